This is an optimization exercise on Yosys and OpenROAD, whose aim is small area and a short achievable clock period, not a production implementation. RTL that was checked went through simulation tests only; none was proved equivalent to the original. The runs stand in the order in which they began. Some may have run side by side, so a run need not build on the results above it, and the first need not be the original design. The series may have gaps, and a smaller design here may also do less where the tests do not look. No functional check of the RTL was part of runs 12, 13 and 36. Power and IR drop assume default switching activity.

==> design.v <==
`default_nettype none
package alu_fmt_pkg;
    localparam int lane_count = 4;
    localparam int opnd_w = 8;
    localparam int prod_w = 16;
    localparam int part_w = 17;
    localparam int res_w = 26;
    typedef logic signed [opnd_w-1:0] opnd_t;
    typedef logic signed [prod_w-1:0] prod_t;
    typedef logic signed [part_w-1:0] part_t;
    typedef logic signed [res_w-1:0]  res_t;
endpackage
`default_nettype wire
`default_nettype none
module product_stage (
    input  logic                                                   clk,
    input  logic                                                   rst,
    input  logic                                                   in_valid,
    input  logic [alu_fmt_pkg::lane_count*alu_fmt_pkg::opnd_w-1:0] mat_lanes,
    input  logic [alu_fmt_pkg::lane_count*alu_fmt_pkg::opnd_w-1:0] vec_lanes,
    input  logic [alu_fmt_pkg::lane_count-2:0]                     pattern,
    output logic [alu_fmt_pkg::lane_count*alu_fmt_pkg::prod_w-1:0] prod_lanes,
    output logic [alu_fmt_pkg::lane_count-2:0]                     prod_pattern,
    output logic                                                   prod_valid
);
    logic [alu_fmt_pkg::lane_count*alu_fmt_pkg::prod_w-1:0] prod;
    always_comb begin
        for (int i = 0; i < alu_fmt_pkg::lane_count; i++) begin
            prod[i*alu_fmt_pkg::prod_w +: alu_fmt_pkg::prod_w] =
                $signed(mat_lanes[i*alu_fmt_pkg::opnd_w +: alu_fmt_pkg::opnd_w])
              * $signed(vec_lanes[i*alu_fmt_pkg::opnd_w +: alu_fmt_pkg::opnd_w]);
        end
    end
    always_ff @(posedge clk or negedge rst) begin
        if (!rst) begin
            prod_valid <= 1'b0;
        end else begin
            prod_valid <= in_valid;
        end
    end
    always_ff @(posedge clk) begin
        prod_lanes   <= prod;
        prod_pattern <= pattern;
    end
endmodule
`default_nettype wire
`default_nettype none
module pair_merge_stage (
    input  logic                                                   clk,
    input  logic                                                   rst,
    input  logic [alu_fmt_pkg::lane_count*alu_fmt_pkg::prod_w-1:0] prod_lanes,
    input  logic [alu_fmt_pkg::lane_count-2:0]                     prod_pattern,
    input  logic                                                   prod_valid,
    output logic [alu_fmt_pkg::lane_count*alu_fmt_pkg::part_w-1:0] pair_lanes,
    output logic [alu_fmt_pkg::lane_count-2:0]                     pair_pattern,
    output logic                                                   pair_valid
);
    localparam int pair_count = alu_fmt_pkg::lane_count / 2;
    localparam int pw = alu_fmt_pkg::prod_w;
    localparam int qw = alu_fmt_pkg::part_w;
    logic [alu_fmt_pkg::lane_count*qw-1:0] merged;
    alu_fmt_pkg::part_t                    lo;
    alu_fmt_pkg::part_t                    hi;
    always_comb begin
        merged = '0;
        for (int k = 0; k < pair_count; k++) begin
            lo = alu_fmt_pkg::part_t'($signed(prod_lanes[(2*k)*pw +: pw]));
            hi = alu_fmt_pkg::part_t'($signed(prod_lanes[(2*k+1)*pw +: pw]));
            if (!prod_pattern[2*k]) begin
                merged[(2*k)*qw +: qw]   = lo + hi;
                merged[(2*k+1)*qw +: qw] = '0;
            end else begin
                merged[(2*k)*qw +: qw]   = lo;
                merged[(2*k+1)*qw +: qw] = hi;
            end
        end
    end
    always_ff @(posedge clk or negedge rst) begin
        if (!rst) begin
            pair_valid <= 1'b0;
        end else begin
            pair_valid <= prod_valid;
        end
    end
    always_ff @(posedge clk) begin
        pair_lanes   <= merged;
        pair_pattern <= prod_pattern;
    end
endmodule
`default_nettype wire
`default_nettype none
module segment_pack_stage (
    input  logic                                                   clk,
    input  logic                                                   rst,
    input  logic [alu_fmt_pkg::lane_count*alu_fmt_pkg::part_w-1:0] pair_lanes,
    input  logic [alu_fmt_pkg::lane_count-2:0]                     pair_pattern,
    input  logic                                                   pair_valid,
    output logic                                                   out_valid,
    output logic [alu_fmt_pkg::lane_count*alu_fmt_pkg::res_w-1:0]  res_slots
);
    localparam int n  = alu_fmt_pkg::lane_count;
    localparam int qw = alu_fmt_pkg::part_w;
    localparam int rw = alu_fmt_pkg::res_w;
    alu_fmt_pkg::res_t       grp [n];
    logic [n*rw-1:0]         slots_next;
    logic [n-1:0]            seg_start;
    int                      breaks_below;
    always_comb begin
        for (int i = 0; i < n; i++) begin
            grp[i] = alu_fmt_pkg::res_t'($signed(pair_lanes[i*qw +: qw]));
        end
        if (!pair_pattern[1]) begin
            if (pair_pattern[0]) begin
                grp[1] = grp[1] + grp[2];
            end else begin
                grp[0] = grp[0] + grp[2];
            end
            grp[2] = '0;
        end
    end
    always_comb begin
        seg_start[0] = 1'b1;
        for (int i = 1; i < n; i++) begin
            seg_start[i] = pair_pattern[i-1];
        end
    end
    always_comb begin
        slots_next = '0;
        for (int i = 0; i < n; i++) begin
            breaks_below = 0;
            for (int j = 0; j < n - 1; j++) begin
                if (j < i && pair_pattern[j]) begin
                    breaks_below = breaks_below + 1;
                end
            end
            for (int s = 0; s < n; s++) begin
                if (seg_start[i] && breaks_below == s) begin
                    slots_next[s*rw +: rw] = grp[i];
                end
            end
        end
    end
    always_ff @(posedge clk or negedge rst) begin
        if (!rst) begin
            out_valid <= 1'b0;
            res_slots <= '0;
        end else begin
            out_valid <= pair_valid;
            res_slots <= slots_next;
        end
    end
endmodule
`default_nettype wire
`default_nettype none
module matvec_alu_top (
    input  logic                                                   clk,
    input  logic                                                   rst,
    input  logic                                                   in_valid,
    input  logic [alu_fmt_pkg::lane_count*alu_fmt_pkg::opnd_w-1:0] mat_word,
    input  logic [alu_fmt_pkg::lane_count*alu_fmt_pkg::opnd_w-1:0] vec_word,
    input  logic [alu_fmt_pkg::lane_count-2:0]                     pattern,
    output logic                                                   out_valid,
    output logic [alu_fmt_pkg::res_w-1:0]                          res_0,
    output logic [alu_fmt_pkg::res_w-1:0]                          res_1,
    output logic [alu_fmt_pkg::res_w-1:0]                          res_2,
    output logic [alu_fmt_pkg::res_w-1:0]                          res_3
);
    localparam int n  = alu_fmt_pkg::lane_count;
    localparam int ow = alu_fmt_pkg::opnd_w;
    localparam int rw = alu_fmt_pkg::res_w;
    logic [n*ow-1:0]                    mat_lanes;
    logic [n*ow-1:0]                    vec_lanes;
    logic [n*rw-1:0]                    res_slots;
    logic [n*alu_fmt_pkg::prod_w-1:0]   prod_lanes;
    logic [n-2:0]                       prod_pattern;
    logic                               prod_valid;
    logic [n*alu_fmt_pkg::part_w-1:0]   pair_lanes;
    logic [n-2:0]                       pair_pattern;
    logic                               pair_valid;
    for (genvar gi = 0; gi < n; gi++) begin : g_unpack
        localparam int top_bit = ow * (n - gi) - 1;
        assign mat_lanes[gi*ow +: ow] = mat_word[top_bit -: ow];
        assign vec_lanes[gi*ow +: ow] = vec_word[top_bit -: ow];
    end
    product_stage u_product (
        .clk          (clk),
        .rst          (rst),
        .in_valid     (in_valid),
        .mat_lanes    (mat_lanes),
        .vec_lanes    (vec_lanes),
        .pattern      (pattern),
        .prod_lanes   (prod_lanes),
        .prod_pattern (prod_pattern),
        .prod_valid   (prod_valid)
    );
    pair_merge_stage u_pair_merge (
        .clk          (clk),
        .rst          (rst),
        .prod_lanes   (prod_lanes),
        .prod_pattern (prod_pattern),
        .prod_valid   (prod_valid),
        .pair_lanes   (pair_lanes),
        .pair_pattern (pair_pattern),
        .pair_valid   (pair_valid)
    );
    segment_pack_stage u_segment_pack (
        .clk          (clk),
        .rst          (rst),
        .pair_lanes   (pair_lanes),
        .pair_pattern (pair_pattern),
        .pair_valid   (pair_valid),
        .out_valid    (out_valid),
        .res_slots    (res_slots)
    );
    assign res_0 = res_slots[0*rw +: rw];
    assign res_1 = res_slots[1*rw +: rw];
    assign res_2 = res_slots[2*rw +: rw];
    assign res_3 = res_slots[3*rw +: rw];
endmodule
`default_nettype wire
==> run.sh <==
#!/bin/bash
# synth_recipe.tcl (not shown) runs the flow's synth.tcl, then flattens the netlist and writes it again
# the make line also repeats each setting of config.mk as NAME=value (left out here)
make -C /OpenROAD-flow-scripts/flow DESIGN_CONFIG=/design/flow/config.mk WORK_HOME=/design/flow/orfs CLKGATE_MAP_FILE= SYNTH_SCRIPT=/design/flow/synth_recipe.tcl finish
==> config.mk <==
export PLATFORM = sky130hd
export DESIGN_NAME = matvec_alu_top
export DESIGN_NICKNAME = matvec_alu_top
export VERILOG_FILES = /design/flow/design.v
export SDC_FILE = /design/flow/constraint.sdc
export NUM_CORES = 4
export LEC_CHECK = 0
export CAP_MARGIN = 20
export CORE_MARGIN = 2
export CORE_UTILIZATION = 40
export SLEW_MARGIN = 20
==> constraint.sdc <==
create_clock -name core_clock -period 5.2 [get_ports {clk}]
set_input_delay 1.0400 -clock core_clock [delete_from_list [all_inputs] [get_ports {clk}]]
set_output_delay 1.0400 -clock core_clock [all_outputs]
set_load 0.01 [all_outputs]
==> results of run 1 <==
-- placed cells by master (no fill, tap or decap), types with 8 or more instances in the layout --
cell	Yosys	layout
sky130_fd_sc_hd__a21o_1	24	24
sky130_fd_sc_hd__a21oi_1	63	63
sky130_fd_sc_hd__a221oi_1	11	11
sky130_fd_sc_hd__a22o_1	31	31
sky130_fd_sc_hd__a22oi_1	10	10
sky130_fd_sc_hd__a31oi_1	17	16
sky130_fd_sc_hd__and2_1	194	194
sky130_fd_sc_hd__buf_4	34	185
sky130_fd_sc_hd__clkbuf_16	0	24
sky130_fd_sc_hd__clkdlybuf4s50_1	0	172
sky130_fd_sc_hd__dfrtp_1	73	73
sky130_fd_sc_hd__dfxtp_1	136	136
sky130_fd_sc_hd__fa_1	224	224
sky130_fd_sc_hd__ha_1	187	187
sky130_fd_sc_hd__inv_1	355	355
sky130_fd_sc_hd__mux2_2	10	10
sky130_fd_sc_hd__mux2i_1	14	14
sky130_fd_sc_hd__nand2_1	175	175
sky130_fd_sc_hd__nand2b_1	16	16
sky130_fd_sc_hd__nand3_1	8	8
sky130_fd_sc_hd__nor2_1	82	81
sky130_fd_sc_hd__nor2b_1	31	31
sky130_fd_sc_hd__nor3b_1	9	9
sky130_fd_sc_hd__o21a_1	20	20
sky130_fd_sc_hd__o21ai_0	84	82
sky130_fd_sc_hd__o21ai_1	6	8
sky130_fd_sc_hd__xnor2_1	83	83
sky130_fd_sc_hd__xor2_1	28	28
-- per-layer routing --
layer,part of all wire [%],wire [µm],vias up
li1,-,-,7347
met1,48,22400,7227
met2,45,21300,355
met3,5.1,2410,44
met4,1.8,842,0
met5,0,0,-
-- metrics by stage --
step	utilization, %	cell area, µm²
floorplan	-	19600
CTS	49.1	23900
global route	49.1	23900
detailed placement	47.5	23100
finish	49.1	23900
global placement	47.5	23100
-- report_power, final --
part | leakage (nW) | internal, mW | switching (mW)
combinational | 9.02 | 4.37 | 4.24
clock | 0.376 | 0.971 | 0.636
sequential | 2.09 | 2.24 | 0.626
-- worst min-delay path by stage --
stage / slack, ps / startpoint / end
floorplan: 310 / u_product.prod_pattern[1] / u_pair_merge.pair_pattern[1]
detailed placement: 330 / u_product.prod_pattern[1] / u_pair_merge.pair_pattern[1]
finish: 330 / u_product.prod_pattern[1] / u_pair_merge.pair_pattern[1]
CTS: 340 / u_product.prod_pattern[1] / u_pair_merge.pair_pattern[1]
global placement: 330 / u_product.prod_pattern[1] / u_pair_merge.pair_pattern[1]
global route: 350 / u_product.prod_pattern[1] / u_pair_merge.pair_pattern[1]
-- flip-flops by register name, indices dropped and copies added, names as in the netlist --
name,count
u_product.prod_lanes,64
u_product.prod_pattern,3
u_segment_pack.res_slots,70
u_pair_merge.pair_lanes,66
u_segment_pack.out_valid,1
u_pair_merge.pair_valid,1
u_pair_merge.pair_pattern,3
u_product.prod_valid,1
-- cells by family after synthesis --
logic type	share of synthesized area, %
buf+inv	8.88
xor+xnor	4.95
compound gates	12.2
fa+ha+maj	34.8
mux	1.29
simple gates	14.7
flops	23.2
-- layout make-up --
cell class / count / area, µm²
clock buffer: 36 / 696
tap: 622 / 778
clock inverter: 5 / 65.1
timing repair buffer: 359 / 3130
inverter: 356 / 1340
multi-input combinational: 1456 / 13400
sequential: 209 / 4550
fill: 4589 / 24700
-- worst max-delay path, delay by kind of cell --
family | cells | cell delay (ps)
and+or+nand+nor | 2 | 280
muxes | 1 | 220
adders and majority gates | 5 | 2280
AOI/OAI and AO/OA | 5 | 830
buffers and inverters | 5 | 670
-- repair_timing --
action | CTS | global route
setup buffers | 0 | 1
resized for setup | 0 | 6
endpoints found under the hold margin | 0 | 0
endpoints found under the setup margin | 0 | 3
==> results_tabular.tex, run 1 <==
\begin{tabular}{lr}
\hline
Metric & Value \\
\hline
\multicolumn{2}{l}{\textbf{Status}} \\
Status & finished clean \\
\multicolumn{2}{l}{\textbf{Clock network}} \\
Maximum count of clock buffers along a single path & 3 \\
Clock tree from TritonCTS & done \\
Hold buffer count at CTS & 0 \\
Root cell of the clock tree & sky130\_fd\_sc\_hd\_\_clkbuf\_16 \\
CTS sink cnt & 209 \\
Number of buffers created by CTS & 23 \\
Clock edge transition at the registers on the reported setup and hold paths & 60 ps \\
H-tree Lvls & 1 \\
Worst-Skew Late Latency & 530 ps \\
\multicolumn{2}{l}{\textbf{Cells and area}} \\
Share of layout cells above drive strength 1 & 10.4\% \\
Area growth from synthesis to layout & 21.8\% \\
Final Instance Count excl. Fillers & 3,043 \\
Final antenna diode count & 0 \\
Net count, final & 2,886 \\
\multicolumn{2}{l}{\textbf{Critical path}} \\
Worst Path Arrival & 5330 ps \\
Delay of the slowest cell on the worst path & 530 ps \\
Worst r2r src & u\_pair\_merge.pair\_pattern[0] \\
Critical path endpoint category & flip-flop \\
Peak fanout along the critical path & 5 \\
Data required time of the worst path & 5590 ps \\
Source of the critical timing path & vec\_word[2] \\
Critical setup path kind & primary input to flip-flop \\
Worst Reg2Reg Path Length in Cells & 7 \\
Max stage delay cell, worst path & sky130\_fd\_sc\_hd\_\_fa\_1 \\
Critical path, cell by cell & clkdlybuf4s50\_1 -> and2\_1 -> fa\_1 -> inv\_1 -> fa\_1 -> inv\_1 -> fa\_1 -> inv\_1 -> fa\_1 -> inv\_1 -> ha\_1 -> o21ai\_1 -> a21boi\_0 -> o21ai\_0 -> nand2\_1 -> a31oi\_1 -> mux2i\_1 -> o2111ai\_1 \\
Worst reg2reg setup slack & 1780 ps \\
Reg-to-reg endpoint & u\_segment\_pack.res\_slots[38] \\
Critical path capture point & u\_product.prod\_lanes[62] \\
CP startpoint kind & primary input \\
\multicolumn{2}{l}{\textbf{Synthesis}} \\
Number of enable flip-flop cells after synthesis & 0 \\
Proportion of register bits with asynchronous set or reset after synthesis & 34.9\% \\
Count of state elements after synthesis & 209 \\
Area share of the largest cell type after synthesis & 22.8\% \\
Commonest cells post-synth & sky130\_fd\_sc\_hd\_\_inv\_1 (355), sky130\_fd\_sc\_hd\_\_fa\_1 (224), sky130\_fd\_sc\_hd\_\_and2\_1 (194), sky130\_fd\_sc\_hd\_\_ha\_1 (187), sky130\_fd\_sc\_hd\_\_nand2\_1 (175) \\
Main synth FF type & sky130\_fd\_sc\_hd\_\_dfxtp\_1 \\
Post-synth cell types & 73 \\
Cell taking the most area after synthesis & sky130\_fd\_sc\_hd\_\_fa\_1 \\
Synth top area cells & sky130\_fd\_sc\_hd\_\_fa\_1 (23\%), sky130\_fd\_sc\_hd\_\_dfxtp\_1 (14\%), sky130\_fd\_sc\_hd\_\_ha\_1 (12\%) \\
Syn\_area\_per\_cell & 9.37 µm² \\
Synthesized instance count & 2,095 \\
Count of synthesis-stage warnings from yosys & 4 \\
Post-synthesis cell area & 19,600 µm² \\
Sequential-to-total area share from yosys stat & 23.2\% \\
Leading cell type by number of instances after synthesis & sky130\_fd\_sc\_hd\_\_inv\_1 \\
\multicolumn{2}{l}{\textbf{Global route}} \\
Vias in the first global route & 15,200 \\
GR Layer Usage met1 & 27.1\% \\
Met3 track demand over resource in global routing & 1.84\% \\
Global route total overflow & 0 \\
Top Usage Layer GRT & met2 \\
Initial antenna violation count & 0 \\
Global-route wire length before repair & 77,400 µm \\
Total track usage & 18.8\% \\
Largest net degree at the start of global routing & 65 \\
Routing usage on met2 & 30.8\% \\
\multicolumn{2}{l}{\textbf{Detailed routing}} \\
Detailed Route WL & 47,000 µm \\
Initial DRC Count & 688 \\
Count of vias placed by the detailed router & 15,000 \\
Remaining routing DRC violations & 0 \\
DRT antenna net count & 0 \\
Post-DR wirelength/cell & 15.4 µm \\
Per-cell via count in the routed design & 4.92 \\
Number of iterations in the first detailed-routing pass & 7 \\
\multicolumn{2}{l}{\textbf{Timing}} \\
Relative slew slack & 38.0\% \\
Highest achievable clock rate & 202 MHz \\
Final max-slew violation count & 0 \\
Period Utilization, post-route & 95.0\% \\
Actual slew at the worst max-slew pin & 927 ps \\
Clk\_skew & 10.3 ps \\
Final count of hold timing violations & 0 \\
Accumulated negative setup slack & 0 ps \\
Post-route worst hold slack & 333 ps \\
RSZ-0062 raised after global routing & no \\
Setup violation total in the final timing report & 0 \\
Setup slack of the critical path after layout & 261 ps \\
Final worst path period need & 4940 ps \\
\multicolumn{2}{l}{\textbf{Floorplanning}} \\
Area of the core region & 48,600 µm² \\
Top-level I/O count & 175 \\
Starting utilization of the core area & 40.4\% \\
Placement Rows & 81 \\
Die Outline Area & 50,900 µm² \\
Die outline width & 226 µm \\
Die H & 226 µm \\
\multicolumn{2}{l}{\textbf{Power}} \\
Worst-case vdd ir drop & 258 µV \\
Power per cell area & 547 nW/µm² \\
Leakage component of the power & 11.5 nW \\
Total power & 13.1 mW \\
\multicolumn{2}{l}{\textbf{Placed design}} \\
Estimated wirelength of the detail-placed design & 39,800 µm \\
Worst setup slack after placement & -332 ps \\
Number of placed instances, taps included & 3,001 \\
Quantity of I/O buffers inserted on ports & 174 \\
RD Place Congestion & 0.903 \\
\multicolumn{2}{l}{\textbf{Min path}} \\
Worst Hold Depth & 0 \\
Class of the most critical hold timing path & flip-flop to flip-flop \\
\multicolumn{2}{l}{\textbf{Job}} \\
Max-cap viol count & 0 \\
\hline
\end{tabular}
==> run 2, diff against run 1 <==
==> design.v (replaced) <==
`default_nettype none
package alu_fmt_pkg;
    localparam int lane_count = 4;
    localparam int opnd_w = 8;
    localparam int prod_w = 16;
    localparam int part_w = 17;
    localparam int res_w = 26;
endpackage
`default_nettype wire
`default_nettype none
module mul8s (
    input  logic [7:0]  a,
    input  logic [7:0]  b,
    output logic [15:0] p
);
    logic c100, c102, c104, c106, c108, c110, c112, c114, c116, c118, c120, c122, c124, c126, c128, c130, c132, c134, c136, c138, c140, c142, c144, c146, c148, c66, c68, c70, c72, c74, c76, c78, c80, c82, c84, c86, c88, c90, c92, c94, c96, c98, pp1, pp10, pp11, pp12, pp13, pp14, pp15, pp16, pp17, pp18, pp19, pp2, pp20, pp21, pp22, pp23, pp24, pp25, pp26, pp27, pp28, pp29, pp3, pp30, pp31, pp32, pp33, pp34, pp35, pp36, pp37, pp38, pp39, pp4, pp40, pp41, pp42, pp43, pp44, pp45, pp46, pp47, pp48, pp49, pp5, pp50, pp51, pp52, pp53, pp54, pp55, pp56, pp57, pp58, pp59, pp6, pp60, pp61, pp62, pp63, pp64, pp7, pp8, pp9, s101, s103, s105, s107, s109, s111, s113, s115, s117, s119, s121, s123, s125, s127, s129, s131, s133, s135, s137, s139, s141, s143, s145, s147, s65, s67, s69, s71, s73, s75, s77, s79, s81, s83, s85, s87, s89, s91, s93, s95, s97, s99;
    logic [15:0] r0, r1;
    assign pp1 = a[0] & b[0];
    assign pp2 = a[0] & b[1];
    assign pp3 = a[0] & b[2];
    assign pp4 = a[0] & b[3];
    assign pp5 = a[0] & b[4];
    assign pp6 = a[0] & b[5];
    assign pp7 = a[0] & b[6];
    assign pp8 = ~(a[0] & b[7]);
    assign pp9 = a[1] & b[0];
    assign pp10 = a[1] & b[1];
    assign pp11 = a[1] & b[2];
    assign pp12 = a[1] & b[3];
    assign pp13 = a[1] & b[4];
    assign pp14 = a[1] & b[5];
    assign pp15 = a[1] & b[6];
    assign pp16 = ~(a[1] & b[7]);
    assign pp17 = a[2] & b[0];
    assign pp18 = a[2] & b[1];
    assign pp19 = a[2] & b[2];
    assign pp20 = a[2] & b[3];
    assign pp21 = a[2] & b[4];
    assign pp22 = a[2] & b[5];
    assign pp23 = a[2] & b[6];
    assign pp24 = ~(a[2] & b[7]);
    assign pp25 = a[3] & b[0];
    assign pp26 = a[3] & b[1];
    assign pp27 = a[3] & b[2];
    assign pp28 = a[3] & b[3];
    assign pp29 = a[3] & b[4];
    assign pp30 = a[3] & b[5];
    assign pp31 = a[3] & b[6];
    assign pp32 = ~(a[3] & b[7]);
    assign pp33 = a[4] & b[0];
    assign pp34 = a[4] & b[1];
    assign pp35 = a[4] & b[2];
    assign pp36 = a[4] & b[3];
    assign pp37 = a[4] & b[4];
    assign pp38 = a[4] & b[5];
    assign pp39 = a[4] & b[6];
    assign pp40 = ~(a[4] & b[7]);
    assign pp41 = a[5] & b[0];
    assign pp42 = a[5] & b[1];
    assign pp43 = a[5] & b[2];
    assign pp44 = a[5] & b[3];
    assign pp45 = a[5] & b[4];
    assign pp46 = a[5] & b[5];
    assign pp47 = a[5] & b[6];
    assign pp48 = ~(a[5] & b[7]);
    assign pp49 = a[6] & b[0];
    assign pp50 = a[6] & b[1];
    assign pp51 = a[6] & b[2];
    assign pp52 = a[6] & b[3];
    assign pp53 = a[6] & b[4];
    assign pp54 = a[6] & b[5];
    assign pp55 = a[6] & b[6];
    assign pp56 = ~(a[6] & b[7]);
    assign pp57 = ~(a[7] & b[0]);
    assign pp58 = ~(a[7] & b[1]);
    assign pp59 = ~(a[7] & b[2]);
    assign pp60 = ~(a[7] & b[3]);
    assign pp61 = ~(a[7] & b[4]);
    assign pp62 = ~(a[7] & b[5]);
    assign pp63 = ~(a[7] & b[6]);
    assign pp64 = a[7] & b[7];
    assign s65 = pp7 ^ pp14;
    assign c66 = pp7 & pp14;
    assign s67 = pp8 ^ pp15 ^ pp22;
    assign c68 = (pp8 & pp15) | (pp8 & pp22) | (pp15 & pp22);
    assign s69 = pp29 ^ pp36;
    assign c70 = pp29 & pp36;
    assign s71 = pp16 ^ pp23 ^ pp30;
    assign c72 = (pp16 & pp23) | (pp16 & pp30) | (pp23 & pp30);
    assign s73 = pp37 ^ pp44 ^ pp51;
    assign c74 = (pp37 & pp44) | (pp37 & pp51) | (pp44 & pp51);
    assign s75 = pp24 ^ pp31 ^ pp38;
    assign c76 = (pp24 & pp31) | (pp24 & pp38) | (pp31 & pp38);
    assign s77 = pp5 ^ pp12;
    assign c78 = pp5 & pp12;
    assign s79 = pp6 ^ pp13 ^ pp20;
    assign c80 = (pp6 & pp13) | (pp6 & pp20) | (pp13 & pp20);
    assign s81 = pp27 ^ pp34;
    assign c82 = pp27 & pp34;
    assign s83 = s65 ^ pp21 ^ pp28;
    assign c84 = (s65 & pp21) | (s65 & pp28) | (pp21 & pp28);
    assign s85 = pp35 ^ pp42 ^ pp49;
    assign c86 = (pp35 & pp42) | (pp35 & pp49) | (pp42 & pp49);
    assign s87 = c66 ^ s67 ^ s69;
    assign c88 = (c66 & s67) | (c66 & s69) | (s67 & s69);
    assign s89 = pp43 ^ pp50 ^ pp57;
    assign c90 = (pp43 & pp50) | (pp43 & pp57) | (pp50 & pp57);
    assign s91 = c68 ^ c70 ^ s71;
    assign c92 = (c68 & c70) | (c68 & s71) | (c70 & s71);
    assign s93 = s73 ^ pp58 ^ 1'b1;
    assign c94 = (s73 & pp58) | (s73 & 1'b1) | (pp58 & 1'b1);
    assign s95 = c72 ^ c74 ^ s75;
    assign c96 = (c72 & c74) | (c72 & s75) | (c74 & s75);
    assign s97 = pp45 ^ pp52 ^ pp59;
    assign c98 = (pp45 & pp52) | (pp45 & pp59) | (pp52 & pp59);
    assign s99 = c76 ^ pp32 ^ pp39;
    assign c100 = (c76 & pp32) | (c76 & pp39) | (pp32 & pp39);
    assign s101 = pp46 ^ pp53 ^ pp60;
    assign c102 = (pp46 & pp53) | (pp46 & pp60) | (pp53 & pp60);
    assign s103 = pp40 ^ pp47 ^ pp54;
    assign c104 = (pp40 & pp47) | (pp40 & pp54) | (pp47 & pp54);
    assign s105 = pp4 ^ pp11;
    assign c106 = pp4 & pp11;
    assign s107 = s77 ^ pp19 ^ pp26;
    assign c108 = (s77 & pp19) | (s77 & pp26) | (pp19 & pp26);
    assign s109 = c78 ^ s79 ^ s81;
    assign c110 = (c78 & s79) | (c78 & s81) | (s79 & s81);
    assign s111 = c80 ^ c82 ^ s83;
    assign c112 = (c80 & c82) | (c80 & s83) | (c82 & s83);
    assign s113 = c84 ^ c86 ^ s87;
    assign c114 = (c84 & c86) | (c84 & s87) | (c86 & s87);
    assign s115 = c88 ^ c90 ^ s91;
    assign c116 = (c88 & c90) | (c88 & s91) | (c90 & s91);
    assign s117 = c92 ^ c94 ^ s95;
    assign c118 = (c92 & c94) | (c92 & s95) | (c94 & s95);
    assign s119 = c96 ^ c98 ^ s99;
    assign c120 = (c96 & c98) | (c96 & s99) | (c98 & s99);
    assign s121 = c100 ^ c102 ^ s103;
    assign c122 = (c100 & c102) | (c100 & s103) | (c102 & s103);
    assign s123 = c104 ^ pp48 ^ pp55;
    assign c124 = (c104 & pp48) | (c104 & pp55) | (pp48 & pp55);
    assign s125 = pp3 ^ pp10;
    assign c126 = pp3 & pp10;
    assign s127 = s105 ^ pp18 ^ pp25;
    assign c128 = (s105 & pp18) | (s105 & pp25) | (pp18 & pp25);
    assign s129 = c106 ^ s107 ^ pp33;
    assign c130 = (c106 & s107) | (c106 & pp33) | (s107 & pp33);
    assign s131 = c108 ^ s109 ^ pp41;
    assign c132 = (c108 & s109) | (c108 & pp41) | (s109 & pp41);
    assign s133 = c110 ^ s111 ^ s85;
    assign c134 = (c110 & s111) | (c110 & s85) | (s111 & s85);
    assign s135 = c112 ^ s113 ^ s89;
    assign c136 = (c112 & s113) | (c112 & s89) | (s113 & s89);
    assign s137 = c114 ^ s115 ^ s93;
    assign c138 = (c114 & s115) | (c114 & s93) | (s115 & s93);
    assign s139 = c116 ^ s117 ^ s97;
    assign c140 = (c116 & s117) | (c116 & s97) | (s117 & s97);
    assign s141 = c118 ^ s119 ^ s101;
    assign c142 = (c118 & s119) | (c118 & s101) | (s119 & s101);
    assign s143 = c120 ^ s121 ^ pp61;
    assign c144 = (c120 & s121) | (c120 & pp61) | (s121 & pp61);
    assign s145 = c122 ^ s123 ^ pp62;
    assign c146 = (c122 & s123) | (c122 & pp62) | (s123 & pp62);
    assign s147 = c124 ^ pp56 ^ pp63;
    assign c148 = (c124 & pp56) | (c124 & pp63) | (pp56 & pp63);
    assign r0 = {1'b1, c148, c146, c144, c142, c140, c138, c136, c134, c132, c130, c128, c126, s125, pp2, pp1};
    assign r1 = {1'b0, pp64, s147, s145, s143, s141, s139, s137, s135, s133, s131, s129, s127, pp17, pp9, 1'b0};
    assign p = r0 + r1;
endmodule
`default_nettype wire
`default_nettype none
module matvec_alu_top (
    input  logic        clk,
    input  logic        rst,
    input  logic        in_valid,
    input  logic [31:0] mat_word,
    input  logic [31:0] vec_word,
    input  logic [2:0]  pattern,
    output logic        out_valid,
    output logic [25:0] res_0,
    output logic [25:0] res_1,
    output logic [25:0] res_2,
    output logic [25:0] res_3
);
    logic        v1, v2;
    logic [31:0] m1, x1;
    logic [2:0]  b1, b2, b3;
    always_ff @(posedge clk or negedge rst) begin
        if (!rst) begin
            v1        <= 1'b0;
            v2        <= 1'b0;
            out_valid <= 1'b0;
        end else begin
            v1        <= in_valid;
            v2        <= v1;
            out_valid <= v2;
        end
    end
    always_ff @(posedge clk) begin
        m1 <= mat_word;
        x1 <= vec_word;
        b1 <= pattern;
    end
    logic signed [15:0] q0, q1, q2, q3;
    logic signed [15:0] p0, p1, p2, p3;
    mul8s u_m0 (.a(m1[31:24]), .b(x1[31:24]), .p(q0));
    mul8s u_m1 (.a(m1[23:16]), .b(x1[23:16]), .p(q1));
    mul8s u_m2 (.a(m1[15:8]),  .b(x1[15:8]),  .p(q2));
    mul8s u_m3 (.a(m1[7:0]),   .b(x1[7:0]),   .p(q3));
    always_ff @(posedge clk) begin
        p0 <= q0;
        p1 <= q1;
        p2 <= q2;
        p3 <= q3;
        b2 <= b1;
    end
    logic signed [16:0] w_n, u_n;
    logic signed [16:0] w3, u3;
    logic signed [15:0] p0_3, p3_3;
    assign w_n = 17'(p1) + (b2[0] ? 17'sd0 : 17'(p0));
    assign u_n = 17'(p2) + (b2[2] ? 17'sd0 : 17'(p3));
    always_ff @(posedge clk) begin
        w3   <= w_n;
        u3   <= u_n;
        p0_3 <= p0;
        p3_3 <= p3;
        b3   <= b2;
    end
    logic signed [17:0] y;
    logic signed [17:0] s0, s1, s2, s3;
    assign y = 18'(w3) + (b3[1] ? 18'sd0 : 18'(u3));
    always_comb begin
        s0 = b3[0] ? 18'(p0_3) : y;
        s1 = b3[0] ? y : (b3[1] ? 18'(u3) : (b3[2] ? 18'(p3_3) : 18'sd0));
        s2 = (b3[0] & b3[1]) ? 18'(u3) : ((b3[2] & (b3[0] ^ b3[1])) ? 18'(p3_3) : 18'sd0);
        s3 = (&b3) ? 18'(p3_3) : 18'sd0;
    end
    assign res_0 = 26'(s0);
    assign res_1 = 26'(s1);
    assign res_2 = 26'(s2);
    assign res_3 = 26'(s3);
endmodule
`default_nettype wire
==> results_tabular.tex, run 2 <==
\begin{tabular}{lr}
\hline
Metric & Value \\
\hline
\multicolumn{2}{l}{\textbf{Status}} \\
Status & finished clean \\
\multicolumn{2}{l}{\textbf{Critical path}} \\
Data required time of the worst path & 4160 ps (-1430 ps) \\
Worst reg2reg setup slack & 710 ps (-1070 ps) \\
Critical setup path kind & flip-flop to output pin \\
Worst Reg2Reg Path Length in Cells & 17 (+10) \\
Reg-to-reg endpoint & p0[15] \\
Worst r2r src & m1[26] \\
CP startpoint kind & flip-flop \\
Peak fanout along the critical path & 24 (+19) \\
Worst Path Arrival & 3880 ps (-1450 ps) \\
Critical path endpoint category & output pin \\
\multicolumn{2}{l}{\textbf{Timing}} \\
Final worst path period need & 4920 ps (-19.9 ps) \\
Clk\_skew & 13.0 ps (+2.67 ps) \\
Final max-slew violation count & 0 (unchanged) \\
Accumulated negative setup slack & 0 ps (unchanged) \\
Period Utilization, post-route & 94.6\% (-0.38 points) \\
Relative slew slack & 50.6\% (+13 points) \\
Setup violation total in the final timing report & 0 (unchanged) \\
Highest achievable clock rate & 203 MHz (+0.40\%) \\
RSZ-0062 raised after global routing & no \\
Final count of hold timing violations & 0 (unchanged) \\
Actual slew at the worst max-slew pin & 741 ps (-186 ps) \\
\multicolumn{2}{l}{\textbf{Power}} \\
Combinational share of power & 56.1\% (-9.7 points) \\
Switching share of power & 41.1\% (-0.96 points) \\
Leakage component of the power & 8.66 nW (-25\%) \\
Power per cell area & 529 nW/µm² (-3.4\%) \\
Total power & 9.68 mW (-26\%) \\
Clk network pwr share & 18.0\% (+5.7 points) \\
Portion of total power attributed to sequential cells & 25.9\% (+4.0 points) \\
Internal Dissipation & 5.70 mW (-25\%) \\
Worst-case vdd ir drop & 249 µV (-3.5\%) \\
Net Sw Power & 3.98 mW (-28\%) \\
\multicolumn{2}{l}{\textbf{Global route}} \\
Global-route wire length before repair & 61,000 µm (-21\%) \\
Global route total overflow & 0 (unchanged) \\
Vias in the first global route & 11,900 (-21\%) \\
Initial antenna violation count & 0 (unchanged) \\
Total track usage & 18.8\% (-0.033 points) \\
Largest net degree at the start of global routing & 41 (-37\%) \\
\multicolumn{2}{l}{\textbf{Floorplanning}} \\
Starting utilization of the core area & 40.7\% (+0.38 points) \\
Die outline width & 200 µm (-11\%) \\
Die Outline Area & 40,100 µm² (-21\%) \\
Die H & 200 µm (-11\%) \\
Top-level I/O count & 175 (unchanged) \\
Area of the core region & 37,800 µm² (-22\%) \\
Placement Rows & 71 (-12\%) \\
\multicolumn{2}{l}{\textbf{Clock network}} \\
CTS sink cnt & 206 (-1.4\%) \\
Root cell of the clock tree & sky130\_fd\_sc\_hd\_\_clkbuf\_16 \\
Maximum count of clock buffers along a single path & 3 (unchanged) \\
Hold buffer count at CTS & 0 (unchanged) \\
Clock tree from TritonCTS & done \\
Worst-Skew Late Latency & 550 ps (+20 ps) \\
Number of buffers created by CTS & 25 (+8.7\%) \\
Gates resized, CTS repair & 1 (+1) \\
H-tree Lvls & 1 (unchanged) \\
Post-CTS Setup Repair Bufs & 0 (unchanged) \\
Clock edge transition at the registers on the reported setup and hold paths & 60 ps (about the same) \\
\multicolumn{2}{l}{\textbf{Cells and area}} \\
Final Instance Count excl. Fillers & 2,370 (-22\%) \\
Share of layout cells above drive strength 1 & 3.82\% (-6.5 points) \\
Final antenna diode count & 0 (unchanged) \\
Area growth from synthesis to layout & 18.8\% \\
Post-Route Utilization & 48.4\% (-0.77 points) \\
Largest registers ranked by flip-flop count & m1: 32 flops, x1: 32 flops \\
Finished Cell Area & 18,300 µm² (-23\%) \\
Net count, final & 2,191 (-24\%) \\
Most frequent cells in the layout & sky130\_fd\_sc\_hd\_\_inv\_1 (252), sky130\_fd\_sc\_hd\_\_dfxtp\_1 (202), sky130\_fd\_sc\_hd\_\_clkdlybuf4s50\_1 (174) \\
Most common cell after layout, fill and taps aside & sky130\_fd\_sc\_hd\_\_inv\_1 \\
\multicolumn{2}{l}{\textbf{Synthesis}} \\
Number of enable flip-flop cells after synthesis & 0 (unchanged) \\
Cell taking the most area after synthesis & sky130\_fd\_sc\_hd\_\_dfxtp\_1 \\
Main synth FF type & sky130\_fd\_sc\_hd\_\_dfxtp\_1 \\
Proportion of register bits with asynchronous set or reset after synthesis & 1.46\% (-33 points) \\
Area share of the largest cell type after synthesis & 26.4\% (+3.5 points) \\
Count of state elements after synthesis & 206 (-1.4\%) \\
Commonest cells post-synth & sky130\_fd\_sc\_hd\_\_inv\_1 (252), sky130\_fd\_sc\_hd\_\_dfxtp\_1 (203), sky130\_fd\_sc\_hd\_\_and2\_1 (167), sky130\_fd\_sc\_hd\_\_nand2\_1 (152), sky130\_fd\_sc\_hd\_\_fa\_1 (147) \\
Count of synthesis-stage warnings from yosys & 1 (-3) \\
Sequential-to-total area share from yosys stat & 26.8\% (+3.7 points) \\
Leading cell type by number of instances after synthesis & sky130\_fd\_sc\_hd\_\_inv\_1 \\
Synthesized instance count & 1,691 (-19\%) \\
Syn\_area\_per\_cell & 9.12 µm² (-2.7\%) \\
Synth top area cells & sky130\_fd\_sc\_hd\_\_dfxtp\_1 (26\%), sky130\_fd\_sc\_hd\_\_fa\_1 (19\%), sky130\_fd\_sc\_hd\_\_ha\_1 (11\%) \\
Post-synthesis cell area & 15,400 µm² (-21\%) \\
Post-synth cell types & 60 (-18\%) \\
\multicolumn{2}{l}{\textbf{Placed design}} \\
Number of placed instances, taps included & 2,324 (-23\%) \\
Quantity of I/O buffers inserted on ports & 174 (unchanged) \\
Placed cell area & 17,500 µm² (-24\%) \\
RD Place Congestion & 0.888 (-1.7\%) \\
Estimated wirelength of the detail-placed design & 30,300 µm (-24\%) \\
\multicolumn{2}{l}{\textbf{Detailed routing}} \\
Detailed Route WL & 37,200 µm (-21\%) \\
Number of iterations in the first detailed-routing pass & 5 (-2) \\
DRT antenna net count & 0 (unchanged) \\
Post-DR wirelength/cell & 15.7 µm (+1.6\%) \\
Count of vias placed by the detailed router & 11,700 (-22\%) \\
Per-cell via count in the routed design & 4.93 (+0.17\%) \\
Remaining routing DRC violations & 0 (unchanged) \\
Initial DRC Count & 639 (-7.1\%) \\
\multicolumn{2}{l}{\textbf{Min path}} \\
Hold wc startpoint & b1[1] \\
End of the worst hold path & b2[1] \\
Class of the most critical hold timing path & flip-flop to flip-flop \\
Worst Hold Depth & 0 (unchanged) \\
\multicolumn{2}{l}{\textbf{Job}} \\
Max-cap viol count & 0 (unchanged) \\
\hline
\end{tabular}
-- run 2: worst max-delay path, stage by stage (launching register included) --
cell and delay, ps:
sky130_fd_sc_hd__dfxtp_1 330, sky130_fd_sc_hd__buf_6 190, sky130_fd_sc_hd__nand2b_1 170, sky130_fd_sc_hd__inv_1 60
sky130_fd_sc_hd__ha_1 290, sky130_fd_sc_hd__a211oi_1 210, sky130_fd_sc_hd__nor2_1 110, sky130_fd_sc_hd__o21ai_2 240
sky130_fd_sc_hd__o2111ai_1 130, sky130_fd_sc_hd__o211a_1 170, sky130_fd_sc_hd__a2111o_1 440, sky130_fd_sc_hd__o21ai_2 360
sky130_fd_sc_hd__clkdlybuf4s50_1 630
-- run 2: cell families (layout without fill, tap and decap cells) --
family                     Yosys count  in the layout  share of synthesized area [%]
DFF                                206            206                           26.8
AOI/OAI and AO/OA                  271            271                           11.5
buffers and inverters              312            480                           8.62
xor gates and xnor gates            82             82                           4.66
and+or+nand+nor                    531            531                           17.8
adders and majority gates          281            281                           30.0
muxes                                8              8                          0.552
-- run 2: worst max-delay path by stage --
stage	from	endpoint	cells after the start
3_3_place_gp	b3[1]	res_0[24]	12
4_1_cts	b3[1]	res_0[16]	13
5_1_grt	b3[1]	res_0[21]	12
2_1_floorplan	b3[1]	res_1[18]	13
3_5_place_dp	b3[1]	res_0[17]	12
6_report	b3[1]	res_0[17]	12
-- run 2: layer usage --
layer,wire [µm],track usage (%),up-vias,share of wire [%]
met5,0,0,-,0
met4,592,4.02,0,1.6
met3,2060,3.11,33,5.5
met2,17500,31.7,241,47
met1,17000,25.4,5688,46
li1,-,-,5719,-
-- run 2: final cells by class --
| class | instances | area [µm²] |
|---|---|---|
| inverters | 253 | 950 |
| multi-input cells | 1173 | 9960 |
| well taps | 511 | 639 |
| clock inverters | 15 | 146 |
| repair buffers | 181 | 1800 |
| fillers | 3708 | 19500 |
| clock buffers | 31 | 678 |
| flip-flops and latches | 206 | 4140 |
-- run 2: power by group through the flow --
stage	registers, mW	logic, mW	clock network, mW
5_1_grt	2.55	6.12	1.86
6_report	2.51	5.43	1.74
3_5_place_dp	2.53	5.42	0
4_1_cts	2.51	5.46	1.80
2_1_floorplan	2.32	3.96	0
3_3_place_gp	2.53	5.37	0
-- run 2: per-stage QoR --
step	hold WS, ps	setup WS [ps]
after CTS	326	122
final	325	281
after global placement	312	591
after global routing	340	12.0
after detailed placement	312	523
after floorplan	310	755
==> run 3, diff against run 2 <==
==> design.v (replaced) <==
`default_nettype none
package alu_fmt_pkg;
    localparam int lane_count = 4;
    localparam int opnd_w = 8;
    localparam int prod_w = 16;
    localparam int res_w = 26;
endpackage
`default_nettype wire
`default_nettype none
module mul8s (
    input  logic [7:0]  a,
    input  logic [3:0]  one,
    input  logic [3:0]  two,
    input  logic [3:0]  neg,
    output logic [15:0] p
);
    logic pp1, pp2, pp3, pp4, pp5, pp6, pp7, pp8, pp9, pp10, pp11, pp12, pp13, pp14, pp15, pp16, pp17, pp18, pp19, pp20, pp21, pp22, pp23, pp24, pp25, pp26, pp27, pp28, pp29, pp30, pp31, pp32, pp33, pp34, pp35, pp36, s37, c38, s39, c40, s41, c42, s43, c44, s45, c46, s47, c48, s49, c50, s51, c52, s53, c54, s55, c56, s57, c58, s59, c60, s61, c62, s63, c64, s65, c66, s67, c68, s69, c70, s71, c72, s73, c74, s75, c76, s77, c78, s79, c80, s81, c82, s83, c84;
    logic [15:0] r0, r1;
    assign pp1 = ((one[0] & a[0])) ^ neg[0];
    assign pp2 = ((one[0] & a[1]) | (two[0] & a[0])) ^ neg[0];
    assign pp3 = ((one[0] & a[2]) | (two[0] & a[1])) ^ neg[0];
    assign pp4 = ((one[0] & a[3]) | (two[0] & a[2])) ^ neg[0];
    assign pp5 = ((one[0] & a[4]) | (two[0] & a[3])) ^ neg[0];
    assign pp6 = ((one[0] & a[5]) | (two[0] & a[4])) ^ neg[0];
    assign pp7 = ((one[0] & a[6]) | (two[0] & a[5])) ^ neg[0];
    assign pp8 = ((one[0] & a[7]) | (two[0] & a[6])) ^ neg[0];
    assign pp9 = ~(((one[0] & a[7]) | (two[0] & a[7])) ^ neg[0]);
    assign pp10 = ((one[1] & a[0])) ^ neg[1];
    assign pp11 = ((one[1] & a[1]) | (two[1] & a[0])) ^ neg[1];
    assign pp12 = ((one[1] & a[2]) | (two[1] & a[1])) ^ neg[1];
    assign pp13 = ((one[1] & a[3]) | (two[1] & a[2])) ^ neg[1];
    assign pp14 = ((one[1] & a[4]) | (two[1] & a[3])) ^ neg[1];
    assign pp15 = ((one[1] & a[5]) | (two[1] & a[4])) ^ neg[1];
    assign pp16 = ((one[1] & a[6]) | (two[1] & a[5])) ^ neg[1];
    assign pp17 = ((one[1] & a[7]) | (two[1] & a[6])) ^ neg[1];
    assign pp18 = ~(((one[1] & a[7]) | (two[1] & a[7])) ^ neg[1]);
    assign pp19 = ((one[2] & a[0])) ^ neg[2];
    assign pp20 = ((one[2] & a[1]) | (two[2] & a[0])) ^ neg[2];
    assign pp21 = ((one[2] & a[2]) | (two[2] & a[1])) ^ neg[2];
    assign pp22 = ((one[2] & a[3]) | (two[2] & a[2])) ^ neg[2];
    assign pp23 = ((one[2] & a[4]) | (two[2] & a[3])) ^ neg[2];
    assign pp24 = ((one[2] & a[5]) | (two[2] & a[4])) ^ neg[2];
    assign pp25 = ((one[2] & a[6]) | (two[2] & a[5])) ^ neg[2];
    assign pp26 = ((one[2] & a[7]) | (two[2] & a[6])) ^ neg[2];
    assign pp27 = ~(((one[2] & a[7]) | (two[2] & a[7])) ^ neg[2]);
    assign pp28 = ((one[3] & a[0])) ^ neg[3];
    assign pp29 = ((one[3] & a[1]) | (two[3] & a[0])) ^ neg[3];
    assign pp30 = ((one[3] & a[2]) | (two[3] & a[1])) ^ neg[3];
    assign pp31 = ((one[3] & a[3]) | (two[3] & a[2])) ^ neg[3];
    assign pp32 = ((one[3] & a[4]) | (two[3] & a[3])) ^ neg[3];
    assign pp33 = ((one[3] & a[5]) | (two[3] & a[4])) ^ neg[3];
    assign pp34 = ((one[3] & a[6]) | (two[3] & a[5])) ^ neg[3];
    assign pp35 = ((one[3] & a[7]) | (two[3] & a[6])) ^ neg[3];
    assign pp36 = ~(((one[3] & a[7]) | (two[3] & a[7])) ^ neg[3]);
    assign s37 = neg[3] ^ pp7;
    assign c38 = neg[3] & pp7;
    assign s39 = pp8 ^ pp15;
    assign c40 = pp8 & pp15;
    assign s41 = 1'b1 ^ pp9 ^ pp16;
    assign c42 = (1'b1 & pp9) | (1'b1 & pp16) | (pp9 & pp16);
    assign s43 = 1'b1 ^ pp17;
    assign c44 = 1'b1 & pp17;
    assign s45 = neg[2] ^ pp5;
    assign c46 = neg[2] & pp5;
    assign s47 = pp6 ^ pp13;
    assign c48 = pp6 & pp13;
    assign s49 = pp14 ^ pp21 ^ pp28;
    assign c50 = (pp14 & pp21) | (pp14 & pp28) | (pp21 & pp28);
    assign s51 = pp22 ^ pp29 ^ c38;
    assign c52 = (pp22 & pp29) | (pp22 & c38) | (pp29 & c38);
    assign s53 = pp23 ^ pp30 ^ c40;
    assign c54 = (pp23 & pp30) | (pp23 & c40) | (pp30 & c40);
    assign s55 = pp24 ^ pp31 ^ s43;
    assign c56 = (pp24 & pp31) | (pp24 & s43) | (pp31 & s43);
    assign s57 = pp18 ^ pp25 ^ pp32;
    assign c58 = (pp18 & pp25) | (pp18 & pp32) | (pp25 & pp32);
    assign s59 = 1'b1 ^ pp26;
    assign c60 = 1'b1 & pp26;
    assign s61 = neg[1] ^ pp3;
    assign c62 = neg[1] & pp3;
    assign s63 = pp4 ^ pp11;
    assign c64 = pp4 & pp11;
    assign s65 = pp12 ^ pp19 ^ s45;
    assign c66 = (pp12 & pp19) | (pp12 & s45) | (pp19 & s45);
    assign s67 = pp20 ^ c46 ^ s47;
    assign c68 = (pp20 & c46) | (pp20 & s47) | (c46 & s47);
    assign s69 = c48 ^ s37 ^ s49;
    assign c70 = (c48 & s37) | (c48 & s49) | (s37 & s49);
    assign s71 = s39 ^ c50 ^ s51;
    assign c72 = (s39 & c50) | (s39 & s51) | (c50 & s51);
    assign s73 = s41 ^ c52 ^ s53;
    assign c74 = (s41 & c52) | (s41 & s53) | (c52 & s53);
    assign s75 = c42 ^ c54 ^ s55;
    assign c76 = (c42 & c54) | (c42 & s55) | (c54 & s55);
    assign s77 = c44 ^ s57 ^ c56;
    assign c78 = (c44 & s57) | (c44 & c56) | (s57 & c56);
    assign s79 = pp33 ^ s59 ^ c58;
    assign c80 = (pp33 & s59) | (pp33 & c58) | (s59 & c58);
    assign s81 = pp27 ^ pp34 ^ c60;
    assign c82 = (pp27 & pp34) | (pp27 & c60) | (pp34 & c60);
    assign s83 = 1'b1 ^ pp35;
    assign c84 = 1'b1 & pp35;
    assign r0 = {1'b1, c84, c82, c80, c78, c76, c74, c72, c70, c68, c66, c64, c62, s61, pp2, neg[0]};
    assign r1 = {1'b0, pp36, s83, s81, s79, s77, s75, s73, s71, s69, s67, s65, s63, pp10, 1'b0, pp1};
    assign p = r0 + r1;
endmodule
module booth_enc (
    input  logic [7:0] x,
    output logic [3:0] one,
    output logic [3:0] two,
    output logic [3:0] neg
);
    logic [8:0] xe;
    assign xe = {x, 1'b0};
    always_comb begin
        for (int j = 0; j < 4; j++) begin
            one[j] = xe[2*j+1] ^ xe[2*j];
            two[j] = (xe[2*j+2] & ~xe[2*j+1] & ~xe[2*j]) | (~xe[2*j+2] & xe[2*j+1] & xe[2*j]);
            neg[j] = xe[2*j+2];
        end
    end
endmodule
`default_nettype wire
`default_nettype none
module sum4g (
    input  logic [15:0] t0,
    input  logic [15:0] t1,
    input  logic [15:0] t2,
    input  logic [15:0] t3,
    input  logic [3:0]  e,
    output logic [17:0] y
);
    logic g1, g2, g3, g4, g5, g6, g7, g8, g9, g10, g11, g12, g13, g14, g15, g16, g17, g18, g19, g20, g21, g22, g23, g24, g25, g26, g27, g28, g29, g30, g31, g32, g33, g34, g35, g36, g37, g38, g39, g40, g41, g42, g43, g44, g45, g46, g47, g48, g49, g50, g51, g52, g53, g54, g55, g56, g57, g58, g59, g60, g61, g62, g63, g64, s65, c66, s67, c68, s69, c70, s71, c72, s73, c74, s75, c76, s77, c78, s79, c80, s81, c82, s83, c84, s85, c86, s87, c88, s89, c90, s91, c92, s93, c94, s95, c96, s97, c98, s99, c100, s101, c102, s103, c104, s105, c106, s107, c108, s109, c110, s111, c112, s113, c114, s115, c116, s117, c118, s119, c120, s121, c122, s123, c124, s125, c126, s127, c128;
    logic [17:0] r0, r1;
    assign g1 = e[0] & t0[0];
    assign g2 = e[0] & t0[1];
    assign g3 = e[0] & t0[2];
    assign g4 = e[0] & t0[3];
    assign g5 = e[0] & t0[4];
    assign g6 = e[0] & t0[5];
    assign g7 = e[0] & t0[6];
    assign g8 = e[0] & t0[7];
    assign g9 = e[0] & t0[8];
    assign g10 = e[0] & t0[9];
    assign g11 = e[0] & t0[10];
    assign g12 = e[0] & t0[11];
    assign g13 = e[0] & t0[12];
    assign g14 = e[0] & t0[13];
    assign g15 = e[0] & t0[14];
    assign g16 = ~(e[0] & t0[15]);
    assign g17 = e[1] & t1[0];
    assign g18 = e[1] & t1[1];
    assign g19 = e[1] & t1[2];
    assign g20 = e[1] & t1[3];
    assign g21 = e[1] & t1[4];
    assign g22 = e[1] & t1[5];
    assign g23 = e[1] & t1[6];
    assign g24 = e[1] & t1[7];
    assign g25 = e[1] & t1[8];
    assign g26 = e[1] & t1[9];
    assign g27 = e[1] & t1[10];
    assign g28 = e[1] & t1[11];
    assign g29 = e[1] & t1[12];
    assign g30 = e[1] & t1[13];
    assign g31 = e[1] & t1[14];
    assign g32 = ~(e[1] & t1[15]);
    assign g33 = e[2] & t2[0];
    assign g34 = e[2] & t2[1];
    assign g35 = e[2] & t2[2];
    assign g36 = e[2] & t2[3];
    assign g37 = e[2] & t2[4];
    assign g38 = e[2] & t2[5];
    assign g39 = e[2] & t2[6];
    assign g40 = e[2] & t2[7];
    assign g41 = e[2] & t2[8];
    assign g42 = e[2] & t2[9];
    assign g43 = e[2] & t2[10];
    assign g44 = e[2] & t2[11];
    assign g45 = e[2] & t2[12];
    assign g46 = e[2] & t2[13];
    assign g47 = e[2] & t2[14];
    assign g48 = ~(e[2] & t2[15]);
    assign g49 = e[3] & t3[0];
    assign g50 = e[3] & t3[1];
    assign g51 = e[3] & t3[2];
    assign g52 = e[3] & t3[3];
    assign g53 = e[3] & t3[4];
    assign g54 = e[3] & t3[5];
    assign g55 = e[3] & t3[6];
    assign g56 = e[3] & t3[7];
    assign g57 = e[3] & t3[8];
    assign g58 = e[3] & t3[9];
    assign g59 = e[3] & t3[10];
    assign g60 = e[3] & t3[11];
    assign g61 = e[3] & t3[12];
    assign g62 = e[3] & t3[13];
    assign g63 = e[3] & t3[14];
    assign g64 = ~(e[3] & t3[15]);
    assign s65 = g1 ^ g17;
    assign c66 = g1 & g17;
    assign s67 = g2 ^ g18 ^ g34;
    assign c68 = (g2 & g18) | (g2 & g34) | (g18 & g34);
    assign s69 = g3 ^ g19 ^ g35;
    assign c70 = (g3 & g19) | (g3 & g35) | (g19 & g35);
    assign s71 = g4 ^ g20 ^ g36;
    assign c72 = (g4 & g20) | (g4 & g36) | (g20 & g36);
    assign s73 = g5 ^ g21 ^ g37;
    assign c74 = (g5 & g21) | (g5 & g37) | (g21 & g37);
    assign s75 = g6 ^ g22 ^ g38;
    assign c76 = (g6 & g22) | (g6 & g38) | (g22 & g38);
    assign s77 = g7 ^ g23 ^ g39;
    assign c78 = (g7 & g23) | (g7 & g39) | (g23 & g39);
    assign s79 = g8 ^ g24 ^ g40;
    assign c80 = (g8 & g24) | (g8 & g40) | (g24 & g40);
    assign s81 = g9 ^ g25 ^ g41;
    assign c82 = (g9 & g25) | (g9 & g41) | (g25 & g41);
    assign s83 = g10 ^ g26 ^ g42;
    assign c84 = (g10 & g26) | (g10 & g42) | (g26 & g42);
    assign s85 = g11 ^ g27 ^ g43;
    assign c86 = (g11 & g27) | (g11 & g43) | (g27 & g43);
    assign s87 = g12 ^ g28 ^ g44;
    assign c88 = (g12 & g28) | (g12 & g44) | (g28 & g44);
    assign s89 = g13 ^ g29 ^ g45;
    assign c90 = (g13 & g29) | (g13 & g45) | (g29 & g45);
    assign s91 = g14 ^ g30 ^ g46;
    assign c92 = (g14 & g30) | (g14 & g46) | (g30 & g46);
    assign s93 = g15 ^ g31 ^ g47;
    assign c94 = (g15 & g31) | (g15 & g47) | (g31 & g47);
    assign s95 = g16 ^ g32 ^ g48;
    assign c96 = (g16 & g32) | (g16 & g48) | (g32 & g48);
    assign s97 = g33 ^ g49;
    assign c98 = g33 & g49;
    assign s99 = g50 ^ c66 ^ s67;
    assign c100 = (g50 & c66) | (g50 & s67) | (c66 & s67);
    assign s101 = g51 ^ c68 ^ s69;
    assign c102 = (g51 & c68) | (g51 & s69) | (c68 & s69);
    assign s103 = g52 ^ c70 ^ s71;
    assign c104 = (g52 & c70) | (g52 & s71) | (c70 & s71);
    assign s105 = g53 ^ c72 ^ s73;
    assign c106 = (g53 & c72) | (g53 & s73) | (c72 & s73);
    assign s107 = g54 ^ c74 ^ s75;
    assign c108 = (g54 & c74) | (g54 & s75) | (c74 & s75);
    assign s109 = g55 ^ c76 ^ s77;
    assign c110 = (g55 & c76) | (g55 & s77) | (c76 & s77);
    assign s111 = g56 ^ c78 ^ s79;
    assign c112 = (g56 & c78) | (g56 & s79) | (c78 & s79);
    assign s113 = g57 ^ c80 ^ s81;
    assign c114 = (g57 & c80) | (g57 & s81) | (c80 & s81);
    assign s115 = g58 ^ c82 ^ s83;
    assign c116 = (g58 & c82) | (g58 & s83) | (c82 & s83);
    assign s117 = g59 ^ c84 ^ s85;
    assign c118 = (g59 & c84) | (g59 & s85) | (c84 & s85);
    assign s119 = g60 ^ c86 ^ s87;
    assign c120 = (g60 & c86) | (g60 & s87) | (c86 & s87);
    assign s121 = g61 ^ c88 ^ s89;
    assign c122 = (g61 & c88) | (g61 & s89) | (c88 & s89);
    assign s123 = g62 ^ c90 ^ s91;
    assign c124 = (g62 & c90) | (g62 & s91) | (c90 & s91);
    assign s125 = g63 ^ c92 ^ s93;
    assign c126 = (g63 & c92) | (g63 & s93) | (c92 & s93);
    assign s127 = g64 ^ c94 ^ s95;
    assign c128 = (g64 & c94) | (g64 & s95) | (c94 & s95);
    assign r0 = {1'b1, c128, c126, c124, c122, c120, c118, c116, c114, c112, c110, c108, c106, c104, c102, c100, c98, s97};
    assign r1 = {1'b0, c96, s127, s125, s123, s121, s119, s117, s115, s113, s111, s109, s107, s105, s103, s101, s99, s65};
    assign y = r0 + r1;
endmodule
module sum3g (
    input  logic [15:0] t0,
    input  logic [15:0] t1,
    input  logic [15:0] t2,
    input  logic [2:0]  e,
    output logic [16:0] y
);
    logic g1, g2, g3, g4, g5, g6, g7, g8, g9, g10, g11, g12, g13, g14, g15, g16, g17, g18, g19, g20, g21, g22, g23, g24, g25, g26, g27, g28, g29, g30, g31, g32, g33, g34, g35, g36, g37, g38, g39, g40, g41, g42, g43, g44, g45, g46, g47, g48, s49, c50, s51, c52, s53, c54, s55, c56, s57, c58, s59, c60, s61, c62, s63, c64, s65, c66, s67, c68, s69, c70, s71, c72, s73, c74, s75, c76, s77, c78, s79, c80, s81, c82;
    logic [16:0] r0, r1;
    assign g1 = e[0] & t0[0];
    assign g2 = e[0] & t0[1];
    assign g3 = e[0] & t0[2];
    assign g4 = e[0] & t0[3];
    assign g5 = e[0] & t0[4];
    assign g6 = e[0] & t0[5];
    assign g7 = e[0] & t0[6];
    assign g8 = e[0] & t0[7];
    assign g9 = e[0] & t0[8];
    assign g10 = e[0] & t0[9];
    assign g11 = e[0] & t0[10];
    assign g12 = e[0] & t0[11];
    assign g13 = e[0] & t0[12];
    assign g14 = e[0] & t0[13];
    assign g15 = e[0] & t0[14];
    assign g16 = ~(e[0] & t0[15]);
    assign g17 = e[1] & t1[0];
    assign g18 = e[1] & t1[1];
    assign g19 = e[1] & t1[2];
    assign g20 = e[1] & t1[3];
    assign g21 = e[1] & t1[4];
    assign g22 = e[1] & t1[5];
    assign g23 = e[1] & t1[6];
    assign g24 = e[1] & t1[7];
    assign g25 = e[1] & t1[8];
    assign g26 = e[1] & t1[9];
    assign g27 = e[1] & t1[10];
    assign g28 = e[1] & t1[11];
    assign g29 = e[1] & t1[12];
    assign g30 = e[1] & t1[13];
    assign g31 = e[1] & t1[14];
    assign g32 = ~(e[1] & t1[15]);
    assign g33 = e[2] & t2[0];
    assign g34 = e[2] & t2[1];
    assign g35 = e[2] & t2[2];
    assign g36 = e[2] & t2[3];
    assign g37 = e[2] & t2[4];
    assign g38 = e[2] & t2[5];
    assign g39 = e[2] & t2[6];
    assign g40 = e[2] & t2[7];
    assign g41 = e[2] & t2[8];
    assign g42 = e[2] & t2[9];
    assign g43 = e[2] & t2[10];
    assign g44 = e[2] & t2[11];
    assign g45 = e[2] & t2[12];
    assign g46 = e[2] & t2[13];
    assign g47 = e[2] & t2[14];
    assign g48 = ~(e[2] & t2[15]);
    assign s49 = 1'b1 ^ g16;
    assign c50 = 1'b1 & g16;
    assign s51 = g1 ^ g17;
    assign c52 = g1 & g17;
    assign s53 = g2 ^ g18 ^ g34;
    assign c54 = (g2 & g18) | (g2 & g34) | (g18 & g34);
    assign s55 = g3 ^ g19 ^ g35;
    assign c56 = (g3 & g19) | (g3 & g35) | (g19 & g35);
    assign s57 = g4 ^ g20 ^ g36;
    assign c58 = (g4 & g20) | (g4 & g36) | (g20 & g36);
    assign s59 = g5 ^ g21 ^ g37;
    assign c60 = (g5 & g21) | (g5 & g37) | (g21 & g37);
    assign s61 = g6 ^ g22 ^ g38;
    assign c62 = (g6 & g22) | (g6 & g38) | (g22 & g38);
    assign s63 = g7 ^ g23 ^ g39;
    assign c64 = (g7 & g23) | (g7 & g39) | (g23 & g39);
    assign s65 = g8 ^ g24 ^ g40;
    assign c66 = (g8 & g24) | (g8 & g40) | (g24 & g40);
    assign s67 = g9 ^ g25 ^ g41;
    assign c68 = (g9 & g25) | (g9 & g41) | (g25 & g41);
    assign s69 = g10 ^ g26 ^ g42;
    assign c70 = (g10 & g26) | (g10 & g42) | (g26 & g42);
    assign s71 = g11 ^ g27 ^ g43;
    assign c72 = (g11 & g27) | (g11 & g43) | (g27 & g43);
    assign s73 = g12 ^ g28 ^ g44;
    assign c74 = (g12 & g28) | (g12 & g44) | (g28 & g44);
    assign s75 = g13 ^ g29 ^ g45;
    assign c76 = (g13 & g29) | (g13 & g45) | (g29 & g45);
    assign s77 = g14 ^ g30 ^ g46;
    assign c78 = (g14 & g30) | (g14 & g46) | (g30 & g46);
    assign s79 = g15 ^ g31 ^ g47;
    assign c80 = (g15 & g31) | (g15 & g47) | (g31 & g47);
    assign s81 = g32 ^ g48 ^ s49;
    assign c82 = (g32 & g48) | (g32 & s49) | (g48 & s49);
    assign r0 = {c82, c80, c78, c76, c74, c72, c70, c68, c66, c64, c62, c60, c58, c56, c54, c52, s51};
    assign r1 = {c50, s81, s79, s77, s75, s73, s71, s69, s67, s65, s63, s61, s59, s57, s55, s53, g33};
    assign y = r0 + r1;
endmodule
module sum2g (
    input  logic [15:0] t0,
    input  logic [15:0] t1,
    input  logic [1:0]  e,
    output logic [16:0] y
);
    logic g1, g2, g3, g4, g5, g6, g7, g8, g9, g10, g11, g12, g13, g14, g15, g16, g17, g18, g19, g20, g21, g22, g23, g24, g25, g26, g27, g28, g29, g30, g31, g32;
    logic [16:0] r0, r1;
    assign g1 = e[0] & t0[0];
    assign g2 = e[0] & t0[1];
    assign g3 = e[0] & t0[2];
    assign g4 = e[0] & t0[3];
    assign g5 = e[0] & t0[4];
    assign g6 = e[0] & t0[5];
    assign g7 = e[0] & t0[6];
    assign g8 = e[0] & t0[7];
    assign g9 = e[0] & t0[8];
    assign g10 = e[0] & t0[9];
    assign g11 = e[0] & t0[10];
    assign g12 = e[0] & t0[11];
    assign g13 = e[0] & t0[12];
    assign g14 = e[0] & t0[13];
    assign g15 = e[0] & t0[14];
    assign g16 = ~(e[0] & t0[15]);
    assign g17 = e[1] & t1[0];
    assign g18 = e[1] & t1[1];
    assign g19 = e[1] & t1[2];
    assign g20 = e[1] & t1[3];
    assign g21 = e[1] & t1[4];
    assign g22 = e[1] & t1[5];
    assign g23 = e[1] & t1[6];
    assign g24 = e[1] & t1[7];
    assign g25 = e[1] & t1[8];
    assign g26 = e[1] & t1[9];
    assign g27 = e[1] & t1[10];
    assign g28 = e[1] & t1[11];
    assign g29 = e[1] & t1[12];
    assign g30 = e[1] & t1[13];
    assign g31 = e[1] & t1[14];
    assign g32 = ~(e[1] & t1[15]);
    assign r0 = {1'b1, g16, g15, g14, g13, g12, g11, g10, g9, g8, g7, g6, g5, g4, g3, g2, g1};
    assign r1 = {1'b0, g32, g31, g30, g29, g28, g27, g26, g25, g24, g23, g22, g21, g20, g19, g18, g17};
    assign y = r0 + r1;
endmodule
`default_nettype wire
`default_nettype none
module matvec_alu_top (
    input  logic        clk,
    input  logic        rst,
    input  logic        in_valid,
    input  logic [31:0] mat_word,
    input  logic [31:0] vec_word,
    input  logic [2:0]  pattern,
    output logic        out_valid,
    output logic [25:0] res_0,
    output logic [25:0] res_1,
    output logic [25:0] res_2,
    output logic [25:0] res_3
);
    logic        v1, v2;
    logic [2:0]  b1;
    always_ff @(posedge clk or negedge rst) begin
        if (!rst) begin
            v1        <= 1'b0;
            v2        <= 1'b0;
            out_valid <= 1'b0;
        end else begin
            v1        <= in_valid;
            v2        <= v1;
            out_valid <= v2;
        end
    end
    logic [31:0] m1;
    logic [3:0]  e_one [4], e_two [4], e_neg [4];
    logic [3:0]  one1 [4], two1 [4], neg1 [4];
    for (genvar gi = 0; gi < 4; gi++) begin : g_enc
        booth_enc u_enc (.x(vec_word[31-8*gi -: 8]), .one(e_one[gi]), .two(e_two[gi]), .neg(e_neg[gi]));
    end
    always_ff @(posedge clk) begin
        m1 <= mat_word;
        for (int i = 0; i < 4; i++) begin
            one1[i] <= e_one[i];
            two1[i] <= e_two[i];
            neg1[i] <= e_neg[i];
        end
        b1 <= pattern;
    end
    logic [15:0] q [4];
    logic [15:0] p [4];
    for (genvar gi = 0; gi < 4; gi++) begin : g_mul
        mul8s u_mul (.a(m1[31-8*gi -: 8]), .one(one1[gi]), .two(two1[gi]), .neg(neg1[gi]), .p(q[gi]));
    end
    always_ff @(posedge clk) begin
        for (int i = 0; i < 4; i++) begin
            p[i] <= q[i];
        end
    end
    logic [1:0]  seg1, seg2, seg3;
    logic [2:0]  f0, f1;
    logic [1:0]  f2;
    logic        f3;
    logic [2:0]  e0;
    logic [2:0]  e1;
    logic [1:0]  e2;
    logic        e3;
    logic [17:0] s0;
    logic [16:0] s1, s2;
    logic [17:0] r0;
    logic [16:0] r1, r2;
    logic [15:0] r3;
    assign seg1 = {1'b0, b1[0]};
    assign seg2 = seg1 + b1[1];
    assign seg3 = seg2 + b1[2];
    assign f0 = {seg3 == 2'd0, seg2 == 2'd0, seg1 == 2'd0};
    assign f1 = {seg3 == 2'd1, seg2 == 2'd1, seg1 == 2'd1};
    assign f2 = {seg3 == 2'd2, seg2 == 2'd2};
    assign f3 = seg3 == 2'd3;
    always_ff @(posedge clk) begin
        e0 <= f0;
        e1 <= f1;
        e2 <= f2;
        e3 <= f3;
    end
    sum4g u_s0 (.t0(p[0]), .t1(p[1]), .t2(p[2]), .t3(p[3]), .e({e0, 1'b1}), .y(s0));
    sum3g u_s1 (.t0(p[1]), .t1(p[2]), .t2(p[3]), .e(e1), .y(s1));
    sum2g u_s2 (.t0(p[2]), .t1(p[3]), .e(e2), .y(s2));
    always_ff @(posedge clk) begin
        r0 <= s0;
        r1 <= s1;
        r2 <= s2;
        r3 <= e3 ? p[3] : 16'd0;
    end
    assign res_0 = 26'($signed(r0));
    assign res_1 = 26'($signed(r1));
    assign res_2 = 26'($signed(r2));
    assign res_3 = 26'($signed(r3));
endmodule
`default_nettype wire
==> results_tabular.tex, run 3 <==
\begin{tabular}{lr}
\hline
Metric & Value \\
\hline
\multicolumn{2}{l}{\textbf{Floorplanning}} \\
Placement Rows & 74 (+4.2\%) \\
Area of the core region & 40,800 µm² (+7.9\%) \\
Top-level I/O count & 175 (unchanged) \\
Die Outline Area & 43,000 µm² (+7.2\%) \\
Starting utilization of the core area & 40.5\% (-0.20 points) \\
Die outline width & 207 µm (+3.6\%) \\
Die H & 207 µm (+3.6\%) \\
\multicolumn{2}{l}{\textbf{Timing}} \\
Accumulated negative setup slack & 0 ps (unchanged) \\
Final max-slew violation count & 0 (unchanged) \\
Relative slew slack & 46.3\% (-4.3 points) \\
Period Utilization, post-route & 74.0\% (-21 points) \\
Clk\_skew & 23.8 ps (+10.7 ps) \\
Highest achievable clock rate & 260 MHz (+28\%) \\
Actual slew at the worst max-slew pin & 785 ps (+44.5 ps) \\
Setup violation total in the final timing report & 0 (unchanged) \\
RSZ-0062 raised after global routing & no \\
Final worst path period need & 3850 ps (-1070 ps) \\
Final count of hold timing violations & 0 (unchanged) \\
\multicolumn{2}{l}{\textbf{Min path}} \\
Worst Hold Depth & 0 (unchanged) \\
Hold wc startpoint & v1 \\
Class of the most critical hold timing path & flip-flop to flip-flop \\
End of the worst hold path & v2 \\
\multicolumn{2}{l}{\textbf{Clock network}} \\
Clock tree from TritonCTS & done \\
Post-CTS Setup Repair Bufs & 0 (unchanged) \\
Gates resized, CTS repair & 0 (-1) \\
H-tree Lvls & 1 (unchanged) \\
Number of buffers created by CTS & 26 (+4.0\%) \\
Clock edge transition at the registers on the reported setup and hold paths & 60 ps (about the same) \\
Worst-Skew Late Latency & 560 ps (about the same) \\
Root cell of the clock tree & sky130\_fd\_sc\_hd\_\_clkbuf\_16 \\
CTS sink cnt & 227 (+10\%) \\
Hold buffer count at CTS & 0 (unchanged) \\
Maximum count of clock buffers along a single path & 3 (unchanged) \\
\multicolumn{2}{l}{\textbf{Synthesis}} \\
Post-synthesis cell area & 16,600 µm² (+7.4\%) \\
Cell taking the most area after synthesis & sky130\_fd\_sc\_hd\_\_dfxtp\_1 \\
Area share of the largest cell type after synthesis & 27.1\% (+0.73 points) \\
Number of enable flip-flop cells after synthesis & 0 (unchanged) \\
Proportion of register bits with asynchronous set or reset after synthesis & 1.32\% (-0.13 points) \\
Leading cell type by number of instances after synthesis & sky130\_fd\_sc\_hd\_\_dfxtp\_1 \\
Syn\_area\_per\_cell & 9.35 µm² (+2.5\%) \\
Sequential-to-total area share from yosys stat & 27.5\% (+0.69 points) \\
Commonest cells post-synth & sky130\_fd\_sc\_hd\_\_dfxtp\_1 (224), sky130\_fd\_sc\_hd\_\_inv\_1 (188), sky130\_fd\_sc\_hd\_\_xnor2\_1 (157), sky130\_fd\_sc\_hd\_\_ha\_1 (142), sky130\_fd\_sc\_hd\_\_and2\_1 (128) \\
Post-synth cell types & 77 (+28\%) \\
Main synth FF type & sky130\_fd\_sc\_hd\_\_dfxtp\_1 \\
Synth top area cells & sky130\_fd\_sc\_hd\_\_dfxtp\_1 (27\%), sky130\_fd\_sc\_hd\_\_fa\_1 (13\%), sky130\_fd\_sc\_hd\_\_ha\_1 (11\%) \\
Count of state elements after synthesis & 227 (+10\%) \\
Count of synthesis-stage warnings from yosys & 14 (+13) \\
Synthesized instance count & 1,771 (+4.7\%) \\
\multicolumn{2}{l}{\textbf{Global route}} \\
Largest net degree at the start of global routing & 17 (-59\%) \\
Total track usage & 17.3\% (-1.5 points) \\
Initial antenna violation count & 2 (+2) \\
Global route total overflow & 0 (unchanged) \\
Vias in the first global route & 11,800 (-1.5\%) \\
Global-route wire length before repair & 61,200 µm (+0.39\%) \\
\multicolumn{2}{l}{\textbf{Power}} \\
Leakage component of the power & 8.50 nW (-1.8\%) \\
Power per cell area & 622 nW/µm² (+18\%) \\
Internal Dissipation & 6.76 mW (+19\%) \\
Worst-case vdd ir drop & 315 µV (+27\%) \\
Clk network pwr share & 15.5\% (-2.5 points) \\
Combinational share of power & 60.5\% (+4.4 points) \\
Switching share of power & 43.3\% (+2.2 points) \\
Net Sw Power & 5.16 mW (+30\%) \\
Portion of total power attributed to sequential cells & 24.0\% (-1.9 points) \\
Total power & 11.9 mW (+23\%) \\
\multicolumn{2}{l}{\textbf{Cells and area}} \\
Final Instance Count excl. Fillers & 2,396 (+1.1\%) \\
Post-Route Utilization & 47.0\% (-1.4 points) \\
Max reg flops & 64 \\
Most common cell after layout, fill and taps aside & sky130\_fd\_sc\_hd\_\_dfxtp\_1 \\
Number of filler instances in the final layout & 3,868 (+4.3\%) \\
Share of layout cells above drive strength 1 & 4.08\% (+0.26 points) \\
Most frequent cells in the layout & sky130\_fd\_sc\_hd\_\_dfxtp\_1 (224), sky130\_fd\_sc\_hd\_\_inv\_1 (188), sky130\_fd\_sc\_hd\_\_clkdlybuf4s50\_1 (174) \\
Final antenna diode count & 0 (unchanged) \\
Net count, final & 2,162 (-1.3\%) \\
Largest registers ranked by flip-flop count & p: 64 flops, m1: 32 flops, r0: 18 flops \\
Area growth from synthesis to layout & 15.8\% \\
Reg with most FFs & p \\
\multicolumn{2}{l}{\textbf{Critical path}} \\
Peak fanout along the critical path & 8 (-67\%) \\
Data required time of the worst path & 5670 ps (+1510 ps) \\
CP startpoint kind & flip-flop \\
Reg-to-reg endpoint & p[0][13] \\
Delay of the slowest cell on the worst path & 540 ps (-90 ps) \\
Top cell family by delay on the critical path & adder cells \\
Worst reg2reg setup slack & 1350 ps (+640 ps) \\
Max stage delay cell, worst path & sky130\_fd\_sc\_hd\_\_dfxtp\_1 \\
Critical path, cell by cell & a22oi\_1 -> xnor2\_1 -> ha\_1 -> fa\_1 -> inv\_1 -> fa\_1 -> inv\_1 -> ha\_1 -> a21o\_1 -> a21oi\_1 -> o21ai\_0 -> or3\_1 -> a21oi\_2 -> xnor2\_1 \\
Worst r2r src & m1[29] \\
Number of buffer and inverter instances along the worst setup path & 2 (-1) \\
Worst Path Arrival & 4320 ps (+440 ps) \\
Worst Reg2Reg Path Length in Cells & 14 (-3) \\
Critical path endpoint category & flip-flop \\
Critical setup path kind & flip-flop to flip-flop \\
\multicolumn{2}{l}{\textbf{Detailed routing}} \\
Post-DR wirelength/cell & 15.6 µm (-0.64\%) \\
Number of iterations in the first detailed-routing pass & 6 (+1) \\
DRT antenna net count & 0 (unchanged) \\
Count of vias placed by the detailed router & 12,000 (+2.4\%) \\
Initial DRC Count & 564 (-12\%) \\
Detailed Route WL & 37,300 µm (+0.45\%) \\
Remaining routing DRC violations & 0 (unchanged) \\
Per-cell via count in the routed design & 4.99 (+1.3\%) \\
\multicolumn{2}{l}{\textbf{Placed design}} \\
RD Place Congestion & 0.836 (-5.9\%) \\
Quantity of I/O buffers inserted on ports & 174 (unchanged) \\
Number of placed instances, taps included & 2,349 (+1.1\%) \\
Estimated wirelength of the detail-placed design & 30,300 µm (about the same) \\
\multicolumn{2}{l}{\textbf{Status}} \\
Status & finished clean \\
\multicolumn{2}{l}{\textbf{Job}} \\
Max-cap viol count & 0 (unchanged) \\
\hline
\end{tabular}
[run 3: metrics by stage]
| stage | hold WS (ps) | cell area, µm² | setup slack (ps) |
|---|---|---|---|
| 6_report | 351 | 19200 | 1350 |
| 5_1_grt | 358 | 19200 | 1050 |
| 4_1_cts | 354 | 19200 | 1350 |
| 3_5_place_dp | 340 | 18300 | 1380 |
| 3_3_place_gp | 336 | 18300 | 1480 |
| 2_1_floorplan | 331 | 16600 | 1590 |
[run 3: final cells by class]
type                    instances  area (µm²)  area share (%)
clock buffers                  36         748            3.90
clock inverters                11         134           0.698
inverters                     188         706            3.68
multi-input cells            1228       10600            55.4
flip-flops and latches        227        4560            23.8
well taps                     532         666            3.47
repair buffers                174        1740            9.08
[run 3: power groups by stage]
stage / sequential (mW) / clock, mW / combinational, mW
3_5_place_dp: 2.92 / 0 / 7.20
5_1_grt: 2.93 / 1.98 / 8.11
4_1_cts: 2.88 / 1.92 / 7.26
2_1_floorplan: 2.67 / 0 / 5.37
6_report: 2.86 / 1.85 / 7.21
3_3_place_gp: 2.91 / 0 / 7.12
[run 3: layer usage]
layer	part of all wire [%]	up-vias	track usage (%)
met5	0	-	0
met4	1.8	0	4.19
met3	4.4	35	2.25
met2	46	255	28.5
met1	48	5649	23.9
li1	-	6020	-
[run 3: worst max-delay path by stage]
stage,slack (ps),depth (start not counted),from,to
after CTS,1350,14,one1[0][0],p[0][13]
after floorplan,1590,14,neg1[0][1],p[0][13]
after detailed placement,1380,14,one1[0][0],p[0][13]
final,1350,14,m1[29],p[0][13]
after global routing,1050,14,one1[0][0],p[0][13]
after global placement,1480,14,one1[0][0],p[0][13]
[run 3: worst reg2reg max path: cells and delay by family (launching register included)]
| kind | cells | cell delay, ps |
|---|---|---|
| AOI/OAI and AO/OA | 5 | 940 |
| xor gates and xnor gates | 2 | 270 |
| and+or+nand+nor | 1 | 420 |
| buffers and inverters | 2 | 90 |
| DFF | 1 | 540 |
| adders and majority gates | 4 | 1510 |
[run 3: cell families after synthesis]
kind of cell	share of synthesized area, %
compound gates	16.6
simple gates	11.4
buf+inv	8.30
xor+xnor	12.6
mux	0.121
fa+ha+maj	23.4
flops	27.5
==> run 4, diff against run 3 <==
--- a/config.mk
+++ b/config.mk
@@ -8,4 +8,5 @@
 export CAP_MARGIN = 20
 export CORE_MARGIN = 2
 export CORE_UTILIZATION = 40
+export SETUP_SLACK_MARGIN = 2.2
 export SLEW_MARGIN = 20
==> results_tabular.tex, run 4 <==
\begin{tabular}{lr}
\hline
Metric & Value \\
\hline
\multicolumn{2}{l}{\textbf{Cells and area}} \\
Finished Cell Area & 21,300 µm² (+11\%) \\
Net count, final & 2,251 (+4.1\%) \\
Number of filler instances in the final layout & 3,680 (-4.9\%) \\
Max reg flops & 64 (unchanged) \\
Area growth from synthesis to layout & 28.8\% \\
Final antenna diode count & 0 (unchanged) \\
Most common cell after layout, fill and taps aside & sky130\_fd\_sc\_hd\_\_clkdlybuf4s50\_1 \\
Share of layout cells above drive strength 1 & 22.0\% (+18 points) \\
Largest registers ranked by flip-flop count & p: 64 flops, m1: 32 flops, r0: 18 flops \\
Reg with most FFs & p \\
Area taken by multi-input logic gates & 11,800 µm² (+11\%) \\
Most frequent cells in the layout & sky130\_fd\_sc\_hd\_\_clkdlybuf4s50\_1 (174), sky130\_fd\_sc\_hd\_\_inv\_1 (172), sky130\_fd\_sc\_hd\_\_xnor2\_1 (148) \\
Sequential standard cell area & 4800 µm² (+5.3\%) \\
\multicolumn{2}{l}{\textbf{Timing}} \\
Relative slew slack & 63.5\% (+17 points) \\
Highest achievable clock rate & 298 MHz (+15\%) \\
Accumulated negative setup slack & 0 ps (unchanged) \\
Final max-slew violation count & 0 (unchanged) \\
Actual slew at the worst max-slew pin & 547 ps (-238 ps) \\
Final worst path period need & 3360 ps (-491 ps) \\
Period Utilization, post-route & 64.6\% (-9.5 points) \\
Clk\_skew & 17.7 ps (-6.10 ps) \\
Final count of hold timing violations & 0 (unchanged) \\
RSZ-0062 raised after global routing & yes \\
Setup violation total in the final timing report & 0 (unchanged) \\
\multicolumn{2}{l}{\textbf{Synthesis}} \\
Main synth FF type & sky130\_fd\_sc\_hd\_\_dfxtp\_1 \\
Sequential-to-total area share from yosys stat & 27.5\% (unchanged) \\
Synth top area cells & sky130\_fd\_sc\_hd\_\_dfxtp\_1 (27\%), sky130\_fd\_sc\_hd\_\_fa\_1 (13\%), sky130\_fd\_sc\_hd\_\_ha\_1 (11\%) \\
Cell taking the most area after synthesis & sky130\_fd\_sc\_hd\_\_dfxtp\_1 \\
Syn\_area\_per\_cell & 9.35 µm² (unchanged) \\
Count of synthesis-stage warnings from yosys & 14 (unchanged) \\
Synthesized instance count & 1,771 (unchanged) \\
Commonest cells post-synth & sky130\_fd\_sc\_hd\_\_dfxtp\_1 (224), sky130\_fd\_sc\_hd\_\_inv\_1 (188), sky130\_fd\_sc\_hd\_\_xnor2\_1 (157), sky130\_fd\_sc\_hd\_\_ha\_1 (142), sky130\_fd\_sc\_hd\_\_and2\_1 (128) \\
Count of state elements after synthesis & 227 (unchanged) \\
Number of enable flip-flop cells after synthesis & 0 (unchanged) \\
Post-synth cell types & 77 (unchanged) \\
Post-synthesis cell area & 16,600 µm² (unchanged) \\
Proportion of register bits with asynchronous set or reset after synthesis & 1.32\% (unchanged) \\
Area share of the largest cell type after synthesis & 27.1\% (unchanged) \\
Leading cell type by number of instances after synthesis & sky130\_fd\_sc\_hd\_\_dfxtp\_1 \\
\multicolumn{2}{l}{\textbf{Global route}} \\
Global route total overflow & 0 (unchanged) \\
Global-route wire length before repair & 66,300 µm (+8.3\%) \\
Initial antenna violation count & 1 (-1) \\
Vias in the first global route & 12,700 (+8.3\%) \\
Largest net degree at the start of global routing & 17 (unchanged) \\
Total track usage & 18.6\% (+1.3 points) \\
\multicolumn{2}{l}{\textbf{Critical path}} \\
Peak fanout along the critical path & 7 (-1) \\
Worst Path Arrival & 3820 ps (-500 ps) \\
Critical path, cell by cell & and2\_4 -> fa\_1 -> inv\_2 -> fa\_1 -> fa\_2 -> nor2b\_4 -> o21ai\_4 -> a21boi\_2 -> o21ai\_2 -> a2111oi\_4 -> buf\_4 -> nand3\_2 -> and3\_4 \\
Critical setup path kind & flip-flop to flip-flop \\
Critical path endpoint category & flip-flop \\
CP most frequent cell & sky130\_fd\_sc\_hd\_\_fa\_1 \\
CP startpoint kind & flip-flop \\
Data required time of the worst path & 5660 ps (about the same) \\
Max stage delay cell, worst path & sky130\_fd\_sc\_hd\_\_fa\_1 \\
Number of buffer and inverter instances along the worst setup path & 2 (unchanged) \\
Top cell family by delay on the critical path & adder cells \\
Delay of the slowest cell on the worst path & 510 ps (-30 ps) \\
\multicolumn{2}{l}{\textbf{Job}} \\
Max-cap viol count & 0 (unchanged) \\
\multicolumn{2}{l}{\textbf{Clock network}} \\
H-tree Lvls & 1 (unchanged) \\
Maximum count of clock buffers along a single path & 3 (unchanged) \\
Clock tree from TritonCTS & done \\
Hold buffer count at CTS & 0 (unchanged) \\
CTS sink cnt & 227 (unchanged) \\
Root cell of the clock tree & sky130\_fd\_sc\_hd\_\_clkbuf\_16 \\
Clock edge transition at the registers on the reported setup and hold paths & 70 ps (about the same) \\
Worst-Skew Late Latency & 560 ps (about the same) \\
Number of buffers created by CTS & 27 (+3.8\%) \\
\multicolumn{2}{l}{\textbf{Floorplanning}} \\
Placement Rows & 74 (unchanged) \\
Top-level I/O count & 175 (unchanged) \\
Die H & 207 µm (unchanged) \\
Starting utilization of the core area & 40.5\% (unchanged) \\
Die Outline Area & 43,000 µm² (unchanged) \\
Area of the core region & 40,800 µm² (unchanged) \\
Die outline width & 207 µm (unchanged) \\
\multicolumn{2}{l}{\textbf{Detailed routing}} \\
DRT antenna net count & 0 (unchanged) \\
Per-cell via count in the routed design & 5.07 (+1.6\%) \\
Remaining routing DRC violations & 0 (unchanged) \\
Post-DR wirelength/cell & 16.2 µm (+3.8\%) \\
Count of vias placed by the detailed router & 12,600 (+5.4\%) \\
Number of iterations in the first detailed-routing pass & 5 (-1) \\
Detailed Route WL & 40,300 µm (+7.8\%) \\
Initial DRC Count & 572 (+1.4\%) \\
\multicolumn{2}{l}{\textbf{Power}} \\
Total power & 14.2 mW (+19\%) \\
Power per cell area & 665 nW/µm² (+6.9\%) \\
Worst-case vdd ir drop & 336 µV (+6.6\%) \\
Leakage component of the power & 9.13 nW (+7.4\%) \\
\multicolumn{2}{l}{\textbf{Status}} \\
Status & finished clean \\
\multicolumn{2}{l}{\textbf{Min path}} \\
Class of the most critical hold timing path & flip-flop to flip-flop \\
\multicolumn{2}{l}{\textbf{Placed design}} \\
Quantity of I/O buffers inserted on ports & 174 (unchanged) \\
RD Place Congestion & 0.849 (+1.6\%) \\
Estimated wirelength of the detail-placed design & 30,700 µm (+1.3\%) \\
Placed cell area & 18,700 µm² (+2.2\%) \\
\hline
\end{tabular}
[run 4: worst paths after layout]
path	from	to	slack, ps	cells past startpoint
max reg2reg	e0[1]	r0[14]	1840	13
min in group asynchronous	rst	out_valid	660	1
max in group asynchronous	rst	v2	4400	1
max	e0[1]	r0[14]	1840	13
min reg2reg	v1	v2	360	0
min	v1	v2	360	0
[run 4: what timing repair did]
item                                    CTS  global route
resized for setup                       229            78
endpoints found under the setup margin   56            52
setup buffers                            67            21
pin swaps                               120            78
[run 4: logic make-up after synthesis]
family / Yosys count / synth area share, %
mux: 2 / 0.121
compound gates: 391 / 16.6
xor+xnor: 238 / 12.6
flops: 227 / 27.5
fa+ha+maj: 247 / 23.4
buf+inv: 316 / 8.30
simple gates: 350 / 11.4
[run 4: per-stage QoR]
stage	util, %	hold WS [ps]	worst slack [ps]	cells
after floorplan	-	331	1950	1771
after global placement	45.8	339	1600	2349
after detailed placement	45.8	336	1490	2349
after CTS	51.1	359	1820	2466
after global routing	52.2	375	1700	2487
final	52.2	356	1840	2487
[run 4: metal layers]
| metal | vias up | global-route usage (%) | wire [µm] |
|---|---|---|---|
| met3 | 41 | 1.94 | 1660 |
| met5 | - | 0 | 0 |
| met1 | 6063 | 25.1 | 18500 |
| met4 | 0 | 3.99 | 654 |
| met2 | 293 | 32.2 | 19400 |
| li1 | 6210 | - | - |
[run 4: where the power goes]
part | total (mW) | switching [mW] | internal, mW
Combinational | 9.37 | 4.72 | 4.65
Clock | 1.93 | 0.754 | 1.17
Sequential | 2.86 | 0.523 | 2.34
Total | 14.2 | 6.00 | 8.17
[run 4: final cells by class]
class                      count  share of cell area, %
multi-input combinational   1228                   55.2
timing repair buffer         262                   11.5
clock inverter                13                  0.716
sequential                   227                   22.5
tap                          532                   3.12
inverter                     188                   3.31
clock buffer                  37                   3.58
==> run 5, diff against run 4 <==
--- a/config.mk
+++ b/config.mk
@@ -8,5 +8,5 @@
 export CAP_MARGIN = 20
 export CORE_MARGIN = 2
 export CORE_UTILIZATION = 40
-export SETUP_SLACK_MARGIN = 2.2
+export SETUP_SLACK_MARGIN = 1.6
 export SLEW_MARGIN = 20
==> results_tabular.tex, run 5 <==
\begin{tabular}{lr}
\hline
Metric & Value \\
\hline
\multicolumn{2}{l}{\textbf{Critical path}} \\
CP startpoint kind & flip-flop \\
Critical path endpoint category & flip-flop \\
Worst Path Arrival & 3940 ps (+120 ps) \\
Data required time of the worst path & 5630 ps (-30 ps) \\
Critical setup path kind & flip-flop to flip-flop \\
Worst Reg2Reg Path Length in Cells & 14 (+1) \\
Peak fanout along the critical path & 5 (-2) \\
\multicolumn{2}{l}{\textbf{Detailed routing}} \\
Number of iterations in the first detailed-routing pass & 5 (unchanged) \\
DRT antenna net count & 0 (unchanged) \\
Post-DR wirelength/cell & 15.8 µm (-2.7\%) \\
Initial DRC Count & 473 (-17\%) \\
Remaining routing DRC violations & 0 (unchanged) \\
Detailed Route WL & 38,000 µm (-5.7\%) \\
Per-cell via count in the routed design & 5.00 (-1.4\%) \\
Count of vias placed by the detailed router & 12,000 (-4.5\%) \\
\multicolumn{2}{l}{\textbf{Floorplanning}} \\
Die H & 207 µm (unchanged) \\
Starting utilization of the core area & 40.5\% (unchanged) \\
Die Outline Area & 43,000 µm² (unchanged) \\
Top-level I/O count & 175 (unchanged) \\
Placement Rows & 74 (unchanged) \\
Area of the core region & 40,800 µm² (unchanged) \\
Die outline width & 207 µm (unchanged) \\
\multicolumn{2}{l}{\textbf{Cells and area}} \\
Net count, final & 2,173 (-3.5\%) \\
Largest registers ranked by flip-flop count & p: 64 flops, m1: 32 flops, r0: 18 flops \\
Number of filler instances in the final layout & 3,844 (+4.5\%) \\
Max reg flops & 64 (unchanged) \\
Area growth from synthesis to layout & 18.5\% \\
Most common cell after layout, fill and taps aside & sky130\_fd\_sc\_hd\_\_inv\_1 \\
Reg with most FFs & p \\
Post-Route Utilization & 48.0\% (-4.2 points) \\
Finished Cell Area & 19,600 µm² (-8.0\%) \\
Final Instance Count excl. Fillers & 2,409 (-3.1\%) \\
Sequential standard cell area & 4650 µm² (-3.1\%) \\
Share of layout cells above drive strength 1 & 9.81\% (-12 points) \\
Area taken by multi-input logic gates & 10,800 µm² (-8.0\%) \\
Most frequent cells in the layout & sky130\_fd\_sc\_hd\_\_inv\_1 (187), sky130\_fd\_sc\_hd\_\_clkdlybuf4s50\_1 (174), sky130\_fd\_sc\_hd\_\_dfxtp\_1 (163) \\
\multicolumn{2}{l}{\textbf{Timing}} \\
Final worst path period need & 3510 ps (+153 ps) \\
Actual slew at the worst max-slew pin & 879 ps (+332 ps) \\
Setup violation total in the final timing report & 0 (unchanged) \\
Clk\_skew & 29.2 ps (+11.6 ps) \\
RSZ-0062 raised after global routing & yes \\
Accumulated negative setup slack & 0 ps (unchanged) \\
Final count of hold timing violations & 0 (unchanged) \\
Highest achievable clock rate & 285 MHz (-4.3\%) \\
Relative slew slack & 39.9\% (-24 points) \\
Final max-slew violation count & 0 (unchanged) \\
Period Utilization, post-route & 67.5\% (+2.9 points) \\
\multicolumn{2}{l}{\textbf{Synthesis}} \\
Commonest cells post-synth & sky130\_fd\_sc\_hd\_\_dfxtp\_1 (224), sky130\_fd\_sc\_hd\_\_inv\_1 (188), sky130\_fd\_sc\_hd\_\_xnor2\_1 (157), sky130\_fd\_sc\_hd\_\_ha\_1 (142), sky130\_fd\_sc\_hd\_\_and2\_1 (128) \\
Post-synth cell types & 77 (unchanged) \\
Cell taking the most area after synthesis & sky130\_fd\_sc\_hd\_\_dfxtp\_1 \\
Syn\_area\_per\_cell & 9.35 µm² (unchanged) \\
Sequential-to-total area share from yosys stat & 27.5\% (unchanged) \\
Number of enable flip-flop cells after synthesis & 0 (unchanged) \\
Count of synthesis-stage warnings from yosys & 14 (unchanged) \\
Main synth FF type & sky130\_fd\_sc\_hd\_\_dfxtp\_1 \\
Area share of the largest cell type after synthesis & 27.1\% (unchanged) \\
Proportion of register bits with asynchronous set or reset after synthesis & 1.32\% (unchanged) \\
Synthesized instance count & 1,771 (unchanged) \\
Post-synthesis cell area & 16,600 µm² (unchanged) \\
Synth top area cells & sky130\_fd\_sc\_hd\_\_dfxtp\_1 (27\%), sky130\_fd\_sc\_hd\_\_fa\_1 (13\%), sky130\_fd\_sc\_hd\_\_ha\_1 (11\%) \\
Count of state elements after synthesis & 227 (unchanged) \\
Leading cell type by number of instances after synthesis & sky130\_fd\_sc\_hd\_\_dfxtp\_1 \\
\multicolumn{2}{l}{\textbf{Power}} \\
Leakage component of the power & 8.60 nW (-5.8\%) \\
Power per cell area & 631 nW/µm² (-5.1\%) \\
Net Sw Power & 5.33 mW (-11\%) \\
Switching share of power & 43.1\% (+0.71 points) \\
Worst-case vdd ir drop & 305 µV (-9.1\%) \\
Internal Dissipation & 7.04 mW (-14\%) \\
Combinational share of power & 61.1\% (-5.1 points) \\
Clk network pwr share & 15.6\% (+2.0 points) \\
Portion of total power attributed to sequential cells & 23.3\% (+3.1 points) \\
\multicolumn{2}{l}{\textbf{Global route}} \\
Global-route wire length before repair & 62,900 µm (-5.1\%) \\
Initial antenna violation count & 2 (+1) \\
Total track usage & 17.6\% (-0.95 points) \\
Vias in the first global route & 12,100 (-4.9\%) \\
Global route total overflow & 0 (unchanged) \\
Largest net degree at the start of global routing & 17 (unchanged) \\
\multicolumn{2}{l}{\textbf{Clock network}} \\
Worst-Skew Late Latency & 560 ps (about the same) \\
Number of buffers created by CTS & 27 (unchanged) \\
Clock edge transition at the registers on the reported setup and hold paths & 60 ps (about the same) \\
Maximum count of clock buffers along a single path & 3 (unchanged) \\
Hold buffer count at CTS & 0 (unchanged) \\
H-tree Lvls & 1 (unchanged) \\
CTS sink cnt & 227 (unchanged) \\
Clock tree from TritonCTS & done \\
Root cell of the clock tree & sky130\_fd\_sc\_hd\_\_clkbuf\_16 \\
\multicolumn{2}{l}{\textbf{Placed design}} \\
RD Place Congestion & 0.856 (+0.81\%) \\
Estimated wirelength of the detail-placed design & 30,400 µm (-0.96\%) \\
Number of placed instances, taps included & 2,349 (unchanged) \\
Placed cell area & 18,300 µm² (-2.2\%) \\
Quantity of I/O buffers inserted on ports & 174 (unchanged) \\
\multicolumn{2}{l}{\textbf{Job}} \\
Max-cap viol count & 0 (unchanged) \\
\multicolumn{2}{l}{\textbf{Min path}} \\
Class of the most critical hold timing path & flip-flop to flip-flop \\
Worst Hold Depth & 0 (unchanged) \\
\multicolumn{2}{l}{\textbf{Status}} \\
Status & finished clean \\
\hline
\end{tabular}
run 5: cell count changes in the layout (fill, tap and decap cells not counted), sizes merged:
cell      change
clkinv        -2
inv           +2
diode         +1
clkinvlp      +1
clkbuf        -2
buf          -78
run 5: worst paths after layout:
check / startpoint / to / slack (ps)
setup reg to reg: e0[0] / r0[15] / 1690
min in group asynchronous: rst / out_valid / 660
hold reg to reg: v1 / v2 / 350
setup / recovery: e0[0] / r0[15] / 1690
max in group asynchronous: rst / v1 / 4390
hold / removal: v1 / v2 / 350
run 5: final cells by class:
type	instances	share of cell area, %
flip-flops and latches	227	23.7
well taps	532	3.39
multi-input cells	1228	55.2
clock buffers	35	3.86
diodes	1	0.0128
clock inverters	14	0.855
inverters	188	3.60
repair buffers	184	9.38
run 5: routing by layer:
metal  track usage, %  vias up  share of wire [%]
li1                 -     6047                  -
met1             24.1     5675                 47
met2             29.2      262                 46
met4             5.37        0                2.5
met3             2.00       52                4.3
met5                0        -                  0
run 5: repair_timing:
action / 4_1_cts / 5_1_grt
endpoints found under the setup margin: 13 / 31
pin swaps: 4 / 18
gates resized for setup: 30 / 84
setup buffers: 2 / 8
run 5: logic make-up after synthesis:
family,Yosys count,share of synthesized area [%]
compound gates,391,16.6
simple gates,350,11.4
buf+inv,316,8.30
fa+ha+maj,247,23.4
xor+xnor,238,12.6
flops,227,27.5
mux,2,0.121
run 5: worst max-delay path: stages, from the launching register on:
cell and delay (ps):
sky130_fd_sc_hd__dfxtp_4 350, sky130_fd_sc_hd__buf_4 130, sky130_fd_sc_hd__and2_1 140, sky130_fd_sc_hd__fa_1 470
sky130_fd_sc_hd__inv_1 50, sky130_fd_sc_hd__fa_1 530, sky130_fd_sc_hd__inv_1 50, sky130_fd_sc_hd__ha_1 220
sky130_fd_sc_hd__a2111oi_2 390, sky130_fd_sc_hd__o21ai_2 140, sky130_fd_sc_hd__a41oi_2 310, sky130_fd_sc_hd__o31ai_4 140
sky130_fd_sc_hd__o31ai_4 260, sky130_fd_sc_hd__nand3_1 110, sky130_fd_sc_hd__o311ai_0 100
run 5: power groups by stage:
| stage | clock network, mW | logic [mW] | registers (mW) |
|---|---|---|---|
| finish | 1.93 | 7.56 | 2.88 |
| global route | 2.06 | 8.52 | 2.95 |
| CTS | 1.99 | 7.25 | 2.90 |
| detailed placement | 0 | 7.15 | 2.93 |
| global placement | 0 | 7.06 | 2.92 |
| floorplan | 0 | 5.37 | 2.67 |
run 5: stage by stage:
| stage | hold WS, ps | worst slack [ps] | power (mW) |
|---|---|---|---|
| after detailed placement | 337 | 1400 | 10.1 |
| final | 348 | 1690 | 12.4 |
| after CTS | 351 | 1590 | 12.1 |
| after floorplan | 331 | 1640 | 8.04 |
| after global routing | 369 | 1520 | 13.5 |
| after global placement | 333 | 1490 | 9.98 |
==> run 6, diff against run 5 <==
--- a/config.mk
+++ b/config.mk
@@ -5,8 +5,9 @@
 export SDC_FILE = /design/flow/constraint.sdc
 export NUM_CORES = 4
 export LEC_CHECK = 0
+export ABC_AREA = 1
 export CAP_MARGIN = 20
 export CORE_MARGIN = 2
 export CORE_UTILIZATION = 40
-export SETUP_SLACK_MARGIN = 1.6
+export SETUP_SLACK_MARGIN = 1.0
 export SLEW_MARGIN = 20
==> results_tabular.tex, run 6 <==
\begin{tabular}{lr}
\hline
Metric & Value \\
\hline
\multicolumn{2}{l}{\textbf{Detailed routing}} \\
Initial DRC Count & 930 (+97\%) \\
Count of vias placed by the detailed router & 14,900 (+24\%) \\
Remaining routing DRC violations & 0 (unchanged) \\
DRT antenna net count & 0 (unchanged) \\
Post-DR wirelength/cell & 15.1 µm (-3.9\%) \\
Detailed Route WL & 47,700 µm (+26\%) \\
Per-cell via count in the routed design & 4.75 (-5.0\%) \\
Number of iterations in the first detailed-routing pass & 6 (+1) \\
\multicolumn{2}{l}{\textbf{Job}} \\
Max-cap viol count & 0 (unchanged) \\
\multicolumn{2}{l}{\textbf{Synthesis}} \\
Commonest cells post-synth & sky130\_fd\_sc\_hd\_\_inv\_1 (544), sky130\_fd\_sc\_hd\_\_nand2\_1 (541), sky130\_fd\_sc\_hd\_\_dfxtp\_1 (224), sky130\_fd\_sc\_hd\_\_xor2\_1 (172), sky130\_fd\_sc\_hd\_\_ha\_1 (142) \\
Sequential-to-total area share from yosys stat & 25.6\% (-2.0 points) \\
Proportion of register bits with asynchronous set or reset after synthesis & 1.32\% (unchanged) \\
Leading cell type by number of instances after synthesis & sky130\_fd\_sc\_hd\_\_inv\_1 \\
Count of synthesis-stage warnings from yosys & 14 (unchanged) \\
Area share of the largest cell type after synthesis & 25.1\% (-1.9 points) \\
Post-synth cell types & 37 (-52\%) \\
Synth top area cells & sky130\_fd\_sc\_hd\_\_dfxtp\_1 (25\%), sky130\_fd\_sc\_hd\_\_fa\_1 (12\%), sky130\_fd\_sc\_hd\_\_inv\_1 (11\%) \\
Post-synthesis cell area & 17,800 µm² (+7.7\%) \\
Main synth FF type & sky130\_fd\_sc\_hd\_\_dfxtp\_1 \\
Number of enable flip-flop cells after synthesis & 0 (unchanged) \\
Cell taking the most area after synthesis & sky130\_fd\_sc\_hd\_\_dfxtp\_1 \\
Syn\_area\_per\_cell & 7.41 µm² (-21\%) \\
Count of state elements after synthesis & 227 (unchanged) \\
Synthesized instance count & 2,406 (+36\%) \\
\multicolumn{2}{l}{\textbf{Critical path}} \\
Critical setup path kind & flip-flop to flip-flop \\
Peak fanout along the critical path & 6 (+1) \\
CP startpoint kind & flip-flop \\
Data required time of the worst path & 5650 ps (+20 ps) \\
Critical path endpoint category & flip-flop \\
Worst Path Arrival & 3880 ps (-60 ps) \\
\multicolumn{2}{l}{\textbf{Placed design}} \\
Number of placed instances, taps included & 3,102 (+32\%) \\
Estimated wirelength of the detail-placed design & 40,100 µm (+32\%) \\
RD Place Congestion & 0.923 (+7.7\%) \\
Placed cell area & 19,900 µm² (+8.6\%) \\
Worst setup slack after placement & 1770 ps (+371 ps) \\
Quantity of I/O buffers inserted on ports & 174 (unchanged) \\
\multicolumn{2}{l}{\textbf{Timing}} \\
Actual slew at the worst max-slew pin & 825 ps (-53.9 ps) \\
Relative slew slack & 44.9\% (+5.0 points) \\
Highest achievable clock rate & 291 MHz (+2.2\%) \\
Accumulated negative setup slack & 0 ps (unchanged) \\
Final count of hold timing violations & 0 (unchanged) \\
RSZ-0062 raised after global routing & no \\
Setup slack of the critical path after layout & 1770 ps (+77.3 ps) \\
Clk\_skew & 15.7 ps (-13.5 ps) \\
Setup violation total in the final timing report & 0 (unchanged) \\
Post-route worst hold slack & 344 ps (-3.81 ps) \\
Period Utilization, post-route & 66.0\% (-1.5 points) \\
Final worst path period need & 3430 ps (-77.2 ps) \\
Final max-slew violation count & 0 (unchanged) \\
\multicolumn{2}{l}{\textbf{Floorplanning}} \\
Top-level I/O count & 175 (unchanged) \\
Die Outline Area & 46,300 µm² (+7.6\%) \\
Die outline width & 215 µm (+3.7\%) \\
Die H & 215 µm (+3.7\%) \\
Starting utilization of the core area & 40.4\% (-0.12 points) \\
Placement Rows & 77 (+4.1\%) \\
Area of the core region & 44,100 µm² (+8.1\%) \\
\multicolumn{2}{l}{\textbf{Clock network}} \\
Number of buffers created by CTS & 27 (unchanged) \\
CTS sink cnt & 227 (unchanged) \\
Maximum count of clock buffers along a single path & 3 (unchanged) \\
Clock tree from TritonCTS & done \\
Gates resized, CTS repair & 0 (-100\%) \\
Worst-Skew Late Latency & 560 ps (about the same) \\
Post-CTS Setup Repair Bufs & 0 (-2) \\
Hold buffer count at CTS & 0 (unchanged) \\
Root cell of the clock tree & sky130\_fd\_sc\_hd\_\_clkbuf\_16 \\
H-tree Lvls & 1 (unchanged) \\
Clock edge transition at the registers on the reported setup and hold paths & 60 ps (about the same) \\
\multicolumn{2}{l}{\textbf{Cells and area}} \\
Final antenna diode count & 0 (-1) \\
Area growth from synthesis to layout & 16.0\% \\
Post-Route Utilization & 46.9\% (-1.2 points) \\
Finished Cell Area & 20,700 µm² (+5.5\%) \\
Most common cell after layout, fill and taps aside & sky130\_fd\_sc\_hd\_\_inv\_1 \\
Net count, final & 2,856 (+31\%) \\
Max reg flops & 64 (unchanged) \\
Most frequent cells in the layout & sky130\_fd\_sc\_hd\_\_inv\_1 (544), sky130\_fd\_sc\_hd\_\_nand2\_1 (541), sky130\_fd\_sc\_hd\_\_dfxtp\_1 (224) \\
Reg with most FFs & p \\
Share of layout cells above drive strength 1 & 3.79\% (-6.0 points) \\
Final Instance Count excl. Fillers & 3,148 (+31\%) \\
Largest registers ranked by flip-flop count & p: 64 flops, m1: 32 flops, r0: 18 flops \\
\multicolumn{2}{l}{\textbf{Global route}} \\
Global-route wire length before repair & 75,900 µm (+21\%) \\
Total track usage & 20.3\% (+2.7 points) \\
Largest net degree at the start of global routing & 17 (unchanged) \\
Initial antenna violation count & 0 (-2) \\
Vias in the first global route & 14,700 (+22\%) \\
Global route total overflow & 0 (unchanged) \\
\multicolumn{2}{l}{\textbf{Power}} \\
Leakage component of the power & 11.5 nW (+33\%) \\
Total power & 12.2 mW (-1.4\%) \\
Power per cell area & 590 nW/µm² (-6.5\%) \\
Worst-case vdd ir drop & 267 µV (-13\%) \\
\multicolumn{2}{l}{\textbf{Status}} \\
Status & finished clean \\
\multicolumn{2}{l}{\textbf{Min path}} \\
Class of the most critical hold timing path & flip-flop to flip-flop \\
\hline
\end{tabular}
[run 6: cell count changes after synthesis, moves of 57 or more]
cell	delta
sky130_fd_sc_hd__nand2_1	+466
sky130_fd_sc_hd__inv_1	+356
sky130_fd_sc_hd__xnor2_1	-147
sky130_fd_sc_hd__and2_1	-118
sky130_fd_sc_hd__a22oi_1	-109
sky130_fd_sc_hd__o22ai_1	+106
sky130_fd_sc_hd__xor2_1	+92
sky130_fd_sc_hd__nand3_1	+90
sky130_fd_sc_hd__clkbuf_1	-57
[run 6: critical path, cell delays in order, from the launching register on]
cell and delay (ps):
sky130_fd_sc_hd__dfxtp_1 370, sky130_fd_sc_hd__inv_1 130, sky130_fd_sc_hd__o22ai_1 230, sky130_fd_sc_hd__xor2_1 110
sky130_fd_sc_hd__ha_1 260, sky130_fd_sc_hd__fa_1 490, sky130_fd_sc_hd__inv_1 50, sky130_fd_sc_hd__fa_1 470
sky130_fd_sc_hd__inv_1 40, sky130_fd_sc_hd__ha_1 360, sky130_fd_sc_hd__nand2_1 120, sky130_fd_sc_hd__inv_1 60
sky130_fd_sc_hd__a21oi_1 260, sky130_fd_sc_hd__nor2_1 90, sky130_fd_sc_hd__nor2_1 140, sky130_fd_sc_hd__nand2_1 70
sky130_fd_sc_hd__nand2_1 50, sky130_fd_sc_hd__nand2_1 40
[run 6: routing by layer]
layer,up-vias,wire length [µm],GRT usage [%]
met4,0,1640,7.20
met2,391,21300,33.4
met5,-,0,0
li1,7658,-,-
met3,84,2390,2.73
met1,6810,22300,27.3
[run 6: logic make-up (layout without fill, tap and decap cells)]
kind of cell,Yosys count,after routing,share of synthesized area [%]
muxes,12,12,0.758
DFF,227,227,25.6
adders and majority gates,247,247,21.7
and+or+nand+nor,832,832,19.6
AOI/OAI and AO/OA,292,292,9.42
buffers and inverters,614,764,13.9
xor gates and xnor gates,182,182,8.94
[run 6: report_power, final]
part / internal, mW / total (mW) / switching, mW
registers: 2.31 / 2.84 / 0.531
logic: 2.98 / 7.59 / 4.61
clock network: 1.03 / 1.77 / 0.738
total: 6.32 / 12.2 / 5.87
[run 6: cell type report]
class                           count  area [µm²]
Timing Repair Buffer              174        1740
Fill cell                        4539       23400
Tap cell                          592         741
Multi-Input combinational cell   1565       10800
Inverter                          544        2040
Sequential cell                   227        4560
Clock buffer                       38         737
Clock inverter                      8        78.8
[run 6: worst paths after layout]
check	to	slack, ps	cells past startpoint	start
setup / recovery	p[0][13]	1770	17	one1[0][0]
hold / removal	out_valid	340	0	v2
setup reg to reg	p[0][13]	1770	17	one1[0][0]
hold reg to reg	out_valid	340	0	v2
max in group asynchronous	v1	4400	1	rst
min in group asynchronous	out_valid	660	1	rst
==> run 7, diff against run 6 <==
==> flow/run.sh (new file) <==
#!/bin/bash
# standard layout, with plain buf_1 cells as the port buffers
set -euo pipefail
export BUFFER_PORTS_ARGS="-buffer_cell sky130_fd_sc_hd__buf_1"
bash standard.sh > standard.log 2>&1
==> standard.sh (new file) <==
#!/bin/bash
# synth_recipe.tcl (not shown) runs the flow's synth.tcl, then flattens the netlist and writes it again
# the make line also repeats each setting of config.mk as NAME=value (left out here)
make -C /OpenROAD-flow-scripts/flow DESIGN_CONFIG=/design/flow/config.mk WORK_HOME=/design/flow/orfs CLKGATE_MAP_FILE= SYNTH_SCRIPT=/design/flow/synth_recipe.tcl "${@:-finish}"
--- a/config.mk
+++ b/config.mk
@@ -5,9 +5,8 @@
 export SDC_FILE = /design/flow/constraint.sdc
 export NUM_CORES = 4
 export LEC_CHECK = 0
-export ABC_AREA = 1
 export CAP_MARGIN = 20
 export CORE_MARGIN = 2
 export CORE_UTILIZATION = 40
-export SETUP_SLACK_MARGIN = 1.0
+export SETUP_SLACK_MARGIN = 1.6
 export SLEW_MARGIN = 20
removed: run.sh
==> results_tabular.tex, run 7 <==
\begin{tabular}{lr}
\hline
Metric & Value \\
\hline
\multicolumn{2}{l}{\textbf{Global route}} \\
Initial antenna violation count & 0 (unchanged) \\
Largest net degree at the start of global routing & 17 (unchanged) \\
Global route total overflow & 0 (unchanged) \\
Total track usage & 17.3\% (-3.0 points) \\
Vias in the first global route & 11,900 (-19\%) \\
Global-route wire length before repair & 61,500 µm (-19\%) \\
\multicolumn{2}{l}{\textbf{Power}} \\
Power per cell area & 649 nW/µm² (+10\%) \\
Switching share of power & 44.8\% (-3.4 points) \\
Worst-case vdd ir drop & 325 µV (+22\%) \\
Total power & 12.0 mW (-1.5\%) \\
Net Sw Power & 5.38 mW (-8.4\%) \\
Internal Dissipation & 6.63 mW (+4.9\%) \\
Portion of total power attributed to sequential cells & 23.9\% (+0.6 points) \\
Leakage component of the power & 8.13 nW (-29\%) \\
Clk network pwr share & 16.1\% (+1.6 points) \\
Combinational share of power & 60.1\% (-2.1 points) \\
\multicolumn{2}{l}{\textbf{Critical path}} \\
Critical path, cell by cell & and2\_1 -> fa\_1 -> inv\_1 -> fa\_1 -> inv\_1 -> ha\_4 -> nor2b\_4 -> o21ai\_2 -> a21boi\_2 -> o21ai\_2 -> a2111oi\_4 -> buf\_4 -> nand3\_1 -> and3\_1 \\
Critical path endpoint category & flip-flop \\
Data required time of the worst path & 5640 ps (about the same) \\
CP startpoint kind & flip-flop \\
Peak fanout along the critical path & 10 (+4) \\
Max stage delay cell, worst path & sky130\_fd\_sc\_hd\_\_fa\_1 \\
Worst Path Arrival & 3910 ps (+30 ps) \\
Critical setup path kind & flip-flop to flip-flop \\
Number of buffer and inverter instances along the worst setup path & 3 (-1) \\
Delay of the slowest cell on the worst path & 530 ps (+40 ps) \\
Top cell family by delay on the critical path & adder cells \\
\multicolumn{2}{l}{\textbf{Synthesis}} \\
Number of enable flip-flop cells after synthesis & 0 (unchanged) \\
Main synth FF type & sky130\_fd\_sc\_hd\_\_dfxtp\_1 \\
Post-synthesis cell area & 16,600 µm² (-7.2\%) \\
Count of synthesis-stage warnings from yosys & 14 (unchanged) \\
Synthesized instance count & 1,771 (-26\%) \\
Syn\_area\_per\_cell & 9.35 µm² (+26\%) \\
Proportion of register bits with asynchronous set or reset after synthesis & 1.32\% (unchanged) \\
Synth top area cells & sky130\_fd\_sc\_hd\_\_dfxtp\_1 (27\%), sky130\_fd\_sc\_hd\_\_fa\_1 (13\%), sky130\_fd\_sc\_hd\_\_ha\_1 (11\%) \\
Count of state elements after synthesis & 227 (unchanged) \\
Leading cell type by number of instances after synthesis & sky130\_fd\_sc\_hd\_\_dfxtp\_1 \\
Sequential-to-total area share from yosys stat & 27.5\% (+2.0 points) \\
Area share of the largest cell type after synthesis & 27.1\% (+1.9 points) \\
Post-synth cell types & 77 (+110\%) \\
Commonest cells post-synth & sky130\_fd\_sc\_hd\_\_dfxtp\_1 (224), sky130\_fd\_sc\_hd\_\_inv\_1 (188), sky130\_fd\_sc\_hd\_\_xnor2\_1 (157), sky130\_fd\_sc\_hd\_\_ha\_1 (142), sky130\_fd\_sc\_hd\_\_and2\_1 (128) \\
Cell taking the most area after synthesis & sky130\_fd\_sc\_hd\_\_dfxtp\_1 \\
\multicolumn{2}{l}{\textbf{Detailed routing}} \\
DRT antenna net count & 0 (unchanged) \\
Per-cell via count in the routed design & 5.01 (+5.6\%) \\
Number of iterations in the first detailed-routing pass & 7 (+1) \\
Remaining routing DRC violations & 0 (unchanged) \\
Initial DRC Count & 622 (-33\%) \\
Detailed Route WL & 38,000 µm (-20\%) \\
Count of vias placed by the detailed router & 12,100 (-19\%) \\
Post-DR wirelength/cell & 15.8 µm (+4.4\%) \\
\multicolumn{2}{l}{\textbf{Floorplanning}} \\
Placement Rows & 74 (-3.9\%) \\
Top-level I/O count & 175 (unchanged) \\
Starting utilization of the core area & 40.5\% (+0.12 points) \\
Die H & 207 µm (-3.6\%) \\
Die outline width & 207 µm (-3.6\%) \\
Die Outline Area & 43,000 µm² (-7.0\%) \\
Area of the core region & 40,800 µm² (-7.5\%) \\
\multicolumn{2}{l}{\textbf{Timing}} \\
Actual slew at the worst max-slew pin & 825 ps (-0.672 ps) \\
RSZ-0062 raised after global routing & no \\
Final worst path period need & 3470 ps (+33.5 ps) \\
Final max-slew violation count & 0 (unchanged) \\
Clk\_skew & 22.6 ps (+6.84 ps) \\
Setup slack of the critical path after layout & 1730 ps (-33.5 ps) \\
Final count of hold timing violations & 0 (unchanged) \\
Accumulated negative setup slack & 0 ps (unchanged) \\
Relative slew slack & 43.6\% (-1.3 points) \\
Setup violation total in the final timing report & 0 (unchanged) \\
Period Utilization, post-route & 66.7\% (+0.64 points) \\
Highest achievable clock rate & 288 MHz (-0.97\%) \\
\multicolumn{2}{l}{\textbf{Clock network}} \\
CTS sink cnt & 227 (unchanged) \\
Clock edge transition at the registers on the reported setup and hold paths & 60 ps (about the same) \\
H-tree Lvls & 1 (unchanged) \\
Worst-Skew Late Latency & 570 ps (about the same) \\
Maximum count of clock buffers along a single path & 3 (unchanged) \\
Clock tree from TritonCTS & done \\
Number of buffers created by CTS & 25 (-7.4\%) \\
Root cell of the clock tree & sky130\_fd\_sc\_hd\_\_clkbuf\_16 \\
\multicolumn{2}{l}{\textbf{Cells and area}} \\
Post-Route Utilization & 45.3\% (-1.6 points) \\
Largest registers ranked by flip-flop count & p: 64 flops, m1: 32 flops, r0: 18 flops \\
Share of layout cells above drive strength 1 & 9.72\% (+5.9 points) \\
Number of filler instances in the final layout & 3,916 (-14\%) \\
Most frequent cells in the layout & sky130\_fd\_sc\_hd\_\_inv\_1 (188), sky130\_fd\_sc\_hd\_\_buf\_1 (174), sky130\_fd\_sc\_hd\_\_dfxtp\_1 (162) \\
Max reg flops & 64 (unchanged) \\
Net count, final & 2,172 (-24\%) \\
Area growth from synthesis to layout & 11.8\% \\
Most common cell after layout, fill and taps aside & sky130\_fd\_sc\_hd\_\_inv\_1 \\
Reg with most FFs & p \\
\multicolumn{2}{l}{\textbf{Min path}} \\
Class of the most critical hold timing path & primary input to async pin \\
\multicolumn{2}{l}{\textbf{Status}} \\
Status & finished clean \\
\multicolumn{2}{l}{\textbf{Job}} \\
Max-cap viol count & 0 (unchanged) \\
\multicolumn{2}{l}{\textbf{Placed design}} \\
Quantity of I/O buffers inserted on ports & 174 (unchanged) \\
Worst setup slack after placement & 1420 ps (-350 ps) \\
RD Place Congestion & 0.861 (-6.7\%) \\
Estimated wirelength of the detail-placed design & 30,100 µm (-25\%) \\
\hline
\end{tabular}
## run 7: per-layer routing
| layer | vias up | GRT usage, % | routed length (µm) |
|---|---|---|---|
| met1 | 5697 | 24.0 | 18200 |
| met5 | - | 0 | 0 |
| li1 | 6044 | - | - |
| met2 | 277 | 28.8 | 17600 |
| met3 | 44 | 1.94 | 1520 |
| met4 | 0 | 4.29 | 767 |
## run 7: worst paths after layout
| kind | start | end | slack (ps) | depth (start not counted) |
|---|---|---|---|---|
| max in group asynchronous | rst | v1 | 4790 | 1 |
| min in group core_clock | v2 | out_valid | 350 | 0 |
| min | rst | out_valid | 270 | 1 |
| max | e0[1] | r0[14] | 1730 | 14 |
| max reg2reg | e0[1] | r0[14] | 1730 | 14 |
| min reg2reg | v2 | out_valid | 350 | 0 |
## run 7: repair_timing
item / CTS / global route
pin swaps: 4 / 15
endpoints found under the setup margin: 16 / 30
gates resized for setup: 37 / 75
hold buffers: 0 / 0
setup buffers: 4 / 7
## run 7: through the flow
| step | area (µm²) | hold WS, ps | instances |
|---|---|---|---|
| 2_1_floorplan | 16600 | 331 | 1771 |
| 3_3_place_gp | 17200 | 333 | 2349 |
| 3_5_place_dp | 17200 | 335 | 2349 |
| 4_1_cts | 18200 | 244 | 2398 |
| 5_1_grt | 18500 | 261 | 2405 |
| 6_report | 18500 | 267 | 2406 |
## run 7: power groups by stage
| stage | Clock, mW | Sequential (mW) | Combinational [mW] |
|---|---|---|---|
| after floorplan | 0 | 2.67 | 5.37 |
| after global placement | 0 | 2.92 | 6.69 |
| after detailed placement | 0 | 2.92 | 6.80 |
| after CTS | 1.98 | 2.89 | 6.92 |
| after global routing | 2.05 | 2.93 | 8.11 |
| final | 1.93 | 2.87 | 7.21 |
## run 7: logic make-up after synthesis
family / share of synthesized area [%]
AOI/OAI and AO/OA: 16.6
and+or+nand+nor: 11.4
buffers and inverters: 8.30
adders and majority gates: 23.4
xor gates and xnor gates: 12.6
DFF: 27.5
muxes: 0.121
## run 7: cell type report
type / count / area [µm²] / area share (%)
Multi-Input combinational cell: 1228 / 10800 / 58.6
Tap cell: 532 / 666 / 3.60
Clock buffer: 30 / 664 / 3.59
Timing Repair Buffer: 185 / 736 / 3.98
Clock inverter: 15 / 234 / 1.26
Sequential cell: 227 / 4650 / 25.1
Inverter: 188 / 706 / 3.81
Antenna cell: 1 / 2.50 / 0.0135
==> run 8, diff against run 7 <==
--- a/config.mk
+++ b/config.mk
@@ -8,5 +8,6 @@
 export CAP_MARGIN = 20
 export CORE_MARGIN = 2
 export CORE_UTILIZATION = 40
+export CTS_BUF_LIST = sky130_fd_sc_hd__clkbuf_4
 export SETUP_SLACK_MARGIN = 1.6
 export SLEW_MARGIN = 20
==> results_tabular.tex, run 8 <==
\begin{tabular}{lr}
\hline
Metric & Value \\
\hline
\multicolumn{2}{l}{\textbf{Status}} \\
Status & finished clean \\
\multicolumn{2}{l}{\textbf{Cells and area}} \\
Max reg flops & 64 (unchanged) \\
Post-Route Utilization & 45.0\% (-0.30 points) \\
Most common cell after layout, fill and taps aside & sky130\_fd\_sc\_hd\_\_inv\_1 \\
Most frequent cells in the layout & sky130\_fd\_sc\_hd\_\_inv\_1 (188), sky130\_fd\_sc\_hd\_\_buf\_1 (174), sky130\_fd\_sc\_hd\_\_dfxtp\_1 (160) \\
Final Instance Count excl. Fillers & 2,464 (+2.4\%) \\
Area growth from synthesis to layout & 11.0\% \\
Share of layout cells above drive strength 1 & 12.0\% (+2.3 points) \\
Finished Cell Area & 18,400 µm² (-0.67\%) \\
Largest registers ranked by flip-flop count & p: 64 flops, m1: 32 flops, r0: 18 flops \\
Net count, final & 2,206 (+1.6\%) \\
Number of filler instances in the final layout & 3,950 (+0.87\%) \\
Reg with most FFs & p \\
\multicolumn{2}{l}{\textbf{Critical path}} \\
Number of buffer and inverter instances along the worst setup path & 3 (unchanged) \\
Critical setup path kind & flip-flop to flip-flop \\
Data required time of the worst path & 5840 ps (+200 ps) \\
Top cell family by delay on the critical path & adder cells \\
Source of the critical timing path & e0[1] \\
Worst Reg2Reg Path Length in Cells & 14 (unchanged) \\
Worst reg2reg setup slack & 1730 ps (about the same) \\
Peak fanout along the critical path & 11 (+1) \\
Delay of the slowest cell on the worst path & 530 ps (about the same) \\
Max stage delay cell, worst path & sky130\_fd\_sc\_hd\_\_fa\_1 \\
Worst r2r src & e0[1] \\
Reg-to-reg endpoint & r0[14] \\
CP startpoint kind & flip-flop \\
Critical path endpoint category & flip-flop \\
Critical path, cell by cell & and2\_1 -> fa\_1 -> inv\_1 -> fa\_1 -> inv\_1 -> ha\_4 -> nor2b\_2 -> o21ai\_2 -> a21boi\_2 -> o21ai\_2 -> a2111oi\_4 -> buf\_4 -> nand3\_1 -> and3\_1 \\
Worst Path Arrival & 4110 ps (+200 ps) \\
\multicolumn{2}{l}{\textbf{Synthesis}} \\
Count of state elements after synthesis & 227 (unchanged) \\
Post-synth cell types & 77 (unchanged) \\
Count of synthesis-stage warnings from yosys & 14 (unchanged) \\
Main synth FF type & sky130\_fd\_sc\_hd\_\_dfxtp\_1 \\
Post-synthesis cell area & 16,600 µm² (unchanged) \\
Synth top area cells & sky130\_fd\_sc\_hd\_\_dfxtp\_1 (27\%), sky130\_fd\_sc\_hd\_\_fa\_1 (13\%), sky130\_fd\_sc\_hd\_\_ha\_1 (11\%) \\
Area share of the largest cell type after synthesis & 27.1\% (unchanged) \\
Leading cell type by number of instances after synthesis & sky130\_fd\_sc\_hd\_\_dfxtp\_1 \\
Cell taking the most area after synthesis & sky130\_fd\_sc\_hd\_\_dfxtp\_1 \\
Sequential-to-total area share from yosys stat & 27.5\% (unchanged) \\
Number of enable flip-flop cells after synthesis & 0 (unchanged) \\
Synthesized instance count & 1,771 (unchanged) \\
Syn\_area\_per\_cell & 9.35 µm² (unchanged) \\
Commonest cells post-synth & sky130\_fd\_sc\_hd\_\_dfxtp\_1 (224), sky130\_fd\_sc\_hd\_\_inv\_1 (188), sky130\_fd\_sc\_hd\_\_xnor2\_1 (157), sky130\_fd\_sc\_hd\_\_ha\_1 (142), sky130\_fd\_sc\_hd\_\_and2\_1 (128) \\
Proportion of register bits with asynchronous set or reset after synthesis & 1.32\% (unchanged) \\
\multicolumn{2}{l}{\textbf{Power}} \\
Power per cell area & 636 nW/µm² (-2.0\%) \\
Total power & 11.7 mW (-2.6\%) \\
Worst-case vdd ir drop & 291 µV (-10\%) \\
Leakage component of the power & 8.14 nW (+0.23\%) \\
\multicolumn{2}{l}{\textbf{Floorplanning}} \\
Die outline width & 207 µm (unchanged) \\
Area of the core region & 40,800 µm² (unchanged) \\
Placement Rows & 74 (unchanged) \\
Die Outline Area & 43,000 µm² (unchanged) \\
Top-level I/O count & 175 (unchanged) \\
Starting utilization of the core area & 40.5\% (unchanged) \\
Die H & 207 µm (unchanged) \\
\multicolumn{2}{l}{\textbf{Placed design}} \\
Number of placed instances, taps included & 2,349 (unchanged) \\
Placed cell area & 17,200 µm² (unchanged) \\
Worst setup slack after placement & 1420 ps (unchanged) \\
Quantity of I/O buffers inserted on ports & 174 (unchanged) \\
RD Place Congestion & 0.861 (unchanged) \\
Estimated wirelength of the detail-placed design & 30,100 µm (unchanged) \\
\multicolumn{2}{l}{\textbf{Job}} \\
Max-cap viol count & 0 (unchanged) \\
\multicolumn{2}{l}{\textbf{Global route}} \\
Total track usage & 17.6\% (+0.29 points) \\
Global-route wire length before repair & 62,000 µm (+0.82\%) \\
Global route total overflow & 0 (unchanged) \\
Initial antenna violation count & 2 (+2) \\
Vias in the first global route & 12,200 (+2.6\%) \\
Largest net degree at the start of global routing & 18 (+1) \\
\multicolumn{2}{l}{\textbf{Clock network}} \\
Worst-Skew Late Latency & 830 ps (+260 ps) \\
CTS sink cnt & 227 (unchanged) \\
Root cell of the clock tree & sky130\_fd\_sc\_hd\_\_clkbuf\_4 \\
Clock edge transition at the registers on the reported setup and hold paths & 70 ps (about the same) \\
Clock tree from TritonCTS & done \\
Maximum count of clock buffers along a single path & 3 (unchanged) \\
H-tree Lvls & 2 (+1) \\
Number of buffers created by CTS & 60 (+140\%) \\
\multicolumn{2}{l}{\textbf{Detailed routing}} \\
DRT antenna net count & 0 (unchanged) \\
Met3 Wirelength & 1820 µm (+20\%) \\
Number of iterations in the first detailed-routing pass & 7 (unchanged) \\
Initial DRC Count & 589 (-5.3\%) \\
Per-cell via count in the routed design & 5.00 (-0.19\%) \\
M1 WL & 18,000 µm (-1.1\%) \\
Count of vias placed by the detailed router & 12,300 (+2.2\%) \\
Uppermost layer routed & met4 \\
Detailed Route WL & 38,300 µm (+0.88\%) \\
Post-DR wirelength/cell & 15.6 µm (-1.5\%) \\
Met2 wire length & 17,700 µm (+0.74\%) \\
Remaining routing DRC violations & 0 (unchanged) \\
\multicolumn{2}{l}{\textbf{Timing}} \\
Final worst path period need & 3470 ps (+0.230 ps) \\
Final max-slew violation count & 0 (unchanged) \\
Setup slack of the critical path after layout & 1730 ps (-0.230 ps) \\
Final count of hold timing violations & 0 (unchanged) \\
RSZ-0062 raised after global routing & yes \\
Period Utilization, post-route & 66.7\% (about the same) \\
Accumulated negative setup slack & 0 ps (unchanged) \\
Actual slew at the worst max-slew pin & 859 ps (+34.8 ps) \\
Clk\_skew & 94.0 ps (+71.4 ps) \\
Highest achievable clock rate & 288 MHz (about the same) \\
Setup violation total in the final timing report & 0 (unchanged) \\
Post-route worst hold slack & 305 ps (+38.8 ps) \\
Relative slew slack & 41.2\% (-2.4 points) \\
\multicolumn{2}{l}{\textbf{Min path}} \\
Worst Hold Depth & 1 \\
Class of the most critical hold timing path & primary input to flip-flop \\
Hold wc startpoint & mat\_word[6] \\
End of the worst hold path & m1[6] \\
\hline
\end{tabular}
run 8: repair_timing:
item                                    4_1_cts  5_1_grt
endpoints found under the hold margin         3        0
hold buffers                                  1        0
setup buffers                                 3        6
resized for setup                            34       81
pin swaps                                     4       16
endpoints found under the setup margin       14       33
run 8: cell families after synthesis:
kind of cell	after synthesis	synth area share, %
compound gates	391	16.6
xor+xnor	238	12.6
fa+ha+maj	247	23.4
buf+inv	316	8.30
flops	227	27.5
mux	2	0.121
simple gates	350	11.4
run 8: power by group:
part | internal (mW) | switching (mW) | total (mW) | leakage, nW
registers | 2.35 | 0.527 | 2.87 | 1.92
clock network | 0.844 | 0.757 | 1.60 | 0.456
logic | 3.11 | 4.12 | 7.22 | 5.77
run 8: area by class of cell:
cell class	instances	area (µm²)	share of cell area [%]
Multi-Input combinational cell	1228	10800	58.9
Clock buffer	77	578	3.14
Tap cell	532	666	3.62
Sequential cell	227	4660	25.4
Inverter	188	706	3.84
Antenna cell	3	7.51	0.0408
Clock inverter	25	194	1.06
Timing Repair Buffer	184	743	4.04
run 8: layer usage:
metal,up-vias,track usage (%)
met5,-,0
met3,59,3.27
met4,0,5.49
met2,307,28.6
li1,6156,-
met1,5807,23.7
run 8: worst max path at each step:
stage / depth (start not counted) / slack (ps) / end
floorplan: 15 / 1640 / p[0][13]
global placement: 12 / 1470 / r0[13]
detailed placement: 12 / 1420 / r0[16]
CTS: 14 / 1600 / r0[14]
global route: 13 / 1510 / r0[15]
finish: 14 / 1730 / r0[14]
run 8: worst register-to-register path: cells and delay by family (launching register included):
| family | cells | cell delay (ps) |
|---|---|---|
| adders and majority gates | 3 | 1310 |
| DFF | 1 | 370 |
| AOI/OAI and AO/OA | 4 | 750 |
| buffers and inverters | 3 | 310 |
| and+or+nand+nor | 4 | 600 |
==> run 9, diff against run 8 <==
--- a/config.mk
+++ b/config.mk
@@ -7,7 +7,6 @@
 export LEC_CHECK = 0
 export CAP_MARGIN = 20
 export CORE_MARGIN = 2
-export CORE_UTILIZATION = 40
-export CTS_BUF_LIST = sky130_fd_sc_hd__clkbuf_4
+export CORE_UTILIZATION = 60
 export SETUP_SLACK_MARGIN = 1.6
 export SLEW_MARGIN = 20
==> results_tabular.tex, run 9 <==
\begin{tabular}{lr}
\hline
Metric & Value \\
\hline
\multicolumn{2}{l}{\textbf{Cells and area}} \\
Most frequent cells in the layout & sky130\_fd\_sc\_hd\_\_inv\_1 (187), sky130\_fd\_sc\_hd\_\_buf\_1 (174), sky130\_fd\_sc\_hd\_\_dfxtp\_1 (163) \\
Largest registers ranked by flip-flop count & p: 64 flops, m1: 32 flops, r0: 18 flops \\
Reg with most FFs & p \\
Most common cell after layout, fill and taps aside & sky130\_fd\_sc\_hd\_\_inv\_1 \\
Max reg flops & 64 (unchanged) \\
Number of filler instances in the final layout & 2,176 (-45\%) \\
Final antenna diode count & 0 (-3) \\
Share of layout cells above drive strength 1 & 10.0\% (-2.0 points) \\
Net count, final & 2,175 (-1.4\%) \\
Area growth from synthesis to layout & 10.6\% \\
\multicolumn{2}{l}{\textbf{Timing}} \\
Highest achievable clock rate & 286 MHz (-0.87\%) \\
Final worst path period need & 3500 ps (+30.5 ps) \\
RSZ-0062 raised after global routing & no \\
Final count of hold timing violations & 0 (unchanged) \\
Final max-slew violation count & 0 (unchanged) \\
Relative slew slack & 48.1\% (+6.8 points) \\
Period Utilization, post-route & 67.3\% (+0.59 points) \\
Setup violation total in the final timing report & 0 (unchanged) \\
Clk\_skew & 11.3 ps (-82.6 ps) \\
Accumulated negative setup slack & 0 ps (unchanged) \\
Actual slew at the worst max-slew pin & 759 ps (-100 ps) \\
Post-route worst hold slack & 290 ps (-15.2 ps) \\
\multicolumn{2}{l}{\textbf{Floorplanning}} \\
Die H & 170 µm (-18\%) \\
Die outline width & 170 µm (-18\%) \\
Die Outline Area & 28,900 µm² (-33\%) \\
Placement Rows & 60 (-19\%) \\
Top-level I/O count & 175 (unchanged) \\
Starting utilization of the core area & 61.3\% (+21 points) \\
Area of the core region & 27,000 µm² (-34\%) \\
\multicolumn{2}{l}{\textbf{Critical path}} \\
Data required time of the worst path & 5630 ps (-210 ps) \\
Worst Reg2Reg Path Length in Cells & 13 (-1) \\
Critical setup path kind & flip-flop to flip-flop \\
Worst r2r src & e0[1] \\
CP startpoint kind & flip-flop \\
Worst Path Arrival & 3930 ps (-180 ps) \\
Critical path endpoint category & flip-flop \\
Peak fanout along the critical path & 6 (-5) \\
Worst reg2reg setup slack & 1700 ps (-30 ps) \\
Reg-to-reg endpoint & r0[14] \\
\multicolumn{2}{l}{\textbf{Synthesis}} \\
Area share of the largest cell type after synthesis & 27.1\% (unchanged) \\
Commonest cells post-synth & sky130\_fd\_sc\_hd\_\_dfxtp\_1 (224), sky130\_fd\_sc\_hd\_\_inv\_1 (188), sky130\_fd\_sc\_hd\_\_xnor2\_1 (157), sky130\_fd\_sc\_hd\_\_ha\_1 (142), sky130\_fd\_sc\_hd\_\_and2\_1 (128) \\
Synth top area cells & sky130\_fd\_sc\_hd\_\_dfxtp\_1 (27\%), sky130\_fd\_sc\_hd\_\_fa\_1 (13\%), sky130\_fd\_sc\_hd\_\_ha\_1 (11\%) \\
Syn\_area\_per\_cell & 9.35 µm² (unchanged) \\
Post-synth cell types & 77 (unchanged) \\
Post-synthesis cell area & 16,600 µm² (unchanged) \\
Cell taking the most area after synthesis & sky130\_fd\_sc\_hd\_\_dfxtp\_1 \\
Synthesized instance count & 1,771 (unchanged) \\
Sequential-to-total area share from yosys stat & 27.5\% (unchanged) \\
Main synth FF type & sky130\_fd\_sc\_hd\_\_dfxtp\_1 \\
Leading cell type by number of instances after synthesis & sky130\_fd\_sc\_hd\_\_dfxtp\_1 \\
Proportion of register bits with asynchronous set or reset after synthesis & 1.32\% (unchanged) \\
Count of synthesis-stage warnings from yosys & 14 (unchanged) \\
Count of state elements after synthesis & 227 (unchanged) \\
Number of enable flip-flop cells after synthesis & 0 (unchanged) \\
\multicolumn{2}{l}{\textbf{Clock network}} \\
Worst-Skew Late Latency & 550 ps (-280 ps) \\
Maximum count of clock buffers along a single path & 3 (unchanged) \\
CTS sink cnt & 227 (unchanged) \\
Clock tree from TritonCTS & done \\
Hold buffer count at CTS & 0 (-1) \\
Clock edge transition at the registers on the reported setup and hold paths & 60 ps (about the same) \\
Number of buffers created by CTS & 26 (-57\%) \\
H-tree Lvls & 1 (-1) \\
Root cell of the clock tree & sky130\_fd\_sc\_hd\_\_clkbuf\_16 \\
\multicolumn{2}{l}{\textbf{Detailed routing}} \\
DRT antenna net count & 0 (unchanged) \\
Remaining routing DRC violations & 0 (unchanged) \\
Count of vias placed by the detailed router & 12,100 (-1.9\%) \\
Detailed Route WL & 35,700 µm (-7.0\%) \\
Initial DRC Count & 749 (+27\%) \\
Number of iterations in the first detailed-routing pass & 6 (-1) \\
Per-cell via count in the routed design & 5.45 (+8.9\%) \\
Post-DR wirelength/cell & 16.1 µm (+3.2\%) \\
\multicolumn{2}{l}{\textbf{Status}} \\
Status & finished clean \\
\multicolumn{2}{l}{\textbf{Power}} \\
Worst-case vdd ir drop & 399 µV (+37\%) \\
Leakage component of the power & 8.16 nW (+0.24\%) \\
Power per cell area & 657 nW/µm² (+3.2\%) \\
\multicolumn{2}{l}{\textbf{Placed design}} \\
Quantity of I/O buffers inserted on ports & 174 (unchanged) \\
Estimated wirelength of the detail-placed design & 27,600 µm (-8.5\%) \\
RD Place Congestion & 0.911 (+5.9\%) \\
\multicolumn{2}{l}{\textbf{Global route}} \\
Global-route wire length before repair & 56,900 µm (-8.2\%) \\
Global route total overflow & 0 (unchanged) \\
Total track usage & 24.3\% (+6.7 points) \\
Initial antenna violation count & 1 (-1) \\
Largest net degree at the start of global routing & 17 (-1) \\
Vias in the first global route & 11,300 (-7.8\%) \\
\multicolumn{2}{l}{\textbf{Job}} \\
Max-cap viol count & 0 (unchanged) \\
\multicolumn{2}{l}{\textbf{Min path}} \\
Class of the most critical hold timing path & primary input to async pin \\
\hline
\end{tabular}
[run 9: cell types whose count changed in the layout (fill, tap and decap cells not counted), moves of 4 or more]
cell and delta:
sky130_fd_sc_hd__clkbuf_4 -77, sky130_fd_sc_hd__clkbuf_16 +27, sky130_fd_sc_hd__clkinv_1 -10, sky130_fd_sc_hd__clkinv_2 -6
sky130_fd_sc_hd__dfxtp_4 -5, sky130_fd_sc_hd__clkinvlp_4 +4
[run 9: layer usage]
layer  track usage (%)  share of wire [%]
met5                 0                  0
met4              6.13                2.5
met3              3.23                5.5
met2              38.0                 43
met1              35.6                 49
[run 9: through the flow]
| step | cells | setup slack [ps] | power [mW] | util (%) | cell area [µm²] |
|---|---|---|---|---|---|
| 3_3_place_gp | 2158 | 1500 | 9.52 | 62.8 | 17000 |
| 4_1_cts | 2207 | 1580 | 11.6 | 66.4 | 18000 |
| 2_1_floorplan | 1771 | 1640 | 8.04 | - | 16600 |
| 3_5_place_dp | 2158 | 1440 | 9.56 | 62.8 | 17000 |
| 6_report | 2219 | 1700 | 12.0 | 67.7 | 18300 |
| 5_1_grt | 2219 | 1540 | 13.0 | 67.7 | 18300 |
[run 9: cells by family (layout without fill, tap and decap cells)]
| kind of cell | after synthesis | count (layout) | share of synthesized area [%] |
|---|---|---|---|
| buffers and inverters | 316 | 423 | 8.30 |
| and+or+nand+nor | 350 | 350 | 11.4 |
| DFF | 227 | 227 | 27.5 |
| muxes | 2 | 2 | 0.121 |
| adders and majority gates | 247 | 247 | 23.4 |
| AOI/OAI and AO/OA | 391 | 391 | 16.6 |
| xor gates and xnor gates | 238 | 238 | 12.6 |
[run 9: repair_timing]
action	in CTS	in global routing
setup endpoints to repair	14	28
setup buffers	1	12
pin swaps	2	17
resized for setup	19	93
[run 9: where the power goes]
part           total [mW]  switching, mW  internal (mW)
Sequential           2.89          0.544           2.35
Clock                1.97          0.765           1.20
Combinational        7.16           4.04           3.13
[run 9: how the worst max path moves through the flow]
| stage | startpoint | to | slack, ps | depth (start not counted) |
|---|---|---|---|---|
| detailed placement | one1[0][0] | p[0][13] | 1440 | 14 |
| CTS | one1[0][0] | p[0][13] | 1580 | 14 |
| finish | e0[1] | r0[14] | 1700 | 13 |
| global placement | one1[0][0] | p[0][13] | 1500 | 14 |
| floorplan | one1[0][1] | p[0][13] | 1640 | 15 |
| global route | e0[1] | r0[14] | 1540 | 14 |
[run 9: final cells by class]
type	count	area (µm²)	area share, %
sequential	227	4650	25.4
multi-input combinational	1228	10800	59.1
clock buffer	30	717	3.92
inverter	188	706	3.86
timing repair buffer	187	764	4.18
clock inverter	18	234	1.28
tap	341	427	2.33
[run 9: critical path: stages (launching register included)]
cell,delay [ps]
sky130_fd_sc_hd__dfxtp_4,360
sky130_fd_sc_hd__and2_4,160
sky130_fd_sc_hd__fa_1,490
sky130_fd_sc_hd__inv_1,50
sky130_fd_sc_hd__fa_1,500
sky130_fd_sc_hd__fa_2,420
sky130_fd_sc_hd__nor2b_4,130
sky130_fd_sc_hd__o21ai_2,70
sky130_fd_sc_hd__a21boi_2,190
sky130_fd_sc_hd__o21ai_2,110
sky130_fd_sc_hd__a2111oi_4,480
sky130_fd_sc_hd__buf_4,190
sky130_fd_sc_hd__nand3_1,60
sky130_fd_sc_hd__and3_1,180
==> run 10, diff against run 9 <==
--- a/config.mk
+++ b/config.mk
@@ -7,6 +7,6 @@
 export LEC_CHECK = 0
 export CAP_MARGIN = 20
 export CORE_MARGIN = 2
-export CORE_UTILIZATION = 60
-export SETUP_SLACK_MARGIN = 1.6
+export CORE_UTILIZATION = 40
+export SETUP_SLACK_MARGIN = 2.0
 export SLEW_MARGIN = 20
==> results_tabular.tex, run 10 <==
\begin{tabular}{lr}
\hline
Metric & Value \\
\hline
\multicolumn{2}{l}{\textbf{Status}} \\
Status & finished clean \\
\multicolumn{2}{l}{\textbf{Synthesis}} \\
Proportion of register bits with asynchronous set or reset after synthesis & 1.32\% (unchanged) \\
Count of state elements after synthesis & 227 (unchanged) \\
Sequential-to-total area share from yosys stat & 27.5\% (unchanged) \\
Cell taking the most area after synthesis & sky130\_fd\_sc\_hd\_\_dfxtp\_1 \\
Synth top area cells & sky130\_fd\_sc\_hd\_\_dfxtp\_1 (27\%), sky130\_fd\_sc\_hd\_\_fa\_1 (13\%), sky130\_fd\_sc\_hd\_\_ha\_1 (11\%) \\
Main synth FF type & sky130\_fd\_sc\_hd\_\_dfxtp\_1 \\
Syn\_area\_per\_cell & 9.35 µm² (unchanged) \\
Commonest cells post-synth & sky130\_fd\_sc\_hd\_\_dfxtp\_1 (224), sky130\_fd\_sc\_hd\_\_inv\_1 (188), sky130\_fd\_sc\_hd\_\_xnor2\_1 (157), sky130\_fd\_sc\_hd\_\_ha\_1 (142), sky130\_fd\_sc\_hd\_\_and2\_1 (128) \\
Post-synthesis cell area & 16,600 µm² (unchanged) \\
Synthesized instance count & 1,771 (unchanged) \\
Leading cell type by number of instances after synthesis & sky130\_fd\_sc\_hd\_\_dfxtp\_1 \\
Post-synth cell types & 77 (unchanged) \\
Area share of the largest cell type after synthesis & 27.1\% (unchanged) \\
Number of enable flip-flop cells after synthesis & 0 (unchanged) \\
Count of synthesis-stage warnings from yosys & 14 (unchanged) \\
\multicolumn{2}{l}{\textbf{Clock network}} \\
Clock tree from TritonCTS & done \\
Clock edge transition at the registers on the reported setup and hold paths & 60 ps (about the same) \\
H-tree Lvls & 1 (unchanged) \\
CTS sink cnt & 227 (unchanged) \\
Worst-Skew Late Latency & 570 ps (+20 ps) \\
Maximum count of clock buffers along a single path & 3 (unchanged) \\
Root cell of the clock tree & sky130\_fd\_sc\_hd\_\_clkbuf\_16 \\
Number of buffers created by CTS & 26 (unchanged) \\
\multicolumn{2}{l}{\textbf{Detailed routing}} \\
Count of vias placed by the detailed router & 12,500 (+3.4\%) \\
Per-cell via count in the routed design & 5.11 (-6.3\%) \\
Initial DRC Count & 548 (-27\%) \\
Number of iterations in the first detailed-routing pass & 5 (-1) \\
Detailed Route WL & 39,600 µm (+11\%) \\
DRT antenna net count & 0 (unchanged) \\
Post-DR wirelength/cell & 16.2 µm (+0.66\%) \\
Remaining routing DRC violations & 0 (unchanged) \\
\multicolumn{2}{l}{\textbf{Global route}} \\
Vias in the first global route & 12,400 (+10\%) \\
Initial antenna violation count & 0 (-1) \\
Global-route wire length before repair & 63,900 µm (+12\%) \\
Total track usage & 17.9\% (-6.4 points) \\
Global route total overflow & 0 (unchanged) \\
Largest net degree at the start of global routing & 17 (unchanged) \\
\multicolumn{2}{l}{\textbf{Min path}} \\
Class of the most critical hold timing path & primary input to async pin \\
\multicolumn{2}{l}{\textbf{Timing}} \\
Final max-slew violation count & 0 (unchanged) \\
Post-route worst hold slack & 294 ps (+3.64 ps) \\
Highest achievable clock rate & 289 MHz (+1.1\%) \\
RSZ-0062 raised after global routing & yes \\
Clk\_skew & 31.3 ps (+20.0 ps) \\
Relative slew slack & 63.3\% (+15 points) \\
Final count of hold timing violations & 0 (unchanged) \\
Setup slack of the critical path after layout & 1740 ps (+37.4 ps) \\
Setup violation total in the final timing report & 0 (unchanged) \\
Final worst path period need & 3460 ps (-37.4 ps) \\
Actual slew at the worst max-slew pin & 549 ps (-210 ps) \\
Period Utilization, post-route & 66.6\% (-0.72 points) \\
Accumulated negative setup slack & 0 ps (unchanged) \\
\multicolumn{2}{l}{\textbf{Power}} \\
Power per cell area & 666 nW/µm² (+1.4\%) \\
Total power & 13.0 mW (+8.6\%) \\
Leakage component of the power & 8.41 nW (+3.0\%) \\
Worst-case vdd ir drop & 338 µV (-15\%) \\
\multicolumn{2}{l}{\textbf{Placed design}} \\
Quantity of I/O buffers inserted on ports & 174 (unchanged) \\
Worst setup slack after placement & 1580 ps (+141 ps) \\
Estimated wirelength of the detail-placed design & 31,000 µm (+12\%) \\
RD Place Congestion & 0.881 (-3.3\%) \\
Number of placed instances, taps included & 2,349 (+8.9\%) \\
Placed cell area & 17,400 µm² (+2.4\%) \\
\multicolumn{2}{l}{\textbf{Critical path}} \\
Number of buffer and inverter instances along the worst setup path & 4 (+2) \\
Top cell family by delay on the critical path & adder cells \\
Critical path, cell by cell & buf\_12 -> and2\_4 -> fa\_1 -> inv\_2 -> fa\_1 -> inv\_2 -> ha\_4 -> a2111oi\_4 -> o21ai\_2 -> a41oi\_2 -> o31ai\_4 -> o31ai\_4 -> buf\_4 -> o311ai\_2 \\
Source of the critical timing path & e0[1] \\
Worst reg2reg setup slack & 1740 ps (+40 ps) \\
Critical setup path kind & flip-flop to flip-flop \\
Delay of the slowest cell on the worst path & 510 ps (about the same) \\
Worst Reg2Reg Path Length in Cells & 14 (+1) \\
Peak fanout along the critical path & 7 (+1) \\
Data required time of the worst path & 5620 ps (about the same) \\
Reg-to-reg endpoint & r0[15] \\
Worst Path Arrival & 3880 ps (-50 ps) \\
Worst r2r src & e0[1] \\
Max stage delay cell, worst path & sky130\_fd\_sc\_hd\_\_fa\_1 \\
Critical path endpoint category & flip-flop \\
CP startpoint kind & flip-flop \\
\multicolumn{2}{l}{\textbf{Cells and area}} \\
Post-Route Utilization & 48.0\% (-20 points) \\
Share of layout cells above drive strength 1 & 18.5\% (+8.5 points) \\
Finished Cell Area & 19,600 µm² (+7.1\%) \\
Area growth from synthesis to layout & 18.4\% \\
Reg with most FFs & p \\
Most frequent cells in the layout & sky130\_fd\_sc\_hd\_\_inv\_1 (176), sky130\_fd\_sc\_hd\_\_buf\_1 (174), sky130\_fd\_sc\_hd\_\_xnor2\_1 (147) \\
Net count, final & 2,215 (+1.8\%) \\
Most common cell after layout, fill and taps aside & sky130\_fd\_sc\_hd\_\_inv\_1 \\
Largest registers ranked by flip-flop count & p: 64 flops, m1: 32 flops, r0: 18 flops \\
Number of filler instances in the final layout & 3,799 (+75\%) \\
Final antenna diode count & 0 (unchanged) \\
Max reg flops & 64 (unchanged) \\
Final Instance Count excl. Fillers & 2,449 (+10\%) \\
\multicolumn{2}{l}{\textbf{Floorplanning}} \\
Die H & 207 µm (+22\%) \\
Top-level I/O count & 175 (unchanged) \\
Area of the core region & 40,800 µm² (+51\%) \\
Starting utilization of the core area & 40.5\% (-21 points) \\
Placement Rows & 74 (+23\%) \\
Die Outline Area & 43,000 µm² (+49\%) \\
Die outline width & 207 µm (+22\%) \\
\multicolumn{2}{l}{\textbf{Job}} \\
Max-cap viol count & 0 (unchanged) \\
\hline
\end{tabular}
run 10: changes by cell type in the layout (fill, tap and decap cells not counted), moves of 10 or more:
cell,previous run,this run
sky130_fd_sc_hd__inv_1,187,176
sky130_fd_sc_hd__dfxtp_2,57,40
sky130_fd_sc_hd__a21oi_1,72,59
sky130_fd_sc_hd__ha_4,3,22
sky130_fd_sc_hd__dfxtp_4,4,46
sky130_fd_sc_hd__a22oi_2,6,29
sky130_fd_sc_hd__buf_4,10,46
sky130_fd_sc_hd__xnor2_1,157,147
sky130_fd_sc_hd__inv_2,1,12
sky130_fd_sc_hd__dfxtp_1,163,138
sky130_fd_sc_hd__ha_1,137,110
sky130_fd_sc_hd__a22oi_1,105,82
run 10: worst max-delay path by stage:
stage / end / slack (ps) / depth (start not counted)
after floorplan: p[0][13] / 1930 / 15
after global placement: r0[17] / 1650 / 13
after detailed placement: r0[17] / 1580 / 13
after CTS: r0[15] / 1790 / 14
after global routing: r0[15] / 1580 / 14
final: r0[15] / 1740 / 14
run 10: repair_timing:
item | 4_1_cts | 5_1_grt
setup buffers | 28 | 25
hold buffers | 0 | 0
pin swaps | 57 | 93
setup endpoints to repair | 40 | 42
gates resized for setup | 163 | 135
run 10: worst reg2reg max path, stage by stage, from the launching register on:
cell	delay [ps]
sky130_fd_sc_hd__dfxtp_4	370
sky130_fd_sc_hd__buf_12	130
sky130_fd_sc_hd__and2_4	130
sky130_fd_sc_hd__fa_1	510
sky130_fd_sc_hd__inv_2	40
sky130_fd_sc_hd__fa_1	510
sky130_fd_sc_hd__inv_2	50
sky130_fd_sc_hd__ha_4	260
sky130_fd_sc_hd__a2111oi_4	290
sky130_fd_sc_hd__o21ai_2	120
sky130_fd_sc_hd__a41oi_2	250
sky130_fd_sc_hd__o31ai_4	110
sky130_fd_sc_hd__o31ai_4	310
sky130_fd_sc_hd__buf_4	170
sky130_fd_sc_hd__o311ai_2	70
run 10: layer usage:
layer  GRT usage, %  share of wire [%]
met1           24.2                 46
met2           29.8                 47
met3           2.24                4.3
met4           5.62                2.7
met5              0                  0
run 10: cells by family after synthesis:
logic type      count (synthesis)  synth area share (%)
compound gates                391                  16.6
simple gates                  350                  11.4
buf+inv                       316                  8.30
fa+ha+maj                     247                  23.4
xor+xnor                      238                  12.6
flops                         227                  27.5
mux                             2                 0.121
run 10: final cells by class:
type / count / area [µm²] / area share [%]
Multi-Input combinational cell: 1228 / 11600 / 58.9
Sequential cell: 227 / 4780 / 24.4
Timing Repair Buffer: 227 / 1090 / 5.54
Clock buffer: 36 / 708 / 3.61
Inverter: 188 / 706 / 3.60
Tap cell: 532 / 666 / 3.40
Clock inverter: 11 / 98.8 / 0.504
run 10: where the power goes:
group          leakage, nW  switching, mW  internal [mW]
registers             1.94          0.550           2.34
logic                 6.08           4.52           3.91
clock network        0.389          0.720           1.00
total                 8.41           5.79           7.25
==> run 11, diff against run 10 <==
==> design.v (replaced) <==
`default_nettype none
package alu_fmt_pkg;
    localparam int lane_count = 4;
    localparam int opnd_w = 8;
    localparam int prod_w = 16;
    localparam int res_w = 26;
endpackage
`default_nettype wire
`default_nettype none
module mul8s (
    input  logic [7:0]  a,
    input  logic [3:0]  one,
    input  logic [3:0]  two,
    input  logic [3:0]  neg,
    output logic [15:0] p
);
    logic pp1, pp2, pp3, pp4, pp5, pp6, pp7, pp8, pp9, pp10, pp11, pp12, pp13, pp14, pp15, pp16, pp17, pp18, pp19, pp20, pp21, pp22, pp23, pp24, pp25, pp26, pp27, pp28, pp29, pp30, pp31, pp32, pp33, pp34, pp35, pp36, s37, c38, s39, c40, s41, c42, s43, c44, s45, c46, s47, c48, s49, c50, s51, c52, s53, c54, s55, c56, s57, c58, s59, c60, s61, c62, s63, c64, s65, c66, s67, c68, s69, c70, s71, c72, s73, c74, s75, c76, s77, c78, s79, c80, s81, c82, s83, c84;
    logic [15:0] r0, r1;
    assign pp1 = ((one[0] & a[0])) ^ neg[0];
    assign pp2 = ((one[0] & a[1]) | (two[0] & a[0])) ^ neg[0];
    assign pp3 = ((one[0] & a[2]) | (two[0] & a[1])) ^ neg[0];
    assign pp4 = ((one[0] & a[3]) | (two[0] & a[2])) ^ neg[0];
    assign pp5 = ((one[0] & a[4]) | (two[0] & a[3])) ^ neg[0];
    assign pp6 = ((one[0] & a[5]) | (two[0] & a[4])) ^ neg[0];
    assign pp7 = ((one[0] & a[6]) | (two[0] & a[5])) ^ neg[0];
    assign pp8 = ((one[0] & a[7]) | (two[0] & a[6])) ^ neg[0];
    assign pp9 = ~(((one[0] & a[7]) | (two[0] & a[7])) ^ neg[0]);
    assign pp10 = ((one[1] & a[0])) ^ neg[1];
    assign pp11 = ((one[1] & a[1]) | (two[1] & a[0])) ^ neg[1];
    assign pp12 = ((one[1] & a[2]) | (two[1] & a[1])) ^ neg[1];
    assign pp13 = ((one[1] & a[3]) | (two[1] & a[2])) ^ neg[1];
    assign pp14 = ((one[1] & a[4]) | (two[1] & a[3])) ^ neg[1];
    assign pp15 = ((one[1] & a[5]) | (two[1] & a[4])) ^ neg[1];
    assign pp16 = ((one[1] & a[6]) | (two[1] & a[5])) ^ neg[1];
    assign pp17 = ((one[1] & a[7]) | (two[1] & a[6])) ^ neg[1];
    assign pp18 = ~(((one[1] & a[7]) | (two[1] & a[7])) ^ neg[1]);
    assign pp19 = ((one[2] & a[0])) ^ neg[2];
    assign pp20 = ((one[2] & a[1]) | (two[2] & a[0])) ^ neg[2];
    assign pp21 = ((one[2] & a[2]) | (two[2] & a[1])) ^ neg[2];
    assign pp22 = ((one[2] & a[3]) | (two[2] & a[2])) ^ neg[2];
    assign pp23 = ((one[2] & a[4]) | (two[2] & a[3])) ^ neg[2];
    assign pp24 = ((one[2] & a[5]) | (two[2] & a[4])) ^ neg[2];
    assign pp25 = ((one[2] & a[6]) | (two[2] & a[5])) ^ neg[2];
    assign pp26 = ((one[2] & a[7]) | (two[2] & a[6])) ^ neg[2];
    assign pp27 = ~(((one[2] & a[7]) | (two[2] & a[7])) ^ neg[2]);
    assign pp28 = ((one[3] & a[0])) ^ neg[3];
    assign pp29 = ((one[3] & a[1]) | (two[3] & a[0])) ^ neg[3];
    assign pp30 = ((one[3] & a[2]) | (two[3] & a[1])) ^ neg[3];
    assign pp31 = ((one[3] & a[3]) | (two[3] & a[2])) ^ neg[3];
    assign pp32 = ((one[3] & a[4]) | (two[3] & a[3])) ^ neg[3];
    assign pp33 = ((one[3] & a[5]) | (two[3] & a[4])) ^ neg[3];
    assign pp34 = ((one[3] & a[6]) | (two[3] & a[5])) ^ neg[3];
    assign pp35 = ((one[3] & a[7]) | (two[3] & a[6])) ^ neg[3];
    assign pp36 = ~(((one[3] & a[7]) | (two[3] & a[7])) ^ neg[3]);
    assign {c38, s37} = neg[3] + pp7;
    assign {c40, s39} = pp8 + pp15;
    assign {c42, s41} = 1'b1 + pp9 + pp16;
    assign {c44, s43} = 1'b1 + pp17;
    assign {c46, s45} = neg[2] + pp5;
    assign {c48, s47} = pp6 + pp13;
    assign {c50, s49} = pp14 + pp21 + pp28;
    assign {c52, s51} = pp22 + pp29 + c38;
    assign {c54, s53} = pp23 + pp30 + c40;
    assign {c56, s55} = pp24 + pp31 + s43;
    assign {c58, s57} = pp18 + pp25 + pp32;
    assign {c60, s59} = 1'b1 + pp26;
    assign {c62, s61} = neg[1] + pp3;
    assign {c64, s63} = pp4 + pp11;
    assign {c66, s65} = pp12 + pp19 + s45;
    assign {c68, s67} = pp20 + c46 + s47;
    assign {c70, s69} = c48 + s37 + s49;
    assign {c72, s71} = s39 + c50 + s51;
    assign {c74, s73} = s41 + c52 + s53;
    assign {c76, s75} = c42 + c54 + s55;
    assign {c78, s77} = c44 + s57 + c56;
    assign {c80, s79} = pp33 + s59 + c58;
    assign {c82, s81} = pp27 + pp34 + c60;
    assign {c84, s83} = 1'b1 + pp35;
    assign r0 = {1'b1, c84, c82, c80, c78, c76, c74, c72, c70, c68, c66, c64, c62, s61, pp2, neg[0]};
    assign r1 = {1'b0, pp36, s83, s81, s79, s77, s75, s73, s71, s69, s67, s65, s63, pp10, 1'b0, pp1};
    logic [15:0] cp, cg, cc;
    assign cp = r0 ^ r1;
    assign cg = r0 & r1;
    logic kg1, kp1;
    assign kg1 = cg[1] | (cp[1] & cg[0]);
    assign kp1 = cp[1] & cp[0];
    logic kg2, kp2;
    assign kg2 = cg[2] | (cp[2] & cg[1]);
    assign kp2 = cp[2] & cp[1];
    logic kg3, kp3;
    assign kg3 = cg[3] | (cp[3] & cg[2]);
    assign kp3 = cp[3] & cp[2];
    logic kg4, kp4;
    assign kg4 = cg[4] | (cp[4] & cg[3]);
    assign kp4 = cp[4] & cp[3];
    logic kg5, kp5;
    assign kg5 = cg[5] | (cp[5] & cg[4]);
    assign kp5 = cp[5] & cp[4];
    logic kg6, kp6;
    assign kg6 = cg[6] | (cp[6] & cg[5]);
    assign kp6 = cp[6] & cp[5];
    logic kg7, kp7;
    assign kg7 = cg[7] | (cp[7] & cg[6]);
    assign kp7 = cp[7] & cp[6];
    logic kg8, kp8;
    assign kg8 = cg[8] | (cp[8] & cg[7]);
    assign kp8 = cp[8] & cp[7];
    logic kg9, kp9;
    assign kg9 = cg[9] | (cp[9] & cg[8]);
    assign kp9 = cp[9] & cp[8];
    logic kg10, kp10;
    assign kg10 = cg[10] | (cp[10] & cg[9]);
    assign kp10 = cp[10] & cp[9];
    logic kg11, kp11;
    assign kg11 = cg[11] | (cp[11] & cg[10]);
    assign kp11 = cp[11] & cp[10];
    logic kg12, kp12;
    assign kg12 = cg[12] | (cp[12] & cg[11]);
    assign kp12 = cp[12] & cp[11];
    logic kg13, kp13;
    assign kg13 = cg[13] | (cp[13] & cg[12]);
    assign kp13 = cp[13] & cp[12];
    logic kg14, kp14;
    assign kg14 = cg[14] | (cp[14] & cg[13]);
    assign kp14 = cp[14] & cp[13];
    logic kg15, kp15;
    assign kg15 = cg[15] | (cp[15] & cg[14]);
    assign kp15 = cp[15] & cp[14];
    logic kg16, kp16;
    assign kg16 = kg2 | (kp2 & cg[0]);
    assign kp16 = kp2 & cp[0];
    logic kg17, kp17;
    assign kg17 = kg3 | (kp3 & kg1);
    assign kp17 = kp3 & kp1;
    logic kg18, kp18;
    assign kg18 = kg4 | (kp4 & kg2);
    assign kp18 = kp4 & kp2;
    logic kg19, kp19;
    assign kg19 = kg5 | (kp5 & kg3);
    assign kp19 = kp5 & kp3;
    logic kg20, kp20;
    assign kg20 = kg6 | (kp6 & kg4);
    assign kp20 = kp6 & kp4;
    logic kg21, kp21;
    assign kg21 = kg7 | (kp7 & kg5);
    assign kp21 = kp7 & kp5;
    logic kg22, kp22;
    assign kg22 = kg8 | (kp8 & kg6);
    assign kp22 = kp8 & kp6;
    logic kg23, kp23;
    assign kg23 = kg9 | (kp9 & kg7);
    assign kp23 = kp9 & kp7;
    logic kg24, kp24;
    assign kg24 = kg10 | (kp10 & kg8);
    assign kp24 = kp10 & kp8;
    logic kg25, kp25;
    assign kg25 = kg11 | (kp11 & kg9);
    assign kp25 = kp11 & kp9;
    logic kg26, kp26;
    assign kg26 = kg12 | (kp12 & kg10);
    assign kp26 = kp12 & kp10;
    logic kg27, kp27;
    assign kg27 = kg13 | (kp13 & kg11);
    assign kp27 = kp13 & kp11;
    logic kg28, kp28;
    assign kg28 = kg14 | (kp14 & kg12);
    assign kp28 = kp14 & kp12;
    logic kg29, kp29;
    assign kg29 = kg15 | (kp15 & kg13);
    assign kp29 = kp15 & kp13;
    logic kg30, kp30;
    assign kg30 = kg18 | (kp18 & cg[0]);
    assign kp30 = kp18 & cp[0];
    logic kg31, kp31;
    assign kg31 = kg19 | (kp19 & kg1);
    assign kp31 = kp19 & kp1;
    logic kg32, kp32;
    assign kg32 = kg20 | (kp20 & kg16);
    assign kp32 = kp20 & kp16;
    logic kg33, kp33;
    assign kg33 = kg21 | (kp21 & kg17);
    assign kp33 = kp21 & kp17;
    logic kg34, kp34;
    assign kg34 = kg22 | (kp22 & kg18);
    assign kp34 = kp22 & kp18;
    logic kg35, kp35;
    assign kg35 = kg23 | (kp23 & kg19);
    assign kp35 = kp23 & kp19;
    logic kg36, kp36;
    assign kg36 = kg24 | (kp24 & kg20);
    assign kp36 = kp24 & kp20;
    logic kg37, kp37;
    assign kg37 = kg25 | (kp25 & kg21);
    assign kp37 = kp25 & kp21;
    logic kg38, kp38;
    assign kg38 = kg26 | (kp26 & kg22);
    assign kp38 = kp26 & kp22;
    logic kg39, kp39;
    assign kg39 = kg27 | (kp27 & kg23);
    assign kp39 = kp27 & kp23;
    logic kg40, kp40;
    assign kg40 = kg28 | (kp28 & kg24);
    assign kp40 = kp28 & kp24;
    logic kg41, kp41;
    assign kg41 = kg29 | (kp29 & kg25);
    assign kp41 = kp29 & kp25;
    logic kg42, kp42;
    assign kg42 = kg34 | (kp34 & cg[0]);
    assign kp42 = kp34 & cp[0];
    logic kg43, kp43;
    assign kg43 = kg35 | (kp35 & kg1);
    assign kp43 = kp35 & kp1;
    logic kg44, kp44;
    assign kg44 = kg36 | (kp36 & kg16);
    assign kp44 = kp36 & kp16;
    logic kg45, kp45;
    assign kg45 = kg37 | (kp37 & kg17);
    assign kp45 = kp37 & kp17;
    logic kg46, kp46;
    assign kg46 = kg38 | (kp38 & kg30);
    assign kp46 = kp38 & kp30;
    logic kg47, kp47;
    assign kg47 = kg39 | (kp39 & kg31);
    assign kp47 = kp39 & kp31;
    logic kg48, kp48;
    assign kg48 = kg40 | (kp40 & kg32);
    assign kp48 = kp40 & kp32;
    logic kg49, kp49;
    assign kg49 = kg41 | (kp41 & kg33);
    assign kp49 = kp41 & kp33;
    assign cc[0] = 1'b0;
    assign cc[1] = cg[0];
    assign cc[2] = kg1;
    assign cc[3] = kg16;
    assign cc[4] = kg17;
    assign cc[5] = kg30;
    assign cc[6] = kg31;
    assign cc[7] = kg32;
    assign cc[8] = kg33;
    assign cc[9] = kg42;
    assign cc[10] = kg43;
    assign cc[11] = kg44;
    assign cc[12] = kg45;
    assign cc[13] = kg46;
    assign cc[14] = kg47;
    assign cc[15] = kg48;
    assign p = cp ^ cc;
endmodule
module booth_enc (
    input  logic [7:0] x,
    output logic [3:0] one,
    output logic [3:0] two,
    output logic [3:0] neg
);
    logic [8:0] xe;
    assign xe = {x, 1'b0};
    always_comb begin
        for (int j = 0; j < 4; j++) begin
            one[j] = xe[2*j+1] ^ xe[2*j];
            two[j] = (xe[2*j+2] & ~xe[2*j+1] & ~xe[2*j]) | (~xe[2*j+2] & xe[2*j+1] & xe[2*j]);
            neg[j] = xe[2*j+2];
        end
    end
endmodule
`default_nettype wire
`default_nettype none
module sum4g (
    input  logic [15:0] t0,
    input  logic [15:0] t1,
    input  logic [15:0] t2,
    input  logic [15:0] t3,
    input  logic [3:0]  e,
    output logic [17:0] y
);
    logic g1, g2, g3, g4, g5, g6, g7, g8, g9, g10, g11, g12, g13, g14, g15, g16, g17, g18, g19, g20, g21, g22, g23, g24, g25, g26, g27, g28, g29, g30, g31, g32, g33, g34, g35, g36, g37, g38, g39, g40, g41, g42, g43, g44, g45, g46, g47, g48, g49, g50, g51, g52, g53, g54, g55, g56, g57, g58, g59, g60, g61, g62, g63, g64, s65, c66, s67, c68, s69, c70, s71, c72, s73, c74, s75, c76, s77, c78, s79, c80, s81, c82, s83, c84, s85, c86, s87, c88, s89, c90, s91, c92, s93, c94, s95, c96, s97, c98, s99, c100, s101, c102, s103, c104, s105, c106, s107, c108, s109, c110, s111, c112, s113, c114, s115, c116, s117, c118, s119, c120, s121, c122, s123, c124, s125, c126, s127, c128;
    logic [17:0] r0, r1;
    assign g1 = e[0] & t0[0];
    assign g2 = e[0] & t0[1];
    assign g3 = e[0] & t0[2];
    assign g4 = e[0] & t0[3];
    assign g5 = e[0] & t0[4];
    assign g6 = e[0] & t0[5];
    assign g7 = e[0] & t0[6];
    assign g8 = e[0] & t0[7];
    assign g9 = e[0] & t0[8];
    assign g10 = e[0] & t0[9];
    assign g11 = e[0] & t0[10];
    assign g12 = e[0] & t0[11];
    assign g13 = e[0] & t0[12];
    assign g14 = e[0] & t0[13];
    assign g15 = e[0] & t0[14];
    assign g16 = ~(e[0] & t0[15]);
    assign g17 = e[1] & t1[0];
    assign g18 = e[1] & t1[1];
    assign g19 = e[1] & t1[2];
    assign g20 = e[1] & t1[3];
    assign g21 = e[1] & t1[4];
    assign g22 = e[1] & t1[5];
    assign g23 = e[1] & t1[6];
    assign g24 = e[1] & t1[7];
    assign g25 = e[1] & t1[8];
    assign g26 = e[1] & t1[9];
    assign g27 = e[1] & t1[10];
    assign g28 = e[1] & t1[11];
    assign g29 = e[1] & t1[12];
    assign g30 = e[1] & t1[13];
    assign g31 = e[1] & t1[14];
    assign g32 = ~(e[1] & t1[15]);
    assign g33 = e[2] & t2[0];
    assign g34 = e[2] & t2[1];
    assign g35 = e[2] & t2[2];
    assign g36 = e[2] & t2[3];
    assign g37 = e[2] & t2[4];
    assign g38 = e[2] & t2[5];
    assign g39 = e[2] & t2[6];
    assign g40 = e[2] & t2[7];
    assign g41 = e[2] & t2[8];
    assign g42 = e[2] & t2[9];
    assign g43 = e[2] & t2[10];
    assign g44 = e[2] & t2[11];
    assign g45 = e[2] & t2[12];
    assign g46 = e[2] & t2[13];
    assign g47 = e[2] & t2[14];
    assign g48 = ~(e[2] & t2[15]);
    assign g49 = e[3] & t3[0];
    assign g50 = e[3] & t3[1];
    assign g51 = e[3] & t3[2];
    assign g52 = e[3] & t3[3];
    assign g53 = e[3] & t3[4];
    assign g54 = e[3] & t3[5];
    assign g55 = e[3] & t3[6];
    assign g56 = e[3] & t3[7];
    assign g57 = e[3] & t3[8];
    assign g58 = e[3] & t3[9];
    assign g59 = e[3] & t3[10];
    assign g60 = e[3] & t3[11];
    assign g61 = e[3] & t3[12];
    assign g62 = e[3] & t3[13];
    assign g63 = e[3] & t3[14];
    assign g64 = ~(e[3] & t3[15]);
    assign {c66, s65} = g1 + g17;
    assign {c68, s67} = g2 + g18 + g34;
    assign {c70, s69} = g3 + g19 + g35;
    assign {c72, s71} = g4 + g20 + g36;
    assign {c74, s73} = g5 + g21 + g37;
    assign {c76, s75} = g6 + g22 + g38;
    assign {c78, s77} = g7 + g23 + g39;
    assign {c80, s79} = g8 + g24 + g40;
    assign {c82, s81} = g9 + g25 + g41;
    assign {c84, s83} = g10 + g26 + g42;
    assign {c86, s85} = g11 + g27 + g43;
    assign {c88, s87} = g12 + g28 + g44;
    assign {c90, s89} = g13 + g29 + g45;
    assign {c92, s91} = g14 + g30 + g46;
    assign {c94, s93} = g15 + g31 + g47;
    assign {c96, s95} = g16 + g32 + g48;
    assign {c98, s97} = g33 + g49;
    assign {c100, s99} = g50 + c66 + s67;
    assign {c102, s101} = g51 + c68 + s69;
    assign {c104, s103} = g52 + c70 + s71;
    assign {c106, s105} = g53 + c72 + s73;
    assign {c108, s107} = g54 + c74 + s75;
    assign {c110, s109} = g55 + c76 + s77;
    assign {c112, s111} = g56 + c78 + s79;
    assign {c114, s113} = g57 + c80 + s81;
    assign {c116, s115} = g58 + c82 + s83;
    assign {c118, s117} = g59 + c84 + s85;
    assign {c120, s119} = g60 + c86 + s87;
    assign {c122, s121} = g61 + c88 + s89;
    assign {c124, s123} = g62 + c90 + s91;
    assign {c126, s125} = g63 + c92 + s93;
    assign {c128, s127} = g64 + c94 + s95;
    assign r0 = {1'b1, c128, c126, c124, c122, c120, c118, c116, c114, c112, c110, c108, c106, c104, c102, c100, c98, s97};
    assign r1 = {1'b0, c96, s127, s125, s123, s121, s119, s117, s115, s113, s111, s109, s107, s105, s103, s101, s99, s65};
    logic [17:0] cp, cg, cc;
    assign cp = r0 ^ r1;
    assign cg = r0 & r1;
    logic kg1, kp1;
    assign kg1 = cg[1] | (cp[1] & cg[0]);
    assign kp1 = cp[1] & cp[0];
    logic kg2, kp2;
    assign kg2 = cg[2] | (cp[2] & cg[1]);
    assign kp2 = cp[2] & cp[1];
    logic kg3, kp3;
    assign kg3 = cg[3] | (cp[3] & cg[2]);
    assign kp3 = cp[3] & cp[2];
    logic kg4, kp4;
    assign kg4 = cg[4] | (cp[4] & cg[3]);
    assign kp4 = cp[4] & cp[3];
    logic kg5, kp5;
    assign kg5 = cg[5] | (cp[5] & cg[4]);
    assign kp5 = cp[5] & cp[4];
    logic kg6, kp6;
    assign kg6 = cg[6] | (cp[6] & cg[5]);
    assign kp6 = cp[6] & cp[5];
    logic kg7, kp7;
    assign kg7 = cg[7] | (cp[7] & cg[6]);
    assign kp7 = cp[7] & cp[6];
    logic kg8, kp8;
    assign kg8 = cg[8] | (cp[8] & cg[7]);
    assign kp8 = cp[8] & cp[7];
    logic kg9, kp9;
    assign kg9 = cg[9] | (cp[9] & cg[8]);
    assign kp9 = cp[9] & cp[8];
    logic kg10, kp10;
    assign kg10 = cg[10] | (cp[10] & cg[9]);
    assign kp10 = cp[10] & cp[9];
    logic kg11, kp11;
    assign kg11 = cg[11] | (cp[11] & cg[10]);
    assign kp11 = cp[11] & cp[10];
    logic kg12, kp12;
    assign kg12 = cg[12] | (cp[12] & cg[11]);
    assign kp12 = cp[12] & cp[11];
    logic kg13, kp13;
    assign kg13 = cg[13] | (cp[13] & cg[12]);
    assign kp13 = cp[13] & cp[12];
    logic kg14, kp14;
    assign kg14 = cg[14] | (cp[14] & cg[13]);
    assign kp14 = cp[14] & cp[13];
    logic kg15, kp15;
    assign kg15 = cg[15] | (cp[15] & cg[14]);
    assign kp15 = cp[15] & cp[14];
    logic kg16, kp16;
    assign kg16 = cg[16] | (cp[16] & cg[15]);
    assign kp16 = cp[16] & cp[15];
    logic kg17, kp17;
    assign kg17 = cg[17] | (cp[17] & cg[16]);
    assign kp17 = cp[17] & cp[16];
    logic kg18, kp18;
    assign kg18 = kg2 | (kp2 & cg[0]);
    assign kp18 = kp2 & cp[0];
    logic kg19, kp19;
    assign kg19 = kg3 | (kp3 & kg1);
    assign kp19 = kp3 & kp1;
    logic kg20, kp20;
    assign kg20 = kg4 | (kp4 & kg2);
    assign kp20 = kp4 & kp2;
    logic kg21, kp21;
    assign kg21 = kg5 | (kp5 & kg3);
    assign kp21 = kp5 & kp3;
    logic kg22, kp22;
    assign kg22 = kg6 | (kp6 & kg4);
    assign kp22 = kp6 & kp4;
    logic kg23, kp23;
    assign kg23 = kg7 | (kp7 & kg5);
    assign kp23 = kp7 & kp5;
    logic kg24, kp24;
    assign kg24 = kg8 | (kp8 & kg6);
    assign kp24 = kp8 & kp6;
    logic kg25, kp25;
    assign kg25 = kg9 | (kp9 & kg7);
    assign kp25 = kp9 & kp7;
    logic kg26, kp26;
    assign kg26 = kg10 | (kp10 & kg8);
    assign kp26 = kp10 & kp8;
    logic kg27, kp27;
    assign kg27 = kg11 | (kp11 & kg9);
    assign kp27 = kp11 & kp9;
    logic kg28, kp28;
    assign kg28 = kg12 | (kp12 & kg10);
    assign kp28 = kp12 & kp10;
    logic kg29, kp29;
    assign kg29 = kg13 | (kp13 & kg11);
    assign kp29 = kp13 & kp11;
    logic kg30, kp30;
    assign kg30 = kg14 | (kp14 & kg12);
    assign kp30 = kp14 & kp12;
    logic kg31, kp31;
    assign kg31 = kg15 | (kp15 & kg13);
    assign kp31 = kp15 & kp13;
    logic kg32, kp32;
    assign kg32 = kg16 | (kp16 & kg14);
    assign kp32 = kp16 & kp14;
    logic kg33, kp33;
    assign kg33 = kg17 | (kp17 & kg15);
    assign kp33 = kp17 & kp15;
    logic kg34, kp34;
    assign kg34 = kg20 | (kp20 & cg[0]);
    assign kp34 = kp20 & cp[0];
    logic kg35, kp35;
    assign kg35 = kg21 | (kp21 & kg1);
    assign kp35 = kp21 & kp1;
    logic kg36, kp36;
    assign kg36 = kg22 | (kp22 & kg18);
    assign kp36 = kp22 & kp18;
    logic kg37, kp37;
    assign kg37 = kg23 | (kp23 & kg19);
    assign kp37 = kp23 & kp19;
    logic kg38, kp38;
    assign kg38 = kg24 | (kp24 & kg20);
    assign kp38 = kp24 & kp20;
    logic kg39, kp39;
    assign kg39 = kg25 | (kp25 & kg21);
    assign kp39 = kp25 & kp21;
    logic kg40, kp40;
    assign kg40 = kg26 | (kp26 & kg22);
    assign kp40 = kp26 & kp22;
    logic kg41, kp41;
    assign kg41 = kg27 | (kp27 & kg23);
    assign kp41 = kp27 & kp23;
    logic kg42, kp42;
    assign kg42 = kg28 | (kp28 & kg24);
    assign kp42 = kp28 & kp24;
    logic kg43, kp43;
    assign kg43 = kg29 | (kp29 & kg25);
    assign kp43 = kp29 & kp25;
    logic kg44, kp44;
    assign kg44 = kg30 | (kp30 & kg26);
    assign kp44 = kp30 & kp26;
    logic kg45, kp45;
    assign kg45 = kg31 | (kp31 & kg27);
    assign kp45 = kp31 & kp27;
    logic kg46, kp46;
    assign kg46 = kg32 | (kp32 & kg28);
    assign kp46 = kp32 & kp28;
    logic kg47, kp47;
    assign kg47 = kg33 | (kp33 & kg29);
    assign kp47 = kp33 & kp29;
    logic kg48, kp48;
    assign kg48 = kg38 | (kp38 & cg[0]);
    assign kp48 = kp38 & cp[0];
    logic kg49, kp49;
    assign kg49 = kg39 | (kp39 & kg1);
    assign kp49 = kp39 & kp1;
    logic kg50, kp50;
    assign kg50 = kg40 | (kp40 & kg18);
    assign kp50 = kp40 & kp18;
    logic kg51, kp51;
    assign kg51 = kg41 | (kp41 & kg19);
    assign kp51 = kp41 & kp19;
    logic kg52, kp52;
    assign kg52 = kg42 | (kp42 & kg34);
    assign kp52 = kp42 & kp34;
    logic kg53, kp53;
    assign kg53 = kg43 | (kp43 & kg35);
    assign kp53 = kp43 & kp35;
    logic kg54, kp54;
    assign kg54 = kg44 | (kp44 & kg36);
    assign kp54 = kp44 & kp36;
    logic kg55, kp55;
    assign kg55 = kg45 | (kp45 & kg37);
    assign kp55 = kp45 & kp37;
    logic kg56, kp56;
    assign kg56 = kg46 | (kp46 & kg38);
    assign kp56 = kp46 & kp38;
    logic kg57, kp57;
    assign kg57 = kg47 | (kp47 & kg39);
    assign kp57 = kp47 & kp39;
    logic kg58, kp58;
    assign kg58 = kg56 | (kp56 & cg[0]);
    assign kp58 = kp56 & cp[0];
    logic kg59, kp59;
    assign kg59 = kg57 | (kp57 & kg1);
    assign kp59 = kp57 & kp1;
    assign cc[0] = 1'b0;
    assign cc[1] = cg[0];
    assign cc[2] = kg1;
    assign cc[3] = kg18;
    assign cc[4] = kg19;
    assign cc[5] = kg34;
    assign cc[6] = kg35;
    assign cc[7] = kg36;
    assign cc[8] = kg37;
    assign cc[9] = kg48;
    assign cc[10] = kg49;
    assign cc[11] = kg50;
    assign cc[12] = kg51;
    assign cc[13] = kg52;
    assign cc[14] = kg53;
    assign cc[15] = kg54;
    assign cc[16] = kg55;
    assign cc[17] = kg58;
    assign y = cp ^ cc;
endmodule
module sum2g (
    input  logic [15:0] t0,
    input  logic [15:0] t1,
    input  logic [1:0]  e,
    output logic [16:0] y
);
    logic g1, g2, g3, g4, g5, g6, g7, g8, g9, g10, g11, g12, g13, g14, g15, g16, g17, g18, g19, g20, g21, g22, g23, g24, g25, g26, g27, g28, g29, g30, g31, g32;
    logic [16:0] r0, r1;
    assign g1 = e[0] & t0[0];
    assign g2 = e[0] & t0[1];
    assign g3 = e[0] & t0[2];
    assign g4 = e[0] & t0[3];
    assign g5 = e[0] & t0[4];
    assign g6 = e[0] & t0[5];
    assign g7 = e[0] & t0[6];
    assign g8 = e[0] & t0[7];
    assign g9 = e[0] & t0[8];
    assign g10 = e[0] & t0[9];
    assign g11 = e[0] & t0[10];
    assign g12 = e[0] & t0[11];
    assign g13 = e[0] & t0[12];
    assign g14 = e[0] & t0[13];
    assign g15 = e[0] & t0[14];
    assign g16 = ~(e[0] & t0[15]);
    assign g17 = e[1] & t1[0];
    assign g18 = e[1] & t1[1];
    assign g19 = e[1] & t1[2];
    assign g20 = e[1] & t1[3];
    assign g21 = e[1] & t1[4];
    assign g22 = e[1] & t1[5];
    assign g23 = e[1] & t1[6];
    assign g24 = e[1] & t1[7];
    assign g25 = e[1] & t1[8];
    assign g26 = e[1] & t1[9];
    assign g27 = e[1] & t1[10];
    assign g28 = e[1] & t1[11];
    assign g29 = e[1] & t1[12];
    assign g30 = e[1] & t1[13];
    assign g31 = e[1] & t1[14];
    assign g32 = ~(e[1] & t1[15]);
    assign r0 = {1'b1, g16, g15, g14, g13, g12, g11, g10, g9, g8, g7, g6, g5, g4, g3, g2, g1};
    assign r1 = {1'b0, g32, g31, g30, g29, g28, g27, g26, g25, g24, g23, g22, g21, g20, g19, g18, g17};
    logic [16:0] cp, cg, cc;
    assign cp = r0 ^ r1;
    assign cg = r0 & r1;
    logic kg1, kp1;
    assign kg1 = cg[1] | (cp[1] & cg[0]);
    assign kp1 = cp[1] & cp[0];
    logic kg2, kp2;
    assign kg2 = cg[2] | (cp[2] & cg[1]);
    assign kp2 = cp[2] & cp[1];
    logic kg3, kp3;
    assign kg3 = cg[3] | (cp[3] & cg[2]);
    assign kp3 = cp[3] & cp[2];
    logic kg4, kp4;
    assign kg4 = cg[4] | (cp[4] & cg[3]);
    assign kp4 = cp[4] & cp[3];
    logic kg5, kp5;
    assign kg5 = cg[5] | (cp[5] & cg[4]);
    assign kp5 = cp[5] & cp[4];
    logic kg6, kp6;
    assign kg6 = cg[6] | (cp[6] & cg[5]);
    assign kp6 = cp[6] & cp[5];
    logic kg7, kp7;
    assign kg7 = cg[7] | (cp[7] & cg[6]);
    assign kp7 = cp[7] & cp[6];
    logic kg8, kp8;
    assign kg8 = cg[8] | (cp[8] & cg[7]);
    assign kp8 = cp[8] & cp[7];
    logic kg9, kp9;
    assign kg9 = cg[9] | (cp[9] & cg[8]);
    assign kp9 = cp[9] & cp[8];
    logic kg10, kp10;
    assign kg10 = cg[10] | (cp[10] & cg[9]);
    assign kp10 = cp[10] & cp[9];
    logic kg11, kp11;
    assign kg11 = cg[11] | (cp[11] & cg[10]);
    assign kp11 = cp[11] & cp[10];
    logic kg12, kp12;
    assign kg12 = cg[12] | (cp[12] & cg[11]);
    assign kp12 = cp[12] & cp[11];
    logic kg13, kp13;
    assign kg13 = cg[13] | (cp[13] & cg[12]);
    assign kp13 = cp[13] & cp[12];
    logic kg14, kp14;
    assign kg14 = cg[14] | (cp[14] & cg[13]);
    assign kp14 = cp[14] & cp[13];
    logic kg15, kp15;
    assign kg15 = cg[15] | (cp[15] & cg[14]);
    assign kp15 = cp[15] & cp[14];
    logic kg16, kp16;
    assign kg16 = cg[16] | (cp[16] & cg[15]);
    assign kp16 = cp[16] & cp[15];
    logic kg17, kp17;
    assign kg17 = kg2 | (kp2 & cg[0]);
    assign kp17 = kp2 & cp[0];
    logic kg18, kp18;
    assign kg18 = kg3 | (kp3 & kg1);
    assign kp18 = kp3 & kp1;
    logic kg19, kp19;
    assign kg19 = kg4 | (kp4 & kg2);
    assign kp19 = kp4 & kp2;
    logic kg20, kp20;
    assign kg20 = kg5 | (kp5 & kg3);
    assign kp20 = kp5 & kp3;
    logic kg21, kp21;
    assign kg21 = kg6 | (kp6 & kg4);
    assign kp21 = kp6 & kp4;
    logic kg22, kp22;
    assign kg22 = kg7 | (kp7 & kg5);
    assign kp22 = kp7 & kp5;
    logic kg23, kp23;
    assign kg23 = kg8 | (kp8 & kg6);
    assign kp23 = kp8 & kp6;
    logic kg24, kp24;
    assign kg24 = kg9 | (kp9 & kg7);
    assign kp24 = kp9 & kp7;
    logic kg25, kp25;
    assign kg25 = kg10 | (kp10 & kg8);
    assign kp25 = kp10 & kp8;
    logic kg26, kp26;
    assign kg26 = kg11 | (kp11 & kg9);
    assign kp26 = kp11 & kp9;
    logic kg27, kp27;
    assign kg27 = kg12 | (kp12 & kg10);
    assign kp27 = kp12 & kp10;
    logic kg28, kp28;
    assign kg28 = kg13 | (kp13 & kg11);
    assign kp28 = kp13 & kp11;
    logic kg29, kp29;
    assign kg29 = kg14 | (kp14 & kg12);
    assign kp29 = kp14 & kp12;
    logic kg30, kp30;
    assign kg30 = kg15 | (kp15 & kg13);
    assign kp30 = kp15 & kp13;
    logic kg31, kp31;
    assign kg31 = kg16 | (kp16 & kg14);
    assign kp31 = kp16 & kp14;
    logic kg32, kp32;
    assign kg32 = kg19 | (kp19 & cg[0]);
    assign kp32 = kp19 & cp[0];
    logic kg33, kp33;
    assign kg33 = kg20 | (kp20 & kg1);
    assign kp33 = kp20 & kp1;
    logic kg34, kp34;
    assign kg34 = kg21 | (kp21 & kg17);
    assign kp34 = kp21 & kp17;
    logic kg35, kp35;
    assign kg35 = kg22 | (kp22 & kg18);
    assign kp35 = kp22 & kp18;
    logic kg36, kp36;
    assign kg36 = kg23 | (kp23 & kg19);
    assign kp36 = kp23 & kp19;
    logic kg37, kp37;
    assign kg37 = kg24 | (kp24 & kg20);
    assign kp37 = kp24 & kp20;
    logic kg38, kp38;
    assign kg38 = kg25 | (kp25 & kg21);
    assign kp38 = kp25 & kp21;
    logic kg39, kp39;
    assign kg39 = kg26 | (kp26 & kg22);
    assign kp39 = kp26 & kp22;
    logic kg40, kp40;
    assign kg40 = kg27 | (kp27 & kg23);
    assign kp40 = kp27 & kp23;
    logic kg41, kp41;
    assign kg41 = kg28 | (kp28 & kg24);
    assign kp41 = kp28 & kp24;
    logic kg42, kp42;
    assign kg42 = kg29 | (kp29 & kg25);
    assign kp42 = kp29 & kp25;
    logic kg43, kp43;
    assign kg43 = kg30 | (kp30 & kg26);
    assign kp43 = kp30 & kp26;
    logic kg44, kp44;
    assign kg44 = kg31 | (kp31 & kg27);
    assign kp44 = kp31 & kp27;
    logic kg45, kp45;
    assign kg45 = kg36 | (kp36 & cg[0]);
    assign kp45 = kp36 & cp[0];
    logic kg46, kp46;
    assign kg46 = kg37 | (kp37 & kg1);
    assign kp46 = kp37 & kp1;
    logic kg47, kp47;
    assign kg47 = kg38 | (kp38 & kg17);
    assign kp47 = kp38 & kp17;
    logic kg48, kp48;
    assign kg48 = kg39 | (kp39 & kg18);
    assign kp48 = kp39 & kp18;
    logic kg49, kp49;
    assign kg49 = kg40 | (kp40 & kg32);
    assign kp49 = kp40 & kp32;
    logic kg50, kp50;
    assign kg50 = kg41 | (kp41 & kg33);
    assign kp50 = kp41 & kp33;
    logic kg51, kp51;
    assign kg51 = kg42 | (kp42 & kg34);
    assign kp51 = kp42 & kp34;
    logic kg52, kp52;
    assign kg52 = kg43 | (kp43 & kg35);
    assign kp52 = kp43 & kp35;
    logic kg53, kp53;
    assign kg53 = kg44 | (kp44 & kg36);
    assign kp53 = kp44 & kp36;
    logic kg54, kp54;
    assign kg54 = kg53 | (kp53 & cg[0]);
    assign kp54 = kp53 & cp[0];
    assign cc[0] = 1'b0;
    assign cc[1] = cg[0];
    assign cc[2] = kg1;
    assign cc[3] = kg17;
    assign cc[4] = kg18;
    assign cc[5] = kg32;
    assign cc[6] = kg33;
    assign cc[7] = kg34;
    assign cc[8] = kg35;
    assign cc[9] = kg45;
    assign cc[10] = kg46;
    assign cc[11] = kg47;
    assign cc[12] = kg48;
    assign cc[13] = kg49;
    assign cc[14] = kg50;
    assign cc[15] = kg51;
    assign cc[16] = kg52;
    assign y = cp ^ cc;
endmodule
`default_nettype wire
`default_nettype none
module matvec_alu_top (
    input  logic        clk,
    input  logic        rst,
    input  logic        in_valid,
    input  logic [31:0] mat_word,
    input  logic [31:0] vec_word,
    input  logic [2:0]  pattern,
    output logic        out_valid,
    output logic [25:0] res_0,
    output logic [25:0] res_1,
    output logic [25:0] res_2,
    output logic [25:0] res_3
);
    logic        v1, v2;
    logic [2:0]  b1, b3;
    always_ff @(posedge clk or negedge rst) begin
        if (!rst) begin
            v1        <= 1'b0;
            v2        <= 1'b0;
            out_valid <= 1'b0;
        end else begin
            v1        <= in_valid;
            v2        <= v1;
            out_valid <= v2;
        end
    end
    logic [31:0] m1;
    logic [3:0]  e_one [4], e_two [4], e_neg [4];
    logic [3:0]  one1 [4], two1 [4], neg1 [4];
    for (genvar gi = 0; gi < 4; gi++) begin : g_enc
        booth_enc u_enc (.x(vec_word[31-8*gi -: 8]), .one(e_one[gi]), .two(e_two[gi]), .neg(e_neg[gi]));
    end
    always_ff @(posedge clk) begin
        m1 <= mat_word;
        for (int i = 0; i < 4; i++) begin
            one1[i] <= e_one[i];
            two1[i] <= e_two[i];
            neg1[i] <= e_neg[i];
        end
        b1 <= pattern;
    end
    logic [15:0] q [4];
    logic [15:0] p [4];
    logic [3:0]  g;
    logic [2:0]  b2;
    for (genvar gi = 0; gi < 4; gi++) begin : g_mul
        mul8s u_mul (.a(m1[31-8*gi -: 8]), .one(one1[gi]), .two(two1[gi]), .neg(neg1[gi]), .p(q[gi]));
    end
    always_ff @(posedge clk) begin
        for (int i = 0; i < 4; i++) begin
            p[i] <= q[i];
        end
        g  <= {~b1[2], ~b1[1] & ~b1[2], ~b1[1], ~b1[0]};
        b2 <= b1;
    end
    logic [17:0] y_n, y3;
    logic [16:0] u_n, u3;
    logic [15:0] p0_3, p3_3;
    sum4g u_y (.t0(p[1]), .t1(p[0]), .t2(p[2]), .t3(p[3]), .e({g[2:0], 1'b1}), .y(y_n));
    sum2g u_u (.t0(p[2]), .t1(p[3]), .e({g[3], 1'b1}), .y(u_n));
    always_ff @(posedge clk) begin
        y3   <= y_n;
        u3   <= u_n;
        p0_3 <= p[0];
        p3_3 <= p[3];
        b3   <= b2;
    end
    logic [17:0] s0, s1, s2, s3;
    always_comb begin
        s0 = b3[0] ? 18'($signed(p0_3)) : y3;
        s1 = b3[0] ? y3 : (b3[1] ? 18'($signed(u3)) : (b3[2] ? 18'($signed(p3_3)) : 18'd0));
        s2 = (b3[0] & b3[1]) ? 18'($signed(u3)) : ((b3[2] & (b3[0] ^ b3[1])) ? 18'($signed(p3_3)) : 18'd0);
        s3 = (&b3) ? 18'($signed(p3_3)) : 18'd0;
    end
    assign res_0 = 26'($signed(s0));
    assign res_1 = 26'($signed(s1));
    assign res_2 = 26'($signed(s2));
    assign res_3 = 26'($signed(s3));
endmodule
`default_nettype wire
--- a/config.mk
+++ b/config.mk
@@ -8,5 +8,5 @@
 export CAP_MARGIN = 20
 export CORE_MARGIN = 2
 export CORE_UTILIZATION = 40
-export SETUP_SLACK_MARGIN = 2.0
+export SETUP_SLACK_MARGIN = 1.6
 export SLEW_MARGIN = 20
==> results_tabular.tex, run 11 <==
\begin{tabular}{lr}
\hline
Metric & Value \\
\hline
\multicolumn{2}{l}{\textbf{Clock network}} \\
Clock edge transition at the registers on the reported setup and hold paths & 60 ps (about the same) \\
Clock tree from TritonCTS & done \\
Hold buffer count at CTS & 0 (unchanged) \\
CTS sink cnt & 227 (unchanged) \\
Maximum count of clock buffers along a single path & 3 (unchanged) \\
Root cell of the clock tree & sky130\_fd\_sc\_hd\_\_clkbuf\_16 \\
Worst-Skew Late Latency & 540 ps (-30 ps) \\
Number of buffers created by CTS & 26 (unchanged) \\
H-tree Lvls & 1 (unchanged) \\
\multicolumn{2}{l}{\textbf{Power}} \\
Leakage component of the power & 7.54 nW (-10\%) \\
Internal Dissipation & 6.78 mW (-6.5\%) \\
Portion of total power attributed to sequential cells & 25.0\% (+2.8 points) \\
Combinational share of power & 58.4\% (-6.3 points) \\
Clk network pwr share & 16.6\% (+3.4 points) \\
Switching share of power & 42.5\% (-1.9 points) \\
Net Sw Power & 5.01 mW (-13\%) \\
Power per cell area & 675 nW/µm² (+1.5\%) \\
Worst-case vdd ir drop & 277 µV (-18\%) \\
\multicolumn{2}{l}{\textbf{Critical path}} \\
Reg-to-reg endpoint & p[0][13] \\
Critical setup path kind & flip-flop to flip-flop \\
CP startpoint kind & flip-flop \\
Source of the critical timing path & m1[30] \\
Critical path endpoint category & flip-flop \\
Worst r2r src & m1[30] \\
Peak fanout along the critical path & 8 (+1) \\
Worst Path Arrival & 3930 ps (+50 ps) \\
Worst reg2reg setup slack & 1680 ps (-60 ps) \\
Worst Reg2Reg Path Length in Cells & 15 (+1) \\
Data required time of the worst path & 5620 ps (about the same) \\
Critical path capture point & p[0][13] \\
\multicolumn{2}{l}{\textbf{Placed design}} \\
Quantity of I/O buffers inserted on ports & 174 (unchanged) \\
Estimated wirelength of the detail-placed design & 29,000 µm (-6.2\%) \\
RD Place Congestion & 0.853 (-3.2\%) \\
Worst setup slack after placement & 1280 ps (-300 ps) \\
\multicolumn{2}{l}{\textbf{Synthesis}} \\
Syn\_area\_per\_cell & 9.28 µm² (-0.71\%) \\
Leading cell type by number of instances after synthesis & sky130\_fd\_sc\_hd\_\_dfxtp\_1 \\
Count of synthesis-stage warnings from yosys & 14 (unchanged) \\
Synthesized instance count & 1,651 (-6.8\%) \\
Cell taking the most area after synthesis & sky130\_fd\_sc\_hd\_\_dfxtp\_1 \\
Count of state elements after synthesis & 227 (unchanged) \\
Proportion of register bits with asynchronous set or reset after synthesis & 1.32\% (unchanged) \\
Post-synthesis cell area & 15,300 µm² (-7.4\%) \\
Area share of the largest cell type after synthesis & 29.3\% (+2.2 points) \\
Synth top area cells & sky130\_fd\_sc\_hd\_\_dfxtp\_1 (29\%), sky130\_fd\_sc\_hd\_\_fa\_1 (11\%), sky130\_fd\_sc\_hd\_\_ha\_1 (10\%) \\
Number of enable flip-flop cells after synthesis & 0 (unchanged) \\
Commonest cells post-synth & sky130\_fd\_sc\_hd\_\_dfxtp\_1 (224), sky130\_fd\_sc\_hd\_\_inv\_1 (186), sky130\_fd\_sc\_hd\_\_a22oi\_1 (125), sky130\_fd\_sc\_hd\_\_ha\_1 (124), sky130\_fd\_sc\_hd\_\_xnor2\_1 (123) \\
Sequential-to-total area share from yosys stat & 29.8\% (+2.2 points) \\
Main synth FF type & sky130\_fd\_sc\_hd\_\_dfxtp\_1 \\
Post-synth cell types & 61 (-21\%) \\
\multicolumn{2}{l}{\textbf{Status}} \\
Status & finished clean \\
\multicolumn{2}{l}{\textbf{Detailed routing}} \\
Number of iterations in the first detailed-routing pass & 5 (unchanged) \\
Count of vias placed by the detailed router & 11,400 (-8.8\%) \\
Post-DR wirelength/cell & 16.1 µm (-0.62\%) \\
Remaining routing DRC violations & 0 (unchanged) \\
DRT antenna net count & 0 (unchanged) \\
Per-cell via count in the routed design & 5.03 (-1.5\%) \\
Detailed Route WL & 36,500 µm (-8.0\%) \\
Initial DRC Count & 554 (+1.1\%) \\
\multicolumn{2}{l}{\textbf{Cells and area}} \\
Largest registers ranked by flip-flop count & p: 64 flops, m1: 32 flops, y3: 18 flops \\
Area growth from synthesis to layout & 14.0\% \\
Post-Route Utilization & 46.4\% (-1.6 points) \\
Most common cell after layout, fill and taps aside & sky130\_fd\_sc\_hd\_\_inv\_1 \\
Max reg flops & 64 (unchanged) \\
Share of layout cells above drive strength 1 & 12.3\% (-6.2 points) \\
Most frequent cells in the layout & sky130\_fd\_sc\_hd\_\_inv\_1 (185), sky130\_fd\_sc\_hd\_\_buf\_1 (174), sky130\_fd\_sc\_hd\_\_dfxtp\_1 (151) \\
Reg with most FFs & p \\
Net count, final & 2,019 (-8.8\%) \\
\multicolumn{2}{l}{\textbf{Timing}} \\
Setup violation total in the final timing report & 0 (unchanged) \\
Final count of hold timing violations & 0 (unchanged) \\
Accumulated negative setup slack & 0 ps (unchanged) \\
Period Utilization, post-route & 67.7\% (+1.1 points) \\
Clk\_skew & 11.2 ps (-20.2 ps) \\
Actual slew at the worst max-slew pin & 682 ps (+133 ps) \\
RSZ-0062 raised after global routing & yes \\
Final worst path period need & 3520 ps (+56.8 ps) \\
Setup slack of the critical path after layout & 1680 ps (-56.8 ps) \\
Relative slew slack & 54.0\% (-9.3 points) \\
Highest achievable clock rate & 284 MHz (-1.6\%) \\
Final max-slew violation count & 0 (unchanged) \\
\multicolumn{2}{l}{\textbf{Global route}} \\
Global route total overflow & 0 (unchanged) \\
Routing usage on met2 & 29.4\% (-0.38 points) \\
Total track usage & 18.2\% (+0.28 points) \\
Largest net degree at the start of global routing & 55 (+38) \\
Met3 track demand over resource in global routing & 2.48\% (+0.24 points) \\
Vias in the first global route & 11,100 (-11\%) \\
GR Layer Usage met1 & 25.4\% (+1.2 points) \\
Initial antenna violation count & 1 (+1) \\
Top Usage Layer GRT & met2 \\
Global-route wire length before repair & 57,600 µm (-9.7\%) \\
\multicolumn{2}{l}{\textbf{Floorplanning}} \\
Starting utilization of the core area & 40.7\% (+0.14 points) \\
Area of the core region & 37,700 µm² (-7.8\%) \\
Die H & 200 µm (-3.7\%) \\
Die Outline Area & 39,900 µm² (-7.3\%) \\
Die outline width & 200 µm (-3.7\%) \\
Placement Rows & 71 (-4.1\%) \\
Top-level I/O count & 175 (unchanged) \\
\multicolumn{2}{l}{\textbf{Min path}} \\
Class of the most critical hold timing path & primary input to async pin \\
\multicolumn{2}{l}{\textbf{Job}} \\
Max-cap viol count & 0 (unchanged) \\
\hline
\end{tabular}
-- run 11: cell count changes in the layout (fill, tap and decap cells not counted), moves of 24 or more --
cell and change:
sky130_fd_sc_hd__xnor2_1 -25, sky130_fd_sc_hd__dfxtp_4 -40, sky130_fd_sc_hd__dfxtp_2 +27, sky130_fd_sc_hd__and2_1 -100, sky130_fd_sc_hd__xor2_1 +27, sky130_fd_sc_hd__buf_4 -30
sky130_fd_sc_hd__a22oi_1 +32, sky130_fd_sc_hd__o21ai_0 +24
-- run 11: cell type report --
type | instances | area (µm²)
antenna | 1 | 2.50
fill | 3639 | 20200
timing repair buffer | 190 | 773
clock buffer | 35 | 757
multi-input combinational | 1106 | 9750
sequential | 227 | 4670
clock inverter | 12 | 180
inverter | 186 | 698
tap | 511 | 639
-- run 11: kinds of logic after synthesis --
group                      after synthesis  synth area share (%)
AOI/OAI and AO/OA                      386                  17.0
buffers and inverters                  318                  8.75
and+or+nand+nor                        260                  8.44
xor gates and xnor gates               230                  13.1
DFF                                    227                  29.8
adders and majority gates              212                  21.6
muxes                                   18                  1.31
-- run 11: worst max-delay path: stages, from the launching register on --
cell and delay (ps):
sky130_fd_sc_hd__dfxtp_2 360, sky130_fd_sc_hd__a22oi_1 230, sky130_fd_sc_hd__xnor2_1 150, sky130_fd_sc_hd__ha_2 180, sky130_fd_sc_hd__inv_1 40, sky130_fd_sc_hd__fa_1 460, sky130_fd_sc_hd__fa_1 540, sky130_fd_sc_hd__inv_1 60
sky130_fd_sc_hd__ha_4 290, sky130_fd_sc_hd__nand2_1 90, sky130_fd_sc_hd__o21ai_4 240, sky130_fd_sc_hd__nor2_4 50, sky130_fd_sc_hd__a211oi_2 230, sky130_fd_sc_hd__o21ai_1 130, sky130_fd_sc_hd__nor3b_2 160, sky130_fd_sc_hd__o32a_1 180
-- run 11: worst min-delay path by stage --
stage / startpoint / end
3_5_place_dp: b2[2] / b3[2]
3_3_place_gp: b2[0] / b3[0]
2_1_floorplan: b2[0] / b3[0]
6_report: rst / out_valid
4_1_cts: rst / out_valid
5_1_grt: rst / v2
-- run 11: metal layers --
layer | up-vias | wire length, µm
met2 | 275 | 16500
li1 | 5687 | -
met5 | - | 0
met3 | 39 | 1800
met4 | 0 | 765
met1 | 5403 | 17400
-- run 11: stage by stage --
| step | area (µm²) | instances | power (mW) | hold slack (ps) |
|---|---|---|---|---|
| after floorplan | 15300 | 1651 | 7.75 | 310 |
| after global placement | 16000 | 2208 | 9.15 | 314 |
| after detailed placement | 16000 | 2208 | 9.26 | 312 |
| after CTS | 17100 | 2261 | 11.4 | 276 |
| after global routing | 17500 | 2267 | 12.8 | 297 |
| final | 17500 | 2268 | 11.8 | 292 |
-- run 11: power by group through the flow --
stage	Clock, mW	Combinational, mW	Sequential (mW)
2_1_floorplan	0	5.14	2.61
3_3_place_gp	0	6.19	2.95
3_5_place_dp	0	6.30	2.96
4_1_cts	2.00	6.49	2.93
5_1_grt	2.07	7.76	3.00
6_report	1.96	6.89	2.95
-- run 11: what timing repair did --
| item | 4_1_cts | 5_1_grt |
|---|---|---|
| resized for setup | 49 | 100 |
| setup endpoints to repair | 59 | 44 |
| setup buffers | 6 | 6 |
| pin swaps | 3 | 25 |
==> run 12, diff against run 11 <==
--- a/design.v
+++ b/design.v
@@ -621,181 +621,100 @@
     assign kg1 = cg[1] | (cp[1] & cg[0]);
     assign kp1 = cp[1] & cp[0];
     logic kg2, kp2;
-    assign kg2 = cg[2] | (cp[2] & cg[1]);
-    assign kp2 = cp[2] & cp[1];
+    assign kg2 = cg[3] | (cp[3] & cg[2]);
+    assign kp2 = cp[3] & cp[2];
     logic kg3, kp3;
-    assign kg3 = cg[3] | (cp[3] & cg[2]);
-    assign kp3 = cp[3] & cp[2];
+    assign kg3 = cg[5] | (cp[5] & cg[4]);
+    assign kp3 = cp[5] & cp[4];
     logic kg4, kp4;
-    assign kg4 = cg[4] | (cp[4] & cg[3]);
-    assign kp4 = cp[4] & cp[3];
+    assign kg4 = cg[7] | (cp[7] & cg[6]);
+    assign kp4 = cp[7] & cp[6];
     logic kg5, kp5;
-    assign kg5 = cg[5] | (cp[5] & cg[4]);
-    assign kp5 = cp[5] & cp[4];
+    assign kg5 = cg[9] | (cp[9] & cg[8]);
+    assign kp5 = cp[9] & cp[8];
     logic kg6, kp6;
-    assign kg6 = cg[6] | (cp[6] & cg[5]);
-    assign kp6 = cp[6] & cp[5];
+    assign kg6 = cg[11] | (cp[11] & cg[10]);
+    assign kp6 = cp[11] & cp[10];
     logic kg7, kp7;
-    assign kg7 = cg[7] | (cp[7] & cg[6]);
-    assign kp7 = cp[7] & cp[6];
+    assign kg7 = cg[13] | (cp[13] & cg[12]);
+    assign kp7 = cp[13] & cp[12];
     logic kg8, kp8;
-    assign kg8 = cg[8] | (cp[8] & cg[7]);
-    assign kp8 = cp[8] & cp[7];
+    assign kg8 = cg[15] | (cp[15] & cg[14]);
+    assign kp8 = cp[15] & cp[14];
     logic kg9, kp9;
-    assign kg9 = cg[9] | (cp[9] & cg[8]);
-    assign kp9 = cp[9] & cp[8];
+    assign kg9 = kg2 | (kp2 & kg1);
+    assign kp9 = kp2 & kp1;
     logic kg10, kp10;
-    assign kg10 = cg[10] | (cp[10] & cg[9]);
-    assign kp10 = cp[10] & cp[9];
+    assign kg10 = kg4 | (kp4 & kg3);
+    assign kp10 = kp4 & kp3;
     logic kg11, kp11;
-    assign kg11 = cg[11] | (cp[11] & cg[10]);
-    assign kp11 = cp[11] & cp[10];
+    assign kg11 = kg6 | (kp6 & kg5);
+    assign kp11 = kp6 & kp5;
     logic kg12, kp12;
-    assign kg12 = cg[12] | (cp[12] & cg[11]);
-    assign kp12 = cp[12] & cp[11];
+    assign kg12 = kg8 | (kp8 & kg7);
+    assign kp12 = kp8 & kp7;
     logic kg13, kp13;
-    assign kg13 = cg[13] | (cp[13] & cg[12]);
-    assign kp13 = cp[13] & cp[12];
+    assign kg13 = kg10 | (kp10 & kg9);
+    assign kp13 = kp10 & kp9;
     logic kg14, kp14;
-    assign kg14 = cg[14] | (cp[14] & cg[13]);
-    assign kp14 = cp[14] & cp[13];
+    assign kg14 = kg12 | (kp12 & kg11);
+    assign kp14 = kp12 & kp11;
     logic kg15, kp15;
-    assign kg15 = cg[15] | (cp[15] & cg[14]);
-    assign kp15 = cp[15] & cp[14];
+    assign kg15 = kg14 | (kp14 & kg13);
+    assign kp15 = kp14 & kp13;
     logic kg16, kp16;
-    assign kg16 = cg[16] | (cp[16] & cg[15]);
-    assign kp16 = cp[16] & cp[15];
+    assign kg16 = kg11 | (kp11 & kg13);
+    assign kp16 = kp11 & kp13;
     logic kg17, kp17;
-    assign kg17 = kg2 | (kp2 & cg[0]);
-    assign kp17 = kp2 & cp[0];
+    assign kg17 = kg3 | (kp3 & kg9);
+    assign kp17 = kp3 & kp9;
     logic kg18, kp18;
-    assign kg18 = kg3 | (kp3 & kg1);
-    assign kp18 = kp3 & kp1;
+    assign kg18 = kg5 | (kp5 & kg13);
+    assign kp18 = kp5 & kp13;
     logic kg19, kp19;
-    assign kg19 = kg4 | (kp4 & kg2);
-    assign kp19 = kp4 & kp2;
+    assign kg19 = kg7 | (kp7 & kg16);
+    assign kp19 = kp7 & kp16;
     logic kg20, kp20;
-    assign kg20 = kg5 | (kp5 & kg3);
-    assign kp20 = kp5 & kp3;
+    assign kg20 = cg[2] | (cp[2] & kg1);
+    assign kp20 = cp[2] & kp1;
     logic kg21, kp21;
-    assign kg21 = kg6 | (kp6 & kg4);
-    assign kp21 = kp6 & kp4;
+    assign kg21 = cg[4] | (cp[4] & kg9);
+    assign kp21 = cp[4] & kp9;
     logic kg22, kp22;
-    assign kg22 = kg7 | (kp7 & kg5);
-    assign kp22 = kp7 & kp5;
+    assign kg22 = cg[6] | (cp[6] & kg17);
+    assign kp22 = cp[6] & kp17;
     logic kg23, kp23;
-    assign kg23 = kg8 | (kp8 & kg6);
-    assign kp23 = kp8 & kp6;
+    assign kg23 = cg[8] | (cp[8] & kg13);
+    assign kp23 = cp[8] & kp13;
     logic kg24, kp24;
-    assign kg24 = kg9 | (kp9 & kg7);
-    assign kp24 = kp9 & kp7;
+    assign kg24 = cg[10] | (cp[10] & kg18);
+    assign kp24 = cp[10] & kp18;
     logic kg25, kp25;
-    assign kg25 = kg10 | (kp10 & kg8);
-    assign kp25 = kp10 & kp8;
+    assign kg25 = cg[12] | (cp[12] & kg16);
+    assign kp25 = cp[12] & kp16;
     logic kg26, kp26;
-    assign kg26 = kg11 | (kp11 & kg9);
-    assign kp26 = kp11 & kp9;
+    assign kg26 = cg[14] | (cp[14] & kg19);
+    assign kp26 = cp[14] & kp19;
     logic kg27, kp27;
-    assign kg27 = kg12 | (kp12 & kg10);
-    assign kp27 = kp12 & kp10;
-    logic kg28, kp28;
-    assign kg28 = kg13 | (kp13 & kg11);
-    assign kp28 = kp13 & kp11;
-    logic kg29, kp29;
-    assign kg29 = kg14 | (kp14 & kg12);
-    assign kp29 = kp14 & kp12;
-    logic kg30, kp30;
-    assign kg30 = kg15 | (kp15 & kg13);
-    assign kp30 = kp15 & kp13;
-    logic kg31, kp31;
-    assign kg31 = kg16 | (kp16 & kg14);
-    assign kp31 = kp16 & kp14;
-    logic kg32, kp32;
-    assign kg32 = kg19 | (kp19 & cg[0]);
-    assign kp32 = kp19 & cp[0];
-    logic kg33, kp33;
-    assign kg33 = kg20 | (kp20 & kg1);
-    assign kp33 = kp20 & kp1;
-    logic kg34, kp34;
-    assign kg34 = kg21 | (kp21 & kg17);
-    assign kp34 = kp21 & kp17;
-    logic kg35, kp35;
-    assign kg35 = kg22 | (kp22 & kg18);
-    assign kp35 = kp22 & kp18;
-    logic kg36, kp36;
-    assign kg36 = kg23 | (kp23 & kg19);
-    assign kp36 = kp23 & kp19;
-    logic kg37, kp37;
-    assign kg37 = kg24 | (kp24 & kg20);
-    assign kp37 = kp24 & kp20;
-    logic kg38, kp38;
-    assign kg38 = kg25 | (kp25 & kg21);
-    assign kp38 = kp25 & kp21;
-    logic kg39, kp39;
-    assign kg39 = kg26 | (kp26 & kg22);
-    assign kp39 = kp26 & kp22;
-    logic kg40, kp40;
-    assign kg40 = kg27 | (kp27 & kg23);
-    assign kp40 = kp27 & kp23;
-    logic kg41, kp41;
-    assign kg41 = kg28 | (kp28 & kg24);
-    assign kp41 = kp28 & kp24;
-    logic kg42, kp42;
-    assign kg42 = kg29 | (kp29 & kg25);
-    assign kp42 = kp29 & kp25;
-    logic kg43, kp43;
-    assign kg43 = kg30 | (kp30 & kg26);
-    assign kp43 = kp30 & kp26;
-    logic kg44, kp44;
-    assign kg44 = kg31 | (kp31 & kg27);
-    assign kp44 = kp31 & kp27;
-    logic kg45, kp45;
-    assign kg45 = kg36 | (kp36 & cg[0]);
-    assign kp45 = kp36 & cp[0];
-    logic kg46, kp46;
-    assign kg46 = kg37 | (kp37 & kg1);
-    assign kp46 = kp37 & kp1;
-    logic kg47, kp47;
-    assign kg47 = kg38 | (kp38 & kg17);
-    assign kp47 = kp38 & kp17;
-    logic kg48, kp48;
-    assign kg48 = kg39 | (kp39 & kg18);
-    assign kp48 = kp39 & kp18;
-    logic kg49, kp49;
-    assign kg49 = kg40 | (kp40 & kg32);
-    assign kp49 = kp40 & kp32;
-    logic kg50, kp50;
-    assign kg50 = kg41 | (kp41 & kg33);
-    assign kp50 = kp41 & kp33;
-    logic kg51, kp51;
-    assign kg51 = kg42 | (kp42 & kg34);
-    assign kp51 = kp42 & kp34;
-    logic kg52, kp52;
-    assign kg52 = kg43 | (kp43 & kg35);
-    assign kp52 = kp43 & kp35;
-    logic kg53, kp53;
-    assign kg53 = kg44 | (kp44 & kg36);
-    assign kp53 = kp44 & kp36;
-    logic kg54, kp54;
-    assign kg54 = kg53 | (kp53 & cg[0]);
-    assign kp54 = kp53 & cp[0];
+    assign kg27 = cg[16] | (cp[16] & kg15);
+    assign kp27 = cp[16] & kp15;
     assign cc[0] = 1'b0;
     assign cc[1] = cg[0];
     assign cc[2] = kg1;
-    assign cc[3] = kg17;
-    assign cc[4] = kg18;
-    assign cc[5] = kg32;
-    assign cc[6] = kg33;
-    assign cc[7] = kg34;
-    assign cc[8] = kg35;
-    assign cc[9] = kg45;
-    assign cc[10] = kg46;
-    assign cc[11] = kg47;
-    assign cc[12] = kg48;
-    assign cc[13] = kg49;
-    assign cc[14] = kg50;
-    assign cc[15] = kg51;
-    assign cc[16] = kg52;
+    assign cc[3] = kg20;
+    assign cc[4] = kg9;
+    assign cc[5] = kg21;
+    assign cc[6] = kg17;
+    assign cc[7] = kg22;
+    assign cc[8] = kg13;
+    assign cc[9] = kg23;
+    assign cc[10] = kg18;
+    assign cc[11] = kg24;
+    assign cc[12] = kg16;
+    assign cc[13] = kg25;
+    assign cc[14] = kg19;
+    assign cc[15] = kg26;
+    assign cc[16] = kg15;
     assign y = cp ^ cc;
 endmodule
 `default_nettype wire
@@ -814,7 +733,7 @@
     output logic [25:0] res_3
 );
     logic        v1, v2;
-    logic [2:0]  b1, b3;
+    logic [2:0]  b1;
     always_ff @(posedge clk or negedge rst) begin
         if (!rst) begin
             v1        <= 1'b0;
@@ -860,19 +779,26 @@
     logic [15:0] p0_3, p3_3;
     sum4g u_y (.t0(p[1]), .t1(p[0]), .t2(p[2]), .t3(p[3]), .e({g[2:0], 1'b1}), .y(y_n));
     sum2g u_u (.t0(p[2]), .t1(p[3]), .e({g[3], 1'b1}), .y(u_n));
+    logic z0n, c1y, c1u, c1p, c2u, c2p, c3p;
     always_ff @(posedge clk) begin
         y3   <= y_n;
         u3   <= u_n;
         p0_3 <= p[0];
         p3_3 <= p[3];
-        b3   <= b2;
+        z0n  <= ~b2[0];
+        c1y  <= b2[0];
+        c1u  <= ~b2[0] & b2[1];
+        c1p  <= ~b2[0] & ~b2[1] & b2[2];
+        c2u  <= b2[0] & b2[1];
+        c2p  <= b2[2] & (b2[0] ^ b2[1]);
+        c3p  <= &b2;
     end
     logic [17:0] s0, s1, s2, s3;
     always_comb begin
-        s0 = b3[0] ? 18'($signed(p0_3)) : y3;
-        s1 = b3[0] ? y3 : (b3[1] ? 18'($signed(u3)) : (b3[2] ? 18'($signed(p3_3)) : 18'd0));
-        s2 = (b3[0] & b3[1]) ? 18'($signed(u3)) : ((b3[2] & (b3[0] ^ b3[1])) ? 18'($signed(p3_3)) : 18'd0);
-        s3 = (&b3) ? 18'($signed(p3_3)) : 18'd0;
+        s0 = z0n ? y3 : 18'($signed(p0_3));
+        s1 = ({18{c1y}} & y3) | ({18{c1u}} & 18'($signed(u3))) | ({18{c1p}} & 18'($signed(p3_3)));
+        s2 = ({18{c2u}} & 18'($signed(u3))) | ({18{c2p}} & 18'($signed(p3_3)));
+        s3 = {18{c3p}} & 18'($signed(p3_3));
     end
     assign res_0 = 26'($signed(s0));
     assign res_1 = 26'($signed(s1));
==> results_tabular.tex, run 12 <==
\begin{tabular}{lr}
\hline
Metric & Value \\
\hline
\multicolumn{2}{l}{\textbf{Timing}} \\
Clk\_skew & 9.58 ps (-1.57 ps) \\
Highest achievable clock rate & 279 MHz (-1.9\%) \\
Accumulated negative setup slack & 0 ps (unchanged) \\
Actual slew at the worst max-slew pin & 895 ps (+213 ps) \\
Final worst path period need & 3590 ps (+68.2 ps) \\
Relative slew slack & 40.3\% (-14 points) \\
RSZ-0062 raised after global routing & yes \\
Final max-slew violation count & 0 (unchanged) \\
Setup violation total in the final timing report & 0 (unchanged) \\
Final count of hold timing violations & 0 (unchanged) \\
Period Utilization, post-route & 69.0\% (+1.3 points) \\
\multicolumn{2}{l}{\textbf{Cells and area}} \\
Max reg flops & 64 (unchanged) \\
Most frequent cells in the layout & sky130\_fd\_sc\_hd\_\_inv\_1 (196), sky130\_fd\_sc\_hd\_\_buf\_1 (174), sky130\_fd\_sc\_hd\_\_dfxtp\_1 (170) \\
Reg with most FFs & p \\
Largest registers ranked by flip-flop count & p: 64 flops, m1: 32 flops, y3: 18 flops \\
Net count, final & 2,006 (-0.64\%) \\
Share of layout cells above drive strength 1 & 10.7\% (-1.6 points) \\
Most common cell after layout, fill and taps aside & sky130\_fd\_sc\_hd\_\_inv\_1 \\
Area growth from synthesis to layout & 13.4\% \\
Final antenna diode count & 0 (-1) \\
\multicolumn{2}{l}{\textbf{Global route}} \\
Vias in the first global route & 11,000 (-1.1\%) \\
Total track usage & 17.8\% (-0.39 points) \\
Global-route wire length before repair & 56,600 µm (-1.8\%) \\
Global route total overflow & 0 (unchanged) \\
Initial antenna violation count & 2 (+1) \\
Largest net degree at the start of global routing & 20 (-64\%) \\
\multicolumn{2}{l}{\textbf{Power}} \\
Power per cell area & 658 nW/µm² (-2.5\%) \\
Leakage component of the power & 7.60 nW (+0.72\%) \\
Worst-case vdd ir drop & 345 µV (+25\%) \\
Total power & 11.5 mW (-2.9\%) \\
\multicolumn{2}{l}{\textbf{Detailed routing}} \\
Met3 Wirelength & 1830 µm (+1.6\%) \\
Met2 wire length & 17,400 µm (+5.5\%) \\
DRT antenna net count & 0 (unchanged) \\
Post-DR wirelength/cell & 16.1 µm (about the same) \\
Number of iterations in the first detailed-routing pass & 7 (+2) \\
Detailed Route WL & 36,000 µm (-1.1\%) \\
Per-cell via count in the routed design & 5.07 (+0.89\%) \\
Initial DRC Count & 594 (+7.2\%) \\
M1 WL & 16,000 µm (-8.2\%) \\
Remaining routing DRC violations & 0 (unchanged) \\
Count of vias placed by the detailed router & 11,400 (-0.18\%) \\
Uppermost layer routed & met4 \\
\multicolumn{2}{l}{\textbf{Synthesis}} \\
Commonest cells post-synth & sky130\_fd\_sc\_hd\_\_dfxtp\_1 (228), sky130\_fd\_sc\_hd\_\_inv\_1 (199), sky130\_fd\_sc\_hd\_\_ha\_1 (125), sky130\_fd\_sc\_hd\_\_xor2\_1 (114), sky130\_fd\_sc\_hd\_\_a22oi\_1 (112) \\
Sequential-to-total area share from yosys stat & 30.2\% (+0.47 points) \\
Compound-cell area share of the yosys netlist & 16.1\% (-0.89 points) \\
Synthesized instance count & 1,622 (-1.8\%) \\
Count of synthesis-stage warnings from yosys & 14 (unchanged) \\
Area share of the largest cell type after synthesis & 29.7\% (+0.47 points) \\
Number of enable flip-flop cells after synthesis & 0 (unchanged) \\
Main synth FF type & sky130\_fd\_sc\_hd\_\_dfxtp\_1 \\
Synth top area cells & sky130\_fd\_sc\_hd\_\_dfxtp\_1 (30\%), sky130\_fd\_sc\_hd\_\_fa\_1 (12\%), sky130\_fd\_sc\_hd\_\_ha\_1 (10\%) \\
Cell taking the most area after synthesis & sky130\_fd\_sc\_hd\_\_dfxtp\_1 \\
Post-synthesis xor/xnor area fraction & 12.6\% (-0.54 points) \\
Post-synthesis cell area & 15,300 µm² (+0.18\%) \\
Post-synth cell types & 53 (-13\%) \\
Area share of and/or/nand/nor cells after synthesis & 8.13\% (-0.31 points) \\
Proportion of register bits with asynchronous set or reset after synthesis & 1.30\% (-0.023 points) \\
Count of state elements after synthesis & 231 (+1.8\%) \\
Mux share of post-synthesis cell area & 1.32\% (+0.014 points) \\
Leading cell type by number of instances after synthesis & sky130\_fd\_sc\_hd\_\_dfxtp\_1 \\
Adder-cell area share of the yosys netlist & 22.6\% (+0.96 points) \\
Largest family of logic cells by synthesized area & adder cells \\
Syn\_area\_per\_cell & 9.46 µm² (+2.0\%) \\
\multicolumn{2}{l}{\textbf{Critical path}} \\
Data required time of the worst path & 5630 ps (about the same) \\
Worst r2r src & m1[21] \\
Peak fanout along the critical path & 4 (-4) \\
Worst Path Arrival & 4020 ps (+90 ps) \\
Critical path endpoint category & flip-flop \\
Delay of the slowest cell on the worst path & 510 ps (-30 ps) \\
Critical setup path kind & flip-flop to flip-flop \\
CP startpoint kind & flip-flop \\
Reg-to-reg endpoint & p[1][13] \\
Max stage delay cell, worst path & sky130\_fd\_sc\_hd\_\_fa\_1 \\
Worst reg2reg setup slack & 1610 ps (-70 ps) \\
Worst Reg2Reg Path Length in Cells & 16 (+1) \\
Critical path, cell by cell & a22oi\_2 -> xnor2\_1 -> ha\_2 -> inv\_2 -> fa\_1 -> fa\_1 -> inv\_2 -> ha\_4 -> buf\_4 -> nand4\_1 -> nor2\_1 -> a211o\_1 -> a221oi\_2 -> o21bai\_1 -> a21o\_1 -> xor2\_1 \\
\multicolumn{2}{l}{\textbf{Clock network}} \\
Root cell of the clock tree & sky130\_fd\_sc\_hd\_\_clkbuf\_16 \\
Worst-Skew Late Latency & 540 ps (about the same) \\
H-tree Lvls & 1 (unchanged) \\
Clock tree from TritonCTS & done \\
CTS sink cnt & 231 (+1.8\%) \\
Maximum count of clock buffers along a single path & 3 (unchanged) \\
Number of buffers created by CTS & 26 (unchanged) \\
Clock edge transition at the registers on the reported setup and hold paths & 60 ps (about the same) \\
\multicolumn{2}{l}{\textbf{Floorplanning}} \\
Die H & 200 µm (about the same) \\
Starting utilization of the core area & 40.7\% (about the same) \\
Die outline width & 200 µm (about the same) \\
Placement Rows & 71 (unchanged) \\
Area of the core region & 37,800 µm² (+0.24\%) \\
Top-level I/O count & 175 (unchanged) \\
Die Outline Area & 40,000 µm² (+0.18\%) \\
\multicolumn{2}{l}{\textbf{Job}} \\
Max-cap viol count & 0 (unchanged) \\
\multicolumn{2}{l}{\textbf{Status}} \\
Status & finished clean \\
\multicolumn{2}{l}{\textbf{Min path}} \\
Class of the most critical hold timing path & primary input to async pin \\
\multicolumn{2}{l}{\textbf{Placed design}} \\
Quantity of I/O buffers inserted on ports & 174 (unchanged) \\
RD Place Congestion & 0.921 (+8.0\%) \\
Estimated wirelength of the detail-placed design & 29,000 µm (about the same) \\
\hline
\end{tabular}
[run 12: changes by cell type in the layout (fill, tap and decap cells not counted), moves of 7 or more]
cell and change:
sky130_fd_sc_hd__dfxtp_2 -25, sky130_fd_sc_hd__and2_1 +19, sky130_fd_sc_hd__dfxtp_1 +19, sky130_fd_sc_hd__a22oi_1 -18
sky130_fd_sc_hd__xnor2_1 -18, sky130_fd_sc_hd__o21ai_0 -17, sky130_fd_sc_hd__a222oi_1 +16, sky130_fd_sc_hd__and3_1 -12
sky130_fd_sc_hd__inv_1 +11, sky130_fd_sc_hd__dfxtp_4 +10, sky130_fd_sc_hd__fa_1 +9, sky130_fd_sc_hd__a21oi_2 -8
sky130_fd_sc_hd__nor2_1 -7, sky130_fd_sc_hd__xor2_1 +7
[run 12: metrics by stage]
| step | util [%] | cell area (µm²) | instances | hold slack [ps] | setup slack (ps) |
|---|---|---|---|---|---|
| floorplan | - | 15400 | 1622 | 323 | 1610 |
| global placement | 42.5 | 16000 | 2179 | 340 | 1450 |
| detailed placement | 42.5 | 16000 | 2179 | 340 | 1370 |
| CTS | 45.1 | 17000 | 2229 | 265 | 1520 |
| global route | 46.1 | 17400 | 2244 | 284 | 1490 |
| finish | 46.1 | 17400 | 2244 | 287 | 1610 |
[run 12: timing repair]
action / 4_1_cts / 5_1_grt
hold buffers: 0 / 0
pin swaps: 11 / 24
setup buffers: 5 / 15
resized for setup: 45 / 71
endpoints found under the setup margin: 11 / 26
[run 12: worst max path at each step]
stage | depth (start not counted) | to | start
floorplan | 16 | p[1][13] | two1[1][0]
global placement | 14 | p[1][13] | neg1[1][0]
detailed placement | 11 | y3[14] | g[1]
CTS | 15 | p[1][13] | m1[21]
global route | 13 | p[1][13] | m1[18]
finish | 16 | p[1][13] | m1[21]
[run 12: area by class of cell]
| cell class | instances | area [µm²] |
|---|---|---|
| inverter | 199 | 747 |
| fill | 3655 | 20300 |
| timing repair buffer | 194 | 828 |
| multi-input combinational | 1064 | 9570 |
| sequential | 231 | 4750 |
| tap | 511 | 639 |
| clock inverter | 12 | 170 |
| clock buffer | 33 | 707 |
[run 12: worst max-delay path, delay by kind of cell, from the launching register on]
family / cells / cell delay, ps
and+or+nand+nor: 2 / 170
adders and majority gates: 4 / 1360
AOI/OAI and AO/OA: 5 / 1080
DFF: 1 / 360
buffers and inverters: 3 / 210
xor gates and xnor gates: 2 / 280
[run 12: cell families (layout without fill, tap and decap cells)]
kind of cell / after synthesis / count (layout)
buffers and inverters: 327 / 438
AOI/OAI and AO/OA: 355 / 355
and+or+nand+nor: 250 / 250
muxes: 18 / 18
xor gates and xnor gates: 221 / 221
adders and majority gates: 220 / 220
DFF: 231 / 231
[run 12: routing by layer]
| layer | GRT usage, % | vias up |
|---|---|---|
| li1 | - | 5591 |
| met1 | 23.2 | 5458 |
| met2 | 30.7 | 284 |
| met3 | 2.72 | 51 |
| met4 | 4.91 | 0 |
| met5 | 0 | - |
[run 12: power breakdown]
part	switching [mW]	leakage [nW]	total [mW]	internal, mW
Combinational	3.58	5.21	6.58	3.00
Clock	0.740	0.422	1.86	1.11
Sequential	0.597	1.96	3.03	2.43
Total	4.92	7.60	11.5	6.54
==> run 13, diff against run 12 <==
--- a/design.v
+++ b/design.v
@@ -14,7 +14,7 @@
     input  logic [3:0]  neg,
     output logic [15:0] p
 );
-    logic pp1, pp2, pp3, pp4, pp5, pp6, pp7, pp8, pp9, pp10, pp11, pp12, pp13, pp14, pp15, pp16, pp17, pp18, pp19, pp20, pp21, pp22, pp23, pp24, pp25, pp26, pp27, pp28, pp29, pp30, pp31, pp32, pp33, pp34, pp35, pp36, s37, c38, s39, c40, s41, c42, s43, c44, s45, c46, s47, c48, s49, c50, s51, c52, s53, c54, s55, c56, s57, c58, s59, c60, s61, c62, s63, c64, s65, c66, s67, c68, s69, c70, s71, c72, s73, c74, s75, c76, s77, c78, s79, c80, s81, c82, s83, c84;
+    logic pp1, pp2, pp3, pp4, pp5, pp6, pp7, pp8, pp9, pp10, pp11, pp12, pp13, pp14, pp15, pp16, pp17, pp18, pp19, pp20, pp21, pp22, pp23, pp24, pp25, pp26, pp27, pp28, pp29, pp30, pp31, pp32, pp33, pp34, pp35, pp36, ns37, ns38, ns39, ns40, s41, c42, s43, c44, s45, c46, s47, c48, s49, c50, s51, c52, s53, c54, s55, c56, s57, c58, s59, c60, s61, c62, s63, c64, s65, c66, s67, c68, s69, c70, s71, c72, s73, c74, s75, c76, s77, c78, s79, c80, s81, c82, s83, c84, s85, c86, s87, c88;
     logic [15:0] r0, r1;
     assign pp1 = ((one[0] & a[0])) ^ neg[0];
     assign pp2 = ((one[0] & a[1]) | (two[0] & a[0])) ^ neg[0];
@@ -24,7 +24,7 @@
     assign pp6 = ((one[0] & a[5]) | (two[0] & a[4])) ^ neg[0];
     assign pp7 = ((one[0] & a[6]) | (two[0] & a[5])) ^ neg[0];
     assign pp8 = ((one[0] & a[7]) | (two[0] & a[6])) ^ neg[0];
-    assign pp9 = ~(((one[0] & a[7]) | (two[0] & a[7])) ^ neg[0]);
+    assign pp9 = ((one[0] & a[7]) | (two[0] & a[7])) ^ neg[0];
     assign pp10 = ((one[1] & a[0])) ^ neg[1];
     assign pp11 = ((one[1] & a[1]) | (two[1] & a[0])) ^ neg[1];
     assign pp12 = ((one[1] & a[2]) | (two[1] & a[1])) ^ neg[1];
@@ -33,7 +33,7 @@
     assign pp15 = ((one[1] & a[5]) | (two[1] & a[4])) ^ neg[1];
     assign pp16 = ((one[1] & a[6]) | (two[1] & a[5])) ^ neg[1];
     assign pp17 = ((one[1] & a[7]) | (two[1] & a[6])) ^ neg[1];
-    assign pp18 = ~(((one[1] & a[7]) | (two[1] & a[7])) ^ neg[1]);
+    assign pp18 = ((one[1] & a[7]) | (two[1] & a[7])) ^ neg[1];
     assign pp19 = ((one[2] & a[0])) ^ neg[2];
     assign pp20 = ((one[2] & a[1]) | (two[2] & a[0])) ^ neg[2];
     assign pp21 = ((one[2] & a[2]) | (two[2] & a[1])) ^ neg[2];
@@ -42,7 +42,7 @@
     assign pp24 = ((one[2] & a[5]) | (two[2] & a[4])) ^ neg[2];
     assign pp25 = ((one[2] & a[6]) | (two[2] & a[5])) ^ neg[2];
     assign pp26 = ((one[2] & a[7]) | (two[2] & a[6])) ^ neg[2];
-    assign pp27 = ~(((one[2] & a[7]) | (two[2] & a[7])) ^ neg[2]);
+    assign pp27 = ((one[2] & a[7]) | (two[2] & a[7])) ^ neg[2];
     assign pp28 = ((one[3] & a[0])) ^ neg[3];
     assign pp29 = ((one[3] & a[1]) | (two[3] & a[0])) ^ neg[3];
     assign pp30 = ((one[3] & a[2]) | (two[3] & a[1])) ^ neg[3];
@@ -51,36 +51,221 @@
     assign pp33 = ((one[3] & a[5]) | (two[3] & a[4])) ^ neg[3];
     assign pp34 = ((one[3] & a[6]) | (two[3] & a[5])) ^ neg[3];
     assign pp35 = ((one[3] & a[7]) | (two[3] & a[6])) ^ neg[3];
-    assign pp36 = ~(((one[3] & a[7]) | (two[3] & a[7])) ^ neg[3]);
-    assign {c38, s37} = neg[3] + pp7;
-    assign {c40, s39} = pp8 + pp15;
-    assign {c42, s41} = 1'b1 + pp9 + pp16;
-    assign {c44, s43} = 1'b1 + pp17;
-    assign {c46, s45} = neg[2] + pp5;
-    assign {c48, s47} = pp6 + pp13;
-    assign {c50, s49} = pp14 + pp21 + pp28;
-    assign {c52, s51} = pp22 + pp29 + c38;
-    assign {c54, s53} = pp23 + pp30 + c40;
-    assign {c56, s55} = pp24 + pp31 + s43;
-    assign {c58, s57} = pp18 + pp25 + pp32;
-    assign {c60, s59} = 1'b1 + pp26;
-    assign {c62, s61} = neg[1] + pp3;
-    assign {c64, s63} = pp4 + pp11;
-    assign {c66, s65} = pp12 + pp19 + s45;
-    assign {c68, s67} = pp20 + c46 + s47;
-    assign {c70, s69} = c48 + s37 + s49;
-    assign {c72, s71} = s39 + c50 + s51;
-    assign {c74, s73} = s41 + c52 + s53;
-    assign {c76, s75} = c42 + c54 + s55;
-    assign {c78, s77} = c44 + s57 + c56;
-    assign {c80, s79} = pp33 + s59 + c58;
-    assign {c82, s81} = pp27 + pp34 + c60;
-    assign {c84, s83} = 1'b1 + pp35;
-    assign r0 = {1'b1, c84, c82, c80, c78, c76, c74, c72, c70, c68, c66, c64, c62, s61, pp2, neg[0]};
-    assign r1 = {1'b0, pp36, s83, s81, s79, s77, s75, s73, s71, s69, s67, s65, s63, pp10, 1'b0, pp1};
+    assign pp36 = ((one[3] & a[7]) | (two[3] & a[7])) ^ neg[3];
+    assign ns37 = ~pp9;
+    assign ns38 = ~pp18;
+    assign ns39 = ~pp27;
+    assign ns40 = ~pp36;
+    assign {c42, s41} = neg[3] + pp7;
+    assign {c44, s43} = pp8 + pp15;
+    assign {c46, s45} = 1'b1 + pp16 + pp23;
+    assign {c48, s47} = 1'b1 + pp17;
+    assign {c50, s49} = neg[2] + pp5;
+    assign {c52, s51} = pp6 + pp13;
+    assign {c54, s53} = pp14 + pp21 + pp28;
+    assign {c56, s55} = pp22 + pp29 + c42;
+    assign {c58, s57} = pp30 + ns37 + c44;
+    assign {c60, s59} = pp24 + pp31 + s47;
+    assign {c62, s61} = pp25 + pp32 + ns38;
+    assign {c64, s63} = 1'b1 + pp26;
+    assign {c66, s65} = neg[1] + pp3;
+    assign {c68, s67} = pp4 + pp11;
+    assign {c70, s69} = pp12 + pp19 + s49;
+    assign {c72, s71} = pp20 + c50 + s51;
+    assign {c74, s73} = c52 + s41 + s53;
+    assign {c76, s75} = s43 + c54 + s55;
+    assign {c78, s77} = s45 + c56 + s57;
+    assign {c80, s79} = c46 + c58 + s59;
+    assign {c82, s81} = c48 + s61 + c60;
+    assign {c84, s83} = pp33 + s63 + c62;
+    assign {c86, s85} = pp34 + ns39 + c64;
+    assign {c88, s87} = 1'b1 + pp35;
+    assign r0 = {1'b1, c88, c86, c84, c82, c80, c78, c76, c74, c72, c70, c68, c66, s65, pp2, neg[0]};
+    assign r1 = {1'b0, ns40, s87, s85, s83, s81, s79, s77, s75, s73, s71, s69, s67, pp10, 1'b0, pp1};
+    cpa16_ks u_cpa (.a(r0), .b(r1), .y(p));
+endmodule
+module booth_enc (
+    input  logic [7:0] x,
+    output logic [3:0] one,
+    output logic [3:0] two,
+    output logic [3:0] neg
+);
+    logic [8:0] xe;
+    assign xe = {x, 1'b0};
+    always_comb begin
+        for (int j = 0; j < 4; j++) begin
+            one[j] = xe[2*j+1] ^ xe[2*j];
+            two[j] = (xe[2*j+2] & ~xe[2*j+1] & ~xe[2*j]) | (~xe[2*j+2] & xe[2*j+1] & xe[2*j]);
+            neg[j] = xe[2*j+2];
+        end
+    end
+endmodule
+`default_nettype wire
+`default_nettype none
+module sum4g (
+    input  logic [15:0] t0,
+    input  logic [15:0] t1,
+    input  logic [15:0] t2,
+    input  logic [15:0] t3,
+    input  logic [3:0]  e,
+    output logic [17:0] y
+);
+    logic g1, g2, g3, g4, g5, g6, g7, g8, g9, g10, g11, g12, g13, g14, g15, g16, g17, g18, g19, g20, g21, g22, g23, g24, g25, g26, g27, g28, g29, g30, g31, g32, g33, g34, g35, g36, g37, g38, g39, g40, g41, g42, g43, g44, g45, g46, g47, g48, g49, g50, g51, g52, g53, g54, g55, g56, g57, g58, g59, g60, g61, g62, g63, g64, s65, c66, s67, c68, s69, c70, s71, c72, s73, c74, s75, c76, s77, c78, s79, c80, s81, c82, s83, c84, s85, c86, s87, c88, s89, c90, s91, c92, s93, c94, s95, c96, s97, c98, s99, c100, s101, c102, s103, c104, s105, c106, s107, c108, s109, c110, s111, c112, s113, c114, s115, c116, s117, c118, s119, c120, s121, c122, s123, c124, s125, c126, s127, c128;
+    logic [17:0] r0, r1;
+    assign g1 = e[0] & t0[0];
+    assign g2 = e[0] & t0[1];
+    assign g3 = e[0] & t0[2];
+    assign g4 = e[0] & t0[3];
+    assign g5 = e[0] & t0[4];
+    assign g6 = e[0] & t0[5];
+    assign g7 = e[0] & t0[6];
+    assign g8 = e[0] & t0[7];
+    assign g9 = e[0] & t0[8];
+    assign g10 = e[0] & t0[9];
+    assign g11 = e[0] & t0[10];
+    assign g12 = e[0] & t0[11];
+    assign g13 = e[0] & t0[12];
+    assign g14 = e[0] & t0[13];
+    assign g15 = e[0] & t0[14];
+    assign g16 = ~(e[0] & t0[15]);
+    assign g17 = e[1] & t1[0];
+    assign g18 = e[1] & t1[1];
+    assign g19 = e[1] & t1[2];
+    assign g20 = e[1] & t1[3];
+    assign g21 = e[1] & t1[4];
+    assign g22 = e[1] & t1[5];
+    assign g23 = e[1] & t1[6];
+    assign g24 = e[1] & t1[7];
+    assign g25 = e[1] & t1[8];
+    assign g26 = e[1] & t1[9];
+    assign g27 = e[1] & t1[10];
+    assign g28 = e[1] & t1[11];
+    assign g29 = e[1] & t1[12];
+    assign g30 = e[1] & t1[13];
+    assign g31 = e[1] & t1[14];
+    assign g32 = ~(e[1] & t1[15]);
+    assign g33 = e[2] & t2[0];
+    assign g34 = e[2] & t2[1];
+    assign g35 = e[2] & t2[2];
+    assign g36 = e[2] & t2[3];
+    assign g37 = e[2] & t2[4];
+    assign g38 = e[2] & t2[5];
+    assign g39 = e[2] & t2[6];
+    assign g40 = e[2] & t2[7];
+    assign g41 = e[2] & t2[8];
+    assign g42 = e[2] & t2[9];
+    assign g43 = e[2] & t2[10];
+    assign g44 = e[2] & t2[11];
+    assign g45 = e[2] & t2[12];
+    assign g46 = e[2] & t2[13];
+    assign g47 = e[2] & t2[14];
+    assign g48 = ~(e[2] & t2[15]);
+    assign g49 = e[3] & t3[0];
+    assign g50 = e[3] & t3[1];
+    assign g51 = e[3] & t3[2];
+    assign g52 = e[3] & t3[3];
+    assign g53 = e[3] & t3[4];
+    assign g54 = e[3] & t3[5];
+    assign g55 = e[3] & t3[6];
+    assign g56 = e[3] & t3[7];
+    assign g57 = e[3] & t3[8];
+    assign g58 = e[3] & t3[9];
+    assign g59 = e[3] & t3[10];
+    assign g60 = e[3] & t3[11];
+    assign g61 = e[3] & t3[12];
+    assign g62 = e[3] & t3[13];
+    assign g63 = e[3] & t3[14];
+    assign g64 = ~(e[3] & t3[15]);
+    assign {c66, s65} = g1 + g17;
+    assign {c68, s67} = g2 + g18 + g34;
+    assign {c70, s69} = g3 + g19 + g35;
+    assign {c72, s71} = g4 + g20 + g36;
+    assign {c74, s73} = g5 + g21 + g37;
+    assign {c76, s75} = g6 + g22 + g38;
+    assign {c78, s77} = g7 + g23 + g39;
+    assign {c80, s79} = g8 + g24 + g40;
+    assign {c82, s81} = g9 + g25 + g41;
+    assign {c84, s83} = g10 + g26 + g42;
+    assign {c86, s85} = g11 + g27 + g43;
+    assign {c88, s87} = g12 + g28 + g44;
+    assign {c90, s89} = g13 + g29 + g45;
+    assign {c92, s91} = g14 + g30 + g46;
+    assign {c94, s93} = g15 + g31 + g47;
+    assign {c96, s95} = g16 + g32 + g48;
+    assign {c98, s97} = g33 + g49;
+    assign {c100, s99} = g50 + c66 + s67;
+    assign {c102, s101} = g51 + c68 + s69;
+    assign {c104, s103} = g52 + c70 + s71;
+    assign {c106, s105} = g53 + c72 + s73;
+    assign {c108, s107} = g54 + c74 + s75;
+    assign {c110, s109} = g55 + c76 + s77;
+    assign {c112, s111} = g56 + c78 + s79;
+    assign {c114, s113} = g57 + c80 + s81;
+    assign {c116, s115} = g58 + c82 + s83;
+    assign {c118, s117} = g59 + c84 + s85;
+    assign {c120, s119} = g60 + c86 + s87;
+    assign {c122, s121} = g61 + c88 + s89;
+    assign {c124, s123} = g62 + c90 + s91;
+    assign {c126, s125} = g63 + c92 + s93;
+    assign {c128, s127} = g64 + c94 + s95;
+    assign r0 = {1'b1, c128, c126, c124, c122, c120, c118, c116, c114, c112, c110, c108, c106, c104, c102, c100, c98, s97};
+    assign r1 = {1'b0, c96, s127, s125, s123, s121, s119, s117, s115, s113, s111, s109, s107, s105, s103, s101, s99, s65};
+    cpa18_ks u_cpa (.a(r0), .b(r1), .y(y));
+endmodule
+module sum2g (
+    input  logic [15:0] t0,
+    input  logic [15:0] t1,
+    input  logic [1:0]  e,
+    output logic [16:0] y
+);
+    logic g1, g2, g3, g4, g5, g6, g7, g8, g9, g10, g11, g12, g13, g14, g15, g16, g17, g18, g19, g20, g21, g22, g23, g24, g25, g26, g27, g28, g29, g30, g31, g32;
+    logic [16:0] r0, r1;
+    assign g1 = e[0] & t0[0];
+    assign g2 = e[0] & t0[1];
+    assign g3 = e[0] & t0[2];
+    assign g4 = e[0] & t0[3];
+    assign g5 = e[0] & t0[4];
+    assign g6 = e[0] & t0[5];
+    assign g7 = e[0] & t0[6];
+    assign g8 = e[0] & t0[7];
+    assign g9 = e[0] & t0[8];
+    assign g10 = e[0] & t0[9];
+    assign g11 = e[0] & t0[10];
+    assign g12 = e[0] & t0[11];
+    assign g13 = e[0] & t0[12];
+    assign g14 = e[0] & t0[13];
+    assign g15 = e[0] & t0[14];
+    assign g16 = ~(e[0] & t0[15]);
+    assign g17 = e[1] & t1[0];
+    assign g18 = e[1] & t1[1];
+    assign g19 = e[1] & t1[2];
+    assign g20 = e[1] & t1[3];
+    assign g21 = e[1] & t1[4];
+    assign g22 = e[1] & t1[5];
+    assign g23 = e[1] & t1[6];
+    assign g24 = e[1] & t1[7];
+    assign g25 = e[1] & t1[8];
+    assign g26 = e[1] & t1[9];
+    assign g27 = e[1] & t1[10];
+    assign g28 = e[1] & t1[11];
+    assign g29 = e[1] & t1[12];
+    assign g30 = e[1] & t1[13];
+    assign g31 = e[1] & t1[14];
+    assign g32 = ~(e[1] & t1[15]);
+    assign r0 = {1'b1, g16, g15, g14, g13, g12, g11, g10, g9, g8, g7, g6, g5, g4, g3, g2, g1};
+    assign r1 = {1'b0, g32, g31, g30, g29, g28, g27, g26, g25, g24, g23, g22, g21, g20, g19, g18, g17};
+    cpa17_bk u_cpa (.a(r0), .b(r1), .y(y));
+endmodule
+`default_nettype wire
+`default_nettype none
+module cpa16_ks (
+    input  logic [15:0] a,
+    input  logic [15:0] b,
+    output logic [15:0] y
+);
     logic [15:0] cp, cg, cc;
-    assign cp = r0 ^ r1;
-    assign cg = r0 & r1;
+    assign cp = a ^ b;
+    assign cg = a & b;
     logic kg1, kp1;
     assign kg1 = cg[1] | (cp[1] & cg[0]);
     assign kp1 = cp[1] & cp[0];
@@ -244,137 +429,124 @@
     assign cc[13] = kg46;
     assign cc[14] = kg47;
     assign cc[15] = kg48;
-    assign p = cp ^ cc;
+    assign y = cp ^ cc;
 endmodule
-module booth_enc (
-    input  logic [7:0] x,
-    output logic [3:0] one,
-    output logic [3:0] two,
-    output logic [3:0] neg
+module cpa17_bk (
+    input  logic [16:0] a,
+    input  logic [16:0] b,
+    output logic [16:0] y
 );
-    logic [8:0] xe;
-    assign xe = {x, 1'b0};
-    always_comb begin
-        for (int j = 0; j < 4; j++) begin
-            one[j] = xe[2*j+1] ^ xe[2*j];
-            two[j] = (xe[2*j+2] & ~xe[2*j+1] & ~xe[2*j]) | (~xe[2*j+2] & xe[2*j+1] & xe[2*j]);
-            neg[j] = xe[2*j+2];
-        end
-    end
+    logic [16:0] cp, cg, cc;
+    assign cp = a ^ b;
+    assign cg = a & b;
+    logic kg1, kp1;
+    assign kg1 = cg[1] | (cp[1] & cg[0]);
+    assign kp1 = cp[1] & cp[0];
+    logic kg2, kp2;
+    assign kg2 = cg[3] | (cp[3] & cg[2]);
+    assign kp2 = cp[3] & cp[2];
+    logic kg3, kp3;
+    assign kg3 = cg[5] | (cp[5] & cg[4]);
+    assign kp3 = cp[5] & cp[4];
+    logic kg4, kp4;
+    assign kg4 = cg[7] | (cp[7] & cg[6]);
+    assign kp4 = cp[7] & cp[6];
+    logic kg5, kp5;
+    assign kg5 = cg[9] | (cp[9] & cg[8]);
+    assign kp5 = cp[9] & cp[8];
+    logic kg6, kp6;
+    assign kg6 = cg[11] | (cp[11] & cg[10]);
+    assign kp6 = cp[11] & cp[10];
+    logic kg7, kp7;
+    assign kg7 = cg[13] | (cp[13] & cg[12]);
+    assign kp7 = cp[13] & cp[12];
+    logic kg8, kp8;
+    assign kg8 = cg[15] | (cp[15] & cg[14]);
+    assign kp8 = cp[15] & cp[14];
+    logic kg9, kp9;
+    assign kg9 = kg2 | (kp2 & kg1);
+    assign kp9 = kp2 & kp1;
+    logic kg10, kp10;
+    assign kg10 = kg4 | (kp4 & kg3);
+    assign kp10 = kp4 & kp3;
+    logic kg11, kp11;
+    assign kg11 = kg6 | (kp6 & kg5);
+    assign kp11 = kp6 & kp5;
+    logic kg12, kp12;
+    assign kg12 = kg8 | (kp8 & kg7);
+    assign kp12 = kp8 & kp7;
+    logic kg13, kp13;
+    assign kg13 = kg10 | (kp10 & kg9);
+    assign kp13 = kp10 & kp9;
+    logic kg14, kp14;
+    assign kg14 = kg12 | (kp12 & kg11);
+    assign kp14 = kp12 & kp11;
+    logic kg15, kp15;
+    assign kg15 = kg14 | (kp14 & kg13);
+    assign kp15 = kp14 & kp13;
+    logic kg16, kp16;
+    assign kg16 = kg11 | (kp11 & kg13);
+    assign kp16 = kp11 & kp13;
+    logic kg17, kp17;
+    assign kg17 = kg3 | (kp3 & kg9);
+    assign kp17 = kp3 & kp9;
+    logic kg18, kp18;
+    assign kg18 = kg5 | (kp5 & kg13);
+    assign kp18 = kp5 & kp13;
+    logic kg19, kp19;
+    assign kg19 = kg7 | (kp7 & kg16);
+    assign kp19 = kp7 & kp16;
+    logic kg20, kp20;
+    assign kg20 = cg[2] | (cp[2] & kg1);
+    assign kp20 = cp[2] & kp1;
+    logic kg21, kp21;
+    assign kg21 = cg[4] | (cp[4] & kg9);
+    assign kp21 = cp[4] & kp9;
+    logic kg22, kp22;
+    assign kg22 = cg[6] | (cp[6] & kg17);
+    assign kp22 = cp[6] & kp17;
+    logic kg23, kp23;
+    assign kg23 = cg[8] | (cp[8] & kg13);
+    assign kp23 = cp[8] & kp13;
+    logic kg24, kp24;
+    assign kg24 = cg[10] | (cp[10] & kg18);
+    assign kp24 = cp[10] & kp18;
+    logic kg25, kp25;
+    assign kg25 = cg[12] | (cp[12] & kg16);
+    assign kp25 = cp[12] & kp16;
+    logic kg26, kp26;
+    assign kg26 = cg[14] | (cp[14] & kg19);
+    assign kp26 = cp[14] & kp19;
+    logic kg27, kp27;
+    assign kg27 = cg[16] | (cp[16] & kg15);
+    assign kp27 = cp[16] & kp15;
+    assign cc[0] = 1'b0;
+    assign cc[1] = cg[0];
+    assign cc[2] = kg1;
+    assign cc[3] = kg20;
+    assign cc[4] = kg9;
+    assign cc[5] = kg21;
+    assign cc[6] = kg17;
+    assign cc[7] = kg22;
+    assign cc[8] = kg13;
+    assign cc[9] = kg23;
+    assign cc[10] = kg18;
+    assign cc[11] = kg24;
+    assign cc[12] = kg16;
+    assign cc[13] = kg25;
+    assign cc[14] = kg19;
+    assign cc[15] = kg26;
+    assign cc[16] = kg15;
+    assign y = cp ^ cc;
 endmodule
-`default_nettype wire
-`default_nettype none
-module sum4g (
-    input  logic [15:0] t0,
-    input  logic [15:0] t1,
-    input  logic [15:0] t2,
-    input  logic [15:0] t3,
-    input  logic [3:0]  e,
+module cpa18_ks (
+    input  logic [17:0] a,
+    input  logic [17:0] b,
     output logic [17:0] y
 );
-    logic g1, g2, g3, g4, g5, g6, g7, g8, g9, g10, g11, g12, g13, g14, g15, g16, g17, g18, g19, g20, g21, g22, g23, g24, g25, g26, g27, g28, g29, g30, g31, g32, g33, g34, g35, g36, g37, g38, g39, g40, g41, g42, g43, g44, g45, g46, g47, g48, g49, g50, g51, g52, g53, g54, g55, g56, g57, g58, g59, g60, g61, g62, g63, g64, s65, c66, s67, c68, s69, c70, s71, c72, s73, c74, s75, c76, s77, c78, s79, c80, s81, c82, s83, c84, s85, c86, s87, c88, s89, c90, s91, c92, s93, c94, s95, c96, s97, c98, s99, c100, s101, c102, s103, c104, s105, c106, s107, c108, s109, c110, s111, c112, s113, c114, s115, c116, s117, c118, s119, c120, s121, c122, s123, c124, s125, c126, s127, c128;
-    logic [17:0] r0, r1;
-    assign g1 = e[0] & t0[0];
-    assign g2 = e[0] & t0[1];
-    assign g3 = e[0] & t0[2];
-    assign g4 = e[0] & t0[3];
-    assign g5 = e[0] & t0[4];
-    assign g6 = e[0] & t0[5];
-    assign g7 = e[0] & t0[6];
-    assign g8 = e[0] & t0[7];
-    assign g9 = e[0] & t0[8];
-    assign g10 = e[0] & t0[9];
-    assign g11 = e[0] & t0[10];
-    assign g12 = e[0] & t0[11];
-    assign g13 = e[0] & t0[12];
-    assign g14 = e[0] & t0[13];
-    assign g15 = e[0] & t0[14];
-    assign g16 = ~(e[0] & t0[15]);
-    assign g17 = e[1] & t1[0];
-    assign g18 = e[1] & t1[1];
-    assign g19 = e[1] & t1[2];
-    assign g20 = e[1] & t1[3];
-    assign g21 = e[1] & t1[4];
-    assign g22 = e[1] & t1[5];
-    assign g23 = e[1] & t1[6];
-    assign g24 = e[1] & t1[7];
-    assign g25 = e[1] & t1[8];
-    assign g26 = e[1] & t1[9];
-    assign g27 = e[1] & t1[10];
-    assign g28 = e[1] & t1[11];
-    assign g29 = e[1] & t1[12];
-    assign g30 = e[1] & t1[13];
-    assign g31 = e[1] & t1[14];
-    assign g32 = ~(e[1] & t1[15]);
-    assign g33 = e[2] & t2[0];
-    assign g34 = e[2] & t2[1];
-    assign g35 = e[2] & t2[2];
-    assign g36 = e[2] & t2[3];
-    assign g37 = e[2] & t2[4];
-    assign g38 = e[2] & t2[5];
-    assign g39 = e[2] & t2[6];
-    assign g40 = e[2] & t2[7];
-    assign g41 = e[2] & t2[8];
-    assign g42 = e[2] & t2[9];
-    assign g43 = e[2] & t2[10];
-    assign g44 = e[2] & t2[11];
-    assign g45 = e[2] & t2[12];
-    assign g46 = e[2] & t2[13];
-    assign g47 = e[2] & t2[14];
-    assign g48 = ~(e[2] & t2[15]);
-    assign g49 = e[3] & t3[0];
-    assign g50 = e[3] & t3[1];
-    assign g51 = e[3] & t3[2];
-    assign g52 = e[3] & t3[3];
-    assign g53 = e[3] & t3[4];
-    assign g54 = e[3] & t3[5];
-    assign g55 = e[3] & t3[6];
-    assign g56 = e[3] & t3[7];
-    assign g57 = e[3] & t3[8];
-    assign g58 = e[3] & t3[9];
-    assign g59 = e[3] & t3[10];
-    assign g60 = e[3] & t3[11];
-    assign g61 = e[3] & t3[12];
-    assign g62 = e[3] & t3[13];
-    assign g63 = e[3] & t3[14];
-    assign g64 = ~(e[3] & t3[15]);
-    assign {c66, s65} = g1 + g17;
-    assign {c68, s67} = g2 + g18 + g34;
-    assign {c70, s69} = g3 + g19 + g35;
-    assign {c72, s71} = g4 + g20 + g36;
-    assign {c74, s73} = g5 + g21 + g37;
-    assign {c76, s75} = g6 + g22 + g38;
-    assign {c78, s77} = g7 + g23 + g39;
-    assign {c80, s79} = g8 + g24 + g40;
-    assign {c82, s81} = g9 + g25 + g41;
-    assign {c84, s83} = g10 + g26 + g42;
-    assign {c86, s85} = g11 + g27 + g43;
-    assign {c88, s87} = g12 + g28 + g44;
-    assign {c90, s89} = g13 + g29 + g45;
-    assign {c92, s91} = g14 + g30 + g46;
-    assign {c94, s93} = g15 + g31 + g47;
-    assign {c96, s95} = g16 + g32 + g48;
-    assign {c98, s97} = g33 + g49;
-    assign {c100, s99} = g50 + c66 + s67;
-    assign {c102, s101} = g51 + c68 + s69;
-    assign {c104, s103} = g52 + c70 + s71;
-    assign {c106, s105} = g53 + c72 + s73;
-    assign {c108, s107} = g54 + c74 + s75;
-    assign {c110, s109} = g55 + c76 + s77;
-    assign {c112, s111} = g56 + c78 + s79;
-    assign {c114, s113} = g57 + c80 + s81;
-    assign {c116, s115} = g58 + c82 + s83;
-    assign {c118, s117} = g59 + c84 + s85;
-    assign {c120, s119} = g60 + c86 + s87;
-    assign {c122, s121} = g61 + c88 + s89;
-    assign {c124, s123} = g62 + c90 + s91;
-    assign {c126, s125} = g63 + c92 + s93;
-    assign {c128, s127} = g64 + c94 + s95;
-    assign r0 = {1'b1, c128, c126, c124, c122, c120, c118, c116, c114, c112, c110, c108, c106, c104, c102, c100, c98, s97};
-    assign r1 = {1'b0, c96, s127, s125, s123, s121, s119, s117, s115, s113, s111, s109, s107, s105, s103, s101, s99, s65};
     logic [17:0] cp, cg, cc;
-    assign cp = r0 ^ r1;
-    assign cg = r0 & r1;
+    assign cp = a ^ b;
+    assign cg = a & b;
     logic kg1, kp1;
     assign kg1 = cg[1] | (cp[1] & cg[0]);
     assign kp1 = cp[1] & cp[0];
@@ -572,151 +744,6 @@
     assign cc[17] = kg58;
     assign y = cp ^ cc;
 endmodule
-module sum2g (
-    input  logic [15:0] t0,
-    input  logic [15:0] t1,
-    input  logic [1:0]  e,
-    output logic [16:0] y
-);
-    logic g1, g2, g3, g4, g5, g6, g7, g8, g9, g10, g11, g12, g13, g14, g15, g16, g17, g18, g19, g20, g21, g22, g23, g24, g25, g26, g27, g28, g29, g30, g31, g32;
-    logic [16:0] r0, r1;
-    assign g1 = e[0] & t0[0];
-    assign g2 = e[0] & t0[1];
-    assign g3 = e[0] & t0[2];
-    assign g4 = e[0] & t0[3];
-    assign g5 = e[0] & t0[4];
-    assign g6 = e[0] & t0[5];
-    assign g7 = e[0] & t0[6];
-    assign g8 = e[0] & t0[7];
-    assign g9 = e[0] & t0[8];
-    assign g10 = e[0] & t0[9];
-    assign g11 = e[0] & t0[10];
-    assign g12 = e[0] & t0[11];
-    assign g13 = e[0] & t0[12];
-    assign g14 = e[0] & t0[13];
-    assign g15 = e[0] & t0[14];
-    assign g16 = ~(e[0] & t0[15]);
-    assign g17 = e[1] & t1[0];
-    assign g18 = e[1] & t1[1];
-    assign g19 = e[1] & t1[2];
-    assign g20 = e[1] & t1[3];
-    assign g21 = e[1] & t1[4];
-    assign g22 = e[1] & t1[5];
-    assign g23 = e[1] & t1[6];
-    assign g24 = e[1] & t1[7];
-    assign g25 = e[1] & t1[8];
-    assign g26 = e[1] & t1[9];
-    assign g27 = e[1] & t1[10];
-    assign g28 = e[1] & t1[11];
-    assign g29 = e[1] & t1[12];
-    assign g30 = e[1] & t1[13];
-    assign g31 = e[1] & t1[14];
-    assign g32 = ~(e[1] & t1[15]);
-    assign r0 = {1'b1, g16, g15, g14, g13, g12, g11, g10, g9, g8, g7, g6, g5, g4, g3, g2, g1};
-    assign r1 = {1'b0, g32, g31, g30, g29, g28, g27, g26, g25, g24, g23, g22, g21, g20, g19, g18, g17};
-    logic [16:0] cp, cg, cc;
-    assign cp = r0 ^ r1;
-    assign cg = r0 & r1;
-    logic kg1, kp1;
-    assign kg1 = cg[1] | (cp[1] & cg[0]);
-    assign kp1 = cp[1] & cp[0];
-    logic kg2, kp2;
-    assign kg2 = cg[3] | (cp[3] & cg[2]);
-    assign kp2 = cp[3] & cp[2];
-    logic kg3, kp3;
-    assign kg3 = cg[5] | (cp[5] & cg[4]);
-    assign kp3 = cp[5] & cp[4];
-    logic kg4, kp4;
-    assign kg4 = cg[7] | (cp[7] & cg[6]);
-    assign kp4 = cp[7] & cp[6];
-    logic kg5, kp5;
-    assign kg5 = cg[9] | (cp[9] & cg[8]);
-    assign kp5 = cp[9] & cp[8];
-    logic kg6, kp6;
-    assign kg6 = cg[11] | (cp[11] & cg[10]);
-    assign kp6 = cp[11] & cp[10];
-    logic kg7, kp7;
-    assign kg7 = cg[13] | (cp[13] & cg[12]);
-    assign kp7 = cp[13] & cp[12];
-    logic kg8, kp8;
-    assign kg8 = cg[15] | (cp[15] & cg[14]);
-    assign kp8 = cp[15] & cp[14];
-    logic kg9, kp9;
-    assign kg9 = kg2 | (kp2 & kg1);
-    assign kp9 = kp2 & kp1;
-    logic kg10, kp10;
-    assign kg10 = kg4 | (kp4 & kg3);
-    assign kp10 = kp4 & kp3;
-    logic kg11, kp11;
-    assign kg11 = kg6 | (kp6 & kg5);
-    assign kp11 = kp6 & kp5;
-    logic kg12, kp12;
-    assign kg12 = kg8 | (kp8 & kg7);
-    assign kp12 = kp8 & kp7;
-    logic kg13, kp13;
-    assign kg13 = kg10 | (kp10 & kg9);
-    assign kp13 = kp10 & kp9;
-    logic kg14, kp14;
-    assign kg14 = kg12 | (kp12 & kg11);
-    assign kp14 = kp12 & kp11;
-    logic kg15, kp15;
-    assign kg15 = kg14 | (kp14 & kg13);
-    assign kp15 = kp14 & kp13;
-    logic kg16, kp16;
-    assign kg16 = kg11 | (kp11 & kg13);
-    assign kp16 = kp11 & kp13;
-    logic kg17, kp17;
-    assign kg17 = kg3 | (kp3 & kg9);
-    assign kp17 = kp3 & kp9;
-    logic kg18, kp18;
-    assign kg18 = kg5 | (kp5 & kg13);
-    assign kp18 = kp5 & kp13;
-    logic kg19, kp19;
-    assign kg19 = kg7 | (kp7 & kg16);
-    assign kp19 = kp7 & kp16;
-    logic kg20, kp20;
-    assign kg20 = cg[2] | (cp[2] & kg1);
-    assign kp20 = cp[2] & kp1;
-    logic kg21, kp21;
-    assign kg21 = cg[4] | (cp[4] & kg9);
-    assign kp21 = cp[4] & kp9;
-    logic kg22, kp22;
-    assign kg22 = cg[6] | (cp[6] & kg17);
-    assign kp22 = cp[6] & kp17;
-    logic kg23, kp23;
-    assign kg23 = cg[8] | (cp[8] & kg13);
-    assign kp23 = cp[8] & kp13;
-    logic kg24, kp24;
-    assign kg24 = cg[10] | (cp[10] & kg18);
-    assign kp24 = cp[10] & kp18;
-    logic kg25, kp25;
-    assign kg25 = cg[12] | (cp[12] & kg16);
-    assign kp25 = cp[12] & kp16;
-    logic kg26, kp26;
-    assign kg26 = cg[14] | (cp[14] & kg19);
-    assign kp26 = cp[14] & kp19;
-    logic kg27, kp27;
-    assign kg27 = cg[16] | (cp[16] & kg15);
-    assign kp27 = cp[16] & kp15;
-    assign cc[0] = 1'b0;
-    assign cc[1] = cg[0];
-    assign cc[2] = kg1;
-    assign cc[3] = kg20;
-    assign cc[4] = kg9;
-    assign cc[5] = kg21;
-    assign cc[6] = kg17;
-    assign cc[7] = kg22;
-    assign cc[8] = kg13;
-    assign cc[9] = kg23;
-    assign cc[10] = kg18;
-    assign cc[11] = kg24;
-    assign cc[12] = kg16;
-    assign cc[13] = kg25;
-    assign cc[14] = kg19;
-    assign cc[15] = kg26;
-    assign cc[16] = kg15;
-    assign y = cp ^ cc;
-endmodule
 `default_nettype wire
 `default_nettype none
 module matvec_alu_top (
--- a/config.mk
+++ b/config.mk
@@ -10,3 +10,4 @@
 export CORE_UTILIZATION = 40
 export SETUP_SLACK_MARGIN = 1.6
 export SLEW_MARGIN = 20
+export SYNTH_HIERARCHICAL = 1
==> results_tabular.tex, run 13 <==
\begin{tabular}{lr}
\hline
Metric & Value \\
\hline
\multicolumn{2}{l}{\textbf{Job}} \\
Max-cap viol count & 0 (unchanged) \\
\multicolumn{2}{l}{\textbf{Detailed routing}} \\
Number of iterations in the first detailed-routing pass & 8 (+1) \\
Remaining routing DRC violations & 0 (unchanged) \\
Initial DRC Count & 713 (+20\%) \\
Post-DR wirelength/cell & 16.6 µm (+3.2\%) \\
Count of vias placed by the detailed router & 11,600 (+1.7\%) \\
DRT antenna net count & 0 (unchanged) \\
Per-cell via count in the routed design & 5.10 (+0.44\%) \\
Detailed Route WL & 37,600 µm (+4.4\%) \\
\multicolumn{2}{l}{\textbf{Critical path}} \\
Worst reg2reg setup slack & 1770 ps (+150 ps) \\
Reg-to-reg endpoint & p[3][14] \\
Data required time of the worst path & 5650 ps (+20 ps) \\
Source of the critical timing path & m1[6] \\
Critical setup path kind & flip-flop to flip-flop \\
Worst Path Arrival & 3880 ps (-140 ps) \\
Worst Reg2Reg Path Length in Cells & 13 (-3) \\
Critical path endpoint category & flip-flop \\
CP startpoint kind & flip-flop \\
Peak fanout along the critical path & 8 (+4) \\
Worst r2r src & m1[6] \\
\multicolumn{2}{l}{\textbf{Global route}} \\
Vias in the first global route & 11,700 (+6.3\%) \\
Global route total overflow & 0 (unchanged) \\
Largest net degree at the start of global routing & 20 (unchanged) \\
Total track usage & 17.3\% (-0.49 points) \\
Global-route wire length before repair & 60,500 µm (+6.9\%) \\
Initial antenna violation count & 0 (-2) \\
\multicolumn{2}{l}{\textbf{Power}} \\
Combinational share of power & 54.5\% (-2.9 points) \\
Total power & 10.8 mW (-5.4\%) \\
Switching share of power & 43.3\% (+0.44 points) \\
Net Sw Power & 4.70 mW (-4.4\%) \\
Portion of total power attributed to sequential cells & 27.2\% (+0.8 points) \\
Power per cell area & 613 nW/µm² (-6.8\%) \\
Internal Dissipation & 6.14 mW (-6.1\%) \\
Worst-case vdd ir drop & 271 µV (-22\%) \\
Clk network pwr share & 18.3\% (+2.1 points) \\
Leakage component of the power & 7.64 nW (+0.59\%) \\
\multicolumn{2}{l}{\textbf{Timing}} \\
Accumulated negative setup slack & 0 ps (unchanged) \\
Setup violation total in the final timing report & 0 (unchanged) \\
Clk\_skew & 34.0 ps (+24.4 ps) \\
Highest achievable clock rate & 291 MHz (+4.5\%) \\
Post-route worst hold slack & 260 ps (-26.7 ps) \\
Period Utilization, post-route & 66.0\% (-3.0 points) \\
Actual slew at the worst max-slew pin & 880 ps (-14.6 ps) \\
Setup slack of the critical path after layout & 1770 ps (+155 ps) \\
RSZ-0062 raised after global routing & no \\
Final worst path period need & 3430 ps (-155 ps) \\
Final max-slew violation count & 0 (unchanged) \\
Relative slew slack & 41.2\% (+0.98 points) \\
Final count of hold timing violations & 0 (unchanged) \\
\multicolumn{2}{l}{\textbf{Floorplanning}} \\
Area of the core region & 40,700 µm² (+7.9\%) \\
Placement Rows & 74 (+4.2\%) \\
Die H & 207 µm (+3.6\%) \\
Top-level I/O count & 175 (unchanged) \\
Starting utilization of the core area & 40.5\% (-0.16 points) \\
Die Outline Area & 42,900 µm² (+7.3\%) \\
Die outline width & 207 µm (+3.6\%) \\
\multicolumn{2}{l}{\textbf{Synthesis}} \\
Main synth FF type & sky130\_fd\_sc\_hd\_\_dfxtp\_1 \\
Count of state elements after synthesis & 231 (unchanged) \\
Synth top area cells & sky130\_fd\_sc\_hd\_\_dfxtp\_1 (28\%), sky130\_fd\_sc\_hd\_\_fa\_1 (12\%), sky130\_fd\_sc\_hd\_\_ha\_1 (9.5\%) \\
Area share of the largest cell type after synthesis & 27.7\% (-2.1 points) \\
Synthesized instance count & 1,648 (+1.6\%) \\
Post-synth cell types & 62 (+17\%) \\
Syn\_area\_per\_cell & 10.0 µm² (+5.8\%) \\
Proportion of register bits with asynchronous set or reset after synthesis & 1.30\% (unchanged) \\
Commonest cells post-synth & sky130\_fd\_sc\_hd\_\_dfxtp\_1 (228), sky130\_fd\_sc\_hd\_\_xnor2\_1 (128), sky130\_fd\_sc\_hd\_\_ha\_1 (125), sky130\_fd\_sc\_hd\_\_xor2\_1 (113), sky130\_fd\_sc\_hd\_\_a22oi\_1 (105) \\
Sequential-to-total area share from yosys stat & 28.1\% (-2.1 points) \\
Number of enable flip-flop cells after synthesis & 0 (unchanged) \\
Count of synthesis-stage warnings from yosys & 20 (+6) \\
Cell taking the most area after synthesis & sky130\_fd\_sc\_hd\_\_dfxtp\_1 \\
Leading cell type by number of instances after synthesis & sky130\_fd\_sc\_hd\_\_dfxtp\_1 \\
Post-synthesis cell area & 16,500 µm² (+7.5\%) \\
\multicolumn{2}{l}{\textbf{Clock network}} \\
Number of buffers created by CTS & 27 (+3.8\%) \\
Clock tree from TritonCTS & done \\
Worst-Skew Late Latency & 570 ps (+30 ps) \\
CTS sink cnt & 231 (unchanged) \\
Hold buffer count at CTS & 0 (unchanged) \\
Maximum count of clock buffers along a single path & 3 (unchanged) \\
H-tree Lvls & 1 (unchanged) \\
Clock edge transition at the registers on the reported setup and hold paths & 70 ps (about the same) \\
Root cell of the clock tree & sky130\_fd\_sc\_hd\_\_clkbuf\_16 \\
\multicolumn{2}{l}{\textbf{Placed design}} \\
Estimated wirelength of the detail-placed design & 30,100 µm (+3.8\%) \\
RD Place Congestion & 0.896 (-2.7\%) \\
Worst setup slack after placement & 1770 ps (+401 ps) \\
Quantity of I/O buffers inserted on ports & 174 (unchanged) \\
Number of placed instances, taps included & 2,221 (+1.9\%) \\
Placed cell area & 16,700 µm² (+4.4\%) \\
\multicolumn{2}{l}{\textbf{Status}} \\
Status & finished clean \\
\multicolumn{2}{l}{\textbf{Min path}} \\
Class of the most critical hold timing path & primary input to async pin \\
\multicolumn{2}{l}{\textbf{Cells and area}} \\
Finished Cell Area & 17,700 µm² (+1.6\%) \\
Most frequent cells in the layout & sky130\_fd\_sc\_hd\_\_dfxtp\_1 (224), sky130\_fd\_sc\_hd\_\_buf\_1 (174), sky130\_fd\_sc\_hd\_\_xnor2\_1 (128) \\
Most common cell after layout, fill and taps aside & sky130\_fd\_sc\_hd\_\_dfxtp\_1 \\
Final Instance Count excl. Fillers & 2,271 (+1.2\%) \\
Largest registers ranked by flip-flop count & p: 64 flops, m1: 32 flops, y3: 18 flops \\
Share of layout cells above drive strength 1 & 9.78\% (-0.96 points) \\
Net count, final & 2,012 (+0.30\%) \\
Max reg flops & 64 (unchanged) \\
Post-Route Utilization & 43.4\% (-2.7 points) \\
Area growth from synthesis to layout & 7.19\% \\
Final antenna diode count & 0 (unchanged) \\
Reg with most FFs & p \\
\hline
\end{tabular}
-- run 13: cell types whose count changed in the layout (fill, tap and decap cells not counted), sizes merged, moves of 7 or more --
cell / change
nand4: +7
o21a: -10
o211ai: +13
nor2: -20
buf: -20
conb: +34
inv: -100
xnor2: +21
nand3: +11
and2: +60
a21o: +12
a211o: +10
-- run 13: repair_timing --
item                                    in CTS  in global routing
setup buffers                                0                  0
gates resized for setup                      0                  4
endpoints found under the setup margin       0                  6
-- run 13: area by class of cell --
type | count | area [µm²]
tap | 532 | 666
clock inverter | 21 | 238
timing repair buffer | 174 | 653
multi-input combinational | 1189 | 10400
inverter | 95 | 357
sequential | 231 | 4640
clock buffer | 29 | 703
fill | 4017 | 23100
-- run 13: power groups by stage --
stage	Sequential [mW]	Combinational [mW]	Clock [mW]
floorplan	2.61	4.90	0
global placement	2.97	5.82	0
detailed placement	2.97	5.87	0
CTS	2.94	5.93	2.05
global route	3.01	6.62	2.11
finish	2.95	5.91	1.99
-- run 13: worst max-delay path by stage --
stage,to,cells past startpoint,slack (ps)
final,p[3][14],13,1770
after global routing,p[1][15],13,1600
after CTS,p[3][14],13,1760
after detailed placement,p[3][14],13,1770
after global placement,p[3][14],13,1820
after floorplan,p[0][14],14,2130
-- run 13: worst max-delay path, cell delays in order (launching register included) --
cell and delay, ps:
sky130_fd_sc_hd__dfxtp_1 540, sky130_fd_sc_hd__a22oi_1 200, sky130_fd_sc_hd__xnor2_1 170, sky130_fd_sc_hd__ha_1 160, sky130_fd_sc_hd__inv_1 50, sky130_fd_sc_hd__fa_1 490
sky130_fd_sc_hd__inv_1 50, sky130_fd_sc_hd__fa_1 440, sky130_fd_sc_hd__ha_1 340, sky130_fd_sc_hd__a21o_1 210, sky130_fd_sc_hd__a31oi_1 190, sky130_fd_sc_hd__nor2_1 70
sky130_fd_sc_hd__nor3_1 220, sky130_fd_sc_hd__xnor2_1 190
-- run 13: modules after synthesis, one instance, submodules excluded --
module          cells  flops+latches  cell area, µm²  copies in the design
booth_enc          18              0             124                     4
cpa16_ks           86              0             674                     4
cpa17_bk           80              0             701                     1
cpa18_ks          112              0             862                     1
matvec_alu_top    384            231            5790                     1
mul8s             127              0            1140                     4
sum2g              36              0             256                     1
sum4g             112              0            1120                     1
-- run 13: kinds of logic after synthesis --
group	after synthesis	synth area share [%]
AOI/OAI and AO/OA	388	17.6
other	13	0.296
adders and majority gates	224	21.5
muxes	15	1.02
buffers and inverters	249	9.18
DFF	231	28.1
and+or+nand+nor	287	9.49
xor gates and xnor gates	241	12.8
-- run 13: layer usage --
layer	share of wire, %	global-route usage [%]
met1	44	21.6
met2	48	30.1
met4	3.5	5.91
met3	4.9	3.06
met5	0	0
==> run 14, diff against run 13 <==
--- a/design.v
+++ b/design.v
@@ -82,7 +82,7 @@
     assign {c88, s87} = 1'b1 + pp35;
     assign r0 = {1'b1, c88, c86, c84, c82, c80, c78, c76, c74, c72, c70, c68, c66, s65, pp2, neg[0]};
     assign r1 = {1'b0, ns40, s87, s85, s83, s81, s79, s77, s75, s73, s71, s69, s67, pp10, 1'b0, pp1};
-    cpa16_ks u_cpa (.a(r0), .b(r1), .y(p));
+    mul8s_add u_add (.a(r0), .b(r1), .y(p));
 endmodule
 module booth_enc (
     input  logic [7:0] x,
@@ -107,165 +107,138 @@
     input  logic [15:0] t1,
     input  logic [15:0] t2,
     input  logic [15:0] t3,
-    input  logic [3:0]  e,
+    input  logic [2:0]  e,
     output logic [17:0] y
 );
-    logic g1, g2, g3, g4, g5, g6, g7, g8, g9, g10, g11, g12, g13, g14, g15, g16, g17, g18, g19, g20, g21, g22, g23, g24, g25, g26, g27, g28, g29, g30, g31, g32, g33, g34, g35, g36, g37, g38, g39, g40, g41, g42, g43, g44, g45, g46, g47, g48, g49, g50, g51, g52, g53, g54, g55, g56, g57, g58, g59, g60, g61, g62, g63, g64, s65, c66, s67, c68, s69, c70, s71, c72, s73, c74, s75, c76, s77, c78, s79, c80, s81, c82, s83, c84, s85, c86, s87, c88, s89, c90, s91, c92, s93, c94, s95, c96, s97, c98, s99, c100, s101, c102, s103, c104, s105, c106, s107, c108, s109, c110, s111, c112, s113, c114, s115, c116, s117, c118, s119, c120, s121, c122, s123, c124, s125, c126, s127, c128;
+    logic g1, g2, g3, g4, g5, g6, g7, g8, g9, g10, g11, g12, g13, g14, g15, g16, g17, g18, g19, g20, g21, g22, g23, g24, g25, g26, g27, g28, g29, g30, g31, g32, g33, g34, g35, g36, g37, g38, g39, g40, g41, g42, g43, g44, g45, g46, g47, g48, g49, s50, c51, s52, c53, s54, c55, s56, c57, s58, c59, s60, c61, s62, c63, s64, c65, s66, c67, s68, c69, s70, c71, s72, c73, s74, c75, s76, c77, s78, c79, s80, c81, s82, c83, s84, c85, s86, c87, s88, c89, s90, c91, s92, c93, s94, c95, s96, c97, s98, c99, s100, c101, s102, c103, s104, c105, s106, c107, s108, c109, s110, c111, s112, c113;
     logic [17:0] r0, r1;
-    assign g1 = e[0] & t0[0];
-    assign g2 = e[0] & t0[1];
-    assign g3 = e[0] & t0[2];
-    assign g4 = e[0] & t0[3];
-    assign g5 = e[0] & t0[4];
-    assign g6 = e[0] & t0[5];
-    assign g7 = e[0] & t0[6];
-    assign g8 = e[0] & t0[7];
-    assign g9 = e[0] & t0[8];
-    assign g10 = e[0] & t0[9];
-    assign g11 = e[0] & t0[10];
-    assign g12 = e[0] & t0[11];
-    assign g13 = e[0] & t0[12];
-    assign g14 = e[0] & t0[13];
-    assign g15 = e[0] & t0[14];
-    assign g16 = ~(e[0] & t0[15]);
-    assign g17 = e[1] & t1[0];
-    assign g18 = e[1] & t1[1];
-    assign g19 = e[1] & t1[2];
-    assign g20 = e[1] & t1[3];
-    assign g21 = e[1] & t1[4];
-    assign g22 = e[1] & t1[5];
-    assign g23 = e[1] & t1[6];
-    assign g24 = e[1] & t1[7];
-    assign g25 = e[1] & t1[8];
-    assign g26 = e[1] & t1[9];
-    assign g27 = e[1] & t1[10];
-    assign g28 = e[1] & t1[11];
-    assign g29 = e[1] & t1[12];
-    assign g30 = e[1] & t1[13];
-    assign g31 = e[1] & t1[14];
-    assign g32 = ~(e[1] & t1[15]);
-    assign g33 = e[2] & t2[0];
-    assign g34 = e[2] & t2[1];
-    assign g35 = e[2] & t2[2];
-    assign g36 = e[2] & t2[3];
-    assign g37 = e[2] & t2[4];
-    assign g38 = e[2] & t2[5];
-    assign g39 = e[2] & t2[6];
-    assign g40 = e[2] & t2[7];
-    assign g41 = e[2] & t2[8];
-    assign g42 = e[2] & t2[9];
-    assign g43 = e[2] & t2[10];
-    assign g44 = e[2] & t2[11];
-    assign g45 = e[2] & t2[12];
-    assign g46 = e[2] & t2[13];
-    assign g47 = e[2] & t2[14];
-    assign g48 = ~(e[2] & t2[15]);
-    assign g49 = e[3] & t3[0];
-    assign g50 = e[3] & t3[1];
-    assign g51 = e[3] & t3[2];
-    assign g52 = e[3] & t3[3];
-    assign g53 = e[3] & t3[4];
-    assign g54 = e[3] & t3[5];
-    assign g55 = e[3] & t3[6];
-    assign g56 = e[3] & t3[7];
-    assign g57 = e[3] & t3[8];
-    assign g58 = e[3] & t3[9];
-    assign g59 = e[3] & t3[10];
-    assign g60 = e[3] & t3[11];
-    assign g61 = e[3] & t3[12];
-    assign g62 = e[3] & t3[13];
-    assign g63 = e[3] & t3[14];
-    assign g64 = ~(e[3] & t3[15]);
-    assign {c66, s65} = g1 + g17;
-    assign {c68, s67} = g2 + g18 + g34;
-    assign {c70, s69} = g3 + g19 + g35;
-    assign {c72, s71} = g4 + g20 + g36;
-    assign {c74, s73} = g5 + g21 + g37;
-    assign {c76, s75} = g6 + g22 + g38;
-    assign {c78, s77} = g7 + g23 + g39;
-    assign {c80, s79} = g8 + g24 + g40;
-    assign {c82, s81} = g9 + g25 + g41;
-    assign {c84, s83} = g10 + g26 + g42;
-    assign {c86, s85} = g11 + g27 + g43;
-    assign {c88, s87} = g12 + g28 + g44;
-    assign {c90, s89} = g13 + g29 + g45;
-    assign {c92, s91} = g14 + g30 + g46;
-    assign {c94, s93} = g15 + g31 + g47;
-    assign {c96, s95} = g16 + g32 + g48;
-    assign {c98, s97} = g33 + g49;
-    assign {c100, s99} = g50 + c66 + s67;
-    assign {c102, s101} = g51 + c68 + s69;
-    assign {c104, s103} = g52 + c70 + s71;
-    assign {c106, s105} = g53 + c72 + s73;
-    assign {c108, s107} = g54 + c74 + s75;
-    assign {c110, s109} = g55 + c76 + s77;
-    assign {c112, s111} = g56 + c78 + s79;
-    assign {c114, s113} = g57 + c80 + s81;
-    assign {c116, s115} = g58 + c82 + s83;
-    assign {c118, s117} = g59 + c84 + s85;
-    assign {c120, s119} = g60 + c86 + s87;
-    assign {c122, s121} = g61 + c88 + s89;
-    assign {c124, s123} = g62 + c90 + s91;
-    assign {c126, s125} = g63 + c92 + s93;
-    assign {c128, s127} = g64 + c94 + s95;
-    assign r0 = {1'b1, c128, c126, c124, c122, c120, c118, c116, c114, c112, c110, c108, c106, c104, c102, c100, c98, s97};
-    assign r1 = {1'b0, c96, s127, s125, s123, s121, s119, s117, s115, s113, s111, s109, s107, s105, s103, s101, s99, s65};
-    cpa18_ks u_cpa (.a(r0), .b(r1), .y(y));
+    assign g1 = ~t0[15];
+    assign g2 = e[0] & t1[0];
+    assign g3 = e[0] & t1[1];
+    assign g4 = e[0] & t1[2];
+    assign g5 = e[0] & t1[3];
+    assign g6 = e[0] & t1[4];
+    assign g7 = e[0] & t1[5];
+    assign g8 = e[0] & t1[6];
+    assign g9 = e[0] & t1[7];
+    assign g10 = e[0] & t1[8];
+    assign g11 = e[0] & t1[9];
+    assign g12 = e[0] & t1[10];
+    assign g13 = e[0] & t1[11];
+    assign g14 = e[0] & t1[12];
+    assign g15 = e[0] & t1[13];
+    assign g16 = e[0] & t1[14];
+    assign g17 = ~(e[0] & t1[15]);
+    assign g18 = e[1] & t2[0];
+    assign g19 = e[1] & t2[1];
+    assign g20 = e[1] & t2[2];
+    assign g21 = e[1] & t2[3];
+    assign g22 = e[1] & t2[4];
+    assign g23 = e[1] & t2[5];
+    assign g24 = e[1] & t2[6];
+    assign g25 = e[1] & t2[7];
+    assign g26 = e[1] & t2[8];
+    assign g27 = e[1] & t2[9];
+    assign g28 = e[1] & t2[10];
+    assign g29 = e[1] & t2[11];
+    assign g30 = e[1] & t2[12];
+    assign g31 = e[1] & t2[13];
+    assign g32 = e[1] & t2[14];
+    assign g33 = ~(e[1] & t2[15]);
+    assign g34 = e[2] & t3[0];
+    assign g35 = e[2] & t3[1];
+    assign g36 = e[2] & t3[2];
+    assign g37 = e[2] & t3[3];
+    assign g38 = e[2] & t3[4];
+    assign g39 = e[2] & t3[5];
+    assign g40 = e[2] & t3[6];
+    assign g41 = e[2] & t3[7];
+    assign g42 = e[2] & t3[8];
+    assign g43 = e[2] & t3[9];
+    assign g44 = e[2] & t3[10];
+    assign g45 = e[2] & t3[11];
+    assign g46 = e[2] & t3[12];
+    assign g47 = e[2] & t3[13];
+    assign g48 = e[2] & t3[14];
+    assign g49 = ~(e[2] & t3[15]);
+    assign {c51, s50} = t0[0] + g2;
+    assign {c53, s52} = t0[1] + g3 + g19;
+    assign {c55, s54} = t0[2] + g4 + g20;
+    assign {c57, s56} = t0[3] + g5 + g21;
+    assign {c59, s58} = t0[4] + g6 + g22;
+    assign {c61, s60} = t0[5] + g7 + g23;
+    assign {c63, s62} = t0[6] + g8 + g24;
+    assign {c65, s64} = t0[7] + g9 + g25;
+    assign {c67, s66} = t0[8] + g10 + g26;
+    assign {c69, s68} = t0[9] + g11 + g27;
+    assign {c71, s70} = t0[10] + g12 + g28;
+    assign {c73, s72} = t0[11] + g13 + g29;
+    assign {c75, s74} = t0[12] + g14 + g30;
+    assign {c77, s76} = t0[13] + g15 + g31;
+    assign {c79, s78} = t0[14] + g16 + g32;
+    assign {c81, s80} = g1 + g17 + g33;
+    assign {c83, s82} = g18 + g34;
+    assign {c85, s84} = g35 + c51 + s52;
+    assign {c87, s86} = g36 + c53 + s54;
+    assign {c89, s88} = g37 + c55 + s56;
+    assign {c91, s90} = g38 + c57 + s58;
+    assign {c93, s92} = g39 + c59 + s60;
+    assign {c95, s94} = g40 + c61 + s62;
+    assign {c97, s96} = g41 + c63 + s64;
+    assign {c99, s98} = g42 + c65 + s66;
+    assign {c101, s100} = g43 + c67 + s68;
+    assign {c103, s102} = g44 + c69 + s70;
+    assign {c105, s104} = g45 + c71 + s72;
+    assign {c107, s106} = g46 + c73 + s74;
+    assign {c109, s108} = g47 + c75 + s76;
+    assign {c111, s110} = g48 + c77 + s78;
+    assign {c113, s112} = g49 + c79 + s80;
+    assign r0 = {1'b1, c113, c111, c109, c107, c105, c103, c101, c99, c97, c95, c93, c91, c89, c87, c85, c83, s82};
+    assign r1 = {1'b0, c81, s112, s110, s108, s106, s104, s102, s100, s98, s96, s94, s92, s90, s88, s86, s84, s50};
+    sum4g_add u_add (.a(r0), .b(r1), .y(y));
 endmodule
 module sum2g (
     input  logic [15:0] t0,
     input  logic [15:0] t1,
-    input  logic [1:0]  e,
+    input  logic [0:0]  e,
     output logic [16:0] y
 );
-    logic g1, g2, g3, g4, g5, g6, g7, g8, g9, g10, g11, g12, g13, g14, g15, g16, g17, g18, g19, g20, g21, g22, g23, g24, g25, g26, g27, g28, g29, g30, g31, g32;
+    logic g1, g2, g3, g4, g5, g6, g7, g8, g9, g10, g11, g12, g13, g14, g15, g16, g17;
     logic [16:0] r0, r1;
-    assign g1 = e[0] & t0[0];
-    assign g2 = e[0] & t0[1];
-    assign g3 = e[0] & t0[2];
-    assign g4 = e[0] & t0[3];
-    assign g5 = e[0] & t0[4];
-    assign g6 = e[0] & t0[5];
-    assign g7 = e[0] & t0[6];
-    assign g8 = e[0] & t0[7];
-    assign g9 = e[0] & t0[8];
-    assign g10 = e[0] & t0[9];
-    assign g11 = e[0] & t0[10];
-    assign g12 = e[0] & t0[11];
-    assign g13 = e[0] & t0[12];
-    assign g14 = e[0] & t0[13];
-    assign g15 = e[0] & t0[14];
-    assign g16 = ~(e[0] & t0[15]);
-    assign g17 = e[1] & t1[0];
-    assign g18 = e[1] & t1[1];
-    assign g19 = e[1] & t1[2];
-    assign g20 = e[1] & t1[3];
-    assign g21 = e[1] & t1[4];
-    assign g22 = e[1] & t1[5];
-    assign g23 = e[1] & t1[6];
-    assign g24 = e[1] & t1[7];
-    assign g25 = e[1] & t1[8];
-    assign g26 = e[1] & t1[9];
-    assign g27 = e[1] & t1[10];
-    assign g28 = e[1] & t1[11];
-    assign g29 = e[1] & t1[12];
-    assign g30 = e[1] & t1[13];
-    assign g31 = e[1] & t1[14];
-    assign g32 = ~(e[1] & t1[15]);
-    assign r0 = {1'b1, g16, g15, g14, g13, g12, g11, g10, g9, g8, g7, g6, g5, g4, g3, g2, g1};
-    assign r1 = {1'b0, g32, g31, g30, g29, g28, g27, g26, g25, g24, g23, g22, g21, g20, g19, g18, g17};
-    cpa17_bk u_cpa (.a(r0), .b(r1), .y(y));
+    assign g1 = ~t0[15];
+    assign g2 = e[0] & t1[0];
+    assign g3 = e[0] & t1[1];
+    assign g4 = e[0] & t1[2];
+    assign g5 = e[0] & t1[3];
+    assign g6 = e[0] & t1[4];
+    assign g7 = e[0] & t1[5];
+    assign g8 = e[0] & t1[6];
+    assign g9 = e[0] & t1[7];
+    assign g10 = e[0] & t1[8];
+    assign g11 = e[0] & t1[9];
+    assign g12 = e[0] & t1[10];
+    assign g13 = e[0] & t1[11];
+    assign g14 = e[0] & t1[12];
+    assign g15 = e[0] & t1[13];
+    assign g16 = e[0] & t1[14];
+    assign g17 = ~(e[0] & t1[15]);
+    assign r0 = {1'b1, g1, t0[14], t0[13], t0[12], t0[11], t0[10], t0[9], t0[8], t0[7], t0[6], t0[5], t0[4], t0[3], t0[2], t0[1], t0[0]};
+    assign r1 = {1'b0, g17, g16, g15, g14, g13, g12, g11, g10, g9, g8, g7, g6, g5, g4, g3, g2};
+    sum2g_add u_add (.a(r0), .b(r1), .y(y));
 endmodule
 `default_nettype wire
 `default_nettype none
-module cpa16_ks (
+module mul8s_add (
     input  logic [15:0] a,
     input  logic [15:0] b,
     output logic [15:0] y
 );
+    logic [15:0] ai, bi;
+    assign ai = {1'b1, a[14], a[13], a[12], a[11], a[10], a[9], a[8], a[7], a[6], a[5], a[4], a[3], a[2], a[1], a[0]};
+    assign bi = {1'b0, b[14], b[13], b[12], b[11], b[10], b[9], b[8], b[7], b[6], b[5], b[4], b[3], b[2], 1'b0, b[0]};
     logic [15:0] cp, cg, cc;
-    assign cp = a ^ b;
-    assign cg = a & b;
+    assign cp = ai ^ bi;
+    assign cg = ai & bi;
     logic kg1, kp1;
     assign kg1 = cg[1] | (cp[1] & cg[0]);
     assign kp1 = cp[1] & cp[0];
@@ -431,122 +404,17 @@
     assign cc[15] = kg48;
     assign y = cp ^ cc;
 endmodule
-module cpa17_bk (
-    input  logic [16:0] a,
-    input  logic [16:0] b,
-    output logic [16:0] y
-);
-    logic [16:0] cp, cg, cc;
-    assign cp = a ^ b;
-    assign cg = a & b;
-    logic kg1, kp1;
-    assign kg1 = cg[1] | (cp[1] & cg[0]);
-    assign kp1 = cp[1] & cp[0];
-    logic kg2, kp2;
-    assign kg2 = cg[3] | (cp[3] & cg[2]);
-    assign kp2 = cp[3] & cp[2];
-    logic kg3, kp3;
-    assign kg3 = cg[5] | (cp[5] & cg[4]);
-    assign kp3 = cp[5] & cp[4];
-    logic kg4, kp4;
-    assign kg4 = cg[7] | (cp[7] & cg[6]);
-    assign kp4 = cp[7] & cp[6];
-    logic kg5, kp5;
-    assign kg5 = cg[9] | (cp[9] & cg[8]);
-    assign kp5 = cp[9] & cp[8];
-    logic kg6, kp6;
-    assign kg6 = cg[11] | (cp[11] & cg[10]);
-    assign kp6 = cp[11] & cp[10];
-    logic kg7, kp7;
-    assign kg7 = cg[13] | (cp[13] & cg[12]);
-    assign kp7 = cp[13] & cp[12];
-    logic kg8, kp8;
-    assign kg8 = cg[15] | (cp[15] & cg[14]);
-    assign kp8 = cp[15] & cp[14];
-    logic kg9, kp9;
-    assign kg9 = kg2 | (kp2 & kg1);
-    assign kp9 = kp2 & kp1;
-    logic kg10, kp10;
-    assign kg10 = kg4 | (kp4 & kg3);
-    assign kp10 = kp4 & kp3;
-    logic kg11, kp11;
-    assign kg11 = kg6 | (kp6 & kg5);
-    assign kp11 = kp6 & kp5;
-    logic kg12, kp12;
-    assign kg12 = kg8 | (kp8 & kg7);
-    assign kp12 = kp8 & kp7;
-    logic kg13, kp13;
-    assign kg13 = kg10 | (kp10 & kg9);
-    assign kp13 = kp10 & kp9;
-    logic kg14, kp14;
-    assign kg14 = kg12 | (kp12 & kg11);
-    assign kp14 = kp12 & kp11;
-    logic kg15, kp15;
-    assign kg15 = kg14 | (kp14 & kg13);
-    assign kp15 = kp14 & kp13;
-    logic kg16, kp16;
-    assign kg16 = kg11 | (kp11 & kg13);
-    assign kp16 = kp11 & kp13;
-    logic kg17, kp17;
-    assign kg17 = kg3 | (kp3 & kg9);
-    assign kp17 = kp3 & kp9;
-    logic kg18, kp18;
-    assign kg18 = kg5 | (kp5 & kg13);
-    assign kp18 = kp5 & kp13;
-    logic kg19, kp19;
-    assign kg19 = kg7 | (kp7 & kg16);
-    assign kp19 = kp7 & kp16;
-    logic kg20, kp20;
-    assign kg20 = cg[2] | (cp[2] & kg1);
-    assign kp20 = cp[2] & kp1;
-    logic kg21, kp21;
-    assign kg21 = cg[4] | (cp[4] & kg9);
-    assign kp21 = cp[4] & kp9;
-    logic kg22, kp22;
-    assign kg22 = cg[6] | (cp[6] & kg17);
-    assign kp22 = cp[6] & kp17;
-    logic kg23, kp23;
-    assign kg23 = cg[8] | (cp[8] & kg13);
-    assign kp23 = cp[8] & kp13;
-    logic kg24, kp24;
-    assign kg24 = cg[10] | (cp[10] & kg18);
-    assign kp24 = cp[10] & kp18;
-    logic kg25, kp25;
-    assign kg25 = cg[12] | (cp[12] & kg16);
-    assign kp25 = cp[12] & kp16;
-    logic kg26, kp26;
-    assign kg26 = cg[14] | (cp[14] & kg19);
-    assign kp26 = cp[14] & kp19;
-    logic kg27, kp27;
-    assign kg27 = cg[16] | (cp[16] & kg15);
-    assign kp27 = cp[16] & kp15;
-    assign cc[0] = 1'b0;
-    assign cc[1] = cg[0];
-    assign cc[2] = kg1;
-    assign cc[3] = kg20;
-    assign cc[4] = kg9;
-    assign cc[5] = kg21;
-    assign cc[6] = kg17;
-    assign cc[7] = kg22;
-    assign cc[8] = kg13;
-    assign cc[9] = kg23;
-    assign cc[10] = kg18;
-    assign cc[11] = kg24;
-    assign cc[12] = kg16;
-    assign cc[13] = kg25;
-    assign cc[14] = kg19;
-    assign cc[15] = kg26;
-    assign cc[16] = kg15;
-    assign y = cp ^ cc;
-endmodule
-module cpa18_ks (
+module sum4g_add (
     input  logic [17:0] a,
     input  logic [17:0] b,
     output logic [17:0] y
 );
+    logic [17:0] ai, bi;
+    assign ai = {1'b1, a[16], a[15], a[14], a[13], a[12], a[11], a[10], a[9], a[8], a[7], a[6], a[5], a[4], a[3], a[2], a[1], a[0]};
+    assign bi = {1'b0, b[16], b[15], b[14], b[13], b[12], b[11], b[10], b[9], b[8], b[7], b[6], b[5], b[4], b[3], b[2], b[1], b[0]};
     logic [17:0] cp, cg, cc;
-    assign cp = a ^ b;
-    assign cg = a & b;
+    assign cp = ai ^ bi;
+    assign cg = ai & bi;
     logic kg1, kp1;
     assign kg1 = cg[1] | (cp[1] & cg[0]);
     assign kp1 = cp[1] & cp[0];
@@ -744,6 +612,117 @@
     assign cc[17] = kg58;
     assign y = cp ^ cc;
 endmodule
+module sum2g_add (
+    input  logic [16:0] a,
+    input  logic [16:0] b,
+    output logic [16:0] y
+);
+    logic [16:0] ai, bi;
+    assign ai = {1'b1, a[15], a[14], a[13], a[12], a[11], a[10], a[9], a[8], a[7], a[6], a[5], a[4], a[3], a[2], a[1], a[0]};
+    assign bi = {1'b0, b[15], b[14], b[13], b[12], b[11], b[10], b[9], b[8], b[7], b[6], b[5], b[4], b[3], b[2], b[1], b[0]};
+    logic [16:0] cp, cg, cc;
+    assign cp = ai ^ bi;
+    assign cg = ai & bi;
+    logic kg1, kp1;
+    assign kg1 = cg[1] | (cp[1] & cg[0]);
+    assign kp1 = cp[1] & cp[0];
+    logic kg2, kp2;
+    assign kg2 = cg[3] | (cp[3] & cg[2]);
+    assign kp2 = cp[3] & cp[2];
+    logic kg3, kp3;
+    assign kg3 = cg[5] | (cp[5] & cg[4]);
+    assign kp3 = cp[5] & cp[4];
+    logic kg4, kp4;
+    assign kg4 = cg[7] | (cp[7] & cg[6]);
+    assign kp4 = cp[7] & cp[6];
+    logic kg5, kp5;
+    assign kg5 = cg[9] | (cp[9] & cg[8]);
+    assign kp5 = cp[9] & cp[8];
+    logic kg6, kp6;
+    assign kg6 = cg[11] | (cp[11] & cg[10]);
+    assign kp6 = cp[11] & cp[10];
+    logic kg7, kp7;
+    assign kg7 = cg[13] | (cp[13] & cg[12]);
+    assign kp7 = cp[13] & cp[12];
+    logic kg8, kp8;
+    assign kg8 = cg[15] | (cp[15] & cg[14]);
+    assign kp8 = cp[15] & cp[14];
+    logic kg9, kp9;
+    assign kg9 = kg2 | (kp2 & kg1);
+    assign kp9 = kp2 & kp1;
+    logic kg10, kp10;
+    assign kg10 = kg4 | (kp4 & kg3);
+    assign kp10 = kp4 & kp3;
+    logic kg11, kp11;
+    assign kg11 = kg6 | (kp6 & kg5);
+    assign kp11 = kp6 & kp5;
+    logic kg12, kp12;
+    assign kg12 = kg8 | (kp8 & kg7);
+    assign kp12 = kp8 & kp7;
+    logic kg13, kp13;
+    assign kg13 = kg10 | (kp10 & kg9);
+    assign kp13 = kp10 & kp9;
+    logic kg14, kp14;
+    assign kg14 = kg12 | (kp12 & kg11);
+    assign kp14 = kp12 & kp11;
+    logic kg15, kp15;
+    assign kg15 = kg14 | (kp14 & kg13);
+    assign kp15 = kp14 & kp13;
+    logic kg16, kp16;
+    assign kg16 = kg11 | (kp11 & kg13);
+    assign kp16 = kp11 & kp13;
+    logic kg17, kp17;
+    assign kg17 = kg3 | (kp3 & kg9);
+    assign kp17 = kp3 & kp9;
+    logic kg18, kp18;
+    assign kg18 = kg5 | (kp5 & kg13);
+    assign kp18 = kp5 & kp13;
+    logic kg19, kp19;
+    assign kg19 = kg7 | (kp7 & kg16);
+    assign kp19 = kp7 & kp16;
+    logic kg20, kp20;
+    assign kg20 = cg[2] | (cp[2] & kg1);
+    assign kp20 = cp[2] & kp1;
+    logic kg21, kp21;
+    assign kg21 = cg[4] | (cp[4] & kg9);
+    assign kp21 = cp[4] & kp9;
+    logic kg22, kp22;
+    assign kg22 = cg[6] | (cp[6] & kg17);
+    assign kp22 = cp[6] & kp17;
+    logic kg23, kp23;
+    assign kg23 = cg[8] | (cp[8] & kg13);
+    assign kp23 = cp[8] & kp13;
+    logic kg24, kp24;
+    assign kg24 = cg[10] | (cp[10] & kg18);
+    assign kp24 = cp[10] & kp18;
+    logic kg25, kp25;
+    assign kg25 = cg[12] | (cp[12] & kg16);
+    assign kp25 = cp[12] & kp16;
+    logic kg26, kp26;
+    assign kg26 = cg[14] | (cp[14] & kg19);
+    assign kp26 = cp[14] & kp19;
+    logic kg27, kp27;
+    assign kg27 = cg[16] | (cp[16] & kg15);
+    assign kp27 = cp[16] & kp15;
+    assign cc[0] = 1'b0;
+    assign cc[1] = cg[0];
+    assign cc[2] = kg1;
+    assign cc[3] = kg20;
+    assign cc[4] = kg9;
+    assign cc[5] = kg21;
+    assign cc[6] = kg17;
+    assign cc[7] = kg22;
+    assign cc[8] = kg13;
+    assign cc[9] = kg23;
+    assign cc[10] = kg18;
+    assign cc[11] = kg24;
+    assign cc[12] = kg16;
+    assign cc[13] = kg25;
+    assign cc[14] = kg19;
+    assign cc[15] = kg26;
+    assign cc[16] = kg15;
+    assign y = cp ^ cc;
+endmodule
 `default_nettype wire
 `default_nettype none
 module matvec_alu_top (
@@ -804,8 +783,8 @@
     logic [17:0] y_n, y3;
     logic [16:0] u_n, u3;
     logic [15:0] p0_3, p3_3;
-    sum4g u_y (.t0(p[1]), .t1(p[0]), .t2(p[2]), .t3(p[3]), .e({g[2:0], 1'b1}), .y(y_n));
-    sum2g u_u (.t0(p[2]), .t1(p[3]), .e({g[3], 1'b1}), .y(u_n));
+    sum4g u_y (.t0(p[1]), .t1(p[0]), .t2(p[2]), .t3(p[3]), .e(g[2:0]), .y(y_n));
+    sum2g u_u (.t0(p[2]), .t1(p[3]), .e(g[3]), .y(u_n));
     logic z0n, c1y, c1u, c1p, c2u, c2p, c3p;
     always_ff @(posedge clk) begin
         y3   <= y_n;
==> results_tabular.tex, run 14 <==
\begin{tabular}{lr}
\hline
Metric & Value \\
\hline
\multicolumn{2}{l}{\textbf{Placed design}} \\
Number of placed instances, taps included & 2,098 (-5.5\%) \\
Worst setup slack after placement & 1570 ps (-198 ps) \\
Quantity of I/O buffers inserted on ports & 174 (unchanged) \\
RD Place Congestion & 0.875 (-2.4\%) \\
Estimated wirelength of the detail-placed design & 29,700 µm (-1.3\%) \\
\multicolumn{2}{l}{\textbf{Floorplanning}} \\
Starting utilization of the core area & 40.8\% (+0.31 points) \\
Placement Rows & 72 (-2.7\%) \\
Die H & 203 µm (-1.9\%) \\
Die Outline Area & 41,300 µm² (-3.7\%) \\
Area of the core region & 38,900 µm² (-4.5\%) \\
Die outline width & 203 µm (-1.9\%) \\
Top-level I/O count & 175 (unchanged) \\
\multicolumn{2}{l}{\textbf{Global route}} \\
Largest net degree at the start of global routing & 20 (unchanged) \\
Vias in the first global route & 11,000 (-5.3\%) \\
Total track usage & 17.7\% (+0.40 points) \\
Routing usage on met2 & 29.7\% (-0.40 points) \\
Global-route wire length before repair & 58,500 µm (-3.3\%) \\
Met3 track demand over resource in global routing & 2.84\% (-0.22 points) \\
Initial antenna violation count & 0 (unchanged) \\
Global route total overflow & 0 (unchanged) \\
Top Usage Layer GRT & met2 \\
GR Layer Usage met1 & 23.0\% (+1.4 points) \\
\multicolumn{2}{l}{\textbf{Job}} \\
Max-cap viol count & 0 (unchanged) \\
\multicolumn{2}{l}{\textbf{Cells and area}} \\
Max reg flops & 64 (unchanged) \\
Most frequent cells in the layout & sky130\_fd\_sc\_hd\_\_dfxtp\_1 (190), sky130\_fd\_sc\_hd\_\_buf\_1 (174), sky130\_fd\_sc\_hd\_\_ha\_1 (122) \\
Most common cell after layout, fill and taps aside & sky130\_fd\_sc\_hd\_\_dfxtp\_1 \\
Largest registers ranked by flip-flop count & p: 64 flops, m1: 32 flops, y3: 18 flops \\
Share of layout cells above drive strength 1 & 10.4\% (+0.61 points) \\
Area growth from synthesis to layout & 8.26\% \\
Reg with most FFs & p \\
Final antenna diode count & 0 (unchanged) \\
Final Instance Count excl. Fillers & 2,146 (-5.5\%) \\
Net count, final & 1,899 (-5.6\%) \\
Number of filler instances in the final layout & 3,771 (-6.1\%) \\
\multicolumn{2}{l}{\textbf{Critical path}} \\
CP startpoint kind & flip-flop \\
Worst r2r src & one1[0][0] \\
Source of the critical timing path & one1[0][0] \\
Worst Reg2Reg Path Length in Cells & 13 (unchanged) \\
Max stage delay cell, worst path & sky130\_fd\_sc\_hd\_\_fa\_1 \\
Delay of the slowest cell on the worst path & 550 ps (about the same) \\
Peak fanout along the critical path & 9 (+1) \\
Reg-to-reg endpoint & p[0][13] \\
Critical path capture point & p[0][13] \\
Critical setup path kind & flip-flop to flip-flop \\
Critical path endpoint category & flip-flop \\
Data required time of the worst path & 5620 ps (-30 ps) \\
Worst Path Arrival & 3910 ps (+30 ps) \\
Worst reg2reg setup slack & 1710 ps (-60 ps) \\
Critical path, cell by cell & a22oi\_1 -> xnor2\_1 -> ha\_1 -> inv\_1 -> fa\_1 -> inv\_1 -> fa\_1 -> ha\_4 -> or2\_1 -> a311o\_1 -> a211oi\_2 -> a21oi\_1 -> xor2\_1 \\
\multicolumn{2}{l}{\textbf{Clock network}} \\
CTS sink cnt & 231 (unchanged) \\
Clock edge transition at the registers on the reported setup and hold paths & 60 ps (about the same) \\
H-tree Lvls & 1 (unchanged) \\
Root cell of the clock tree & sky130\_fd\_sc\_hd\_\_clkbuf\_16 \\
Post-CTS Setup Repair Bufs & 0 (unchanged) \\
Number of buffers created by CTS & 27 (unchanged) \\
Maximum count of clock buffers along a single path & 3 (unchanged) \\
Clock tree from TritonCTS & done \\
Worst-Skew Late Latency & 550 ps (-20 ps) \\
\multicolumn{2}{l}{\textbf{Timing}} \\
Post-route worst hold slack & 289 ps (+29.2 ps) \\
Final count of hold timing violations & 0 (unchanged) \\
Accumulated negative setup slack & 0 ps (unchanged) \\
Final worst path period need & 3490 ps (+55.6 ps) \\
RSZ-0062 raised after global routing & yes \\
Setup violation total in the final timing report & 0 (unchanged) \\
Relative slew slack & 44.3\% (+3.1 points) \\
Actual slew at the worst max-slew pin & 834 ps (-46.6 ps) \\
Highest achievable clock rate & 287 MHz (-1.6\%) \\
Final max-slew violation count & 0 (unchanged) \\
Period Utilization, post-route & 67.1\% (+1.1 points) \\
Clk\_skew & 16.2 ps (-17.8 ps) \\
Setup slack of the critical path after layout & 1710 ps (-55.6 ps) \\
\multicolumn{2}{l}{\textbf{Detailed routing}} \\
Initial DRC Count & 661 (-7.3\%) \\
Per-cell via count in the routed design & 5.13 (+0.68\%) \\
Number of iterations in the first detailed-routing pass & 6 (-2) \\
Detailed Route WL & 36,900 µm (-1.9\%) \\
Count of vias placed by the detailed router & 11,000 (-4.9\%) \\
Post-DR wirelength/cell & 17.2 µm (+3.8\%) \\
Remaining routing DRC violations & 0 (unchanged) \\
DRT antenna net count & 0 (unchanged) \\
\multicolumn{2}{l}{\textbf{Synthesis}} \\
Count of synthesis-stage warnings from yosys & 20 (unchanged) \\
Synthesized instance count & 1,554 (-5.7\%) \\
Syn\_area\_per\_cell & 10.2 µm² (+2.1\%) \\
Post-synthesis cell area & 15,900 µm² (-3.7\%) \\
\multicolumn{2}{l}{\textbf{Min path}} \\
Class of the most critical hold timing path & primary input to async pin \\
\multicolumn{2}{l}{\textbf{Power}} \\
Leakage component of the power & 7.31 nW (-4.4\%) \\
Power per cell area & 685 nW/µm² (+12\%) \\
Total power & 11.8 mW (+8.6\%) \\
Worst-case vdd ir drop & 269 µV (-0.81\%) \\
\multicolumn{2}{l}{\textbf{Status}} \\
Status & finished clean \\
\hline
\end{tabular}
==> run 14: worst min path at each step <==
stage          slack, ps  cells past startpoint  startpoint         to
6_report             290                      1         rst  out_valid
5_1_grt              290                      1         rst         v2
4_1_cts              270                      1         rst  out_valid
3_5_place_dp         330                      0     p[0][6]    p0_3[6]
3_3_place_gp         340                      0     p[0][5]    p0_3[5]
2_1_floorplan        320                      0     p[0][3]    p0_3[3]
==> run 14: cell type report <==
type / count / area (µm²) / area share [%]
multi-input combinational: 1074 / 9840 / 57.2
tap: 518 / 648 / 3.77
timing repair buffer: 174 / 653 / 3.80
clock buffer: 30 / 707 / 4.11
clock inverter: 18 / 278 / 1.62
inverter: 101 / 379 / 2.21
sequential: 231 / 4690 / 27.3
==> run 14: what timing repair did <==
| action | 4_1_cts | 5_1_grt |
|---|---|---|
| endpoints found under the setup margin | 2 | 21 |
| hold buffers | 0 | 0 |
| hold endpoints to repair | 0 | 0 |
| resized for setup | 2 | 47 |
==> run 14: through the flow <==
step           cell area [µm²]  utilization (%)
6_report                 17200             44.2
5_1_grt                  17200             44.2
4_1_cts                  17100             43.8
3_5_place_dp             16100             41.3
3_3_place_gp             16100             41.3
2_1_floorplan            15900                -
==> run 14: metal layers <==
metal  wire length, µm  part of all wire [%]  up-vias
li1                  -                     -     5384
met1             16400                    44     5239
met2             17300                    47      314
met3              1870                   5.1       72
met4              1300                   3.5        0
met5                 0                     0        -
==> run 14: critical path, delay by kind of cell (launching register included) <==
family                     cells  cell delay, ps
AOI/OAI and AO/OA              4             920
xor gates and xnor gates       2             310
adders and majority gates      4            1440
buffers and inverters          2             110
DFF                            1             360
and+or+nand+nor                1             240
==> run 14: power by group <==
| part | total [mW] | leakage [nW] | switching (mW) | internal (mW) |
|---|---|---|---|---|
| Clock | 2.07 | 0.477 | 0.779 | 1.29 |
| Sequential | 3.01 | 1.96 | 0.575 | 2.44 |
| Combinational | 6.69 | 4.87 | 3.73 | 2.97 |
==> run 15, diff against run 14 <==
--- a/config.mk
+++ b/config.mk
@@ -8,6 +8,8 @@
 export CAP_MARGIN = 20
 export CORE_MARGIN = 2
 export CORE_UTILIZATION = 40
+export CTS_BUF_LIST = sky130_fd_sc_hd__clkbuf_4
+export CTS_CLUSTER_SIZE = 30
 export SETUP_SLACK_MARGIN = 1.6
 export SLEW_MARGIN = 20
 export SYNTH_HIERARCHICAL = 1
==> results_tabular.tex, run 15 <==
\begin{tabular}{lr}
\hline
Metric & Value \\
\hline
\multicolumn{2}{l}{\textbf{Clock network}} \\
Maximum count of clock buffers along a single path & 3 (unchanged) \\
H-tree Lvls & 3 (+2) \\
Clock edge transition at the registers on the reported setup and hold paths & 60 ps (about the same) \\
Root cell of the clock tree & sky130\_fd\_sc\_hd\_\_clkbuf\_4 \\
Hold buffer count at CTS & 0 (unchanged) \\
CTS sink cnt & 231 (unchanged) \\
Clock tree from TritonCTS & done \\
Worst-Skew Late Latency & 740 ps (+190 ps) \\
Number of buffers created by CTS & 66 (+140\%) \\
\multicolumn{2}{l}{\textbf{Global route}} \\
Global route total overflow & 0 (unchanged) \\
Initial antenna violation count & 1 (+1) \\
Vias in the first global route & 11,400 (+3.6\%) \\
Global-route wire length before repair & 59,500 µm (+1.7\%) \\
Total track usage & 18.3\% (+0.59 points) \\
Largest net degree at the start of global routing & 20 (unchanged) \\
\multicolumn{2}{l}{\textbf{Floorplanning}} \\
Starting utilization of the core area & 40.8\% (unchanged) \\
Top-level I/O count & 175 (unchanged) \\
Die outline width & 203 µm (unchanged) \\
Die Outline Area & 41,300 µm² (unchanged) \\
Area of the core region & 38,900 µm² (unchanged) \\
Die H & 203 µm (unchanged) \\
Placement Rows & 72 (unchanged) \\
\multicolumn{2}{l}{\textbf{Cells and area}} \\
Largest registers ranked by flip-flop count & p: 64 flops, m1: 32 flops, y3: 18 flops \\
Share of layout cells above drive strength 1 & 12.8\% (+2.5 points) \\
Net count, final & 1,938 (+2.1\%) \\
Most frequent cells in the layout & sky130\_fd\_sc\_hd\_\_dfxtp\_1 (191), sky130\_fd\_sc\_hd\_\_buf\_1 (174), sky130\_fd\_sc\_hd\_\_ha\_1 (121) \\
Number of filler instances in the final layout & 3,825 (+1.4\%) \\
Final Instance Count excl. Fillers & 2,217 (+3.3\%) \\
Max reg flops & 64 (unchanged) \\
Post-Route Utilization & 43.9\% (-0.32 points) \\
Area growth from synthesis to layout & 7.49\% \\
Most common cell after layout, fill and taps aside & sky130\_fd\_sc\_hd\_\_dfxtp\_1 \\
Reg with most FFs & p \\
\multicolumn{2}{l}{\textbf{Timing}} \\
Clk\_skew & 34.8 ps (+18.6 ps) \\
Setup violation total in the final timing report & 0 (unchanged) \\
Setup slack of the critical path after layout & 1720 ps (+11.3 ps) \\
Final count of hold timing violations & 0 (unchanged) \\
Final max-slew violation count & 0 (unchanged) \\
Actual slew at the worst max-slew pin & 820 ps (-13.8 ps) \\
Accumulated negative setup slack & 0 ps (unchanged) \\
Period Utilization, post-route & 66.8\% (-0.22 points) \\
RSZ-0062 raised after global routing & yes \\
Final worst path period need & 3480 ps (-11.3 ps) \\
Relative slew slack & 45.3\% (+0.92 points) \\
Highest achievable clock rate & 288 MHz (+0.32\%) \\
\multicolumn{2}{l}{\textbf{Power}} \\
Leakage component of the power & 7.32 nW (+0.12\%) \\
Clk network pwr share & 15.1\% (-2.4 points) \\
Internal Dissipation & 6.34 mW (-5.2\%) \\
Combinational share of power & 58.6\% (+1.7 points) \\
Worst-case vdd ir drop & 253 µV (-5.7\%) \\
Net Sw Power & 5.12 mW (+0.82\%) \\
Switching share of power & 44.7\% (+1.5 points) \\
Total power & 11.5 mW (-2.6\%) \\
Portion of total power attributed to sequential cells & 26.3\% (+0.7 points) \\
Power per cell area & 672 nW/µm² (-1.9\%) \\
\multicolumn{2}{l}{\textbf{Job}} \\
Max-cap viol count & 0 (unchanged) \\
\multicolumn{2}{l}{\textbf{Critical path}} \\
Data required time of the worst path & 5800 ps (+180 ps) \\
Critical setup path kind & flip-flop to flip-flop \\
CP startpoint kind & flip-flop \\
Worst reg2reg setup slack & 1720 ps (about the same) \\
Worst Path Arrival & 4080 ps (+170 ps) \\
Peak fanout along the critical path & 9 (unchanged) \\
Critical path endpoint category & flip-flop \\
\multicolumn{2}{l}{\textbf{Placed design}} \\
Quantity of I/O buffers inserted on ports & 174 (unchanged) \\
Estimated wirelength of the detail-placed design & 29,700 µm (unchanged) \\
RD Place Congestion & 0.875 (unchanged) \\
Number of placed instances, taps included & 2,098 (unchanged) \\
Worst setup slack after placement & 1570 ps (unchanged) \\
\multicolumn{2}{l}{\textbf{Detailed routing}} \\
Per-cell via count in the routed design & 5.08 (-0.97\%) \\
DRT antenna net count & 0 (unchanged) \\
Post-DR wirelength/cell & 16.9 µm (-1.5\%) \\
Remaining routing DRC violations & 0 (unchanged) \\
Detailed Route WL & 37,600 µm (+1.7\%) \\
Count of vias placed by the detailed router & 11,300 (+2.3\%) \\
Number of iterations in the first detailed-routing pass & 6 (unchanged) \\
Initial DRC Count & 606 (-8.3\%) \\
\multicolumn{2}{l}{\textbf{Synthesis}} \\
Count of synthesis-stage warnings from yosys & 20 (unchanged) \\
Synthesized instance count & 1,554 (unchanged) \\
Syn\_area\_per\_cell & 10.2 µm² (unchanged) \\
Post-synthesis cell area & 15,900 µm² (unchanged) \\
\multicolumn{2}{l}{\textbf{Status}} \\
Status & finished clean \\
\multicolumn{2}{l}{\textbf{Min path}} \\
Class of the most critical hold timing path & primary input to async pin \\
\hline
\end{tabular}
run 15: routing by layer:
| metal | vias up | share of wire, % | track usage [%] |
|---|---|---|---|
| met5 | - | 0 | 0 |
| met4 | 0 | 4.0 | 8.65 |
| met3 | 96 | 5.6 | 3.87 |
| met2 | 343 | 46 | 30.1 |
| met1 | 5315 | 44 | 22.9 |
| li1 | 5509 | - | - |
run 15: path summary, 6_finish.rpt:
| kind | endpoint | from | depth (start not counted) |
|---|---|---|---|
| worst min-delay path | out_valid | rst | 1 |
| worst min register to register | p0_3[6] | p[0][6] | 0 |
| worst max register to register | p[0][13] | one1[0][2] | 11 |
| worst max-delay path | p[0][13] | one1[0][2] | 11 |
| max in group asynchronous | v2 | rst | 1 |
| min in group core_clock | p0_3[6] | p[0][6] | 0 |
run 15: layout make-up:
class	instances	area [µm²]	share of cell area (%)
multi-input cells	1074	9840	57.6
repair buffers	174	653	3.83
well taps	518	648	3.80
flip-flops and latches	231	4690	27.5
clock buffers	84	631	3.69
diodes	1	2.50	0.0147
clock inverters	34	228	1.33
inverters	101	379	2.22
run 15: stage by stage:
step	instance area, µm²	hold WS, ps
6_report	17100	106
5_1_grt	17100	60.9
4_1_cts	16900	8.28
3_5_place_dp	16100	335
3_3_place_gp	16100	340
2_1_floorplan	15900	323
run 15: repair_timing:
item | CTS | global route
endpoints found under the hold margin | 0 | 0
endpoints found under the setup margin | 4 | 21
resized for setup | 5 | 43
setup buffers | 0 | 0
pin swaps | 0 | 1
run 15: power by group through the flow:
stage               logic [mW]  clock network, mW  registers (mW)
floorplan                 5.41                  0            2.67
global placement          6.57                  0            3.04
detailed placement        6.59                  0            3.04
CTS                       6.66               1.81            3.01
global route              7.57               1.89            3.08
finish                    6.71               1.73            3.02
run 15: critical path: stages, from the launching register on:
cell                       delay (ps)
sky130_fd_sc_hd__dfxtp_1          520
sky130_fd_sc_hd__a22oi_1          160
sky130_fd_sc_hd__xor2_1           180
sky130_fd_sc_hd__fa_1             500
sky130_fd_sc_hd__inv_1             50
sky130_fd_sc_hd__fa_1             460
sky130_fd_sc_hd__ha_1             370
sky130_fd_sc_hd__a211o_1          280
sky130_fd_sc_hd__a311o_1          390
sky130_fd_sc_hd__a211oi_2         200
sky130_fd_sc_hd__a21oi_1          110
sky130_fd_sc_hd__xor2_1           150
==> run 16, diff against run 15 <==
--- a/config.mk
+++ b/config.mk
@@ -8,8 +8,6 @@
 export CAP_MARGIN = 20
 export CORE_MARGIN = 2
 export CORE_UTILIZATION = 40
-export CTS_BUF_LIST = sky130_fd_sc_hd__clkbuf_4
-export CTS_CLUSTER_SIZE = 30
-export SETUP_SLACK_MARGIN = 1.6
+export SETUP_SLACK_MARGIN = 1.9
 export SLEW_MARGIN = 20
 export SYNTH_HIERARCHICAL = 1
==> results_tabular.tex, run 16 <==
\begin{tabular}{lr}
\hline
Metric & Value \\
\hline
\multicolumn{2}{l}{\textbf{Cells and area}} \\
Final antenna diode count & 0 (-1) \\
Number of filler instances in the final layout & 3,741 (-2.2\%) \\
Net count, final & 1,915 (-1.2\%) \\
Most common cell after layout, fill and taps aside & sky130\_fd\_sc\_hd\_\_buf\_1 \\
Largest registers ranked by flip-flop count & p: 64 flops, m1: 32 flops, y3: 18 flops \\
Share of layout cells above drive strength 1 & 15.6\% (+2.7 points) \\
Most frequent cells in the layout & sky130\_fd\_sc\_hd\_\_buf\_1 (174), sky130\_fd\_sc\_hd\_\_dfxtp\_1 (149), sky130\_fd\_sc\_hd\_\_xor2\_1 (117) \\
Max reg flops & 64 (unchanged) \\
Finished Cell Area & 17,600 µm² (+3.0\%) \\
Area growth from synthesis to layout & 10.7\% \\
Reg with most FFs & p \\
\multicolumn{2}{l}{\textbf{Power}} \\
Combinational share of power & 58.0\% (-0.6 points) \\
Portion of total power attributed to sequential cells & 24.8\% (-1.5 points) \\
Net Sw Power & 5.20 mW (+1.4\%) \\
Total power & 12.2 mW (+6.1\%) \\
Clk network pwr share & 17.2\% (+2.1 points) \\
Power per cell area & 692 nW/µm² (+3.0\%) \\
Internal Dissipation & 6.97 mW (+9.9\%) \\
Leakage component of the power & 7.40 nW (+1.1\%) \\
Switching share of power & 42.7\% (-2.0 points) \\
Worst-case vdd ir drop & 329 µV (+30\%) \\
\multicolumn{2}{l}{\textbf{Timing}} \\
Final worst path period need & 3380 ps (-95.2 ps) \\
Highest achievable clock rate & 296 MHz (+2.8\%) \\
Period Utilization, post-route & 65.0\% (-1.8 points) \\
Post-route worst hold slack & 273 ps (+166 ps) \\
Relative slew slack & 42.5\% (-2.7 points) \\
Final count of hold timing violations & 0 (unchanged) \\
RSZ-0062 raised after global routing & yes \\
Accumulated negative setup slack & 0 ps (unchanged) \\
Clk\_skew & 12.0 ps (-22.7 ps) \\
Setup slack of the critical path after layout & 1820 ps (+95.2 ps) \\
Final max-slew violation count & 0 (unchanged) \\
Setup violation total in the final timing report & 0 (unchanged) \\
Actual slew at the worst max-slew pin & 861 ps (+41.1 ps) \\
\multicolumn{2}{l}{\textbf{Detailed routing}} \\
Met2 wire length & 18,000 µm (+3.0\%) \\
Per-cell via count in the routed design & 5.15 (+1.4\%) \\
DRT antenna net count & 0 (unchanged) \\
Uppermost layer routed & met4 \\
M1 WL & 16,800 µm (+1.5\%) \\
Detailed Route WL & 37,600 µm (+0.14\%) \\
Met3 Wirelength & 1780 µm (-15\%) \\
Number of iterations in the first detailed-routing pass & 7 (+1) \\
Count of vias placed by the detailed router & 11,100 (-1.0\%) \\
Initial DRC Count & 564 (-6.9\%) \\
Remaining routing DRC violations & 0 (unchanged) \\
Post-DR wirelength/cell & 17.4 µm (+2.6\%) \\
\multicolumn{2}{l}{\textbf{Synthesis}} \\
Post-synthesis cell area & 15,900 µm² (unchanged) \\
Synthesized instance count & 1,554 (unchanged) \\
Syn\_area\_per\_cell & 10.2 µm² (unchanged) \\
Count of synthesis-stage warnings from yosys & 20 (unchanged) \\
\multicolumn{2}{l}{\textbf{Floorplanning}} \\
Die H & 203 µm (unchanged) \\
Die outline width & 203 µm (unchanged) \\
Die Outline Area & 41,300 µm² (unchanged) \\
Area of the core region & 38,900 µm² (unchanged) \\
Top-level I/O count & 175 (unchanged) \\
Placement Rows & 72 (unchanged) \\
Starting utilization of the core area & 40.8\% (unchanged) \\
\multicolumn{2}{l}{\textbf{Global route}} \\
Vias in the first global route & 11,100 (-3.1\%) \\
Total track usage & 17.9\% (-0.40 points) \\
Global route total overflow & 0 (unchanged) \\
Largest net degree at the start of global routing & 20 (unchanged) \\
Initial antenna violation count & 0 (-1) \\
Global-route wire length before repair & 59,600 µm (+0.13\%) \\
\multicolumn{2}{l}{\textbf{Clock network}} \\
Worst-Skew Late Latency & 560 ps (-180 ps) \\
CTS sink cnt & 231 (unchanged) \\
Maximum count of clock buffers along a single path & 3 (unchanged) \\
Number of buffers created by CTS & 28 (-58\%) \\
Root cell of the clock tree & sky130\_fd\_sc\_hd\_\_clkbuf\_16 \\
H-tree Lvls & 1 (-2) \\
Clock edge transition at the registers on the reported setup and hold paths & 60 ps (about the same) \\
Clock tree from TritonCTS & done \\
\multicolumn{2}{l}{\textbf{Critical path}} \\
CP startpoint kind & flip-flop \\
Peak fanout along the critical path & 9 (unchanged) \\
Critical path endpoint category & flip-flop \\
Critical setup path kind & flip-flop to flip-flop \\
Worst Path Arrival & 3810 ps (-270 ps) \\
Data required time of the worst path & 5630 ps (-170 ps) \\
\multicolumn{2}{l}{\textbf{Min path}} \\
Class of the most critical hold timing path & primary input to async pin \\
\multicolumn{2}{l}{\textbf{Placed design}} \\
Quantity of I/O buffers inserted on ports & 174 (unchanged) \\
Placed cell area & 16,100 µm² (+0.44\%) \\
Estimated wirelength of the detail-placed design & 29,600 µm (-0.50\%) \\
RD Place Congestion & 0.908 (+3.9\%) \\
Worst setup slack after placement & 1640 ps (+63.5 ps) \\
\multicolumn{2}{l}{\textbf{Job}} \\
Max-cap viol count & 0 (unchanged) \\
\multicolumn{2}{l}{\textbf{Status}} \\
Status & finished clean \\
\hline
\end{tabular}
[run 16: power by group through the flow]
stage | logic (mW) | registers (mW) | clock network, mW
4_1_cts | 6.78 | 3.02 | 2.14
6_report | 7.06 | 3.02 | 2.09
3_5_place_dp | 6.63 | 3.04 | 0
5_1_grt | 7.94 | 3.08 | 2.22
2_1_floorplan | 5.48 | 2.67 | 0
3_3_place_gp | 6.61 | 3.05 | 0
[run 16: layer usage]
| metal | up-vias | global-route usage, % |
|---|---|---|
| met3 | 61 | 2.36 |
| met4 | 0 | 5.81 |
| li1 | 5417 | - |
| met2 | 283 | 30.4 |
| met1 | 5384 | 23.5 |
| met5 | - | 0 |
[run 16: path summary, 6_finish.rpt]
path | slack [ps] | start | cells past startpoint | to
setup / recovery | 1820 | one1[2][0] | 13 | p[2][13]
hold / removal | 270 | rst | 1 | out_valid
setup reg to reg | 1820 | one1[2][0] | 13 | p[2][13]
hold reg to reg | 350 | v2 | 0 | out_valid
max in group asynchronous | 4780 | rst | 1 | v1
min in group core_clock | 350 | v2 | 0 | out_valid
[run 16: final cells by class]
cell class | count | area [µm²] | share of cell area [%]
clock buffers | 33 | 759 | 4.32
clock inverters | 18 | 255 | 1.45
well taps | 518 | 648 | 3.69
flip-flops and latches | 231 | 4760 | 27.1
inverters | 101 | 379 | 2.16
multi-input cells | 1074 | 10000 | 56.9
repair buffers | 189 | 766 | 4.36
[run 16: worst max-delay path: stages (launching register included)]
cell and delay, ps:
sky130_fd_sc_hd__dfxtp_4 370, sky130_fd_sc_hd__a22oi_2 200, sky130_fd_sc_hd__xnor2_1 140, sky130_fd_sc_hd__ha_1 160, sky130_fd_sc_hd__inv_1 50, sky130_fd_sc_hd__fa_1 490, sky130_fd_sc_hd__inv_1 50, sky130_fd_sc_hd__fa_1 510
sky130_fd_sc_hd__ha_4 220, sky130_fd_sc_hd__or2_1 260, sky130_fd_sc_hd__a311o_1 360, sky130_fd_sc_hd__a211oi_2 190, sky130_fd_sc_hd__a21oi_1 110, sky130_fd_sc_hd__xor2_1 140
[run 16: repair_timing]
item                       4_1_cts  5_1_grt
hold buffers                     0        0
pin swaps                        1       13
setup buffers                    4       11
resized for setup               85       38
setup endpoints to repair       26       34
[run 16: through the flow]
stage / util [%] / std cells
final: 45.2 / 2164
after global routing: 45.2 / 2164
after CTS: 44.6 / 2153
after detailed placement: 41.5 / 2098
after global placement: 41.5 / 2098
after floorplan: - / 1554
==> run 17, diff against run 16 <==
--- a/config.mk
+++ b/config.mk
@@ -7,7 +7,8 @@
 export LEC_CHECK = 0
 export CAP_MARGIN = 20
 export CORE_MARGIN = 2
-export CORE_UTILIZATION = 40
-export SETUP_SLACK_MARGIN = 1.9
+export CORE_UTILIZATION = 50
+export PLACE_DENSITY = 0.8
+export SETUP_SLACK_MARGIN = 1.6
 export SLEW_MARGIN = 20
 export SYNTH_HIERARCHICAL = 1
==> results_tabular.tex, run 17 <==
\begin{tabular}{lr}
\hline
Metric & Value \\
\hline
\multicolumn{2}{l}{\textbf{Critical path}} \\
Worst Reg2Reg Path Length in Cells & 10 (-3) \\
Critical setup path kind & flip-flop to flip-flop \\
Number of buffer and inverter instances along the worst setup path & 1 (-1) \\
Top cell family by delay on the critical path & adder cells \\
CP startpoint kind & flip-flop \\
Max stage delay cell, worst path & sky130\_fd\_sc\_hd\_\_dfxtp\_1 \\
Worst reg2reg setup slack & 1700 ps (-120 ps) \\
Critical path endpoint category & flip-flop \\
Worst Path Arrival & 3950 ps (+140 ps) \\
Data required time of the worst path & 5650 ps (+20 ps) \\
Peak fanout along the critical path & 10 (+1) \\
Critical path, cell by cell & xor2\_1 -> fa\_1 -> inv\_1 -> fa\_1 -> ha\_1 -> a211o\_1 -> a311o\_1 -> a211oi\_2 -> a21oi\_1 -> xor2\_1 \\
Delay of the slowest cell on the worst path & 710 ps (+200 ps) \\
Critical Path Stages & 10 (-3) \\
\multicolumn{2}{l}{\textbf{Cells and area}} \\
Max reg flops & 64 (unchanged) \\
Most common cell after layout, fill and taps aside & sky130\_fd\_sc\_hd\_\_dfxtp\_1 \\
Most frequent cells in the layout & sky130\_fd\_sc\_hd\_\_dfxtp\_1 (185), sky130\_fd\_sc\_hd\_\_buf\_1 (174), sky130\_fd\_sc\_hd\_\_ha\_1 (120) \\
Share of layout cells above drive strength 1 & 10.8\% (-4.7 points) \\
Net count, final & 1,898 (-0.89\%) \\
Final antenna diode count & 0 (unchanged) \\
Reg with most FFs & p \\
Largest registers ranked by flip-flop count & p: 64 flops, m1: 32 flops, y3: 18 flops \\
Area growth from synthesis to layout & 7.05\% \\
\multicolumn{2}{l}{\textbf{Detailed routing}} \\
Initial DRC Count & 965 (+71\%) \\
Remaining routing DRC violations & 0 (unchanged) \\
Number of iterations in the first detailed-routing pass & 7 (unchanged) \\
Detailed Route WL & 35,700 µm (-5.1\%) \\
Count of vias placed by the detailed router & 11,300 (+1.1\%) \\
Per-cell via count in the routed design & 5.56 (+7.9\%) \\
Post-DR wirelength/cell & 17.6 µm (+1.2\%) \\
DRT antenna net count & 0 (unchanged) \\
\multicolumn{2}{l}{\textbf{Floorplanning}} \\
Area of the core region & 31,400 µm² (-19\%) \\
Die Outline Area & 33,200 µm² (-20\%) \\
Placement Rows & 65 (-9.7\%) \\
Starting utilization of the core area & 50.6\% (+9.8 points) \\
Top-level I/O count & 175 (unchanged) \\
Die H & 182 µm (-10\%) \\
Die outline width & 182 µm (-10\%) \\
\multicolumn{2}{l}{\textbf{Clock network}} \\
Clock tree from TritonCTS & done \\
Worst-Skew Late Latency & 560 ps (about the same) \\
H-tree Lvls & 1 (unchanged) \\
Number of buffers created by CTS & 26 (-7.1\%) \\
Maximum count of clock buffers along a single path & 3 (unchanged) \\
Root cell of the clock tree & sky130\_fd\_sc\_hd\_\_clkbuf\_16 \\
Post-CTS Setup Repair Bufs & 0 (-4) \\
Hold buffer count at CTS & 0 (unchanged) \\
CTS sink cnt & 231 (unchanged) \\
Clock edge transition at the registers on the reported setup and hold paths & 60 ps (about the same) \\
\multicolumn{2}{l}{\textbf{Global route}} \\
Global-route wire length before repair & 57,600 µm (-3.4\%) \\
Vias in the first global route & 11,400 (+2.9\%) \\
Largest net degree at the start of global routing & 20 (unchanged) \\
Total track usage & 21.5\% (+3.6 points) \\
Global route total overflow & 0 (unchanged) \\
Initial antenna violation count & 0 (unchanged) \\
\multicolumn{2}{l}{\textbf{Power}} \\
Internal Dissipation & 6.58 mW (-5.6\%) \\
Leakage component of the power & 7.28 nW (-1.5\%) \\
Combinational share of power & 58.2\% (+0.2 points) \\
Worst-case vdd ir drop & 367 µV (+12\%) \\
Clk network pwr share & 15.9\% (-1.3 points) \\
Net Sw Power & 5.09 mW (-2.1\%) \\
Portion of total power attributed to sequential cells & 25.8\% (+1.0 points) \\
Power per cell area & 686 nW/µm² (-0.85\%) \\
Switching share of power & 43.6\% (+0.90 points) \\
\multicolumn{2}{l}{\textbf{Timing}} \\
Clk\_skew & 29.2 ps (+17.2 ps) \\
Period Utilization, post-route & 67.4\% (+2.4 points) \\
Setup violation total in the final timing report & 0 (unchanged) \\
Final max-slew violation count & 0 (unchanged) \\
RSZ-0062 raised after global routing & yes \\
Accumulated negative setup slack & 0 ps (unchanged) \\
Final count of hold timing violations & 0 (unchanged) \\
Relative slew slack & 44.4\% (+1.8 points) \\
Final worst path period need & 3500 ps (+123 ps) \\
Highest achievable clock rate & 285 MHz (-3.5\%) \\
Setup slack of the critical path after layout & 1700 ps (-123 ps) \\
Actual slew at the worst max-slew pin & 834 ps (-27.5 ps) \\
\multicolumn{2}{l}{\textbf{Job}} \\
Max-cap viol count & 0 (unchanged) \\
\multicolumn{2}{l}{\textbf{Synthesis}} \\
Count of synthesis-stage warnings from yosys & 20 (unchanged) \\
Post-synthesis cell area & 15,900 µm² (unchanged) \\
Syn\_area\_per\_cell & 10.2 µm² (unchanged) \\
Synthesized instance count & 1,554 (unchanged) \\
\multicolumn{2}{l}{\textbf{Placed design}} \\
Quantity of I/O buffers inserted on ports & 174 (unchanged) \\
Estimated wirelength of the detail-placed design & 28,200 µm (-4.7\%) \\
Worst setup slack after placement & 1580 ps (-59.8 ps) \\
RD Place Congestion & 0.924 (+1.8\%) \\
\multicolumn{2}{l}{\textbf{Status}} \\
Status & finished clean \\
\multicolumn{2}{l}{\textbf{Min path}} \\
Class of the most critical hold timing path & primary input to async pin \\
\hline
\end{tabular}
[run 17: power groups by stage]
stage,clock (mW),combinational (mW),sequential (mW)
6_report,1.86,6.79,3.01
5_1_grt,1.98,7.58,3.06
4_1_cts,1.90,6.65,3.00
3_5_place_dp,0,6.56,3.02
3_3_place_gp,0,6.39,3.02
2_1_floorplan,0,5.41,2.67
[run 17: repair_timing]
action	in CTS	in global routing
gates cloned	0	0
endpoints found under the setup margin	5	22
pin swaps	0	4
resized for setup	6	56
[run 17: path summary, 6_finish.rpt]
kind	end	from
max	p[2][13]	neg1[2][1]
min	v1	rst
max reg2reg	p[2][13]	neg1[2][1]
min reg2reg	v2	v1
max in group asynchronous	v2	rst
min in group core_clock	v2	v1
[run 17: cell type report]
type                       instances  area [µm²]
tap                              402         503
fill                            2744       14400
timing repair buffer             174         653
clock buffer                      35         766
sequential                       231        4700
clock inverter                    11         123
multi-input combinational       1074        9870
inverter                         101         379
[run 17: per-layer routing]
layer | global-route usage (%) | vias up | wire length, µm
met5 | 0 | - | 0
met4 | 8.29 | 0 | 1340
met3 | 3.43 | 85 | 1940
met2 | 37.5 | 382 | 17400
met1 | 26.6 | 5406 | 15000
li1 | - | 5398 | -
[run 17: metrics by stage]
step / instances / hold WS (ps) / utilization [%] / area (µm²) / total power [mW]
finish: 2028 / 293 / 54.1 / 17000 / 11.7
global route: 2028 / 287 / 54.1 / 17000 / 12.6
CTS: 2028 / 271 / 53.6 / 16800 / 11.5
detailed placement: 1982 / 334 / 50.7 / 15900 / 9.58
global placement: 1982 / 332 / 50.7 / 15900 / 9.41
floorplan: 1554 / 323 / - / 15900 / 8.08
[run 17: worst register-to-register path: stages, from the launching register on]
cell	delay (ps)
sky130_fd_sc_hd__dfxtp_1	710
sky130_fd_sc_hd__xor2_1	200
sky130_fd_sc_hd__fa_1	560
sky130_fd_sc_hd__inv_1	50
sky130_fd_sc_hd__fa_1	450
sky130_fd_sc_hd__ha_1	370
sky130_fd_sc_hd__a211o_1	290
sky130_fd_sc_hd__a311o_1	350
sky130_fd_sc_hd__a211oi_2	190
sky130_fd_sc_hd__a21oi_1	100
sky130_fd_sc_hd__xor2_1	150
==> run 18, diff against run 17 <==
--- a/config.mk
+++ b/config.mk
@@ -7,8 +7,7 @@
 export LEC_CHECK = 0
 export CAP_MARGIN = 20
 export CORE_MARGIN = 2
-export CORE_UTILIZATION = 50
-export PLACE_DENSITY = 0.8
-export SETUP_SLACK_MARGIN = 1.6
+export CORE_UTILIZATION = 40
+export SETUP_SLACK_MARGIN = 1.3
 export SLEW_MARGIN = 20
 export SYNTH_HIERARCHICAL = 1
==> results_tabular.tex, run 18 <==
\begin{tabular}{lr}
\hline
Metric & Value \\
\hline
\multicolumn{2}{l}{\textbf{Critical path}} \\
Data required time of the worst path & 5620 ps (-30 ps) \\
Worst r2r src & m1[30] \\
CP startpoint kind & flip-flop \\
Critical setup path kind & flip-flop to flip-flop \\
Worst Reg2Reg Path Length in Cells & 13 (+3) \\
Source of the critical timing path & m1[30] \\
Delay of the slowest cell on the worst path & 500 ps (-210 ps) \\
Reg-to-reg endpoint & p[0][13] \\
Peak fanout along the critical path & 8 (-2) \\
Critical path, cell by cell & a22oi\_1 -> xnor2\_1 -> ha\_1 -> inv\_1 -> fa\_1 -> inv\_1 -> fa\_1 -> ha\_1 -> or2\_1 -> a311o\_1 -> a211oi\_2 -> a21oi\_1 -> xor2\_1 \\
Critical path endpoint category & flip-flop \\
Worst Path Arrival & 4080 ps (+130 ps) \\
Top cell family by delay on the critical path & adder cells \\
Max stage delay cell, worst path & sky130\_fd\_sc\_hd\_\_dfxtp\_1 \\
Worst reg2reg setup slack & 1540 ps (-160 ps) \\
Number of buffer and inverter instances along the worst setup path & 2 (+1) \\
\multicolumn{2}{l}{\textbf{Cells and area}} \\
Number of filler instances in the final layout & 3,786 (+38\%) \\
Area growth from synthesis to layout & 7.43\% \\
Area taken by multi-input logic gates & 9750 µm² (-1.2\%) \\
Max reg flops & 64 (unchanged) \\
Most frequent cells in the layout & sky130\_fd\_sc\_hd\_\_dfxtp\_1 (228), sky130\_fd\_sc\_hd\_\_buf\_1 (174), sky130\_fd\_sc\_hd\_\_ha\_1 (125) \\
Sequential standard cell area & 4640 µm² (-1.4\%) \\
Reg with most FFs & p \\
Most common cell after layout, fill and taps aside & sky130\_fd\_sc\_hd\_\_dfxtp\_1 \\
Net count, final & 1,899 (+0.053\%) \\
Final antenna diode count & 0 (unchanged) \\
Share of layout cells above drive strength 1 & 7.43\% (-3.4 points) \\
Largest registers ranked by flip-flop count & p: 64 flops, m1: 32 flops, y3: 18 flops \\
Post-Route Utilization & 43.8\% (-10 points) \\
\multicolumn{2}{l}{\textbf{Job}} \\
Max-cap viol count & 0 (unchanged) \\
\multicolumn{2}{l}{\textbf{Detailed routing}} \\
Post-DR wirelength/cell & 17.2 µm (-2.5\%) \\
Number of iterations in the first detailed-routing pass & 5 (-2) \\
Detailed Route WL & 36,800 µm (+3.2\%) \\
Per-cell via count in the routed design & 5.11 (-8.0\%) \\
Count of vias placed by the detailed router & 11,000 (-2.7\%) \\
Remaining routing DRC violations & 0 (unchanged) \\
DRT antenna net count & 0 (unchanged) \\
Initial DRC Count & 730 (-24\%) \\
\multicolumn{2}{l}{\textbf{Timing}} \\
Relative slew slack & 44.5\% (+0.094 points) \\
RSZ-0062 raised after global routing & no \\
Accumulated negative setup slack & 0 ps (unchanged) \\
Period Utilization, post-route & 70.4\% (+3.0 points) \\
Highest achievable clock rate & 273 MHz (-4.3\%) \\
Final max-slew violation count & 0 (unchanged) \\
Final count of hold timing violations & 0 (unchanged) \\
Actual slew at the worst max-slew pin & 832 ps (-1.41 ps) \\
Clk\_skew & 18.0 ps (-11.2 ps) \\
Setup violation total in the final timing report & 0 (unchanged) \\
Final worst path period need & 3660 ps (+156 ps) \\
\multicolumn{2}{l}{\textbf{Power}} \\
Leakage component of the power & 7.29 nW (about the same) \\
Power per cell area & 686 nW/µm² (about the same) \\
Clk network pwr share & 17.7\% (+1.8 points) \\
Switching share of power & 43.3\% (-0.35 points) \\
Internal Dissipation & 6.64 mW (+0.91\%) \\
Combinational share of power & 56.6\% (-1.6 points) \\
Portion of total power attributed to sequential cells & 25.7\% (about the same) \\
Worst-case vdd ir drop & 268 µV (-27\%) \\
Net Sw Power & 5.06 mW (-0.50\%) \\
\multicolumn{2}{l}{\textbf{Placed design}} \\
Estimated wirelength of the detail-placed design & 29,700 µm (+5.5\%) \\
Quantity of I/O buffers inserted on ports & 174 (unchanged) \\
RD Place Congestion & 0.875 (-5.4\%) \\
\multicolumn{2}{l}{\textbf{Synthesis}} \\
Synthesized instance count & 1,554 (unchanged) \\
Post-synthesis cell area & 15,900 µm² (unchanged) \\
Count of synthesis-stage warnings from yosys & 20 (unchanged) \\
Syn\_area\_per\_cell & 10.2 µm² (unchanged) \\
\multicolumn{2}{l}{\textbf{Clock network}} \\
Gates resized, CTS repair & 0 (-6) \\
Clock edge transition at the registers on the reported setup and hold paths & 60 ps (about the same) \\
H-tree Lvls & 1 (unchanged) \\
Clock tree from TritonCTS & done \\
Number of buffers created by CTS & 27 (+3.8\%) \\
Hold buffer count at CTS & 0 (unchanged) \\
CTS sink cnt & 231 (unchanged) \\
Maximum count of clock buffers along a single path & 3 (unchanged) \\
Post-CTS Setup Repair Bufs & 0 (unchanged) \\
Worst-Skew Late Latency & 550 ps (about the same) \\
Root cell of the clock tree & sky130\_fd\_sc\_hd\_\_clkbuf\_16 \\
\multicolumn{2}{l}{\textbf{Floorplanning}} \\
Area of the core region & 38,900 µm² (+24\%) \\
Die H & 203 µm (+12\%) \\
Starting utilization of the core area & 40.8\% (-9.8 points) \\
Placement Rows & 72 (+11\%) \\
Die outline width & 203 µm (+12\%) \\
Top-level I/O count & 175 (unchanged) \\
Die Outline Area & 41,300 µm² (+24\%) \\
\multicolumn{2}{l}{\textbf{Global route}} \\
Total track usage & 17.7\% (-3.7 points) \\
Largest net degree at the start of global routing & 20 (unchanged) \\
Global route total overflow & 0 (unchanged) \\
Global-route wire length before repair & 58,500 µm (+1.7\%) \\
Initial antenna violation count & 0 (unchanged) \\
Vias in the first global route & 11,000 (-3.2\%) \\
\multicolumn{2}{l}{\textbf{Status}} \\
Status & finished clean \\
\multicolumn{2}{l}{\textbf{Min path}} \\
Class of the most critical hold timing path & primary input to async pin \\
\hline
\end{tabular}
[run 18: through the flow]
stage                     hold WS, ps  total power [mW]  instance area [µm²]  instances  worst slack [ps]
final                             290              11.7                17100       2146              1540
after global routing              291              12.7                17100       2146              1360
after CTS                         266              11.8                17100       2146              1560
after detailed placement          335              9.64                16100       2098              1570
after global placement            340              9.61                16100       2098              1620
after floorplan                   323              8.08                15900       1554              1800
[run 18: how the worst max path moves through the flow]
stage                          end  slack, ps  depth (start not counted)
after floorplan           p[0][13]       1800                         14
after global placement    p[0][13]       1620                         13
after detailed placement  p[3][13]       1570                         13
after CTS                 p[0][13]       1560                         13
after global routing      p[3][13]       1360                         13
final                     p[0][13]       1540                         13
[run 18: power groups by stage]
stage | registers, mW | clock network [mW] | logic [mW]
floorplan | 2.67 | 0 | 5.41
global placement | 3.04 | 0 | 6.57
detailed placement | 3.04 | 0 | 6.59
CTS | 3.01 | 2.12 | 6.66
global route | 3.07 | 2.19 | 7.46
finish | 3.01 | 2.07 | 6.63
[run 18: area by class of cell]
class	instances	share of cell area [%]
flip-flops and latches	231	27.2
multi-input cells	1074	57.2
inverters	101	2.22
repair buffers	174	3.83
clock inverters	18	1.63
well taps	518	3.80
clock buffers	30	4.14
[run 18: metal layers]
layer  part of all wire [%]  routed length, µm  vias to the layer above  global-route usage (%)
met2                     47              17200                      276                    29.7
met5                      0                  0                        -                       0
met3                    4.6               1710                       72                    2.84
met4                    3.5               1310                        0                    6.70
li1                       -                  -                     5387                       -
met1                     45              16600                     5236                    23.0
==> run 19, diff against run 18 <==
--- a/config.mk
+++ b/config.mk
@@ -8,6 +8,6 @@
 export CAP_MARGIN = 20
 export CORE_MARGIN = 2
 export CORE_UTILIZATION = 40
-export SETUP_SLACK_MARGIN = 1.3
+export SETUP_SLACK_MARGIN = 2.2
 export SLEW_MARGIN = 20
 export SYNTH_HIERARCHICAL = 1
==> results_tabular.tex, run 19 <==
\begin{tabular}{lr}
\hline
Metric & Value \\
\hline
\multicolumn{2}{l}{\textbf{Critical path}} \\
Peak fanout along the critical path & 2 (-6) \\
Data required time of the worst path & 5630 ps (about the same) \\
Worst Reg2Reg Path Length in Cells & 13 (unchanged) \\
Worst Path Arrival & 3790 ps (-290 ps) \\
Critical path endpoint category & flip-flop \\
Reg-to-reg endpoint & p[1][13] \\
CP startpoint kind & flip-flop \\
Worst r2r src & one1[1][0] \\
Critical setup path kind & flip-flop to flip-flop \\
Worst reg2reg setup slack & 1840 ps (+300 ps) \\
\multicolumn{2}{l}{\textbf{Floorplanning}} \\
Top-level I/O count & 175 (unchanged) \\
Die Outline Area & 41,300 µm² (unchanged) \\
Area of the core region & 38,900 µm² (unchanged) \\
Placement Rows & 72 (unchanged) \\
Die outline width & 203 µm (unchanged) \\
Die H & 203 µm (unchanged) \\
Starting utilization of the core area & 40.8\% (unchanged) \\
\multicolumn{2}{l}{\textbf{Cells and area}} \\
Share of layout cells above drive strength 1 & 24.7\% (+17 points) \\
Most common cell after layout, fill and taps aside & sky130\_fd\_sc\_hd\_\_buf\_1 \\
Net count, final & 1,956 (+3.0\%) \\
Final antenna diode count & 0 (unchanged) \\
Largest registers ranked by flip-flop count & p: 64 flops, m1: 32 flops, y3: 18 flops \\
Finished Cell Area & 18,700 µm² (+9.5\%) \\
Area taken by multi-input logic gates & 10,800 µm² (+10\%) \\
Reg with most FFs & p \\
Sequential standard cell area & 4820 µm² (+3.8\%) \\
Most frequent cells in the layout & sky130\_fd\_sc\_hd\_\_buf\_1 (174), sky130\_fd\_sc\_hd\_\_dfxtp\_1 (140), sky130\_fd\_sc\_hd\_\_xor2\_1 (117) \\
Area growth from synthesis to layout & 17.6\% \\
Max reg flops & 64 (unchanged) \\
Number of filler instances in the final layout & 3,629 (-4.1\%) \\
Post-Route Utilization & 48.0\% (+4.1 points) \\
\multicolumn{2}{l}{\textbf{Clock network}} \\
Maximum count of clock buffers along a single path & 3 (unchanged) \\
Hold buffer count at CTS & 0 (unchanged) \\
Number of buffers created by CTS & 28 (+3.7\%) \\
Worst-Skew Late Latency & 560 ps (about the same) \\
Clock tree from TritonCTS & done \\
CTS sink cnt & 231 (unchanged) \\
Clock edge transition at the registers on the reported setup and hold paths & 60 ps (about the same) \\
H-tree Lvls & 1 (unchanged) \\
Root cell of the clock tree & sky130\_fd\_sc\_hd\_\_clkbuf\_16 \\
\multicolumn{2}{l}{\textbf{Global route}} \\
Vias in the first global route & 11,400 (+2.7\%) \\
Global route total overflow & 0 (unchanged) \\
Largest net degree at the start of global routing & 20 (unchanged) \\
Total track usage & 18.4\% (+0.64 points) \\
Global-route wire length before repair & 60,700 µm (+3.7\%) \\
Initial antenna violation count & 0 (unchanged) \\
\multicolumn{2}{l}{\textbf{Synthesis}} \\
Count of synthesis-stage warnings from yosys & 20 (unchanged) \\
Syn\_area\_per\_cell & 10.2 µm² (unchanged) \\
Synthesized instance count & 1,554 (unchanged) \\
Post-synthesis cell area & 15,900 µm² (unchanged) \\
\multicolumn{2}{l}{\textbf{Job}} \\
Max-cap viol count & 0 (unchanged) \\
\multicolumn{2}{l}{\textbf{Timing}} \\
Setup violation total in the final timing report & 0 (unchanged) \\
Clk\_skew & 17.9 ps (-0.158 ps) \\
Highest achievable clock rate & 298 MHz (+9.1\%) \\
Relative slew slack & 53.9\% (+9.5 points) \\
Final worst path period need & 3360 ps (-304 ps) \\
Period Utilization, post-route & 64.5\% (-5.9 points) \\
RSZ-0062 raised after global routing & yes \\
Accumulated negative setup slack & 0 ps (unchanged) \\
Actual slew at the worst max-slew pin & 691 ps (-141 ps) \\
Final max-slew violation count & 0 (unchanged) \\
Final count of hold timing violations & 0 (unchanged) \\
Post-route worst hold slack & 280 ps (-9.45 ps) \\
\multicolumn{2}{l}{\textbf{Detailed routing}} \\
Count of vias placed by the detailed router & 11,300 (+3.1\%) \\
Remaining routing DRC violations & 0 (unchanged) \\
Initial DRC Count & 630 (-14\%) \\
DRT antenna net count & 0 (unchanged) \\
Number of iterations in the first detailed-routing pass & 5 (unchanged) \\
Per-cell via count in the routed design & 5.13 (+0.42\%) \\
Post-DR wirelength/cell & 17.7 µm (+3.1\%) \\
Detailed Route WL & 39,000 µm (+5.9\%) \\
\multicolumn{2}{l}{\textbf{Placed design}} \\
Placed cell area & 16,100 µm² (+0.44\%) \\
RD Place Congestion & 0.887 (+1.4\%) \\
Estimated wirelength of the detail-placed design & 29,600 µm (-0.55\%) \\
Quantity of I/O buffers inserted on ports & 174 (unchanged) \\
\multicolumn{2}{l}{\textbf{Power}} \\
Leakage component of the power & 7.71 nW (+5.8\%) \\
Total power & 14.0 mW (+20\%) \\
Power per cell area & 752 nW/µm² (+9.7\%) \\
Worst-case vdd ir drop & 422 µV (+57\%) \\
\multicolumn{2}{l}{\textbf{Status}} \\
Status & finished clean \\
\multicolumn{2}{l}{\textbf{Min path}} \\
Class of the most critical hold timing path & primary input to async pin \\
\hline
\end{tabular}
## run 19: layout make-up
class | instances | share of cell area, %
clock inverter | 15 | 0.878
clock buffer | 35 | 4.16
timing repair buffer | 230 | 6.07
sequential | 231 | 25.8
multi-input combinational | 1074 | 57.6
inverter | 101 | 2.03
tap | 518 | 3.47
## run 19: worst max-delay path, cell delays in order (launching register included)
cell and delay [ps]:
sky130_fd_sc_hd__dfxtp_4 350, sky130_fd_sc_hd__a22oi_2 190, sky130_fd_sc_hd__xnor2_1 140, sky130_fd_sc_hd__ha_2 190
sky130_fd_sc_hd__inv_2 30, sky130_fd_sc_hd__fa_1 490, sky130_fd_sc_hd__inv_2 40, sky130_fd_sc_hd__fa_1 560
sky130_fd_sc_hd__ha_4 220, sky130_fd_sc_hd__or2_4 230, sky130_fd_sc_hd__a311o_1 300, sky130_fd_sc_hd__a211oi_2 250
sky130_fd_sc_hd__a21oi_2 80, sky130_fd_sc_hd__xor2_1 150
## run 19: stage by stage
stage / cells / setup slack, ps
after global placement: 2098 / 1720
after CTS: 2182 / 1880
after floorplan: 1554 / 1950
after detailed placement: 2098 / 1690
after global routing: 2204 / 1700
final: 2204 / 1840
## run 19: repair_timing
action,CTS,global route
setup buffers,34,22
cloned,0,0
endpoints found under the setup margin,96,65
pin swaps,43,79
gates resized for setup,201,114
## run 19: worst max path at each step
| stage | to | startpoint | cells past startpoint | slack [ps] |
|---|---|---|---|---|
| 3_3_place_gp | p[0][13] | m1[30] | 13 | 1720 |
| 4_1_cts | p[1][13] | two1[1][1] | 11 | 1880 |
| 2_1_floorplan | p[0][13] | m1[30] | 14 | 1950 |
| 6_report | p[1][13] | one1[1][0] | 13 | 1840 |
| 3_5_place_dp | p[1][13] | neg1[1][3] | 10 | 1690 |
| 5_1_grt | p[1][13] | m1[19] | 11 | 1700 |
## run 19: metal layers
metal  global-route usage, %  wire length, µm  up-vias
li1                        -                -     5499
met1                    24.2            17300     5499
met2                    31.5            19100      257
met3                    2.14             1490       60
met4                    5.55             1050        0
met5                       0                0        -
## run 19: power breakdown
group | leakage [nW] | switching (mW) | internal [mW]
sequential | 1.97 | 0.574 | 2.44
clock | 0.461 | 0.788 | 1.17
combinational | 5.28 | 4.66 | 4.42
==> run 20, diff against run 19 <==
--- a/config.mk
+++ b/config.mk
@@ -8,6 +8,8 @@
 export CAP_MARGIN = 20
 export CORE_MARGIN = 2
 export CORE_UTILIZATION = 40
-export SETUP_SLACK_MARGIN = 2.2
+export CTS_BUF_LIST = sky130_fd_sc_hd__clkbuf_4
+export CTS_CLUSTER_SIZE = 30
+export SETUP_SLACK_MARGIN = 2.0
 export SLEW_MARGIN = 20
 export SYNTH_HIERARCHICAL = 1
==> results_tabular.tex, run 20 <==
\begin{tabular}{lr}
\hline
Metric & Value \\
\hline
\multicolumn{2}{l}{\textbf{Detailed routing}} \\
Remaining routing DRC violations & 0 (unchanged) \\
DRT antenna net count & 0 (unchanged) \\
Initial DRC Count & 551 (-13\%) \\
Post-DR wirelength/cell & 17.3 µm (-2.3\%) \\
Per-cell via count in the routed design & 5.09 (-0.82\%) \\
Number of iterations in the first detailed-routing pass & 5 (unchanged) \\
Detailed Route WL & 38,700 µm (-0.71\%) \\
Count of vias placed by the detailed router & 11,400 (+0.75\%) \\
\multicolumn{2}{l}{\textbf{Clock network}} \\
Worst-Skew Late Latency & 780 ps (+220 ps) \\
CTS sink cnt & 231 (unchanged) \\
H-tree Lvls & 2 (+1) \\
Clock edge transition at the registers on the reported setup and hold paths & 60 ps (about the same) \\
Maximum count of clock buffers along a single path & 3 (unchanged) \\
Number of buffers created by CTS & 59 (+110\%) \\
Clock tree from TritonCTS & done \\
Root cell of the clock tree & sky130\_fd\_sc\_hd\_\_clkbuf\_4 \\
\multicolumn{2}{l}{\textbf{Critical path}} \\
CP most frequent cell & sky130\_fd\_sc\_hd\_\_fa\_1 \\
Number of buffer and inverter instances along the worst setup path & 2 (unchanged) \\
Max stage delay cell, worst path & sky130\_fd\_sc\_hd\_\_fa\_1 \\
Top cell family by delay on the critical path & adder cells \\
Data required time of the worst path & 5840 ps (+210 ps) \\
Peak fanout along the critical path & 4 (+2) \\
Delay of the slowest cell on the worst path & 500 ps (-60 ps) \\
Worst Path Arrival & 3980 ps (+190 ps) \\
CP startpoint kind & flip-flop \\
Critical setup path kind & flip-flop to flip-flop \\
Critical path endpoint category & flip-flop \\
Critical path, cell by cell & a22oi\_2 -> xnor2\_1 -> ha\_2 -> inv\_2 -> fa\_1 -> inv\_1 -> fa\_1 -> ha\_4 -> a211o\_1 -> a311o\_1 -> a211oi\_2 -> a21oi\_1 -> xor2\_1 \\
\multicolumn{2}{l}{\textbf{Floorplanning}} \\
Die Outline Area & 41,300 µm² (unchanged) \\
Die outline width & 203 µm (unchanged) \\
Top-level I/O count & 175 (unchanged) \\
Placement Rows & 72 (unchanged) \\
Area of the core region & 38,900 µm² (unchanged) \\
Starting utilization of the core area & 40.8\% (unchanged) \\
Die H & 203 µm (unchanged) \\
\multicolumn{2}{l}{\textbf{Placed design}} \\
Quantity of I/O buffers inserted on ports & 174 (unchanged) \\
Number of placed instances, taps included & 2,098 (unchanged) \\
Estimated wirelength of the detail-placed design & 29,600 µm (about the same) \\
Placed cell area & 16,100 µm² (unchanged) \\
Worst setup slack after placement & 1700 ps (+13.9 ps) \\
RD Place Congestion & 0.884 (-0.39\%) \\
\multicolumn{2}{l}{\textbf{Power}} \\
Leakage component of the power & 7.51 nW (-2.5\%) \\
Clk network pwr share & 12.8\% (-1.1 points) \\
Total power & 12.2 mW (-13\%) \\
Internal Dissipation & 6.79 mW (-15\%) \\
Combinational share of power & 62.4\% (-2.2 points) \\
Worst-case vdd ir drop & 253 µV (-40\%) \\
Power per cell area & 682 nW/µm² (-9.3\%) \\
Net Sw Power & 5.39 mW (-11\%) \\
Portion of total power attributed to sequential cells & 24.8\% (+3.3 points) \\
Switching share of power & 44.2\% (+1.4 points) \\
\multicolumn{2}{l}{\textbf{Min path}} \\
Class of the most critical hold timing path & primary input to flip-flop \\
\multicolumn{2}{l}{\textbf{Global route}} \\
Global route total overflow & 0 (unchanged) \\
Global-route wire length before repair & 61,100 µm (+0.71\%) \\
Initial antenna violation count & 2 (+2) \\
Total track usage & 18.6\% (+0.21 points) \\
Largest net degree at the start of global routing & 20 (unchanged) \\
Vias in the first global route & 11,600 (+1.9\%) \\
\multicolumn{2}{l}{\textbf{Timing}} \\
Clk\_skew & 31.7 ps (+13.9 ps) \\
Relative slew slack & 52.1\% (-1.9 points) \\
Post-route worst hold slack & 352 ps (+71.4 ps) \\
Final count of hold timing violations & 0 (unchanged) \\
Actual slew at the worst max-slew pin & 719 ps (+28.2 ps) \\
Period Utilization, post-route & 64.2\% (-0.32 points) \\
Final max-slew violation count & 0 (unchanged) \\
RSZ-0062 raised after global routing & yes \\
Setup violation total in the final timing report & 0 (unchanged) \\
Setup slack of the critical path after layout & 1860 ps (+16.7 ps) \\
Highest achievable clock rate & 299 MHz (+0.50\%) \\
Accumulated negative setup slack & 0 ps (unchanged) \\
Final worst path period need & 3340 ps (-16.7 ps) \\
\multicolumn{2}{l}{\textbf{Cells and area}} \\
Post-Route Utilization & 45.9\% (-2.1 points) \\
Finished Cell Area & 17,900 µm² (-4.4\%) \\
Largest registers ranked by flip-flop count & p: 64 flops, m1: 32 flops, y3: 18 flops \\
Share of layout cells above drive strength 1 & 21.7\% (-3.1 points) \\
Area growth from synthesis to layout & 12.4\% \\
Most common cell after layout, fill and taps aside & sky130\_fd\_sc\_hd\_\_buf\_1 \\
Number of filler instances in the final layout & 3,732 (+2.8\%) \\
Max reg flops & 64 (unchanged) \\
Most frequent cells in the layout & sky130\_fd\_sc\_hd\_\_buf\_1 (174), sky130\_fd\_sc\_hd\_\_dfxtp\_1 (142), sky130\_fd\_sc\_hd\_\_xor2\_1 (114) \\
Reg with most FFs & p \\
Final Instance Count excl. Fillers & 2,239 (+1.6\%) \\
Net count, final & 1,969 (+0.66\%) \\
\multicolumn{2}{l}{\textbf{Synthesis}} \\
Count of synthesis-stage warnings from yosys & 20 (unchanged) \\
Post-synthesis cell area & 15,900 µm² (unchanged) \\
Syn\_area\_per\_cell & 10.2 µm² (unchanged) \\
Synthesized instance count & 1,554 (unchanged) \\
\multicolumn{2}{l}{\textbf{Status}} \\
Status & finished clean \\
\multicolumn{2}{l}{\textbf{Job}} \\
Max-cap viol count & 0 (unchanged) \\
\hline
\end{tabular}
-- run 20: timing repair --
action / in CTS / in global routing
setup buffers: 27 / 10
gates resized for setup: 141 / 75
pin swaps: 20 / 54
endpoints found under the setup margin: 100 / 32
hold buffers: 1 / 0
hold endpoints to repair: 3 / 0
-- run 20: path summary, 6_finish.rpt --
check	from	endpoint	slack, ps	cells past startpoint
worst max-delay path	m1[6]	p[3][13]	1860	13
worst min-delay path	mat_word[17]	m1[17]	350	1
worst max register to register	m1[6]	p[3][13]	1860	13
worst min register to register	p[0][6]	p0_3[6]	350	0
max in group asynchronous	rst	v2	4440	2
min in group asynchronous	rst	v1	590	2
-- run 20: area by class of cell --
| type | instances | area, µm² | share of cell area [%] |
|---|---|---|---|
| Antenna cell | 3 | 7.51 | 0.0420 |
| Clock buffer | 81 | 608 | 3.41 |
| Clock inverter | 19 | 133 | 0.743 |
| Inverter | 101 | 379 | 2.12 |
| Multi-Input combinational cell | 1074 | 10300 | 57.7 |
| Sequential cell | 231 | 4810 | 27.0 |
| Tap cell | 518 | 648 | 3.63 |
| Timing Repair Buffer | 212 | 956 | 5.35 |
-- run 20: per-layer routing --
layer | wire length [µm] | track usage [%] | vias up
met4 | 1080 | 6.28 | 0
met3 | 1890 | 3.98 | 76
met1 | 17100 | 23.5 | 5486
met2 | 18600 | 31.4 | 294
li1 | - | - | 5544
met5 | 0 | 0 | -
-- run 20: worst register-to-register path, cell delays in order (launching register included) --
cell and delay (ps):
sky130_fd_sc_hd__dfxtp_4 350, sky130_fd_sc_hd__a22oi_2 190, sky130_fd_sc_hd__xnor2_1 140, sky130_fd_sc_hd__ha_2 190, sky130_fd_sc_hd__inv_2 30, sky130_fd_sc_hd__fa_1 470
sky130_fd_sc_hd__inv_1 50, sky130_fd_sc_hd__fa_1 500, sky130_fd_sc_hd__ha_4 190, sky130_fd_sc_hd__a211o_1 220, sky130_fd_sc_hd__a311o_1 380, sky130_fd_sc_hd__a211oi_2 230
sky130_fd_sc_hd__a21oi_1 100, sky130_fd_sc_hd__xor2_1 170
-- run 20: power groups by stage --
stage | clock network [mW] | logic, mW | registers, mW
global route | 1.72 | 8.46 | 3.08
CTS | 1.64 | 7.10 | 3.01
global placement | 0 | 6.62 | 3.05
detailed placement | 0 | 6.65 | 3.05
finish | 1.56 | 7.60 | 3.02
floorplan | 0 | 5.48 | 2.67
==> run 21, diff against run 20 <==
--- a/config.mk
+++ b/config.mk
@@ -10,6 +10,6 @@
 export CORE_UTILIZATION = 40
 export CTS_BUF_LIST = sky130_fd_sc_hd__clkbuf_4
 export CTS_CLUSTER_SIZE = 30
-export SETUP_SLACK_MARGIN = 2.0
+export SETUP_SLACK_MARGIN = 1.8
 export SLEW_MARGIN = 20
 export SYNTH_HIERARCHICAL = 1
==> results_tabular.tex, run 21 <==
\begin{tabular}{lr}
\hline
Metric & Value \\
\hline
\multicolumn{2}{l}{\textbf{Status}} \\
Status & finished clean \\
\multicolumn{2}{l}{\textbf{Job}} \\
Max-cap viol count & 0 (unchanged) \\
\multicolumn{2}{l}{\textbf{Timing}} \\
Clk\_skew & 40.8 ps (+9.08 ps) \\
Relative slew slack & 52.9\% (+0.79 points) \\
Setup violation total in the final timing report & 0 (unchanged) \\
Final max-slew violation count & 0 (unchanged) \\
RSZ-0062 raised after global routing & yes \\
Actual slew at the worst max-slew pin & 707 ps (-11.9 ps) \\
Highest achievable clock rate & 292 MHz (-2.4\%) \\
Final worst path period need & 3420 ps (+81.6 ps) \\
Period Utilization, post-route & 65.8\% (+1.6 points) \\
Final count of hold timing violations & 0 (unchanged) \\
Accumulated negative setup slack & 0 ps (unchanged) \\
\multicolumn{2}{l}{\textbf{Global route}} \\
Global-route wire length before repair & 59,800 µm (-2.2\%) \\
Initial antenna violation count & 1 (-1) \\
Largest net degree at the start of global routing & 20 (unchanged) \\
Global route total overflow & 0 (unchanged) \\
Total track usage & 18.4\% (-0.19 points) \\
Vias in the first global route & 11,500 (-0.67\%) \\
\multicolumn{2}{l}{\textbf{Critical path}} \\
Number of buffer and inverter instances along the worst setup path & 2 (unchanged) \\
Critical path endpoint category & flip-flop \\
Worst Reg2Reg Path Length in Cells & 13 (unchanged) \\
Max stage delay cell, worst path & sky130\_fd\_sc\_hd\_\_fa\_1 \\
Critical setup path kind & flip-flop to flip-flop \\
CP most frequent cell & sky130\_fd\_sc\_hd\_\_fa\_1 \\
Delay of the slowest cell on the worst path & 520 ps (+20 ps) \\
CP startpoint kind & flip-flop \\
Top cell family by delay on the critical path & adder cells \\
Data required time of the worst path & 5790 ps (-50 ps) \\
Critical path, cell by cell & a22oi\_2 -> xnor2\_1 -> ha\_2 -> inv\_2 -> fa\_1 -> inv\_1 -> fa\_1 -> ha\_4 -> or2\_1 -> a311o\_1 -> a211oi\_2 -> a21oi\_1 -> xor2\_1 \\
Worst Path Arrival & 4010 ps (+30 ps) \\
Peak fanout along the critical path & 8 (+4) \\
Critical Path Stages & 13 (unchanged) \\
\multicolumn{2}{l}{\textbf{Cells and area}} \\
Largest registers ranked by flip-flop count & p: 64 flops, m1: 32 flops, y3: 18 flops \\
Most common cell after layout, fill and taps aside & sky130\_fd\_sc\_hd\_\_buf\_1 \\
Max reg flops & 64 (unchanged) \\
Final Instance Count excl. Fillers & 2,230 (-0.40\%) \\
Area growth from synthesis to layout & 9.11\% \\
Net count, final & 1,951 (-0.91\%) \\
Share of layout cells above drive strength 1 & 17.4\% (-4.2 points) \\
Most frequent cells in the layout & sky130\_fd\_sc\_hd\_\_buf\_1 (174), sky130\_fd\_sc\_hd\_\_dfxtp\_1 (146), sky130\_fd\_sc\_hd\_\_ha\_1 (116), sky130\_fd\_sc\_hd\_\_xor2\_1 (116), sky130\_fd\_sc\_hd\_\_xnor2\_1 (113) \\
Reg with most FFs & p \\
Finished Cell Area & 17,300 µm² (-3.0\%) \\
Post-Route Utilization & 44.5\% (-1.4 points) \\
\multicolumn{2}{l}{\textbf{Floorplanning}} \\
Placement Rows & 72 (unchanged) \\
Top-level I/O count & 175 (unchanged) \\
Area of the core region & 38,900 µm² (unchanged) \\
Starting utilization of the core area & 40.8\% (unchanged) \\
Die Outline Area & 41,300 µm² (unchanged) \\
Die H & 203 µm (unchanged) \\
Die outline width & 203 µm (unchanged) \\
\multicolumn{2}{l}{\textbf{Clock network}} \\
Clock edge transition at the registers on the reported setup and hold paths & 60 ps (about the same) \\
Maximum count of clock buffers along a single path & 3 (unchanged) \\
CTS sink cnt & 231 (unchanged) \\
Root cell of the clock tree & sky130\_fd\_sc\_hd\_\_clkbuf\_4 \\
Clock tree from TritonCTS & done \\
Hold buffer count at CTS & 0 (-1) \\
H-tree Lvls & 3 (+1) \\
Worst-Skew Late Latency & 740 ps (-40 ps) \\
Number of buffers created by CTS & 66 (+12\%) \\
\multicolumn{2}{l}{\textbf{Synthesis}} \\
Synthesized instance count & 1,554 (unchanged) \\
Syn\_area\_per\_cell & 10.2 µm² (unchanged) \\
Post-synthesis cell area & 15,900 µm² (unchanged) \\
Count of synthesis-stage warnings from yosys & 20 (unchanged) \\
\multicolumn{2}{l}{\textbf{Placed design}} \\
Estimated wirelength of the detail-placed design & 29,700 µm (+0.58\%) \\
RD Place Congestion & 0.875 (-1.0\%) \\
Number of placed instances, taps included & 2,098 (unchanged) \\
Placed cell area & 16,100 µm² (-0.43\%) \\
Quantity of I/O buffers inserted on ports & 174 (unchanged) \\
\multicolumn{2}{l}{\textbf{Power}} \\
Net Sw Power & 5.16 mW (-4.2\%) \\
Leakage component of the power & 7.40 nW (-1.5\%) \\
Worst-case vdd ir drop & 255 µV (+0.47\%) \\
Switching share of power & 44.5\% (+0.25 points) \\
Internal Dissipation & 6.44 mW (-5.1\%) \\
Portion of total power attributed to sequential cells & 26.0\% (+1.2 points) \\
Clk network pwr share & 14.9\% (+2.1 points) \\
Power per cell area & 670 nW/µm² (-1.8\%) \\
Combinational share of power & 59.1\% (-3.3 points) \\
\multicolumn{2}{l}{\textbf{Min path}} \\
Class of the most critical hold timing path & primary input to async pin \\
\multicolumn{2}{l}{\textbf{Detailed routing}} \\
Count of vias placed by the detailed router & 11,300 (-0.92\%) \\
Per-cell via count in the routed design & 5.07 (-0.52\%) \\
Number of iterations in the first detailed-routing pass & 8 (+3) \\
Detailed Route WL & 37,600 µm (-2.7\%) \\
Remaining routing DRC violations & 0 (unchanged) \\
Post-DR wirelength/cell & 16.9 µm (-2.3\%) \\
Initial DRC Count & 573 (+4.0\%) \\
DRT antenna net count & 0 (unchanged) \\
\hline
\end{tabular}
[run 21: power by group through the flow]
| stage | Sequential (mW) | Clock (mW) | Combinational [mW] |
|---|---|---|---|
| final | 3.02 | 1.73 | 6.85 |
| after floorplan | 2.67 | 0 | 5.41 |
| after global routing | 3.08 | 1.89 | 7.72 |
| after CTS | 3.02 | 1.81 | 6.75 |
| after detailed placement | 3.04 | 0 | 6.59 |
| after global placement | 3.04 | 0 | 6.57 |
[run 21: worst reg2reg max path, stage by stage, from the launching register on]
cell                       delay [ps]
sky130_fd_sc_hd__dfxtp_4          370
sky130_fd_sc_hd__a22oi_2          190
sky130_fd_sc_hd__xnor2_1          150
sky130_fd_sc_hd__ha_2             210
sky130_fd_sc_hd__inv_2             40
sky130_fd_sc_hd__fa_1             500
sky130_fd_sc_hd__inv_1             50
sky130_fd_sc_hd__fa_1             520
sky130_fd_sc_hd__ha_4             210
sky130_fd_sc_hd__or2_1            240
sky130_fd_sc_hd__a311o_1          350
sky130_fd_sc_hd__a211oi_2         190
sky130_fd_sc_hd__a21oi_1          110
sky130_fd_sc_hd__xor2_1           150
[run 21: final timing paths]
check,slack (ps),to,from
max,1780,p[0][13],one1[0][0]
max in group asynchronous,4930,v2,rst
min reg2reg,340,p0_3[6],p[0][6]
min,110,out_valid,rst
min in group core_clock,340,p0_3[6],p[0][6]
max reg2reg,1780,p[0][13],one1[0][0]
[run 21: layout make-up]
type	count	area (µm²)
flip-flops and latches	231	4760
fillers	3805	21600
repair buffers	187	751
clock buffers	84	631
well taps	518	648
inverters	101	379
diodes	1	2.50
clock inverters	34	228
multi-input cells	1074	9930
[run 21: per-layer routing]
| layer | vias up | global-route usage [%] | part of all wire (%) |
|---|---|---|---|
| li1 | 5535 | - | - |
| met1 | 5346 | 22.9 | 44 |
| met2 | 324 | 30.3 | 47 |
| met3 | 90 | 3.87 | 5.2 |
| met4 | 0 | 8.65 | 4.0 |
| met5 | - | 0 | 0 |
[run 21: repair_timing]
action / CTS / global route
endpoints found under the setup margin: 31 / 49
setup buffers: 0 / 13
pin swaps: 6 / 16
resized for setup: 72 / 49
[run 21: metrics by stage]
step | setup WS [ps] | hold slack, ps | total power, mW
6_report | 1780 | 110 | 11.6
5_1_grt | 1660 | 60.9 | 12.7
3_3_place_gp | 1620 | 340 | 9.61
4_1_cts | 1770 | 8.28 | 11.6
2_1_floorplan | 1800 | 323 | 8.08
3_5_place_dp | 1570 | 335 | 9.64
==> run 22, diff against run 21 <==
--- a/design.v
+++ b/design.v
@@ -56,29 +56,29 @@
     assign ns38 = ~pp18;
     assign ns39 = ~pp27;
     assign ns40 = ~pp36;
-    assign {c42, s41} = neg[3] + pp7;
-    assign {c44, s43} = pp8 + pp15;
+    ha_cell u_s41 (.a(neg[3]), .b(pp7), .s(s41), .co(c42));
+    ha_cell u_s43 (.a(pp8), .b(pp15), .s(s43), .co(c44));
     assign {c46, s45} = 1'b1 + pp16 + pp23;
     assign {c48, s47} = 1'b1 + pp17;
-    assign {c50, s49} = neg[2] + pp5;
-    assign {c52, s51} = pp6 + pp13;
-    assign {c54, s53} = pp14 + pp21 + pp28;
-    assign {c56, s55} = pp22 + pp29 + c42;
-    assign {c58, s57} = pp30 + ns37 + c44;
-    assign {c60, s59} = pp24 + pp31 + s47;
-    assign {c62, s61} = pp25 + pp32 + ns38;
+    ha_cell u_s49 (.a(neg[2]), .b(pp5), .s(s49), .co(c50));
+    ha_cell u_s51 (.a(pp6), .b(pp13), .s(s51), .co(c52));
+    fa_cell u_s53 (.a(pp14), .b(pp21), .c(pp28), .s(s53), .co(c54));
+    fa_cell u_s55 (.a(pp22), .b(pp29), .c(c42), .s(s55), .co(c56));
+    fa_cell u_s57 (.a(pp30), .b(ns37), .c(c44), .s(s57), .co(c58));
+    fa_cell u_s59 (.a(pp24), .b(pp31), .c(s47), .s(s59), .co(c60));
+    fa_cell u_s61 (.a(pp25), .b(pp32), .c(ns38), .s(s61), .co(c62));
     assign {c64, s63} = 1'b1 + pp26;
-    assign {c66, s65} = neg[1] + pp3;
-    assign {c68, s67} = pp4 + pp11;
-    assign {c70, s69} = pp12 + pp19 + s49;
-    assign {c72, s71} = pp20 + c50 + s51;
-    assign {c74, s73} = c52 + s41 + s53;
-    assign {c76, s75} = s43 + c54 + s55;
-    assign {c78, s77} = s45 + c56 + s57;
-    assign {c80, s79} = c46 + c58 + s59;
-    assign {c82, s81} = c48 + s61 + c60;
-    assign {c84, s83} = pp33 + s63 + c62;
-    assign {c86, s85} = pp34 + ns39 + c64;
+    ha_cell u_s65 (.a(neg[1]), .b(pp3), .s(s65), .co(c66));
+    ha_cell u_s67 (.a(pp4), .b(pp11), .s(s67), .co(c68));
+    fa_cell u_s69 (.a(pp12), .b(pp19), .c(s49), .s(s69), .co(c70));
+    fa_cell u_s71 (.a(pp20), .b(c50), .c(s51), .s(s71), .co(c72));
+    fa_cell u_s73 (.a(c52), .b(s41), .c(s53), .s(s73), .co(c74));
+    fa_cell u_s75 (.a(s43), .b(c54), .c(s55), .s(s75), .co(c76));
+    fa_cell u_s77 (.a(s45), .b(c56), .c(s57), .s(s77), .co(c78));
+    fa_cell u_s79 (.a(c46), .b(c58), .c(s59), .s(s79), .co(c80));
+    fa_cell u_s81 (.a(c48), .b(s61), .c(c60), .s(s81), .co(c82));
+    fa_cell u_s83 (.a(pp33), .b(s63), .c(c62), .s(s83), .co(c84));
+    fa_cell u_s85 (.a(pp34), .b(ns39), .c(c64), .s(s85), .co(c86));
     assign {c88, s87} = 1'b1 + pp35;
     assign r0 = {1'b1, c88, c86, c84, c82, c80, c78, c76, c74, c72, c70, c68, c66, s65, pp2, neg[0]};
     assign r1 = {1'b0, ns40, s87, s85, s83, s81, s79, s77, s75, s73, s71, s69, s67, pp10, 1'b0, pp1};
@@ -100,6 +100,23 @@
         end
     end
 endmodule
+module fa_cell (
+    input  logic a,
+    input  logic b,
+    input  logic c,
+    output logic s,
+    output logic co
+);
+    assign {co, s} = a + b + c;
+endmodule
+module ha_cell (
+    input  logic a,
+    input  logic b,
+    output logic s,
+    output logic co
+);
+    assign {co, s} = a + b;
+endmodule
 `default_nettype wire
 `default_nettype none
 module sum4g (
@@ -161,38 +178,38 @@
     assign g47 = e[2] & t3[13];
     assign g48 = e[2] & t3[14];
     assign g49 = ~(e[2] & t3[15]);
-    assign {c51, s50} = t0[0] + g2;
-    assign {c53, s52} = t0[1] + g3 + g19;
-    assign {c55, s54} = t0[2] + g4 + g20;
-    assign {c57, s56} = t0[3] + g5 + g21;
-    assign {c59, s58} = t0[4] + g6 + g22;
-    assign {c61, s60} = t0[5] + g7 + g23;
-    assign {c63, s62} = t0[6] + g8 + g24;
-    assign {c65, s64} = t0[7] + g9 + g25;
-    assign {c67, s66} = t0[8] + g10 + g26;
-    assign {c69, s68} = t0[9] + g11 + g27;
-    assign {c71, s70} = t0[10] + g12 + g28;
-    assign {c73, s72} = t0[11] + g13 + g29;
-    assign {c75, s74} = t0[12] + g14 + g30;
-    assign {c77, s76} = t0[13] + g15 + g31;
-    assign {c79, s78} = t0[14] + g16 + g32;
-    assign {c81, s80} = g1 + g17 + g33;
-    assign {c83, s82} = g18 + g34;
-    assign {c85, s84} = g35 + c51 + s52;
-    assign {c87, s86} = g36 + c53 + s54;
-    assign {c89, s88} = g37 + c55 + s56;
-    assign {c91, s90} = g38 + c57 + s58;
-    assign {c93, s92} = g39 + c59 + s60;
-    assign {c95, s94} = g40 + c61 + s62;
-    assign {c97, s96} = g41 + c63 + s64;
-    assign {c99, s98} = g42 + c65 + s66;
-    assign {c101, s100} = g43 + c67 + s68;
-    assign {c103, s102} = g44 + c69 + s70;
-    assign {c105, s104} = g45 + c71 + s72;
-    assign {c107, s106} = g46 + c73 + s74;
-    assign {c109, s108} = g47 + c75 + s76;
-    assign {c111, s110} = g48 + c77 + s78;
-    assign {c113, s112} = g49 + c79 + s80;
+    ha_cell u_s50 (.a(t0[0]), .b(g2), .s(s50), .co(c51));
+    fa_cell u_s52 (.a(t0[1]), .b(g3), .c(g19), .s(s52), .co(c53));
+    fa_cell u_s54 (.a(t0[2]), .b(g4), .c(g20), .s(s54), .co(c55));
+    fa_cell u_s56 (.a(t0[3]), .b(g5), .c(g21), .s(s56), .co(c57));
+    fa_cell u_s58 (.a(t0[4]), .b(g6), .c(g22), .s(s58), .co(c59));
+    fa_cell u_s60 (.a(t0[5]), .b(g7), .c(g23), .s(s60), .co(c61));
+    fa_cell u_s62 (.a(t0[6]), .b(g8), .c(g24), .s(s62), .co(c63));
+    fa_cell u_s64 (.a(t0[7]), .b(g9), .c(g25), .s(s64), .co(c65));
+    fa_cell u_s66 (.a(t0[8]), .b(g10), .c(g26), .s(s66), .co(c67));
+    fa_cell u_s68 (.a(t0[9]), .b(g11), .c(g27), .s(s68), .co(c69));
+    fa_cell u_s70 (.a(t0[10]), .b(g12), .c(g28), .s(s70), .co(c71));
+    fa_cell u_s72 (.a(t0[11]), .b(g13), .c(g29), .s(s72), .co(c73));
+    fa_cell u_s74 (.a(t0[12]), .b(g14), .c(g30), .s(s74), .co(c75));
+    fa_cell u_s76 (.a(t0[13]), .b(g15), .c(g31), .s(s76), .co(c77));
+    fa_cell u_s78 (.a(t0[14]), .b(g16), .c(g32), .s(s78), .co(c79));
+    fa_cell u_s80 (.a(g1), .b(g17), .c(g33), .s(s80), .co(c81));
+    ha_cell u_s82 (.a(g18), .b(g34), .s(s82), .co(c83));
+    fa_cell u_s84 (.a(g35), .b(c51), .c(s52), .s(s84), .co(c85));
+    fa_cell u_s86 (.a(g36), .b(c53), .c(s54), .s(s86), .co(c87));
+    fa_cell u_s88 (.a(g37), .b(c55), .c(s56), .s(s88), .co(c89));
+    fa_cell u_s90 (.a(g38), .b(c57), .c(s58), .s(s90), .co(c91));
+    fa_cell u_s92 (.a(g39), .b(c59), .c(s60), .s(s92), .co(c93));
+    fa_cell u_s94 (.a(g40), .b(c61), .c(s62), .s(s94), .co(c95));
+    fa_cell u_s96 (.a(g41), .b(c63), .c(s64), .s(s96), .co(c97));
+    fa_cell u_s98 (.a(g42), .b(c65), .c(s66), .s(s98), .co(c99));
+    fa_cell u_s100 (.a(g43), .b(c67), .c(s68), .s(s100), .co(c101));
+    fa_cell u_s102 (.a(g44), .b(c69), .c(s70), .s(s102), .co(c103));
+    fa_cell u_s104 (.a(g45), .b(c71), .c(s72), .s(s104), .co(c105));
+    fa_cell u_s106 (.a(g46), .b(c73), .c(s74), .s(s106), .co(c107));
+    fa_cell u_s108 (.a(g47), .b(c75), .c(s76), .s(s108), .co(c109));
+    fa_cell u_s110 (.a(g48), .b(c77), .c(s78), .s(s110), .co(c111));
+    fa_cell u_s112 (.a(g49), .b(c79), .c(s80), .s(s112), .co(c113));
     assign r0 = {1'b1, c113, c111, c109, c107, c105, c103, c101, c99, c97, c95, c93, c91, c89, c87, c85, c83, s82};
     assign r1 = {1'b0, c81, s112, s110, s108, s106, s104, s102, s100, s98, s96, s94, s92, s90, s88, s86, s84, s50};
     sum4g_add u_add (.a(r0), .b(r1), .y(y));
--- a/config.mk
+++ b/config.mk
@@ -8,8 +8,6 @@
 export CAP_MARGIN = 20
 export CORE_MARGIN = 2
 export CORE_UTILIZATION = 40
-export CTS_BUF_LIST = sky130_fd_sc_hd__clkbuf_4
-export CTS_CLUSTER_SIZE = 30
-export SETUP_SLACK_MARGIN = 1.8
+export SETUP_SLACK_MARGIN = 2.1
 export SLEW_MARGIN = 20
 export SYNTH_HIERARCHICAL = 1
==> results_tabular.tex, run 22 <==
\begin{tabular}{lr}
\hline
Metric & Value \\
\hline
\multicolumn{2}{l}{\textbf{Status}} \\
Status & finished clean \\
\multicolumn{2}{l}{\textbf{Clock network}} \\
CTS sink cnt & 231 (unchanged) \\
H-tree Lvls & 1 (-2) \\
Clock edge transition at the registers on the reported setup and hold paths & 60 ps (about the same) \\
Root cell of the clock tree & sky130\_fd\_sc\_hd\_\_clkbuf\_16 \\
Worst-Skew Late Latency & 560 ps (-180 ps) \\
Number of buffers created by CTS & 28 (-58\%) \\
Hold buffer count at CTS & 0 (unchanged) \\
Clock tree from TritonCTS & done \\
Maximum count of clock buffers along a single path & 3 (unchanged) \\
\multicolumn{2}{l}{\textbf{Timing}} \\
RSZ-0062 raised after global routing & yes \\
Setup violation total in the final timing report & 0 (unchanged) \\
Highest achievable clock rate & 318 MHz (+8.9\%) \\
Relative slew slack & 54.9\% (+2.1 points) \\
Clk\_skew & 18.3 ps (-22.5 ps) \\
Actual slew at the worst max-slew pin & 676 ps (-31.1 ps) \\
Final max-slew violation count & 0 (unchanged) \\
Final worst path period need & 3140 ps (-279 ps) \\
Accumulated negative setup slack & 0 ps (unchanged) \\
Final count of hold timing violations & 0 (unchanged) \\
Period Utilization, post-route & 60.4\% (-5.4 points) \\
\multicolumn{2}{l}{\textbf{Detailed routing}} \\
Count of vias placed by the detailed router & 11,900 (+5.8\%) \\
Post-DR wirelength/cell & 17.9 µm (+6.1\%) \\
Initial DRC Count & 872 (+52\%) \\
DRT antenna net count & 0 (unchanged) \\
Detailed Route WL & 40,400 µm (+7.4\%) \\
Remaining routing DRC violations & 0 (unchanged) \\
Number of iterations in the first detailed-routing pass & 5 (-3) \\
Per-cell via count in the routed design & 5.30 (+4.6\%) \\
\multicolumn{2}{l}{\textbf{Global route}} \\
Largest net degree at the start of global routing & 20 (unchanged) \\
Initial antenna violation count & 0 (-1) \\
Global route total overflow & 0 (unchanged) \\
Global-route wire length before repair & 62,400 µm (+4.4\%) \\
Vias in the first global route & 11,600 (+1.3\%) \\
Total track usage & 18.8\% (+0.47 points) \\
\multicolumn{2}{l}{\textbf{Floorplanning}} \\
Starting utilization of the core area & 40.7\% (-0.12 points) \\
Top-level I/O count & 175 (unchanged) \\
Placement Rows & 73 (+1.4\%) \\
Area of the core region & 39,800 µm² (+2.3\%) \\
Die Outline Area & 42,100 µm² (+2.0\%) \\
Die outline width & 205 µm (+0.99\%) \\
Die H & 205 µm (+0.99\%) \\
\multicolumn{2}{l}{\textbf{Cells and area}} \\
Final antenna diode count & 0 (-1) \\
Most frequent cells in the layout & sky130\_fd\_sc\_hd\_\_buf\_1 (174), sky130\_fd\_sc\_hd\_\_xnor2\_1 (150), sky130\_fd\_sc\_hd\_\_dfxtp\_1 (139) \\
Reg with most FFs & p \\
Area growth from synthesis to layout & 15.3\% \\
Sequential standard cell area & 4860 µm² (+2.1\%) \\
Number of filler instances in the final layout & 3,799 (-0.16\%) \\
Share of layout cells above drive strength 1 & 22.6\% (+5.2 points) \\
Net count, final & 1,999 (+2.5\%) \\
Max reg flops & 64 (unchanged) \\
Finished Cell Area & 18,700 µm² (+7.8\%) \\
Most common cell after layout, fill and taps aside & sky130\_fd\_sc\_hd\_\_buf\_1 \\
Area taken by multi-input logic gates & 10,900 µm² (+10\%) \\
Largest registers ranked by flip-flop count & p: 64 flops, m1: 32 flops, y3: 18 flops \\
\multicolumn{2}{l}{\textbf{Synthesis}} \\
Syn\_area\_per\_cell & 10.0 µm² (-1.9\%) \\
Count of synthesis-stage warnings from yosys & 20 (unchanged) \\
Synthesized instance count & 1,616 (+4.0\%) \\
Post-synthesis cell area & 16,200 µm² (+2.0\%) \\
\multicolumn{2}{l}{\textbf{Placed design}} \\
Estimated wirelength of the detail-placed design & 31,800 µm (+6.9\%) \\
RD Place Congestion & 0.886 (+1.2\%) \\
Placed cell area & 16,600 µm² (+3.1\%) \\
Quantity of I/O buffers inserted on ports & 174 (unchanged) \\
\multicolumn{2}{l}{\textbf{Job}} \\
Max-cap viol count & 0 (unchanged) \\
\multicolumn{2}{l}{\textbf{Min path}} \\
Class of the most critical hold timing path & primary input to async pin \\
\multicolumn{2}{l}{\textbf{Power}} \\
Worst-case vdd ir drop & 364 µV (+43\%) \\
Leakage component of the power & 7.42 nW (+0.22\%) \\
Power per cell area & 711 nW/µm² (+6.1\%) \\
\multicolumn{2}{l}{\textbf{Critical path}} \\
Data required time of the worst path & 5630 ps (-160 ps) \\
CP startpoint kind & flip-flop \\
Worst Path Arrival & 3570 ps (-440 ps) \\
Critical setup path kind & flip-flop to flip-flop \\
Critical path endpoint category & flip-flop \\
Peak fanout along the critical path & 8 (unchanged) \\
\hline
\end{tabular}
==> run 22: critical path, stage by stage (launching register included) <==
cell,delay [ps]
sky130_fd_sc_hd__dfxtp_4,380
sky130_fd_sc_hd__a22oi_2,240
sky130_fd_sc_hd__xnor2_2,140
sky130_fd_sc_hd__ha_2,190
sky130_fd_sc_hd__fa_1,440
sky130_fd_sc_hd__fa_2,580
sky130_fd_sc_hd__ha_4,230
sky130_fd_sc_hd__buf_6,120
sky130_fd_sc_hd__nand3_2,60
sky130_fd_sc_hd__a21oi_2,60
sky130_fd_sc_hd__a211oi_4,300
sky130_fd_sc_hd__o21bai_1,120
sky130_fd_sc_hd__xor2_1,150
==> run 22: path summary, 6_finish.rpt <==
path / from / to / slack [ps] / depth (start not counted)
worst max-delay path: m1[22] / p[1][12] / 2060 / 12
max in group asynchronous: rst / v1 / 4780 / 1
worst min-delay path: rst / out_valid / 270 / 1
worst max register to register: m1[22] / p[1][12] / 2060 / 12
min in group core_clock: v1 / v2 / 350 / 0
worst min register to register: v1 / v2 / 350 / 0
==> run 22: where the power goes <==
group	switching, mW	internal, mW	total [mW]
clock network	0.792	1.16	1.95
logic	4.45	3.84	8.29
registers	0.609	2.43	3.04
total	5.85	7.43	13.3
==> run 22: routing by layer <==
metal	share of wire, %	vias to the layer above	wire, µm	GRT usage, %
met3	4.7	69	1910	2.53
met1	44	5820	17700	24.4
met2	48	295	19500	32.1
met5	0	-	0	0
li1	-	5763	-	-
met4	3.3	0	1330	6.58
==> run 22: layout make-up <==
class	count	area share, %
clock buffer	36	4.13
clock inverter	16	0.964
inverter	71	1.43
multi-input combinational	1159	58.6
sequential	231	26.0
tap	525	3.52
timing repair buffer	218	5.38
==> run 22: per-stage QoR <==
step                      total power [mW]  setup slack (ps)  std cells  utilization, %  hold slack (ps)
after floorplan                       8.45              2110       1616               -              323
after global placement                10.0              1780       2160            41.6              342
after detailed placement              10.1              1730       2160            41.6              336
after CTS                             12.6              2030       2229            45.4              240
after global routing                  14.3              1900       2256            46.9              267
final                                 13.3              2060       2256            46.9              271
==> run 22: repair_timing <==
action | CTS | global route
resized for setup | 154 | 88
pin swaps | 15 | 49
setup endpoints to repair | 75 | 52
setup buffers | 17 | 27
==> run 23, diff against run 22 <==
--- a/design.v
+++ b/design.v
@@ -125,6 +125,7 @@
     input  logic [15:0] t2,
     input  logic [15:0] t3,
     input  logic [2:0]  e,
+    input  logic [2:0]  en,
     output logic [17:0] y
 );
     logic g1, g2, g3, g4, g5, g6, g7, g8, g9, g10, g11, g12, g13, g14, g15, g16, g17, g18, g19, g20, g21, g22, g23, g24, g25, g26, g27, g28, g29, g30, g31, g32, g33, g34, g35, g36, g37, g38, g39, g40, g41, g42, g43, g44, g45, g46, g47, g48, g49, s50, c51, s52, c53, s54, c55, s56, c57, s58, c59, s60, c61, s62, c63, s64, c65, s66, c67, s68, c69, s70, c71, s72, c73, s74, c75, s76, c77, s78, c79, s80, c81, s82, c83, s84, c85, s86, c87, s88, c89, s90, c91, s92, c93, s94, c95, s96, c97, s98, c99, s100, c101, s102, c103, s104, c105, s106, c107, s108, c109, s110, c111, s112, c113;
@@ -138,14 +139,14 @@
     assign g7 = e[0] & t1[5];
     assign g8 = e[0] & t1[6];
     assign g9 = e[0] & t1[7];
-    assign g10 = e[0] & t1[8];
-    assign g11 = e[0] & t1[9];
-    assign g12 = e[0] & t1[10];
-    assign g13 = e[0] & t1[11];
-    assign g14 = e[0] & t1[12];
-    assign g15 = e[0] & t1[13];
-    assign g16 = e[0] & t1[14];
-    assign g17 = ~(e[0] & t1[15]);
+    assign g10 = ~en[0] & t1[8];
+    assign g11 = ~en[0] & t1[9];
+    assign g12 = ~en[0] & t1[10];
+    assign g13 = ~en[0] & t1[11];
+    assign g14 = ~en[0] & t1[12];
+    assign g15 = ~en[0] & t1[13];
+    assign g16 = ~en[0] & t1[14];
+    assign g17 = ~(~en[0] & t1[15]);
     assign g18 = e[1] & t2[0];
     assign g19 = e[1] & t2[1];
     assign g20 = e[1] & t2[2];
@@ -154,14 +155,14 @@
     assign g23 = e[1] & t2[5];
     assign g24 = e[1] & t2[6];
     assign g25 = e[1] & t2[7];
-    assign g26 = e[1] & t2[8];
-    assign g27 = e[1] & t2[9];
-    assign g28 = e[1] & t2[10];
-    assign g29 = e[1] & t2[11];
-    assign g30 = e[1] & t2[12];
-    assign g31 = e[1] & t2[13];
-    assign g32 = e[1] & t2[14];
-    assign g33 = ~(e[1] & t2[15]);
+    assign g26 = ~en[1] & t2[8];
+    assign g27 = ~en[1] & t2[9];
+    assign g28 = ~en[1] & t2[10];
+    assign g29 = ~en[1] & t2[11];
+    assign g30 = ~en[1] & t2[12];
+    assign g31 = ~en[1] & t2[13];
+    assign g32 = ~en[1] & t2[14];
+    assign g33 = ~(~en[1] & t2[15]);
     assign g34 = e[2] & t3[0];
     assign g35 = e[2] & t3[1];
     assign g36 = e[2] & t3[2];
@@ -170,14 +171,14 @@
     assign g39 = e[2] & t3[5];
     assign g40 = e[2] & t3[6];
     assign g41 = e[2] & t3[7];
-    assign g42 = e[2] & t3[8];
-    assign g43 = e[2] & t3[9];
-    assign g44 = e[2] & t3[10];
-    assign g45 = e[2] & t3[11];
-    assign g46 = e[2] & t3[12];
-    assign g47 = e[2] & t3[13];
-    assign g48 = e[2] & t3[14];
-    assign g49 = ~(e[2] & t3[15]);
+    assign g42 = ~en[2] & t3[8];
+    assign g43 = ~en[2] & t3[9];
+    assign g44 = ~en[2] & t3[10];
+    assign g45 = ~en[2] & t3[11];
+    assign g46 = ~en[2] & t3[12];
+    assign g47 = ~en[2] & t3[13];
+    assign g48 = ~en[2] & t3[14];
+    assign g49 = ~(~en[2] & t3[15]);
     ha_cell u_s50 (.a(t0[0]), .b(g2), .s(s50), .co(c51));
     fa_cell u_s52 (.a(t0[1]), .b(g3), .c(g19), .s(s52), .co(c53));
     fa_cell u_s54 (.a(t0[2]), .b(g4), .c(g20), .s(s54), .co(c55));
@@ -218,6 +219,7 @@
     input  logic [15:0] t0,
     input  logic [15:0] t1,
     input  logic [0:0]  e,
+    input  logic [0:0]  en,
     output logic [16:0] y
 );
     logic g1, g2, g3, g4, g5, g6, g7, g8, g9, g10, g11, g12, g13, g14, g15, g16, g17;
@@ -231,14 +233,14 @@
     assign g7 = e[0] & t1[5];
     assign g8 = e[0] & t1[6];
     assign g9 = e[0] & t1[7];
-    assign g10 = e[0] & t1[8];
-    assign g11 = e[0] & t1[9];
-    assign g12 = e[0] & t1[10];
-    assign g13 = e[0] & t1[11];
-    assign g14 = e[0] & t1[12];
-    assign g15 = e[0] & t1[13];
-    assign g16 = e[0] & t1[14];
-    assign g17 = ~(e[0] & t1[15]);
+    assign g10 = ~en[0] & t1[8];
+    assign g11 = ~en[0] & t1[9];
+    assign g12 = ~en[0] & t1[10];
+    assign g13 = ~en[0] & t1[11];
+    assign g14 = ~en[0] & t1[12];
+    assign g15 = ~en[0] & t1[13];
+    assign g16 = ~en[0] & t1[14];
+    assign g17 = ~(~en[0] & t1[15]);
     assign r0 = {1'b1, g1, t0[14], t0[13], t0[12], t0[11], t0[10], t0[9], t0[8], t0[7], t0[6], t0[5], t0[4], t0[3], t0[2], t0[1], t0[0]};
     assign r1 = {1'b0, g17, g16, g15, g14, g13, g12, g11, g10, g9, g8, g7, g6, g5, g4, g3, g2};
     sum2g_add u_add (.a(r0), .b(r1), .y(y));
@@ -786,6 +788,7 @@
     logic [15:0] q [4];
     logic [15:0] p [4];
     logic [3:0]  g;
+    logic [3:0]  gn;
     logic [2:0]  b2;
     for (genvar gi = 0; gi < 4; gi++) begin : g_mul
         mul8s u_mul (.a(m1[31-8*gi -: 8]), .one(one1[gi]), .two(two1[gi]), .neg(neg1[gi]), .p(q[gi]));
@@ -795,14 +798,16 @@
             p[i] <= q[i];
         end
         g  <= {~b1[2], ~b1[1] & ~b1[2], ~b1[1], ~b1[0]};
+        gn <= {b1[2], b1[1] | b1[2], b1[1], b1[0]};
         b2 <= b1;
     end
     logic [17:0] y_n, y3;
     logic [16:0] u_n, u3;
     logic [15:0] p0_3, p3_3;
-    sum4g u_y (.t0(p[1]), .t1(p[0]), .t2(p[2]), .t3(p[3]), .e(g[2:0]), .y(y_n));
-    sum2g u_u (.t0(p[2]), .t1(p[3]), .e(g[3]), .y(u_n));
+    sum4g u_y (.t0(p[1]), .t1(p[0]), .t2(p[2]), .t3(p[3]), .e(g[2:0]), .en(gn[2:0]), .y(y_n));
+    sum2g u_u (.t0(p[2]), .t1(p[3]), .e(g[3]), .en(gn[3]), .y(u_n));
     logic z0n, c1y, c1u, c1p, c2u, c2p, c3p;
+    logic c1un, c1pn, c2un, c2pn, c3pn;
     always_ff @(posedge clk) begin
         y3   <= y_n;
         u3   <= u_n;
@@ -815,13 +820,19 @@
         c2u  <= b2[0] & b2[1];
         c2p  <= b2[2] & (b2[0] ^ b2[1]);
         c3p  <= &b2;
+        c1un <= ~(~b2[0] & b2[1]);
+        c1pn <= ~(~b2[0] & ~b2[1] & b2[2]);
+        c2un <= ~(b2[0] & b2[1]);
+        c2pn <= ~(b2[2] & (b2[0] ^ b2[1]));
+        c3pn <= ~(&b2);
     end
     logic [17:0] s0, s1, s2, s3;
     always_comb begin
         s0 = z0n ? y3 : 18'($signed(p0_3));
-        s1 = ({18{c1y}} & y3) | ({18{c1u}} & 18'($signed(u3))) | ({18{c1p}} & 18'($signed(p3_3)));
-        s2 = ({18{c2u}} & 18'($signed(u3))) | ({18{c2p}} & 18'($signed(p3_3)));
-        s3 = {18{c3p}} & 18'($signed(p3_3));
+        s1 = ({18{c1y}} & y3) | ({{9{~c1un}}, {9{c1u}}} & 18'($signed(u3)))
+           | ({{9{~c1pn}}, {9{c1p}}} & 18'($signed(p3_3)));
+        s2 = ({{9{~c2un}}, {9{c2u}}} & 18'($signed(u3))) | ({{9{~c2pn}}, {9{c2p}}} & 18'($signed(p3_3)));
+        s3 = {{9{~c3pn}}, {9{c3p}}} & 18'($signed(p3_3));
     end
     assign res_0 = 26'($signed(s0));
     assign res_1 = 26'($signed(s1));
--- a/config.mk
+++ b/config.mk
@@ -8,6 +8,6 @@
 export CAP_MARGIN = 20
 export CORE_MARGIN = 2
 export CORE_UTILIZATION = 40
-export SETUP_SLACK_MARGIN = 2.1
+export SETUP_SLACK_MARGIN = 1.9
 export SLEW_MARGIN = 20
 export SYNTH_HIERARCHICAL = 1
==> results_tabular.tex, run 23 <==
\begin{tabular}{lr}
\hline
Metric & Value \\
\hline
\multicolumn{2}{l}{\textbf{Cells and area}} \\
Number of filler instances in the final layout & 3,771 (-0.74\%) \\
Largest registers ranked by flip-flop count & p: 64 flops, m1: 32 flops, y3: 18 flops \\
Area growth from synthesis to layout & 10.1\% \\
Share of layout cells above drive strength 1 & 13.4\% (-9.2 points) \\
Final Instance Count excl. Fillers & 2,240 (-0.71\%) \\
Most common cell after layout, fill and taps aside & sky130\_fd\_sc\_hd\_\_buf\_1 \\
Final antenna diode count & 0 (unchanged) \\
Reg with most FFs & p \\
Max reg flops & 64 (unchanged) \\
Most frequent cells in the layout & sky130\_fd\_sc\_hd\_\_buf\_1 (174), sky130\_fd\_sc\_hd\_\_xnor2\_1 (155), sky130\_fd\_sc\_hd\_\_dfxtp\_1 (151) \\
Net count, final & 1,986 (-0.65\%) \\
\multicolumn{2}{l}{\textbf{Timing}} \\
RSZ-0062 raised after global routing & yes \\
Clk\_skew & 13.0 ps (-5.31 ps) \\
Period Utilization, post-route & 61.9\% (+1.5 points) \\
Final worst path period need & 3220 ps (+77.5 ps) \\
Setup slack of the critical path after layout & 1980 ps (-77.5 ps) \\
Final max-slew violation count & 0 (unchanged) \\
Relative slew slack & 44.4\% (-11 points) \\
Setup violation total in the final timing report & 0 (unchanged) \\
Accumulated negative setup slack & 0 ps (unchanged) \\
Actual slew at the worst max-slew pin & 833 ps (+157 ps) \\
Final count of hold timing violations & 0 (unchanged) \\
Highest achievable clock rate & 311 MHz (-2.4\%) \\
\multicolumn{2}{l}{\textbf{Status}} \\
Status & finished clean \\
\multicolumn{2}{l}{\textbf{Critical path}} \\
Worst r2r src & m1[14] \\
Reg-to-reg endpoint & p[2][12] \\
CP startpoint kind & flip-flop \\
Top cell family by delay on the critical path & adder cells \\
Worst Path Arrival & 3640 ps (+70 ps) \\
CP most frequent cell & sky130\_fd\_sc\_hd\_\_fa\_1 \\
Peak fanout along the critical path & 8 (unchanged) \\
Worst Reg2Reg Path Length in Cells & 11 (-1) \\
Delay of the slowest cell on the worst path & 520 ps (-60 ps) \\
Number of buffer and inverter instances along the worst setup path & 0 (-1) \\
Critical setup path kind & flip-flop to flip-flop \\
Critical path endpoint category & flip-flop \\
Data required time of the worst path & 5620 ps (about the same) \\
Max stage delay cell, worst path & sky130\_fd\_sc\_hd\_\_fa\_1 \\
Critical path, cell by cell & a22oi\_1 -> xnor2\_1 -> ha\_1 -> fa\_1 -> fa\_1 -> ha\_2 -> a21oi\_2 -> a21oi\_1 -> a211oi\_4 -> o21bai\_1 -> xor2\_1 \\
Worst reg2reg setup slack & 1980 ps (-80 ps) \\
\multicolumn{2}{l}{\textbf{Floorplanning}} \\
Die H & 206 µm (+0.22\%) \\
Die outline width & 206 µm (+0.22\%) \\
Placement Rows & 73 (unchanged) \\
Starting utilization of the core area & 40.8\% (+0.089 points) \\
Die Outline Area & 42,300 µm² (+0.44\%) \\
Area of the core region & 39,900 µm² (+0.23\%) \\
Top-level I/O count & 175 (unchanged) \\
\multicolumn{2}{l}{\textbf{Synthesis}} \\
Syn\_area\_per\_cell & 9.95 µm² (-0.78\%) \\
Synthesized instance count & 1,636 (+1.2\%) \\
Count of synthesis-stage warnings from yosys & 20 (unchanged) \\
Post-synthesis cell area & 16,300 µm² (+0.45\%) \\
\multicolumn{2}{l}{\textbf{Power}} \\
Leakage component of the power & 7.21 nW (-2.7\%) \\
Power per cell area & 693 nW/µm² (-2.5\%) \\
Worst-case vdd ir drop & 318 µV (-13\%) \\
Total power & 12.4 mW (-6.5\%) \\
\multicolumn{2}{l}{\textbf{Min path}} \\
Class of the most critical hold timing path & primary input to async pin \\
\multicolumn{2}{l}{\textbf{Clock network}} \\
Number of buffers created by CTS & 27 (-3.6\%) \\
Clock tree from TritonCTS & done \\
H-tree Lvls & 1 (unchanged) \\
CTS sink cnt & 237 (+2.6\%) \\
Worst-Skew Late Latency & 550 ps (about the same) \\
Root cell of the clock tree & sky130\_fd\_sc\_hd\_\_clkbuf\_16 \\
Clock edge transition at the registers on the reported setup and hold paths & 60 ps (about the same) \\
Hold buffer count at CTS & 0 (unchanged) \\
Maximum count of clock buffers along a single path & 3 (unchanged) \\
\multicolumn{2}{l}{\textbf{Placed design}} \\
Quantity of I/O buffers inserted on ports & 174 (unchanged) \\
Worst setup slack after placement & 1710 ps (-19.9 ps) \\
RD Place Congestion & 0.881 (-0.51\%) \\
Number of placed instances, taps included & 2,188 (+1.3\%) \\
Estimated wirelength of the detail-placed design & 31,000 µm (-2.6\%) \\
\multicolumn{2}{l}{\textbf{Global route}} \\
Largest net degree at the start of global routing & 20 (unchanged) \\
Global-route wire length before repair & 60,800 µm (-2.5\%) \\
Total track usage & 18.1\% (-0.71 points) \\
Initial antenna violation count & 3 (+3) \\
Vias in the first global route & 11,600 (-0.58\%) \\
Global route total overflow & 0 (unchanged) \\
\multicolumn{2}{l}{\textbf{Detailed routing}} \\
Count of vias placed by the detailed router & 11,800 (-1.6\%) \\
Number of iterations in the first detailed-routing pass & 7 (+2) \\
Detailed Route WL & 38,900 µm (-3.9\%) \\
Initial DRC Count & 806 (-7.6\%) \\
Remaining routing DRC violations & 0 (unchanged) \\
Per-cell via count in the routed design & 5.25 (-0.95\%) \\
DRT antenna net count & 0 (unchanged) \\
Post-DR wirelength/cell & 17.3 µm (-3.2\%) \\
\multicolumn{2}{l}{\textbf{Job}} \\
Max-cap viol count & 0 (unchanged) \\
\hline
\end{tabular}
run 23: cell type report:
cell class | count | area [µm²] | share of cell area [%]
Multi-Input combinational cell | 1168 | 10500 | 58.7
Sequential cell | 237 | 4880 | 27.2
Inverter | 84 | 315 | 1.76
Clock inverter | 11 | 109 | 0.607
Clock buffer | 37 | 763 | 4.26
Timing Repair Buffer | 178 | 683 | 3.81
Tap cell | 525 | 657 | 3.66
run 23: power breakdown:
| group | internal [mW] | total [mW] | leakage, nW | switching, mW |
|---|---|---|---|---|
| Combinational | 3.31 | 7.55 | 4.77 | 4.23 |
| Sequential | 2.48 | 3.02 | 2.01 | 0.531 |
| Clock | 1.08 | 1.85 | 0.428 | 0.770 |
| Total | 6.88 | 12.4 | 7.21 | 5.53 |
run 23: repair_timing:
item,in CTS,in global routing
endpoints found under the hold margin,0,0
setup buffers,4,0
gates resized for setup,57,85
setup endpoints to repair,19,40
pin swaps,5,14
gates cloned,0,0
run 23: layer usage:
| metal | track usage [%] | routed length [µm] | vias up |
|---|---|---|---|
| li1 | - | - | 5741 |
| met1 | 24.0 | 17400 | 5614 |
| met2 | 30.3 | 18200 | 343 |
| met3 | 2.90 | 2300 | 52 |
| met4 | 5.42 | 984 | 0 |
| met5 | 0 | 0 | - |
run 23: worst max-delay path by stage:
stage	from	to	cells after the start
after floorplan	two1[0][0]	p[0][12]	12
after global placement	m1[7]	p[3][12]	11
after global routing	m1[28]	p[0][11]	12
final	m1[14]	p[2][12]	11
after CTS	m1[7]	p[3][13]	11
after detailed placement	m1[7]	p[3][13]	11
run 23: metrics by stage:
| step | cell area, µm² | utilization [%] | hold slack, ps |
|---|---|---|---|
| 6_report | 17900 | 44.9 | 288 |
| 5_1_grt | 17900 | 44.9 | 286 |
| 4_1_cts | 17600 | 44.2 | 253 |
| 3_5_place_dp | 16700 | 41.7 | 333 |
| 3_3_place_gp | 16700 | 41.7 | 334 |
| 2_1_floorplan | 16300 | - | 323 |
run 23: worst reg2reg max path: cells and delay by family, from the launching register on:
| kind | cells | cell delay [ps] |
|---|---|---|
| compound gates | 5 | 1030 |
| fa+ha+maj | 4 | 1420 |
| flops | 1 | 380 |
| xor+xnor | 2 | 260 |
==> run 24, diff against run 23 <==
==> design.v: back to that of run 22 <==
==> results_tabular.tex, run 24 <==
\begin{tabular}{lr}
\hline
Metric & Value \\
\hline
\multicolumn{2}{l}{\textbf{Global route}} \\
Vias in the first global route & 11,600 (-0.14\%) \\
Routing usage on met2 & 31.4\% (+1.1 points) \\
Largest net degree at the start of global routing & 20 (unchanged) \\
Total track usage & 18.9\% (+0.76 points) \\
Global-route wire length before repair & 62,400 µm (+2.6\%) \\
Top Usage Layer GRT & met2 \\
GR Layer Usage met1 & 24.5\% (+0.55 points) \\
Global route total overflow & 0 (unchanged) \\
Initial antenna violation count & 3 (unchanged) \\
Met3 track demand over resource in global routing & 2.98\% (+0.079 points) \\
\multicolumn{2}{l}{\textbf{Timing}} \\
RSZ-0062 raised after global routing & yes \\
Setup slack of the critical path after layout & 1940 ps (-39.5 ps) \\
Accumulated negative setup slack & 0 ps (unchanged) \\
Setup violation total in the final timing report & 0 (unchanged) \\
Final max-slew violation count & 0 (unchanged) \\
Period Utilization, post-route & 62.7\% (+0.76 points) \\
Final count of hold timing violations & 0 (unchanged) \\
Actual slew at the worst max-slew pin & 879 ps (+45.9 ps) \\
Clk\_skew & 20.9 ps (+7.92 ps) \\
Final worst path period need & 3260 ps (+39.5 ps) \\
Highest achievable clock rate & 307 MHz (-1.2\%) \\
Relative slew slack & 41.3\% (-3.1 points) \\
\multicolumn{2}{l}{\textbf{Clock network}} \\
CTS sink cnt & 231 (-2.5\%) \\
Root cell of the clock tree & sky130\_fd\_sc\_hd\_\_clkbuf\_16 \\
Maximum count of clock buffers along a single path & 3 (unchanged) \\
Clock edge transition at the registers on the reported setup and hold paths & 60 ps (about the same) \\
Hold buffer count at CTS & 0 (unchanged) \\
Number of buffers created by CTS & 27 (unchanged) \\
H-tree Lvls & 1 (unchanged) \\
Clock tree from TritonCTS & done \\
Worst-Skew Late Latency & 580 ps (+30 ps) \\
\multicolumn{2}{l}{\textbf{Cells and area}} \\
Share of layout cells above drive strength 1 & 17.0\% (+3.6 points) \\
Reg with most FFs & p \\
Largest registers ranked by flip-flop count & p: 64 flops, m1: 32 flops, y3: 18 flops \\
Area growth from synthesis to layout & 9.91\% \\
Most common cell after layout, fill and taps aside & sky130\_fd\_sc\_hd\_\_buf\_1 \\
Number of filler instances in the final layout & 3,857 (+2.3\%) \\
Max reg flops & 64 (unchanged) \\
Most frequent cells in the layout & sky130\_fd\_sc\_hd\_\_buf\_1 (174), sky130\_fd\_sc\_hd\_\_xnor2\_1 (152), sky130\_fd\_sc\_hd\_\_dfxtp\_1 (144) \\
Post-Route Utilization & 44.7\% (-0.19 points) \\
Net count, final & 1,959 (-1.4\%) \\
\multicolumn{2}{l}{\textbf{Power}} \\
Switching share of power & 45.0\% (+0.40 points) \\
Worst-case vdd ir drop & 304 µV (-4.5\%) \\
Portion of total power attributed to sequential cells & 24.5\% (+0.2 points) \\
Combinational share of power & 61.0\% (+0.2 points) \\
Power per cell area & 689 nW/µm² (-0.46\%) \\
Clk network pwr share & 14.5\% (-0.4 points) \\
Leakage component of the power & 7.13 nW (-1.1\%) \\
Internal Dissipation & 6.76 mW (-1.8\%) \\
Net Sw Power & 5.52 mW (-0.21\%) \\
\multicolumn{2}{l}{\textbf{Min path}} \\
Class of the most critical hold timing path & primary input to async pin \\
\multicolumn{2}{l}{\textbf{Synthesis}} \\
Post-synthesis cell area & 16,200 µm² (-0.45\%) \\
Count of synthesis-stage warnings from yosys & 20 (unchanged) \\
Syn\_area\_per\_cell & 10.0 µm² (+0.79\%) \\
Synthesized instance count & 1,616 (-1.2\%) \\
\multicolumn{2}{l}{\textbf{Detailed routing}} \\
DRT antenna net count & 0 (unchanged) \\
Number of iterations in the first detailed-routing pass & 5 (-2) \\
Per-cell via count in the routed design & 5.31 (+1.3\%) \\
Initial DRC Count & 849 (+5.3\%) \\
Detailed Route WL & 39,800 µm (+2.6\%) \\
Post-DR wirelength/cell & 18.0 µm (+3.9\%) \\
Count of vias placed by the detailed router & 11,700 (-0.060\%) \\
Remaining routing DRC violations & 0 (unchanged) \\
\multicolumn{2}{l}{\textbf{Status}} \\
Status & finished clean \\
\multicolumn{2}{l}{\textbf{Floorplanning}} \\
Starting utilization of the core area & 40.7\% (-0.089 points) \\
Die Outline Area & 42,100 µm² (-0.44\%) \\
Top-level I/O count & 175 (unchanged) \\
Placement Rows & 73 (unchanged) \\
Die outline width & 205 µm (-0.22\%) \\
Die H & 205 µm (-0.22\%) \\
Area of the core region & 39,800 µm² (-0.23\%) \\
\multicolumn{2}{l}{\textbf{Critical path}} \\
CP startpoint kind & flip-flop \\
Peak fanout along the critical path & 18 (+10) \\
Critical setup path kind & flip-flop to output pin \\
Data required time of the worst path & 4160 ps (-1460 ps) \\
Critical path endpoint category & output pin \\
Worst Path Arrival & 2220 ps (-1420 ps) \\
Worst Reg2Reg Path Length in Cells & 11 (unchanged) \\
\multicolumn{2}{l}{\textbf{Job}} \\
Max-cap viol count & 0 (unchanged) \\
\multicolumn{2}{l}{\textbf{Placed design}} \\
Estimated wirelength of the detail-placed design & 32,000 µm (+3.3\%) \\
Quantity of I/O buffers inserted on ports & 174 (unchanged) \\
RD Place Congestion & 0.910 (+3.3\%) \\
Worst setup slack after placement & 1680 ps (-22.3 ps) \\
\hline
\end{tabular}
run 24: path summary, 6_finish.rpt:
path,end,slack (ps),start
min,out_valid,280,rst
max reg2reg,p[1][13],2010,m1[21]
min reg2reg,v2,350,v1
max,res_1[14],1940,c1y
max in group asynchronous,v1,4770,rst
min in group core_clock,v2,350,v1
run 24: area by class of cell:
class                   count  area, µm²  area share, %
well taps                 525        657           3.69
clock buffers              36        759           4.27
clock inverters             9       71.3          0.401
multi-input cells        1159      10600           59.4
flip-flops and latches    231       4790           26.9
inverters                  71        267           1.50
repair buffers            179        691           3.88
diodes                      1       2.50         0.0141
run 24: per-stage QoR:
step	hold slack, ps	power [mW]	instances	instance area [µm²]
2_1_floorplan	323	8.43	1616	16200
3_3_place_gp	336	10.0	2160	16600
3_5_place_dp	335	10.1	2160	16600
4_1_cts	250	12.1	2207	17500
5_1_grt	273	13.3	2210	17800
6_report	279	12.3	2211	17800
run 24: repair_timing:
action,in CTS,in global routing
endpoints found under the setup margin,25,33
pin swaps,2,9
gates resized for setup,71,75
setup buffers,2,3
run 24: power groups by stage:
stage	Combinational, mW	Clock [mW]	Sequential, mW
floorplan	5.77	0	2.66
global placement	7.02	0	3.03
detailed placement	7.07	0	3.03
CTS	7.24	1.84	3.01
global route	8.33	1.91	3.08
finish	7.49	1.78	3.01
run 24: routing by layer:
layer	share of wire (%)	routed length, µm
met5	0.085	34
met4	3.6	1430
met3	5.6	2220
met2	47	18800
met1	44	17400
run 24: critical path: stages (launching register included):
cell                       delay, ps
sky130_fd_sc_hd__dfxtp_1         600
sky130_fd_sc_hd__a222oi_1        800
sky130_fd_sc_hd__inv_1            90
sky130_fd_sc_hd__buf_1           150
==> run 25, diff against run 24 <==
==> design.v: back to that of run 23 <==
--- a/config.mk
+++ b/config.mk
@@ -7,7 +7,7 @@
 export LEC_CHECK = 0
 export CAP_MARGIN = 20
 export CORE_MARGIN = 2
-export CORE_UTILIZATION = 40
+export CORE_UTILIZATION = 60
 export SETUP_SLACK_MARGIN = 1.9
 export SLEW_MARGIN = 20
 export SYNTH_HIERARCHICAL = 1
==> results_tabular.tex, run 25 <==
\begin{tabular}{lr}
\hline
Metric & Value \\
\hline
\multicolumn{2}{l}{\textbf{Clock network}} \\
Number of buffers created by CTS & 27 (unchanged) \\
Hold buffer count at CTS & 0 (unchanged) \\
CTS sink cnt & 237 (+2.6\%) \\
H-tree Lvls & 1 (unchanged) \\
Worst-Skew Late Latency & 540 ps (-40 ps) \\
Clock edge transition at the registers on the reported setup and hold paths & 60 ps (about the same) \\
Maximum count of clock buffers along a single path & 3 (unchanged) \\
Clock tree from TritonCTS & done \\
Root cell of the clock tree & sky130\_fd\_sc\_hd\_\_clkbuf\_16 \\
\multicolumn{2}{l}{\textbf{Detailed routing}} \\
Met3 Wirelength & 1180 µm (-47\%) \\
M1 WL & 15,500 µm (-11\%) \\
Met2 wire length & 18,700 µm (-0.43\%) \\
Number of iterations in the first detailed-routing pass & 6 (+1) \\
Per-cell via count in the routed design & 5.67 (+6.8\%) \\
Count of vias placed by the detailed router & 11,700 (-0.50\%) \\
Detailed Route WL & 36,200 µm (-9.1\%) \\
Remaining routing DRC violations & 0 (unchanged) \\
DRT antenna net count & 0 (unchanged) \\
Initial DRC Count & 688 (-19\%) \\
Post-DR wirelength/cell & 17.6 µm (-2.4\%) \\
Uppermost layer routed & met4 \\
\multicolumn{2}{l}{\textbf{Cells and area}} \\
Most frequent cells in the layout & sky130\_fd\_sc\_hd\_\_buf\_1 (174), sky130\_fd\_sc\_hd\_\_xnor2\_1 (155), sky130\_fd\_sc\_hd\_\_dfxtp\_1 (153) \\
Net count, final & 1,989 (+1.5\%) \\
Max reg flops & 64 (unchanged) \\
Sequential standard cell area & 4890 µm² (+2.1\%) \\
Largest registers ranked by flip-flop count & p: 64 flops, m1: 32 flops, y3: 18 flops \\
Most common cell after layout, fill and taps aside & sky130\_fd\_sc\_hd\_\_buf\_1 \\
Post-Route Utilization & 66.3\% (+22 points) \\
Reg with most FFs & p \\
Final antenna diode count & 0 (-1) \\
Area taken by multi-input logic gates & 10,500 µm² (-0.71\%) \\
Area growth from synthesis to layout & 9.18\% \\
Share of layout cells above drive strength 1 & 13.0\% (-3.9 points) \\
Number of filler instances in the final layout & 2,213 (-43\%) \\
Final Instance Count excl. Fillers & 2,060 (-6.8\%) \\
\multicolumn{2}{l}{\textbf{Power}} \\
Total power & 12.4 mW (+1.2\%) \\
Net Sw Power & 5.40 mW (-2.1\%) \\
Portion of total power attributed to sequential cells & 24.2\% (-0.3 points) \\
Worst-case vdd ir drop & 360 µV (+19\%) \\
Power per cell area & 699 nW/µm² (+1.4\%) \\
Switching share of power & 43.5\% (-1.5 points) \\
Leakage component of the power & 7.26 nW (+1.8\%) \\
Internal Dissipation & 7.02 mW (+3.9\%) \\
Combinational share of power & 60.1\% (-0.9 points) \\
Clk network pwr share & 15.7\% (+1.2 points) \\
\multicolumn{2}{l}{\textbf{Global route}} \\
Largest net degree at the start of global routing & 20 (unchanged) \\
Vias in the first global route & 11,600 (+0.74\%) \\
Global route total overflow & 0 (unchanged) \\
Global-route wire length before repair & 58,500 µm (-6.3\%) \\
Initial antenna violation count & 0 (-3) \\
Total track usage & 25.2\% (+6.3 points) \\
\multicolumn{2}{l}{\textbf{Timing}} \\
Relative slew slack & 42.8\% (+1.5 points) \\
Setup slack of the critical path after layout & 1990 ps (+47.2 ps) \\
Highest achievable clock rate & 311 MHz (+1.5\%) \\
Final count of hold timing violations & 0 (unchanged) \\
RSZ-0062 raised after global routing & yes \\
Accumulated negative setup slack & 0 ps (unchanged) \\
Final worst path period need & 3210 ps (-47.1 ps) \\
Clk\_skew & 15.9 ps (-5.02 ps) \\
Period Utilization, post-route & 61.8\% (-0.91 points) \\
Final max-slew violation count & 0 (unchanged) \\
Actual slew at the worst max-slew pin & 856 ps (-22.4 ps) \\
Setup violation total in the final timing report & 0 (unchanged) \\
\multicolumn{2}{l}{\textbf{Floorplanning}} \\
Top-level I/O count & 175 (unchanged) \\
Area of the core region & 26,800 µm² (-33\%) \\
Die outline width & 169 µm (-18\%) \\
Die H & 169 µm (-18\%) \\
Starting utilization of the core area & 60.7\% (+20 points) \\
Placement Rows & 60 (-18\%) \\
Die Outline Area & 28,500 µm² (-32\%) \\
\multicolumn{2}{l}{\textbf{Synthesis}} \\
Syn\_area\_per\_cell & 9.95 µm² (-0.78\%) \\
Synthesized instance count & 1,636 (+1.2\%) \\
Count of synthesis-stage warnings from yosys & 20 (unchanged) \\
Post-synthesis cell area & 16,300 µm² (+0.45\%) \\
\multicolumn{2}{l}{\textbf{Job}} \\
Max-cap viol count & 0 (unchanged) \\
\multicolumn{2}{l}{\textbf{Critical path}} \\
CP startpoint kind & flip-flop \\
Max stage delay cell, worst path & sky130\_fd\_sc\_hd\_\_fa\_1 \\
Critical setup path kind & flip-flop to flip-flop \\
Peak fanout along the critical path & 8 (-10) \\
Worst Path Arrival & 3620 ps (+1400 ps) \\
Delay of the slowest cell on the worst path & 540 ps (-260 ps) \\
Data required time of the worst path & 5610 ps (+1450 ps) \\
Critical path endpoint category & flip-flop \\
CP most frequent cell & sky130\_fd\_sc\_hd\_\_fa\_1 \\
Critical path, cell by cell & a22oi\_2 -> xnor2\_1 -> ha\_2 -> fa\_1 -> fa\_1 -> ha\_4 -> a21oi\_4 -> o22ai\_2 -> a211oi\_2 -> mux2i\_1 -> o2111ai\_1 \\
\multicolumn{2}{l}{\textbf{Status}} \\
Status & finished clean \\
\multicolumn{2}{l}{\textbf{Placed design}} \\
Estimated wirelength of the detail-placed design & 28,700 µm (-10\%) \\
Worst setup slack after placement & 1730 ps (+50.0 ps) \\
RD Place Congestion & 0.919 (+0.93\%) \\
Quantity of I/O buffers inserted on ports & 174 (unchanged) \\
Number of placed instances, taps included & 2,004 (-7.2\%) \\
\multicolumn{2}{l}{\textbf{Min path}} \\
Class of the most critical hold timing path & primary input to async pin \\
\hline
\end{tabular}
run 25: repair_timing:
action                     CTS  global route
pin swaps                    3            17
resized for setup           57            78
setup endpoints to repair   26            25
setup buffers                2             5
run 25: through the flow:
step	hold WS, ps	cell area, µm²
after global routing	288	17800
after global placement	344	16400
final	294	17800
after CTS	279	17500
after floorplan	323	16300
after detailed placement	336	16400
run 25: routing by layer:
layer | up-vias | track usage (%)
met5 | - | 0
met4 | 0 | 6.86
met3 | 68 | 2.55
met2 | 288 | 46.9
met1 | 5601 | 31.1
li1 | 5727 | -
run 25: power groups by stage:
| stage | logic [mW] | clock network (mW) | registers (mW) |
|---|---|---|---|
| after floorplan | 5.79 | 0 | 2.70 |
| after global placement | 6.92 | 0 | 3.03 |
| after detailed placement | 6.99 | 0 | 3.03 |
| after CTS | 7.14 | 1.99 | 3.00 |
| after global routing | 8.35 | 2.06 | 3.07 |
| final | 7.47 | 1.95 | 3.01 |
run 25: final timing paths:
| kind | startpoint | to | slack (ps) | depth (start not counted) |
|---|---|---|---|---|
| max | m1[31] | p[0][13] | 1990 | 11 |
| min | rst | v2 | 290 | 1 |
| max reg2reg | m1[31] | p[0][13] | 1990 | 11 |
| min reg2reg | v1 | v2 | 360 | 0 |
| max in group asynchronous | rst | out_valid | 4760 | 1 |
| min in group core_clock | v1 | v2 | 360 | 0 |
run 25: cell type report:
cell class                      count  area share (%)
Multi-Input combinational cell   1168            59.1
Sequential cell                   237            27.5
Clock buffer                       37            4.41
Timing Repair Buffer              181            3.97
Tap cell                          341            2.40
Inverter                           84            1.77
Clock inverter                     12           0.852
run 25: critical path: cells and delay by family, from the launching register on:
| kind | cells | cell delay (ps) |
|---|---|---|
| xor+xnor | 1 | 150 |
| fa+ha+maj | 4 | 1430 |
| mux | 1 | 220 |
| flops | 1 | 370 |
| compound gates | 5 | 920 |
==> run 26, diff against run 25 <==
--- a/config.mk
+++ b/config.mk
@@ -7,7 +7,8 @@
 export LEC_CHECK = 0
 export CAP_MARGIN = 20
 export CORE_MARGIN = 2
-export CORE_UTILIZATION = 60
+export CORE_UTILIZATION = 40
+export CTS_CLUSTER_SIZE = 30
 export SETUP_SLACK_MARGIN = 1.9
 export SLEW_MARGIN = 20
 export SYNTH_HIERARCHICAL = 1
==> results_tabular.tex, run 26 <==
\begin{tabular}{lr}
\hline
Metric & Value \\
\hline
\multicolumn{2}{l}{\textbf{Status}} \\
Status & finished clean \\
\multicolumn{2}{l}{\textbf{Floorplanning}} \\
Placement Rows & 73 (+22\%) \\
Die outline width & 206 µm (+22\%) \\
Die Outline Area & 42,300 µm² (+49\%) \\
Die H & 206 µm (+22\%) \\
Top-level I/O count & 175 (unchanged) \\
Starting utilization of the core area & 40.8\% (-20 points) \\
Area of the core region & 39,900 µm² (+49\%) \\
\multicolumn{2}{l}{\textbf{Clock network}} \\
Worst-Skew Late Latency & 550 ps (about the same) \\
Number of buffers created by CTS & 27 (unchanged) \\
Clock edge transition at the registers on the reported setup and hold paths & 60 ps (about the same) \\
Root cell of the clock tree & sky130\_fd\_sc\_hd\_\_clkbuf\_16 \\
H-tree Lvls & 1 (unchanged) \\
Maximum count of clock buffers along a single path & 3 (unchanged) \\
Clock tree from TritonCTS & done \\
Hold buffer count at CTS & 0 (unchanged) \\
CTS sink cnt & 237 (unchanged) \\
\multicolumn{2}{l}{\textbf{Detailed routing}} \\
Remaining routing DRC violations & 0 (unchanged) \\
DRT antenna net count & 0 (unchanged) \\
Post-DR wirelength/cell & 17.3 µm (-1.4\%) \\
Initial DRC Count & 806 (+17\%) \\
Detailed Route WL & 38,900 µm (+7.2\%) \\
Number of iterations in the first detailed-routing pass & 7 (+1) \\
Per-cell via count in the routed design & 5.25 (-7.5\%) \\
Count of vias placed by the detailed router & 11,800 (+0.56\%) \\
\multicolumn{2}{l}{\textbf{Cells and area}} \\
Finished Cell Area & 17,900 µm² (+0.87\%) \\
Area growth from synthesis to layout & 10.1\% \\
Number of filler instances in the final layout & 3,771 (+70\%) \\
Net count, final & 1,986 (-0.15\%) \\
Largest registers ranked by flip-flop count & p: 64 flops, m1: 32 flops, y3: 18 flops \\
Final antenna diode count & 0 (unchanged) \\
Most frequent cells in the layout & sky130\_fd\_sc\_hd\_\_buf\_1 (174), sky130\_fd\_sc\_hd\_\_xnor2\_1 (155), sky130\_fd\_sc\_hd\_\_dfxtp\_1 (151) \\
Max reg flops & 64 (unchanged) \\
Reg with most FFs & p \\
Post-Route Utilization & 44.9\% (-21 points) \\
Most common cell after layout, fill and taps aside & sky130\_fd\_sc\_hd\_\_buf\_1 \\
Share of layout cells above drive strength 1 & 13.4\% (+0.32 points) \\
\multicolumn{2}{l}{\textbf{Global route}} \\
Global-route wire length before repair & 60,800 µm (+4.0\%) \\
Initial antenna violation count & 3 (+3) \\
Top Usage Layer GRT & met2 \\
Total track usage & 18.1\% (-7.1 points) \\
Global route total overflow & 0 (unchanged) \\
Routing usage on met2 & 30.3\% (-17 points) \\
Vias in the first global route & 11,600 (-0.60\%) \\
GR Layer Usage met1 & 24.0\% (-7.1 points) \\
Met3 track demand over resource in global routing & 2.90\% (+0.35 points) \\
Largest net degree at the start of global routing & 20 (unchanged) \\
\multicolumn{2}{l}{\textbf{Critical path}} \\
CP startpoint kind & flip-flop \\
Critical path endpoint category & flip-flop \\
Critical setup path kind & flip-flop to flip-flop \\
Peak fanout along the critical path & 8 (unchanged) \\
Worst Path Arrival & 3640 ps (+20 ps) \\
Data required time of the worst path & 5620 ps (about the same) \\
\multicolumn{2}{l}{\textbf{Synthesis}} \\
Syn\_area\_per\_cell & 9.95 µm² (unchanged) \\
Count of synthesis-stage warnings from yosys & 20 (unchanged) \\
Synthesized instance count & 1,636 (unchanged) \\
Post-synthesis cell area & 16,300 µm² (unchanged) \\
\multicolumn{2}{l}{\textbf{Job}} \\
Max-cap viol count & 0 (unchanged) \\
\multicolumn{2}{l}{\textbf{Timing}} \\
Clk\_skew & 13.0 ps (-2.91 ps) \\
Actual slew at the worst max-slew pin & 833 ps (-23.6 ps) \\
RSZ-0062 raised after global routing & yes \\
Setup violation total in the final timing report & 0 (unchanged) \\
Relative slew slack & 44.4\% (+1.6 points) \\
Final count of hold timing violations & 0 (unchanged) \\
Final max-slew violation count & 0 (unchanged) \\
Accumulated negative setup slack & 0 ps (unchanged) \\
Period Utilization, post-route & 61.9\% (+0.15 points) \\
Final worst path period need & 3220 ps (+7.66 ps) \\
Highest achievable clock rate & 311 MHz (-0.24\%) \\
\multicolumn{2}{l}{\textbf{Placed design}} \\
Estimated wirelength of the detail-placed design & 31,000 µm (+7.8\%) \\
Quantity of I/O buffers inserted on ports & 174 (unchanged) \\
Placed cell area & 16,700 µm² (+1.4\%) \\
RD Place Congestion & 0.881 (-4.1\%) \\
\multicolumn{2}{l}{\textbf{Power}} \\
Power per cell area & 693 nW/µm² (-0.92\%) \\
Worst-case vdd ir drop & 318 µV (-12\%) \\
Leakage component of the power & 7.21 nW (-0.62\%) \\
Total power & 12.4 mW (about the same) \\
\multicolumn{2}{l}{\textbf{Min path}} \\
Class of the most critical hold timing path & primary input to async pin \\
\hline
\end{tabular}
run 26: cell count changes in the layout (fill, tap and decap cells not counted), moves of 3 or more:
cell                      delta
sky130_fd_sc_hd__a22oi_2     +4
sky130_fd_sc_hd__dfxtp_4     -4
sky130_fd_sc_hd__dfxtp_2     +6
sky130_fd_sc_hd__buf_4       -3
sky130_fd_sc_hd__inv_6       +3
sky130_fd_sc_hd__a22oi_1     -4
sky130_fd_sc_hd__nand3_1     -3
sky130_fd_sc_hd__nand3_2     +3
run 26: metrics by stage:
| stage | instances | setup WS (ps) | hold WS [ps] |
|---|---|---|---|
| 4_1_cts | 2240 | 1870 | 253 |
| 6_report | 2240 | 1980 | 288 |
| 3_5_place_dp | 2188 | 1710 | 333 |
| 5_1_grt | 2240 | 1880 | 286 |
| 2_1_floorplan | 1636 | 2020 | 323 |
| 3_3_place_gp | 2188 | 1820 | 334 |
run 26: worst paths after layout:
path / endpoint / slack (ps) / cells past startpoint / start
hold / removal: out_valid / 290 / 1 / rst
hold reg to reg: v2 / 350 / 0 / v1
min in group core_clock: v2 / 350 / 0 / v1
setup / recovery: p[2][12] / 1980 / 11 / m1[14]
max in group asynchronous: v1 / 4760 / 1 / rst
setup reg to reg: p[2][12] / 1980 / 11 / m1[14]
run 26: final cells by class:
| class | count | area [µm²] | area share [%] |
|---|---|---|---|
| clock inverters | 11 | 109 | 0.607 |
| inverters | 84 | 315 | 1.76 |
| well taps | 525 | 657 | 3.66 |
| flip-flops and latches | 237 | 4880 | 27.2 |
| multi-input cells | 1168 | 10500 | 58.7 |
| clock buffers | 37 | 763 | 4.26 |
| repair buffers | 178 | 683 | 3.81 |
run 26: report_power, final:
part           internal (mW)  switching [mW]
clock                   1.08           0.770
sequential              2.48           0.531
combinational           3.31            4.23
run 26: critical path, stage by stage, from the launching register on:
cell	delay, ps
sky130_fd_sc_hd__dfxtp_4	380
sky130_fd_sc_hd__a22oi_1	230
sky130_fd_sc_hd__xnor2_1	110
sky130_fd_sc_hd__ha_1	200
sky130_fd_sc_hd__fa_1	390
sky130_fd_sc_hd__fa_1	520
sky130_fd_sc_hd__ha_2	310
sky130_fd_sc_hd__a21oi_2	200
sky130_fd_sc_hd__a21oi_1	140
sky130_fd_sc_hd__a211oi_4	320
sky130_fd_sc_hd__o21bai_1	130
sky130_fd_sc_hd__xor2_1	150
run 26: routing by layer:
layer  vias up  routed length (µm)
met5         -                   0
met4         0                 984
met3        52                2300
met2       343               18200
met1      5614               17400
li1       5741                   -
run 26: what timing repair did:
item | in CTS | in global routing
pin swaps | 5 | 14
setup buffers | 4 | 0
endpoints found under the hold margin | 0 | 0
cloned | 0 | 0
gates resized for setup | 57 | 85
setup endpoints to repair | 19 | 40
==> run 27, diff against run 26 <==
--- a/config.mk
+++ b/config.mk
@@ -8,6 +8,7 @@
 export CAP_MARGIN = 20
 export CORE_MARGIN = 2
 export CORE_UTILIZATION = 40
+export CTS_CLUSTER_DIAMETER = 100
 export CTS_CLUSTER_SIZE = 30
 export SETUP_SLACK_MARGIN = 1.9
 export SLEW_MARGIN = 20
==> results_tabular.tex, run 27 <==
\begin{tabular}{lr}
\hline
Metric & Value \\
\hline
\multicolumn{2}{l}{\textbf{Min path}} \\
Class of the most critical hold timing path & primary input to async pin \\
\multicolumn{2}{l}{\textbf{Synthesis}} \\
Post-synthesis cell area & 16,300 µm² (unchanged) \\
Syn\_area\_per\_cell & 9.95 µm² (unchanged) \\
Synthesized instance count & 1,636 (unchanged) \\
Count of synthesis-stage warnings from yosys & 20 (unchanged) \\
\multicolumn{2}{l}{\textbf{Job}} \\
Max-cap viol count & 0 (unchanged) \\
\multicolumn{2}{l}{\textbf{Global route}} \\
Vias in the first global route & 11,400 (-1.6\%) \\
Global route total overflow & 0 (unchanged) \\
Global-route wire length before repair & 59,900 µm (-1.5\%) \\
Total track usage & 17.8\% (-0.34 points) \\
Largest net degree at the start of global routing & 31 (+55\%) \\
Initial antenna violation count & 3 (unchanged) \\
\multicolumn{2}{l}{\textbf{Timing}} \\
Final max-slew violation count & 0 (unchanged) \\
Highest achievable clock rate & 311 MHz (about the same) \\
Actual slew at the worst max-slew pin & 813 ps (-20.0 ps) \\
Clk\_skew & 25.6 ps (+12.6 ps) \\
Relative slew slack & 45.7\% (+1.3 points) \\
Accumulated negative setup slack & 0 ps (unchanged) \\
Setup violation total in the final timing report & 0 (unchanged) \\
Period Utilization, post-route & 61.9\% (about the same) \\
Final count of hold timing violations & 0 (unchanged) \\
Post-route worst hold slack & 338 ps (+50.3 ps) \\
Final worst path period need & 3220 ps (-0.160 ps) \\
RSZ-0062 raised after global routing & yes \\
\multicolumn{2}{l}{\textbf{Cells and area}} \\
Sequential standard cell area & 4890 µm² (+0.23\%) \\
Most frequent cells in the layout & sky130\_fd\_sc\_hd\_\_buf\_1 (174), sky130\_fd\_sc\_hd\_\_xnor2\_1 (154), sky130\_fd\_sc\_hd\_\_dfxtp\_1 (150) \\
Number of filler instances in the final layout & 3,807 (+0.95\%) \\
Most common cell after layout, fill and taps aside & sky130\_fd\_sc\_hd\_\_buf\_1 \\
Net count, final & 1,973 (-0.65\%) \\
Final antenna diode count & 0 (unchanged) \\
Share of layout cells above drive strength 1 & 12.2\% (-1.1 points) \\
Largest registers ranked by flip-flop count & p: 64 flops, m1: 32 flops, y3: 18 flops \\
Reg with most FFs & p \\
Max reg flops & 64 (unchanged) \\
Final Instance Count excl. Fillers & 2,215 (-1.1\%) \\
Area taken by multi-input logic gates & 10,500 µm² (-0.11\%) \\
Area growth from synthesis to layout & 7.79\% \\
\multicolumn{2}{l}{\textbf{Clock network}} \\
Clock edge transition at the registers on the reported setup and hold paths & 100 ps (+40 ps) \\
CTS sink cnt & 237 (unchanged) \\
Worst-Skew Late Latency & 500 ps (-50 ps) \\
Hold buffer count at CTS & 0 (unchanged) \\
H-tree Lvls & 1 (unchanged) \\
Clock tree from TritonCTS & done \\
Root cell of the clock tree & sky130\_fd\_sc\_hd\_\_clkbuf\_16 \\
Maximum count of clock buffers along a single path & 3 (unchanged) \\
Number of buffers created by CTS & 14 (-48\%) \\
\multicolumn{2}{l}{\textbf{Floorplanning}} \\
Die H & 206 µm (unchanged) \\
Die outline width & 206 µm (unchanged) \\
Starting utilization of the core area & 40.8\% (unchanged) \\
Top-level I/O count & 175 (unchanged) \\
Placement Rows & 73 (unchanged) \\
Area of the core region & 39,900 µm² (unchanged) \\
Die Outline Area & 42,300 µm² (unchanged) \\
\multicolumn{2}{l}{\textbf{Detailed routing}} \\
Remaining routing DRC violations & 0 (unchanged) \\
Count of vias placed by the detailed router & 11,700 (-0.83\%) \\
Post-DR wirelength/cell & 17.4 µm (+0.14\%) \\
Initial DRC Count & 775 (-3.8\%) \\
DRT antenna net count & 0 (unchanged) \\
Per-cell via count in the routed design & 5.26 (+0.29\%) \\
Detailed Route WL & 38,500 µm (-0.98\%) \\
Number of iterations in the first detailed-routing pass & 7 (unchanged) \\
\multicolumn{2}{l}{\textbf{Placed design}} \\
RD Place Congestion & 0.881 (unchanged) \\
Number of placed instances, taps included & 2,188 (unchanged) \\
Quantity of I/O buffers inserted on ports & 174 (unchanged) \\
Estimated wirelength of the detail-placed design & 31,000 µm (unchanged) \\
\multicolumn{2}{l}{\textbf{Power}} \\
Worst-case vdd ir drop & 329 µV (+3.3\%) \\
Power per cell area & 672 nW/µm² (-3.0\%) \\
Leakage component of the power & 7.03 nW (-2.6\%) \\
\multicolumn{2}{l}{\textbf{Critical path}} \\
CP startpoint kind & flip-flop \\
Critical setup path kind & flip-flop to flip-flop \\
Peak fanout along the critical path & 9 (+1) \\
Worst Path Arrival & 3600 ps (-40 ps) \\
Data required time of the worst path & 5580 ps (-40 ps) \\
Critical path endpoint category & flip-flop \\
\multicolumn{2}{l}{\textbf{Status}} \\
Status & finished clean \\
\hline
\end{tabular}
[run 27: area by class of cell]
type	count	area share, %
repair buffers	178	3.89
clock buffers	16	2.16
clock inverters	7	0.635
inverters	84	1.80
well taps	525	3.74
multi-input cells	1168	59.9
flip-flops and latches	237	27.9
[run 27: report_power, final]
group	switching [mW]	leakage [nW]	internal [mW]	total [mW]
clock	0.686	0.236	0.571	1.26
sequential	0.531	2.01	2.48	3.01
combinational	4.21	4.78	3.30	7.52
total	5.43	7.03	6.35	11.8
[run 27: timing repair]
item,in CTS,in global routing
setup buffers,3,1
pin swaps,3,12
cloned,0,0
gates resized for setup,63,79
setup endpoints to repair,20,35
[run 27: routing by layer]
| metal | global-route usage [%] | share of wire (%) | routed length (µm) |
|---|---|---|---|
| met1 | 23.8 | 45 | 17500 |
| met4 | 4.16 | 2.0 | 786 |
| met5 | 0 | 0 | 0 |
| met3 | 2.61 | 5.3 | 2050 |
| met2 | 30.2 | 47 | 18200 |
[run 27: through the flow]
step | setup slack [ps] | power (mW) | area (µm²) | util [%]
2_1_floorplan | 2020 | 8.49 | 16300 | -
3_3_place_gp | 1820 | 10.1 | 16700 | 41.7
3_5_place_dp | 1710 | 10.1 | 16700 | 41.7
4_1_cts | 1900 | 11.6 | 17300 | 43.3
5_1_grt | 1870 | 12.8 | 17500 | 43.9
6_report | 1980 | 11.8 | 17500 | 43.9
[run 27: critical path, cell delays in order, from the launching register on]
cell                        delay, ps
sky130_fd_sc_hd__dfxtp_2          380
sky130_fd_sc_hd__a22oi_1          250
sky130_fd_sc_hd__xnor2_1          120
sky130_fd_sc_hd__ha_1             200
sky130_fd_sc_hd__fa_1             390
sky130_fd_sc_hd__fa_1             570
sky130_fd_sc_hd__ha_4             230
sky130_fd_sc_hd__a21oi_2          180
sky130_fd_sc_hd__o22ai_1          110
sky130_fd_sc_hd__a211oi_2         310
sky130_fd_sc_hd__mux2i_1          240
sky130_fd_sc_hd__o2111ai_1        130
[run 27: worst paths after layout]
check,endpoint,cells past startpoint,slack (ps),startpoint
max,p[2][13],11,1980,one1[2][0]
min,out_valid,1,340,rst
max reg2reg,p[2][13],11,1980,one1[2][0]
min reg2reg,v2,0,350,v1
max in group asynchronous,v1,1,4710,rst
min in group core_clock,v2,0,350,v1
==> run 28, diff against run 27 <==
--- a/config.mk
+++ b/config.mk
@@ -8,8 +8,8 @@
 export CAP_MARGIN = 20
 export CORE_MARGIN = 2
 export CORE_UTILIZATION = 40
-export CTS_CLUSTER_DIAMETER = 100
-export CTS_CLUSTER_SIZE = 30
+export CTS_CLUSTER_DIAMETER = 120
+export CTS_CLUSTER_SIZE = 24
 export SETUP_SLACK_MARGIN = 1.9
 export SLEW_MARGIN = 20
 export SYNTH_HIERARCHICAL = 1
==> results_tabular.tex, run 28 <==
\begin{tabular}{lr}
\hline
Metric & Value \\
\hline
\multicolumn{2}{l}{\textbf{Status}} \\
Status & finished clean \\
\multicolumn{2}{l}{\textbf{Timing}} \\
Highest achievable clock rate & 313 MHz (+0.75\%) \\
Period Utilization, post-route & 61.4\% (-0.46 points) \\
Final count of hold timing violations & 0 (unchanged) \\
Final max-slew violation count & 0 (unchanged) \\
Accumulated negative setup slack & 0 ps (unchanged) \\
Actual slew at the worst max-slew pin & 831 ps (+18.8 ps) \\
Relative slew slack & 44.5\% (-1.3 points) \\
Setup violation total in the final timing report & 0 (unchanged) \\
RSZ-0062 raised after global routing & yes \\
Setup slack of the critical path after layout & 2000 ps (+23.9 ps) \\
Clk\_skew & 24.4 ps (-1.14 ps) \\
Final worst path period need & 3200 ps (-23.9 ps) \\
Post-route worst hold slack & 330 ps (-8.14 ps) \\
\multicolumn{2}{l}{\textbf{Detailed routing}} \\
Post-DR wirelength/cell & 17.6 µm (+1.0\%) \\
Remaining routing DRC violations & 0 (unchanged) \\
DRT antenna net count & 0 (unchanged) \\
Initial DRC Count & 723 (-6.7\%) \\
Per-cell via count in the routed design & 5.29 (+0.48\%) \\
Count of vias placed by the detailed router & 11,700 (+0.34\%) \\
Number of iterations in the first detailed-routing pass & 5 (-2) \\
Detailed Route WL & 38,800 µm (+0.90\%) \\
\multicolumn{2}{l}{\textbf{Cells and area}} \\
Net count, final & 1,973 (unchanged) \\
Area growth from synthesis to layout & 7.37\% \\
Max reg flops & 64 (unchanged) \\
Largest registers ranked by flip-flop count & p: 64 flops, m1: 32 flops, y3: 18 flops \\
Final antenna diode count & 0 (unchanged) \\
Reg with most FFs & p \\
Most common cell after layout, fill and taps aside & sky130\_fd\_sc\_hd\_\_buf\_1 \\
Most frequent cells in the layout & sky130\_fd\_sc\_hd\_\_buf\_1 (174), sky130\_fd\_sc\_hd\_\_xnor2\_1 (154), sky130\_fd\_sc\_hd\_\_dfxtp\_1 (150) \\
Share of layout cells above drive strength 1 & 12.2\% (-0.097 points) \\
\multicolumn{2}{l}{\textbf{Placed design}} \\
RD Place Congestion & 0.881 (unchanged) \\
Estimated wirelength of the detail-placed design & 31,000 µm (unchanged) \\
Quantity of I/O buffers inserted on ports & 174 (unchanged) \\
Worst setup slack after placement & 1710 ps (unchanged) \\
\multicolumn{2}{l}{\textbf{Critical path}} \\
Worst Path Arrival & 3560 ps (-40 ps) \\
Critical path, cell by cell & a22oi\_1 -> xnor2\_1 -> ha\_1 -> fa\_1 -> fa\_1 -> ha\_4 -> a21oi\_2 -> o22ai\_1 -> a211oi\_2 -> mux2i\_1 -> o2111ai\_1 \\
Top cell family by delay on the critical path & adder cells \\
Number of buffer and inverter instances along the worst setup path & 0 (unchanged) \\
Peak fanout along the critical path & 8 (-1) \\
Delay of the slowest cell on the worst path & 560 ps (about the same) \\
CP startpoint kind & flip-flop \\
CP most frequent cell & sky130\_fd\_sc\_hd\_\_fa\_1 \\
Critical setup path kind & flip-flop to flip-flop \\
Data required time of the worst path & 5570 ps (about the same) \\
Worst r2r src & m1[4] \\
Critical path endpoint category & flip-flop \\
Max stage delay cell, worst path & sky130\_fd\_sc\_hd\_\_fa\_1 \\
Source of the critical timing path & m1[4] \\
\multicolumn{2}{l}{\textbf{Global route}} \\
Global-route wire length before repair & 60,600 µm (+1.1\%) \\
Vias in the first global route & 11,400 (+0.32\%) \\
Total track usage & 18.0\% (+0.19 points) \\
Initial antenna violation count & 3 (unchanged) \\
Global route total overflow & 0 (unchanged) \\
Largest net degree at the start of global routing & 25 (-19\%) \\
\multicolumn{2}{l}{\textbf{Clock network}} \\
Clock tree from TritonCTS & done \\
Clock edge transition at the registers on the reported setup and hold paths & 100 ps (about the same) \\
Number of buffers created by CTS & 14 (unchanged) \\
H-tree Lvls & 1 (unchanged) \\
Maximum count of clock buffers along a single path & 3 (unchanged) \\
CTS sink cnt & 237 (unchanged) \\
Hold buffer count at CTS & 0 (unchanged) \\
Root cell of the clock tree & sky130\_fd\_sc\_hd\_\_clkbuf\_16 \\
Worst-Skew Late Latency & 500 ps (about the same) \\
\multicolumn{2}{l}{\textbf{Power}} \\
Leakage component of the power & 7.00 nW (-0.43\%) \\
Worst-case vdd ir drop & 315 µV (-4.1\%) \\
Power per cell area & 672 nW/µm² (about the same) \\
\multicolumn{2}{l}{\textbf{Synthesis}} \\
Syn\_area\_per\_cell & 9.95 µm² (unchanged) \\
Synthesized instance count & 1,636 (unchanged) \\
Post-synthesis cell area & 16,300 µm² (unchanged) \\
Count of synthesis-stage warnings from yosys & 20 (unchanged) \\
\multicolumn{2}{l}{\textbf{Floorplanning}} \\
Die Outline Area & 42,300 µm² (unchanged) \\
Area of the core region & 39,900 µm² (unchanged) \\
Top-level I/O count & 175 (unchanged) \\
Placement Rows & 73 (unchanged) \\
Die H & 206 µm (unchanged) \\
Die outline width & 206 µm (unchanged) \\
Starting utilization of the core area & 40.8\% (unchanged) \\
\multicolumn{2}{l}{\textbf{Job}} \\
Max-cap viol count & 0 (unchanged) \\
\multicolumn{2}{l}{\textbf{Min path}} \\
Class of the most critical hold timing path & primary input to async pin \\
\hline
\end{tabular}
-- run 28: power by group --
group | internal, mW | switching [mW]
clock network | 0.546 | 0.638
registers | 2.48 | 0.531
logic | 3.32 | 4.23
total | 6.34 | 5.39
-- run 28: per-stage QoR --
stage	utilization, %	instance area, µm²	instances	power, mW
detailed placement	41.7	16700	2188	10.1
floorplan	-	16300	1636	8.49
finish	43.8	17500	2212	11.7
CTS	43.2	17200	2212	11.5
global placement	41.7	16700	2188	10.1
global route	43.8	17500	2212	12.8
-- run 28: area by class of cell --
type | count | area [µm²]
Clock buffer | 16 | 389
Clock inverter | 4 | 35.0
Fill cell | 3812 | 22400
Inverter | 84 | 315
Multi-Input combinational cell | 1168 | 10500
Sequential cell | 237 | 4880
Tap cell | 525 | 657
Timing Repair Buffer | 178 | 683
-- run 28: repair_timing --
item,CTS,global route
setup buffers,4,0
setup endpoints to repair,20,39
pin swaps,4,11
gates resized for setup,60,77
-- run 28: path summary, 6_finish.rpt --
path                                  end  slack [ps]  depth (start not counted)
worst max-delay path             p[3][13]        2000                         11
worst min-delay path            out_valid         330                          1
worst max register to register   p[3][13]        2000                         11
worst min register to register    p0_3[8]         340                          0
max in group asynchronous              v1        4720                          1
min in group core_clock           p0_3[8]         340                          0
-- run 28: metal layers --
| metal | GRT usage, % | share of wire [%] | vias up |
|---|---|---|---|
| met3 | 2.28 | 4.9 | 38 |
| met5 | 0 | 0 | - |
| met4 | 3.80 | 2.0 | 0 |
| met1 | 24.3 | 46 | 5652 |
| li1 | - | - | 5689 |
| met2 | 30.7 | 47 | 313 |
==> run 29, diff against run 28 <==
--- a/config.mk
+++ b/config.mk
@@ -8,8 +8,8 @@
 export CAP_MARGIN = 20
 export CORE_MARGIN = 2
 export CORE_UTILIZATION = 40
-export CTS_CLUSTER_DIAMETER = 120
-export CTS_CLUSTER_SIZE = 24
+export CTS_CLUSTER_DIAMETER = 200
+export CTS_CLUSTER_SIZE = 20
 export SETUP_SLACK_MARGIN = 1.9
 export SLEW_MARGIN = 20
 export SYNTH_HIERARCHICAL = 1
==> results_tabular.tex, run 29 <==
\begin{tabular}{lr}
\hline
Metric & Value \\
\hline
\multicolumn{2}{l}{\textbf{Status}} \\
Status & finished clean \\
\multicolumn{2}{l}{\textbf{Detailed routing}} \\
Number of iterations in the first detailed-routing pass & 6 (+1) \\
Post-DR wirelength/cell & 17.6 µm (+0.32\%) \\
Count of vias placed by the detailed router & 11,600 (-0.49\%) \\
Per-cell via count in the routed design & 5.26 (-0.44\%) \\
Remaining routing DRC violations & 0 (unchanged) \\
Detailed Route WL & 38,900 µm (+0.28\%) \\
Initial DRC Count & 756 (+4.6\%) \\
DRT antenna net count & 0 (unchanged) \\
\multicolumn{2}{l}{\textbf{Synthesis}} \\
Post-synthesis cell area & 16,300 µm² (unchanged) \\
Syn\_area\_per\_cell & 9.95 µm² (unchanged) \\
Synthesized instance count & 1,636 (unchanged) \\
Count of synthesis-stage warnings from yosys & 20 (unchanged) \\
\multicolumn{2}{l}{\textbf{Critical path}} \\
Worst reg2reg setup slack & 1990 ps (about the same) \\
Critical setup path kind & flip-flop to flip-flop \\
Critical path endpoint category & flip-flop \\
CP startpoint kind & flip-flop \\
Worst Path Arrival & 3570 ps (about the same) \\
Peak fanout along the critical path & 8 (unchanged) \\
Max stage delay cell, worst path & sky130\_fd\_sc\_hd\_\_fa\_1 \\
Delay of the slowest cell on the worst path & 560 ps (about the same) \\
Critical path, cell by cell & a22oi\_1 -> xnor2\_1 -> ha\_1 -> fa\_1 -> fa\_1 -> ha\_4 -> a21oi\_2 -> o22ai\_1 -> a211oi\_2 -> mux2i\_1 -> o2111ai\_1 \\
CP most frequent cell & sky130\_fd\_sc\_hd\_\_fa\_1 \\
Top cell family by delay on the critical path & adder cells \\
Data required time of the worst path & 5560 ps (about the same) \\
Number of buffer and inverter instances along the worst setup path & 0 (unchanged) \\
\multicolumn{2}{l}{\textbf{Timing}} \\
Highest achievable clock rate & 312 MHz (-0.36\%) \\
Actual slew at the worst max-slew pin & 796 ps (-35.4 ps) \\
Setup violation total in the final timing report & 0 (unchanged) \\
RSZ-0062 raised after global routing & yes \\
Period Utilization, post-route & 61.7\% (+0.22 points) \\
Final max-slew violation count & 0 (unchanged) \\
Final worst path period need & 3210 ps (+11.5 ps) \\
Clk\_skew & 15.2 ps (-9.18 ps) \\
Accumulated negative setup slack & 0 ps (unchanged) \\
Final count of hold timing violations & 0 (unchanged) \\
Relative slew slack & 46.4\% (+1.9 points) \\
\multicolumn{2}{l}{\textbf{Floorplanning}} \\
Placement Rows & 73 (unchanged) \\
Area of the core region & 39,900 µm² (unchanged) \\
Starting utilization of the core area & 40.8\% (unchanged) \\
Die outline width & 206 µm (unchanged) \\
Die H & 206 µm (unchanged) \\
Die Outline Area & 42,300 µm² (unchanged) \\
Top-level I/O count & 175 (unchanged) \\
\multicolumn{2}{l}{\textbf{Global route}} \\
Largest net degree at the start of global routing & 22 (-12\%) \\
Vias in the first global route & 11,500 (+0.39\%) \\
GR Layer Usage met1 & 24.3\% (about the same) \\
Total track usage & 18.1\% (+0.084 points) \\
Routing usage on met2 & 30.2\% (-0.47 points) \\
Global route total overflow & 0 (unchanged) \\
Met3 track demand over resource in global routing & 2.69\% (+0.41 points) \\
Global-route wire length before repair & 60,600 µm (about the same) \\
Initial antenna violation count & 3 (unchanged) \\
Top Usage Layer GRT & met2 \\
\multicolumn{2}{l}{\textbf{Cells and area}} \\
Reg with most FFs & p \\
Final antenna diode count & 0 (unchanged) \\
Post-Route Utilization & 43.8\% (about the same) \\
Share of layout cells above drive strength 1 & 12.1\% (-0.052 points) \\
Number of filler instances in the final layout & 3,794 (-0.47\%) \\
Largest registers ranked by flip-flop count & p: 64 flops, m1: 32 flops, y3: 18 flops \\
Net count, final & 1,976 (+0.15\%) \\
Most frequent cells in the layout & sky130\_fd\_sc\_hd\_\_buf\_1 (174), sky130\_fd\_sc\_hd\_\_xnor2\_1 (155), sky130\_fd\_sc\_hd\_\_dfxtp\_1 (151) \\
Area growth from synthesis to layout & 7.47\% (about the same) \\
Finished Cell Area & 17,500 µm² (about the same) \\
Most common cell after layout, fill and taps aside & sky130\_fd\_sc\_hd\_\_buf\_1 \\
Max reg flops & 64 (unchanged) \\
Final Instance Count excl. Fillers & 2,211 (-0.045\%) \\
\multicolumn{2}{l}{\textbf{Power}} \\
Leakage component of the power & 6.99 nW (about the same) \\
Combinational share of power & 64.8\% (+0.5 points) \\
Net Sw Power & 5.41 mW (+0.32\%) \\
Worst-case vdd ir drop & 316 µV (+0.41\%) \\
Power per cell area & 673 nW/µm² (+0.20\%) \\
Portion of total power attributed to sequential cells & 25.6\% (about the same) \\
Clk network pwr share & 9.6\% (-0.5 points) \\
Internal Dissipation & 6.36 mW (+0.27\%) \\
Switching share of power & 46.0\% (about the same) \\
\multicolumn{2}{l}{\textbf{Clock network}} \\
Hold buffer count at CTS & 0 (unchanged) \\
Clock edge transition at the registers on the reported setup and hold paths & 90 ps (about the same) \\
Maximum count of clock buffers along a single path & 3 (unchanged) \\
CTS sink cnt & 237 (unchanged) \\
Number of buffers created by CTS & 15 (+1) \\
Clock tree from TritonCTS & done \\
Root cell of the clock tree & sky130\_fd\_sc\_hd\_\_clkbuf\_16 \\
Worst-Skew Late Latency & 500 ps (about the same) \\
H-tree Lvls & 1 (unchanged) \\
\multicolumn{2}{l}{\textbf{Placed design}} \\
RD Place Congestion & 0.881 (unchanged) \\
Placed cell area & 16,700 µm² (unchanged) \\
Number of placed instances, taps included & 2,188 (unchanged) \\
Quantity of I/O buffers inserted on ports & 174 (unchanged) \\
Estimated wirelength of the detail-placed design & 31,000 µm (unchanged) \\
\multicolumn{2}{l}{\textbf{Job}} \\
Max-cap viol count & 0 (unchanged) \\
\multicolumn{2}{l}{\textbf{Min path}} \\
Class of the most critical hold timing path & primary input to async pin \\
\hline
\end{tabular}
run 29: per-stage QoR:
step                hold WS, ps  setup slack [ps]  power [mW]
floorplan                   323              2020        8.49
global placement            334              1820        10.1
detailed placement          333              1710        10.1
CTS                         301              1880        11.5
global route                327              1830        12.8
finish                      329              1990        11.8
run 29: cell type report:
type	instances	area, µm²	area share (%)
clock buffers	16	379	2.17
clock inverters	1	5.00	0.0286
inverters	84	315	1.80
multi-input cells	1168	10500	60.2
flip-flops and latches	237	4900	28.0
well taps	525	657	3.76
repair buffers	180	698	3.99
run 29: what timing repair did:
item                       in CTS  in global routing
pin swaps                       4                 12
hold endpoints to repair        0                  0
setup endpoints to repair      20                 37
setup buffers                   3                  3
resized for setup              60                 86
run 29: path summary, 6_finish.rpt:
check                      startpoint   endpoint  cells past startpoint
setup / recovery                m1[4]   p[3][13]                     11
hold / removal                    rst  out_valid                      1
setup reg to reg                m1[4]   p[3][13]                     11
hold reg to reg               p[0][2]    p0_3[2]                      0
max in group asynchronous         rst         v1                      1
min in group core_clock       p[0][2]    p0_3[2]                      0
run 29: power by group through the flow:
stage / Combinational, mW / Clock [mW] / Sequential [mW]
floorplan: 5.79 / 0 / 2.70
global placement: 7.04 / 0 / 3.04
detailed placement: 7.10 / 0 / 3.04
CTS: 7.28 / 1.19 / 3.01
global route: 8.47 / 1.25 / 3.08
finish: 7.63 / 1.14 / 3.01
run 29: per-layer routing:
layer / routed length, µm / up-vias / part of all wire, %
li1: - / 5688 / -
met1: 17800 / 5575 / 46
met2: 18200 / 322 / 47
met3: 2050 / 50 / 5.3
met4: 900 / 0 / 2.3
met5: 0 / - / 0
run 29: worst reg2reg max path: cells and delay by family, from the launching register on:
| family | cells | cell delay (ps) |
|---|---|---|
| multiplexers | 1 | 230 |
| flip-flops | 1 | 380 |
| XOR/XNOR | 1 | 160 |
| AO/OA/AOI/OAI | 5 | 900 |
| adder cells (fa/ha/maj) | 4 | 1440 |
==> run 30, diff against run 29 <==
--- a/config.mk
+++ b/config.mk
@@ -8,8 +8,8 @@
 export CAP_MARGIN = 20
 export CORE_MARGIN = 2
 export CORE_UTILIZATION = 40
-export CTS_CLUSTER_DIAMETER = 200
-export CTS_CLUSTER_SIZE = 20
-export SETUP_SLACK_MARGIN = 1.9
+export CTS_CLUSTER_DIAMETER = 120
+export CTS_CLUSTER_SIZE = 24
+export SETUP_SLACK_MARGIN = 2.0
 export SLEW_MARGIN = 20
 export SYNTH_HIERARCHICAL = 1
==> results_tabular.tex, run 30 <==
\begin{tabular}{lr}
\hline
Metric & Value \\
\hline
\multicolumn{2}{l}{\textbf{Status}} \\
Status & finished clean \\
\multicolumn{2}{l}{\textbf{Timing}} \\
Final count of hold timing violations & 0 (unchanged) \\
Highest achievable clock rate & 314 MHz (+0.57\%) \\
Clk\_skew & 24.4 ps (+9.17 ps) \\
Final worst path period need & 3190 ps (-18.1 ps) \\
RSZ-0062 raised after global routing & yes \\
Accumulated negative setup slack & 0 ps (unchanged) \\
Post-route worst hold slack & 329 ps (-0.0230 ps) \\
Actual slew at the worst max-slew pin & 781 ps (-14.6 ps) \\
Period Utilization, post-route & 61.3\% (-0.35 points) \\
Setup violation total in the final timing report & 0 (unchanged) \\
Final max-slew violation count & 0 (unchanged) \\
Relative slew slack & 47.4\% (+0.98 points) \\
\multicolumn{2}{l}{\textbf{Detailed routing}} \\
Number of iterations in the first detailed-routing pass & 5 (-1) \\
Remaining routing DRC violations & 0 (unchanged) \\
Post-DR wirelength/cell & 17.5 µm (-0.57\%) \\
Per-cell via count in the routed design & 5.27 (+0.18\%) \\
Initial DRC Count & 756 (unchanged) \\
Detailed Route WL & 38,800 µm (-0.30\%) \\
DRT antenna net count & 0 (unchanged) \\
Count of vias placed by the detailed router & 11,700 (+0.46\%) \\
\multicolumn{2}{l}{\textbf{Critical path}} \\
Number of buffer and inverter instances along the worst setup path & 1 (+1) \\
Worst Path Arrival & 3580 ps (about the same) \\
Data required time of the worst path & 5600 ps (+40 ps) \\
Critical path, cell by cell & a22oi\_2 -> xnor2\_1 -> ha\_2 -> fa\_1 -> fa\_1 -> ha\_4 -> a21oi\_4 -> o22ai\_2 -> a211oi\_2 -> buf\_4 -> o21bai\_1 -> xor2\_1 \\
Max stage delay cell, worst path & sky130\_fd\_sc\_hd\_\_fa\_1 \\
Delay of the slowest cell on the worst path & 540 ps (-20 ps) \\
CP startpoint kind & flip-flop \\
CP most frequent cell & sky130\_fd\_sc\_hd\_\_fa\_1 \\
Critical setup path kind & flip-flop to flip-flop \\
Peak fanout along the critical path & 8 (unchanged) \\
Critical path endpoint category & flip-flop \\
Top cell family by delay on the critical path & adder cells \\
\multicolumn{2}{l}{\textbf{Global route}} \\
Largest net degree at the start of global routing & 25 (+14\%) \\
Vias in the first global route & 11,500 (-0.078\%) \\
Total track usage & 18.0\% (-0.027 points) \\
Global-route wire length before repair & 60,800 µm (+0.25\%) \\
Initial antenna violation count & 3 (unchanged) \\
Global route total overflow & 0 (unchanged) \\
\multicolumn{2}{l}{\textbf{Cells and area}} \\
Number of filler instances in the final layout & 3,797 (+0.079\%) \\
Post-Route Utilization & 44.2\% (+0.40 points) \\
Area growth from synthesis to layout & 8.44\% \\
Share of layout cells above drive strength 1 & 13.6\% (+1.5 points) \\
Largest registers ranked by flip-flop count & p: 64 flops, m1: 32 flops, y3: 18 flops \\
Most frequent cells in the layout & sky130\_fd\_sc\_hd\_\_buf\_1 (174), sky130\_fd\_sc\_hd\_\_xnor2\_1 (154), sky130\_fd\_sc\_hd\_\_dfxtp\_1 (148) \\
Most common cell after layout, fill and taps aside & sky130\_fd\_sc\_hd\_\_buf\_1 \\
Net count, final & 1,978 (+0.10\%) \\
Reg with most FFs & p \\
Final antenna diode count & 0 (unchanged) \\
Max reg flops & 64 (unchanged) \\
\multicolumn{2}{l}{\textbf{Power}} \\
Worst-case vdd ir drop & 325 µV (+2.6\%) \\
Power per cell area & 678 nW/µm² (+0.68\%) \\
Leakage component of the power & 7.02 nW (+0.44\%) \\
\multicolumn{2}{l}{\textbf{Synthesis}} \\
Count of synthesis-stage warnings from yosys & 20 (unchanged) \\
Post-synthesis cell area & 16,300 µm² (unchanged) \\
Synthesized instance count & 1,636 (unchanged) \\
Syn\_area\_per\_cell & 9.95 µm² (unchanged) \\
\multicolumn{2}{l}{\textbf{Placed design}} \\
Estimated wirelength of the detail-placed design & 31,000 µm (unchanged) \\
Quantity of I/O buffers inserted on ports & 174 (unchanged) \\
RD Place Congestion & 0.881 (unchanged) \\
\multicolumn{2}{l}{\textbf{Job}} \\
Max-cap viol count & 0 (unchanged) \\
\multicolumn{2}{l}{\textbf{Clock network}} \\
Maximum count of clock buffers along a single path & 3 (unchanged) \\
Number of buffers created by CTS & 14 (-1) \\
Clock tree from TritonCTS & done \\
H-tree Lvls & 1 (unchanged) \\
Clock edge transition at the registers on the reported setup and hold paths & 100 ps (about the same) \\
CTS sink cnt & 237 (unchanged) \\
Root cell of the clock tree & sky130\_fd\_sc\_hd\_\_clkbuf\_16 \\
Hold buffer count at CTS & 0 (unchanged) \\
Worst-Skew Late Latency & 500 ps (about the same) \\
\multicolumn{2}{l}{\textbf{Floorplanning}} \\
Top-level I/O count & 175 (unchanged) \\
Area of the core region & 39,900 µm² (unchanged) \\
Die Outline Area & 42,300 µm² (unchanged) \\
Die H & 206 µm (unchanged) \\
Die outline width & 206 µm (unchanged) \\
Starting utilization of the core area & 40.8\% (unchanged) \\
Placement Rows & 73 (unchanged) \\
\multicolumn{2}{l}{\textbf{Min path}} \\
Class of the most critical hold timing path & primary input to async pin \\
\hline
\end{tabular}
run 30: metal layers:
layer | part of all wire, % | GRT usage [%] | vias to the layer above | routed length, µm
met3 | 4.9 | 2.28 | 38 | 1910
met1 | 46 | 24.3 | 5656 | 17700
met4 | 2.1 | 3.80 | 0 | 797
li1 | - | - | 5694 | -
met5 | 0 | 0 | - | 0
met2 | 48 | 30.9 | 300 | 18400
run 30: cell type report:
type | instances | area, µm² | share of cell area [%]
multi-input combinational | 1168 | 10600 | 60.3
sequential | 237 | 4890 | 27.7
timing repair buffer | 183 | 721 | 4.08
tap | 525 | 657 | 3.72
clock buffer | 16 | 389 | 2.20
inverter | 84 | 315 | 1.79
clock inverter | 4 | 35.0 | 0.199
run 30: path summary, 6_finish.rpt:
| check | from | endpoint | slack, ps | cells after the start |
|---|---|---|---|---|
| max | m1[28] | p[0][11] | 2010 | 12 |
| min | rst | out_valid | 330 | 1 |
| max reg2reg | m1[28] | p[0][11] | 2010 | 12 |
| min reg2reg | p[0][8] | p0_3[8] | 340 | 0 |
| max in group asynchronous | rst | v1 | 4720 | 1 |
| min in group core_clock | p[0][8] | p0_3[8] | 340 | 0 |
run 30: report_power, final:
part | total [mW] | internal [mW] | switching [mW] | leakage, nW
registers | 3.01 | 2.48 | 0.531 | 2.01
logic | 7.77 | 3.47 | 4.30 | 4.81
clock network | 1.18 | 0.546 | 0.638 | 0.202
total | 12.0 | 6.50 | 5.47 | 7.02
run 30: repair_timing:
item	in CTS	in global routing
pin swaps	5	22
setup buffers	5	4
gates resized for setup	95	69
setup endpoints to repair	28	48
run 30: per-stage QoR:
step,area [µm²],power (mW),instances,setup WS [ps]
2_1_floorplan,16300,8.49,1636,2020
3_3_place_gp,16700,10.1,2188,1820
3_5_place_dp,16700,10.1,2188,1710
4_1_cts,17300,11.6,2213,1980
5_1_grt,17600,13.0,2217,1890
6_report,17600,12.0,2217,2010
==> run 31, diff against run 30 <==
==> design.v: back to that of run 22 <==
--- a/config.mk
+++ b/config.mk
@@ -10,6 +10,6 @@
 export CORE_UTILIZATION = 40
 export CTS_CLUSTER_DIAMETER = 120
 export CTS_CLUSTER_SIZE = 24
-export SETUP_SLACK_MARGIN = 2.0
+export SETUP_SLACK_MARGIN = 1.9
 export SLEW_MARGIN = 20
 export SYNTH_HIERARCHICAL = 1
==> results_tabular.tex, run 31 <==
\begin{tabular}{lr}
\hline
Metric & Value \\
\hline
\multicolumn{2}{l}{\textbf{Critical path}} \\
Worst reg2reg setup slack & 2000 ps (-20 ps) \\
Reg-to-reg endpoint & p[1][13] \\
Max stage delay cell, worst path & sky130\_fd\_sc\_hd\_\_fa\_1 \\
Data required time of the worst path & 5590 ps (about the same) \\
CP startpoint kind & flip-flop \\
Critical path, cell by cell & a22oi\_2 -> xnor2\_1 -> ha\_2 -> fa\_1 -> fa\_1 -> ha\_4 -> a21oi\_2 -> o22ai\_1 -> a211oi\_2 -> buf\_4 -> mux2i\_1 -> o2111ai\_1 \\
Peak fanout along the critical path & 8 (unchanged) \\
Source of the critical timing path & m1[21] \\
Critical path endpoint category & flip-flop \\
Worst Path Arrival & 3600 ps (+20 ps) \\
Critical setup path kind & flip-flop to flip-flop \\
Delay of the slowest cell on the worst path & 540 ps (about the same) \\
CP most frequent cell & sky130\_fd\_sc\_hd\_\_fa\_1 \\
Worst Reg2Reg Path Length in Cells & 12 (unchanged) \\
Worst r2r src & m1[21] \\
\multicolumn{2}{l}{\textbf{Cells and area}} \\
Reg with most FFs & p \\
Most frequent cells in the layout & sky130\_fd\_sc\_hd\_\_buf\_1 (174), sky130\_fd\_sc\_hd\_\_xnor2\_1 (151), sky130\_fd\_sc\_hd\_\_dfxtp\_1 (144) \\
Most common cell after layout, fill and taps aside & sky130\_fd\_sc\_hd\_\_buf\_1 \\
Area growth from synthesis to layout & 8.10\% \\
Largest registers ranked by flip-flop count & p: 64 flops, m1: 32 flops, y3: 18 flops \\
Final antenna diode count & 0 (unchanged) \\
Max reg flops & 64 (unchanged) \\
Share of layout cells above drive strength 1 & 16.7\% (+3.1 points) \\
Post-Route Utilization & 44.0\% (-0.23 points) \\
Net count, final & 1,955 (-1.2\%) \\
\multicolumn{2}{l}{\textbf{Clock network}} \\
H-tree Lvls & 1 (unchanged) \\
Number of buffers created by CTS & 14 (unchanged) \\
Clock edge transition at the registers on the reported setup and hold paths & 100 ps (about the same) \\
Clock tree from TritonCTS & done \\
Worst-Skew Late Latency & 520 ps (+20 ps) \\
CTS sink cnt & 231 (-2.5\%) \\
Root cell of the clock tree & sky130\_fd\_sc\_hd\_\_clkbuf\_16 \\
Maximum count of clock buffers along a single path & 3 (unchanged) \\
Hold buffer count at CTS & 0 (unchanged) \\
\multicolumn{2}{l}{\textbf{Detailed routing}} \\
Met2 wire length & 18,700 µm (+1.4\%) \\
Remaining routing DRC violations & 0 (unchanged) \\
Post-DR wirelength/cell & 18.0 µm (+3.0\%) \\
Initial DRC Count & 827 (+9.4\%) \\
M1 WL & 17,500 µm (-1.0\%) \\
DRT antenna net count & 0 (unchanged) \\
Per-cell via count in the routed design & 5.32 (+0.89\%) \\
Number of iterations in the first detailed-routing pass & 6 (+1) \\
Count of vias placed by the detailed router & 11,700 (-0.15\%) \\
Detailed Route WL & 39,600 µm (+2.0\%) \\
Uppermost layer routed & met5 \\
Met3 Wirelength & 2050 µm (+7.5\%) \\
\multicolumn{2}{l}{\textbf{Timing}} \\
Relative slew slack & 40.1\% (-7.2 points) \\
Clk\_skew & 26.1 ps (+1.68 ps) \\
RSZ-0062 raised after global routing & yes \\
Post-route worst hold slack & 327 ps (-1.63 ps) \\
Final count of hold timing violations & 0 (unchanged) \\
Period Utilization, post-route & 61.6\% (+0.31 points) \\
Final worst path period need & 3200 ps (+15.9 ps) \\
Setup slack of the critical path after layout & 2000 ps (-15.9 ps) \\
Final max-slew violation count & 0 (unchanged) \\
Setup violation total in the final timing report & 0 (unchanged) \\
Accumulated negative setup slack & 0 ps (unchanged) \\
Highest achievable clock rate & 312 MHz (-0.50\%) \\
Actual slew at the worst max-slew pin & 897 ps (+116 ps) \\
\multicolumn{2}{l}{\textbf{Floorplanning}} \\
Die outline width & 205 µm (-0.22\%) \\
Die Outline Area & 42,100 µm² (-0.44\%) \\
Die H & 205 µm (-0.22\%) \\
Placement Rows & 73 (unchanged) \\
Starting utilization of the core area & 40.7\% (-0.089 points) \\
Top-level I/O count & 175 (unchanged) \\
Area of the core region & 39,800 µm² (-0.23\%) \\
\multicolumn{2}{l}{\textbf{Placed design}} \\
Estimated wirelength of the detail-placed design & 32,000 µm (+3.3\%) \\
Worst setup slack after placement & 1680 ps (-22.3 ps) \\
RD Place Congestion & 0.910 (+3.3\%) \\
Quantity of I/O buffers inserted on ports & 174 (unchanged) \\
\multicolumn{2}{l}{\textbf{Synthesis}} \\
Count of synthesis-stage warnings from yosys & 20 (unchanged) \\
Syn\_area\_per\_cell & 10.0 µm² (+0.79\%) \\
Synthesized instance count & 1,616 (-1.2\%) \\
Post-synthesis cell area & 16,200 µm² (-0.45\%) \\
\multicolumn{2}{l}{\textbf{Power}} \\
Total power & 11.7 mW (-2.1\%) \\
Power per cell area & 669 nW/µm² (-1.3\%) \\
Leakage component of the power & 6.99 nW (-0.47\%) \\
Worst-case vdd ir drop & 282 µV (-13\%) \\
\multicolumn{2}{l}{\textbf{Job}} \\
Max-cap viol count & 0 (unchanged) \\
\multicolumn{2}{l}{\textbf{Global route}} \\
Global route total overflow & 0 (unchanged) \\
Global-route wire length before repair & 61,800 µm (+1.7\%) \\
Largest net degree at the start of global routing & 25 (unchanged) \\
Vias in the first global route & 11,300 (-1.2\%) \\
Total track usage & 18.7\% (+0.63 points) \\
Initial antenna violation count & 2 (-1) \\
\multicolumn{2}{l}{\textbf{Min path}} \\
Class of the most critical hold timing path & primary input to async pin \\
\multicolumn{2}{l}{\textbf{Status}} \\
Status & finished clean \\
\hline
\end{tabular}
==> run 31: worst max path at each step <==
| stage | depth (start not counted) | slack [ps] | to |
|---|---|---|---|
| final | 12 | 2000 | p[1][13] |
| after CTS | 9 | 1910 | p[3][14] |
| after global placement | 11 | 1720 | p[1][14] |
| after global routing | 12 | 1870 | p[1][13] |
| after detailed placement | 10 | 1680 | p[0][13] |
| after floorplan | 12 | 2010 | p[0][12] |
==> run 31: through the flow <==
stage / cell area (µm²) / std cells
after floorplan: 16200 / 1616
after global placement: 16600 / 2160
after detailed placement: 16600 / 2160
after CTS: 17100 / 2182
after global routing: 17500 / 2194
final: 17500 / 2194
==> run 31: timing repair <==
action | in CTS | in global routing
pin swaps | 2 | 11
setup buffers | 2 | 12
resized for setup | 69 | 96
setup endpoints to repair | 25 | 38
==> run 31: cell type report <==
cell class                 count  area [µm²]
multi-input combinational   1159       10600
sequential                   231        4820
tap                          525         657
clock inverter                 5        40.0
timing repair buffer         188         756
inverter                      71         267
fill                        3880       22300
clock buffer                  15         375
==> run 31: worst max-delay path, delay by kind of cell, from the launching register on <==
kind | cells | cell delay, ps
adder cells (fa/ha/maj) | 4 | 1380
AO/OA/AOI/OAI | 5 | 810
buffers and inverters | 1 | 170
multiplexers | 1 | 180
XOR/XNOR | 1 | 140
flip-flops | 1 | 390
==> run 31: metal layers <==
metal	GRT usage (%)	vias up
li1	-	5647
met3	2.38	65
met1	24.9	5631
met5	0	-
met2	30.9	325
met4	7.04	2
==> run 31: where the power goes <==
part / internal, mW / total, mW / switching (mW)
sequential: 2.43 / 3.00 / 0.573
clock: 0.535 / 1.17 / 0.639
combinational: 3.34 / 7.54 / 4.20
total: 6.30 / 11.7 / 5.41
==> run 32, diff against run 31 <==
==> design.v: back to that of run 23 <==
--- a/config.mk
+++ b/config.mk
@@ -10,6 +10,7 @@
 export CORE_UTILIZATION = 40
 export CTS_CLUSTER_DIAMETER = 120
 export CTS_CLUSTER_SIZE = 24
+export GPL_ROUTABILITY_DRIVEN = 0
 export SETUP_SLACK_MARGIN = 1.9
 export SLEW_MARGIN = 20
 export SYNTH_HIERARCHICAL = 1
==> results_tabular.tex, run 32 <==
\begin{tabular}{lr}
\hline
Metric & Value \\
\hline
\multicolumn{2}{l}{\textbf{Status}} \\
Status & finished clean \\
\multicolumn{2}{l}{\textbf{Cells and area}} \\
Net count, final & 1,974 (+0.97\%) \\
Max reg flops & 64 (unchanged) \\
Reg with most FFs & p \\
Area growth from synthesis to layout & 7.15\% \\
Final antenna diode count & 0 (unchanged) \\
Share of layout cells above drive strength 1 & 11.7\% (-5.0 points) \\
Largest registers ranked by flip-flop count & p: 64 flops, m1: 32 flops, y3: 18 flops \\
Most common cell after layout, fill and taps aside & sky130\_fd\_sc\_hd\_\_buf\_1 \\
Area taken by multi-input logic gates & 10,500 µm² (-1.2\%) \\
Most frequent cells in the layout & sky130\_fd\_sc\_hd\_\_buf\_1 (174), sky130\_fd\_sc\_hd\_\_xnor2\_1 (155), sky130\_fd\_sc\_hd\_\_dfxtp\_1 (151) \\
Number of filler instances in the final layout & 3,840 (-1.0\%) \\
Sequential standard cell area & 4890 µm² (+1.4\%) \\
\multicolumn{2}{l}{\textbf{Timing}} \\
Accumulated negative setup slack & 0 ps (unchanged) \\
Actual slew at the worst max-slew pin & 809 ps (-88.2 ps) \\
Highest achievable clock rate & 311 MHz (-0.46\%) \\
RSZ-0062 raised after global routing & yes \\
Final max-slew violation count & 0 (unchanged) \\
Period Utilization, post-route & 61.9\% (+0.28 points) \\
Final count of hold timing violations & 0 (unchanged) \\
Relative slew slack & 46.0\% (+5.9 points) \\
Clk\_skew & 28.4 ps (+2.31 ps) \\
Setup violation total in the final timing report & 0 (unchanged) \\
Post-route worst hold slack & 321 ps (-5.98 ps) \\
Final worst path period need & 3220 ps (+14.6 ps) \\
\multicolumn{2}{l}{\textbf{Global route}} \\
Total track usage & 17.9\% (-0.76 points) \\
Vias in the first global route & 11,500 (+1.1\%) \\
Top Usage Layer GRT & met2 \\
Initial antenna violation count & 3 (+1) \\
GR Layer Usage met1 & 24.1\% (-0.79 points) \\
Largest net degree at the start of global routing & 25 (unchanged) \\
Met3 track demand over resource in global routing & 2.06\% (-0.32 points) \\
Global route total overflow & 0 (unchanged) \\
Routing usage on met2 & 30.7\% (-0.21 points) \\
Global-route wire length before repair & 60,200 µm (-2.6\%) \\
\multicolumn{2}{l}{\textbf{Critical path}} \\
Reg-to-reg endpoint & p[3][13] \\
Worst reg2reg setup slack & 1980 ps (about the same) \\
Critical path endpoint category & flip-flop \\
Data required time of the worst path & 5560 ps (-30 ps) \\
Peak fanout along the critical path & 8 (unchanged) \\
Worst r2r src & m1[7] \\
Critical setup path kind & flip-flop to flip-flop \\
CP startpoint kind & flip-flop \\
Worst Path Arrival & 3580 ps (-20 ps) \\
Worst Reg2Reg Path Length in Cells & 11 (-1) \\
\multicolumn{2}{l}{\textbf{Floorplanning}} \\
Area of the core region & 39,900 µm² (+0.23\%) \\
Die H & 206 µm (+0.22\%) \\
Die Outline Area & 42,300 µm² (+0.44\%) \\
Starting utilization of the core area & 40.8\% (+0.089 points) \\
Die outline width & 206 µm (+0.22\%) \\
Top-level I/O count & 175 (unchanged) \\
Placement Rows & 73 (unchanged) \\
\multicolumn{2}{l}{\textbf{Detailed routing}} \\
Per-cell via count in the routed design & 5.27 (-0.89\%) \\
Number of iterations in the first detailed-routing pass & 6 (unchanged) \\
Remaining routing DRC violations & 0 (unchanged) \\
Count of vias placed by the detailed router & 11,700 (+0.017\%) \\
Detailed Route WL & 38,500 µm (-2.7\%) \\
DRT antenna net count & 0 (unchanged) \\
Post-DR wirelength/cell & 17.4 µm (-3.6\%) \\
Initial DRC Count & 756 (-8.6\%) \\
\multicolumn{2}{l}{\textbf{Power}} \\
Power per cell area & 669 nW/µm² (about the same) \\
Total power & 11.7 mW (-0.37\%) \\
Worst-case vdd ir drop & 352 µV (+25\%) \\
Leakage component of the power & 6.99 nW (about the same) \\
\multicolumn{2}{l}{\textbf{Clock network}} \\
Clock edge transition at the registers on the reported setup and hold paths & 100 ps (about the same) \\
Hold buffer count at CTS & 0 (unchanged) \\
Maximum count of clock buffers along a single path & 3 (unchanged) \\
H-tree Lvls & 1 (unchanged) \\
Clock tree from TritonCTS & done \\
CTS sink cnt & 237 (+2.6\%) \\
Number of buffers created by CTS & 14 (unchanged) \\
Worst-Skew Late Latency & 510 ps (about the same) \\
Root cell of the clock tree & sky130\_fd\_sc\_hd\_\_clkbuf\_16 \\
\multicolumn{2}{l}{\textbf{Synthesis}} \\
Syn\_area\_per\_cell & 9.95 µm² (-0.78\%) \\
Synthesized instance count & 1,636 (+1.2\%) \\
Count of synthesis-stage warnings from yosys & 20 (unchanged) \\
Post-synthesis cell area & 16,300 µm² (+0.45\%) \\
\multicolumn{2}{l}{\textbf{Placed design}} \\
Quantity of I/O buffers inserted on ports & 174 (unchanged) \\
Estimated wirelength of the detail-placed design & 31,100 µm (-2.9\%) \\
\multicolumn{2}{l}{\textbf{Job}} \\
Max-cap viol count & 0 (unchanged) \\
\multicolumn{2}{l}{\textbf{Min path}} \\
Class of the most critical hold timing path & primary input to async pin \\
\hline
\end{tabular}
==> run 32: repair_timing <==
| action | 4_1_cts | 5_1_grt |
|---|---|---|
| setup buffers | 1 | 4 |
| pin swaps | 1 | 9 |
| resized for setup | 47 | 85 |
| endpoints found under the setup margin | 18 | 39 |
==> run 32: worst max-delay path by stage <==
stage                           from        to  slack, ps  depth (start not counted)
final                          m1[7]  p[3][13]       1980                         11
after global placement        m1[31]  p[0][13]       1840                         11
after detailed placement  neg1[1][1]  p[1][13]       1690                         10
after global routing      one1[2][0]  p[2][13]       1830                         11
after CTS                 neg1[2][2]  p[2][12]       1910                          9
after floorplan           two1[0][0]  p[0][12]       2020                         12
==> run 32: area by class of cell <==
cell class / count / share of cell area [%]
flip-flops and latches: 237 / 28.0
multi-input cells: 1168 / 60.1
repair buffers: 179 / 3.96
clock buffers: 16 / 2.17
clock inverters: 5 / 0.201
well taps: 525 / 3.77
inverters: 84 / 1.81
==> run 32: per-stage QoR <==
stage | instance area, µm² | util (%) | std cells | setup slack [ps]
CTS | 17200 | 43.0 | 2210 | 1910
finish | 17400 | 43.7 | 2214 | 1980
floorplan | 16300 | - | 1636 | 2020
global placement | 16700 | 41.7 | 2188 | 1840
detailed placement | 16700 | 41.7 | 2188 | 1690
global route | 17400 | 43.7 | 2214 | 1830
==> run 32: power by group <==
| group | leakage (nW) | switching, mW | internal, mW | total, mW |
|---|---|---|---|---|
| clock network | 0.203 | 0.631 | 0.534 | 1.16 |
| registers | 2.01 | 0.544 | 2.48 | 3.02 |
| logic | 4.77 | 4.17 | 3.31 | 7.48 |
==> run 32: worst max-delay path, cell delays in order (launching register included) <==
cell	delay, ps
sky130_fd_sc_hd__dfxtp_2	440
sky130_fd_sc_hd__a22oi_2	110
sky130_fd_sc_hd__xnor2_1	150
sky130_fd_sc_hd__ha_1	220
sky130_fd_sc_hd__fa_1	450
sky130_fd_sc_hd__fa_1	540
sky130_fd_sc_hd__ha_4	230
sky130_fd_sc_hd__a21oi_2	160
sky130_fd_sc_hd__o22ai_1	110
sky130_fd_sc_hd__a211oi_2	310
sky130_fd_sc_hd__mux2i_1	220
sky130_fd_sc_hd__o2111ai_1	140
==> run 32: metal layers <==
layer | part of all wire (%) | up-vias
met3 | 4.7 | 37
met5 | 0 | -
li1 | - | 5690
met1 | 46 | 5613
met2 | 48 | 332
met4 | 2.1 | 0
==> run 33, diff against run 32 <==
--- a/config.mk
+++ b/config.mk
@@ -10,7 +10,6 @@
 export CORE_UTILIZATION = 40
 export CTS_CLUSTER_DIAMETER = 120
 export CTS_CLUSTER_SIZE = 24
-export GPL_ROUTABILITY_DRIVEN = 0
-export SETUP_SLACK_MARGIN = 1.9
+export SETUP_SLACK_MARGIN = 1.75
 export SLEW_MARGIN = 20
 export SYNTH_HIERARCHICAL = 1
==> results_tabular.tex, run 33 <==
\begin{tabular}{lr}
\hline
Metric & Value \\
\hline
\multicolumn{2}{l}{\textbf{Timing}} \\
Relative slew slack & 34.4\% (-12 points) \\
Final count of hold timing violations & 0 (unchanged) \\
Accumulated negative setup slack & 0 ps (unchanged) \\
Setup violation total in the final timing report & 0 (unchanged) \\
Clk\_skew & 26.0 ps (-2.41 ps) \\
Final worst path period need & 3300 ps (+80.6 ps) \\
Post-route worst hold slack & 328 ps (+6.93 ps) \\
Final max-slew violation count & 0 (unchanged) \\
Period Utilization, post-route & 63.5\% (+1.6 points) \\
Highest achievable clock rate & 303 MHz (-2.4\%) \\
Actual slew at the worst max-slew pin & 982 ps (+174 ps) \\
RSZ-0062 raised after global routing & no \\
\multicolumn{2}{l}{\textbf{Detailed routing}} \\
Number of iterations in the first detailed-routing pass & 5 (-1) \\
Remaining routing DRC violations & 0 (unchanged) \\
Per-cell via count in the routed design & 5.27 (about the same) \\
Count of vias placed by the detailed router & 11,700 (-0.086\%) \\
Post-DR wirelength/cell & 17.3 µm (-0.46\%) \\
Detailed Route WL & 38,300 µm (-0.50\%) \\
Initial DRC Count & 726 (-4.0\%) \\
DRT antenna net count & 0 (unchanged) \\
\multicolumn{2}{l}{\textbf{Critical path}} \\
Data required time of the worst path & 5570 ps (about the same) \\
Source of the critical timing path & one1[2][0] \\
Critical setup path kind & flip-flop to flip-flop \\
Delay of the slowest cell on the worst path & 500 ps (-40 ps) \\
Reg-to-reg endpoint & p[2][13] \\
Critical path, cell by cell & a22oi\_1 -> xnor2\_1 -> ha\_1 -> fa\_1 -> fa\_1 -> ha\_1 -> a21oi\_2 -> o22ai\_1 -> a211oi\_2 -> mux2i\_1 -> o2111ai\_1 \\
CP startpoint kind & flip-flop \\
Critical path capture point & p[2][13] \\
Worst r2r src & one1[2][0] \\
Critical path endpoint category & flip-flop \\
Peak fanout along the critical path & 9 (+1) \\
Worst reg2reg setup slack & 1900 ps (-80 ps) \\
Worst Path Arrival & 3670 ps (+90 ps) \\
Max stage delay cell, worst path & sky130\_fd\_sc\_hd\_\_fa\_1 \\
Worst Reg2Reg Path Length in Cells & 11 (unchanged) \\
\multicolumn{2}{l}{\textbf{Global route}} \\
Largest net degree at the start of global routing & 25 (unchanged) \\
Global route total overflow & 0 (unchanged) \\
Global-route wire length before repair & 60,600 µm (+0.70\%) \\
Initial antenna violation count & 1 (-2) \\
Vias in the first global route & 11,400 (-0.65\%) \\
Total track usage & 17.9\% (+0.045 points) \\
\multicolumn{2}{l}{\textbf{Power}} \\
Leakage component of the power & 6.99 nW (about the same) \\
Power per cell area & 666 nW/µm² (-0.41\%) \\
Worst-case vdd ir drop & 316 µV (-10\%) \\
\multicolumn{2}{l}{\textbf{Synthesis}} \\
Count of synthesis-stage warnings from yosys & 20 (unchanged) \\
Synthesized instance count & 1,636 (unchanged) \\
Post-synthesis cell area & 16,300 µm² (unchanged) \\
Syn\_area\_per\_cell & 9.95 µm² (unchanged) \\
\multicolumn{2}{l}{\textbf{Cells and area}} \\
Area growth from synthesis to layout & 5.95\% \\
Net count, final & 1,974 (unchanged) \\
Largest registers ranked by flip-flop count & p: 64 flops, m1: 32 flops, y3: 18 flops \\
Reg with most FFs & p \\
Area taken by multi-input logic gates & 10,300 µm² (-1.5\%) \\
Most frequent cells in the layout & sky130\_fd\_sc\_hd\_\_buf\_1 (174), sky130\_fd\_sc\_hd\_\_dfxtp\_1 (169), sky130\_fd\_sc\_hd\_\_xnor2\_1 (155) \\
Final antenna diode count & 0 (unchanged) \\
Finished Cell Area & 17,200 µm² (-1.1\%) \\
Number of filler instances in the final layout & 3,833 (-0.18\%) \\
Sequential standard cell area & 4840 µm² (-0.97\%) \\
Most common cell after layout, fill and taps aside & sky130\_fd\_sc\_hd\_\_buf\_1 \\
Share of layout cells above drive strength 1 & 9.36\% (-2.4 points) \\
Max reg flops & 64 (unchanged) \\
\multicolumn{2}{l}{\textbf{Clock network}} \\
Number of buffers created by CTS & 14 (unchanged) \\
Root cell of the clock tree & sky130\_fd\_sc\_hd\_\_clkbuf\_16 \\
H-tree Lvls & 1 (unchanged) \\
CTS sink cnt & 237 (unchanged) \\
Worst-Skew Late Latency & 500 ps (about the same) \\
Maximum count of clock buffers along a single path & 3 (unchanged) \\
Hold buffer count at CTS & 0 (unchanged) \\
Clock tree from TritonCTS & done \\
Clock edge transition at the registers on the reported setup and hold paths & 100 ps (about the same) \\
\multicolumn{2}{l}{\textbf{Floorplanning}} \\
Die H & 206 µm (unchanged) \\
Die outline width & 206 µm (unchanged) \\
Top-level I/O count & 175 (unchanged) \\
Die Outline Area & 42,300 µm² (unchanged) \\
Starting utilization of the core area & 40.8\% (unchanged) \\
Area of the core region & 39,900 µm² (unchanged) \\
Placement Rows & 73 (unchanged) \\
\multicolumn{2}{l}{\textbf{Status}} \\
Status & finished clean \\
\multicolumn{2}{l}{\textbf{Min path}} \\
Class of the most critical hold timing path & primary input to async pin \\
\multicolumn{2}{l}{\textbf{Placed design}} \\
Estimated wirelength of the detail-placed design & 31,000 µm (-0.32\%) \\
Quantity of I/O buffers inserted on ports & 174 (unchanged) \\
Placed cell area & 16,700 µm² (unchanged) \\
RD Place Congestion & 0.881 \\
\multicolumn{2}{l}{\textbf{Job}} \\
Max-cap viol count & 0 (unchanged) \\
\hline
\end{tabular}
run 33: cell types whose count changed in the layout (fill, tap and decap cells not counted), moves of 7 or more:
| cell | change |
|---|---|
| sky130_fd_sc_hd__a22oi_2 | -9 |
| sky130_fd_sc_hd__a22oi_1 | +9 |
| sky130_fd_sc_hd__dfxtp_4 | -10 |
| sky130_fd_sc_hd__dfxtp_1 | +18 |
| sky130_fd_sc_hd__ha_1 | +11 |
| sky130_fd_sc_hd__dfxtp_2 | -8 |
| sky130_fd_sc_hd__ha_4 | -7 |
run 33: repair_timing:
item,CTS,global route
pin swaps,0,5
setup buffers,0,5
gates cloned,0,0
setup endpoints to repair,5,22
resized for setup,7,68
run 33: report_power, final:
part | total [mW] | leakage [nW] | internal, mW | switching (mW)
Clock | 1.19 | 0.202 | 0.546 | 0.640
Combinational | 7.30 | 4.77 | 3.17 | 4.13
Sequential | 3.01 | 2.01 | 2.48 | 0.528
Total | 11.5 | 6.99 | 6.19 | 5.30
run 33: worst min path at each step:
stage                     startpoint        end  slack (ps)  cells after the start
after floorplan              p[0][0]    p0_3[0]         320                      0
after global placement       p[0][2]    p0_3[2]         330                      0
after detailed placement     p[0][6]    p0_3[6]         330                      0
after CTS                        rst  out_valid         310                      1
after global routing             rst         v2         330                      1
final                            rst  out_valid         330                      1
run 33: layer usage:
metal,wire [µm],share of wire (%),global-route usage [%],up-vias
li1,-,-,-,5686
met1,17700,46,24.4,5631
met2,18200,47,30.6,315
met3,1790,4.7,2.19,30
met4,637,1.7,3.44,0
met5,0,0,0,-
run 33: through the flow:
step                      worst slack (ps)  utilization [%]  cells  power (mW)
after global routing                  1750             43.2   2213        12.5
after global placement                1820             41.7   2188        10.1
after detailed placement              1710             41.7   2188        10.1
after CTS                             1750             42.8   2208        11.4
final                                 1900             43.2   2213        11.5
after floorplan                       2020                -   1636        8.49
run 33: worst max-delay path: cells and delay by family (launching register included):
family	cells	cell delay, ps
compound gates	5	970
fa+ha+maj	4	1490
mux	1	240
xor+xnor	1	100
flops	1	370
run 33: layout make-up:
type                    instances  share of cell area, %
inverters                      84                   1.83
flip-flops and latches        237                   28.1
repair buffers                179                   4.01
well taps                     525                   3.81
multi-input cells            1168                   59.8
clock inverters                 4                  0.203
clock buffers                  16                   2.26
==> run 34, diff against run 33 <==
--- a/config.mk
+++ b/config.mk
@@ -8,8 +8,8 @@
 export CAP_MARGIN = 20
 export CORE_MARGIN = 2
 export CORE_UTILIZATION = 40
-export CTS_CLUSTER_DIAMETER = 120
-export CTS_CLUSTER_SIZE = 24
-export SETUP_SLACK_MARGIN = 1.75
+export CTS_CLUSTER_DIAMETER = 160
+export CTS_CLUSTER_SIZE = 22
+export SETUP_SLACK_MARGIN = 1.9
 export SLEW_MARGIN = 20
 export SYNTH_HIERARCHICAL = 1
==> results_tabular.tex, run 34 <==
\begin{tabular}{lr}
\hline
Metric & Value \\
\hline
\multicolumn{2}{l}{\textbf{Critical path}} \\
Worst reg2reg setup slack & 1990 ps (+90 ps) \\
Critical path, cell by cell & a22oi\_2 -> xnor2\_1 -> ha\_2 -> fa\_1 -> fa\_1 -> ha\_4 -> a21oi\_2 -> o22ai\_1 -> a211oi\_2 -> mux2i\_1 -> o2111ai\_1 \\
Critical path endpoint category & flip-flop \\
Number of buffer and inverter instances along the worst setup path & 0 (unchanged) \\
Critical Path Stages & 11 (unchanged) \\
Worst Path Arrival & 3590 ps (-80 ps) \\
Worst r2r src & one1[2][0] \\
Critical setup path kind & flip-flop to flip-flop \\
CP startpoint kind & flip-flop \\
Max stage delay cell, worst path & sky130\_fd\_sc\_hd\_\_fa\_1 \\
Top cell family by delay on the critical path & adder cells \\
Reg-to-reg endpoint & p[2][13] \\
Peak fanout along the critical path & 9 (unchanged) \\
Data required time of the worst path & 5580 ps (about the same) \\
CP most frequent cell & sky130\_fd\_sc\_hd\_\_fa\_1 \\
Worst Reg2Reg Path Length in Cells & 11 (unchanged) \\
Delay of the slowest cell on the worst path & 540 ps (+40 ps) \\
\multicolumn{2}{l}{\textbf{Detailed routing}} \\
Initial DRC Count & 702 (-3.3\%) \\
Detailed Route WL & 38,700 µm (+0.98\%) \\
Post-DR wirelength/cell & 17.5 µm (+1.2\%) \\
DRT antenna net count & 0 (unchanged) \\
Per-cell via count in the routed design & 5.27 (about the same) \\
Count of vias placed by the detailed router & 11,600 (-0.15\%) \\
Number of iterations in the first detailed-routing pass & 7 (+2) \\
Remaining routing DRC violations & 0 (unchanged) \\
\multicolumn{2}{l}{\textbf{Cells and area}} \\
Final antenna diode count & 0 (unchanged) \\
Final Instance Count excl. Fillers & 2,209 (-0.18\%) \\
Max reg flops & 64 (unchanged) \\
Area growth from synthesis to layout & 7.01\% \\
Net count, final & 1,973 (-0.051\%) \\
Reg with most FFs & p \\
Largest registers ranked by flip-flop count & p: 64 flops, m1: 32 flops, y3: 18 flops \\
Share of layout cells above drive strength 1 & 11.8\% (+2.4 points) \\
Most common cell after layout, fill and taps aside & sky130\_fd\_sc\_hd\_\_buf\_1 \\
Finished Cell Area & 17,400 µm² (+1.0\%) \\
Most frequent cells in the layout & sky130\_fd\_sc\_hd\_\_buf\_1 (174), sky130\_fd\_sc\_hd\_\_xnor2\_1 (154), sky130\_fd\_sc\_hd\_\_dfxtp\_1 (150) \\
\multicolumn{2}{l}{\textbf{Clock network}} \\
CTS sink cnt & 237 (unchanged) \\
Number of buffers created by CTS & 14 (unchanged) \\
Hold buffer count at CTS & 0 (unchanged) \\
Root cell of the clock tree & sky130\_fd\_sc\_hd\_\_clkbuf\_16 \\
Worst-Skew Late Latency & 510 ps (about the same) \\
Clock edge transition at the registers on the reported setup and hold paths & 90 ps (about the same) \\
Maximum count of clock buffers along a single path & 3 (unchanged) \\
H-tree Lvls & 1 (unchanged) \\
Clock tree from TritonCTS & done \\
\multicolumn{2}{l}{\textbf{Timing}} \\
Setup violation total in the final timing report & 0 (unchanged) \\
Relative slew slack & 45.2\% (+11 points) \\
Period Utilization, post-route & 61.8\% (-1.7 points) \\
Highest achievable clock rate & 311 MHz (+2.7\%) \\
Final count of hold timing violations & 0 (unchanged) \\
Accumulated negative setup slack & 0 ps (unchanged) \\
Actual slew at the worst max-slew pin & 821 ps (-162 ps) \\
Setup slack of the critical path after layout & 1990 ps (+87.3 ps) \\
Clk\_skew & 19.0 ps (-7.02 ps) \\
RSZ-0062 raised after global routing & yes \\
Final worst path period need & 3210 ps (-87.3 ps) \\
Post-route worst hold slack & 321 ps (-7.00 ps) \\
Final max-slew violation count & 0 (unchanged) \\
\multicolumn{2}{l}{\textbf{Floorplanning}} \\
Top-level I/O count & 175 (unchanged) \\
Placement Rows & 73 (unchanged) \\
Die outline width & 206 µm (unchanged) \\
Area of the core region & 39,900 µm² (unchanged) \\
Die Outline Area & 42,300 µm² (unchanged) \\
Starting utilization of the core area & 40.8\% (unchanged) \\
Die H & 206 µm (unchanged) \\
\multicolumn{2}{l}{\textbf{Global route}} \\
Global route total overflow & 0 (unchanged) \\
Largest net degree at the start of global routing & 24 (-4.0\%) \\
Vias in the first global route & 11,400 (+0.23\%) \\
Total track usage & 18.1\% (+0.12 points) \\
Initial antenna violation count & 3 (+2) \\
Global-route wire length before repair & 60,400 µm (-0.34\%) \\
\multicolumn{2}{l}{\textbf{Power}} \\
Leakage component of the power & 6.98 nW (-0.13\%) \\
Power per cell area & 669 nW/µm² (+0.38\%) \\
Worst-case vdd ir drop & 313 µV (-0.97\%) \\
\multicolumn{2}{l}{\textbf{Placed design}} \\
Quantity of I/O buffers inserted on ports & 174 (unchanged) \\
Worst setup slack after placement & 1710 ps (unchanged) \\
Number of placed instances, taps included & 2,188 (unchanged) \\
RD Place Congestion & 0.881 (unchanged) \\
Estimated wirelength of the detail-placed design & 31,000 µm (unchanged) \\
Placed cell area & 16,700 µm² (unchanged) \\
\multicolumn{2}{l}{\textbf{Synthesis}} \\
Syn\_area\_per\_cell & 9.95 µm² (unchanged) \\
Count of synthesis-stage warnings from yosys & 20 (unchanged) \\
Synthesized instance count & 1,636 (unchanged) \\
Post-synthesis cell area & 16,300 µm² (unchanged) \\
\multicolumn{2}{l}{\textbf{Job}} \\
Max-cap viol count & 0 (unchanged) \\
\multicolumn{2}{l}{\textbf{Min path}} \\
Class of the most critical hold timing path & primary input to async pin \\
\multicolumn{2}{l}{\textbf{Status}} \\
Status & finished clean \\
\hline
\end{tabular}
==> run 34: repair_timing <==
action | CTS | global route
setup buffers | 3 | 1
gates resized for setup | 61 | 75
pin swaps | 3 | 13
endpoints found under the hold margin | 0 | 0
gates cloned | 0 | 0
endpoints found under the setup margin | 20 | 38
==> run 34: layer usage <==
metal / global-route usage (%) / vias up / share of wire [%]
met5: 0 / - / 0
met4: 4.93 / 0 / 2.5
met3: 3.14 / 46 / 5.3
met2: 30.3 / 328 / 47
met1: 23.9 / 5587 / 45
li1: - / 5684 / -
==> run 34: worst max-delay path by stage <==
stage	start	endpoint	slack [ps]
2_1_floorplan	two1[0][0]	p[0][12]	2020
3_5_place_dp	m1[7]	p[3][13]	1710
3_3_place_gp	m1[7]	p[3][12]	1820
4_1_cts	neg1[0][2]	p[0][13]	1890
5_1_grt	m1[4]	p[3][13]	1870
6_report	one1[2][0]	p[2][13]	1990
==> run 34: layout make-up <==
class                      instances  area [µm²]
sequential                       237        4880
timing repair buffer             178         683
clock buffer                      16         379
fill                            3804       22500
clock inverter                     1        7.51
inverter                          84         315
multi-input combinational       1168       10500
tap                              525         657
==> run 34: per-stage QoR <==
step / power (mW) / util, %
detailed placement: 10.1 / 41.7
global placement: 10.1 / 41.7
finish: 11.7 / 43.6
floorplan: 8.49 / -
global route: 12.7 / 43.6
CTS: 11.5 / 43.0
==> run 34: power breakdown <==
group          total [mW]  leakage, nW  switching (mW)  internal [mW]
clock                1.13        0.186           0.609          0.521
sequential           3.01         2.01           0.529           2.48
combinational        7.51         4.78            4.21           3.30
total                11.7         6.98            5.35           6.30
==> run 34: worst reg2reg max path: cells and delay by family (launching register included) <==
kind,cells,cell delay [ps]
XOR/XNOR,1,160
adder cells (fa/ha/maj),4,1390
flip-flops,1,370
AO/OA/AOI/OAI,5,940
multiplexers,1,240
==> run 35, diff against run 34 <==
--- a/config.mk
+++ b/config.mk
@@ -5,11 +5,12 @@
 export SDC_FILE = /design/flow/constraint.sdc
 export NUM_CORES = 4
 export LEC_CHECK = 0
+export ABC_AREA = 1
 export CAP_MARGIN = 20
 export CORE_MARGIN = 2
 export CORE_UTILIZATION = 40
-export CTS_CLUSTER_DIAMETER = 160
-export CTS_CLUSTER_SIZE = 22
+export CTS_CLUSTER_DIAMETER = 120
+export CTS_CLUSTER_SIZE = 24
 export SETUP_SLACK_MARGIN = 1.9
 export SLEW_MARGIN = 20
 export SYNTH_HIERARCHICAL = 1
==> results_tabular.tex, run 35 <==
\begin{tabular}{lr}
\hline
Metric & Value \\
\hline
\multicolumn{2}{l}{\textbf{Status}} \\
Status & finished clean \\
\multicolumn{2}{l}{\textbf{Cells and area}} \\
Most frequent cells in the layout & sky130\_fd\_sc\_hd\_\_nand2\_1 (1,179), sky130\_fd\_sc\_hd\_\_inv\_1 (297), sky130\_fd\_sc\_hd\_\_nand3\_1 (229) \\
Number of filler instances in the final layout & 4,779 (+26\%) \\
Share of layout cells above drive strength 1 & 7.32\% (-4.4 points) \\
Final antenna diode count & 0 (unchanged) \\
Most common cell after layout, fill and taps aside & sky130\_fd\_sc\_hd\_\_nand2\_1 \\
Reg with most FFs & p \\
Net count, final & 3,045 (+54\%) \\
Largest registers ranked by flip-flop count & p: 64 flops, m1: 32 flops, y3: 18 flops \\
Finished Cell Area & 19,300 µm² (+11\%) \\
Area growth from synthesis to layout & 4.65\% \\
Max reg flops & 64 (unchanged) \\
\multicolumn{2}{l}{\textbf{Clock network}} \\
H-tree Lvls & 1 (unchanged) \\
Clock tree from TritonCTS & done \\
Clock edge transition at the registers on the reported setup and hold paths & 90 ps (about the same) \\
CTS sink cnt & 237 (unchanged) \\
Worst-Skew Late Latency & 540 ps (+30 ps) \\
Post-CTS Setup Repair Bufs & 0 (-3) \\
Root cell of the clock tree & sky130\_fd\_sc\_hd\_\_clkbuf\_16 \\
Maximum count of clock buffers along a single path & 3 (unchanged) \\
Number of buffers created by CTS & 15 (+1) \\
\multicolumn{2}{l}{\textbf{Critical path}} \\
Critical path endpoint category & flip-flop \\
Data required time of the worst path & 5600 ps (+20 ps) \\
Worst Reg2Reg Path Length in Cells & 15 (+4) \\
CP startpoint kind & flip-flop \\
Peak fanout along the critical path & 8 (-1) \\
Critical setup path kind & flip-flop to flip-flop \\
Worst Path Arrival & 3460 ps (-130 ps) \\
\multicolumn{2}{l}{\textbf{Detailed routing}} \\
Number of iterations in the first detailed-routing pass & 6 (-1) \\
Initial DRC Count & 942 (+34\%) \\
Count of vias placed by the detailed router & 16,100 (+38\%) \\
Detailed Route WL & 48,300 µm (+25\%) \\
Post-DR wirelength/cell & 14.4 µm (-18\%) \\
DRT antenna net count & 0 (unchanged) \\
Remaining routing DRC violations & 0 (unchanged) \\
Per-cell via count in the routed design & 4.78 (-9.4\%) \\
\multicolumn{2}{l}{\textbf{Floorplanning}} \\
Die Outline Area & 47,900 µm² (+13\%) \\
Placement Rows & 78 (+6.8\%) \\
Area of the core region & 45,500 µm² (+14\%) \\
Top-level I/O count & 175 (unchanged) \\
Die outline width & 219 µm (+6.4\%) \\
Die H & 219 µm (+6.4\%) \\
Starting utilization of the core area & 40.6\% (-0.19 points) \\
\multicolumn{2}{l}{\textbf{Timing}} \\
Final count of hold timing violations & 0 (unchanged) \\
Post-route worst hold slack & 304 ps (-17.4 ps) \\
Final worst path period need & 3060 ps (-151 ps) \\
Relative slew slack & 42.7\% (-2.5 points) \\
Final max-slew violation count & 0 (unchanged) \\
Period Utilization, post-route & 58.9\% (-2.9 points) \\
Accumulated negative setup slack & 0 ps (unchanged) \\
Highest achievable clock rate & 327 MHz (+4.9\%) \\
Actual slew at the worst max-slew pin & 850 ps (+29.3 ps) \\
Clk\_skew & 40.3 ps (+21.3 ps) \\
RSZ-0062 raised after global routing & no \\
Setup violation total in the final timing report & 0 (unchanged) \\
\multicolumn{2}{l}{\textbf{Placed design}} \\
Quantity of I/O buffers inserted on ports & 174 (unchanged) \\
Estimated wirelength of the detail-placed design & 39,900 µm (+29\%) \\
RD Place Congestion & 0.936 (+6.2\%) \\
Placed cell area & 18,800 µm² (+13\%) \\
\multicolumn{2}{l}{\textbf{Power}} \\
Internal Dissipation & 5.42 mW (-14\%) \\
Combinational share of power & 60.1\% (-4.4 points) \\
Portion of total power attributed to sequential cells & 27.9\% (+2.1 points) \\
Switching share of power & 49.9\% (+4.0 points) \\
Power per cell area & 560 nW/µm² (-16\%) \\
Leakage component of the power & 10.7 nW (+54\%) \\
Net Sw Power & 5.41 mW (+1.0\%) \\
Worst-case vdd ir drop & 272 µV (-13\%) \\
Clk network pwr share & 12.0\% (+2.3 points) \\
\multicolumn{2}{l}{\textbf{Global route}} \\
Global-route wire length before repair & 78,000 µm (+29\%) \\
Vias in the first global route & 15,400 (+35\%) \\
Total track usage & 20.2\% (+2.2 points) \\
Largest net degree at the start of global routing & 25 (+4.2\%) \\
Initial antenna violation count & 0 (-3) \\
Global route total overflow & 0 (unchanged) \\
\multicolumn{2}{l}{\textbf{Synthesis}} \\
Post-synthesis cell area & 18,500 µm² (+13\%) \\
Syn\_area\_per\_cell & 6.79 µm² (-32\%) \\
Synthesized instance count & 2,717 (+66\%) \\
Count of synthesis-stage warnings from yosys & 20 (unchanged) \\
\multicolumn{2}{l}{\textbf{Min path}} \\
Class of the most critical hold timing path & primary input to async pin \\
\multicolumn{2}{l}{\textbf{Job}} \\
Max-cap viol count & 0 (unchanged) \\
\hline
\end{tabular}
## run 35: cell count changes in the layout (fill, tap and decap cells not counted), sizes merged, moves of 31 or more
cell	before	now
nand3	19	240
and2	46	4
xnor2	155	13
nand2b	31	0
a22oi	116	0
nor2	59	112
nand2	76	1237
nor2b	34	0
inv	84	337
o21ai	65	8
## run 35: power by group through the flow
stage	Sequential (mW)	Combinational [mW]	Clock (mW)
floorplan	2.69	5.20	0
global placement	3.06	6.42	0
detailed placement	3.07	6.48	0
CTS	3.02	6.51	1.37
global route	3.08	7.54	1.43
finish	3.02	6.50	1.30
## run 35: area by class of cell
cell class,instances,area (µm²),area share (%)
Inverter,333,1300,6.72
Sequential cell,237,4790,24.8
Tap cell,600,751,3.89
Clock inverter,8,98.8,0.512
Clock buffer,15,375,1.94
Multi-Input combinational cell,1994,11400,58.8
Timing Repair Buffer,174,653,3.38
## run 35: per-layer routing
metal | wire length (µm) | GRT usage [%]
met1 | 23400 | 28.6
met2 | 21400 | 33.3
met3 | 2390 | 1.91
met4 | 1130 | 4.91
met5 | 0 | 0
## run 35: through the flow
stage / utilization, % / power [mW] / instances / setup WS (ps)
after floorplan: - / 7.89 / 2717 / 2470
after detailed placement: 41.4 / 9.55 / 3338 / 1990
after global placement: 41.4 / 9.48 / 3338 / 2000
after global routing: 42.5 / 12.0 / 3361 / 1900
after CTS: 42.4 / 10.9 / 3361 / 1970
final: 42.5 / 10.8 / 3361 / 2140
## run 35: worst max-delay path, cell delays in order (launching register included)
cell and delay (ps):
sky130_fd_sc_hd__dfxtp_1 550, sky130_fd_sc_hd__nand2_1 130, sky130_fd_sc_hd__nand3_1 100, sky130_fd_sc_hd__nand2_1 60, sky130_fd_sc_hd__ha_1 200, sky130_fd_sc_hd__fa_1 500
sky130_fd_sc_hd__fa_1 420, sky130_fd_sc_hd__ha_1 360, sky130_fd_sc_hd__nand2_1 130, sky130_fd_sc_hd__inv_2 50, sky130_fd_sc_hd__nand2_1 60, sky130_fd_sc_hd__nand2_1 60
sky130_fd_sc_hd__a21oi_1 170, sky130_fd_sc_hd__nand2_1 70, sky130_fd_sc_hd__nand2_1 60, sky130_fd_sc_hd__nand2_1 50
## run 35: worst paths after layout
kind | start | end | slack (ps)
worst max-delay path | m1[22] | p[1][14] | 2140
worst min-delay path | rst | v2 | 300
worst max register to register | m1[22] | p[1][14] | 2140
worst min register to register | p[0][3] | p0_3[3] | 320
max in group asynchronous | rst | v1 | 4740
min in group core_clock | p[0][3] | p0_3[3] | 320
## run 35: repair_timing
item                                    CTS  global route
hold endpoints to repair                  0             0
hold buffers                              0             0
resized for setup                         0            23
endpoints found under the setup margin    0            21
==> run 36, diff against run 35 <==
--- a/design.v
+++ b/design.v
@@ -14,7 +14,7 @@
     input  logic [3:0]  neg,
     output logic [15:0] p
 );
-    logic pp1, pp2, pp3, pp4, pp5, pp6, pp7, pp8, pp9, pp10, pp11, pp12, pp13, pp14, pp15, pp16, pp17, pp18, pp19, pp20, pp21, pp22, pp23, pp24, pp25, pp26, pp27, pp28, pp29, pp30, pp31, pp32, pp33, pp34, pp35, pp36, ns37, ns38, ns39, ns40, s41, c42, s43, c44, s45, c46, s47, c48, s49, c50, s51, c52, s53, c54, s55, c56, s57, c58, s59, c60, s61, c62, s63, c64, s65, c66, s67, c68, s69, c70, s71, c72, s73, c74, s75, c76, s77, c78, s79, c80, s81, c82, s83, c84, s85, c86, s87, c88;
+    logic pp1, pp2, pp3, pp4, pp5, pp6, pp7, pp8, pp9, pp10, pp11, pp12, pp13, pp14, pp15, pp16, pp17, pp18, pp19, pp20, pp21, pp22, pp23, pp24, pp25, pp26, pp27, pp28, pp29, pp30, pp31, pp32, pp33, pp34, pp35, pp36, ns37, ns38, ns39, ns40, s41, c42, s43, c44, s45, c46, s47, c48, s49, c50, s51, c52, s53, c54, s55, c56, s57, c58, s59, c60, s61, c62, s63, c64, s65, c66, s67, c68, s69, c70, s71, c72, s73, c74, s75, c76, s77, c78, s79, c80, s81, c82, s83, c84, s85, c86, s87, c88, s89, c90;
     logic [15:0] r0, r1;
     assign pp1 = ((one[0] & a[0])) ^ neg[0];
     assign pp2 = ((one[0] & a[1]) | (two[0] & a[0])) ^ neg[0];
@@ -58,30 +58,31 @@
     assign ns40 = ~pp36;
     ha_cell u_s41 (.a(neg[3]), .b(pp7), .s(s41), .co(c42));
     ha_cell u_s43 (.a(pp8), .b(pp15), .s(s43), .co(c44));
-    assign {c46, s45} = 1'b1 + pp16 + pp23;
-    assign {c48, s47} = 1'b1 + pp17;
-    ha_cell u_s49 (.a(neg[2]), .b(pp5), .s(s49), .co(c50));
-    ha_cell u_s51 (.a(pp6), .b(pp13), .s(s51), .co(c52));
-    fa_cell u_s53 (.a(pp14), .b(pp21), .c(pp28), .s(s53), .co(c54));
-    fa_cell u_s55 (.a(pp22), .b(pp29), .c(c42), .s(s55), .co(c56));
-    fa_cell u_s57 (.a(pp30), .b(ns37), .c(c44), .s(s57), .co(c58));
-    fa_cell u_s59 (.a(pp24), .b(pp31), .c(s47), .s(s59), .co(c60));
-    fa_cell u_s61 (.a(pp25), .b(pp32), .c(ns38), .s(s61), .co(c62));
-    assign {c64, s63} = 1'b1 + pp26;
-    ha_cell u_s65 (.a(neg[1]), .b(pp3), .s(s65), .co(c66));
-    ha_cell u_s67 (.a(pp4), .b(pp11), .s(s67), .co(c68));
-    fa_cell u_s69 (.a(pp12), .b(pp19), .c(s49), .s(s69), .co(c70));
-    fa_cell u_s71 (.a(pp20), .b(c50), .c(s51), .s(s71), .co(c72));
-    fa_cell u_s73 (.a(c52), .b(s41), .c(s53), .s(s73), .co(c74));
-    fa_cell u_s75 (.a(s43), .b(c54), .c(s55), .s(s75), .co(c76));
-    fa_cell u_s77 (.a(s45), .b(c56), .c(s57), .s(s77), .co(c78));
-    fa_cell u_s79 (.a(c46), .b(c58), .c(s59), .s(s79), .co(c80));
-    fa_cell u_s81 (.a(c48), .b(s61), .c(c60), .s(s81), .co(c82));
-    fa_cell u_s83 (.a(pp33), .b(s63), .c(c62), .s(s83), .co(c84));
-    fa_cell u_s85 (.a(pp34), .b(ns39), .c(c64), .s(s85), .co(c86));
-    assign {c88, s87} = 1'b1 + pp35;
-    assign r0 = {1'b1, c88, c86, c84, c82, c80, c78, c76, c74, c72, c70, c68, c66, s65, pp2, neg[0]};
-    assign r1 = {1'b0, ns40, s87, s85, s83, s81, s79, s77, s75, s73, s71, s69, s67, pp10, 1'b0, pp1};
+    ha_cell u_s45 (.a(pp16), .b(pp23), .s(s45), .co(c46));
+    ha_cell u_s47 (.a(pp17), .b(pp24), .s(s47), .co(c48));
+    ha_cell u_s49 (.a(pp25), .b(pp32), .s(s49), .co(c50));
+    ha_cell u_s51 (.a(neg[2]), .b(pp5), .s(s51), .co(c52));
+    ha_cell u_s53 (.a(pp6), .b(pp13), .s(s53), .co(c54));
+    fa_cell u_s55 (.a(pp14), .b(pp21), .c(pp28), .s(s55), .co(c56));
+    fa_cell u_s57 (.a(pp22), .b(pp29), .c(c42), .s(s57), .co(c58));
+    fa_cell u_s59 (.a(pp30), .b(pp9), .c(c44), .s(s59), .co(c60));
+    fa_cell u_s61 (.a(pp31), .b(pp9), .c(c46), .s(s61), .co(c62));
+    fa_cell u_s63 (.a(ns37), .b(ns38), .c(c48), .s(s63), .co(c64));
+    assign {c66, s65} = 1'b1 + pp26 + pp33;
+    ha_cell u_s67 (.a(neg[1]), .b(pp3), .s(s67), .co(c68));
+    ha_cell u_s69 (.a(pp4), .b(pp11), .s(s69), .co(c70));
+    fa_cell u_s71 (.a(pp12), .b(pp19), .c(s51), .s(s71), .co(c72));
+    fa_cell u_s73 (.a(pp20), .b(c52), .c(s53), .s(s73), .co(c74));
+    fa_cell u_s75 (.a(c54), .b(s41), .c(s55), .s(s75), .co(c76));
+    fa_cell u_s77 (.a(s43), .b(c56), .c(s57), .s(s77), .co(c78));
+    fa_cell u_s79 (.a(s45), .b(c58), .c(s59), .s(s79), .co(c80));
+    fa_cell u_s81 (.a(s47), .b(c60), .c(s61), .s(s81), .co(c82));
+    fa_cell u_s83 (.a(s49), .b(c62), .c(s63), .s(s83), .co(c84));
+    fa_cell u_s85 (.a(c50), .b(s65), .c(c64), .s(s85), .co(c86));
+    fa_cell u_s87 (.a(pp34), .b(ns39), .c(c66), .s(s87), .co(c88));
+    assign {c90, s89} = 1'b1 + pp35;
+    assign r0 = {1'b1, c90, c88, c86, c84, c82, c80, c78, c76, c74, c72, c70, c68, s67, pp2, neg[0]};
+    assign r1 = {1'b0, ns40, s89, s87, s85, s83, s81, s79, s77, s75, s73, s71, s69, pp10, 1'b0, pp1};
     mul8s_add u_add (.a(r0), .b(r1), .y(p));
 endmodule
 module booth_enc (
--- a/config.mk
+++ b/config.mk
@@ -5,7 +5,6 @@
 export SDC_FILE = /design/flow/constraint.sdc
 export NUM_CORES = 4
 export LEC_CHECK = 0
-export ABC_AREA = 1
 export CAP_MARGIN = 20
 export CORE_MARGIN = 2
 export CORE_UTILIZATION = 40
==> results_tabular.tex, run 36 <==
\begin{tabular}{lr}
\hline
Metric & Value \\
\hline
\multicolumn{2}{l}{\textbf{Global route}} \\
Largest net degree at the start of global routing & 25 (unchanged) \\
Total track usage & 17.7\% (-2.6 points) \\
Global-route wire length before repair & 60,400 µm (-23\%) \\
Initial antenna violation count & 2 (+2) \\
Vias in the first global route & 11,500 (-25\%) \\
Global route total overflow & 0 (unchanged) \\
\multicolumn{2}{l}{\textbf{Placed design}} \\
Placed cell area & 16,800 µm² (-11\%) \\
Number of placed instances, taps included & 2,203 (-34\%) \\
Estimated wirelength of the detail-placed design & 30,500 µm (-24\%) \\
Quantity of I/O buffers inserted on ports & 174 (unchanged) \\
Worst setup slack after placement & 1700 ps (-285 ps) \\
RD Place Congestion & 0.853 (-8.9\%) \\
\multicolumn{2}{l}{\textbf{Floorplanning}} \\
Placement Rows & 74 (-5.1\%) \\
Die Outline Area & 42,700 µm² (-11\%) \\
Top-level I/O count & 175 (unchanged) \\
Die H & 207 µm (-5.6\%) \\
Area of the core region & 40,600 µm² (-11\%) \\
Die outline width & 207 µm (-5.6\%) \\
Starting utilization of the core area & 40.4\% (-0.21 points) \\
\multicolumn{2}{l}{\textbf{Cells and area}} \\
Most common cell after layout, fill and taps aside & sky130\_fd\_sc\_hd\_\_buf\_1 \\
Most frequent cells in the layout & sky130\_fd\_sc\_hd\_\_buf\_1 (174), sky130\_fd\_sc\_hd\_\_xnor2\_1 (157), sky130\_fd\_sc\_hd\_\_dfxtp\_1 (150) \\
Post-Route Utilization & 43.8\% (+1.3 points) \\
Finished Cell Area & 17,800 µm² (-7.9\%) \\
Final Instance Count excl. Fillers & 2,231 (-34\%) \\
Final antenna diode count & 0 (unchanged) \\
Reg with most FFs & p \\
Net count, final & 1,996 (-34\%) \\
Area growth from synthesis to layout & 8.46\% \\
Max reg flops & 64 (unchanged) \\
Largest registers ranked by flip-flop count & p: 64 flops, m1: 32 flops, y3: 18 flops \\
Share of layout cells above drive strength 1 & 13.2\% (+5.9 points) \\
Number of filler instances in the final layout & 3,873 (-19\%) \\
\multicolumn{2}{l}{\textbf{Status}} \\
Status & finished clean \\
\multicolumn{2}{l}{\textbf{Detailed routing}} \\
Post-DR wirelength/cell & 17.0 µm (+19\%) \\
Initial DRC Count & 641 (-32\%) \\
Number of iterations in the first detailed-routing pass & 6 (unchanged) \\
DRT antenna net count & 0 (unchanged) \\
Per-cell via count in the routed design & 5.21 (+9.0\%) \\
Count of vias placed by the detailed router & 11,600 (-28\%) \\
Detailed Route WL & 38,000 µm (-21\%) \\
Remaining routing DRC violations & 0 (unchanged) \\
\multicolumn{2}{l}{\textbf{Clock network}} \\
Maximum count of clock buffers along a single path & 3 (unchanged) \\
Hold buffer count at CTS & 0 (unchanged) \\
CTS sink cnt & 237 (unchanged) \\
Number of buffers created by CTS & 14 (-1) \\
Clock tree from TritonCTS & done \\
Worst-Skew Late Latency & 500 ps (-40 ps) \\
Clock edge transition at the registers on the reported setup and hold paths & 90 ps (about the same) \\
H-tree Lvls & 1 (unchanged) \\
Root cell of the clock tree & sky130\_fd\_sc\_hd\_\_clkbuf\_16 \\
\multicolumn{2}{l}{\textbf{Critical path}} \\
Critical setup path kind & flip-flop to flip-flop \\
Worst Path Arrival & 3620 ps (+160 ps) \\
CP most frequent cell & sky130\_fd\_sc\_hd\_\_fa\_1 \\
Peak fanout along the critical path & 8 (unchanged) \\
Max stage delay cell, worst path & sky130\_fd\_sc\_hd\_\_fa\_1 \\
Critical path, cell by cell & a22oi\_2 -> xnor2\_1 -> ha\_2 -> fa\_1 -> fa\_1 -> ha\_4 -> a21oi\_4 -> o22ai\_2 -> a211oi\_2 -> mux2i\_1 -> o2111ai\_1 \\
CP startpoint kind & flip-flop \\
Delay of the slowest cell on the worst path & 540 ps (about the same) \\
Critical path endpoint category & flip-flop \\
Data required time of the worst path & 5540 ps (-60 ps) \\
\multicolumn{2}{l}{\textbf{Timing}} \\
Clk\_skew & 19.5 ps (-20.8 ps) \\
Highest achievable clock rate & 305 MHz (-6.7\%) \\
Actual slew at the worst max-slew pin & 843 ps (-7.58 ps) \\
Setup slack of the critical path after layout & 1920 ps (-220 ps) \\
Post-route worst hold slack & 328 ps (+23.7 ps) \\
Period Utilization, post-route & 63.1\% (+4.2 points) \\
Final max-slew violation count & 0 (unchanged) \\
Setup violation total in the final timing report & 0 (unchanged) \\
RSZ-0062 raised after global routing & yes \\
Relative slew slack & 43.2\% (+0.51 points) \\
Final worst path period need & 3280 ps (+220 ps) \\
Final count of hold timing violations & 0 (unchanged) \\
Accumulated negative setup slack & 0 ps (unchanged) \\
\multicolumn{2}{l}{\textbf{Power}} \\
Leakage component of the power & 7.17 nW (-33\%) \\
Worst-case vdd ir drop & 333 µV (+23\%) \\
Combinational share of power & 65.1\% (+5.0 points) \\
Clk network pwr share & 9.8\% (-2.2 points) \\
Net Sw Power & 5.49 mW (+1.5\%) \\
Switching share of power & 45.7\% (-4.2 points) \\
Portion of total power attributed to sequential cells & 25.1\% (-2.8 points) \\
Total power & 12.0 mW (+11\%) \\
Power per cell area & 674 nW/µm² (+20\%) \\
Internal Dissipation & 6.51 mW (+20\%) \\
\multicolumn{2}{l}{\textbf{Min path}} \\
Class of the most critical hold timing path & primary input to async pin \\
\multicolumn{2}{l}{\textbf{Job}} \\
Max-cap viol count & 0 (unchanged) \\
\multicolumn{2}{l}{\textbf{Synthesis}} \\
Syn\_area\_per\_cell & 9.98 µm² (+47\%) \\
Count of synthesis-stage warnings from yosys & 20 (unchanged) \\
Synthesized instance count & 1,644 (-39\%) \\
Post-synthesis cell area & 16,400 µm² (-11\%) \\
\hline
\end{tabular}
run 36: power by group through the flow:
stage / clock [mW] / sequential, mW / combinational (mW)
2_1_floorplan: 0 / 2.70 / 5.91
3_3_place_gp: 0 / 3.05 / 7.16
3_5_place_dp: 0 / 3.05 / 7.24
4_1_cts: 1.24 / 3.02 / 7.39
5_1_grt: 1.29 / 3.08 / 8.74
6_report: 1.18 / 3.01 / 7.81
run 36: cell type report:
| cell class | count | area [µm²] | share of cell area (%) |
|---|---|---|---|
| clock buffer | 17 | 403 | 2.26 |
| clock inverter | 4 | 32.5 | 0.183 |
| inverter | 84 | 315 | 1.77 |
| multi-input combinational | 1176 | 10700 | 60.4 |
| sequential | 237 | 4930 | 27.7 |
| tap | 532 | 666 | 3.74 |
| timing repair buffer | 181 | 706 | 3.96 |
run 36: worst paths after layout:
check	startpoint	depth (start not counted)	endpoint	slack, ps
worst min register to register	v1	0	v2	360
min in group core_clock	v1	0	v2	360
max in group asynchronous	rst	1	v1	4730
worst min-delay path	rst	1	out_valid	330
worst max-delay path	two1[2][1]	11	p[2][13]	1920
worst max register to register	two1[2][1]	11	p[2][13]	1920
run 36: per-layer routing:
metal | wire [µm] | GRT usage [%] | vias up
li1 | - | - | 5742
met1 | 17600 | 23.7 | 5560
met2 | 17900 | 30.0 | 273
met3 | 1690 | 2.51 | 45
met4 | 808 | 4.18 | 2
met5 | 7 | 0 | -
run 36: timing repair:
item	in CTS	in global routing
setup endpoints to repair	18	34
setup buffers	1	6
pin swaps	2	18
resized for setup	75	90
run 36: critical path, delay by kind of cell, from the launching register on:
| kind | cells | cell delay [ps] |
|---|---|---|
| DFF | 1 | 380 |
| xor gates and xnor gates | 1 | 150 |
| adders and majority gates | 4 | 1430 |
| AOI/OAI and AO/OA | 5 | 940 |
| muxes | 1 | 250 |

port drivers added, routing unchanged:
The results above use ideal ports. As a check the final layouts listed here were re-extracted and re-timed, cells and wires unchanged.
Step 1, drivers: a clkbuf_16 drives clk and a buf_2 each remaining input, both assumed.
Step 2 moves the port delays by t, midway between the first and last clock arrival at a register: inputs arrive t later, outputs are due t later. That takes back most of the time a late clock gives input paths.
a / b / c = ideal / step 1 / step 2; a / b = the first two.
| run | t, ns | slack for setup (ns) | clock arrival spread, ns | worst register clock-pin slew, ns |
|---|---|---|---|---|
| run 1 | 0.572 | 0.261 / 0.290 / -0.282 | 0.011 / 0.010 | 0.06 / 0.06 |
| run 2 | 0.589 | 0.281 / 0.230 / 0.712 | 0.015 / 0.015 | 0.06 / 0.06 |
| run 3 | 0.601 | 1.349 / 1.349 / 1.349 | 0.024 / 0.023 | 0.07 / 0.07 |
| run 4 | 0.604 | 1.841 / 1.841 / 1.841 | 0.017 / 0.018 | 0.07 / 0.07 |
| run 5 | 0.599 | 1.688 / 1.688 / 1.688 | 0.029 / 0.029 | 0.06 / 0.06 |
| run 6 | 0.607 | 1.766 / 1.766 / 1.766 | 0.017 / 0.017 | 0.06 / 0.06 |
| run 7 | 0.607 | 1.732 / 1.732 / 1.732 | 0.024 / 0.024 | 0.06 / 0.06 |
| run 8 | 0.834 | 1.732 / 1.732 / 1.732 | 0.096 / 0.096 | 0.08 / 0.08 |
| run 9 | 0.591 | 1.701 / 1.701 / 1.701 | 0.011 / 0.011 | 0.07 / 0.07 |
| run 10 | 0.602 | 1.739 / 1.739 / 1.739 | 0.031 / 0.032 | 0.06 / 0.06 |
| run 11 | 0.587 | 1.682 / 1.682 / 1.682 | 0.012 / 0.013 | 0.07 / 0.07 |
| run 12 | 0.589 | 1.614 / 1.614 / 1.614 | 0.011 / 0.011 | 0.06 / 0.06 |
| run 13 | 0.606 | 1.768 / 1.768 / 1.768 | 0.034 / 0.034 | 0.07 / 0.07 |
| run 14 | 0.593 | 1.713 / 1.713 / 1.713 | 0.018 / 0.018 | 0.06 / 0.06 |
| run 15 | 0.772 | 1.724 / 1.695 / 1.724 | 0.042 / 0.043 | 0.08 / 0.08 |
| run 16 | 0.603 | 1.819 / 1.819 / 1.819 | 0.013 / 0.013 | 0.06 / 0.06 |
| run 17 | 0.597 | 1.696 / 1.696 / 1.696 | 0.030 / 0.030 | 0.06 / 0.06 |
| run 18 | 0.593 | 1.540 / 1.540 / 1.540 | 0.019 / 0.019 | 0.06 / 0.06 |
| run 19 | 0.605 | 1.844 / 1.844 / 1.844 | 0.018 / 0.018 | 0.06 / 0.06 |
| run 20 | 0.814 | 1.861 / 1.861 / 1.861 | 0.033 / 0.034 | 0.08 / 0.08 |
| run 21 | 0.768 | 1.780 / 1.780 / 1.780 | 0.042 / 0.043 | 0.07 / 0.07 |
| run 22 | 0.607 | 2.058 / 2.058 / 2.058 | 0.019 / 0.018 | 0.06 / 0.06 |
| run 23 | 0.593 | 1.981 / 1.955 / 1.981 | 0.017 / 0.017 | 0.06 / 0.06 |
| run 24 | 0.617 | 1.941 / 1.888 / 2.013 | 0.021 / 0.021 | 0.06 / 0.06 |
| run 25 | 0.585 | 1.989 / 1.989 / 1.989 | 0.017 / 0.017 | 0.06 / 0.06 |
| run 26 | 0.593 | 1.981 / 1.955 / 1.981 | 0.017 / 0.017 | 0.06 / 0.06 |
| run 27 | 0.540 | 1.981 / 1.981 / 1.981 | 0.034 / 0.034 | 0.11 / 0.11 |
| run 28 | 0.540 | 2.005 / 2.005 / 2.005 | 0.032 / 0.031 | 0.10 / 0.10 |
| run 29 | 0.541 | 1.994 / 1.994 / 1.994 | 0.016 / 0.016 | 0.09 / 0.09 |
| run 30 | 0.540 | 2.012 / 2.012 / 2.012 | 0.031 / 0.031 | 0.10 / 0.10 |
| run 31 | 0.564 | 1.996 / 1.946 / 1.996 | 0.028 / 0.028 | 0.10 / 0.10 |
| run 32 | 0.538 | 1.981 / 1.980 / 1.981 | 0.035 / 0.035 | 0.10 / 0.10 |
| run 33 | 0.543 | 1.900 / 1.900 / 1.900 | 0.034 / 0.034 | 0.10 / 0.10 |
| run 34 | 0.552 | 1.988 / 1.975 / 1.988 | 0.026 / 0.025 | 0.10 / 0.10 |
| run 35 | 0.566 | 2.138 / 2.138 / 2.138 | 0.042 / 0.042 | 0.10 / 0.10 |
| run 36 | 0.540 | 1.919 / 1.919 / 1.919 | 0.019 / 0.019 | 0.09 / 0.09 |
With both steps, setup timing fails in run 1, where it was met with ideal ports. For run 1, which loses most, drivers alone change the setup slack by +0.029 ns; drivers and shift together by -0.543 ns.
